What follows belongs to an exercise in optimizing a design on an open flow for small area and a short achievable clock period; a production flow would make more cautious choices.
RTL that was checked went through simulation tests only; none was proved equivalent to the original.
The runs stand in the order in which they began. Some may have run side by side, so a run need not build on the results above it, and the first need not be the original design.
The series may have gaps, and a smaller design here may also do less where the tests do not look.
For run 2, only the layout was checked, not whether the RTL still works.

File: design/flow/config.mk
export PLATFORM = sky130hd
export DESIGN_NAME = discrete_555_top
export DESIGN_NICKNAME = discrete_555_top
export VERILOG_FILES = /design/flow/design.v
export SDC_FILE = /design/flow/constraint.sdc
export NUM_CORES = 4
export LEC_CHECK = 0
export CAP_MARGIN = 20
export CORE_MARGIN = 2
export CORE_UTILIZATION = 40
export SLEW_MARGIN = 20
File: design/flow/constraint.sdc
create_clock -name core_clock -period 48.0 [get_ports {clk}]
set_input_delay 9.6000 -clock core_clock [delete_from_list [all_inputs] [get_ports {clk}]]
set_output_delay 9.6000 -clock core_clock [all_outputs]
set_load 0.01 [all_outputs]
File: design/flow/design.v
`default_nettype none
package discrete_pkg;
    typedef logic [15:0] sample_t;
    typedef logic [11:0] ln_t;
    typedef logic [23:0] lnarg_t;
    typedef logic [31:0] cycles_t;
    typedef enum logic [1:0] {
        REG_VCTRL  = 2'd0,  
        REG_CTRL   = 2'd1,  
        REG_STATUS = 2'd2,  
        REG_HIGHLEN = 2'd3  
    } reg_addr_t;
    localparam sample_t LEVEL_HIGH = 16'h8000;
    localparam sample_t LEVEL_LOW  = 16'h0000;
endpackage
`default_nettype wire
`timescale 1ns/100ps
`default_nettype none
module audio_clk_enable (
    input  wire  clk,
    input  wire  arst_n,
    output logic audio_clk_en
);
    localparam discrete_pkg::cycles_t STEP = 32'(48000);
    localparam discrete_pkg::cycles_t WRAP = 32'(50000000);
    discrete_pkg::cycles_t phase_acc;  
    discrete_pkg::cycles_t phase_sum;
    logic    phase_hit;
    assign phase_sum = phase_acc + STEP;
    assign phase_hit = (phase_sum >= WRAP);
    always_ff @(posedge clk or negedge arst_n) begin
        if (!arst_n) begin
            phase_acc    <= '0;
            audio_clk_en <= 1'b0;
        end else begin
            if (phase_hit) begin
                phase_acc <= phase_sum - WRAP;  
            end else begin
                phase_acc <= phase_sum;
            end
            audio_clk_en <= phase_hit;  
        end
    end
endmodule
`default_nettype wire
`timescale 1ns/100ps
`default_nettype none
module vco_ctrl_regs (
    input  wire                    clk,
    input  wire                    arst_n,
    input  wire                    reg_wr,
    input  discrete_pkg::reg_addr_t reg_addr,
    input  discrete_pkg::sample_t   reg_wdata,
    output discrete_pkg::sample_t   reg_rdata,
    output discrete_pkg::sample_t   v_control,
    output logic                   run,
    output logic [2:0]             filt_shift,
    input  discrete_pkg::sample_t   vco_level,
    input  discrete_pkg::cycles_t   high_len
);
    always_ff @(posedge clk or negedge arst_n) begin
        if (!arst_n) begin
            v_control  <= '0;
            run        <= 1'b0;  
            filt_shift <= 3'(4);
        end else if (reg_wr) begin
            case (reg_addr)
                discrete_pkg::REG_VCTRL: begin
                    v_control <= reg_wdata;
                end
                discrete_pkg::REG_CTRL: begin
                    run        <= reg_wdata[0];
                    filt_shift <= reg_wdata[3:1];
                end
                default: begin
                end
            endcase
        end
    end
    always_comb begin
        case (reg_addr)
            discrete_pkg::REG_VCTRL:  reg_rdata = v_control;
            discrete_pkg::REG_CTRL:   reg_rdata = {12'd0, filt_shift, run};
            discrete_pkg::REG_STATUS: reg_rdata = {10'd0, high_len[20:16], vco_level[15]};  
            default:    reg_rdata = high_len[15:0];  
        endcase
    end
endmodule
`default_nettype wire
`timescale 1ns/100ps
`default_nettype none
module natural_log (
    input  wire                  clk,
    input  discrete_pkg::lnarg_t in_8_shifted,
    output discrete_pkg::ln_t    out_8_shifted
);
    localparam logic [20:0] LN2_16 = 21'd45426;  
    function automatic logic [15:0] ln_table(input logic [3:0] idx);
        case (idx)
            4'd0:    ln_table = 16'd0;
            4'd1:    ln_table = 16'd3973;
            4'd2:    ln_table = 16'd7719;
            4'd3:    ln_table = 16'd11262;
            4'd4:    ln_table = 16'd14624;
            4'd5:    ln_table = 16'd17821;
            4'd6:    ln_table = 16'd20870;
            4'd7:    ln_table = 16'd23783;
            4'd8:    ln_table = 16'd26572;
            4'd9:    ln_table = 16'd29248;
            4'd10:   ln_table = 16'd31818;
            4'd11:   ln_table = 16'd34291;
            4'd12:   ln_table = 16'd36675;
            4'd13:   ln_table = 16'd38975;
            4'd14:   ln_table = 16'd41196;
            default: ln_table = 16'd43345;
        endcase
    endfunction
    logic [4:0]  lead_pos;    
    discrete_pkg::lnarg_t      norm;        
    logic [3:0]  exp_q;       
    logic [3:0]  idx_q;       
    logic [7:0]  interp_q;    
    logic [15:0] tab_lo;
    logic [15:0] tab_hi;
    logic [16:0] tab_diff;
    logic [24:0] tab_step;
    logic [20:0] ln_sum_16;
    always_comb begin
        lead_pos = 5'd8;
        for (int i = 9; i < 24; i++) begin
            if (in_8_shifted[i]) lead_pos = 5'(i);
        end
        norm = in_8_shifted << (5'd23 - lead_pos);
    end
    always_ff @(posedge clk) begin
        exp_q    <= 4'(lead_pos - 5'd8);
        idx_q    <= norm[22:19];
        interp_q <= norm[18:11];
    end
    always_comb begin
        tab_lo = ln_table(idx_q);
        if (idx_q == 4'd15) begin
            tab_hi = LN2_16[15:0];  
        end else begin
            tab_hi = ln_table(idx_q + 4'd1);
        end
        tab_diff  = {1'b0, tab_hi} - {1'b0, tab_lo};  
        tab_step  = tab_diff * interp_q;
        ln_sum_16 = 21'(exp_q) * LN2_16 + 21'(tab_lo) + 21'(tab_step[24:8]);
    end
    always_ff @(posedge clk) begin
        out_8_shifted <= 12'((ln_sum_16 + 21'd128) >> 8);  
    end
endmodule
`default_nettype wire
`timescale 1ns/100ps
`default_nettype none
module astable_555_vco (
    input  wire                   clk,
    input  wire                   arst_n,
    input  wire                   audio_clk_en,
    input  wire                   run,
    input  discrete_pkg::sample_t v_control,
    output discrete_pkg::sample_t out,
    output discrete_pkg::cycles_t high_len
);
    localparam longint unsigned C35    = 1134;
    localparam longint unsigned R1     = 47000;
    localparam longint unsigned R2     = 27000;
    localparam longint unsigned CLK_HZ = 50000000;
    localparam longint unsigned LN2_16 = 45426;
    localparam longint unsigned TAU_HIGH_8 = (C35 * (R1 + R2) * CLK_HZ) >> 27;
    localparam longint unsigned TAU_LOW_16 = (C35 * R2 * CLK_HZ) >> 19;
    localparam discrete_pkg::cycles_t CYCLES_LOW = 32'((TAU_LOW_16 * LN2_16) >> 32);
    localparam discrete_pkg::sample_t V_MAX = 16'(32770 - 64);
    localparam logic [16:0] VCC = 17'(32770);
    discrete_pkg::sample_t       v_clamped;
    logic [16:0]   v_den;         
    logic [23:0]   v_ratio_8;     
    discrete_pkg::lnarg_t        lnarg_q;
    discrete_pkg::ln_t           ln_8;
    logic [63:0]   high_prod;
    discrete_pkg::cycles_t       cycles_high;   
    discrete_pkg::cycles_t       period_last;
    discrete_pkg::cycles_t       cnt;
    assign v_clamped = (v_control > V_MAX) ? V_MAX : v_control;
    assign v_den     = (VCC - {1'b0, v_clamped}) << 1;
    assign v_ratio_8 = {v_clamped, 8'd0} / 24'(v_den);
    always_ff @(posedge clk) begin
        lnarg_q <= 24'd256 + v_ratio_8;  
    end
    natural_log u_natural_log (
        .clk           (clk),
        .in_8_shifted  (lnarg_q),
        .out_8_shifted (ln_8)
    );
    assign high_prod = TAU_HIGH_8 * 64'(ln_8);
    always_ff @(posedge clk) begin
        cycles_high <= 32'(high_prod >> 16);  
    end
    assign period_last = high_len + CYCLES_LOW - 32'd1;
    always_ff @(posedge clk or negedge arst_n) begin
        if (!arst_n) begin
            cnt      <= '0;
            high_len <= '0;
            out      <= discrete_pkg::LEVEL_LOW;
        end else begin
            if (!run) begin
                cnt      <= '0;            
                high_len <= cycles_high;   
            end else if (cnt >= period_last) begin
                cnt      <= '0;
                high_len <= cycles_high;   
            end else begin
                cnt <= cnt + 32'd1;
            end
            if (audio_clk_en) begin
                out <= (run && (cnt < high_len)) ? discrete_pkg::LEVEL_HIGH : discrete_pkg::LEVEL_LOW;
            end
        end
    end
endmodule
`default_nettype wire
`timescale 1ns/100ps
`default_nettype none
module rc_lowpass (
    input  wire                   clk,
    input  wire                   arst_n,
    input  wire                   audio_clk_en,
    input  wire  [2:0]            filt_shift,
    input  discrete_pkg::sample_t in,
    output discrete_pkg::sample_t out
);
    logic [31:0]        state;   
    logic signed [32:0] diff;    
    logic signed [32:0] step;
    logic signed [32:0] next_state;
    always_comb begin
        diff       = $signed({1'b0, in, 16'd0}) - $signed({1'b0, state});
        step       = diff >>> filt_shift;  
        next_state = $signed({1'b0, state}) + step;
    end
    always_ff @(posedge clk or negedge arst_n) begin
        if (!arst_n) begin
            state <= '0;
        end else if (audio_clk_en) begin
            state <= next_state[31:0];
        end
    end
    assign out = 16'(state[31:16]);  
endmodule
`default_nettype wire
`timescale 1ns/100ps
`default_nettype none
module discrete_555_top (
    input  wire                     clk,
    input  wire                     arst_n,
    input  wire                     reg_wr,
    input  discrete_pkg::reg_addr_t reg_addr,
    input  discrete_pkg::sample_t   reg_wdata,
    output discrete_pkg::sample_t   reg_rdata,
    output logic                    audio_clk_en,
    output discrete_pkg::sample_t   vco_out,
    output discrete_pkg::sample_t   filt_out
);
    discrete_pkg::sample_t    v_control;
    logic       run;
    logic [2:0] filt_shift;
    discrete_pkg::cycles_t high_len;
    audio_clk_enable u_audio_clk_enable (
        .clk          (clk),
        .arst_n       (arst_n),
        .audio_clk_en (audio_clk_en)
    );
    vco_ctrl_regs u_vco_ctrl_regs (
        .clk        (clk),
        .arst_n     (arst_n),
        .reg_wr     (reg_wr),
        .reg_addr   (reg_addr),
        .reg_wdata  (reg_wdata),
        .reg_rdata  (reg_rdata),
        .v_control  (v_control),
        .run        (run),
        .filt_shift (filt_shift),
        .vco_level  (vco_out),     
        .high_len   (high_len)
    );
    astable_555_vco u_astable_555_vco (
        .clk          (clk),
        .arst_n       (arst_n),
        .audio_clk_en (audio_clk_en),
        .run          (run),
        .v_control    (v_control),
        .out          (vco_out),
        .high_len     (high_len)
    );
    rc_lowpass u_rc_lowpass (
        .clk          (clk),
        .arst_n       (arst_n),
        .audio_clk_en (audio_clk_en),
        .filt_shift   (filt_shift),
        .in           (vco_out),
        .out          (filt_out)
    );
endmodule
`default_nettype wire
File: design/flow/run.sh
#!/bin/bash
# synth_recipe.tcl (not shown) runs the flow's synth.tcl, then flattens the netlist and writes it again
# the make line also repeats each setting of config.mk as NAME=value (left out here)
make -C /OpenROAD-flow-scripts/flow DESIGN_CONFIG=/design/flow/config.mk WORK_HOME=/design/flow/orfs CLKGATE_MAP_FILE= SYNTH_SCRIPT=/design/flow/synth_recipe.tcl finish
==> impl_metrics.ini, run 1 <==
[logic_synthesis]
ys_seq_area_share_pct = 13.3
yosysWarnings = 5
synth-async-reset-ratio_pct = 59.7
yosys.area.top_type = ha_1
syn-cell-area_sq_um = 38200
syn_inst = 4668
synthTopCellsByArea = ha_1 18%, fa_1 9.7%, dfrtp_1 8.6%
synth_edf_count = 0
synth_ff_type = dfrtp_1
synth_seq_cells = 221
synthDistinctLibCells = 106
avgSynthCellArea_sq_um = 8.19
yosysTopAreaCellShare_pct = 17.7

[sta]
tightestPinTransition_ps = 924
max_freq_ghz = 0.0221
fin_ws_ps = 2770
drv_slew = 0
relSlewSlack_pct = 36.8
period_share_pct = 94.2
final_hold_viol_count = 0
fin_crit_ps = 45230
skew_ps = 28.5
setup_viol_count_final = 0

[detailed_routing]
drc = 0
first_pass_iters = 6
num_vias = 33800
ant_nets = 0
vias_per_cell = 5.58
drtIter0Drc = 2056
drt_wl_total_mm = 110
wl_per_cell_um = 18.1

[global_routing]
grt_pass1_vias = 32900
gr-usage-all-layers_pct = 21.9
grt_antenna_before_repair = 1
grt_max_degree = 82
grt_pass1_wl_mm = 176
grt_overflow_total = 0

[layout]
n_antenna_cell = 0
fill_cells = 9495
finalNetCount = 5524
fin_util_pct = 44.6
final_common_cell = ha_1
drive_gt1_share_pct = 11.2
areaGrowthSynthToFinish_pct = 10.7
final_cell_mix = 538 x ha_1, 384 x nand2_1, 382 x inv_1

[place]
hpwl_mm = 87.4
place_congestion = 0.952
pre_cts_ws_ps = -561
port_buffers = 54

[status]
status = complete, no violations

[worst_setup_path]
startpoint = u_vco_ctrl_regs.v_control[3]$_DFFE_PN0P_
cp.arrival_ps = 45720
cp_common_cell = o21a_1
critPathRequiredTime_ps = 48490
worstSetupStartpointType = register
timing.rr.start = u_vco_ctrl_regs.v_control[3]$_DFFE_PN0P_
crit_path_max_fanout = 22
cp-end-kind = register
critPathSlowestCell = or4_4
crit_type = register to register
crit_path_max_incr_delay_ps = 600

[clock_tree]
cts_buffer_depth = 3
cts-htree-levels = 1
tritoncts = built
postCtsHoldBufs = 0
cts.sinks = 221
root_buffer = clkbuf_16
cts_buffers = 29
insertion_delay_ps = 600
clk_pin_slew_ps = 70

[worst_hold_path]
hp-start = u_astable_555_vco.cycles_high[2]$_DFF_P_
hp-class = register to register

[run]
maxCapViolations = 0

[floorplan]
fp.dieW_um = 313
core-area_sq_um = 94900
initial_core_util_pct = 40.3
pin_count = 70
fp.dieH_um = 313
die-area_sq_um = 98000
rows = 113
[critical path: cells and delay by family (launching register included)]
family / cells / cell delay (ps)
compound gates: 117 / 22070
simple gates: 60 / 10650
fa+ha+maj: 20 / 6360
buf+inv: 16 / 2900
mux: 7 / 2640
flops: 1 / 370
[logic make-up (layout without fill, tap and decap cells)]
family	after synthesis	count (layout)	share of synthesized area [%]
simple gates	1415	1416	17.9
buf+inv	544	647	5.77
xor+xnor	355	355	8.14
fa+ha+maj	726	726	27.4
mux	267	267	7.87
other cells	1	29	0.00981
flops	221	221	13.3
compound gates	1139	1139	19.6
[routing by layer]
layer | up-vias | wire length (um) | share of wire [%] | GRT usage [%]
li1 | 16700 | - | - | -
met1 | 16200 | 50800 | 46 | 29.9
met2 | 797 | 51000 | 46 | 36.7
met3 | 198 | 4590 | 4.2 | 1.96
met4 | 0 | 3600 | 3.3 | 6.69
met5 | - | 0 | 0 | 0
[stage by stage]
stage                     cells  instance area (sq um)  TNS, ps  hold WS [ps]
after detailed placement   5981                  40700     -561           447
after CTS                  6035                  41800        0           431
final                      6065                  42300        0           438
after global routing       6065                  42300     -299           441
after global placement     5981                  40700        0           443
after floorplan            4696                  38400        0           439
[registers in the layout, summed over array words and instances, names as in the netlist, 3 cells and up]
name	flops
u_rc_lowpass.state	32
u_astable_555_vco.cnt	32
u_astable_555_vco.cycles_high	21
u_astable_555_vco.u_natural_log.out_8_shifted	12
u_astable_555_vco.u_natural_log.interp_q	8
u_astable_555_vco.lnarg_q	24
u_vco_ctrl_regs.filt_shift	3
u_astable_555_vco.u_natural_log.tab_lo	16
u_astable_555_vco.u_natural_log.idx_q	4
u_vco_ctrl_regs.v_control	16
u_astable_555_vco.high_len	21
u_astable_555_vco.u_natural_log.exp_q	4
u_audio_clk_enable.phase_acc	25
[synthesized netlist by cell type (8+ instances only)]
library cell	number
buf_4	34
or4_1	13
dfrtp_1	131
nor3_1	125
dfxtp_1	89
nand3_1	89
a21o_1	139
a2111oi_0	8
mux2_4	8
buf_2	11
a31oi_1	37
nand2b_1	58
a211oi_1	34
a21oi_1	307
and2_1	81
clkbuf_1	94
a21boi_0	13
mux2_2	163
nor2_1	380
or2_2	37
o21a_1	101
mux2i_1	88
o21ai_0	229
inv_1	382
nand3b_1	11
nor2b_1	58
nand2_1	385
xnor2_1	225
buf_1	15
or3_1	30
o31ai_1	27
ha_1	540
nand4_1	47
a22o_1	18
xor2_1	130
nor4_1	24
o22ai_1	11
o211ai_1	29
a22oi_1	12
a31o_2	9
fa_1	186
o31a_1	10
o21bai_1	46
and3_1	39
[area by class of cell]
class | count | area (sq um) | area share (%)
Clock inverter | 17 | 231 | 0.547
Sequential cell | 221 | 5090 | 12.0
Inverter | 387 | 1450 | 3.43
Tap cell | 1265 | 1580 | 3.74
Clock buffer | 37 | 816 | 1.93
Multi-Input combinational cell | 3932 | 31400 | 74.3
Timing Repair Buffer | 206 | 1710 | 4.03
[worst paths after layout]
path	end	slack, ps	cells after the start
min in group asynchronous	u_audio_clk_enable.phase_acc[29]$_DFF_PN0_	9010	1
setup / recovery	u_astable_555_vco.lnarg_q[0]$_DFF_P_	2770	220
hold / removal	u_astable_555_vco.high_len[2]$_DFFE_PN0P_	440	1
max in group asynchronous	u_rc_lowpass.state[15]$_DFFE_PN0P_	37770	2
setup reg to reg	u_astable_555_vco.lnarg_q[0]$_DFF_P_	2770	220
hold reg to reg	u_astable_555_vco.high_len[2]$_DFFE_PN0P_	440	1
[timing repair]
action,CTS,global route
cloned,0,1
pin swaps,0,12
resized for setup,5,74
endpoints found under the setup margin,1,2
setup buffers,0,28
Power of run 1 is not shown: default switching activity piles up to over one toggle a cycle in this logic, so the estimate is an artifact.
==> run 2: changes to the inputs <==
==> design/flow/design.v (replaced) <==
`default_nettype none
package discrete_pkg;
    typedef logic [15:0] sample_t;
    typedef logic [11:0] ln_t;
    typedef logic [23:0] lnarg_t;
    typedef logic [31:0] cycles_t;
    typedef enum logic [1:0] {
        REG_VCTRL  = 2'd0,  
        REG_CTRL   = 2'd1,  
        REG_STATUS = 2'd2,  
        REG_HIGHLEN = 2'd3  
    } reg_addr_t;
    localparam sample_t LEVEL_HIGH = 16'h8000;
    localparam sample_t LEVEL_LOW  = 16'h0000;
endpackage
`default_nettype wire
`timescale 1ns/100ps
`default_nettype none
module audio_clk_enable (
    input  wire  clk,
    input  wire  arst_n,
    output logic audio_clk_en
);
    logic [11:0] ph;
    wire aph_w0 = ph[0] ^ 1'b1;
    wire aph_w1 = ph[0] & 1'b1;
    wire aph_w2 = ph[1] ^ 1'b1 ^ aph_w1;
    wire aph_w3 = (ph[1] & 1'b1) | (ph[1] & aph_w1) | (1'b1 & aph_w1);
    wire aph_w4 = ph[2] ^ aph_w3;
    wire aph_w5 = ph[2] & aph_w3;
    wire aph_w6 = ph[3] ^ aph_w5;
    wire aph_w7 = ph[3] & aph_w5;
    wire aph_w8 = ph[4] ^ aph_w7;
    wire aph_w9 = ph[4] & aph_w7;
    wire aph_w10 = ph[5] ^ aph_w9;
    wire aph_w11 = ph[5] & aph_w9;
    wire aph_w12 = ph[6] ^ aph_w11;
    wire aph_w13 = ph[6] & aph_w11;
    wire aph_w14 = ph[7] ^ aph_w13;
    wire aph_w15 = ph[7] & aph_w13;
    wire aph_w16 = ph[8] ^ aph_w15;
    wire aph_w17 = ph[8] & aph_w15;
    wire aph_w18 = ph[9] ^ aph_w17;
    wire aph_w19 = ph[9] & aph_w17;
    wire aph_w20 = ph[10] ^ aph_w19;
    wire aph_w21 = ph[10] & aph_w19;
    wire aph_w22 = ph[11] ^ aph_w21;
    wire aph_w23 = ph[11] & aph_w21;
    wire [12:0] ph_sum = {aph_w23, aph_w22, aph_w20, aph_w18, aph_w16, aph_w14, aph_w12, aph_w10, aph_w8, aph_w6, aph_w4, aph_w2, aph_w0};
    always_ff @(posedge clk or negedge arst_n) begin
        if (!arst_n) begin
            ph           <= 12'd971;
            audio_clk_en <= 1'b0;
        end else begin
            if (ph_sum[12]) begin
                ph <= 12'd971 + {10'd0, ph_sum[1:0]};  
            end else begin
                ph <= ph_sum[11:0];
            end
            audio_clk_en <= ph_sum[12];  
        end
    end
endmodule
`default_nettype wire
`timescale 1ns/100ps
`default_nettype none
module vco_ctrl_regs (
    input  wire         clk,
    input  wire         arst_n,
    input  wire         reg_wr,
    input  wire  [1:0]  reg_addr,
    input  wire  [15:0] reg_wdata,
    output logic [15:0] reg_rdata,
    output logic [15:0] v_control,
    output logic        run,
    output logic [2:0]  filt_shift,
    input  wire         vco_level,
    input  wire  [19:0] high_len
);
    always_ff @(posedge clk or negedge arst_n) begin
        if (!arst_n) begin
            v_control  <= '0;
            run        <= 1'b0;  
            filt_shift <= 3'(4);
        end else if (reg_wr) begin
            case (reg_addr)
                2'd0: begin
                    v_control <= reg_wdata;
                end
                2'd1: begin
                    run        <= reg_wdata[0];
                    filt_shift <= reg_wdata[3:1];
                end
                default: begin
                end
            endcase
        end
    end
    always_comb begin
        case (reg_addr)
            2'd0:    reg_rdata = v_control;
            2'd1:    reg_rdata = {12'd0, filt_shift, run};
            2'd2:    reg_rdata = {11'd0, high_len[19:16], vco_level};
            default: reg_rdata = high_len[15:0];
        endcase
    end
endmodule
`default_nettype wire
`timescale 1ns/100ps
`default_nettype none
module natural_log (
    input  wire  [3:0]  e,         
    input  wire  [11:0] mant,      
    output logic [10:0] out_8_shifted
);
    function automatic logic [15:0] ln_lo(input logic [3:0] idx);
        case (idx)
            4'd0:    ln_lo = 16'd0;
            4'd1:    ln_lo = 16'd3973;
            4'd2:    ln_lo = 16'd7719;
            4'd3:    ln_lo = 16'd11262;
            4'd4:    ln_lo = 16'd14624;
            4'd5:    ln_lo = 16'd17821;
            4'd6:    ln_lo = 16'd20870;
            4'd7:    ln_lo = 16'd23783;
            4'd8:    ln_lo = 16'd26572;
            4'd9:    ln_lo = 16'd29248;
            4'd10:   ln_lo = 16'd31818;
            4'd11:   ln_lo = 16'd34291;
            4'd12:   ln_lo = 16'd36675;
            4'd13:   ln_lo = 16'd38975;
            4'd14:   ln_lo = 16'd41196;
            default: ln_lo = 16'd43345;
        endcase
    endfunction
    function automatic logic [11:0] ln_step(input logic [3:0] idx);
        case (idx)
            4'd0:    ln_step = 12'd3973;
            4'd1:    ln_step = 12'd3746;
            4'd2:    ln_step = 12'd3543;
            4'd3:    ln_step = 12'd3362;
            4'd4:    ln_step = 12'd3197;
            4'd5:    ln_step = 12'd3049;
            4'd6:    ln_step = 12'd2913;
            4'd7:    ln_step = 12'd2789;
            4'd8:    ln_step = 12'd2676;
            4'd9:    ln_step = 12'd2570;
            4'd10:   ln_step = 12'd2473;
            4'd11:   ln_step = 12'd2384;
            4'd12:   ln_step = 12'd2300;
            4'd13:   ln_step = 12'd2221;
            4'd14:   ln_step = 12'd2149;
            default: ln_step = 12'd2081;
        endcase
    endfunction
    function automatic logic [18:0] ln_exp(input logic [3:0] e);
        case (e)
            4'd0:    ln_exp = 19'd128;
            4'd1:    ln_exp = 19'd45554;
            4'd2:    ln_exp = 19'd90980;
            4'd3:    ln_exp = 19'd136406;
            4'd4:    ln_exp = 19'd181832;
            4'd5:    ln_exp = 19'd227258;
            4'd6:    ln_exp = 19'd272684;
            4'd7:    ln_exp = 19'd318110;
            default: ln_exp = 19'd363536;
        endcase
    endfunction
    wire  [3:0]  idx    = mant[11:8];
    wire  [7:0]  interp = mant[7:0];
    logic [11:0] dfv;
    logic [15:0] lov;
    logic [18:0] ev;
    always_comb begin
        dfv      = ln_step(idx);
        lov      = ln_lo(idx);
        ev       = ln_exp(e);
    end
    wire lns_w0 = (dfv[0] & interp[2]) ^ (dfv[1] & interp[1]) ^ (dfv[2] & interp[0]);
    wire lns_w1 = ((dfv[0] & interp[2]) & (dfv[1] & interp[1])) | ((dfv[0] & interp[2]) & (dfv[2] & interp[0])) | ((dfv[1] & interp[1]) & (dfv[2] & interp[0]));
    wire lns_w2 = (dfv[0] & interp[3]) ^ (dfv[1] & interp[2]) ^ (dfv[2] & interp[1]);
    wire lns_w3 = ((dfv[0] & interp[3]) & (dfv[1] & interp[2])) | ((dfv[0] & interp[3]) & (dfv[2] & interp[1])) | ((dfv[1] & interp[2]) & (dfv[2] & interp[1]));
    wire lns_w4 = (dfv[0] & interp[4]) ^ (dfv[1] & interp[3]) ^ (dfv[2] & interp[2]);
    wire lns_w5 = ((dfv[0] & interp[4]) & (dfv[1] & interp[3])) | ((dfv[0] & interp[4]) & (dfv[2] & interp[2])) | ((dfv[1] & interp[3]) & (dfv[2] & interp[2]));
    wire lns_w6 = (dfv[0] & interp[5]) ^ (dfv[1] & interp[4]) ^ (dfv[2] & interp[3]);
    wire lns_w7 = ((dfv[0] & interp[5]) & (dfv[1] & interp[4])) | ((dfv[0] & interp[5]) & (dfv[2] & interp[3])) | ((dfv[1] & interp[4]) & (dfv[2] & interp[3]));
    wire lns_w8 = (dfv[3] & interp[2]) ^ (dfv[4] & interp[1]) ^ (dfv[5] & interp[0]);
    wire lns_w9 = ((dfv[3] & interp[2]) & (dfv[4] & interp[1])) | ((dfv[3] & interp[2]) & (dfv[5] & interp[0])) | ((dfv[4] & interp[1]) & (dfv[5] & interp[0]));
    wire lns_w10 = (dfv[0] & interp[6]) ^ (dfv[1] & interp[5]) ^ (dfv[2] & interp[4]);
    wire lns_w11 = ((dfv[0] & interp[6]) & (dfv[1] & interp[5])) | ((dfv[0] & interp[6]) & (dfv[2] & interp[4])) | ((dfv[1] & interp[5]) & (dfv[2] & interp[4]));
    wire lns_w12 = (dfv[3] & interp[3]) ^ (dfv[4] & interp[2]) ^ (dfv[5] & interp[1]);
    wire lns_w13 = ((dfv[3] & interp[3]) & (dfv[4] & interp[2])) | ((dfv[3] & interp[3]) & (dfv[5] & interp[1])) | ((dfv[4] & interp[2]) & (dfv[5] & interp[1]));
    wire lns_w14 = (dfv[0] & interp[7]) ^ (dfv[1] & interp[6]) ^ (dfv[2] & interp[5]);
    wire lns_w15 = ((dfv[0] & interp[7]) & (dfv[1] & interp[6])) | ((dfv[0] & interp[7]) & (dfv[2] & interp[5])) | ((dfv[1] & interp[6]) & (dfv[2] & interp[5]));
    wire lns_w16 = (dfv[3] & interp[4]) ^ (dfv[4] & interp[3]) ^ (dfv[5] & interp[2]);
    wire lns_w17 = ((dfv[3] & interp[4]) & (dfv[4] & interp[3])) | ((dfv[3] & interp[4]) & (dfv[5] & interp[2])) | ((dfv[4] & interp[3]) & (dfv[5] & interp[2]));
    wire lns_w18 = (dfv[1] & interp[7]) ^ (dfv[2] & interp[6]) ^ (dfv[3] & interp[5]);
    wire lns_w19 = ((dfv[1] & interp[7]) & (dfv[2] & interp[6])) | ((dfv[1] & interp[7]) & (dfv[3] & interp[5])) | ((dfv[2] & interp[6]) & (dfv[3] & interp[5]));
    wire lns_w20 = (dfv[4] & interp[4]) ^ (dfv[5] & interp[3]) ^ (dfv[6] & interp[2]);
    wire lns_w21 = ((dfv[4] & interp[4]) & (dfv[5] & interp[3])) | ((dfv[4] & interp[4]) & (dfv[6] & interp[2])) | ((dfv[5] & interp[3]) & (dfv[6] & interp[2]));
    wire lns_w22 = (dfv[7] & interp[1]) ^ (dfv[8] & interp[0]) ^ lov[0];
    wire lns_w23 = ((dfv[7] & interp[1]) & (dfv[8] & interp[0])) | ((dfv[7] & interp[1]) & lov[0]) | ((dfv[8] & interp[0]) & lov[0]);
    wire lns_w24 = (dfv[2] & interp[7]) ^ (dfv[3] & interp[6]) ^ (dfv[4] & interp[5]);
    wire lns_w25 = ((dfv[2] & interp[7]) & (dfv[3] & interp[6])) | ((dfv[2] & interp[7]) & (dfv[4] & interp[5])) | ((dfv[3] & interp[6]) & (dfv[4] & interp[5]));
    wire lns_w26 = (dfv[5] & interp[4]) ^ (dfv[6] & interp[3]) ^ (dfv[7] & interp[2]);
    wire lns_w27 = ((dfv[5] & interp[4]) & (dfv[6] & interp[3])) | ((dfv[5] & interp[4]) & (dfv[7] & interp[2])) | ((dfv[6] & interp[3]) & (dfv[7] & interp[2]));
    wire lns_w28 = (dfv[8] & interp[1]) ^ (dfv[9] & interp[0]) ^ lov[1];
    wire lns_w29 = ((dfv[8] & interp[1]) & (dfv[9] & interp[0])) | ((dfv[8] & interp[1]) & lov[1]) | ((dfv[9] & interp[0]) & lov[1]);
    wire lns_w30 = (dfv[3] & interp[7]) ^ (dfv[4] & interp[6]) ^ (dfv[5] & interp[5]);
    wire lns_w31 = ((dfv[3] & interp[7]) & (dfv[4] & interp[6])) | ((dfv[3] & interp[7]) & (dfv[5] & interp[5])) | ((dfv[4] & interp[6]) & (dfv[5] & interp[5]));
    wire lns_w32 = (dfv[6] & interp[4]) ^ (dfv[7] & interp[3]) ^ (dfv[8] & interp[2]);
    wire lns_w33 = ((dfv[6] & interp[4]) & (dfv[7] & interp[3])) | ((dfv[6] & interp[4]) & (dfv[8] & interp[2])) | ((dfv[7] & interp[3]) & (dfv[8] & interp[2]));
    wire lns_w34 = (dfv[9] & interp[1]) ^ (dfv[10] & interp[0]) ^ lov[2];
    wire lns_w35 = ((dfv[9] & interp[1]) & (dfv[10] & interp[0])) | ((dfv[9] & interp[1]) & lov[2]) | ((dfv[10] & interp[0]) & lov[2]);
    wire lns_w36 = (dfv[4] & interp[7]) ^ (dfv[5] & interp[6]) ^ (dfv[6] & interp[5]);
    wire lns_w37 = ((dfv[4] & interp[7]) & (dfv[5] & interp[6])) | ((dfv[4] & interp[7]) & (dfv[6] & interp[5])) | ((dfv[5] & interp[6]) & (dfv[6] & interp[5]));
    wire lns_w38 = (dfv[7] & interp[4]) ^ (dfv[8] & interp[3]) ^ (dfv[9] & interp[2]);
    wire lns_w39 = ((dfv[7] & interp[4]) & (dfv[8] & interp[3])) | ((dfv[7] & interp[4]) & (dfv[9] & interp[2])) | ((dfv[8] & interp[3]) & (dfv[9] & interp[2]));
    wire lns_w40 = (dfv[10] & interp[1]) ^ (dfv[11] & interp[0]) ^ lov[3];
    wire lns_w41 = ((dfv[10] & interp[1]) & (dfv[11] & interp[0])) | ((dfv[10] & interp[1]) & lov[3]) | ((dfv[11] & interp[0]) & lov[3]);
    wire lns_w42 = (dfv[5] & interp[7]) ^ (dfv[6] & interp[6]) ^ (dfv[7] & interp[5]);
    wire lns_w43 = ((dfv[5] & interp[7]) & (dfv[6] & interp[6])) | ((dfv[5] & interp[7]) & (dfv[7] & interp[5])) | ((dfv[6] & interp[6]) & (dfv[7] & interp[5]));
    wire lns_w44 = (dfv[8] & interp[4]) ^ (dfv[9] & interp[3]) ^ (dfv[10] & interp[2]);
    wire lns_w45 = ((dfv[8] & interp[4]) & (dfv[9] & interp[3])) | ((dfv[8] & interp[4]) & (dfv[10] & interp[2])) | ((dfv[9] & interp[3]) & (dfv[10] & interp[2]));
    wire lns_w46 = (dfv[11] & interp[1]) ^ lov[4] ^ ev[4];
    wire lns_w47 = ((dfv[11] & interp[1]) & lov[4]) | ((dfv[11] & interp[1]) & ev[4]) | (lov[4] & ev[4]);
    wire lns_w48 = (dfv[6] & interp[7]) ^ (dfv[7] & interp[6]) ^ (dfv[8] & interp[5]);
    wire lns_w49 = ((dfv[6] & interp[7]) & (dfv[7] & interp[6])) | ((dfv[6] & interp[7]) & (dfv[8] & interp[5])) | ((dfv[7] & interp[6]) & (dfv[8] & interp[5]));
    wire lns_w50 = (dfv[9] & interp[4]) ^ (dfv[10] & interp[3]) ^ (dfv[11] & interp[2]);
    wire lns_w51 = ((dfv[9] & interp[4]) & (dfv[10] & interp[3])) | ((dfv[9] & interp[4]) & (dfv[11] & interp[2])) | ((dfv[10] & interp[3]) & (dfv[11] & interp[2]));
    wire lns_w52 = (dfv[7] & interp[7]) ^ (dfv[8] & interp[6]) ^ (dfv[9] & interp[5]);
    wire lns_w53 = ((dfv[7] & interp[7]) & (dfv[8] & interp[6])) | ((dfv[7] & interp[7]) & (dfv[9] & interp[5])) | ((dfv[8] & interp[6]) & (dfv[9] & interp[5]));
    wire lns_w54 = (dfv[10] & interp[4]) ^ (dfv[11] & interp[3]) ^ lov[6];
    wire lns_w55 = ((dfv[10] & interp[4]) & (dfv[11] & interp[3])) | ((dfv[10] & interp[4]) & lov[6]) | ((dfv[11] & interp[3]) & lov[6]);
    wire lns_w56 = (dfv[8] & interp[7]) ^ (dfv[9] & interp[6]) ^ (dfv[10] & interp[5]);
    wire lns_w57 = ((dfv[8] & interp[7]) & (dfv[9] & interp[6])) | ((dfv[8] & interp[7]) & (dfv[10] & interp[5])) | ((dfv[9] & interp[6]) & (dfv[10] & interp[5]));
    wire lns_w58 = (dfv[11] & interp[4]) ^ lov[7] ^ ev[7];
    wire lns_w59 = ((dfv[11] & interp[4]) & lov[7]) | ((dfv[11] & interp[4]) & ev[7]) | (lov[7] & ev[7]);
    wire lns_w60 = (dfv[9] & interp[7]) ^ (dfv[10] & interp[6]) ^ (dfv[11] & interp[5]);
    wire lns_w61 = ((dfv[9] & interp[7]) & (dfv[10] & interp[6])) | ((dfv[9] & interp[7]) & (dfv[11] & interp[5])) | ((dfv[10] & interp[6]) & (dfv[11] & interp[5]));
    wire lns_w62 = (dfv[10] & interp[7]) ^ (dfv[11] & interp[6]) ^ lov[9];
    wire lns_w63 = ((dfv[10] & interp[7]) & (dfv[11] & interp[6])) | ((dfv[10] & interp[7]) & lov[9]) | ((dfv[11] & interp[6]) & lov[9]);
    wire lns_w64 = (dfv[11] & interp[7]) ^ lov[10] ^ ev[10];
    wire lns_w65 = ((dfv[11] & interp[7]) & lov[10]) | ((dfv[11] & interp[7]) & ev[10]) | (lov[10] & ev[10]);
    wire lns_w66 = lns_w1 ^ lns_w2 ^ (dfv[3] & interp[0]);
    wire lns_w67 = (lns_w1 & lns_w2) | (lns_w1 & (dfv[3] & interp[0])) | (lns_w2 & (dfv[3] & interp[0]));
    wire lns_w68 = lns_w3 ^ lns_w4 ^ (dfv[3] & interp[1]);
    wire lns_w69 = (lns_w3 & lns_w4) | (lns_w3 & (dfv[3] & interp[1])) | (lns_w4 & (dfv[3] & interp[1]));
    wire lns_w70 = lns_w5 ^ lns_w6 ^ lns_w8;
    wire lns_w71 = (lns_w5 & lns_w6) | (lns_w5 & lns_w8) | (lns_w6 & lns_w8);
    wire lns_w72 = lns_w7 ^ lns_w9 ^ lns_w10;
    wire lns_w73 = (lns_w7 & lns_w9) | (lns_w7 & lns_w10) | (lns_w9 & lns_w10);
    wire lns_w74 = lns_w11 ^ lns_w13 ^ lns_w14;
    wire lns_w75 = (lns_w11 & lns_w13) | (lns_w11 & lns_w14) | (lns_w13 & lns_w14);
    wire lns_w76 = lns_w16 ^ (dfv[6] & interp[1]) ^ (dfv[7] & interp[0]);
    wire lns_w77 = (lns_w16 & (dfv[6] & interp[1])) | (lns_w16 & (dfv[7] & interp[0])) | ((dfv[6] & interp[1]) & (dfv[7] & interp[0]));
    wire lns_w78 = lns_w15 ^ lns_w17 ^ lns_w18;
    wire lns_w79 = (lns_w15 & lns_w17) | (lns_w15 & lns_w18) | (lns_w17 & lns_w18);
    wire lns_w80 = lns_w20 ^ lns_w22 ^ ev[0];
    wire lns_w81 = (lns_w20 & lns_w22) | (lns_w20 & ev[0]) | (lns_w22 & ev[0]);
    wire lns_w82 = lns_w19 ^ lns_w21 ^ lns_w23;
    wire lns_w83 = (lns_w19 & lns_w21) | (lns_w19 & lns_w23) | (lns_w21 & lns_w23);
    wire lns_w84 = lns_w24 ^ lns_w26 ^ lns_w28;
    wire lns_w85 = (lns_w24 & lns_w26) | (lns_w24 & lns_w28) | (lns_w26 & lns_w28);
    wire lns_w86 = lns_w25 ^ lns_w27 ^ lns_w29;
    wire lns_w87 = (lns_w25 & lns_w27) | (lns_w25 & lns_w29) | (lns_w27 & lns_w29);
    wire lns_w88 = lns_w30 ^ lns_w32 ^ lns_w34;
    wire lns_w89 = (lns_w30 & lns_w32) | (lns_w30 & lns_w34) | (lns_w32 & lns_w34);
    wire lns_w90 = lns_w31 ^ lns_w33 ^ lns_w35;
    wire lns_w91 = (lns_w31 & lns_w33) | (lns_w31 & lns_w35) | (lns_w33 & lns_w35);
    wire lns_w92 = lns_w36 ^ lns_w38 ^ lns_w40;
    wire lns_w93 = (lns_w36 & lns_w38) | (lns_w36 & lns_w40) | (lns_w38 & lns_w40);
    wire lns_w94 = lns_w37 ^ lns_w39 ^ lns_w41;
    wire lns_w95 = (lns_w37 & lns_w39) | (lns_w37 & lns_w41) | (lns_w39 & lns_w41);
    wire lns_w96 = lns_w42 ^ lns_w44 ^ lns_w46;
    wire lns_w97 = (lns_w42 & lns_w44) | (lns_w42 & lns_w46) | (lns_w44 & lns_w46);
    wire lns_w98 = lns_w43 ^ lns_w45 ^ lns_w47;
    wire lns_w99 = (lns_w43 & lns_w45) | (lns_w43 & lns_w47) | (lns_w45 & lns_w47);
    wire lns_w100 = lns_w48 ^ lns_w50 ^ lov[5];
    wire lns_w101 = (lns_w48 & lns_w50) | (lns_w48 & lov[5]) | (lns_w50 & lov[5]);
    wire lns_w102 = lns_w49 ^ lns_w51 ^ lns_w52;
    wire lns_w103 = (lns_w49 & lns_w51) | (lns_w49 & lns_w52) | (lns_w51 & lns_w52);
    wire lns_w104 = lns_w53 ^ lns_w55 ^ lns_w56;
    wire lns_w105 = (lns_w53 & lns_w55) | (lns_w53 & lns_w56) | (lns_w55 & lns_w56);
    wire lns_w106 = lns_w57 ^ lns_w59 ^ lns_w60;
    wire lns_w107 = (lns_w57 & lns_w59) | (lns_w57 & lns_w60) | (lns_w59 & lns_w60);
    wire lns_w108 = lns_w61 ^ lns_w62 ^ ev[9];
    wire lns_w109 = (lns_w61 & lns_w62) | (lns_w61 & ev[9]) | (lns_w62 & ev[9]);
    wire lns_w110 = lns_w65 ^ lov[11] ^ ev[11];
    wire lns_w111 = (lns_w65 & lov[11]) | (lns_w65 & ev[11]) | (lov[11] & ev[11]);
    wire lns_w112 = lns_w67 ^ lns_w68 ^ (dfv[4] & interp[0]);
    wire lns_w113 = (lns_w67 & lns_w68) | (lns_w67 & (dfv[4] & interp[0])) | (lns_w68 & (dfv[4] & interp[0]));
    wire lns_w114 = lns_w71 ^ lns_w72 ^ lns_w12;
    wire lns_w115 = (lns_w71 & lns_w72) | (lns_w71 & lns_w12) | (lns_w72 & lns_w12);
    wire lns_w116 = lns_w73 ^ lns_w74 ^ lns_w76;
    wire lns_w117 = (lns_w73 & lns_w74) | (lns_w73 & lns_w76) | (lns_w74 & lns_w76);
    wire lns_w118 = lns_w75 ^ lns_w77 ^ lns_w78;
    wire lns_w119 = (lns_w75 & lns_w77) | (lns_w75 & lns_w78) | (lns_w77 & lns_w78);
    wire lns_w120 = lns_w79 ^ lns_w81 ^ lns_w82;
    wire lns_w121 = (lns_w79 & lns_w81) | (lns_w79 & lns_w82) | (lns_w81 & lns_w82);
    wire lns_w122 = lns_w83 ^ lns_w85 ^ lns_w86;
    wire lns_w123 = (lns_w83 & lns_w85) | (lns_w83 & lns_w86) | (lns_w85 & lns_w86);
    wire lns_w124 = lns_w87 ^ lns_w89 ^ lns_w90;
    wire lns_w125 = (lns_w87 & lns_w89) | (lns_w87 & lns_w90) | (lns_w89 & lns_w90);
    wire lns_w126 = lns_w91 ^ lns_w93 ^ lns_w94;
    wire lns_w127 = (lns_w91 & lns_w93) | (lns_w91 & lns_w94) | (lns_w93 & lns_w94);
    wire lns_w128 = lns_w95 ^ lns_w97 ^ lns_w98;
    wire lns_w129 = (lns_w95 & lns_w97) | (lns_w95 & lns_w98) | (lns_w97 & lns_w98);
    wire lns_w130 = lns_w99 ^ lns_w101 ^ lns_w102;
    wire lns_w131 = (lns_w99 & lns_w101) | (lns_w99 & lns_w102) | (lns_w101 & lns_w102);
    wire lns_w132 = lns_w103 ^ lns_w104 ^ lns_w58;
    wire lns_w133 = (lns_w103 & lns_w104) | (lns_w103 & lns_w58) | (lns_w104 & lns_w58);
    wire lns_w134 = lns_w105 ^ lns_w106 ^ lov[8];
    wire lns_w135 = (lns_w105 & lns_w106) | (lns_w105 & lov[8]) | (lns_w106 & lov[8]);
    wire lns_w136 = lns_w109 ^ lns_w63 ^ lns_w64;
    wire lns_w137 = (lns_w109 & lns_w63) | (lns_w109 & lns_w64) | (lns_w63 & lns_w64);
    wire lns_w138 = lns_w111 ^ lov[12] ^ ev[12];
    wire lns_w139 = (lns_w111 & lov[12]) | (lns_w111 & ev[12]) | (lov[12] & ev[12]);
    wire lns_w140 = lns_w113 ^ lns_w69 ^ lns_w70;
    wire lns_w141 = (lns_w113 & lns_w69) | (lns_w113 & lns_w70) | (lns_w69 & lns_w70);
    wire lns_w142 = lns_w117 ^ lns_w118 ^ lns_w80;
    wire lns_w143 = (lns_w117 & lns_w118) | (lns_w117 & lns_w80) | (lns_w118 & lns_w80);
    wire lns_w144 = lns_w119 ^ lns_w120 ^ lns_w84;
    wire lns_w145 = (lns_w119 & lns_w120) | (lns_w119 & lns_w84) | (lns_w120 & lns_w84);
    wire lns_w146 = lns_w121 ^ lns_w122 ^ lns_w88;
    wire lns_w147 = (lns_w121 & lns_w122) | (lns_w121 & lns_w88) | (lns_w122 & lns_w88);
    wire lns_w148 = lns_w123 ^ lns_w124 ^ lns_w92;
    wire lns_w149 = (lns_w123 & lns_w124) | (lns_w123 & lns_w92) | (lns_w124 & lns_w92);
    wire lns_w150 = lns_w125 ^ lns_w126 ^ lns_w96;
    wire lns_w151 = (lns_w125 & lns_w126) | (lns_w125 & lns_w96) | (lns_w126 & lns_w96);
    wire lns_w152 = lns_w127 ^ lns_w128 ^ lns_w100;
    wire lns_w153 = (lns_w127 & lns_w128) | (lns_w127 & lns_w100) | (lns_w128 & lns_w100);
    wire lns_w154 = lns_w129 ^ lns_w130 ^ lns_w54;
    wire lns_w155 = (lns_w129 & lns_w130) | (lns_w129 & lns_w54) | (lns_w130 & lns_w54);
    wire lns_w156 = lns_w133 ^ lns_w134 ^ ev[8];
    wire lns_w157 = (lns_w133 & lns_w134) | (lns_w133 & ev[8]) | (lns_w134 & ev[8]);
    wire lns_w158 = lns_w135 ^ lns_w107 ^ lns_w108;
    wire lns_w159 = (lns_w135 & lns_w107) | (lns_w135 & lns_w108) | (lns_w107 & lns_w108);
    wire lns_w160 = lns_w139 ^ lov[13] ^ ev[13];
    wire lns_w161 = (lns_w139 & lov[13]) | (lns_w139 & ev[13]) | (lov[13] & ev[13]);
    wire lns_w162 = lns_w141 ^ lns_w114 ^ (dfv[6] & interp[0]);
    wire lns_w163 = (lns_w141 & lns_w114) | (lns_w141 & (dfv[6] & interp[0])) | (lns_w114 & (dfv[6] & interp[0]));
    wire lns_w164 = lns_w143 ^ lns_w144 ^ ev[1];
    wire lns_w165 = (lns_w143 & lns_w144) | (lns_w143 & ev[1]) | (lns_w144 & ev[1]);
    wire lns_w166 = lns_w145 ^ lns_w146 ^ ev[2];
    wire lns_w167 = (lns_w145 & lns_w146) | (lns_w145 & ev[2]) | (lns_w146 & ev[2]);
    wire lns_w168 = lns_w147 ^ lns_w148 ^ ev[3];
    wire lns_w169 = (lns_w147 & lns_w148) | (lns_w147 & ev[3]) | (lns_w148 & ev[3]);
    wire lns_w170 = lns_w151 ^ lns_w152 ^ ev[5];
    wire lns_w171 = (lns_w151 & lns_w152) | (lns_w151 & ev[5]) | (lns_w152 & ev[5]);
    wire lns_w172 = lns_w153 ^ lns_w154 ^ ev[6];
    wire lns_w173 = (lns_w153 & lns_w154) | (lns_w153 & ev[6]) | (lns_w154 & ev[6]);
    wire lns_w174 = lns_w155 ^ lns_w131 ^ lns_w132;
    wire lns_w175 = (lns_w155 & lns_w131) | (lns_w155 & lns_w132) | (lns_w131 & lns_w132);
    wire lns_w176 = lns_w161 ^ lov[14] ^ ev[14];
    wire lns_w177 = (lns_w161 & lov[14]) | (lns_w161 & ev[14]) | (lov[14] & ev[14]);
    wire lns_w178 = lns_w163 ^ lns_w115 ^ lns_w116;
    wire lns_w179 = (lns_w163 & lns_w115) | (lns_w163 & lns_w116) | (lns_w115 & lns_w116);
    wire lns_w180 = lns_w169 ^ lns_w149 ^ lns_w150;
    wire lns_w181 = (lns_w169 & lns_w149) | (lns_w169 & lns_w150) | (lns_w149 & lns_w150);
    wire lns_w182 = lns_w177 ^ lov[15] ^ ev[15];
    wire lns_w183 = (lns_w177 & lov[15]) | (lns_w177 & ev[15]) | (lov[15] & ev[15]);
    wire lns_w184 = (dfv[0] & interp[1]) ^ (dfv[1] & interp[0]);
    wire lns_w185 = (dfv[0] & interp[1]) & (dfv[1] & interp[0]);
    wire lns_w186 = lns_w0 ^ lns_w185;
    wire lns_w187 = lns_w0 & lns_w185;
    wire lns_w188 = lns_w66 ^ lns_w187;
    wire lns_w189 = lns_w66 & lns_w187;
    wire lns_w190 = lns_w112 ^ lns_w189;
    wire lns_w191 = lns_w112 & lns_w189;
    wire lns_w192 = lns_w140 ^ lns_w191;
    wire lns_w193 = lns_w140 & lns_w191;
    wire lns_w194 = lns_w162 ^ lns_w193;
    wire lns_w195 = lns_w162 & lns_w193;
    wire lns_w196 = lns_w178 ^ lns_w195;
    wire lns_w197 = lns_w178 & lns_w195;
    wire lns_w198 = lns_w179 ^ lns_w142 ^ lns_w197;
    wire lns_w199 = (lns_w179 & lns_w142) | (lns_w179 & lns_w197) | (lns_w142 & lns_w197);
    wire lns_w200 = lns_w164 ^ lns_w199;
    wire lns_w201 = lns_w164 & lns_w199;
    wire lns_w202 = lns_w165 ^ lns_w166 ^ lns_w201;
    wire lns_w203 = (lns_w165 & lns_w166) | (lns_w165 & lns_w201) | (lns_w166 & lns_w201);
    wire lns_w204 = lns_w167 ^ lns_w168 ^ lns_w203;
    wire lns_w205 = (lns_w167 & lns_w168) | (lns_w167 & lns_w203) | (lns_w168 & lns_w203);
    wire lns_w206 = lns_w180 ^ lns_w205;
    wire lns_w207 = lns_w180 & lns_w205;
    wire lns_w208 = lns_w181 ^ lns_w170 ^ lns_w207;
    wire lns_w209 = (lns_w181 & lns_w170) | (lns_w181 & lns_w207) | (lns_w170 & lns_w207);
    wire lns_w210 = lns_w171 ^ lns_w172 ^ lns_w209;
    wire lns_w211 = (lns_w171 & lns_w172) | (lns_w171 & lns_w209) | (lns_w172 & lns_w209);
    wire lns_w212 = lns_w173 ^ lns_w174 ^ lns_w211;
    wire lns_w213 = (lns_w173 & lns_w174) | (lns_w173 & lns_w211) | (lns_w174 & lns_w211);
    wire lns_w214 = lns_w175 ^ lns_w156 ^ lns_w213;
    wire lns_w215 = (lns_w175 & lns_w156) | (lns_w175 & lns_w213) | (lns_w156 & lns_w213);
    wire lns_w216 = lns_w157 ^ lns_w158 ^ lns_w215;
    wire lns_w217 = (lns_w157 & lns_w158) | (lns_w157 & lns_w215) | (lns_w158 & lns_w215);
    wire lns_w218 = lns_w159 ^ lns_w136 ^ lns_w217;
    wire lns_w219 = (lns_w159 & lns_w136) | (lns_w159 & lns_w217) | (lns_w136 & lns_w217);
    wire lns_w220 = lns_w137 ^ lns_w110 ^ lns_w219;
    wire lns_w221 = (lns_w137 & lns_w110) | (lns_w137 & lns_w219) | (lns_w110 & lns_w219);
    wire lns_w222 = lns_w138 ^ lns_w221;
    wire lns_w223 = lns_w138 & lns_w221;
    wire lns_w224 = lns_w160 ^ lns_w223;
    wire lns_w225 = lns_w160 & lns_w223;
    wire lns_w226 = lns_w176 ^ lns_w225;
    wire lns_w227 = lns_w176 & lns_w225;
    wire lns_w228 = lns_w182 ^ lns_w227;
    wire lns_w229 = lns_w182 & lns_w227;
    wire lns_w230 = lns_w183 ^ ev[16] ^ lns_w229;
    wire lns_w231 = (lns_w183 & ev[16]) | (lns_w183 & lns_w229) | (ev[16] & lns_w229);
    wire lns_w232 = ev[17] ^ lns_w231;
    wire lns_w233 = ev[17] & lns_w231;
    wire lns_w234 = ev[18] ^ lns_w233;
    wire lns_w235 = ev[18] & lns_w233;
    assign out_8_shifted = {lns_w234, lns_w232, lns_w230, lns_w228, lns_w226, lns_w224, lns_w222, lns_w220, lns_w218, lns_w216, lns_w214};
endmodule
`default_nettype wire
`timescale 1ns/100ps
`default_nettype none
module astable_555_vco (
    input  wire         clk,
    input  wire         arst_n,
    input  wire         audio_clk_en,
    input  wire         run,
    input  wire  [15:0] v_control,
    output logic        out_hi,      
    output logic [19:0] high_len     
);
    wire dsub_w0 = ~v_control[0] ^ 1'b1;
    wire dsub_w1 = ~v_control[0] & 1'b1;
    wire dsub_w2 = ~v_control[1] ^ 1'b1 ^ dsub_w1;
    wire dsub_w3 = (~v_control[1] & 1'b1) | (~v_control[1] & dsub_w1) | (1'b1 & dsub_w1);
    wire dsub_w4 = ~v_control[2] ^ dsub_w3;
    wire dsub_w5 = ~v_control[2] & dsub_w3;
    wire dsub_w6 = ~v_control[3] ^ dsub_w5;
    wire dsub_w7 = ~v_control[3] & dsub_w5;
    wire dsub_w8 = ~v_control[4] ^ dsub_w7;
    wire dsub_w9 = ~v_control[4] & dsub_w7;
    wire dsub_w10 = ~v_control[5] ^ dsub_w9;
    wire dsub_w11 = ~v_control[5] & dsub_w9;
    wire dsub_w12 = ~v_control[6] ^ dsub_w11;
    wire dsub_w13 = ~v_control[6] & dsub_w11;
    wire dsub_w14 = ~v_control[7] ^ dsub_w13;
    wire dsub_w15 = ~v_control[7] & dsub_w13;
    wire dsub_w16 = ~v_control[8] ^ dsub_w15;
    wire dsub_w17 = ~v_control[8] & dsub_w15;
    wire dsub_w18 = ~v_control[9] ^ dsub_w17;
    wire dsub_w19 = ~v_control[9] & dsub_w17;
    wire dsub_w20 = ~v_control[10] ^ dsub_w19;
    wire dsub_w21 = ~v_control[10] & dsub_w19;
    wire dsub_w22 = ~v_control[11] ^ dsub_w21;
    wire dsub_w23 = ~v_control[11] & dsub_w21;
    wire dsub_w24 = ~v_control[12] ^ dsub_w23;
    wire dsub_w25 = ~v_control[12] & dsub_w23;
    wire dsub_w26 = ~v_control[13] ^ dsub_w25;
    wire dsub_w27 = ~v_control[13] & dsub_w25;
    wire dsub_w28 = ~v_control[14] ^ dsub_w27;
    wire dsub_w29 = ~v_control[14] & dsub_w27;
    wire dsub_w30 = ~v_control[15] ^ 1'b1 ^ dsub_w29;
    wire dsub_w31 = (~v_control[15] & 1'b1) | (~v_control[15] & dsub_w29) | (1'b1 & dsub_w29);
    wire [15:0] d_raw = {dsub_w30, dsub_w28, dsub_w26, dsub_w24, dsub_w22, dsub_w20, dsub_w18, dsub_w16, dsub_w14, dsub_w12, dsub_w10, dsub_w8, dsub_w6, dsub_w4, dsub_w2, dsub_w0};
    wire v_clamp = v_control[15] | (&v_control[14:6] & ((|v_control[5:2]) | (v_control[1] & v_control[0])));
    wire [15:0] d0 = v_clamp ? 16'd64 : d_raw;
    wire [15:0] nd0 = ~d0;
    wire [6:0] t16 = 7'd64;
    wire [15:0] t16x = 16'(t16);
    wire [15:0] n16 = nd0;
    wire [16:0] c16;
    wire [15:0] s16;
    assign c16[0] = 1'b1;
    for (genvar j = 0; j < 16; j++) begin : g_row16
        assign s16[j] = t16x[j] ^ nd0[j] ^ c16[j];
        assign c16[j+1] = (t16x[j] & n16[j]) | (t16x[j] & c16[j]) | (n16[j] & c16[j]);
    end
    wire q16 = c16[16];
    wire [6:0] r16 = q16 ? s16[6:0] : t16[6:0];
    wire [7:0] t15 = {r16, 1'b0};
    wire [15:0] t15x = 16'(t15);
    wire [15:0] n15 = nd0;
    wire [16:0] c15;
    wire [15:0] s15;
    assign c15[0] = 1'b1;
    for (genvar j = 0; j < 16; j++) begin : g_row15
        assign s15[j] = t15x[j] ^ nd0[j] ^ c15[j];
        assign c15[j+1] = (t15x[j] & n15[j]) | (t15x[j] & c15[j]) | (n15[j] & c15[j]);
    end
    wire q15 = c15[16];
    wire [7:0] r15 = q15 ? s15[7:0] : t15[7:0];
    wire [8:0] t14 = {r15, 1'b0};
    wire [15:0] t14x = 16'(t14);
    wire [15:0] n14 = nd0;
    wire [16:0] c14;
    wire [15:0] s14;
    assign c14[0] = 1'b1;
    for (genvar j = 0; j < 16; j++) begin : g_row14
        assign s14[j] = t14x[j] ^ nd0[j] ^ c14[j];
        assign c14[j+1] = (t14x[j] & n14[j]) | (t14x[j] & c14[j]) | (n14[j] & c14[j]);
    end
    wire q14 = c14[16];
    wire [8:0] r14 = q14 ? s14[8:0] : t14[8:0];
    wire [9:0] t13 = {r14, 1'b0};
    wire [15:0] t13x = 16'(t13);
    wire [15:0] n13 = nd0;
    wire [16:0] c13;
    wire [15:0] s13;
    assign c13[0] = 1'b1;
    for (genvar j = 0; j < 16; j++) begin : g_row13
        assign s13[j] = t13x[j] ^ nd0[j] ^ c13[j];
        assign c13[j+1] = (t13x[j] & n13[j]) | (t13x[j] & c13[j]) | (n13[j] & c13[j]);
    end
    wire q13 = c13[16];
    wire [9:0] r13 = q13 ? s13[9:0] : t13[9:0];
    logic [15:0] nd_q1;
    logic [9:0] r_q1;
    logic [3:0] q_q1;
    always_ff @(posedge clk) begin
        nd_q1 <= nd0;
        r_q1  <= r13;
        q_q1  <= {q16, q15, q14, q13};
    end
    wire [10:0] t12 = {r_q1, 1'b0};
    wire [15:0] t12x = 16'(t12);
    wire [15:0] n12 = nd_q1;
    wire [16:0] c12;
    wire [15:0] s12;
    assign c12[0] = 1'b1;
    for (genvar j = 0; j < 16; j++) begin : g_row12
        assign s12[j] = t12x[j] ^ nd_q1[j] ^ c12[j];
        assign c12[j+1] = (t12x[j] & n12[j]) | (t12x[j] & c12[j]) | (n12[j] & c12[j]);
    end
    wire q12 = c12[16];
    wire [10:0] r12 = q12 ? s12[10:0] : t12[10:0];
    wire [11:0] t11 = {r12, 1'b0};
    wire [15:0] t11x = 16'(t11);
    wire [15:0] n11 = nd_q1;
    wire [16:0] c11;
    wire [15:0] s11;
    assign c11[0] = 1'b1;
    for (genvar j = 0; j < 16; j++) begin : g_row11
        assign s11[j] = t11x[j] ^ nd_q1[j] ^ c11[j];
        assign c11[j+1] = (t11x[j] & n11[j]) | (t11x[j] & c11[j]) | (n11[j] & c11[j]);
    end
    wire q11 = c11[16];
    wire [11:0] r11 = q11 ? s11[11:0] : t11[11:0];
    wire [12:0] t10 = {r11, 1'b0};
    wire [15:0] t10x = 16'(t10);
    wire [15:0] n10 = nd_q1;
    wire [16:0] c10;
    wire [15:0] s10;
    assign c10[0] = 1'b1;
    for (genvar j = 0; j < 16; j++) begin : g_row10
        assign s10[j] = t10x[j] ^ nd_q1[j] ^ c10[j];
        assign c10[j+1] = (t10x[j] & n10[j]) | (t10x[j] & c10[j]) | (n10[j] & c10[j]);
    end
    wire q10 = c10[16];
    wire [12:0] r10 = q10 ? s10[12:0] : t10[12:0];
    wire [13:0] t9 = {r10, 1'b0};
    wire [15:0] t9x = 16'(t9);
    wire [15:0] n9 = nd_q1;
    wire [16:0] c9;
    wire [15:0] s9;
    assign c9[0] = 1'b1;
    for (genvar j = 0; j < 16; j++) begin : g_row9
        assign s9[j] = t9x[j] ^ nd_q1[j] ^ c9[j];
        assign c9[j+1] = (t9x[j] & n9[j]) | (t9x[j] & c9[j]) | (n9[j] & c9[j]);
    end
    wire q9 = c9[16];
    wire [13:0] r9 = q9 ? s9[13:0] : t9[13:0];
    wire [14:0] t8 = {r9, 1'b1};
    wire [15:0] t8x = 16'(t8);
    wire [15:0] n8 = nd_q1;
    wire [16:0] c8;
    wire [15:0] s8;
    assign c8[0] = 1'b1;
    for (genvar j = 0; j < 16; j++) begin : g_row8
        assign s8[j] = t8x[j] ^ nd_q1[j] ^ c8[j];
        assign c8[j+1] = (t8x[j] & n8[j]) | (t8x[j] & c8[j]) | (n8[j] & c8[j]);
    end
    wire q8 = c8[16];
    wire [14:0] r8 = q8 ? s8[14:0] : t8[14:0];
    logic [15:0] nd_q2;
    logic [14:0] r_q2;
    logic [8:0] q_q2;
    always_ff @(posedge clk) begin
        nd_q2 <= nd_q1;
        r_q2  <= r8;
        q_q2  <= {q_q1[3], q_q1[2], q_q1[1], q_q1[0], q12, q11, q10, q9, q8};
    end
    wire [15:0] t7 = {r_q2, 1'b0};
    wire [15:0] t7x = 16'(t7);
    wire [15:0] n7 = nd_q2;
    wire [16:0] c7;
    wire [15:0] s7;
    assign c7[0] = 1'b1;
    for (genvar j = 0; j < 16; j++) begin : g_row7
        assign s7[j] = t7x[j] ^ nd_q2[j] ^ c7[j];
        assign c7[j+1] = (t7x[j] & n7[j]) | (t7x[j] & c7[j]) | (n7[j] & c7[j]);
    end
    wire q7 = c7[16];
    wire [15:0] r7 = q7 ? s7[15:0] : t7[15:0];
    wire [16:0] t6 = {r7, 1'b0};
    wire [16:0] t6x = 17'(t6);
    wire [16:0] n6 = {1'h1, nd_q2};
    wire [17:0] c6;
    wire [16:0] s6;
    assign c6[0] = 1'b1;
    for (genvar j = 0; j < 17; j++) begin : g_row6
        assign s6[j] = t6x[j] ^ nd_q2[j] ^ c6[j];
        assign c6[j+1] = (t6x[j] & n6[j]) | (t6x[j] & c6[j]) | (n6[j] & c6[j]);
    end
    wire q6 = c6[17];
    wire [15:0] r6 = q6 ? s6[15:0] : t6[15:0];
    wire [16:0] t5 = {r6, 1'b0};
    wire [16:0] t5x = 17'(t5);
    wire [16:0] n5 = {1'h1, nd_q2};
    wire [17:0] c5;
    wire [16:0] s5;
    assign c5[0] = 1'b1;
    for (genvar j = 0; j < 17; j++) begin : g_row5
        assign s5[j] = t5x[j] ^ nd_q2[j] ^ c5[j];
        assign c5[j+1] = (t5x[j] & n5[j]) | (t5x[j] & c5[j]) | (n5[j] & c5[j]);
    end
    wire q5 = c5[17];
    wire [15:0] r5 = q5 ? s5[15:0] : t5[15:0];
    wire [16:0] t4 = {r5, 1'b0};
    wire [16:0] t4x = 17'(t4);
    wire [16:0] n4 = {1'h1, nd_q2};
    wire [17:0] c4;
    wire [16:0] s4;
    assign c4[0] = 1'b1;
    for (genvar j = 0; j < 17; j++) begin : g_row4
        assign s4[j] = t4x[j] ^ nd_q2[j] ^ c4[j];
        assign c4[j+1] = (t4x[j] & n4[j]) | (t4x[j] & c4[j]) | (n4[j] & c4[j]);
    end
    wire q4 = c4[17];
    wire [15:0] r4 = q4 ? s4[15:0] : t4[15:0];
    logic [15:0] nd_q3;
    logic [15:0] r_q3;
    logic [12:0] q_q3;
    always_ff @(posedge clk) begin
        nd_q3 <= nd_q2;
        r_q3  <= r4;
        q_q3  <= {q_q2[8], q_q2[7], q_q2[6], q_q2[5], q_q2[4], q_q2[3], q_q2[2], q_q2[1], q_q2[0], q7, q6, q5, q4};
    end
    wire [16:0] t3 = {r_q3, 1'b0};
    wire [16:0] t3x = 17'(t3);
    wire [16:0] n3 = {1'h1, nd_q3};
    wire [17:0] c3;
    wire [16:0] s3;
    assign c3[0] = 1'b1;
    for (genvar j = 0; j < 17; j++) begin : g_row3
        assign s3[j] = t3x[j] ^ nd_q3[j] ^ c3[j];
        assign c3[j+1] = (t3x[j] & n3[j]) | (t3x[j] & c3[j]) | (n3[j] & c3[j]);
    end
    wire q3 = c3[17];
    wire [15:0] r3 = q3 ? s3[15:0] : t3[15:0];
    wire [16:0] t2 = {r3, 1'b0};
    wire [16:0] t2x = 17'(t2);
    wire [16:0] n2 = {1'h1, nd_q3};
    wire [17:0] c2;
    wire [16:0] s2;
    assign c2[0] = 1'b1;
    for (genvar j = 0; j < 17; j++) begin : g_row2
        assign s2[j] = t2x[j] ^ nd_q3[j] ^ c2[j];
        assign c2[j+1] = (t2x[j] & n2[j]) | (t2x[j] & c2[j]) | (n2[j] & c2[j]);
    end
    wire q2 = c2[17];
    wire [15:0] r2 = q2 ? s2[15:0] : t2[15:0];
    wire [16:0] t1 = {r2, 1'b0};
    wire [16:0] t1x = 17'(t1);
    wire [16:0] n1 = {1'h1, nd_q3};
    wire [17:0] c1;
    wire [16:0] s1;
    assign c1[0] = 1'b1;
    for (genvar j = 0; j < 17; j++) begin : g_row1
        assign s1[j] = t1x[j] ^ nd_q3[j] ^ c1[j];
        assign c1[j+1] = (t1x[j] & n1[j]) | (t1x[j] & c1[j]) | (n1[j] & c1[j]);
    end
    wire q1 = c1[17];
    wire [15:0] r1 = q1 ? s1[15:0] : t1[15:0];
    logic [15:0] nd_q4;
    logic [15:0] r_q4;
    logic [15:0] q_q4;
    always_ff @(posedge clk) begin
        nd_q4 <= nd_q3;
        r_q4  <= r1;
        q_q4  <= {q_q3[12], q_q3[11], q_q3[10], q_q3[9], q_q3[8], q_q3[7], q_q3[6], q_q3[5], q_q3[4], q_q3[3], q_q3[2], q_q3[1], q_q3[0], q3, q2, q1};
    end
    wire [16:0] t0 = {r_q4, 1'b0};
    wire [16:0] t0x = 17'(t0);
    wire [16:0] n0 = {1'h1, nd_q4};
    wire [17:0] c0;
    wire [16:0] s0;
    assign c0[0] = 1'b1;
    for (genvar j = 0; j < 17; j++) begin : g_row0
        assign s0[j] = t0x[j] ^ nd_q4[j] ^ c0[j];
        assign c0[j+1] = (t0x[j] & n0[j]) | (t0x[j] & c0[j]) | (n0[j] & c0[j]);
    end
    wire q0 = c0[17];
    wire [15:0] r0 = q0 ? s0[15:0] : t0[15:0];
    wire [16:0] q_all = {q_q4[15], q_q4[14], q_q4[13], q_q4[12], q_q4[11], q_q4[10], q_q4[9], q_q4[8], q_q4[7], q_q4[6], q_q4[5], q_q4[4], q_q4[3], q_q4[2], q_q4[1], q_q4[0], q0};
    wire lna_w0 = q_all[7] ^ 1'b1;
    wire lna_w1 = q_all[7] & 1'b1;
    wire lna_w2 = q_all[8] ^ lna_w1;
    wire lna_w3 = q_all[8] & lna_w1;
    wire lna_w4 = q_all[9] ^ lna_w3;
    wire lna_w5 = q_all[9] & lna_w3;
    wire lna_w6 = q_all[10] ^ lna_w5;
    wire lna_w7 = q_all[10] & lna_w5;
    wire lna_w8 = q_all[11] ^ lna_w7;
    wire lna_w9 = q_all[11] & lna_w7;
    wire lna_w10 = q_all[12] ^ lna_w9;
    wire lna_w11 = q_all[12] & lna_w9;
    wire lna_w12 = q_all[13] ^ lna_w11;
    wire lna_w13 = q_all[13] & lna_w11;
    wire lna_w14 = q_all[14] ^ lna_w13;
    wire lna_w15 = q_all[14] & lna_w13;
    wire lna_w16 = q_all[15] ^ lna_w15;
    wire lna_w17 = q_all[15] & lna_w15;
    wire lna_w18 = q_all[16] ^ lna_w17;
    wire lna_w19 = q_all[16] & lna_w17;
    wire [16:0] lnarg = {lna_w18, lna_w16, lna_w14, lna_w12, lna_w10, lna_w8, lna_w6, lna_w4, lna_w2, lna_w0, q_all[6], q_all[5], q_all[4], q_all[3], q_all[2], q_all[1], q_all[0]};   
    logic [3:0]  lead_e;
    logic [16:0] lead_norm;
    always_comb begin
        lead_e = 4'd0;
        for (int i = 9; i < 17; i++) begin
            if (lnarg[i]) lead_e = 4'(i - 8);
        end
        lead_norm = lnarg << (4'd8 - lead_e);
    end
    logic [3:0]  e_q;
    logic [11:0] m_q;
    assign e_q = lead_e;
    assign m_q = lead_norm[15:4];
    logic [10:0] ln_8;
    natural_log u_natural_log (
        .e             (e_q),
        .mant          (m_q),
        .out_8_shifted (ln_8)
    );
    logic [10:0] high_ln;    
    logic [19:0] cnt;
    logic        ph;
    wire hmul_w0 = high_ln[2] ^ ~high_ln[0] ^ 1'b1;
    wire hmul_w1 = (high_ln[2] & ~high_ln[0]) | (high_ln[2] & 1'b1) | (~high_ln[0] & 1'b1);
    wire hmul_w2 = high_ln[4] ^ ~high_ln[2] ^ ~high_ln[0];
    wire hmul_w3 = (high_ln[4] & ~high_ln[2]) | (high_ln[4] & ~high_ln[0]) | (~high_ln[2] & ~high_ln[0]);
    wire hmul_w4 = high_ln[5] ^ ~high_ln[3] ^ ~high_ln[1];
    wire hmul_w5 = (high_ln[5] & ~high_ln[3]) | (high_ln[5] & ~high_ln[1]) | (~high_ln[3] & ~high_ln[1]);
    wire hmul_w6 = high_ln[6] ^ ~high_ln[4] ^ ~high_ln[2];
    wire hmul_w7 = (high_ln[6] & ~high_ln[4]) | (high_ln[6] & ~high_ln[2]) | (~high_ln[4] & ~high_ln[2]);
    wire hmul_w8 = high_ln[7] ^ ~high_ln[5] ^ ~high_ln[3];
    wire hmul_w9 = (high_ln[7] & ~high_ln[5]) | (high_ln[7] & ~high_ln[3]) | (~high_ln[5] & ~high_ln[3]);
    wire hmul_w10 = high_ln[8] ^ ~high_ln[6] ^ ~high_ln[4];
    wire hmul_w11 = (high_ln[8] & ~high_ln[6]) | (high_ln[8] & ~high_ln[4]) | (~high_ln[6] & ~high_ln[4]);
    wire hmul_w12 = high_ln[9] ^ ~high_ln[7] ^ ~high_ln[5];
    wire hmul_w13 = (high_ln[9] & ~high_ln[7]) | (high_ln[9] & ~high_ln[5]) | (~high_ln[7] & ~high_ln[5]);
    wire hmul_w14 = high_ln[10] ^ ~high_ln[8] ^ ~high_ln[6];
    wire hmul_w15 = (high_ln[10] & ~high_ln[8]) | (high_ln[10] & ~high_ln[6]) | (~high_ln[8] & ~high_ln[6]);
    wire hmul_w16 = ~high_ln[9] ^ ~high_ln[7] ^ high_ln[3];
    wire hmul_w17 = (~high_ln[9] & ~high_ln[7]) | (~high_ln[9] & high_ln[3]) | (~high_ln[7] & high_ln[3]);
    wire hmul_w18 = ~high_ln[10] ^ ~high_ln[8] ^ high_ln[4];
    wire hmul_w19 = (~high_ln[10] & ~high_ln[8]) | (~high_ln[10] & high_ln[4]) | (~high_ln[8] & high_ln[4]);
    wire hmul_w20 = ~high_ln[9] ^ high_ln[5] ^ 1'b1;
    wire hmul_w21 = (~high_ln[9] & high_ln[5]) | (~high_ln[9] & 1'b1) | (high_ln[5] & 1'b1);
    wire hmul_w22 = ~high_ln[10] ^ high_ln[6] ^ 1'b1;
    wire hmul_w23 = (~high_ln[10] & high_ln[6]) | (~high_ln[10] & 1'b1) | (high_ln[6] & 1'b1);
    wire hmul_w24 = high_ln[8] ^ high_ln[1] ^ 1'b1;
    wire hmul_w25 = (high_ln[8] & high_ln[1]) | (high_ln[8] & 1'b1) | (high_ln[1] & 1'b1);
    wire hmul_w26 = high_ln[9] ^ high_ln[2] ^ ~high_ln[0];
    wire hmul_w27 = (high_ln[9] & high_ln[2]) | (high_ln[9] & ~high_ln[0]) | (high_ln[2] & ~high_ln[0]);
    wire hmul_w28 = high_ln[10] ^ high_ln[3] ^ ~high_ln[1];
    wire hmul_w29 = (high_ln[10] & high_ln[3]) | (high_ln[10] & ~high_ln[1]) | (high_ln[3] & ~high_ln[1]);
    wire hmul_w30 = high_ln[5] ^ ~high_ln[3] ^ ~high_ln[0];
    wire hmul_w31 = (high_ln[5] & ~high_ln[3]) | (high_ln[5] & ~high_ln[0]) | (~high_ln[3] & ~high_ln[0]);
    wire hmul_w32 = high_ln[6] ^ ~high_ln[4] ^ ~high_ln[1];
    wire hmul_w33 = (high_ln[6] & ~high_ln[4]) | (high_ln[6] & ~high_ln[1]) | (~high_ln[4] & ~high_ln[1]);
    wire hmul_w34 = high_ln[7] ^ ~high_ln[5] ^ ~high_ln[2];
    wire hmul_w35 = (high_ln[7] & ~high_ln[5]) | (high_ln[7] & ~high_ln[2]) | (~high_ln[5] & ~high_ln[2]);
    wire hmul_w36 = high_ln[8] ^ ~high_ln[6] ^ ~high_ln[3];
    wire hmul_w37 = (high_ln[8] & ~high_ln[6]) | (high_ln[8] & ~high_ln[3]) | (~high_ln[6] & ~high_ln[3]);
    wire hmul_w38 = high_ln[9] ^ ~high_ln[7] ^ ~high_ln[4];
    wire hmul_w39 = (high_ln[9] & ~high_ln[7]) | (high_ln[9] & ~high_ln[4]) | (~high_ln[7] & ~high_ln[4]);
    wire hmul_w40 = high_ln[10] ^ ~high_ln[8] ^ ~high_ln[5];
    wire hmul_w41 = (high_ln[10] & ~high_ln[8]) | (high_ln[10] & ~high_ln[5]) | (~high_ln[8] & ~high_ln[5]);
    wire hmul_w42 = ~high_ln[9] ^ ~high_ln[6] ^ high_ln[2];
    wire hmul_w43 = (~high_ln[9] & ~high_ln[6]) | (~high_ln[9] & high_ln[2]) | (~high_ln[6] & high_ln[2]);
    wire hmul_w44 = ~high_ln[10] ^ ~high_ln[7] ^ high_ln[3];
    wire hmul_w45 = (~high_ln[10] & ~high_ln[7]) | (~high_ln[10] & high_ln[3]) | (~high_ln[7] & high_ln[3]);
    wire hmul_w46 = ~high_ln[8] ^ high_ln[4] ^ 1'b1;
    wire hmul_w47 = (~high_ln[8] & high_ln[4]) | (~high_ln[8] & 1'b1) | (high_ln[4] & 1'b1);
    wire hmul_w48 = ~high_ln[9] ^ high_ln[5] ^ 1'b1;
    wire hmul_w49 = (~high_ln[9] & high_ln[5]) | (~high_ln[9] & 1'b1) | (high_ln[5] & 1'b1);
    wire hmul_w50 = ~high_ln[10] ^ high_ln[6] ^ 1'b1;
    wire hmul_w51 = (~high_ln[10] & high_ln[6]) | (~high_ln[10] & 1'b1) | (high_ln[6] & 1'b1);
    wire hmul_w52 = hmul_w1 ^ high_ln[3] ^ ~high_ln[1];
    wire hmul_w53 = (hmul_w1 & high_ln[3]) | (hmul_w1 & ~high_ln[1]) | (high_ln[3] & ~high_ln[1]);
    wire hmul_w54 = hmul_w9 ^ hmul_w10 ^ high_ln[0];
    wire hmul_w55 = (hmul_w9 & hmul_w10) | (hmul_w9 & high_ln[0]) | (hmul_w10 & high_ln[0]);
    wire hmul_w56 = hmul_w11 ^ hmul_w12 ^ high_ln[1];
    wire hmul_w57 = (hmul_w11 & hmul_w12) | (hmul_w11 & high_ln[1]) | (hmul_w12 & high_ln[1]);
    wire hmul_w58 = hmul_w13 ^ hmul_w14 ^ high_ln[2];
    wire hmul_w59 = (hmul_w13 & hmul_w14) | (hmul_w13 & high_ln[2]) | (hmul_w14 & high_ln[2]);
    wire hmul_w60 = hmul_w23 ^ high_ln[7] ^ high_ln[0];
    wire hmul_w61 = (hmul_w23 & high_ln[7]) | (hmul_w23 & high_ln[0]) | (high_ln[7] & high_ln[0]);
    wire hmul_w62 = hmul_w29 ^ high_ln[4] ^ ~high_ln[2];
    wire hmul_w63 = (hmul_w29 & high_ln[4]) | (hmul_w29 & ~high_ln[2]) | (high_ln[4] & ~high_ln[2]);
    wire hmul_w64 = hmul_w37 ^ hmul_w38 ^ high_ln[0];
    wire hmul_w65 = (hmul_w37 & hmul_w38) | (hmul_w37 & high_ln[0]) | (hmul_w38 & high_ln[0]);
    wire hmul_w66 = hmul_w39 ^ hmul_w40 ^ high_ln[1];
    wire hmul_w67 = (hmul_w39 & hmul_w40) | (hmul_w39 & high_ln[1]) | (hmul_w40 & high_ln[1]);
    wire hmul_w68 = hmul_w53 ^ hmul_w2 ^ 1'b1;
    wire hmul_w69 = (hmul_w53 & hmul_w2) | (hmul_w53 & 1'b1) | (hmul_w2 & 1'b1);
    wire hmul_w70 = hmul_w59 ^ hmul_w15 ^ hmul_w16;
    wire hmul_w71 = (hmul_w59 & hmul_w15) | (hmul_w59 & hmul_w16) | (hmul_w15 & hmul_w16);
    wire hmul_w72 = hmul_w63 ^ hmul_w30 ^ 1'b1;
    wire hmul_w73 = (hmul_w63 & hmul_w30) | (hmul_w63 & 1'b1) | (hmul_w30 & 1'b1);
    wire hmul_w74 = hmul_w67 ^ hmul_w41 ^ hmul_w42;
    wire hmul_w75 = (hmul_w67 & hmul_w41) | (hmul_w67 & hmul_w42) | (hmul_w41 & hmul_w42);
    wire hmul_w76 = hmul_w69 ^ hmul_w3 ^ hmul_w4;
    wire hmul_w77 = (hmul_w69 & hmul_w3) | (hmul_w69 & hmul_w4) | (hmul_w3 & hmul_w4);
    wire hmul_w78 = hmul_w71 ^ hmul_w17 ^ hmul_w18;
    wire hmul_w79 = (hmul_w71 & hmul_w17) | (hmul_w71 & hmul_w18) | (hmul_w17 & hmul_w18);
    wire hmul_w80 = hmul_w73 ^ hmul_w31 ^ hmul_w32;
    wire hmul_w81 = (hmul_w73 & hmul_w31) | (hmul_w73 & hmul_w32) | (hmul_w31 & hmul_w32);
    wire hmul_w82 = hmul_w75 ^ hmul_w43 ^ hmul_w44;
    wire hmul_w83 = (hmul_w75 & hmul_w43) | (hmul_w75 & hmul_w44) | (hmul_w43 & hmul_w44);
    wire hmul_w84 = hmul_w77 ^ hmul_w5 ^ hmul_w6;
    wire hmul_w85 = (hmul_w77 & hmul_w5) | (hmul_w77 & hmul_w6) | (hmul_w5 & hmul_w6);
    wire hmul_w86 = hmul_w79 ^ hmul_w19 ^ hmul_w20;
    wire hmul_w87 = (hmul_w79 & hmul_w19) | (hmul_w79 & hmul_w20) | (hmul_w19 & hmul_w20);
    wire hmul_w88 = hmul_w81 ^ hmul_w33 ^ hmul_w34;
    wire hmul_w89 = (hmul_w81 & hmul_w33) | (hmul_w81 & hmul_w34) | (hmul_w33 & hmul_w34);
    wire hmul_w90 = hmul_w83 ^ hmul_w45 ^ hmul_w46;
    wire hmul_w91 = (hmul_w83 & hmul_w45) | (hmul_w83 & hmul_w46) | (hmul_w45 & hmul_w46);
    wire hmul_w92 = hmul_w85 ^ hmul_w7 ^ hmul_w8;
    wire hmul_w93 = (hmul_w85 & hmul_w7) | (hmul_w85 & hmul_w8) | (hmul_w7 & hmul_w8);
    wire hmul_w94 = hmul_w87 ^ hmul_w21 ^ hmul_w22;
    wire hmul_w95 = (hmul_w87 & hmul_w21) | (hmul_w87 & hmul_w22) | (hmul_w21 & hmul_w22);
    wire hmul_w96 = hmul_w89 ^ hmul_w35 ^ hmul_w36;
    wire hmul_w97 = (hmul_w89 & hmul_w35) | (hmul_w89 & hmul_w36) | (hmul_w35 & hmul_w36);
    wire hmul_w98 = hmul_w91 ^ hmul_w47 ^ hmul_w48;
    wire hmul_w99 = (hmul_w91 & hmul_w47) | (hmul_w91 & hmul_w48) | (hmul_w47 & hmul_w48);
    wire hmul_w100 = hmul_w99 ^ hmul_w49 ^ hmul_w50;
    wire hmul_w101 = (hmul_w99 & hmul_w49) | (hmul_w99 & hmul_w50) | (hmul_w49 & hmul_w50);
    wire hmul_w102 = hmul_w101 ^ hmul_w51 ^ high_ln[7];
    wire hmul_w103 = (hmul_w101 & hmul_w51) | (hmul_w101 & high_ln[7]) | (hmul_w51 & high_ln[7]);
    wire hmul_w104 = hmul_w103 ^ high_ln[8] ^ 1'b1;
    wire hmul_w105 = (hmul_w103 & high_ln[8]) | (hmul_w103 & 1'b1) | (high_ln[8] & 1'b1);
    wire hmul_w106 = hmul_w105 ^ high_ln[9] ^ 1'b1;
    wire hmul_w107 = (hmul_w105 & high_ln[9]) | (hmul_w105 & 1'b1) | (high_ln[9] & 1'b1);
    wire hmul_w108 = hmul_w107 ^ high_ln[10] ^ 1'b1;
    wire hmul_w109 = hmul_w93 ^ hmul_w54;
    wire hmul_w110 = hmul_w93 & hmul_w54;
    wire hmul_w111 = hmul_w55 ^ hmul_w56 ^ hmul_w110;
    wire hmul_w112 = (hmul_w55 & hmul_w56) | (hmul_w55 & hmul_w110) | (hmul_w56 & hmul_w110);
    wire hmul_w113 = hmul_w57 ^ hmul_w58 ^ hmul_w112;
    wire hmul_w114 = (hmul_w57 & hmul_w58) | (hmul_w57 & hmul_w112) | (hmul_w58 & hmul_w112);
    wire hmul_w115 = hmul_w70 ^ hmul_w114;
    wire hmul_w116 = hmul_w70 & hmul_w114;
    wire hmul_w117 = hmul_w78 ^ hmul_w116;
    wire hmul_w118 = hmul_w78 & hmul_w116;
    wire hmul_w119 = hmul_w86 ^ hmul_w118;
    wire hmul_w120 = hmul_w86 & hmul_w118;
    wire hmul_w121 = hmul_w94 ^ hmul_w120;
    wire hmul_w122 = hmul_w94 & hmul_w120;
    wire hmul_w123 = hmul_w95 ^ hmul_w60 ^ hmul_w122;
    wire hmul_w124 = (hmul_w95 & hmul_w60) | (hmul_w95 & hmul_w122) | (hmul_w60 & hmul_w122);
    wire hmul_w125 = hmul_w61 ^ hmul_w24 ^ hmul_w124;
    wire hmul_w126 = (hmul_w61 & hmul_w24) | (hmul_w61 & hmul_w124) | (hmul_w24 & hmul_w124);
    wire hmul_w127 = hmul_w25 ^ hmul_w26 ^ hmul_w126;
    wire hmul_w128 = (hmul_w25 & hmul_w26) | (hmul_w25 & hmul_w126) | (hmul_w26 & hmul_w126);
    wire hmul_w129 = hmul_w27 ^ hmul_w28 ^ hmul_w128;
    wire hmul_w130 = (hmul_w27 & hmul_w28) | (hmul_w27 & hmul_w128) | (hmul_w28 & hmul_w128);
    wire hmul_w131 = hmul_w62 ^ hmul_w130;
    wire hmul_w132 = hmul_w62 & hmul_w130;
    wire hmul_w133 = hmul_w72 ^ hmul_w132;
    wire hmul_w134 = hmul_w72 & hmul_w132;
    wire hmul_w135 = hmul_w80 ^ hmul_w134;
    wire hmul_w136 = hmul_w80 & hmul_w134;
    wire hmul_w137 = hmul_w88 ^ hmul_w136;
    wire hmul_w138 = hmul_w88 & hmul_w136;
    wire hmul_w139 = hmul_w96 ^ hmul_w138;
    wire hmul_w140 = hmul_w96 & hmul_w138;
    wire hmul_w141 = hmul_w97 ^ hmul_w64 ^ hmul_w140;
    wire hmul_w142 = (hmul_w97 & hmul_w64) | (hmul_w97 & hmul_w140) | (hmul_w64 & hmul_w140);
    wire hmul_w143 = hmul_w65 ^ hmul_w66 ^ hmul_w142;
    wire hmul_w144 = (hmul_w65 & hmul_w66) | (hmul_w65 & hmul_w142) | (hmul_w66 & hmul_w142);
    wire hmul_w145 = hmul_w74 ^ hmul_w144;
    wire hmul_w146 = hmul_w74 & hmul_w144;
    wire hmul_w147 = hmul_w82 ^ hmul_w146;
    wire hmul_w148 = hmul_w82 & hmul_w146;
    wire hmul_w149 = hmul_w90 ^ hmul_w148;
    wire hmul_w150 = hmul_w90 & hmul_w148;
    wire hmul_w151 = hmul_w98 ^ hmul_w150;
    wire hmul_w152 = hmul_w98 & hmul_w150;
    wire hmul_w153 = hmul_w100 ^ hmul_w152;
    wire hmul_w154 = hmul_w100 & hmul_w152;
    wire hmul_w155 = hmul_w102 ^ hmul_w154;
    wire hmul_w156 = hmul_w102 & hmul_w154;
    wire hmul_w157 = hmul_w104 ^ hmul_w156;
    wire hmul_w158 = hmul_w104 & hmul_w156;
    wire hmul_w159 = hmul_w106 ^ hmul_w158;
    wire hmul_w160 = hmul_w106 & hmul_w158;
    wire hmul_w161 = hmul_w108 ^ hmul_w160;
    wire hmul_w162 = hmul_w108 & hmul_w160;
    assign high_len = {hmul_w161, hmul_w159, hmul_w157, hmul_w155, hmul_w153, hmul_w151, hmul_w149, hmul_w147, hmul_w145, hmul_w143, hmul_w141, hmul_w139, hmul_w137, hmul_w135, hmul_w133, hmul_w131, hmul_w129, hmul_w127, hmul_w125, hmul_w123};
    wire cinc_w0 = cnt[0] ^ 1'b1;
    wire cinc_w1 = cnt[0] & 1'b1;
    wire cinc_w2 = cnt[1] ^ cinc_w1;
    wire cinc_w3 = cnt[1] & cinc_w1;
    wire cinc_w4 = cnt[2] ^ cinc_w3;
    wire cinc_w5 = cnt[2] & cinc_w3;
    wire cinc_w6 = cnt[3] ^ cinc_w5;
    wire cinc_w7 = cnt[3] & cinc_w5;
    wire cinc_w8 = cnt[4] ^ cinc_w7;
    wire cinc_w9 = cnt[4] & cinc_w7;
    wire cinc_w10 = cnt[5] ^ cinc_w9;
    wire cinc_w11 = cnt[5] & cinc_w9;
    wire cinc_w12 = cnt[6] ^ cinc_w11;
    wire cinc_w13 = cnt[6] & cinc_w11;
    wire cinc_w14 = cnt[7] ^ cinc_w13;
    wire cinc_w15 = cnt[7] & cinc_w13;
    wire cinc_w16 = cnt[8] ^ cinc_w15;
    wire cinc_w17 = cnt[8] & cinc_w15;
    wire cinc_w18 = cnt[9] ^ cinc_w17;
    wire cinc_w19 = cnt[9] & cinc_w17;
    wire cinc_w20 = cnt[10] ^ cinc_w19;
    wire cinc_w21 = cnt[10] & cinc_w19;
    wire cinc_w22 = cnt[11] ^ cinc_w21;
    wire cinc_w23 = cnt[11] & cinc_w21;
    wire cinc_w24 = cnt[12] ^ cinc_w23;
    wire cinc_w25 = cnt[12] & cinc_w23;
    wire cinc_w26 = cnt[13] ^ cinc_w25;
    wire cinc_w27 = cnt[13] & cinc_w25;
    wire cinc_w28 = cnt[14] ^ cinc_w27;
    wire cinc_w29 = cnt[14] & cinc_w27;
    wire cinc_w30 = cnt[15] ^ cinc_w29;
    wire cinc_w31 = cnt[15] & cinc_w29;
    wire cinc_w32 = cnt[16] ^ cinc_w31;
    wire cinc_w33 = cnt[16] & cinc_w31;
    wire cinc_w34 = cnt[17] ^ cinc_w33;
    wire cinc_w35 = cnt[17] & cinc_w33;
    wire cinc_w36 = cnt[18] ^ cinc_w35;
    wire cinc_w37 = cnt[18] & cinc_w35;
    wire cinc_w38 = cnt[19] ^ cinc_w37;
    wire cinc_w39 = cnt[19] & cinc_w37;
    wire [19:0] cnt_inc = {cinc_w38, cinc_w36, cinc_w34, cinc_w32, cinc_w30, cinc_w28, cinc_w26, cinc_w24, cinc_w22, cinc_w20, cinc_w18, cinc_w16, cinc_w14, cinc_w12, cinc_w10, cinc_w8, cinc_w6, cinc_w4, cinc_w2, cinc_w0};
    wire hi_end = ph && (cnt == high_len);
    wire wrap   = !ph && (cnt == 20'd30881);
    wire reload = !run || wrap;
    always_ff @(posedge clk) begin
        if (reload || hi_end) begin
            cnt <= '0;
        end else begin
            cnt <= cnt_inc;
        end
        if (reload) begin
            ph <= 1'b1;
        end else if (hi_end) begin
            ph <= 1'b0;
        end
    end
    always_ff @(posedge clk or negedge arst_n) begin
        if (!arst_n) begin
            high_ln <= '0;
            out_hi  <= 1'b0;
        end else begin
            if (reload) begin
                high_ln <= ln_8;
            end
            if (audio_clk_en) begin
                out_hi <= run && ph && !(cnt == high_len);
            end
        end
    end
endmodule
`default_nettype wire
`timescale 1ns/100ps
`default_nettype none
module rc_lowpass (
    input  wire         clk,
    input  wire         arst_n,
    input  wire         audio_clk_en,
    input  wire  [2:0]  filt_shift,
    input  wire         in_hi,
    output logic [15:0] out
);
    logic [31:0] state;   
    logic [32:0] w;
    logic [32:0] w_sh;
    logic [31:0] addend;
    logic        low_zero;
    logic [32:0] carry;
    logic [31:0] next_state;
    always_comb begin
        w    = {in_hi & ~state[31], state[31] ^ in_hi, state[30:0]};
        w_sh = $signed(w) >>> filt_shift;
        case (filt_shift)
            3'd0:    low_zero = 1'b1;
            3'd1:    low_zero = (state[0:0] == '0);
            3'd2:    low_zero = (state[1:0] == '0);
            3'd3:    low_zero = (state[2:0] == '0);
            3'd4:    low_zero = (state[3:0] == '0);
            3'd5:    low_zero = (state[4:0] == '0);
            3'd6:    low_zero = (state[5:0] == '0);
            default: low_zero = (state[6:0] == '0);
        endcase
        addend   = ~w_sh[31:0] & {32{audio_clk_en}};
        carry[0] = low_zero & audio_clk_en;
        for (int i = 0; i < 32; i++) begin
            next_state[i] = state[i] ^ addend[i] ^ carry[i];
            carry[i+1]    = (state[i] & addend[i]) | (carry[i] & (state[i] ^ addend[i]));
        end
    end
    always_ff @(posedge clk or negedge arst_n) begin
        if (!arst_n) begin
            state <= '0;
        end else begin
            state <= next_state;
        end
    end
    assign out = state[31:16];  
endmodule
`default_nettype wire
`timescale 1ns/100ps
`default_nettype none
module discrete_555_top (
    input  wire         clk,
    input  wire         arst_n,
    input  wire         reg_wr,
    input  wire  [1:0]  reg_addr,
    input  wire  [15:0] reg_wdata,
    output logic [15:0] reg_rdata,
    output logic        audio_clk_en,
    output logic [15:0] vco_out,
    output logic [15:0] filt_out
);
    logic [15:0] v_control;
    logic        run;
    logic [2:0]  filt_shift;
    logic [19:0] high_len;
    logic        vco_hi;
    audio_clk_enable u_audio_clk_enable (
        .clk          (clk),
        .arst_n       (arst_n),
        .audio_clk_en (audio_clk_en)
    );
    vco_ctrl_regs u_vco_ctrl_regs (
        .clk        (clk),
        .arst_n     (arst_n),
        .reg_wr     (reg_wr),
        .reg_addr   (reg_addr),
        .reg_wdata  (reg_wdata),
        .reg_rdata  (reg_rdata),
        .v_control  (v_control),
        .run        (run),
        .filt_shift (filt_shift),
        .vco_level  (vco_hi),
        .high_len   (high_len)
    );
    astable_555_vco u_astable_555_vco (
        .clk          (clk),
        .arst_n       (arst_n),
        .audio_clk_en (audio_clk_en),
        .run          (run),
        .v_control    (v_control),
        .out_hi       (vco_hi),
        .high_len     (high_len)
    );
    rc_lowpass u_rc_lowpass (
        .clk          (clk),
        .arst_n       (arst_n),
        .audio_clk_en (audio_clk_en),
        .filt_shift   (filt_shift),
        .in_hi        (vco_hi),
        .out          (filt_out)
    );
    assign vco_out = {vco_hi, 15'd0};
endmodule
`default_nettype wire
==> impl_metrics.ini, run 2 <==
[status]
status = complete, no violations

[sta]
fin_tns_setup_ps = 0
whs_ps = 325
setup_viol_count_final = 0
period_share_pct = 59.8
skew_ps = 20.9
final_hold_viol_count = 0
fin_crit_ps = 28710
tightestPinTransition_ps = 1050
drv_slew = 0
max_freq_ghz = 0.0348
rsz0062_at_grt = false
relSlewSlack_pct = 29.8

[detailed_routing]
drt_wl_total_mm = 48.7
drc = 0
ant_nets = 0
wl_per_cell_um = 16.3
num_vias = 15200
drtIter0Drc = 991
vias_per_cell = 5.08
first_pass_iters = 5

[layout]
final_cell_area_sq_um = 24900
fin_util_pct = 44.1
fill_cells = 5404
n_antenna_cell = 0
ff_latch_area_sq_um = 5620
largest_register_ffs = 32
top_regs = u_rc_lowpass.state (32), u_astable_555_vco.cnt (20)
final_common_cell = fa_1
finalNetCount = 2693
drive_gt1_share_pct = 7.79
final_cell_mix = 359 x fa_1, 311 x inv_1, 187 x nand2_1
top_register = u_rc_lowpass.state
multi_input_area_sq_um = 15400
areaGrowthSynthToFinish_pct = 9.21

[floorplan]
initial_core_util_pct = 40.4
fp.dieW_um = 243
rows = 87
core-area_sq_um = 56400
die-area_sq_um = 58900
pin_count = 70
fp.dieH_um = 243

[logic_synthesis]
yosysWarnings = 12
ys_seq_area_share_pct = 24.7
synth_seq_cells = 261
synth_common_cells = 359 x fa_1, 311 x inv_1, 187 x nand2_1
avgSynthCellArea_sq_um = 10.3
syn-cell-area_sq_um = 22800
yosys.area.top_type = fa_1
synth_most_common_cell = fa_1
synthTopCellsByArea = fa_1 32%, dfxtp_1 16%, dfrtp_1 7.6%
yosysTopAreaCellShare_pct = 31.6
synth-async-reset-ratio_pct = 29.5
synth_ff_type = dfxtp_1
syn_inst = 2209
synth_edf_count = 0
synthDistinctLibCells = 91

[worst_setup_path]
cp.arrival_ps = 29180
timing.critical_path.buf_inv = 8
critPathSlowestCell = nand2b_1
crit_type = register to register
crit_path_max_incr_delay_ps = 530
worstSetupStartpointType = register
crit_path_max_fanout = 20
critPathRequiredTime_ps = 48470
cpLargestDelayFamily = adder cells
cp_common_cell = fa_1
cp-end-kind = register

[global_routing]
grt_max_degree = 78
grt.busiest_layer = met2
grt_util_met1_pct = 22.7
gr-usage-all-layers_pct = 17.2
grt_use_met2_pct = 29.9
grt_pass1_wl_mm = 83.6
met3_usage_pct = 2.07
grt_antenna_before_repair = 2
grt_pass1_vias = 16400
grt_overflow_total = 0

[place]
place_congestion = 0.898
hpwl_mm = 39.7
port_buffers = 54
post_dp_cell_area_sq_um = 23800

[clock_tree]
cts-htree-levels = 1
cts.sinks = 261
insertion_delay_ps = 570
cts_buffers = 30
tritoncts = built
root_buffer = clkbuf_16
clk_pin_slew_ps = 60
cts_buffer_depth = 3
postCtsSetupRepairBufs = 0
postCtsHoldBufs = 0
post_cts_resized = 0

[run]
maxCapViolations = 0

[worst_hold_path]
hp-class = register to register
## run 2: changes by cell type after synthesis, sizes merged, moves of 166 or more
cell   before  now
nand2     385  189
a21oi     308   72
fa        186  359
xnor2     225   15
nor2      381  147
ha        540  104
o21ai     236   70
## run 2: layout make-up
cell class | instances | area share [%]
multi-input combinational | 1532 | 62.1
sequential | 261 | 22.6
inverter | 316 | 4.78
tap | 756 | 3.80
clock buffer | 45 | 3.61
timing repair buffer | 68 | 2.60
clock inverter | 11 | 0.503
## run 2: logic make-up (layout without fill, tap and decap cells)
kind of cell	Yosys count	count (layout)	share of synthesized area, %
other	1	15	0.0165
muxes	195	195	9.42
xor gates and xnor gates	33	33	1.30
AOI/OAI and AO/OA	295	295	8.83
DFF	261	261	24.7
buffers and inverters	430	440	7.81
and+or+nand+nor	530	530	10.6
adders and majority gates	464	464	37.3
## run 2: final timing paths
check | start | endpoint | slack (ps) | cells past startpoint
worst max-delay path | u_astable_555_vco.nd_q1[0]$_DFF_P_ | u_astable_555_vco.r_q2[12]$_DFF_P_ | 19290 | 79
worst min-delay path | u_astable_555_vco.q_q2[7]$_DFF_P_ | u_astable_555_vco.q_q3[11]$_DFF_P_ | 320 | 0
worst max register to register | u_astable_555_vco.nd_q1[0]$_DFF_P_ | u_astable_555_vco.r_q2[12]$_DFF_P_ | 19290 | 79
worst min register to register | u_astable_555_vco.q_q2[7]$_DFF_P_ | u_astable_555_vco.q_q3[11]$_DFF_P_ | 320 | 0
max in group asynchronous | arst_n | u_vco_ctrl_regs.filt_shift[0]$_DFFE_PN0P_ | 38410 | 1
min in group asynchronous | arst_n | u_rc_lowpass.state[14]$_DFF_PN0_ | 9070 | 1
## run 2: per-stage QoR
step                worst slack [ps]  cells
floorplan                      20110   2223
CTS                            19080   2989
global placement               19860   2933
finish                         19290   2989
global route                   17660   2989
detailed placement             19090   2933
## run 2: per-layer routing
| layer | share of wire (%) | up-vias |
|---|---|---|
| met1 | 44 | 7648 |
| met3 | 3.8 | 74 |
| met2 | 50 | 295 |
| met4 | 2.3 | 4 |
| li1 | - | 7158 |
| met5 | 0.049 | - |
Power of run 2 is left out for the same reason.
==> run 3: changes to the inputs <==
--- a/design/flow/design.v
+++ b/design/flow/design.v
@@ -511,25 +511,25 @@
     wire q13 = c13[16];
     wire [9:0] r13 = q13 ? s13[9:0] : t13[9:0];
-    logic [15:0] nd_q1;
-    logic [9:0] r_q1;
-    logic [3:0] q_q1;
-    always_ff @(posedge clk) begin
-        nd_q1 <= nd0;
-        r_q1  <= r13;
-        q_q1  <= {q16, q15, q14, q13};
-    end
-    wire [10:0] t12 = {r_q1, 1'b0};
+    wire [10:0] t12 = {r13, 1'b0};
     wire [15:0] t12x = 16'(t12);
-    wire [15:0] n12 = nd_q1;
+    wire [15:0] n12 = nd0;
     wire [16:0] c12;
     wire [15:0] s12;
     assign c12[0] = 1'b1;
     for (genvar j = 0; j < 16; j++) begin : g_row12
-        assign s12[j] = t12x[j] ^ nd_q1[j] ^ c12[j];
+        assign s12[j] = t12x[j] ^ nd0[j] ^ c12[j];
         assign c12[j+1] = (t12x[j] & n12[j]) | (t12x[j] & c12[j]) | (n12[j] & c12[j]);
     end
     wire q12 = c12[16];
     wire [10:0] r12 = q12 ? s12[10:0] : t12[10:0];
-    wire [11:0] t11 = {r12, 1'b0};
+    logic [15:0] nd_q1;
+    logic [10:0] r_q1;
+    logic [4:0] q_q1;
+    always_ff @(posedge clk) begin
+        nd_q1 <= nd0;
+        r_q1  <= r12;
+        q_q1  <= {q16, q15, q14, q13, q12};
+    end
+    wire [11:0] t11 = {r_q1, 1'b0};
     wire [15:0] t11x = 16'(t11);
     wire [15:0] n11 = nd_q1;
@@ -579,25 +579,25 @@
     wire q8 = c8[16];
     wire [14:0] r8 = q8 ? s8[14:0] : t8[14:0];
-    logic [15:0] nd_q2;
-    logic [14:0] r_q2;
-    logic [8:0] q_q2;
-    always_ff @(posedge clk) begin
-        nd_q2 <= nd_q1;
-        r_q2  <= r8;
-        q_q2  <= {q_q1[3], q_q1[2], q_q1[1], q_q1[0], q12, q11, q10, q9, q8};
-    end
-    wire [15:0] t7 = {r_q2, 1'b0};
+    wire [15:0] t7 = {r8, 1'b0};
     wire [15:0] t7x = 16'(t7);
-    wire [15:0] n7 = nd_q2;
+    wire [15:0] n7 = nd_q1;
     wire [16:0] c7;
     wire [15:0] s7;
     assign c7[0] = 1'b1;
     for (genvar j = 0; j < 16; j++) begin : g_row7
-        assign s7[j] = t7x[j] ^ nd_q2[j] ^ c7[j];
+        assign s7[j] = t7x[j] ^ nd_q1[j] ^ c7[j];
         assign c7[j+1] = (t7x[j] & n7[j]) | (t7x[j] & c7[j]) | (n7[j] & c7[j]);
     end
     wire q7 = c7[16];
     wire [15:0] r7 = q7 ? s7[15:0] : t7[15:0];
-    wire [16:0] t6 = {r7, 1'b0};
+    logic [15:0] nd_q2;
+    logic [15:0] r_q2;
+    logic [9:0] q_q2;
+    always_ff @(posedge clk) begin
+        nd_q2 <= nd_q1;
+        r_q2  <= r7;
+        q_q2  <= {q_q1[4], q_q1[3], q_q1[2], q_q1[1], q_q1[0], q11, q10, q9, q8, q7};
+    end
+    wire [16:0] t6 = {r_q2, 1'b0};
     wire [16:0] t6x = 17'(t6);
     wire [16:0] n6 = {1'h1, nd_q2};
@@ -635,25 +635,25 @@
     wire q4 = c4[17];
     wire [15:0] r4 = q4 ? s4[15:0] : t4[15:0];
-    logic [15:0] nd_q3;
-    logic [15:0] r_q3;
-    logic [12:0] q_q3;
-    always_ff @(posedge clk) begin
-        nd_q3 <= nd_q2;
-        r_q3  <= r4;
-        q_q3  <= {q_q2[8], q_q2[7], q_q2[6], q_q2[5], q_q2[4], q_q2[3], q_q2[2], q_q2[1], q_q2[0], q7, q6, q5, q4};
-    end
-    wire [16:0] t3 = {r_q3, 1'b0};
+    wire [16:0] t3 = {r4, 1'b0};
     wire [16:0] t3x = 17'(t3);
-    wire [16:0] n3 = {1'h1, nd_q3};
+    wire [16:0] n3 = {1'h1, nd_q2};
     wire [17:0] c3;
     wire [16:0] s3;
     assign c3[0] = 1'b1;
     for (genvar j = 0; j < 17; j++) begin : g_row3
-        assign s3[j] = t3x[j] ^ nd_q3[j] ^ c3[j];
+        assign s3[j] = t3x[j] ^ nd_q2[j] ^ c3[j];
         assign c3[j+1] = (t3x[j] & n3[j]) | (t3x[j] & c3[j]) | (n3[j] & c3[j]);
     end
     wire q3 = c3[17];
     wire [15:0] r3 = q3 ? s3[15:0] : t3[15:0];
-    wire [16:0] t2 = {r3, 1'b0};
+    logic [15:0] nd_q3;
+    logic [15:0] r_q3;
+    logic [13:0] q_q3;
+    always_ff @(posedge clk) begin
+        nd_q3 <= nd_q2;
+        r_q3  <= r3;
+        q_q3  <= {q_q2[9], q_q2[8], q_q2[7], q_q2[6], q_q2[5], q_q2[4], q_q2[3], q_q2[2], q_q2[1], q_q2[0], q6, q5, q4, q3};
+    end
+    wire [16:0] t2 = {r_q3, 1'b0};
     wire [16:0] t2x = 17'(t2);
     wire [16:0] n2 = {1'h1, nd_q3};
@@ -679,25 +679,17 @@
     wire q1 = c1[17];
     wire [15:0] r1 = q1 ? s1[15:0] : t1[15:0];
-    logic [15:0] nd_q4;
-    logic [15:0] r_q4;
-    logic [15:0] q_q4;
-    always_ff @(posedge clk) begin
-        nd_q4 <= nd_q3;
-        r_q4  <= r1;
-        q_q4  <= {q_q3[12], q_q3[11], q_q3[10], q_q3[9], q_q3[8], q_q3[7], q_q3[6], q_q3[5], q_q3[4], q_q3[3], q_q3[2], q_q3[1], q_q3[0], q3, q2, q1};
-    end
-    wire [16:0] t0 = {r_q4, 1'b0};
+    wire [16:0] t0 = {r1, 1'b0};
     wire [16:0] t0x = 17'(t0);
-    wire [16:0] n0 = {1'h1, nd_q4};
+    wire [16:0] n0 = {1'h1, nd_q3};
     wire [17:0] c0;
     wire [16:0] s0;
     assign c0[0] = 1'b1;
     for (genvar j = 0; j < 17; j++) begin : g_row0
-        assign s0[j] = t0x[j] ^ nd_q4[j] ^ c0[j];
+        assign s0[j] = t0x[j] ^ nd_q3[j] ^ c0[j];
         assign c0[j+1] = (t0x[j] & n0[j]) | (t0x[j] & c0[j]) | (n0[j] & c0[j]);
     end
     wire q0 = c0[17];
     wire [15:0] r0 = q0 ? s0[15:0] : t0[15:0];
-    wire [16:0] q_all = {q_q4[15], q_q4[14], q_q4[13], q_q4[12], q_q4[11], q_q4[10], q_q4[9], q_q4[8], q_q4[7], q_q4[6], q_q4[5], q_q4[4], q_q4[3], q_q4[2], q_q4[1], q_q4[0], q0};
+    wire [16:0] q_all = {q_q3[13], q_q3[12], q_q3[11], q_q3[10], q_q3[9], q_q3[8], q_q3[7], q_q3[6], q_q3[5], q_q3[4], q_q3[3], q_q3[2], q_q3[1], q_q3[0], q2, q1, q0};
     wire lna_w0 = q_all[7] ^ 1'b1;
     wire lna_w1 = q_all[7] & 1'b1;
@@ -732,6 +724,8 @@
     logic [3:0]  e_q;
     logic [11:0] m_q;
-    assign e_q = lead_e;
-    assign m_q = lead_norm[15:4];
+    always_ff @(posedge clk) begin
+        e_q <= lead_e;
+        m_q <= lead_norm[15:4];
+    end
     logic [10:0] ln_8;
     natural_log u_natural_log (
==> impl_metrics.ini, run 3 <==
[status]
status = complete, no violations

[clock_tree]
cts-htree-levels = 1
tritoncts = built
post_cts_resized = 0
clk_pin_slew_ps = 60
cts_buffers = 31
postCtsSetupRepairBufs = 0
cts_buffer_depth = 3
root_buffer = clkbuf_16
insertion_delay_ps = 570
cts.sinks = 265
postCtsHoldBufs = 0

[detailed_routing]
first_pass_iters = 5
drt_wl_total_mm = 46.1
num_vias = 14600
wl_per_cell_um = 15.8
drtIter0Drc = 663
ant_nets = 0
drc = 0
vias_per_cell = 4.98

[logic_synthesis]
synthTopCellsByArea = fa_1 32%, dfxtp_1 17%, dfrtp_1 7.6%
yosys.area.top_type = fa_1
ys_seq_area_share_pct = 25.1
syn_inst = 2152
yosysTopAreaCellShare_pct = 31.7
synth_most_common_cell = fa_1
yosysWarnings = 12
syn-cell-area_sq_um = 22700
synth_edf_count = 0
synth_common_cells = 360 x fa_1, 315 x inv_1, 203 x nand2_1
synthDistinctLibCells = 74
synth_seq_cells = 265
synth_ff_type = dfxtp_1
synth-async-reset-ratio_pct = 29.1
avgSynthCellArea_sq_um = 10.6

[layout]
top_register = u_rc_lowpass.state
n_antenna_cell = 0
fill_cells = 5337
ff_latch_area_sq_um = 5700
finalNetCount = 2634
final_common_cell = fa_1
final_cell_mix = 360 x fa_1, 315 x inv_1, 203 x nand2_1
areaGrowthSynthToFinish_pct = 9.22
top_regs = u_rc_lowpass.state (32), u_astable_555_vco.cnt (20)
drive_gt1_share_pct = 8.33
largest_register_ffs = 32
multi_input_area_sq_um = 15300

[worst_setup_path]
crit_path_max_fanout = 22
worstSetupStartpointType = register
crit_path_max_incr_delay_ps = 770
critPathSlowestCell = fa_1
crit_type = register to register
cp-end-kind = register
cp_common_cell = fa_1
cp.arrival_ps = 31540
critPathRequiredTime_ps = 48450

[global_routing]
gr-usage-all-layers_pct = 16.5
grt_pass1_wl_mm = 80.4
grt_overflow_total = 0
grt_pass1_vias = 15800
grt_antenna_before_repair = 0
grt_max_degree = 54

[floorplan]
pin_count = 70
core-area_sq_um = 56300
die-area_sq_um = 58700
initial_core_util_pct = 40.4
fp.dieW_um = 242
rows = 87
fp.dieH_um = 242

[sta]
period_share_pct = 64.8
setup_viol_count_final = 0
max_freq_ghz = 0.0322
tightestPinTransition_ps = 1090
fin_ws_ps = 16910
final_hold_viol_count = 0
skew_ps = 24.2
fin_tns_setup_ps = 0
rsz0062_at_grt = false
relSlewSlack_pct = 27.3
fin_crit_ps = 31090
drv_slew = 0

[worst_hold_path]
hp-class = register to register

[place]
port_buffers = 54
hpwl_mm = 37.3
place_congestion = 0.852
pre_cts_ws_ps = 16770

[run]
maxCapViolations = 0
run 3: cell count changes after synthesis, sizes merged, moves of 17 or more:
cell,previous run,this run
and2,40,79
nor2,147,71
clkbuf,46,63
mux2,54,77
a21oi,72,49
run 3: cells by family (layout without fill, tap and decap cells):
group,Yosys count,after routing,synth area share (%)
simple gates,506,506,10.7
other cells,1,15,0.0165
compound gates,229,229,6.88
fa+ha+maj,471,471,37.8
flops,265,265,25.1
xor+xnor,31,31,1.20
buf+inv,435,442,7.86
mux,214,214,10.5
run 3: critical path: cells and delay by family (launching register included):
kind / cells / cell delay (ps)
adders and majority gates: 64 / 26660
and+or+nand+nor: 10 / 2720
buffers and inverters: 8 / 690
DFF: 1 / 450
muxes: 1 / 410
run 3: per-stage QoR:
step                utilization (%)  std cells  instance area, sq um  hold WS, ps
finish                         44.1       2929                 24800          320
global route                   44.1       2929                 24800          340
CTS                            44.1       2929                 24800          325
detailed placement             42.2       2872                 23800          312
global placement               42.2       2872                 23800          310
floorplan                         -       2166                 22800          310
run 3: layer usage:
layer | vias to the layer above | part of all wire, % | track usage [%]
met2 | 201 | 51 | 29.4
li1 | 6900 | - | -
met1 | 7438 | 44 | 21.7
met4 | 0 | 1.8 | 3.72
met3 | 57 | 2.4 | 1.47
met5 | - | 0 | 0
run 3: layout make-up:
class / instances / area share, %
repair buffers: 67 / 2.56
clock inverters: 12 / 0.615
well taps: 756 / 3.81
multi-input cells: 1466 / 61.6
clock buffers: 45 / 3.59
inverters: 318 / 4.81
flip-flops and latches: 265 / 23.0
run 3: path summary, 6_finish.rpt:
path | startpoint | to | slack, ps | depth (start not counted)
setup / recovery | u_astable_555_vco.nd_q1[0]$_DFF_P_ | u_astable_555_vco.r_q2[2]$_DFF_P_ | 16910 | 83
hold / removal | u_astable_555_vco.q_q1[1]$_DFF_P_ | u_astable_555_vco.q_q2[6]$_DFF_P_ | 320 | 0
max in group asynchronous | arst_n | u_vco_ctrl_regs.filt_shift[0]$_DFFE_PN0P_ | 38020 | 2
hold reg to reg | u_astable_555_vco.q_q1[1]$_DFF_P_ | u_astable_555_vco.q_q2[6]$_DFF_P_ | 320 | 0
min in group asynchronous | arst_n | u_rc_lowpass.state[10]$_DFF_PN0_ | 8930 | 1
setup reg to reg | u_astable_555_vco.nd_q1[0]$_DFF_P_ | u_astable_555_vco.r_q2[2]$_DFF_P_ | 16910 | 83
Power of run 3 is left out for the same reason.
==> run 4: changes to the inputs <==
--- a/design/flow/design.v
+++ b/design/flow/design.v
@@ -72,5 +72,5 @@
     input  wire  [15:0] reg_wdata,
     output logic [15:0] reg_rdata,
-    output logic [15:0] v_control,
+    output logic [15:0] d_raw,
     output logic        run,
     output logic [2:0]  filt_shift,
@@ -78,13 +78,79 @@
     input  wire  [19:0] high_len
 );
+    wire wsub_w0 = ~reg_wdata[0] ^ 1'b1;
+    wire wsub_w1 = ~reg_wdata[0] & 1'b1;
+    wire wsub_w2 = ~reg_wdata[1] ^ 1'b1 ^ wsub_w1;
+    wire wsub_w3 = (~reg_wdata[1] & 1'b1) | (~reg_wdata[1] & wsub_w1) | (1'b1 & wsub_w1);
+    wire wsub_w4 = ~reg_wdata[2] ^ wsub_w3;
+    wire wsub_w5 = ~reg_wdata[2] & wsub_w3;
+    wire wsub_w6 = ~reg_wdata[3] ^ wsub_w5;
+    wire wsub_w7 = ~reg_wdata[3] & wsub_w5;
+    wire wsub_w8 = ~reg_wdata[4] ^ wsub_w7;
+    wire wsub_w9 = ~reg_wdata[4] & wsub_w7;
+    wire wsub_w10 = ~reg_wdata[5] ^ wsub_w9;
+    wire wsub_w11 = ~reg_wdata[5] & wsub_w9;
+    wire wsub_w12 = ~reg_wdata[6] ^ wsub_w11;
+    wire wsub_w13 = ~reg_wdata[6] & wsub_w11;
+    wire wsub_w14 = ~reg_wdata[7] ^ wsub_w13;
+    wire wsub_w15 = ~reg_wdata[7] & wsub_w13;
+    wire wsub_w16 = ~reg_wdata[8] ^ wsub_w15;
+    wire wsub_w17 = ~reg_wdata[8] & wsub_w15;
+    wire wsub_w18 = ~reg_wdata[9] ^ wsub_w17;
+    wire wsub_w19 = ~reg_wdata[9] & wsub_w17;
+    wire wsub_w20 = ~reg_wdata[10] ^ wsub_w19;
+    wire wsub_w21 = ~reg_wdata[10] & wsub_w19;
+    wire wsub_w22 = ~reg_wdata[11] ^ wsub_w21;
+    wire wsub_w23 = ~reg_wdata[11] & wsub_w21;
+    wire wsub_w24 = ~reg_wdata[12] ^ wsub_w23;
+    wire wsub_w25 = ~reg_wdata[12] & wsub_w23;
+    wire wsub_w26 = ~reg_wdata[13] ^ wsub_w25;
+    wire wsub_w27 = ~reg_wdata[13] & wsub_w25;
+    wire wsub_w28 = ~reg_wdata[14] ^ wsub_w27;
+    wire wsub_w29 = ~reg_wdata[14] & wsub_w27;
+    wire wsub_w30 = ~reg_wdata[15] ^ 1'b1 ^ wsub_w29;
+    wire wsub_w31 = (~reg_wdata[15] & 1'b1) | (~reg_wdata[15] & wsub_w29) | (1'b1 & wsub_w29);
+    wire [15:0] w_d = {wsub_w30, wsub_w28, wsub_w26, wsub_w24, wsub_w22, wsub_w20, wsub_w18, wsub_w16, wsub_w14, wsub_w12, wsub_w10, wsub_w8, wsub_w6, wsub_w4, wsub_w2, wsub_w0};
+    wire rsub_w0 = ~d_raw[0] ^ 1'b1;
+    wire rsub_w1 = ~d_raw[0] & 1'b1;
+    wire rsub_w2 = ~d_raw[1] ^ 1'b1 ^ rsub_w1;
+    wire rsub_w3 = (~d_raw[1] & 1'b1) | (~d_raw[1] & rsub_w1) | (1'b1 & rsub_w1);
+    wire rsub_w4 = ~d_raw[2] ^ rsub_w3;
+    wire rsub_w5 = ~d_raw[2] & rsub_w3;
+    wire rsub_w6 = ~d_raw[3] ^ rsub_w5;
+    wire rsub_w7 = ~d_raw[3] & rsub_w5;
+    wire rsub_w8 = ~d_raw[4] ^ rsub_w7;
+    wire rsub_w9 = ~d_raw[4] & rsub_w7;
+    wire rsub_w10 = ~d_raw[5] ^ rsub_w9;
+    wire rsub_w11 = ~d_raw[5] & rsub_w9;
+    wire rsub_w12 = ~d_raw[6] ^ rsub_w11;
+    wire rsub_w13 = ~d_raw[6] & rsub_w11;
+    wire rsub_w14 = ~d_raw[7] ^ rsub_w13;
+    wire rsub_w15 = ~d_raw[7] & rsub_w13;
+    wire rsub_w16 = ~d_raw[8] ^ rsub_w15;
+    wire rsub_w17 = ~d_raw[8] & rsub_w15;
+    wire rsub_w18 = ~d_raw[9] ^ rsub_w17;
+    wire rsub_w19 = ~d_raw[9] & rsub_w17;
+    wire rsub_w20 = ~d_raw[10] ^ rsub_w19;
+    wire rsub_w21 = ~d_raw[10] & rsub_w19;
+    wire rsub_w22 = ~d_raw[11] ^ rsub_w21;
+    wire rsub_w23 = ~d_raw[11] & rsub_w21;
+    wire rsub_w24 = ~d_raw[12] ^ rsub_w23;
+    wire rsub_w25 = ~d_raw[12] & rsub_w23;
+    wire rsub_w26 = ~d_raw[13] ^ rsub_w25;
+    wire rsub_w27 = ~d_raw[13] & rsub_w25;
+    wire rsub_w28 = ~d_raw[14] ^ rsub_w27;
+    wire rsub_w29 = ~d_raw[14] & rsub_w27;
+    wire rsub_w30 = ~d_raw[15] ^ 1'b1 ^ rsub_w29;
+    wire rsub_w31 = (~d_raw[15] & 1'b1) | (~d_raw[15] & rsub_w29) | (1'b1 & rsub_w29);
+    wire [15:0] v_rd = {rsub_w30, rsub_w28, rsub_w26, rsub_w24, rsub_w22, rsub_w20, rsub_w18, rsub_w16, rsub_w14, rsub_w12, rsub_w10, rsub_w8, rsub_w6, rsub_w4, rsub_w2, rsub_w0};
     always_ff @(posedge clk or negedge arst_n) begin
         if (!arst_n) begin
-            v_control  <= '0;
-            run        <= 1'b0;  
+            d_raw      <= 16'd32770;   
+            run        <= 1'b0;        
             filt_shift <= 3'(4);
         end else if (reg_wr) begin
             case (reg_addr)
                 2'd0: begin
-                    v_control <= reg_wdata;
+                    d_raw <= w_d;
                 end
                 2'd1: begin
@@ -99,5 +165,5 @@
     always_comb begin
         case (reg_addr)
-            2'd0:    reg_rdata = v_control;
+            2'd0:    reg_rdata = v_rd;
             2'd1:    reg_rdata = {12'd0, filt_shift, run};
             2'd2:    reg_rdata = {11'd0, high_len[19:16], vco_level};
@@ -423,315 +489,235 @@
     input  wire         audio_clk_en,
     input  wire         run,
-    input  wire  [15:0] v_control,
+    input  wire  [15:0] d_raw,       
     output logic        out_hi,      
     output logic [19:0] high_len     
 );
-    wire dsub_w0 = ~v_control[0] ^ 1'b1;
-    wire dsub_w1 = ~v_control[0] & 1'b1;
-    wire dsub_w2 = ~v_control[1] ^ 1'b1 ^ dsub_w1;
-    wire dsub_w3 = (~v_control[1] & 1'b1) | (~v_control[1] & dsub_w1) | (1'b1 & dsub_w1);
-    wire dsub_w4 = ~v_control[2] ^ dsub_w3;
-    wire dsub_w5 = ~v_control[2] & dsub_w3;
-    wire dsub_w6 = ~v_control[3] ^ dsub_w5;
-    wire dsub_w7 = ~v_control[3] & dsub_w5;
-    wire dsub_w8 = ~v_control[4] ^ dsub_w7;
-    wire dsub_w9 = ~v_control[4] & dsub_w7;
-    wire dsub_w10 = ~v_control[5] ^ dsub_w9;
-    wire dsub_w11 = ~v_control[5] & dsub_w9;
-    wire dsub_w12 = ~v_control[6] ^ dsub_w11;
-    wire dsub_w13 = ~v_control[6] & dsub_w11;
-    wire dsub_w14 = ~v_control[7] ^ dsub_w13;
-    wire dsub_w15 = ~v_control[7] & dsub_w13;
-    wire dsub_w16 = ~v_control[8] ^ dsub_w15;
-    wire dsub_w17 = ~v_control[8] & dsub_w15;
-    wire dsub_w18 = ~v_control[9] ^ dsub_w17;
-    wire dsub_w19 = ~v_control[9] & dsub_w17;
-    wire dsub_w20 = ~v_control[10] ^ dsub_w19;
-    wire dsub_w21 = ~v_control[10] & dsub_w19;
-    wire dsub_w22 = ~v_control[11] ^ dsub_w21;
-    wire dsub_w23 = ~v_control[11] & dsub_w21;
-    wire dsub_w24 = ~v_control[12] ^ dsub_w23;
-    wire dsub_w25 = ~v_control[12] & dsub_w23;
-    wire dsub_w26 = ~v_control[13] ^ dsub_w25;
-    wire dsub_w27 = ~v_control[13] & dsub_w25;
-    wire dsub_w28 = ~v_control[14] ^ dsub_w27;
-    wire dsub_w29 = ~v_control[14] & dsub_w27;
-    wire dsub_w30 = ~v_control[15] ^ 1'b1 ^ dsub_w29;
-    wire dsub_w31 = (~v_control[15] & 1'b1) | (~v_control[15] & dsub_w29) | (1'b1 & dsub_w29);
-    wire [15:0] d_raw = {dsub_w30, dsub_w28, dsub_w26, dsub_w24, dsub_w22, dsub_w20, dsub_w18, dsub_w16, dsub_w14, dsub_w12, dsub_w10, dsub_w8, dsub_w6, dsub_w4, dsub_w2, dsub_w0};
-    wire v_clamp = v_control[15] | (&v_control[14:6] & ((|v_control[5:2]) | (v_control[1] & v_control[0])));
-    wire [15:0] d0 = v_clamp ? 16'd64 : d_raw;
-    wire [15:0] nd0 = ~d0;
-    wire [6:0] t16 = 7'd64;
-    wire [15:0] t16x = 16'(t16);
-    wire [15:0] n16 = nd0;
-    wire [16:0] c16;
-    wire [15:0] s16;
-    assign c16[0] = 1'b1;
-    for (genvar j = 0; j < 16; j++) begin : g_row16
-        assign s16[j] = t16x[j] ^ nd0[j] ^ c16[j];
-        assign c16[j+1] = (t16x[j] & n16[j]) | (t16x[j] & c16[j]) | (n16[j] & c16[j]);
-    end
-    wire q16 = c16[16];
-    wire [6:0] r16 = q16 ? s16[6:0] : t16[6:0];
-    wire [7:0] t15 = {r16, 1'b0};
-    wire [15:0] t15x = 16'(t15);
-    wire [15:0] n15 = nd0;
-    wire [16:0] c15;
-    wire [15:0] s15;
-    assign c15[0] = 1'b1;
-    for (genvar j = 0; j < 16; j++) begin : g_row15
-        assign s15[j] = t15x[j] ^ nd0[j] ^ c15[j];
-        assign c15[j+1] = (t15x[j] & n15[j]) | (t15x[j] & c15[j]) | (n15[j] & c15[j]);
-    end
-    wire q15 = c15[16];
-    wire [7:0] r15 = q15 ? s15[7:0] : t15[7:0];
-    wire [8:0] t14 = {r15, 1'b0};
-    wire [15:0] t14x = 16'(t14);
-    wire [15:0] n14 = nd0;
-    wire [16:0] c14;
-    wire [15:0] s14;
-    assign c14[0] = 1'b1;
-    for (genvar j = 0; j < 16; j++) begin : g_row14
-        assign s14[j] = t14x[j] ^ nd0[j] ^ c14[j];
-        assign c14[j+1] = (t14x[j] & n14[j]) | (t14x[j] & c14[j]) | (n14[j] & c14[j]);
-    end
-    wire q14 = c14[16];
-    wire [8:0] r14 = q14 ? s14[8:0] : t14[8:0];
-    wire [9:0] t13 = {r14, 1'b0};
-    wire [15:0] t13x = 16'(t13);
-    wire [15:0] n13 = nd0;
-    wire [16:0] c13;
-    wire [15:0] s13;
-    assign c13[0] = 1'b1;
-    for (genvar j = 0; j < 16; j++) begin : g_row13
-        assign s13[j] = t13x[j] ^ nd0[j] ^ c13[j];
-        assign c13[j+1] = (t13x[j] & n13[j]) | (t13x[j] & c13[j]) | (n13[j] & c13[j]);
-    end
-    wire q13 = c13[16];
-    wire [9:0] r13 = q13 ? s13[9:0] : t13[9:0];
-    wire [10:0] t12 = {r13, 1'b0};
-    wire [15:0] t12x = 16'(t12);
-    wire [15:0] n12 = nd0;
-    wire [16:0] c12;
-    wire [15:0] s12;
-    assign c12[0] = 1'b1;
-    for (genvar j = 0; j < 16; j++) begin : g_row12
-        assign s12[j] = t12x[j] ^ nd0[j] ^ c12[j];
-        assign c12[j+1] = (t12x[j] & n12[j]) | (t12x[j] & c12[j]) | (n12[j] & c12[j]);
-    end
-    wire q12 = c12[16];
-    wire [10:0] r12 = q12 ? s12[10:0] : t12[10:0];
-    logic [15:0] nd_q1;
-    logic [10:0] r_q1;
-    logic [4:0] q_q1;
-    always_ff @(posedge clk) begin
-        nd_q1 <= nd0;
-        r_q1  <= r12;
-        q_q1  <= {q16, q15, q14, q13, q12};
-    end
-    wire [11:0] t11 = {r_q1, 1'b0};
-    wire [15:0] t11x = 16'(t11);
-    wire [15:0] n11 = nd_q1;
-    wire [16:0] c11;
-    wire [15:0] s11;
-    assign c11[0] = 1'b1;
-    for (genvar j = 0; j < 16; j++) begin : g_row11
-        assign s11[j] = t11x[j] ^ nd_q1[j] ^ c11[j];
-        assign c11[j+1] = (t11x[j] & n11[j]) | (t11x[j] & c11[j]) | (n11[j] & c11[j]);
-    end
-    wire q11 = c11[16];
-    wire [11:0] r11 = q11 ? s11[11:0] : t11[11:0];
-    wire [12:0] t10 = {r11, 1'b0};
-    wire [15:0] t10x = 16'(t10);
-    wire [15:0] n10 = nd_q1;
-    wire [16:0] c10;
-    wire [15:0] s10;
-    assign c10[0] = 1'b1;
-    for (genvar j = 0; j < 16; j++) begin : g_row10
-        assign s10[j] = t10x[j] ^ nd_q1[j] ^ c10[j];
-        assign c10[j+1] = (t10x[j] & n10[j]) | (t10x[j] & c10[j]) | (n10[j] & c10[j]);
-    end
-    wire q10 = c10[16];
-    wire [12:0] r10 = q10 ? s10[12:0] : t10[12:0];
-    wire [13:0] t9 = {r10, 1'b0};
-    wire [15:0] t9x = 16'(t9);
-    wire [15:0] n9 = nd_q1;
-    wire [16:0] c9;
-    wire [15:0] s9;
-    assign c9[0] = 1'b1;
-    for (genvar j = 0; j < 16; j++) begin : g_row9
-        assign s9[j] = t9x[j] ^ nd_q1[j] ^ c9[j];
-        assign c9[j+1] = (t9x[j] & n9[j]) | (t9x[j] & c9[j]) | (n9[j] & c9[j]);
-    end
-    wire q9 = c9[16];
-    wire [13:0] r9 = q9 ? s9[13:0] : t9[13:0];
-    wire [14:0] t8 = {r9, 1'b1};
-    wire [15:0] t8x = 16'(t8);
-    wire [15:0] n8 = nd_q1;
-    wire [16:0] c8;
-    wire [15:0] s8;
-    assign c8[0] = 1'b1;
-    for (genvar j = 0; j < 16; j++) begin : g_row8
-        assign s8[j] = t8x[j] ^ nd_q1[j] ^ c8[j];
-        assign c8[j+1] = (t8x[j] & n8[j]) | (t8x[j] & c8[j]) | (n8[j] & c8[j]);
-    end
-    wire q8 = c8[16];
-    wire [14:0] r8 = q8 ? s8[14:0] : t8[14:0];
-    wire [15:0] t7 = {r8, 1'b0};
-    wire [15:0] t7x = 16'(t7);
-    wire [15:0] n7 = nd_q1;
-    wire [16:0] c7;
-    wire [15:0] s7;
-    assign c7[0] = 1'b1;
-    for (genvar j = 0; j < 16; j++) begin : g_row7
-        assign s7[j] = t7x[j] ^ nd_q1[j] ^ c7[j];
-        assign c7[j+1] = (t7x[j] & n7[j]) | (t7x[j] & c7[j]) | (n7[j] & c7[j]);
-    end
-    wire q7 = c7[16];
-    wire [15:0] r7 = q7 ? s7[15:0] : t7[15:0];
-    logic [15:0] nd_q2;
-    logic [15:0] r_q2;
-    logic [9:0] q_q2;
+    localparam int K1 = 8;
+    wire v_clamp = ~|d_raw[15:6] | (d_raw[15] & ((|d_raw[14:2]) | (d_raw[1] & d_raw[0])));
+    wire [15:0] d = v_clamp ? 16'd64 : d_raw;
+    wire        s8 = ~|d[15:8];
+    wire [15:0] n1 = s8 ? {d[7:0], 8'd0} : d;
+    wire        s4 = ~|n1[15:12];
+    wire [15:0] n2 = s4 ? {n1[11:0], 4'd0} : n1;
+    wire        s2 = ~|n2[15:14];
+    wire [15:0] n3 = s2 ? {n2[13:0], 2'd0} : n2;
+    wire        s1 = ~n3[15];
+    wire [15:0] dn = s1 ? {n3[14:0], 1'b0} : n3;
+    wire [3:0]  z  = {s8, s4, s2, s1};
+    logic [18:0] sr_s [0:14];
+    logic [18:0] sr_c [0:14];
+    logic [13:0] q_pos;
+    logic [13:0] q_neg;
+    logic [15:0] dn_k [0:14];
+    logic [18:0] x_s, x_c;
+    logic [15:0] x_dn;
+    logic [3:0]  x_z;
+    logic [13:0] x_qp, x_qn;
+    assign sr_s[0] = 19'd16385;
+    assign sr_c[0] = 19'd0;
+    assign dn_k[0] = dn;
+    for (genvar k = 0; k < 14; k++) begin : g_srt
+        wire [18:0] s2w = {sr_s[k][17:0], 1'b0};
+        wire [18:0] c2w = {sr_c[k][17:0], 1'b0};
+        wire [3:0]  yh  = s2w[18:15] + c2w[18:15];
+        wire        qp  = ~yh[3];
+        wire        qn  = yh[3] & ~&yh;
+        wire [18:0] dx  = {3'd0, dn_k[k]};
+        wire [18:0] a   = ({19{qp}} & ~dx) | ({19{qn}} & dx);
+        wire [18:0] cy  = (s2w & c2w) | (s2w & a) | (c2w & a);
+        wire [18:0] sm  = s2w ^ c2w ^ a;
+        assign q_pos[13-k] = qp;
+        assign q_neg[13-k] = qn;
+        if (k == K1 - 1) begin : g_reg
+            always_ff @(posedge clk) begin
+                x_s  <= sm;
+                x_c  <= {cy[17:0], qp};
+                x_dn <= dn_k[k];
+            end
+            assign sr_s[k+1] = x_s;
+            assign sr_c[k+1] = x_c;
+            assign dn_k[k+1] = x_dn;
+        end else begin : g_comb
+            assign sr_s[k+1] = sm;
+            assign sr_c[k+1] = {cy[17:0], qp};
+            assign dn_k[k+1] = dn_k[k];
+        end
+    end
     always_ff @(posedge clk) begin
-        nd_q2 <= nd_q1;
-        r_q2  <= r7;
-        q_q2  <= {q_q1[4], q_q1[3], q_q1[2], q_q1[1], q_q1[0], q11, q10, q9, q8, q7};
-    end
-    wire [16:0] t6 = {r_q2, 1'b0};
-    wire [16:0] t6x = 17'(t6);
-    wire [16:0] n6 = {1'h1, nd_q2};
-    wire [17:0] c6;
-    wire [16:0] s6;
-    assign c6[0] = 1'b1;
-    for (genvar j = 0; j < 17; j++) begin : g_row6
-        assign s6[j] = t6x[j] ^ nd_q2[j] ^ c6[j];
-        assign c6[j+1] = (t6x[j] & n6[j]) | (t6x[j] & c6[j]) | (n6[j] & c6[j]);
-    end
-    wire q6 = c6[17];
-    wire [15:0] r6 = q6 ? s6[15:0] : t6[15:0];
-    wire [16:0] t5 = {r6, 1'b0};
-    wire [16:0] t5x = 17'(t5);
-    wire [16:0] n5 = {1'h1, nd_q2};
-    wire [17:0] c5;
-    wire [16:0] s5;
-    assign c5[0] = 1'b1;
-    for (genvar j = 0; j < 17; j++) begin : g_row5
-        assign s5[j] = t5x[j] ^ nd_q2[j] ^ c5[j];
-        assign c5[j+1] = (t5x[j] & n5[j]) | (t5x[j] & c5[j]) | (n5[j] & c5[j]);
-    end
-    wire q5 = c5[17];
-    wire [15:0] r5 = q5 ? s5[15:0] : t5[15:0];
-    wire [16:0] t4 = {r5, 1'b0};
-    wire [16:0] t4x = 17'(t4);
-    wire [16:0] n4 = {1'h1, nd_q2};
-    wire [17:0] c4;
-    wire [16:0] s4;
-    assign c4[0] = 1'b1;
-    for (genvar j = 0; j < 17; j++) begin : g_row4
-        assign s4[j] = t4x[j] ^ nd_q2[j] ^ c4[j];
-        assign c4[j+1] = (t4x[j] & n4[j]) | (t4x[j] & c4[j]) | (n4[j] & c4[j]);
-    end
-    wire q4 = c4[17];
-    wire [15:0] r4 = q4 ? s4[15:0] : t4[15:0];
-    wire [16:0] t3 = {r4, 1'b0};
-    wire [16:0] t3x = 17'(t3);
-    wire [16:0] n3 = {1'h1, nd_q2};
-    wire [17:0] c3;
-    wire [16:0] s3;
-    assign c3[0] = 1'b1;
-    for (genvar j = 0; j < 17; j++) begin : g_row3
-        assign s3[j] = t3x[j] ^ nd_q2[j] ^ c3[j];
-        assign c3[j+1] = (t3x[j] & n3[j]) | (t3x[j] & c3[j]) | (n3[j] & c3[j]);
-    end
-    wire q3 = c3[17];
-    wire [15:0] r3 = q3 ? s3[15:0] : t3[15:0];
-    logic [15:0] nd_q3;
-    logic [15:0] r_q3;
-    logic [13:0] q_q3;
+        x_z  <= z;
+        x_qp <= q_pos;
+        x_qn <= q_neg;
+    end
+    wire [13:0] qp_all = {x_qp[13:14-K1], q_pos[13-K1:0]};
+    wire [13:0] qn_all = {x_qn[13:14-K1], q_neg[13-K1:0]};
+    wire rsg_w0 = sr_s[14][0] ^ sr_c[14][0];
+    wire rsg_w1 = sr_s[14][0] & sr_c[14][0];
+    wire rsg_w2 = sr_s[14][1] ^ sr_c[14][1] ^ rsg_w1;
+    wire rsg_w3 = (sr_s[14][1] & sr_c[14][1]) | (sr_s[14][1] & rsg_w1) | (sr_c[14][1] & rsg_w1);
+    wire rsg_w4 = sr_s[14][2] ^ sr_c[14][2] ^ rsg_w3;
+    wire rsg_w5 = (sr_s[14][2] & sr_c[14][2]) | (sr_s[14][2] & rsg_w3) | (sr_c[14][2] & rsg_w3);
+    wire rsg_w6 = sr_s[14][3] ^ sr_c[14][3] ^ rsg_w5;
+    wire rsg_w7 = (sr_s[14][3] & sr_c[14][3]) | (sr_s[14][3] & rsg_w5) | (sr_c[14][3] & rsg_w5);
+    wire rsg_w8 = sr_s[14][4] ^ sr_c[14][4] ^ rsg_w7;
+    wire rsg_w9 = (sr_s[14][4] & sr_c[14][4]) | (sr_s[14][4] & rsg_w7) | (sr_c[14][4] & rsg_w7);
+    wire rsg_w10 = sr_s[14][5] ^ sr_c[14][5] ^ rsg_w9;
+    wire rsg_w11 = (sr_s[14][5] & sr_c[14][5]) | (sr_s[14][5] & rsg_w9) | (sr_c[14][5] & rsg_w9);
+    wire rsg_w12 = sr_s[14][6] ^ sr_c[14][6] ^ rsg_w11;
+    wire rsg_w13 = (sr_s[14][6] & sr_c[14][6]) | (sr_s[14][6] & rsg_w11) | (sr_c[14][6] & rsg_w11);
+    wire rsg_w14 = sr_s[14][7] ^ sr_c[14][7] ^ rsg_w13;
+    wire rsg_w15 = (sr_s[14][7] & sr_c[14][7]) | (sr_s[14][7] & rsg_w13) | (sr_c[14][7] & rsg_w13);
+    wire rsg_w16 = sr_s[14][8] ^ sr_c[14][8] ^ rsg_w15;
+    wire rsg_w17 = (sr_s[14][8] & sr_c[14][8]) | (sr_s[14][8] & rsg_w15) | (sr_c[14][8] & rsg_w15);
+    wire rsg_w18 = sr_s[14][9] ^ sr_c[14][9] ^ rsg_w17;
+    wire rsg_w19 = (sr_s[14][9] & sr_c[14][9]) | (sr_s[14][9] & rsg_w17) | (sr_c[14][9] & rsg_w17);
+    wire rsg_w20 = sr_s[14][10] ^ sr_c[14][10] ^ rsg_w19;
+    wire rsg_w21 = (sr_s[14][10] & sr_c[14][10]) | (sr_s[14][10] & rsg_w19) | (sr_c[14][10] & rsg_w19);
+    wire rsg_w22 = sr_s[14][11] ^ sr_c[14][11] ^ rsg_w21;
+    wire rsg_w23 = (sr_s[14][11] & sr_c[14][11]) | (sr_s[14][11] & rsg_w21) | (sr_c[14][11] & rsg_w21);
+    wire rsg_w24 = sr_s[14][12] ^ sr_c[14][12] ^ rsg_w23;
+    wire rsg_w25 = (sr_s[14][12] & sr_c[14][12]) | (sr_s[14][12] & rsg_w23) | (sr_c[14][12] & rsg_w23);
+    wire rsg_w26 = sr_s[14][13] ^ sr_c[14][13] ^ rsg_w25;
+    wire rsg_w27 = (sr_s[14][13] & sr_c[14][13]) | (sr_s[14][13] & rsg_w25) | (sr_c[14][13] & rsg_w25);
+    wire rsg_w28 = sr_s[14][14] ^ sr_c[14][14] ^ rsg_w27;
+    wire rsg_w29 = (sr_s[14][14] & sr_c[14][14]) | (sr_s[14][14] & rsg_w27) | (sr_c[14][14] & rsg_w27);
+    wire rsg_w30 = sr_s[14][15] ^ sr_c[14][15] ^ rsg_w29;
+    wire rsg_w31 = (sr_s[14][15] & sr_c[14][15]) | (sr_s[14][15] & rsg_w29) | (sr_c[14][15] & rsg_w29);
+    wire rsg_w32 = sr_s[14][16] ^ sr_c[14][16] ^ rsg_w31;
+    wire rsg_w33 = (sr_s[14][16] & sr_c[14][16]) | (sr_s[14][16] & rsg_w31) | (sr_c[14][16] & rsg_w31);
+    wire rsg_w34 = sr_s[14][17] ^ sr_c[14][17] ^ rsg_w33;
+    wire rsg_w35 = (sr_s[14][17] & sr_c[14][17]) | (sr_s[14][17] & rsg_w33) | (sr_c[14][17] & rsg_w33);
+    wire rsg_w36 = sr_s[14][18] ^ sr_c[14][18] ^ rsg_w35;
+    wire rsg_w37 = (sr_s[14][18] & sr_c[14][18]) | (sr_s[14][18] & rsg_w35) | (sr_c[14][18] & rsg_w35);
+    wire [0:0] rem_sign = {rsg_w36};
+    wire rem_neg = rem_sign[0];
+    wire tsub_w0 = qp_all[0] ^ ~qn_all[0];
+    wire tsub_w1 = qp_all[0] & ~qn_all[0];
+    wire tsub_w2 = qp_all[1] ^ ~qn_all[1] ^ tsub_w1;
+    wire tsub_w3 = (qp_all[1] & ~qn_all[1]) | (qp_all[1] & tsub_w1) | (~qn_all[1] & tsub_w1);
+    wire tsub_w4 = qp_all[2] ^ ~qn_all[2] ^ tsub_w3;
+    wire tsub_w5 = (qp_all[2] & ~qn_all[2]) | (qp_all[2] & tsub_w3) | (~qn_all[2] & tsub_w3);
+    wire tsub_w6 = qp_all[3] ^ ~qn_all[3] ^ tsub_w5;
+    wire tsub_w7 = (qp_all[3] & ~qn_all[3]) | (qp_all[3] & tsub_w5) | (~qn_all[3] & tsub_w5);
+    wire tsub_w8 = qp_all[4] ^ ~qn_all[4] ^ tsub_w7;
+    wire tsub_w9 = (qp_all[4] & ~qn_all[4]) | (qp_all[4] & tsub_w7) | (~qn_all[4] & tsub_w7);
+    wire tsub_w10 = qp_all[5] ^ ~qn_all[5] ^ tsub_w9;
+    wire tsub_w11 = (qp_all[5] & ~qn_all[5]) | (qp_all[5] & tsub_w9) | (~qn_all[5] & tsub_w9);
+    wire tsub_w12 = qp_all[6] ^ ~qn_all[6] ^ tsub_w11;
+    wire tsub_w13 = (qp_all[6] & ~qn_all[6]) | (qp_all[6] & tsub_w11) | (~qn_all[6] & tsub_w11);
+    wire tsub_w14 = qp_all[7] ^ ~qn_all[7] ^ tsub_w13;
+    wire tsub_w15 = (qp_all[7] & ~qn_all[7]) | (qp_all[7] & tsub_w13) | (~qn_all[7] & tsub_w13);
+    wire tsub_w16 = qp_all[8] ^ ~qn_all[8] ^ tsub_w15;
+    wire tsub_w17 = (qp_all[8] & ~qn_all[8]) | (qp_all[8] & tsub_w15) | (~qn_all[8] & tsub_w15);
+    wire tsub_w18 = qp_all[9] ^ ~qn_all[9] ^ tsub_w17;
+    wire tsub_w19 = (qp_all[9] & ~qn_all[9]) | (qp_all[9] & tsub_w17) | (~qn_all[9] & tsub_w17);
+    wire tsub_w20 = qp_all[10] ^ ~qn_all[10] ^ tsub_w19;
+    wire tsub_w21 = (qp_all[10] & ~qn_all[10]) | (qp_all[10] & tsub_w19) | (~qn_all[10] & tsub_w19);
+    wire tsub_w22 = qp_all[11] ^ ~qn_all[11] ^ tsub_w21;
+    wire tsub_w23 = (qp_all[11] & ~qn_all[11]) | (qp_all[11] & tsub_w21) | (~qn_all[11] & tsub_w21);
+    wire tsub_w24 = qp_all[12] ^ ~qn_all[12] ^ tsub_w23;
+    wire tsub_w25 = (qp_all[12] & ~qn_all[12]) | (qp_all[12] & tsub_w23) | (~qn_all[12] & tsub_w23);
+    wire tsub_w26 = qp_all[13] ^ ~qn_all[13] ^ tsub_w25;
+    wire tsub_w27 = (qp_all[13] & ~qn_all[13]) | (qp_all[13] & tsub_w25) | (~qn_all[13] & tsub_w25);
+    wire [13:0] t_diff = {tsub_w26, tsub_w24, tsub_w22, tsub_w20, tsub_w18, tsub_w16, tsub_w14, tsub_w12, tsub_w10, tsub_w8, tsub_w6, tsub_w4, tsub_w2, tsub_w0};
+    logic [13:0] y_t;
+    logic        y_neg;
+    logic [3:0]  y_z;
     always_ff @(posedge clk) begin
-        nd_q3 <= nd_q2;
-        r_q3  <= r3;
-        q_q3  <= {q_q2[9], q_q2[8], q_q2[7], q_q2[6], q_q2[5], q_q2[4], q_q2[3], q_q2[2], q_q2[1], q_q2[0], q6, q5, q4, q3};
-    end
-    wire [16:0] t2 = {r_q3, 1'b0};
-    wire [16:0] t2x = 17'(t2);
-    wire [16:0] n2 = {1'h1, nd_q3};
-    wire [17:0] c2;
-    wire [16:0] s2;
-    assign c2[0] = 1'b1;
-    for (genvar j = 0; j < 17; j++) begin : g_row2
-        assign s2[j] = t2x[j] ^ nd_q3[j] ^ c2[j];
-        assign c2[j+1] = (t2x[j] & n2[j]) | (t2x[j] & c2[j]) | (n2[j] & c2[j]);
-    end
-    wire q2 = c2[17];
-    wire [15:0] r2 = q2 ? s2[15:0] : t2[15:0];
-    wire [16:0] t1 = {r2, 1'b0};
-    wire [16:0] t1x = 17'(t1);
-    wire [16:0] n1 = {1'h1, nd_q3};
-    wire [17:0] c1;
-    wire [16:0] s1;
-    assign c1[0] = 1'b1;
-    for (genvar j = 0; j < 17; j++) begin : g_row1
-        assign s1[j] = t1x[j] ^ nd_q3[j] ^ c1[j];
-        assign c1[j+1] = (t1x[j] & n1[j]) | (t1x[j] & c1[j]) | (n1[j] & c1[j]);
-    end
-    wire q1 = c1[17];
-    wire [15:0] r1 = q1 ? s1[15:0] : t1[15:0];
-    wire [16:0] t0 = {r1, 1'b0};
-    wire [16:0] t0x = 17'(t0);
-    wire [16:0] n0 = {1'h1, nd_q3};
-    wire [17:0] c0;
-    wire [16:0] s0;
-    assign c0[0] = 1'b1;
-    for (genvar j = 0; j < 17; j++) begin : g_row0
-        assign s0[j] = t0x[j] ^ nd_q3[j] ^ c0[j];
-        assign c0[j+1] = (t0x[j] & n0[j]) | (t0x[j] & c0[j]) | (n0[j] & c0[j]);
-    end
-    wire q0 = c0[17];
-    wire [15:0] r0 = q0 ? s0[15:0] : t0[15:0];
-    wire [16:0] q_all = {q_q3[13], q_q3[12], q_q3[11], q_q3[10], q_q3[9], q_q3[8], q_q3[7], q_q3[6], q_q3[5], q_q3[4], q_q3[3], q_q3[2], q_q3[1], q_q3[0], q2, q1, q0};
-    wire lna_w0 = q_all[7] ^ 1'b1;
-    wire lna_w1 = q_all[7] & 1'b1;
-    wire lna_w2 = q_all[8] ^ lna_w1;
-    wire lna_w3 = q_all[8] & lna_w1;
-    wire lna_w4 = q_all[9] ^ lna_w3;
-    wire lna_w5 = q_all[9] & lna_w3;
-    wire lna_w6 = q_all[10] ^ lna_w5;
-    wire lna_w7 = q_all[10] & lna_w5;
-    wire lna_w8 = q_all[11] ^ lna_w7;
-    wire lna_w9 = q_all[11] & lna_w7;
-    wire lna_w10 = q_all[12] ^ lna_w9;
-    wire lna_w11 = q_all[12] & lna_w9;
-    wire lna_w12 = q_all[13] ^ lna_w11;
-    wire lna_w13 = q_all[13] & lna_w11;
-    wire lna_w14 = q_all[14] ^ lna_w13;
-    wire lna_w15 = q_all[14] & lna_w13;
-    wire lna_w16 = q_all[15] ^ lna_w15;
-    wire lna_w17 = q_all[15] & lna_w15;
-    wire lna_w18 = q_all[16] ^ lna_w17;
-    wire lna_w19 = q_all[16] & lna_w17;
-    wire [16:0] lnarg = {lna_w18, lna_w16, lna_w14, lna_w12, lna_w10, lna_w8, lna_w6, lna_w4, lna_w2, lna_w0, q_all[6], q_all[5], q_all[4], q_all[3], q_all[2], q_all[1], q_all[0]};   
-    logic [3:0]  lead_e;
-    logic [16:0] lead_norm;
+        y_t   <= t_diff;
+        y_neg <= rem_neg;
+        y_z   <= x_z;
+    end
+    wire qinc_w0 = y_t[0] ^ ~y_neg;
+    wire qinc_w1 = y_t[0] & ~y_neg;
+    wire qinc_w2 = y_t[1] ^ qinc_w1;
+    wire qinc_w3 = y_t[1] & qinc_w1;
+    wire qinc_w4 = y_t[2] ^ qinc_w3;
+    wire qinc_w5 = y_t[2] & qinc_w3;
+    wire qinc_w6 = y_t[3] ^ qinc_w5;
+    wire qinc_w7 = y_t[3] & qinc_w5;
+    wire qinc_w8 = y_t[4] ^ qinc_w7;
+    wire qinc_w9 = y_t[4] & qinc_w7;
+    wire qinc_w10 = y_t[5] ^ qinc_w9;
+    wire qinc_w11 = y_t[5] & qinc_w9;
+    wire qinc_w12 = y_t[6] ^ qinc_w11;
+    wire qinc_w13 = y_t[6] & qinc_w11;
+    wire qinc_w14 = y_t[7] ^ qinc_w13;
+    wire qinc_w15 = y_t[7] & qinc_w13;
+    wire qinc_w16 = y_t[8] ^ qinc_w15;
+    wire qinc_w17 = y_t[8] & qinc_w15;
+    wire qinc_w18 = y_t[9] ^ qinc_w17;
+    wire qinc_w19 = y_t[9] & qinc_w17;
+    wire qinc_w20 = y_t[10] ^ qinc_w19;
+    wire qinc_w21 = y_t[10] & qinc_w19;
+    wire qinc_w22 = y_t[11] ^ qinc_w21;
+    wire qinc_w23 = y_t[11] & qinc_w21;
+    wire qinc_w24 = y_t[12] ^ qinc_w23;
+    wire qinc_w25 = y_t[12] & qinc_w23;
+    wire qinc_w26 = y_t[13] ^ qinc_w25;
+    wire qinc_w27 = y_t[13] & qinc_w25;
+    wire [13:0] q_fl = {qinc_w26, qinc_w24, qinc_w22, qinc_w20, qinc_w18, qinc_w16, qinc_w14, qinc_w12, qinc_w10, qinc_w8, qinc_w6, qinc_w4, qinc_w2, qinc_w0};
+    logic [13:0] q_mask;
     always_comb begin
-        lead_e = 4'd0;
-        for (int i = 9; i < 17; i++) begin
-            if (lnarg[i]) lead_e = 4'(i - 8);
-        end
-        lead_norm = lnarg << (4'd8 - lead_e);
+        case (y_z)
+            4'd0:    q_mask = 14'h3fc0;
+            4'd1:    q_mask = 14'h3fe0;
+            4'd2:    q_mask = 14'h3ff0;
+            4'd3:    q_mask = 14'h3ff8;
+            4'd4:    q_mask = 14'h3ffc;
+            4'd5:    q_mask = 14'h3ffe;
+            default: q_mask = 14'h3fff;
+        endcase
     end
+    wire [13:0] q_m = q_fl & q_mask;
+    wire [14:0] one_hot = 15'd1 << (4'd13 - y_z);
+    wire lbadd_w0 = q_m[0] ^ one_hot[0];
+    wire lbadd_w1 = q_m[0] & one_hot[0];
+    wire lbadd_w2 = q_m[1] ^ one_hot[1] ^ lbadd_w1;
+    wire lbadd_w3 = (q_m[1] & one_hot[1]) | (q_m[1] & lbadd_w1) | (one_hot[1] & lbadd_w1);
+    wire lbadd_w4 = q_m[2] ^ one_hot[2] ^ lbadd_w3;
+    wire lbadd_w5 = (q_m[2] & one_hot[2]) | (q_m[2] & lbadd_w3) | (one_hot[2] & lbadd_w3);
+    wire lbadd_w6 = q_m[3] ^ one_hot[3] ^ lbadd_w5;
+    wire lbadd_w7 = (q_m[3] & one_hot[3]) | (q_m[3] & lbadd_w5) | (one_hot[3] & lbadd_w5);
+    wire lbadd_w8 = q_m[4] ^ one_hot[4] ^ lbadd_w7;
+    wire lbadd_w9 = (q_m[4] & one_hot[4]) | (q_m[4] & lbadd_w7) | (one_hot[4] & lbadd_w7);
+    wire lbadd_w10 = q_m[5] ^ one_hot[5] ^ lbadd_w9;
+    wire lbadd_w11 = (q_m[5] & one_hot[5]) | (q_m[5] & lbadd_w9) | (one_hot[5] & lbadd_w9);
+    wire lbadd_w12 = q_m[6] ^ one_hot[6] ^ lbadd_w11;
+    wire lbadd_w13 = (q_m[6] & one_hot[6]) | (q_m[6] & lbadd_w11) | (one_hot[6] & lbadd_w11);
+    wire lbadd_w14 = q_m[7] ^ one_hot[7] ^ lbadd_w13;
+    wire lbadd_w15 = (q_m[7] & one_hot[7]) | (q_m[7] & lbadd_w13) | (one_hot[7] & lbadd_w13);
+    wire lbadd_w16 = q_m[8] ^ one_hot[8] ^ lbadd_w15;
+    wire lbadd_w17 = (q_m[8] & one_hot[8]) | (q_m[8] & lbadd_w15) | (one_hot[8] & lbadd_w15);
+    wire lbadd_w18 = q_m[9] ^ one_hot[9] ^ lbadd_w17;
+    wire lbadd_w19 = (q_m[9] & one_hot[9]) | (q_m[9] & lbadd_w17) | (one_hot[9] & lbadd_w17);
+    wire lbadd_w20 = q_m[10] ^ one_hot[10] ^ lbadd_w19;
+    wire lbadd_w21 = (q_m[10] & one_hot[10]) | (q_m[10] & lbadd_w19) | (one_hot[10] & lbadd_w19);
+    wire lbadd_w22 = q_m[11] ^ one_hot[11] ^ lbadd_w21;
+    wire lbadd_w23 = (q_m[11] & one_hot[11]) | (q_m[11] & lbadd_w21) | (one_hot[11] & lbadd_w21);
+    wire lbadd_w24 = q_m[12] ^ one_hot[12] ^ lbadd_w23;
+    wire lbadd_w25 = (q_m[12] & one_hot[12]) | (q_m[12] & lbadd_w23) | (one_hot[12] & lbadd_w23);
+    wire lbadd_w26 = q_m[13] ^ one_hot[13] ^ lbadd_w25;
+    wire lbadd_w27 = (q_m[13] & one_hot[13]) | (q_m[13] & lbadd_w25) | (one_hot[13] & lbadd_w25);
+    wire lbadd_w28 = one_hot[14] ^ lbadd_w27;
+    wire lbadd_w29 = one_hot[14] & lbadd_w27;
+    wire [14:0] lb = {lbadd_w28, lbadd_w26, lbadd_w24, lbadd_w22, lbadd_w20, lbadd_w18, lbadd_w16, lbadd_w14, lbadd_w12, lbadd_w10, lbadd_w8, lbadd_w6, lbadd_w4, lbadd_w2, lbadd_w0};
+    wire [11:0] mant = lb[14] ? lb[13:2] : (lb[13] ? lb[12:1] : lb[11:0]);
+    wire [3:0]  e    = lb[14] ? y_z : (lb[13] ? y_z - 4'd1 : y_z - 4'd2);
     logic [3:0]  e_q;
     logic [11:0] m_q;
     always_ff @(posedge clk) begin
-        e_q <= lead_e;
-        m_q <= lead_norm[15:4];
+        e_q <= e;
+        m_q <= mant;
     end
-    logic [10:0] ln_8;
+    logic [10:0] ln_d;
+    logic [10:0] ln_q;
     natural_log u_natural_log (
         .e             (e_q),
         .mant          (m_q),
-        .out_8_shifted (ln_8)
+        .out_8_shifted (ln_d)
     );
+    always_ff @(posedge clk) begin
+        ln_q <= ln_d;
+    end
     logic [10:0] high_ln;    
     logic [19:0] cnt;
@@ -963,8 +949,8 @@
         end else begin
             if (reload) begin
-                high_ln <= ln_8;
+                high_ln <= ln_q;
             end
             if (audio_clk_en) begin
-                out_hi <= run && ph && !(cnt == high_len);
+                out_hi <= run && ph && !hi_end;
             end
         end
@@ -1032,5 +1018,5 @@
     output logic [15:0] filt_out
 );
-    logic [15:0] v_control;
+    logic [15:0] d_raw;
     logic        run;
     logic [2:0]  filt_shift;
@@ -1049,5 +1035,5 @@
         .reg_wdata  (reg_wdata),
         .reg_rdata  (reg_rdata),
-        .v_control  (v_control),
+        .d_raw      (d_raw),
         .run        (run),
         .filt_shift (filt_shift),
@@ -1060,5 +1046,5 @@
         .audio_clk_en (audio_clk_en),
         .run          (run),
-        .v_control    (v_control),
+        .d_raw        (d_raw),
         .out_hi       (vco_hi),
         .high_len     (high_len)
==> impl_metrics.ini, run 4 <==
[sta]
setup_viol_count_final = 0
tightestPinTransition_ps = 1030
rsz0062_at_grt = false
period_share_pct = 44.3
drv_slew = 0
skew_ps = 15.7
max_freq_ghz = 0.0471
relSlewSlack_pct = 30.9
fin_tns_setup_ps = 0
fin_crit_ps = 21240
fin_ws_ps = 26760
final_hold_viol_count = 0

[global_routing]
grt_overflow_total = 0
grt_antenna_before_repair = 1
grt_pass1_wl_mm = 95.6
grt_max_degree = 73
gr-usage-all-layers_pct = 17.4
grt_pass1_vias = 18600

[floorplan]
core-area_sq_um = 63200
fp.dieW_um = 257
rows = 92
fp.dieH_um = 257
die-area_sq_um = 66100
pin_count = 70
initial_core_util_pct = 40.5

[logic_synthesis]
yosysWarnings = 8
yosys.area.top_type = fa_1
syn_inst = 2674
synthDistinctLibCells = 88
yosysTopAreaCellShare_pct = 29.4
synth_most_common_cell = inv_1
synth_edf_count = 0
synthTopCellsByArea = fa_1 29%, dfxtp_1 13%, ha_1 9.1%
synth_seq_cells = 243
avgSynthCellArea_sq_um = 9.58
synth_common_cells = 415 x inv_1, 376 x fa_1, 221 x nand2_1
synth_ff_type = dfxtp_1
synth-async-reset-ratio_pct = 31.7
ys_seq_area_share_pct = 20.5
syn-cell-area_sq_um = 25600

[clock_tree]
cts.sinks = 243
cts-htree-levels = 1
insertion_delay_ps = 560
root_buffer = clkbuf_16
postCtsHoldBufs = 0
post_cts_resized = 0
clk_pin_slew_ps = 60
cts_buffers = 27
cts_buffer_depth = 3
postCtsSetupRepairBufs = 0
tritoncts = built

[layout]
areaGrowthSynthToFinish_pct = 8.07
fin_util_pct = 43.8
top_register = u_rc_lowpass.state
finalNetCount = 3221
final_cell_mix = 415 x inv_1, 376 x fa_1, 221 x nand2_1
n_antenna_cell = 0
top_regs = u_rc_lowpass.state (32), u_astable_555_vco.cnt (20), u_astable_555_vco.x_s (18)
largest_register_ffs = 32
fill_cells = 6012
drive_gt1_share_pct = 6.09
final_common_cell = inv_1

[detailed_routing]
vias_per_cell = 5.04
drc = 0
drt_wl_total_mm = 55.6
wl_per_cell_um = 15.9
ant_nets = 0
drtIter0Drc = 895
first_pass_iters = 5
num_vias = 17700

[worst_setup_path]
critPathSlowestCell = nor2_1
startpoint = reg_addr[1]
timing.critical_path.buf_inv = 2
cpLargestDelayFamily = buffers and inverters
path_cells = clkdlybuf4s50_1, nor2_1, a22o_1, clkdlybuf4s50_1
timing.rr.start = u_astable_555_vco.x_s[15]$_DFF_P_
crit_path_max_fanout = 12
cp_common_cell = clkdlybuf4s50_1
crit_path_max_incr_delay_ps = 640
cp.arrival_ps = 11640
cp-end-kind = output port
worstSetupStartpointType = input port
critPathRequiredTime_ps = 38400
ff2ff_setup_slack_ps = 26980
crit_type = input port to output port

[worst_hold_path]
hp-start = u_astable_555_vco.x_z[1]$_DFF_P_
hp-class = register to register

[run]
maxCapViolations = 0

[place]
pre_cts_ws_ps = 26600
hpwl_mm = 44.9
port_buffers = 54
place_congestion = 0.855

[status]
status = complete, no violations
## run 4: cell types whose count changed after synthesis, moves of 18 or more
cell      delta
inv_1      +100
a21oi_1     +95
ha_1        +83
nor2_1      +77
o21ai_0     +60
mux2_2      -59
clkbuf_1    +47
xnor2_1     +37
dfxtp_1     -22
xor2_1      +20
nand2_1     +18
## run 4: cell type report
class / instances / area, sq um / share of cell area [%]
multi-input cells: 1872 / 18200 / 65.6
flip-flops and latches: 243 / 5260 / 19.0
inverters: 421 / 1580 / 5.71
well taps: 846 / 1060 / 3.82
clock buffers: 31 / 753 / 2.72
repair buffers: 72 / 673 / 2.43
clock inverters: 19 / 186 / 0.673
## run 4: final timing paths
path | end | depth (start not counted)
max in group asynchronous | u_vco_ctrl_regs.filt_shift[1]$_DFFE_PN0P_ | 2
max | reg_rdata[4] | 4
min | u_astable_555_vco.y_z[1]$_DFF_P_ | 0
max reg2reg | u_astable_555_vco.y_t[12]$_DFF_P_ | 68
min reg2reg | u_astable_555_vco.y_z[1]$_DFF_P_ | 0
min in group asynchronous | u_vco_ctrl_regs.d_raw[13]$_DFFE_PN0P_ | 1
## run 4: through the flow
step / instances / hold slack [ps] / cell area (sq um)
after floorplan: 2691 / 310 / 25700
after global placement: 3454 / 323 / 26700
after detailed placement: 3454 / 322 / 26700
after CTS: 3504 / 339 / 27700
after global routing: 3504 / 347 / 27700
final: 3504 / 333 / 27700
## run 4: cell families after synthesis
kind of cell / share of synthesized area [%]
AOI/OAI and AO/OA: 9.56
other: 0.0293
xor gates and xnor gates: 3.62
DFF: 20.5
adders and majority gates: 38.7
and+or+nand+nor: 12.2
buffers and inverters: 8.97
muxes: 6.39
## run 4: routing by layer
metal,vias to the layer above,track usage [%],wire (um)
met3,70,1.99,1950
met5,-,0,0
met1,8860,23.6,25100
met4,0,3.46,1050
met2,304,30.1,27500
li1,8443,-,-
## run 4: worst reg2reg max path: cells and delay by family, from the launching register on
family | cells | cell delay [ps]
adders and majority gates | 18 | 7760
xor gates and xnor gates | 11 | 4570
AOI/OAI and AO/OA | 21 | 3440
and+or+nand+nor | 9 | 3120
buffers and inverters | 9 | 1740
DFF | 1 | 340
Power of run 4 is left out for the same reason.
==> run 5: changes to the inputs <==
--- a/design/flow/design.v
+++ b/design/flow/design.v
@@ -180,57 +180,7 @@
     output logic [10:0] out_8_shifted
 );
-    function automatic logic [15:0] ln_lo(input logic [3:0] idx);
-        case (idx)
-            4'd0:    ln_lo = 16'd0;
-            4'd1:    ln_lo = 16'd3973;
-            4'd2:    ln_lo = 16'd7719;
-            4'd3:    ln_lo = 16'd11262;
-            4'd4:    ln_lo = 16'd14624;
-            4'd5:    ln_lo = 16'd17821;
-            4'd6:    ln_lo = 16'd20870;
-            4'd7:    ln_lo = 16'd23783;
-            4'd8:    ln_lo = 16'd26572;
-            4'd9:    ln_lo = 16'd29248;
-            4'd10:   ln_lo = 16'd31818;
-            4'd11:   ln_lo = 16'd34291;
-            4'd12:   ln_lo = 16'd36675;
-            4'd13:   ln_lo = 16'd38975;
-            4'd14:   ln_lo = 16'd41196;
-            default: ln_lo = 16'd43345;
-        endcase
-    endfunction
-    function automatic logic [11:0] ln_step(input logic [3:0] idx);
-        case (idx)
-            4'd0:    ln_step = 12'd3973;
-            4'd1:    ln_step = 12'd3746;
-            4'd2:    ln_step = 12'd3543;
-            4'd3:    ln_step = 12'd3362;
-            4'd4:    ln_step = 12'd3197;
-            4'd5:    ln_step = 12'd3049;
-            4'd6:    ln_step = 12'd2913;
-            4'd7:    ln_step = 12'd2789;
-            4'd8:    ln_step = 12'd2676;
-            4'd9:    ln_step = 12'd2570;
-            4'd10:   ln_step = 12'd2473;
-            4'd11:   ln_step = 12'd2384;
-            4'd12:   ln_step = 12'd2300;
-            4'd13:   ln_step = 12'd2221;
-            4'd14:   ln_step = 12'd2149;
-            default: ln_step = 12'd2081;
-        endcase
-    endfunction
-    function automatic logic [18:0] ln_exp(input logic [3:0] e);
-        case (e)
-            4'd0:    ln_exp = 19'd128;
-            4'd1:    ln_exp = 19'd45554;
-            4'd2:    ln_exp = 19'd90980;
-            4'd3:    ln_exp = 19'd136406;
-            4'd4:    ln_exp = 19'd181832;
-            4'd5:    ln_exp = 19'd227258;
-            4'd6:    ln_exp = 19'd272684;
-            4'd7:    ln_exp = 19'd318110;
-            default: ln_exp = 19'd363536;
-        endcase
-    endfunction
+    localparam logic [255:0] LN_LO   = {16'd43345, 16'd41196, 16'd38975, 16'd36675, 16'd34291, 16'd31818, 16'd29248, 16'd26572, 16'd23783, 16'd20870, 16'd17821, 16'd14624, 16'd11262, 16'd7719, 16'd3973, 16'd0};
+    localparam logic [191:0] LN_STEP = {12'd2081, 12'd2149, 12'd2221, 12'd2300, 12'd2384, 12'd2473, 12'd2570, 12'd2676, 12'd2789, 12'd2913, 12'd3049, 12'd3197, 12'd3362, 12'd3543, 12'd3746, 12'd3973};
+    localparam logic [303:0] LN_EXP  = {19'd0, 19'd0, 19'd0, 19'd0, 19'd0, 19'd0, 19'd0, 19'd363536, 19'd318110, 19'd272684, 19'd227258, 19'd181832, 19'd136406, 19'd90980, 19'd45554, 19'd128};
     wire  [3:0]  idx    = mant[11:8];
     wire  [7:0]  interp = mant[7:0];
@@ -239,7 +189,7 @@
     logic [18:0] ev;
     always_comb begin
-        dfv      = ln_step(idx);
-        lov      = ln_lo(idx);
-        ev       = ln_exp(e);
+        dfv = LN_STEP[12*idx +: 12];
+        lov = LN_LO[16*idx +: 16];
+        ev  = LN_EXP[19*e +: 19];
     end
     wire lns_w0 = (dfv[0] & interp[2]) ^ (dfv[1] & interp[1]) ^ (dfv[2] & interp[0]);
@@ -493,231 +443,283 @@
     output logic [19:0] high_len     
 );
-    localparam int K1 = 8;
     wire v_clamp = ~|d_raw[15:6] | (d_raw[15] & ((|d_raw[14:2]) | (d_raw[1] & d_raw[0])));
-    wire [15:0] d = v_clamp ? 16'd64 : d_raw;
-    wire        s8 = ~|d[15:8];
-    wire [15:0] n1 = s8 ? {d[7:0], 8'd0} : d;
-    wire        s4 = ~|n1[15:12];
-    wire [15:0] n2 = s4 ? {n1[11:0], 4'd0} : n1;
-    wire        s2 = ~|n2[15:14];
-    wire [15:0] n3 = s2 ? {n2[13:0], 2'd0} : n2;
-    wire        s1 = ~n3[15];
-    wire [15:0] dn = s1 ? {n3[14:0], 1'b0} : n3;
-    wire [3:0]  z  = {s8, s4, s2, s1};
-    logic [18:0] sr_s [0:14];
-    logic [18:0] sr_c [0:14];
-    logic [13:0] q_pos;
-    logic [13:0] q_neg;
-    logic [15:0] dn_k [0:14];
-    logic [18:0] x_s, x_c;
-    logic [15:0] x_dn;
-    logic [3:0]  x_z;
-    logic [13:0] x_qp, x_qn;
-    assign sr_s[0] = 19'd16385;
-    assign sr_c[0] = 19'd0;
-    assign dn_k[0] = dn;
-    for (genvar k = 0; k < 14; k++) begin : g_srt
-        wire [18:0] s2w = {sr_s[k][17:0], 1'b0};
-        wire [18:0] c2w = {sr_c[k][17:0], 1'b0};
-        wire [3:0]  yh  = s2w[18:15] + c2w[18:15];
-        wire        qp  = ~yh[3];
-        wire        qn  = yh[3] & ~&yh;
-        wire [18:0] dx  = {3'd0, dn_k[k]};
-        wire [18:0] a   = ({19{qp}} & ~dx) | ({19{qn}} & dx);
-        wire [18:0] cy  = (s2w & c2w) | (s2w & a) | (c2w & a);
-        wire [18:0] sm  = s2w ^ c2w ^ a;
-        assign q_pos[13-k] = qp;
-        assign q_neg[13-k] = qn;
-        if (k == K1 - 1) begin : g_reg
-            always_ff @(posedge clk) begin
-                x_s  <= sm;
-                x_c  <= {cy[17:0], qp};
-                x_dn <= dn_k[k];
-            end
-            assign sr_s[k+1] = x_s;
-            assign sr_c[k+1] = x_c;
-            assign dn_k[k+1] = x_dn;
-        end else begin : g_comb
-            assign sr_s[k+1] = sm;
-            assign sr_c[k+1] = {cy[17:0], qp};
-            assign dn_k[k+1] = dn_k[k];
-        end
+    wire [15:0] d0 = v_clamp ? 16'd64 : d_raw;
+    wire [15:0] nd0 = ~d0;
+    wire dz0_7 = ~|d0[15:7];
+    wire dz0_8 = ~|d0[15:8];
+    wire dz0_9 = ~|d0[15:9];
+    wire dz0_10 = ~|d0[15:10];
+    wire dz0_11 = ~|d0[15:11];
+    wire dz0_12 = ~|d0[15:12];
+    wire dz0_13 = ~|d0[15:13];
+    wire dz0_14 = ~|d0[15:14];
+    wire dz0_15 = ~|d0[15:15];
+    wire [6:0] t16 = 7'd64;
+    wire [7:0] c16;
+    wire [6:0] x16;
+    assign c16[0] = 1'b1;
+    for (genvar j = 0; j < 7; j++) begin : g_row16
+        assign c16[j+1] = (t16[j] & nd0[j]) | (c16[j] & (t16[j] | nd0[j]));
+        assign x16[j] = nd0[j] ^ c16[j];
+    end
+    wire q16 = c16[7] & dz0_7;
+    wire [6:0] r16 = t16[6:0] ^ ({7{q16}} & x16[6:0]);
+    wire [7:0] t15 = {r16, 1'b0};
+    wire [8:0] c15;
+    wire [7:0] x15;
+    assign c15[0] = 1'b1;
+    for (genvar j = 0; j < 8; j++) begin : g_row15
+        assign c15[j+1] = (t15[j] & nd0[j]) | (c15[j] & (t15[j] | nd0[j]));
+        assign x15[j] = nd0[j] ^ c15[j];
+    end
+    wire q15 = c15[8] & dz0_8;
+    wire [7:0] r15 = t15[7:0] ^ ({8{q15}} & x15[7:0]);
+    wire [8:0] t14 = {r15, 1'b0};
+    wire [9:0] c14;
+    wire [8:0] x14;
+    assign c14[0] = 1'b1;
+    for (genvar j = 0; j < 9; j++) begin : g_row14
+        assign c14[j+1] = (t14[j] & nd0[j]) | (c14[j] & (t14[j] | nd0[j]));
+        assign x14[j] = nd0[j] ^ c14[j];
+    end
+    wire q14 = c14[9] & dz0_9;
+    wire [8:0] r14 = t14[8:0] ^ ({9{q14}} & x14[8:0]);
+    wire [9:0] t13 = {r14, 1'b0};
+    wire [10:0] c13;
+    wire [9:0] x13;
+    assign c13[0] = 1'b1;
+    for (genvar j = 0; j < 10; j++) begin : g_row13
+        assign c13[j+1] = (t13[j] & nd0[j]) | (c13[j] & (t13[j] | nd0[j]));
+        assign x13[j] = nd0[j] ^ c13[j];
     end
+    wire q13 = c13[10] & dz0_10;
+    wire [9:0] r13 = t13[9:0] ^ ({10{q13}} & x13[9:0]);
+    wire [10:0] t12 = {r13, 1'b0};
+    wire [11:0] c12;
+    wire [10:0] x12;
+    assign c12[0] = 1'b1;
+    for (genvar j = 0; j < 11; j++) begin : g_row12
+        assign c12[j+1] = (t12[j] & nd0[j]) | (c12[j] & (t12[j] | nd0[j]));
+        assign x12[j] = nd0[j] ^ c12[j];
+    end
+    wire q12 = c12[11] & dz0_11;
+    wire [10:0] r12 = t12[10:0] ^ ({11{q12}} & x12[10:0]);
+    wire [11:0] t11 = {r12, 1'b0};
+    wire [12:0] c11;
+    wire [11:0] x11;
+    assign c11[0] = 1'b1;
+    for (genvar j = 0; j < 12; j++) begin : g_row11
+        assign c11[j+1] = (t11[j] & nd0[j]) | (c11[j] & (t11[j] | nd0[j]));
+        assign x11[j] = nd0[j] ^ c11[j];
+    end
+    wire q11 = c11[12] & dz0_12;
+    wire [11:0] r11 = t11[11:0] ^ ({12{q11}} & x11[11:0]);
+    logic [15:0] d_q1;
+    logic [11:0] r_q1;
+    logic [5:0] q_q1;
     always_ff @(posedge clk) begin
-        x_z  <= z;
-        x_qp <= q_pos;
-        x_qn <= q_neg;
-    end
-    wire [13:0] qp_all = {x_qp[13:14-K1], q_pos[13-K1:0]};
-    wire [13:0] qn_all = {x_qn[13:14-K1], q_neg[13-K1:0]};
-    wire rsg_w0 = sr_s[14][0] ^ sr_c[14][0];
-    wire rsg_w1 = sr_s[14][0] & sr_c[14][0];
-    wire rsg_w2 = sr_s[14][1] ^ sr_c[14][1] ^ rsg_w1;
-    wire rsg_w3 = (sr_s[14][1] & sr_c[14][1]) | (sr_s[14][1] & rsg_w1) | (sr_c[14][1] & rsg_w1);
-    wire rsg_w4 = sr_s[14][2] ^ sr_c[14][2] ^ rsg_w3;
-    wire rsg_w5 = (sr_s[14][2] & sr_c[14][2]) | (sr_s[14][2] & rsg_w3) | (sr_c[14][2] & rsg_w3);
-    wire rsg_w6 = sr_s[14][3] ^ sr_c[14][3] ^ rsg_w5;
-    wire rsg_w7 = (sr_s[14][3] & sr_c[14][3]) | (sr_s[14][3] & rsg_w5) | (sr_c[14][3] & rsg_w5);
-    wire rsg_w8 = sr_s[14][4] ^ sr_c[14][4] ^ rsg_w7;
-    wire rsg_w9 = (sr_s[14][4] & sr_c[14][4]) | (sr_s[14][4] & rsg_w7) | (sr_c[14][4] & rsg_w7);
-    wire rsg_w10 = sr_s[14][5] ^ sr_c[14][5] ^ rsg_w9;
-    wire rsg_w11 = (sr_s[14][5] & sr_c[14][5]) | (sr_s[14][5] & rsg_w9) | (sr_c[14][5] & rsg_w9);
-    wire rsg_w12 = sr_s[14][6] ^ sr_c[14][6] ^ rsg_w11;
-    wire rsg_w13 = (sr_s[14][6] & sr_c[14][6]) | (sr_s[14][6] & rsg_w11) | (sr_c[14][6] & rsg_w11);
-    wire rsg_w14 = sr_s[14][7] ^ sr_c[14][7] ^ rsg_w13;
-    wire rsg_w15 = (sr_s[14][7] & sr_c[14][7]) | (sr_s[14][7] & rsg_w13) | (sr_c[14][7] & rsg_w13);
-    wire rsg_w16 = sr_s[14][8] ^ sr_c[14][8] ^ rsg_w15;
-    wire rsg_w17 = (sr_s[14][8] & sr_c[14][8]) | (sr_s[14][8] & rsg_w15) | (sr_c[14][8] & rsg_w15);
-    wire rsg_w18 = sr_s[14][9] ^ sr_c[14][9] ^ rsg_w17;
-    wire rsg_w19 = (sr_s[14][9] & sr_c[14][9]) | (sr_s[14][9] & rsg_w17) | (sr_c[14][9] & rsg_w17);
-    wire rsg_w20 = sr_s[14][10] ^ sr_c[14][10] ^ rsg_w19;
-    wire rsg_w21 = (sr_s[14][10] & sr_c[14][10]) | (sr_s[14][10] & rsg_w19) | (sr_c[14][10] & rsg_w19);
-    wire rsg_w22 = sr_s[14][11] ^ sr_c[14][11] ^ rsg_w21;
-    wire rsg_w23 = (sr_s[14][11] & sr_c[14][11]) | (sr_s[14][11] & rsg_w21) | (sr_c[14][11] & rsg_w21);
-    wire rsg_w24 = sr_s[14][12] ^ sr_c[14][12] ^ rsg_w23;
-    wire rsg_w25 = (sr_s[14][12] & sr_c[14][12]) | (sr_s[14][12] & rsg_w23) | (sr_c[14][12] & rsg_w23);
-    wire rsg_w26 = sr_s[14][13] ^ sr_c[14][13] ^ rsg_w25;
-    wire rsg_w27 = (sr_s[14][13] & sr_c[14][13]) | (sr_s[14][13] & rsg_w25) | (sr_c[14][13] & rsg_w25);
-    wire rsg_w28 = sr_s[14][14] ^ sr_c[14][14] ^ rsg_w27;
-    wire rsg_w29 = (sr_s[14][14] & sr_c[14][14]) | (sr_s[14][14] & rsg_w27) | (sr_c[14][14] & rsg_w27);
-    wire rsg_w30 = sr_s[14][15] ^ sr_c[14][15] ^ rsg_w29;
-    wire rsg_w31 = (sr_s[14][15] & sr_c[14][15]) | (sr_s[14][15] & rsg_w29) | (sr_c[14][15] & rsg_w29);
-    wire rsg_w32 = sr_s[14][16] ^ sr_c[14][16] ^ rsg_w31;
-    wire rsg_w33 = (sr_s[14][16] & sr_c[14][16]) | (sr_s[14][16] & rsg_w31) | (sr_c[14][16] & rsg_w31);
-    wire rsg_w34 = sr_s[14][17] ^ sr_c[14][17] ^ rsg_w33;
-    wire rsg_w35 = (sr_s[14][17] & sr_c[14][17]) | (sr_s[14][17] & rsg_w33) | (sr_c[14][17] & rsg_w33);
-    wire rsg_w36 = sr_s[14][18] ^ sr_c[14][18] ^ rsg_w35;
-    wire rsg_w37 = (sr_s[14][18] & sr_c[14][18]) | (sr_s[14][18] & rsg_w35) | (sr_c[14][18] & rsg_w35);
-    wire [0:0] rem_sign = {rsg_w36};
-    wire rem_neg = rem_sign[0];
-    wire tsub_w0 = qp_all[0] ^ ~qn_all[0];
-    wire tsub_w1 = qp_all[0] & ~qn_all[0];
-    wire tsub_w2 = qp_all[1] ^ ~qn_all[1] ^ tsub_w1;
-    wire tsub_w3 = (qp_all[1] & ~qn_all[1]) | (qp_all[1] & tsub_w1) | (~qn_all[1] & tsub_w1);
-    wire tsub_w4 = qp_all[2] ^ ~qn_all[2] ^ tsub_w3;
-    wire tsub_w5 = (qp_all[2] & ~qn_all[2]) | (qp_all[2] & tsub_w3) | (~qn_all[2] & tsub_w3);
-    wire tsub_w6 = qp_all[3] ^ ~qn_all[3] ^ tsub_w5;
-    wire tsub_w7 = (qp_all[3] & ~qn_all[3]) | (qp_all[3] & tsub_w5) | (~qn_all[3] & tsub_w5);
-    wire tsub_w8 = qp_all[4] ^ ~qn_all[4] ^ tsub_w7;
-    wire tsub_w9 = (qp_all[4] & ~qn_all[4]) | (qp_all[4] & tsub_w7) | (~qn_all[4] & tsub_w7);
-    wire tsub_w10 = qp_all[5] ^ ~qn_all[5] ^ tsub_w9;
-    wire tsub_w11 = (qp_all[5] & ~qn_all[5]) | (qp_all[5] & tsub_w9) | (~qn_all[5] & tsub_w9);
-    wire tsub_w12 = qp_all[6] ^ ~qn_all[6] ^ tsub_w11;
-    wire tsub_w13 = (qp_all[6] & ~qn_all[6]) | (qp_all[6] & tsub_w11) | (~qn_all[6] & tsub_w11);
-    wire tsub_w14 = qp_all[7] ^ ~qn_all[7] ^ tsub_w13;
-    wire tsub_w15 = (qp_all[7] & ~qn_all[7]) | (qp_all[7] & tsub_w13) | (~qn_all[7] & tsub_w13);
-    wire tsub_w16 = qp_all[8] ^ ~qn_all[8] ^ tsub_w15;
-    wire tsub_w17 = (qp_all[8] & ~qn_all[8]) | (qp_all[8] & tsub_w15) | (~qn_all[8] & tsub_w15);
-    wire tsub_w18 = qp_all[9] ^ ~qn_all[9] ^ tsub_w17;
-    wire tsub_w19 = (qp_all[9] & ~qn_all[9]) | (qp_all[9] & tsub_w17) | (~qn_all[9] & tsub_w17);
-    wire tsub_w20 = qp_all[10] ^ ~qn_all[10] ^ tsub_w19;
-    wire tsub_w21 = (qp_all[10] & ~qn_all[10]) | (qp_all[10] & tsub_w19) | (~qn_all[10] & tsub_w19);
-    wire tsub_w22 = qp_all[11] ^ ~qn_all[11] ^ tsub_w21;
-    wire tsub_w23 = (qp_all[11] & ~qn_all[11]) | (qp_all[11] & tsub_w21) | (~qn_all[11] & tsub_w21);
-    wire tsub_w24 = qp_all[12] ^ ~qn_all[12] ^ tsub_w23;
-    wire tsub_w25 = (qp_all[12] & ~qn_all[12]) | (qp_all[12] & tsub_w23) | (~qn_all[12] & tsub_w23);
-    wire tsub_w26 = qp_all[13] ^ ~qn_all[13] ^ tsub_w25;
-    wire tsub_w27 = (qp_all[13] & ~qn_all[13]) | (qp_all[13] & tsub_w25) | (~qn_all[13] & tsub_w25);
-    wire [13:0] t_diff = {tsub_w26, tsub_w24, tsub_w22, tsub_w20, tsub_w18, tsub_w16, tsub_w14, tsub_w12, tsub_w10, tsub_w8, tsub_w6, tsub_w4, tsub_w2, tsub_w0};
-    logic [13:0] y_t;
-    logic        y_neg;
-    logic [3:0]  y_z;
+        d_q1 <= d0;
+        r_q1 <= r11;
+        q_q1 <= {q16, q15, q14, q13, q12, q11};
+    end
+    wire [15:0] nd1 = ~d_q1;
+    wire dz1_7 = ~|d_q1[15:7];
+    wire dz1_8 = ~|d_q1[15:8];
+    wire dz1_9 = ~|d_q1[15:9];
+    wire dz1_10 = ~|d_q1[15:10];
+    wire dz1_11 = ~|d_q1[15:11];
+    wire dz1_12 = ~|d_q1[15:12];
+    wire dz1_13 = ~|d_q1[15:13];
+    wire dz1_14 = ~|d_q1[15:14];
+    wire dz1_15 = ~|d_q1[15:15];
+    wire [12:0] t10 = {r_q1, 1'b0};
+    wire [13:0] c10;
+    wire [12:0] x10;
+    assign c10[0] = 1'b1;
+    for (genvar j = 0; j < 13; j++) begin : g_row10
+        assign c10[j+1] = (t10[j] & nd1[j]) | (c10[j] & (t10[j] | nd1[j]));
+        assign x10[j] = nd1[j] ^ c10[j];
+    end
+    wire q10 = c10[13] & dz1_13;
+    wire [12:0] r10 = t10[12:0] ^ ({13{q10}} & x10[12:0]);
+    wire [13:0] t9 = {r10, 1'b0};
+    wire [14:0] c9;
+    wire [13:0] x9;
+    assign c9[0] = 1'b1;
+    for (genvar j = 0; j < 14; j++) begin : g_row9
+        assign c9[j+1] = (t9[j] & nd1[j]) | (c9[j] & (t9[j] | nd1[j]));
+        assign x9[j] = nd1[j] ^ c9[j];
+    end
+    wire q9 = c9[14] & dz1_14;
+    wire [13:0] r9 = t9[13:0] ^ ({14{q9}} & x9[13:0]);
+    wire [14:0] t8 = {r9, 1'b1};
+    wire [15:0] c8;
+    wire [14:0] x8;
+    assign c8[0] = 1'b1;
+    for (genvar j = 0; j < 15; j++) begin : g_row8
+        assign c8[j+1] = (t8[j] & nd1[j]) | (c8[j] & (t8[j] | nd1[j]));
+        assign x8[j] = nd1[j] ^ c8[j];
+    end
+    wire q8 = c8[15] & dz1_15;
+    wire [14:0] r8 = t8[14:0] ^ ({15{q8}} & x8[14:0]);
+    wire [15:0] t7 = {r8, 1'b0};
+    wire [16:0] c7;
+    wire [15:0] x7;
+    assign c7[0] = 1'b1;
+    for (genvar j = 0; j < 16; j++) begin : g_row7
+        assign c7[j+1] = (t7[j] & nd1[j]) | (c7[j] & (t7[j] | nd1[j]));
+        assign x7[j] = nd1[j] ^ c7[j];
+    end
+    wire q7 = c7[16];
+    wire [15:0] r7 = t7[15:0] ^ ({16{q7}} & x7[15:0]);
+    logic [15:0] d_q2;
+    logic [15:0] r_q2;
+    logic [9:0] q_q2;
     always_ff @(posedge clk) begin
-        y_t   <= t_diff;
-        y_neg <= rem_neg;
-        y_z   <= x_z;
-    end
-    wire qinc_w0 = y_t[0] ^ ~y_neg;
-    wire qinc_w1 = y_t[0] & ~y_neg;
-    wire qinc_w2 = y_t[1] ^ qinc_w1;
-    wire qinc_w3 = y_t[1] & qinc_w1;
-    wire qinc_w4 = y_t[2] ^ qinc_w3;
-    wire qinc_w5 = y_t[2] & qinc_w3;
-    wire qinc_w6 = y_t[3] ^ qinc_w5;
-    wire qinc_w7 = y_t[3] & qinc_w5;
-    wire qinc_w8 = y_t[4] ^ qinc_w7;
-    wire qinc_w9 = y_t[4] & qinc_w7;
-    wire qinc_w10 = y_t[5] ^ qinc_w9;
-    wire qinc_w11 = y_t[5] & qinc_w9;
-    wire qinc_w12 = y_t[6] ^ qinc_w11;
-    wire qinc_w13 = y_t[6] & qinc_w11;
-    wire qinc_w14 = y_t[7] ^ qinc_w13;
-    wire qinc_w15 = y_t[7] & qinc_w13;
-    wire qinc_w16 = y_t[8] ^ qinc_w15;
-    wire qinc_w17 = y_t[8] & qinc_w15;
-    wire qinc_w18 = y_t[9] ^ qinc_w17;
-    wire qinc_w19 = y_t[9] & qinc_w17;
-    wire qinc_w20 = y_t[10] ^ qinc_w19;
-    wire qinc_w21 = y_t[10] & qinc_w19;
-    wire qinc_w22 = y_t[11] ^ qinc_w21;
-    wire qinc_w23 = y_t[11] & qinc_w21;
-    wire qinc_w24 = y_t[12] ^ qinc_w23;
-    wire qinc_w25 = y_t[12] & qinc_w23;
-    wire qinc_w26 = y_t[13] ^ qinc_w25;
-    wire qinc_w27 = y_t[13] & qinc_w25;
-    wire [13:0] q_fl = {qinc_w26, qinc_w24, qinc_w22, qinc_w20, qinc_w18, qinc_w16, qinc_w14, qinc_w12, qinc_w10, qinc_w8, qinc_w6, qinc_w4, qinc_w2, qinc_w0};
-    logic [13:0] q_mask;
+        d_q2 <= d_q1;
+        r_q2 <= r7;
+        q_q2 <= {q_q1[5], q_q1[4], q_q1[3], q_q1[2], q_q1[1], q_q1[0], q10, q9, q8, q7};
+    end
+    wire [15:0] nd2 = ~d_q2;
+    wire dz2_7 = ~|d_q2[15:7];
+    wire dz2_8 = ~|d_q2[15:8];
+    wire dz2_9 = ~|d_q2[15:9];
+    wire dz2_10 = ~|d_q2[15:10];
+    wire dz2_11 = ~|d_q2[15:11];
+    wire dz2_12 = ~|d_q2[15:12];
+    wire dz2_13 = ~|d_q2[15:13];
+    wire dz2_14 = ~|d_q2[15:14];
+    wire dz2_15 = ~|d_q2[15:15];
+    wire [16:0] t6 = {r_q2, 1'b0};
+    wire [16:0] c6;
+    wire [15:0] x6;
+    assign c6[0] = 1'b1;
+    for (genvar j = 0; j < 16; j++) begin : g_row6
+        assign c6[j+1] = (t6[j] & nd2[j]) | (c6[j] & (t6[j] | nd2[j]));
+        assign x6[j] = nd2[j] ^ c6[j];
+    end
+    wire q6 = t6[16] | c6[16];
+    wire [15:0] r6 = t6[15:0] ^ ({16{q6}} & x6[15:0]);
+    wire [16:0] t5 = {r6, 1'b0};
+    wire [16:0] c5;
+    wire [15:0] x5;
+    assign c5[0] = 1'b1;
+    for (genvar j = 0; j < 16; j++) begin : g_row5
+        assign c5[j+1] = (t5[j] & nd2[j]) | (c5[j] & (t5[j] | nd2[j]));
+        assign x5[j] = nd2[j] ^ c5[j];
+    end
+    wire q5 = t5[16] | c5[16];
+    wire [15:0] r5 = t5[15:0] ^ ({16{q5}} & x5[15:0]);
+    wire [16:0] t4 = {r5, 1'b0};
+    wire [16:0] c4;
+    wire [15:0] x4;
+    assign c4[0] = 1'b1;
+    for (genvar j = 0; j < 16; j++) begin : g_row4
+        assign c4[j+1] = (t4[j] & nd2[j]) | (c4[j] & (t4[j] | nd2[j]));
+        assign x4[j] = nd2[j] ^ c4[j];
+    end
+    wire q4 = t4[16] | c4[16];
+    wire [15:0] r4 = t4[15:0] ^ ({16{q4}} & x4[15:0]);
+    logic [15:0] d_q3;
+    logic [15:0] r_q3;
+    logic [12:0] q_q3;
+    always_ff @(posedge clk) begin
+        d_q3 <= d_q2;
+        r_q3 <= r4;
+        q_q3 <= {q_q2[9], q_q2[8], q_q2[7], q_q2[6], q_q2[5], q_q2[4], q_q2[3], q_q2[2], q_q2[1], q_q2[0], q6, q5, q4};
+    end
+    wire [15:0] nd3 = ~d_q3;
+    wire dz3_7 = ~|d_q3[15:7];
+    wire dz3_8 = ~|d_q3[15:8];
+    wire dz3_9 = ~|d_q3[15:9];
+    wire dz3_10 = ~|d_q3[15:10];
+    wire dz3_11 = ~|d_q3[15:11];
+    wire dz3_12 = ~|d_q3[15:12];
+    wire dz3_13 = ~|d_q3[15:13];
+    wire dz3_14 = ~|d_q3[15:14];
+    wire dz3_15 = ~|d_q3[15:15];
+    wire [16:0] t3 = {r_q3, 1'b0};
+    wire [16:0] c3;
+    wire [15:0] x3;
+    assign c3[0] = 1'b1;
+    for (genvar j = 0; j < 16; j++) begin : g_row3
+        assign c3[j+1] = (t3[j] & nd3[j]) | (c3[j] & (t3[j] | nd3[j]));
+        assign x3[j] = nd3[j] ^ c3[j];
+    end
+    wire q3 = t3[16] | c3[16];
+    wire [15:0] r3 = t3[15:0] ^ ({16{q3}} & x3[15:0]);
+    wire [16:0] t2 = {r3, 1'b0};
+    wire [16:0] c2;
+    wire [15:0] x2;
+    assign c2[0] = 1'b1;
+    for (genvar j = 0; j < 16; j++) begin : g_row2
+        assign c2[j+1] = (t2[j] & nd3[j]) | (c2[j] & (t2[j] | nd3[j]));
+        assign x2[j] = nd3[j] ^ c2[j];
+    end
+    wire q2 = t2[16] | c2[16];
+    wire [15:0] r2 = t2[15:0] ^ ({16{q2}} & x2[15:0]);
+    wire [16:0] t1 = {r2, 1'b0};
+    wire [16:0] c1;
+    wire [15:0] x1;
+    assign c1[0] = 1'b1;
+    for (genvar j = 0; j < 16; j++) begin : g_row1
+        assign c1[j+1] = (t1[j] & nd3[j]) | (c1[j] & (t1[j] | nd3[j]));
+        assign x1[j] = nd3[j] ^ c1[j];
+    end
+    wire q1 = t1[16] | c1[16];
+    wire [15:0] r1 = t1[15:0] ^ ({16{q1}} & x1[15:0]);
+    wire [16:0] t0 = {r1, 1'b0};
+    wire [16:0] c0;
+    wire [15:0] x0;
+    assign c0[0] = 1'b1;
+    for (genvar j = 0; j < 16; j++) begin : g_row0
+        assign c0[j+1] = (t0[j] & nd3[j]) | (c0[j] & (t0[j] | nd3[j]));
+        assign x0[j] = nd3[j] ^ c0[j];
+    end
+    wire q0 = t0[16] | c0[16];
+    wire [15:0] r0 = t0[15:0] ^ ({16{q0}} & x0[15:0]);
+    wire [16:0] q_all = {q_q3[12], q_q3[11], q_q3[10], q_q3[9], q_q3[8], q_q3[7], q_q3[6], q_q3[5], q_q3[4], q_q3[3], q_q3[2], q_q3[1], q_q3[0], q3, q2, q1, q0};
+    wire lna_w0 = q_all[7] ^ 1'b1;
+    wire lna_w1 = q_all[7] & 1'b1;
+    wire lna_w2 = q_all[8] ^ lna_w1;
+    wire lna_w3 = q_all[8] & lna_w1;
+    wire lna_w4 = q_all[9] ^ lna_w3;
+    wire lna_w5 = q_all[9] & lna_w3;
+    wire lna_w6 = q_all[10] ^ lna_w5;
+    wire lna_w7 = q_all[10] & lna_w5;
+    wire lna_w8 = q_all[11] ^ lna_w7;
+    wire lna_w9 = q_all[11] & lna_w7;
+    wire lna_w10 = q_all[12] ^ lna_w9;
+    wire lna_w11 = q_all[12] & lna_w9;
+    wire lna_w12 = q_all[13] ^ lna_w11;
+    wire lna_w13 = q_all[13] & lna_w11;
+    wire lna_w14 = q_all[14] ^ lna_w13;
+    wire lna_w15 = q_all[14] & lna_w13;
+    wire lna_w16 = q_all[15] ^ lna_w15;
+    wire lna_w17 = q_all[15] & lna_w15;
+    wire lna_w18 = q_all[16] ^ lna_w17;
+    wire lna_w19 = q_all[16] & lna_w17;
+    wire [16:0] lnarg = {lna_w18, lna_w16, lna_w14, lna_w12, lna_w10, lna_w8, lna_w6, lna_w4, lna_w2, lna_w0, q_all[6], q_all[5], q_all[4], q_all[3], q_all[2], q_all[1], q_all[0]};   
+    logic [3:0]  lead_e;
+    logic [16:0] lead_norm;
     always_comb begin
-        case (y_z)
-            4'd0:    q_mask = 14'h3fc0;
-            4'd1:    q_mask = 14'h3fe0;
-            4'd2:    q_mask = 14'h3ff0;
-            4'd3:    q_mask = 14'h3ff8;
-            4'd4:    q_mask = 14'h3ffc;
-            4'd5:    q_mask = 14'h3ffe;
-            default: q_mask = 14'h3fff;
-        endcase
-    end
-    wire [13:0] q_m = q_fl & q_mask;
-    wire [14:0] one_hot = 15'd1 << (4'd13 - y_z);
-    wire lbadd_w0 = q_m[0] ^ one_hot[0];
-    wire lbadd_w1 = q_m[0] & one_hot[0];
-    wire lbadd_w2 = q_m[1] ^ one_hot[1] ^ lbadd_w1;
-    wire lbadd_w3 = (q_m[1] & one_hot[1]) | (q_m[1] & lbadd_w1) | (one_hot[1] & lbadd_w1);
-    wire lbadd_w4 = q_m[2] ^ one_hot[2] ^ lbadd_w3;
-    wire lbadd_w5 = (q_m[2] & one_hot[2]) | (q_m[2] & lbadd_w3) | (one_hot[2] & lbadd_w3);
-    wire lbadd_w6 = q_m[3] ^ one_hot[3] ^ lbadd_w5;
-    wire lbadd_w7 = (q_m[3] & one_hot[3]) | (q_m[3] & lbadd_w5) | (one_hot[3] & lbadd_w5);
-    wire lbadd_w8 = q_m[4] ^ one_hot[4] ^ lbadd_w7;
-    wire lbadd_w9 = (q_m[4] & one_hot[4]) | (q_m[4] & lbadd_w7) | (one_hot[4] & lbadd_w7);
-    wire lbadd_w10 = q_m[5] ^ one_hot[5] ^ lbadd_w9;
-    wire lbadd_w11 = (q_m[5] & one_hot[5]) | (q_m[5] & lbadd_w9) | (one_hot[5] & lbadd_w9);
-    wire lbadd_w12 = q_m[6] ^ one_hot[6] ^ lbadd_w11;
-    wire lbadd_w13 = (q_m[6] & one_hot[6]) | (q_m[6] & lbadd_w11) | (one_hot[6] & lbadd_w11);
-    wire lbadd_w14 = q_m[7] ^ one_hot[7] ^ lbadd_w13;
-    wire lbadd_w15 = (q_m[7] & one_hot[7]) | (q_m[7] & lbadd_w13) | (one_hot[7] & lbadd_w13);
-    wire lbadd_w16 = q_m[8] ^ one_hot[8] ^ lbadd_w15;
-    wire lbadd_w17 = (q_m[8] & one_hot[8]) | (q_m[8] & lbadd_w15) | (one_hot[8] & lbadd_w15);
-    wire lbadd_w18 = q_m[9] ^ one_hot[9] ^ lbadd_w17;
-    wire lbadd_w19 = (q_m[9] & one_hot[9]) | (q_m[9] & lbadd_w17) | (one_hot[9] & lbadd_w17);
-    wire lbadd_w20 = q_m[10] ^ one_hot[10] ^ lbadd_w19;
-    wire lbadd_w21 = (q_m[10] & one_hot[10]) | (q_m[10] & lbadd_w19) | (one_hot[10] & lbadd_w19);
-    wire lbadd_w22 = q_m[11] ^ one_hot[11] ^ lbadd_w21;
-    wire lbadd_w23 = (q_m[11] & one_hot[11]) | (q_m[11] & lbadd_w21) | (one_hot[11] & lbadd_w21);
-    wire lbadd_w24 = q_m[12] ^ one_hot[12] ^ lbadd_w23;
-    wire lbadd_w25 = (q_m[12] & one_hot[12]) | (q_m[12] & lbadd_w23) | (one_hot[12] & lbadd_w23);
-    wire lbadd_w26 = q_m[13] ^ one_hot[13] ^ lbadd_w25;
-    wire lbadd_w27 = (q_m[13] & one_hot[13]) | (q_m[13] & lbadd_w25) | (one_hot[13] & lbadd_w25);
-    wire lbadd_w28 = one_hot[14] ^ lbadd_w27;
-    wire lbadd_w29 = one_hot[14] & lbadd_w27;
-    wire [14:0] lb = {lbadd_w28, lbadd_w26, lbadd_w24, lbadd_w22, lbadd_w20, lbadd_w18, lbadd_w16, lbadd_w14, lbadd_w12, lbadd_w10, lbadd_w8, lbadd_w6, lbadd_w4, lbadd_w2, lbadd_w0};
-    wire [11:0] mant = lb[14] ? lb[13:2] : (lb[13] ? lb[12:1] : lb[11:0]);
-    wire [3:0]  e    = lb[14] ? y_z : (lb[13] ? y_z - 4'd1 : y_z - 4'd2);
+        lead_e = 4'd0;
+        for (int i = 9; i < 17; i++) begin
+            if (lnarg[i]) lead_e = 4'(i - 8);
+        end
+        lead_norm = lnarg << (4'd8 - lead_e);
+    end
     logic [3:0]  e_q;
     logic [11:0] m_q;
     always_ff @(posedge clk) begin
-        e_q <= e;
-        m_q <= mant;
+        e_q <= lead_e;
+        m_q <= lead_norm[15:4];
     end
-    logic [10:0] ln_d;
     logic [10:0] ln_q;
     natural_log u_natural_log (
         .e             (e_q),
         .mant          (m_q),
-        .out_8_shifted (ln_d)
+        .out_8_shifted (ln_q)
     );
-    always_ff @(posedge clk) begin
-        ln_q <= ln_d;
-    end
     logic [10:0] high_ln;    
     logic [19:0] cnt;
==> design/flow/flow/run.sh (new file) <==
#!/bin/bash
# Layout flow: the standard synthesis, then the combinational logic of
# that netlist re-mapped by ABC for area (registers, their names and cell
# types kept as they are), then the standard layout from floorplan on.
# Each tool's output goes to its own log file in the work folder.
set -euo pipefail
WORK=$(pwd)
LIB=$FLOW_HOME/platforms/sky130hd/lib/sky130_fd_sc_hd__tt_025C_1v80.lib
R=$WORK/orfs/results/sky130hd/discrete_555_top/base

bash standard.sh synth > synth.log 2>&1

cp $R/1_2_yosys.v $WORK/standard_synth.v
python3 flow/mkmodels.py $LIB 'sky130_fd_sc_hd__(fa|ha)_[0-9]+' > $WORK/cell_models.v 2> mkmodels.log

cat > $WORK/reopt.ys <<EOT
read_liberty -lib $LIB
read_verilog $WORK/standard_synth.v
hierarchy -top $FLOW_TOP
tee -o $WORK/reopt_before.txt stat -liberty $LIB
techmap -map $WORK/cell_models.v
techmap
opt -purge
abc -liberty $LIB -dont_use sky130_fd_sc_hd__lpflow* -dont_use sky130_fd_sc_hd__probe* -script "+strash;ifraig;dc2;strash;dch,-f;map,-a;topo;"
opt_clean -purge
splitnets
opt_clean -purge
hilomap -singleton -hicell sky130_fd_sc_hd__conb_1 HI -locell sky130_fd_sc_hd__conb_1 LO
insbuf -buf sky130_fd_sc_hd__buf_4 A X
opt_clean -purge
tee -o $WORK/reopt_after.txt stat -liberty $LIB
write_verilog -noattr -nohex -nodec $WORK/reopt.v
EOT
yosys -s $WORK/reopt.ys > reopt.log 2>&1

cp $WORK/reopt.v $R/1_2_yosys.v
touch $R/1_2_yosys.v
bash standard.sh > layout.log 2>&1
==> design/flow/flow/mkmodels.py (new file) <==
#!/usr/bin/env python3
"""Write Verilog models of the combinational cells of a liberty file:
one module per cell, its outputs as assigns of the liberty functions.
Cells whose names match the patterns given after the file are left out."""
import re, sys
lib = open(sys.argv[1]).read()
skip = [re.compile(p) for p in sys.argv[2:]]
out = []
for m in re.finditer(r'\n\s*cell\s*\(\s*"?([\w]+)"?\s*\)\s*\{', lib):
    name = m.group(1)
    # find cell body by brace matching
    i = m.end(); depth = 1
    while depth:
        c = lib[i]
        if c == '{': depth += 1
        elif c == '}': depth -= 1
        i += 1
    body = lib[m.end():i]
    if re.search(r'\b(ff|latch|statetable)\s*\(', body):
        continue
    if any(p.fullmatch(name) for p in skip):
        continue
    pins = []
    for pm in re.finditer(r'\n\s*pin\s*\(\s*"?(\w+)"?\s*\)\s*\{', body):
        j = pm.end(); dp = 1
        while dp:
            c = body[j]
            if c == '{': dp += 1
            elif c == '}': dp -= 1
            j += 1
        pb = body[pm.end():j]
        dirm = re.search(r'direction\s*:\s*"?(\w+)"?', pb)
        fm = re.search(r'\n\s*function\s*:\s*"([^"]*)"', pb)
        pins.append((pm.group(1), dirm.group(1) if dirm else None, fm.group(1) if fm else None))
    ins = [p for p, d, f in pins if d == 'input']
    outs = [(p, f) for p, d, f in pins if d == 'output']
    if not outs or any(f is None for p, f in outs):
        continue
    ports = ", ".join(ins + [p for p, f in outs])
    lines = [f"module {name} ({ports});"]
    for p in ins:
        lines.append(f"  input {p};")
    for p, f in outs:
        lines.append(f"  output {p};")
        lines.append(f"  assign {p} = {f.replace('!', '~')};")
    lines.append("endmodule")
    out.append("\n".join(lines))
print("\n".join(out))
==> design/flow/standard.sh (new file) <==
#!/bin/bash
# synth_recipe.tcl (not shown) runs the flow's synth.tcl, then flattens the netlist and writes it again
# the make line also repeats each setting of config.mk as NAME=value (left out here)
make -C /OpenROAD-flow-scripts/flow DESIGN_CONFIG=/design/flow/config.mk WORK_HOME=/design/flow/orfs CLKGATE_MAP_FILE= SYNTH_SCRIPT=/design/flow/synth_recipe.tcl "${@:-finish}"
--- a/design/flow/config.mk
+++ b/design/flow/config.mk
@@ -6,4 +6,5 @@
 export NUM_CORES = 4
 export LEC_CHECK = 0
+export ABC_AREA = 1
 export CAP_MARGIN = 20
 export CORE_MARGIN = 2
removed: design/flow/run.sh
==> impl_metrics.ini, run 5 <==
[status]
status = complete, no violations

[layout]
final_cell_mix = 495 x nand2_1, 477 x clkinv_1, 404 x nor2_1
n_antenna_cell = 0
largest_register_ffs = 32
final_cells = 3605
finalNetCount = 3210
areaGrowthSynthToFinish_pct = 10.7
top_regs = u_rc_lowpass.state (32), u_astable_555_vco.cnt (20)
drive_gt1_share_pct = 3.67
final_cell_area_sq_um = 23500
final_common_cell = nand2_1
top_register = u_rc_lowpass.state
fill_cells = 5274

[detailed_routing]
vias_per_cell = 4.95
wl_per_cell_um = 13.5
drc = 0
ant_nets = 0
drt_wl_total_mm = 48.8
drtIter0Drc = 946
first_pass_iters = 6
num_vias = 17800

[worst_setup_path]
cp.arrival_ps = 11940
crit_type = input port to output port
timing.rr.start = u_astable_555_vco.d_q1[0]$_DFF_P_
reg2reg_to = u_astable_555_vco.r_q2[12]$_DFF_P_
worstSetupStartpointType = input port
cp-end-kind = output port
ff2ff_setup_slack_ps = 30770
crit_path_max_fanout = 9
worstRegToRegCells = 125
critPathRequiredTime_ps = 38400

[clock_tree]
root_buffer = clkbuf_16
insertion_delay_ps = 550
postCtsHoldBufs = 0
postCtsSetupRepairBufs = 0
cts.sinks = 235
cts_buffer_depth = 3
clk_pin_slew_ps = 60
cts_buffers = 26
post_cts_resized = 0
tritoncts = built
cts-htree-levels = 1

[logic_synthesis]
syn-cell-area_sq_um = 21300
avgSynthCellArea_sq_um = 7.53
syn_inst = 2826
yosysWarnings = 5

[sta]
relSlewSlack_pct = 28.2
fin_crit_ps = 21540
fin_tns_setup_ps = 0
period_share_pct = 44.9
setup_viol_count_final = 0
final_hold_viol_count = 0
skew_ps = 17.8
max_freq_ghz = 0.0464
drv_slew = 0
tightestPinTransition_ps = 1070
rsz0062_at_grt = false

[floorplan]
initial_core_util_pct = 40.5
die-area_sq_um = 55100
pin_count = 70
rows = 84
fp.dieW_um = 235
fp.dieH_um = 235
core-area_sq_um = 52600

[worst_hold_path]
whs_endpoint = u_astable_555_vco.q_q3[6]$_DFF_P_
hold_depth = 0
hp-class = register to register
hp-start = u_astable_555_vco.q_q2[3]$_DFF_P_

[place]
post_dp_cell_area_sq_um = 22600
hpwl_mm = 40.4
place_congestion = 0.912
dpl.cell_count = 3557
port_buffers = 54

[global_routing]
gr-usage-all-layers_pct = 18.1
grt_antenna_before_repair = 0
grt_max_degree = 78
grt_pass1_wl_mm = 84.8
grt_overflow_total = 0
grt_pass1_vias = 17800

[run]
maxCapViolations = 0
run 5: cell types whose count changed in the layout (fill, tap and decap cells not counted), moves of 53 or more:
cell / change
and2_1: -76
clkinv_1: +475
fa_1: -204
ha_1: -67
inv_1: -415
mux2i_1: -104
nand2_1: +274
nor2_1: +257
nor3b_1: +53
o21ai_0: +71
xor2_1: +92
run 5: how the worst max path moves through the flow:
stage                     depth (start not counted)   startpoint           end
after floorplan                                   3  reg_addr[0]  reg_rdata[0]
after global routing                              7  reg_addr[0]  reg_rdata[3]
after CTS                                         7  reg_addr[1]  reg_rdata[3]
after detailed placement                          7  reg_addr[1]  reg_rdata[3]
after global placement                            7  reg_addr[0]  reg_rdata[3]
final                                             7  reg_addr[1]  reg_rdata[3]
run 5: metal layers:
metal | share of wire, % | global-route usage (%) | up-vias
met1 | 47 | 24.1 | 8281
li1 | - | - | 9141
met4 | 2.8 | 5.52 | 0
met3 | 4.0 | 2.03 | 79
met5 | 0 | 0 | -
met2 | 46 | 30.8 | 339
run 5: through the flow:
step / utilization [%] / hold slack (ps) / setup WS, ps
after CTS: 44.8 / 332 / 26500
after detailed placement: 42.9 / 315 / 26510
after global routing: 44.8 / 337 / 26310
final: 44.8 / 330 / 26460
after floorplan: - / 310 / 27780
after global placement: 42.9 / 316 / 26540
run 5: layout make-up:
class                   count  area (sq um)  area share [%]
multi-input cells        2097         14200            60.4
flip-flops and latches    235          5100            21.7
inverters                 476          1790            7.59
well taps                 688           861            3.66
clock buffers              27           654            2.78
repair buffers             61           594            2.52
clock inverters            21           328            1.39
run 5: worst max-delay path: stages:
cell and delay (ps):
clkdlybuf4s50_1 520, clkinv_1 100, nor2_1 480, clkinv_1 350, o22ai_1 190, a221o_2 150, clkdlybuf4s50_1 540
Power of run 5 is left out for the same reason.
==> run 6: changes to the inputs <==
==> design/flow/run.sh (new file) <==
#!/bin/bash
# synth_recipe.tcl (not shown) runs the flow's synth.tcl, then flattens the netlist and writes it again
# the make line also repeats each setting of config.mk as NAME=value (left out here)
make -C /OpenROAD-flow-scripts/flow DESIGN_CONFIG=/design/flow/config.mk WORK_HOME=/design/flow/orfs CLKGATE_MAP_FILE= SYNTH_SCRIPT=/design/flow/synth_recipe.tcl finish
--- a/design/flow/config.mk
+++ b/design/flow/config.mk
@@ -6,5 +6,4 @@
 export NUM_CORES = 4
 export LEC_CHECK = 0
-export ABC_AREA = 1
 export CAP_MARGIN = 20
 export CORE_MARGIN = 2
removed: design/flow/flow/run.sh
removed: design/flow/flow/mkmodels.py
removed: design/flow/standard.sh
==> impl_metrics.ini, run 6 <==
[worst_setup_path]
crit_path_max_fanout = 12
cp.arrival_ps = 11660
crit_path_max_incr_delay_ps = 640
path_cells = clkdlybuf4s50_1, nor2_1, a22o_1, clkdlybuf4s50_1
timing.rr.start = u_vco_ctrl_regs.filt_shift[2]$_DFFE_PN1P_
cpLargestDelayFamily = buffers and inverters
timing.critical_path.buf_inv = 2
crit_type = input port to output port
critPathSlowestCell = nor2_1
ff2ff_setup_slack_ps = 32960
worstRegToRegCells = 34
worstSetupStartpointType = input port
critPathRequiredTime_ps = 38400
reg2reg_to = u_rc_lowpass.state[31]$_DFF_PN0_
cp_common_cell = clkdlybuf4s50_1
cp-end-kind = output port

[layout]
n_antenna_cell = 0
drive_gt1_share_pct = 5.71
largest_register_ffs = 32
finalNetCount = 3548
areaGrowthSynthToFinish_pct = 7.26
final_common_cell = nand2_1
ff_latch_area_sq_um = 5100
final_cell_mix = 338 x nand2_1, 288 x nor2_1, 283 x inv_1
top_regs = u_rc_lowpass.state (32), u_astable_555_vco.cnt (20)
top_register = u_rc_lowpass.state
final_cells = 4119
fill_cells = 6653
multi_input_area_sq_um = 19700

[logic_synthesis]
ys_seq_area_share_pct = 19.1
syn-cell-area_sq_um = 26700
synthTopCellsByArea = fa_1 13%, dfxtp_1 12%, xnor2_1 8.6%
synth_most_common_cell = nand2_1
synthAdderAreaFrac_pct = 21.2
synth-async-reset-ratio_pct = 32.8
synthDistinctLibCells = 113
synth_seq_cells = 235
synth_comb_area_leader = adder cells
synth_ff_type = dfxtp_1
synth_edf_count = 0
synth_xor_xnor_area_share_pct = 11.1
yosysWarnings = 5
syn_inst = 3295
synth_compound_area_share_pct = 19.1
synthSimpleGateAreaFrac_pct = 19.2
avgSynthCellArea_sq_um = 8.10
synth_common_cells = 338 x nand2_1, 288 x nor2_1, 283 x inv_1
yosysTopAreaCellShare_pct = 12.9
synthMuxAreaShare_pct = 2.96
yosys.area.top_type = fa_1

[clock_tree]
cts.sinks = 235
postCtsHoldBufs = 0
insertion_delay_ps = 550
clk_pin_slew_ps = 60
post_cts_resized = 0
cts_buffers = 27
root_buffer = clkbuf_16
tritoncts = built
cts-htree-levels = 1
postCtsSetupRepairBufs = 0
cts_buffer_depth = 3

[global_routing]
grt_max_degree = 48
grt_pass1_wl_mm = 111
grt_pass1_vias = 21400
grt_antenna_before_repair = 0
grt_overflow_total = 0
gr-usage-all-layers_pct = 19.1

[place]
hpwl_mm = 53.0
dpl.cell_count = 4070
port_buffers = 54
place_congestion = 0.891

[sta]
period_share_pct = 44.3
relSlewSlack_pct = 27.5
skew_ps = 17.9
fin_tns_setup_ps = 0
drv_slew = 0
final_hold_viol_count = 0
fin_crit_ps = 21260
rsz0062_at_grt = false
setup_viol_count_final = 0
max_freq_ghz = 0.0470
tightestPinTransition_ps = 1090
whs_ps = 320

[worst_hold_path]
hp-class = register to register
hp-start = u_astable_555_vco.q_q2[9]$_DFF_P_
whs_endpoint = u_astable_555_vco.q_q3[12]$_DFF_P_
hold_depth = 0

[detailed_routing]
ant_nets = 0
num_vias = 22300
vias_per_cell = 5.42
drc = 0
drt_wl_total_mm = 67.0
drtIter0Drc = 1376
first_pass_iters = 7
wl_per_cell_um = 16.3

[run]
maxCapViolations = 0

[floorplan]
initial_core_util_pct = 40.5
pin_count = 70
fp.dieW_um = 262
die-area_sq_um = 68800
core-area_sq_um = 65900
fp.dieH_um = 262
rows = 94

[status]
status = complete, no violations
==> run 6: logic make-up after synthesis <==
kind of cell	Yosys count
and+or+nand+nor	1080
muxes	70
buffers and inverters	475
xor gates and xnor gates	336
adders and majority gates	363
other	1
DFF	235
AOI/OAI and AO/OA	735
==> run 6: worst reg2reg max path: cells and delay by family (launching register included) <==
| family | cells | cell delay, ps |
|---|---|---|
| flops | 1 | 970 |
| compound gates | 1 | 480 |
| fa+ha+maj | 30 | 12330 |
| xor+xnor | 2 | 290 |
| buf+inv | 1 | 840 |
==> run 6: metrics by stage <==
step	setup slack [ps]	utilization, %	instance area, sq um
final	26740	43.5	28600
after global routing	26500	43.5	28600
after CTS	26740	43.5	28600
after detailed placement	26740	42.0	27700
after global placement	26750	42.0	27700
after floorplan	27790	-	26700
==> run 6: worst max-delay path by stage <==
stage	from	endpoint	cells after the start
final	reg_addr[1]	reg_rdata[4]	4
after CTS	reg_addr[1]	reg_rdata[4]	4
after global routing	reg_addr[1]	reg_rdata[10]	5
after floorplan	reg_addr[1]	reg_rdata[11]	4
after global placement	reg_addr[1]	reg_rdata[10]	5
after detailed placement	reg_addr[1]	reg_rdata[4]	4
==> run 6: per-layer routing <==
layer / up-vias / routed length [um] / GRT usage [%]
li1: 11200 / - / -
met1: 10600 / 30300 / 25.1
met2: 390 / 33000 / 33.7
met3: 92 / 1940 / 1.41
met4: 0 / 1750 / 5.10
met5: - / 0 / 0
==> run 6: cell type report <==
| cell class | count | area share (%) |
|---|---|---|
| timing repair buffer | 68 | 2.25 |
| clock inverter | 13 | 0.533 |
| sequential | 235 | 17.8 |
| tap | 864 | 3.78 |
| inverter | 304 | 3.99 |
| clock buffer | 36 | 2.77 |
| multi-input combinational | 2599 | 68.9 |
Power of run 6 is left out for the same reason.
==> run 7: changes to the inputs <==
==> design/flow/flow/run.sh (new file) <==
#!/bin/bash
# Layout flow: the standard synthesis, then the combinational logic of
# that netlist re-mapped by ABC for area (registers, their names and cell
# types kept as they are), then the standard layout from floorplan on.
# Each tool's output goes to its own log file in the work folder.
set -euo pipefail
WORK=$(pwd)
LIB=$FLOW_HOME/platforms/sky130hd/lib/sky130_fd_sc_hd__tt_025C_1v80.lib
R=$WORK/orfs/results/sky130hd/discrete_555_top/base

bash standard.sh synth > synth.log 2>&1

cp $R/1_2_yosys.v $WORK/standard_synth.v
python3 flow/mkmodels.py $LIB 'sky130_fd_sc_hd__(fa|ha)_[0-9]+' > $WORK/cell_models.v 2> mkmodels.log

cat > $WORK/reopt.ys <<EOT
read_liberty -lib $LIB
read_verilog $WORK/standard_synth.v
hierarchy -top $FLOW_TOP
tee -o $WORK/reopt_before.txt stat -liberty $LIB
techmap -map $WORK/cell_models.v
techmap
opt -purge
abc -liberty $LIB -dont_use sky130_fd_sc_hd__lpflow* -dont_use sky130_fd_sc_hd__probe* -script "+strash;ifraig;dc2;strash;dch,-f;map,-a;topo;"
opt_clean -purge
splitnets
opt_clean -purge
hilomap -singleton -hicell sky130_fd_sc_hd__conb_1 HI -locell sky130_fd_sc_hd__conb_1 LO
insbuf -buf sky130_fd_sc_hd__buf_4 A X
opt_clean -purge
tee -o $WORK/reopt_after.txt stat -liberty $LIB
write_verilog -noattr -nohex -nodec $WORK/reopt.v
EOT
yosys -s $WORK/reopt.ys > reopt.log 2>&1

cp $WORK/reopt.v $R/1_2_yosys.v
touch $R/1_2_yosys.v
bash standard.sh "BUFFER_PORTS_ARGS=-buffer_cell sky130_fd_sc_hd__buf_2" finish > layout.log 2>&1
==> design/flow/flow/mkmodels.py (new file) <==
#!/usr/bin/env python3
"""Write Verilog models of the combinational cells of a liberty file:
one module per cell, its outputs as assigns of the liberty functions.
Cells whose names match the patterns given after the file are left out."""
import re, sys
lib = open(sys.argv[1]).read()
skip = [re.compile(p) for p in sys.argv[2:]]
out = []
for m in re.finditer(r'\n\s*cell\s*\(\s*"?([\w]+)"?\s*\)\s*\{', lib):
    name = m.group(1)
    # find cell body by brace matching
    i = m.end(); depth = 1
    while depth:
        c = lib[i]
        if c == '{': depth += 1
        elif c == '}': depth -= 1
        i += 1
    body = lib[m.end():i]
    if re.search(r'\b(ff|latch|statetable)\s*\(', body):
        continue
    if any(p.fullmatch(name) for p in skip):
        continue
    pins = []
    for pm in re.finditer(r'\n\s*pin\s*\(\s*"?(\w+)"?\s*\)\s*\{', body):
        j = pm.end(); dp = 1
        while dp:
            c = body[j]
            if c == '{': dp += 1
            elif c == '}': dp -= 1
            j += 1
        pb = body[pm.end():j]
        dirm = re.search(r'direction\s*:\s*"?(\w+)"?', pb)
        fm = re.search(r'\n\s*function\s*:\s*"([^"]*)"', pb)
        pins.append((pm.group(1), dirm.group(1) if dirm else None, fm.group(1) if fm else None))
    ins = [p for p, d, f in pins if d == 'input']
    outs = [(p, f) for p, d, f in pins if d == 'output']
    if not outs or any(f is None for p, f in outs):
        continue
    ports = ", ".join(ins + [p for p, f in outs])
    lines = [f"module {name} ({ports});"]
    for p in ins:
        lines.append(f"  input {p};")
    for p, f in outs:
        lines.append(f"  output {p};")
        lines.append(f"  assign {p} = {f.replace('!', '~')};")
    lines.append("endmodule")
    out.append("\n".join(lines))
print("\n".join(out))
==> design/flow/standard.sh (new file) <==
#!/bin/bash
# synth_recipe.tcl (not shown) runs the flow's synth.tcl, then flattens the netlist and writes it again
# the make line also repeats each setting of config.mk as NAME=value (left out here)
make -C /OpenROAD-flow-scripts/flow DESIGN_CONFIG=/design/flow/config.mk WORK_HOME=/design/flow/orfs CLKGATE_MAP_FILE= SYNTH_SCRIPT=/design/flow/synth_recipe.tcl "${@:-finish}"
--- a/design/flow/config.mk
+++ b/design/flow/config.mk
@@ -6,6 +6,8 @@
 export NUM_CORES = 4
 export LEC_CHECK = 0
+export ABC_AREA = 1
 export CAP_MARGIN = 20
 export CORE_MARGIN = 2
 export CORE_UTILIZATION = 40
+export CTS_BUF_LIST = sky130_fd_sc_hd__clkbuf_4
 export SLEW_MARGIN = 20
removed: design/flow/run.sh
==> impl_metrics.ini, run 7 <==
[detailed_routing]
drtIter0Drc = 957
first_pass_iters = 5
vias_per_cell = 4.93
drt_wl_total_mm = 48.7
num_vias = 18100
wl_per_cell_um = 13.3
ant_nets = 0
drc = 0

[worst_setup_path]
crit_path_max_fanout = 16
reg2reg_to = u_astable_555_vco.r_q2[12]$_DFF_P_
cp.arrival_ps = 11030
cp-end-kind = output port
timing.rr.start = u_astable_555_vco.d_q1[0]$_DFF_P_
critPathRequiredTime_ps = 38400
cp_common_cell = buf_2
path_cells = buf_2, nor2_1, clkinv_1, o211ai_1, buf_2
crit_type = input port to output port
worstRegToRegCells = 125
worstSetupStartpointType = input port
crit_path_max_incr_delay_ps = 690
ff2ff_setup_slack_ps = 30810
critPathSlowestCell = nor2_1

[layout]
final_cells = 3670
top_register = u_rc_lowpass.state
drive_gt1_share_pct = 7.11
final_cell_mix = 495 x nand2_1, 490 x clkinv_1, 404 x nor2_1
final_common_cell = nand2_1
finalNetCount = 3245
areaGrowthSynthToFinish_pct = 8.73
largest_register_ffs = 32
top_regs = u_rc_lowpass.state (32), u_astable_555_vco.cnt (20)

[clock_tree]
root_buffer = clkbuf_4
insertion_delay_ps = 750
postCtsSetupRepairBufs = 0
post_cts_resized = 0
cts-htree-levels = 2
clk_pin_slew_ps = 60
tritoncts = built
cts.sinks = 235
cts_buffer_depth = 3
cts_buffers = 60
postCtsHoldBufs = 0

[run]
maxCapViolations = 0

[sta]
final_hold_viol_count = 0
period_share_pct = 43.0
relSlewSlack_pct = 26.3
skew_ps = 46.1
setup_viol_count_final = 0
fin_ws_ps = 27370
fin_tns_setup_ps = 0
tightestPinTransition_ps = 1090
rsz0062_at_grt = false
fin_crit_ps = 20630
max_freq_ghz = 0.0485
drv_slew = 0

[logic_synthesis]
syn_inst = 2826
avgSynthCellArea_sq_um = 7.53
yosysWarnings = 5
syn-cell-area_sq_um = 21300

[global_routing]
gr-usage-all-layers_pct = 18.2
grt_max_degree = 78
grt_use_met2_pct = 30.4
grt_pass1_vias = 18100
grt_overflow_total = 0
grt_util_met1_pct = 24.2
met3_usage_pct = 2.17
grt_pass1_wl_mm = 85.1
grt.busiest_layer = met2
grt_antenna_before_repair = 1

[place]
dpl.cell_count = 3558
pre_cts_ws_ps = 27410
port_buffers = 54
hpwl_mm = 39.8
place_congestion = 0.905

[status]
status = complete, no violations

[floorplan]
die-area_sq_um = 55100
pin_count = 70
initial_core_util_pct = 40.5
core-area_sq_um = 52600
rows = 84
fp.dieW_um = 235
fp.dieH_um = 235

[worst_hold_path]
hold_depth = 0
hp-class = register to register
whs_endpoint = u_astable_555_vco.q_q3[7]$_DFF_P_
hp-start = u_astable_555_vco.q_q2[4]$_DFF_P_
-- run 7: how the worst max path moves through the flow --
stage               depth (start not counted)  slack [ps]      endpoint         from
global placement                            5       27410  reg_rdata[0]  reg_addr[0]
CTS                                         5       27410  reg_rdata[1]  reg_addr[0]
finish                                      5       27370  reg_rdata[1]  reg_addr[0]
floorplan                                   3       27780  reg_rdata[0]  reg_addr[0]
global route                                7       27180  reg_rdata[3]  reg_addr[1]
detailed placement                          5       27410  reg_rdata[1]  reg_addr[0]
-- run 7: layer usage --
layer  vias up  part of all wire, %  routed length (um)
met4         0                  3.3                1620
met3        91                  4.3                2090
met2       377                   46               22400
met5         -                    0                   0
li1       9249                    -                   -
met1      8383                   46               22600
-- run 7: critical path: cells and delay by family --
| kind | cells | cell delay (ps) |
|---|---|---|
| AOI/OAI and AO/OA | 1 | 230 |
| and+or+nand+nor | 1 | 690 |
| buffers and inverters | 3 | 510 |
-- run 7: stage by stage --
| step | cell area [sq um] | utilization, % | hold WS, ps |
|---|---|---|---|
| global route | 23100 | 44.0 | 314 |
| detailed placement | 22300 | 42.4 | 316 |
| CTS | 23100 | 44.0 | 315 |
| finish | 23100 | 44.0 | 309 |
| global placement | 22300 | 42.4 | 316 |
| floorplan | 21300 | - | 310 |
-- run 7: layout make-up --
cell class              count  area, sq um
fillers                  5337        29400
multi-input cells        2097        14200
flip-flops and latches    235         5100
inverters                 476         1790
well taps                 688          861
clock buffers              83          623
repair buffers             62          337
clock inverters            28          204
diodes                      1         2.50
Power of run 7 is left out for the same reason.
==> run 8: changes to the inputs <==
--- a/design/flow/flow/run.sh
+++ b/design/flow/flow/run.sh
@@ -36,3 +36,3 @@
 cp $WORK/reopt.v $R/1_2_yosys.v
 touch $R/1_2_yosys.v
-bash standard.sh "BUFFER_PORTS_ARGS=-buffer_cell sky130_fd_sc_hd__buf_2" finish > layout.log 2>&1
+bash standard.sh "BUFFER_PORTS_ARGS=-buffer_cell sky130_fd_sc_hd__buf_4" finish > layout.log 2>&1
--- a/design/flow/config.mk
+++ b/design/flow/config.mk
@@ -10,4 +10,3 @@
 export CORE_MARGIN = 2
 export CORE_UTILIZATION = 40
-export CTS_BUF_LIST = sky130_fd_sc_hd__clkbuf_4
 export SLEW_MARGIN = 20
==> impl_metrics.ini, run 8 <==
[layout]
largest_register_ffs = 32
drive_gt1_share_pct = 5.45
top_regs = u_rc_lowpass.state (32), u_astable_555_vco.cnt (20)
final_common_cell = nand2_1
areaGrowthSynthToFinish_pct = 9.97
top_register = u_rc_lowpass.state
n_antenna_cell = 0
final_cell_mix = 495 x nand2_1, 476 x clkinv_1, 404 x nor2_1
finalNetCount = 3210

[detailed_routing]
wl_per_cell_um = 13.4
drtIter0Drc = 962
num_vias = 17800
drt_wl_total_mm = 48.2
first_pass_iters = 5
drc = 0
vias_per_cell = 4.95
ant_nets = 0

[place]
hpwl_mm = 39.7
place_congestion = 0.922
port_buffers = 54

[logic_synthesis]
yosysWarnings = 5
avgSynthCellArea_sq_um = 7.53
syn-cell-area_sq_um = 21300
syn_inst = 2826

[worst_hold_path]
hold_depth = 0
hp-start = u_astable_555_vco.q_q1[1]$_DFF_P_
whs_endpoint = u_astable_555_vco.q_q2[5]$_DFF_P_
hp-class = register to register

[sta]
max_freq_ghz = 0.0484
relSlewSlack_pct = 25.2
drv_slew = 0
final_hold_viol_count = 0
skew_ps = 23.8
fin_crit_ps = 20650
setup_viol_count_final = 0
fin_tns_setup_ps = 0
period_share_pct = 43.0
tightestPinTransition_ps = 1110
rsz0062_at_grt = false

[floorplan]
core-area_sq_um = 52600
die-area_sq_um = 55100
fp.dieW_um = 235
fp.dieH_um = 235
initial_core_util_pct = 40.5
rows = 84
pin_count = 70

[worst_setup_path]
cp_common_cell = buf_4
reg2reg_to = u_astable_555_vco.r_q2[12]$_DFF_P_
crit_cells = 5
worstSetupStartpointType = input port
crit_path_max_incr_delay_ps = 730
timing.rr.start = u_astable_555_vco.d_q1[0]$_DFF_P_
path_cells = buf_4, nor2_1, clkinv_1, o211ai_1, buf_4
crit_path_max_fanout = 16
cp-end-kind = output port
timing.critical_path.buf_inv = 3
critPathSlowestCell = nor2_1
critPathRequiredTime_ps = 38400
ff2ff_setup_slack_ps = 30860
cpLargestDelayFamily = simple AND/OR/NAND/NOR gates
cp.arrival_ps = 11050
crit_type = input port to output port
worstRegToRegCells = 125

[clock_tree]
postCtsSetupRepairBufs = 0
postCtsHoldBufs = 0
clk_pin_slew_ps = 60
tritoncts = built
cts.sinks = 235
root_buffer = clkbuf_16
cts-htree-levels = 1
insertion_delay_ps = 560
cts_buffer_depth = 3
cts_buffers = 25
post_cts_resized = 0

[status]
status = complete, no violations

[run]
maxCapViolations = 0

[global_routing]
gr-usage-all-layers_pct = 17.7
grt_pass1_vias = 17400
grt_overflow_total = 0
grt_max_degree = 78
grt_antenna_before_repair = 0
grt_pass1_wl_mm = 82.9
run 8: worst max path at each step:
| stage | slack [ps] | from | end |
|---|---|---|---|
| 2_1_floorplan | 27780 | reg_addr[0] | reg_rdata[0] |
| 5_1_grt | 27130 | reg_addr[0] | reg_rdata[1] |
| 6_report | 27350 | reg_addr[0] | reg_rdata[1] |
| 4_1_cts | 27350 | reg_addr[0] | reg_rdata[0] |
| 3_5_place_dp | 27370 | reg_addr[0] | reg_rdata[0] |
| 3_3_place_gp | 27410 | reg_addr[0] | reg_rdata[0] |
run 8: layer usage:
metal	global-route usage (%)	vias to the layer above	wire [um]
li1	-	9142	-
met1	23.7	8240	22600
met2	30.4	387	22400
met3	1.72	72	1930
met4	5.22	0	1290
met5	0	-	0
run 8: final cells by class:
type                       instances  area (sq um)
clock inverter                    16           279
inverter                         476          1790
multi-input combinational       2097         14200
sequential                       235          5100
fill                            5293         29100
clock buffer                      29           682
tap                              688           861
timing repair buffer              62           469
run 8: metrics by stage:
step / utilization (%) / instances / worst slack [ps] / cell area (sq um) / hold slack (ps)
after CTS: 44.5 / 3603 / 27350 / 23400 / 328
after detailed placement: 42.7 / 3558 / 27370 / 22400 / 312
after global placement: 42.7 / 3558 / 27410 / 22400 / 316
final: 44.5 / 3603 / 27350 / 23400 / 327
after floorplan: - / 2840 / 27780 / 21300 / 310
after global routing: 44.5 / 3603 / 27130 / 23400 / 338
Power of run 8 is left out for the same reason.
==> run 9: changes to the inputs <==
--- a/design/flow/design.v
+++ b/design/flow/design.v
@@ -163,12 +163,9 @@
         end
     end
-    always_comb begin
-        case (reg_addr)
-            2'd0:    reg_rdata = v_rd;
-            2'd1:    reg_rdata = {12'd0, filt_shift, run};
-            2'd2:    reg_rdata = {11'd0, high_len[19:16], vco_level};
-            default: reg_rdata = high_len[15:0];
-        endcase
-    end
+    wire [15:0] rd_ctrl   = {12'd0, filt_shift, run};
+    wire [15:0] rd_status = {11'd0, high_len[19:16], vco_level};
+    wire [15:0] rd_lo     = reg_addr[0] ? rd_ctrl : v_rd;
+    wire [15:0] rd_hi     = reg_addr[0] ? high_len[15:0] : rd_status;
+    assign reg_rdata = reg_addr[1] ? rd_hi : rd_lo;
 endmodule
 `default_nettype wire
--- a/design/flow/flow/run.sh
+++ b/design/flow/flow/run.sh
@@ -36,3 +36,3 @@
 cp $WORK/reopt.v $R/1_2_yosys.v
 touch $R/1_2_yosys.v
-bash standard.sh "BUFFER_PORTS_ARGS=-buffer_cell sky130_fd_sc_hd__buf_4" finish > layout.log 2>&1
+bash standard.sh "BUFFER_PORTS_ARGS=-buffer_cell sky130_fd_sc_hd__buf_2" finish > layout.log 2>&1
--- a/design/flow/config.mk
+++ b/design/flow/config.mk
@@ -10,3 +10,4 @@
 export CORE_MARGIN = 2
 export CORE_UTILIZATION = 40
+export CTS_BUF_LIST = sky130_fd_sc_hd__clkbuf_4
 export SLEW_MARGIN = 20
==> impl_metrics.ini, run 9 <==
[status]
status = complete, no violations

[detailed_routing]
vias_per_cell = 4.91
ant_nets = 0
drc = 0
num_vias = 17800
drtIter0Drc = 808
wl_per_cell_um = 13.7
drt_wl_total_mm = 49.7
first_pass_iters = 5

[floorplan]
fp.dieH_um = 234
rows = 84
pin_count = 70
fp.dieW_um = 234
die-area_sq_um = 54500
core-area_sq_um = 52300
initial_core_util_pct = 40.3

[global_routing]
gr-usage-all-layers_pct = 18.6
grt_overflow_total = 0
grt_pass1_wl_mm = 83.5
grt_max_degree = 78
grt_pass1_vias = 17200
grt_antenna_before_repair = 1

[layout]
drive_gt1_share_pct = 7.16
top_regs = u_rc_lowpass.state (32), u_astable_555_vco.cnt (20)
largest_register_ffs = 32
final_cell_mix = 485 x clkinv_1, 452 x nand2_1, 400 x nor2_1
fill_cells = 5362
top_register = u_rc_lowpass.state
final_common_cell = clkinv_1
areaGrowthSynthToFinish_pct = 9.16
finalNetCount = 3197

[sta]
skew_ps = 50.6
max_freq_ghz = 0.0487
tightestPinTransition_ps = 919
drv_slew = 0
final_hold_viol_count = 0
period_share_pct = 42.8
fin_tns_setup_ps = 0
rsz0062_at_grt = false
fin_crit_ps = 20550
setup_viol_count_final = 0
relSlewSlack_pct = 38.1

[worst_hold_path]
whs_endpoint = u_astable_555_vco.q_q3[3]$_DFF_P_
hold_depth = 0
hp-class = register to register
hp-start = u_astable_555_vco.q_q2[0]$_DFF_P_

[clock_tree]
root_buffer = clkbuf_4
clk_pin_slew_ps = 60
tritoncts = built
cts-htree-levels = 2
cts_buffers = 61
insertion_delay_ps = 760
post_cts_resized = 0
cts.sinks = 235
postCtsSetupRepairBufs = 0
postCtsHoldBufs = 0
cts_buffer_depth = 3

[worst_setup_path]
ff2ff_setup_slack_ps = 30360
path_cells = buf_2, clkinv_1, nor2_1, buf_4, clkinv_1, o211ai_1, buf_2
crit_path_max_incr_delay_ps = 330
worstRegToRegCells = 121
worstSetupStartpointType = input port
critPathRequiredTime_ps = 38400
crit_type = input port to output port
timing.rr.start = u_astable_555_vco.d_q1[0]$_DFF_P_
crit_path_max_fanout = 9
reg2reg_to = u_astable_555_vco.r_q2[13]$_DFF_P_
cp-end-kind = output port
cpLargestDelayFamily = buffers and inverters
cp.arrival_ps = 10950
timing.critical_path.buf_inv = 5
critPathSlowestCell = clkinv_1
startpoint = reg_addr[0]

[place]
port_buffers = 54
place_congestion = 0.930
hpwl_mm = 40.9

[logic_synthesis]
syn_inst = 2770
yosysWarnings = 5
syn-cell-area_sq_um = 21100
avgSynthCellArea_sq_um = 7.61

[run]
maxCapViolations = 0
[run 9: worst max-delay path by stage]
stage	to	slack, ps	depth (start not counted)
after floorplan	reg_rdata[10]	27840	4
after global placement	reg_rdata[3]	27270	5
after detailed placement	reg_rdata[2]	27460	7
after CTS	reg_rdata[2]	27460	7
after global routing	reg_rdata[4]	27340	7
final	reg_rdata[2]	27450	7
[run 9: layout make-up]
cell class                      instances  area, sq um  share of cell area [%]
Clock buffer                           83          623                    2.71
Sequential cell                       235         5100                    22.2
Antenna cell                            1         2.50                  0.0109
Timing Repair Buffer                   70          397                    1.72
Multi-Input combinational cell       2048        14000                    61.0
Clock inverter                         29          230                    1.00
Tap cell                              688          861                    3.74
Inverter                              469         1760                    7.65
[run 9: metal layers]
metal	share of wire [%]	track usage, %
met1	46	24.3
met5	0	0
met3	3.9	2.40
met2	48	31.9
met4	2.6	5.74
[run 9: metrics by stage]
stage	cells	cell area (sq um)	hold WS (ps)	setup WS [ps]	util, %
after global routing	3623	23000	323	27340	43.9
after detailed placement	3510	22100	312	27460	42.3
after CTS	3622	23000	320	27460	43.9
after global placement	3509	22100	315	27270	42.3
after floorplan	2784	21100	310	27840	-
final	3623	23000	324	27450	43.9
Power of run 9 is left out for the same reason.
==> run 10: changes to the inputs <==
--- a/design/flow/flow/run.sh
+++ b/design/flow/flow/run.sh
@@ -1,6 +1,7 @@
 #!/bin/bash
 # Layout flow: the standard synthesis, then the combinational logic of
-# that netlist re-mapped by ABC for area (registers, their names and cell
-# types kept as they are), then the standard layout from floorplan on.
+# that netlist re-mapped by ABC (registers, their names and cell types kept
+# as they are): the read-back path from reg_addr to reg_rdata for delay, the
+# rest for area; then the standard layout from floorplan on.
 # Each tool's output goes to its own log file in the work folder.
 set -euo pipefail
@@ -22,4 +23,6 @@
 techmap
 opt -purge
+select -set io_cone w:reg_addr %co* w:reg_rdata %ci* %i
+abc -liberty $LIB -dont_use sky130_fd_sc_hd__lpflow* -dont_use sky130_fd_sc_hd__probe* -D 300 @io_cone
 abc -liberty $LIB -dont_use sky130_fd_sc_hd__lpflow* -dont_use sky130_fd_sc_hd__probe* -script "+strash;ifraig;dc2;strash;dch,-f;map,-a;topo;"
 opt_clean -purge
==> impl_metrics.ini, run 10 <==
[logic_synthesis]
syn_inst = 2644
syn-cell-area_sq_um = 22100
avgSynthCellArea_sq_um = 8.35
yosysWarnings = 5

[detailed_routing]
num_vias = 18900
wl_per_cell_um = 15.5
drc = 0
ant_nets = 0
first_pass_iters = 8
drt_wl_total_mm = 54.4
drtIter0Drc = 1175
vias_per_cell = 5.38

[clock_tree]
cts.sinks = 235
insertion_delay_ps = 760
cts_buffers = 60
postCtsHoldBufs = 0
postCtsSetupRepairBufs = 0
clk_pin_slew_ps = 70
cts-htree-levels = 2
tritoncts = built
post_cts_resized = 0
cts_buffer_depth = 3
root_buffer = clkbuf_4

[global_routing]
grt_antenna_before_repair = 1
grt_overflow_total = 0
grt_pass1_wl_mm = 91.5
grt_max_degree = 54
grt_pass1_vias = 18700
gr-usage-all-layers_pct = 19.3

[place]
hpwl_mm = 43.9
post_dp_cell_area_sq_um = 23100
place_congestion = 0.894
port_buffers = 54

[sta]
period_share_pct = 43.4
fin_tns_setup_ps = 0
setup_viol_count_final = 0
skew_ps = 64.4
relSlewSlack_pct = 25.6
max_freq_ghz = 0.0480
final_hold_viol_count = 0
fin_crit_ps = 20840
tightestPinTransition_ps = 1110
drv_slew = 0
rsz0062_at_grt = false

[run]
maxCapViolations = 0

[floorplan]
pin_count = 70
die-area_sq_um = 57100
initial_core_util_pct = 40.3
core-area_sq_um = 54900
rows = 86
fp.dieH_um = 239
fp.dieW_um = 239

[layout]
finalNetCount = 3064
final_cell_mix = 407 x clkinv_1, 253 x nand2_1, 179 x nor2_1
ff_latch_area_sq_um = 5100
final_cell_area_sq_um = 24000
top_regs = u_rc_lowpass.state (32), u_astable_555_vco.cnt (20)
drive_gt1_share_pct = 7.00
fill_cells = 5487
multi_input_area_sq_um = 15300
largest_register_ffs = 32
fin_util_pct = 43.7
final_common_cell = clkinv_1
areaGrowthSynthToFinish_pct = 8.51
top_register = u_rc_lowpass.state

[worst_setup_path]
reg2reg_to = u_astable_555_vco.m_q[11]$_DFF_P_
cp.arrival_ps = 11240
crit_type = input port to output port
crit_path_max_fanout = 15
critPathRequiredTime_ps = 38400
worstRegToRegCells = 57
cp-end-kind = output port
timing.rr.start = u_astable_555_vco.d_q3[2]$_DFF_P_
ff2ff_setup_slack_ps = 29920
worstSetupStartpointType = input port

[status]
status = complete, no violations

[worst_hold_path]
hold_depth = 0
whs_endpoint = u_astable_555_vco.q_q3[5]$_DFF_P_
hp-class = register to register
hp-start = u_astable_555_vco.q_q2[2]$_DFF_P_
run 10: stage by stage:
step / setup WS [ps] / hold slack, ps / std cells
global placement: 27310 / 313 / 3393
global route: 27080 / 300 / 3507
floorplan: 27730 / 310 / 2658
finish: 27160 / 309 / 3507
CTS: 27220 / 287 / 3506
detailed placement: 27240 / 313 / 3394
run 10: worst max path at each step:
stage                startpoint            end  slack, ps
finish              reg_addr[0]  reg_rdata[15]      27160
global route        reg_addr[0]  reg_rdata[15]      27080
CTS                 reg_addr[0]  reg_rdata[15]      27220
detailed placement  reg_addr[0]  reg_rdata[15]      27240
global placement    reg_addr[0]  reg_rdata[15]      27310
floorplan           reg_addr[0]  reg_rdata[15]      27730
run 10: layout make-up:
class / count / area share, %
diodes: 1 / 0.0104
clock buffers: 79 / 2.47
clock inverters: 33 / 0.971
inverters: 391 / 6.12
multi-input cells: 2000 / 64.0
flip-flops and latches: 235 / 21.3
well taps: 704 / 3.67
repair buffers: 64 / 1.45
run 10: critical path, stage by stage:
cell	delay (ps)
buf_2	120
nor2_1	780
clkinv_1	260
a21oi_1	160
o21ai_0	90
o21ai_0	80
buf_2	150
run 10: per-layer routing:
layer	share of wire [%]	track usage [%]	wire [um]
met2	47	32.8	25800
met1	46	25.6	25000
met3	4.4	2.40	2410
met5	0	0	0
met4	2.3	6.25	1240
Power of run 10 is left out for the same reason.
==> run 11: changes to the inputs <==
--- a/design/flow/flow/run.sh
+++ b/design/flow/flow/run.sh
@@ -1,7 +1,6 @@
 #!/bin/bash
 # Layout flow: the standard synthesis, then the combinational logic of
-# that netlist re-mapped by ABC (registers, their names and cell types kept
-# as they are): the read-back path from reg_addr to reg_rdata for delay, the
-# rest for area; then the standard layout from floorplan on.
+# that netlist re-mapped by ABC for area (registers, their names and cell
+# types kept as they are), then the standard layout from floorplan on.
 # Each tool's output goes to its own log file in the work folder.
 set -euo pipefail
@@ -23,6 +22,4 @@
 techmap
 opt -purge
-select -set io_cone w:reg_addr %co* w:reg_rdata %ci* %i
-abc -liberty $LIB -dont_use sky130_fd_sc_hd__lpflow* -dont_use sky130_fd_sc_hd__probe* -D 300 @io_cone
 abc -liberty $LIB -dont_use sky130_fd_sc_hd__lpflow* -dont_use sky130_fd_sc_hd__probe* -script "+strash;ifraig;dc2;strash;dch,-f;map,-a;topo;"
 opt_clean -purge
--- a/design/flow/config.mk
+++ b/design/flow/config.mk
@@ -10,4 +10,4 @@
 export CORE_MARGIN = 2
 export CORE_UTILIZATION = 40
-export CTS_BUF_LIST = sky130_fd_sc_hd__clkbuf_4
+export CTS_BUF_LIST = sky130_fd_sc_hd__clkbuf_8
 export SLEW_MARGIN = 20
==> impl_metrics.ini, run 11 <==
[sta]
final_hold_viol_count = 0
max_freq_ghz = 0.0487
fin_tns_setup_ps = 0
period_share_pct = 42.8
skew_ps = 32.3
rsz0062_at_grt = false
fin_crit_ps = 20550
relSlewSlack_pct = 38.5
tightestPinTransition_ps = 919
drv_slew = 0
setup_viol_count_final = 0

[clock_tree]
cts-htree-levels = 2
postCtsSetupRepairBufs = 0
clk_pin_slew_ps = 60
cts_buffers = 41
cts.sinks = 235
postCtsHoldBufs = 0
post_cts_resized = 0
cts_buffer_depth = 3
root_buffer = clkbuf_8
insertion_delay_ps = 580
tritoncts = built

[layout]
top_register = u_rc_lowpass.state
largest_register_ffs = 32
final_cell_mix = 469 x clkinv_1, 452 x nand2_1, 400 x nor2_1
finalNetCount = 3177
top_regs = u_rc_lowpass.state (32), u_astable_555_vco.cnt (20)
final_common_cell = clkinv_1
drive_gt1_share_pct = 6.22
fill_cells = 5329
areaGrowthSynthToFinish_pct = 9.50

[logic_synthesis]
syn_inst = 2770
yosysWarnings = 5
syn-cell-area_sq_um = 21100
avgSynthCellArea_sq_um = 7.61

[worst_setup_path]
timing.rr.start = u_astable_555_vco.d_q1[0]$_DFF_P_
ff2ff_setup_slack_ps = 30310
crit_path_max_incr_delay_ps = 330
reg2reg_to = u_astable_555_vco.r_q2[13]$_DFF_P_
crit_type = input port to output port
path_cells = buf_2, clkinv_1, nor2_1, buf_4, clkinv_1, o211ai_1, buf_2
critPathSlowestCell = clkinv_1
crit_path_max_fanout = 9
critPathRequiredTime_ps = 38400
worstSetupStartpointType = input port
worstRegToRegCells = 121
cp-end-kind = output port
cp.arrival_ps = 10950

[detailed_routing]
drtIter0Drc = 783
drc = 0
drt_wl_total_mm = 49.6
num_vias = 17700
first_pass_iters = 6
ant_nets = 0
wl_per_cell_um = 13.8
vias_per_cell = 4.94

[status]
status = complete, no violations

[worst_hold_path]
hp-start = u_astable_555_vco.q_q1[0]$_DFF_P_
hold_depth = 0
whs_endpoint = u_astable_555_vco.q_q2[4]$_DFF_P_
hp-class = register to register

[global_routing]
grt_pass1_wl_mm = 83.1
gr-usage-all-layers_pct = 18.6
grt_max_degree = 78
grt_antenna_before_repair = 1
grt_pass1_vias = 17000
grt_overflow_total = 0

[place]
hpwl_mm = 40.9
place_congestion = 0.930
port_buffers = 54

[floorplan]
initial_core_util_pct = 40.3
pin_count = 70
core-area_sq_um = 52300
die-area_sq_um = 54500
fp.dieW_um = 234
rows = 84
fp.dieH_um = 234

[run]
maxCapViolations = 0
run 11: per-stage QoR:
stage / area, sq um / std cells / hold slack, ps / utilization [%] / setup WS [ps]
floorplan: 21100 / 2784 / 310 / - / 27840
CTS: 23100 / 3583 / 325 / 44.1 / 27460
detailed placement: 22100 / 3510 / 312 / 42.3 / 27460
global placement: 22100 / 3509 / 315 / 42.3 / 27270
global route: 23100 / 3584 / 323 / 44.1 / 27340
finish: 23100 / 3584 / 318 / 44.1 / 27450
run 11: area by class of cell:
cell class	instances	area, sq um	share of cell area, %
Clock buffer	52	716	3.10
Antenna cell	1	2.50	0.0108
Sequential cell	235	5100	22.1
Multi-Input combinational cell	2048	14000	60.8
Tap cell	688	861	3.73
Timing Repair Buffer	70	397	1.72
Clock inverter	21	209	0.906
Inverter	469	1760	7.63
run 11: worst max path at each step:
stage	start	to
final	reg_addr[0]	reg_rdata[2]
after global routing	reg_addr[0]	reg_rdata[4]
after CTS	reg_addr[0]	reg_rdata[2]
after floorplan	reg_addr[0]	reg_rdata[10]
after global placement	reg_addr[0]	reg_rdata[3]
after detailed placement	reg_addr[0]	reg_rdata[2]
run 11: critical path, delay by kind of cell:
family          cells  cell delay, ps
buf+inv             5             920
compound gates      1             330
simple gates        1             110
run 11: metal layers:
metal  wire, um  vias up  GRT usage, %
met5          0        -             0
met4       1210        0          5.08
met3       1830       81          2.33
met2      23800      321          31.9
met1      22800     8253          24.6
li1           -     9034             -
Power of run 11 is left out for the same reason.
==> run 12: changes to the inputs <==
--- a/design/flow/flow/run.sh
+++ b/design/flow/flow/run.sh
@@ -22,5 +22,5 @@
 techmap
 opt -purge
-abc -liberty $LIB -dont_use sky130_fd_sc_hd__lpflow* -dont_use sky130_fd_sc_hd__probe* -script "+strash;ifraig;dc2;strash;dch,-f;map,-a;topo;"
+abc -liberty $LIB -dont_use sky130_fd_sc_hd__lpflow* -dont_use sky130_fd_sc_hd__probe* -script "+strash;ifraig;dc2;dc2;strash;dch,-f;amap;topo;"
 opt_clean -purge
 splitnets
--- a/design/flow/config.mk
+++ b/design/flow/config.mk
@@ -10,4 +10,4 @@
 export CORE_MARGIN = 2
 export CORE_UTILIZATION = 40
-export CTS_BUF_LIST = sky130_fd_sc_hd__clkbuf_8
+export CTS_BUF_LIST = sky130_fd_sc_hd__clkbuf_4
 export SLEW_MARGIN = 20
==> impl_metrics.ini, run 12 <==
[detailed_routing]
vias_per_cell = 5.25
drt_wl_total_mm = 50.1
ant_nets = 0
first_pass_iters = 6
drc = 0
wl_per_cell_um = 14.2
num_vias = 18500
drtIter0Drc = 1007

[clock_tree]
cts_buffer_depth = 3
postCtsSetupRepairBufs = 0
clk_pin_slew_ps = 70
cts_buffers = 58
root_buffer = clkbuf_4
tritoncts = built
postCtsHoldBufs = 0
post_cts_resized = 0
cts-htree-levels = 2
cts.sinks = 235
insertion_delay_ps = 790

[sta]
fin_tns_setup_ps = 0
tightestPinTransition_ps = 1120
fin_crit_ps = 21820
whs_ps = 318
period_share_pct = 45.5
setup_viol_count_final = 0
skew_ps = 55.3
final_hold_viol_count = 0
rsz0062_at_grt = false
drv_slew = 0
max_freq_ghz = 0.0458
relSlewSlack_pct = 24.8

[floorplan]
fp.dieH_um = 231
fp.dieW_um = 231
pin_count = 70
rows = 83
die-area_sq_um = 53500
core-area_sq_um = 51200
initial_core_util_pct = 40.3

[worst_setup_path]
critPathRequiredTime_ps = 48670
timing.rr.start = u_astable_555_vco.d_q3[0]$_DFF_P_
worstSetupStartpointType = register
cp-end-kind = register
ff2ff_setup_slack_ps = 26180
crit_path_max_incr_delay_ps = 480
worstRegToRegCells = 123
reg2reg_to = u_astable_555_vco.m_q[11]$_DFF_P_
critPathSlowestCell = clkinv_1
crit_path_max_fanout = 18
crit_type = register to register
cp.arrival_ps = 22500
cp_common_cell = nor2_1

[global_routing]
grt_overflow_total = 0
grt_pass1_wl_mm = 84.7
gr-usage-all-layers_pct = 19.0
grt_antenna_before_repair = 2
grt_max_degree = 78
grt_pass1_vias = 17400

[layout]
finalNetCount = 3117
final_common_cell = nor2_1
largest_register_ffs = 32
final_cell_mix = 517 x nor2_1, 407 x clkinv_1, 237 x o21ai_0
areaGrowthSynthToFinish_pct = 8.62
top_regs = u_rc_lowpass.state (32), u_astable_555_vco.cnt (20)
top_register = u_rc_lowpass.state
drive_gt1_share_pct = 5.87

[place]
place_congestion = 0.936
port_buffers = 54
hpwl_mm = 40.1

[worst_hold_path]
hp-start = u_astable_555_vco.q_q2[0]$_DFF_P_
whs_endpoint = u_astable_555_vco.q_q3[3]$_DFF_P_
hp-class = register to register
hold_depth = 0

[logic_synthesis]
syn_inst = 2694
syn-cell-area_sq_um = 20700
yosysWarnings = 5
avgSynthCellArea_sq_um = 7.67

[status]
status = complete, no violations

[run]
maxCapViolations = 0
run 12: through the flow:
stage               setup WS [ps]  utilization (%)  std cells  area [sq um]
floorplan                   27630                -       2708         20700
global placement            27310             42.4       3424         21700
detailed placement          26480             42.4       3424         21700
CTS                         26420             43.8       3526         22400
global route                23460             43.8       3529         22400
finish                      26180             43.8       3530         22400
run 12: critical path, delay by kind of cell (launching register included):
| family | cells | cell delay, ps |
|---|---|---|
| AO/OA/AOI/OAI | 66 | 12900 |
| flip-flops | 1 | 320 |
| buffers and inverters | 4 | 1480 |
| AND/OR/NAND/NOR | 53 | 6990 |
run 12: how the worst max path moves through the flow:
| stage | to | slack (ps) | cells past startpoint | startpoint |
|---|---|---|---|---|
| finish | u_astable_555_vco.m_q[11]$_DFF_P_ | 26180 | 123 | u_astable_555_vco.d_q3[0]$_DFF_P_ |
| global route | u_astable_555_vco.m_q[11]$_DFF_P_ | 23460 | 124 | u_astable_555_vco.d_q3[0]$_DFF_P_ |
| CTS | u_astable_555_vco.m_q[11]$_DFF_P_ | 26420 | 123 | u_astable_555_vco.d_q3[0]$_DFF_P_ |
| detailed placement | u_astable_555_vco.m_q[11]$_DFF_P_ | 26480 | 123 | u_astable_555_vco.d_q3[0]$_DFF_P_ |
| global placement | reg_rdata[15] | 27310 | 6 | reg_addr[1] |
| floorplan | reg_rdata[15] | 27630 | 3 | reg_addr[0] |
run 12: metal layers:
layer / GRT usage [%] / up-vias / share of wire (%)
met3: 3.04 / 97 / 4.8
met4: 6.25 / 0 / 2.9
met5: 0 / - / 0
li1: - / 9458 / -
met1: 26.1 / 8525 / 47
met2: 30.5 / 447 / 45
run 12: final cells by class:
type / instances / area, sq um
repair buffers: 69 / 397
fillers: 5146 / 28800
clock buffers: 75 / 563
diodes: 3 / 7.51
multi-input cells: 2049 / 13900
inverters: 392 / 1470
flip-flops and latches: 235 / 5100
well taps: 680 / 851
clock inverters: 27 / 146
Power of run 12 is left out for the same reason.
==> run 13: changes to the inputs <==
--- a/design/flow/flow/run.sh
+++ b/design/flow/flow/run.sh
@@ -1,6 +1,7 @@
 #!/bin/bash
 # Layout flow: the standard synthesis, then the combinational logic of
-# that netlist re-mapped by ABC for area (registers, their names and cell
-# types kept as they are), then the standard layout from floorplan on.
+# that netlist re-mapped by ABC (registers, their names and cell types kept
+# as they are): the read-back path from reg_addr to reg_rdata for delay, the
+# rest for area; then the standard layout from floorplan on.
 # Each tool's output goes to its own log file in the work folder.
 set -euo pipefail
@@ -14,4 +15,7 @@
 python3 flow/mkmodels.py $LIB 'sky130_fd_sc_hd__(fa|ha)_[0-9]+' > $WORK/cell_models.v 2> mkmodels.log
 
+# the register cell types, where the read-back cone stops
+FF_STOP=$(grep -oE '^ *sky130_fd_sc_hd__(df|edf|sdf|dl)[a-z0-9_]+' $WORK/standard_synth.v | sort -u | sed 's/^ */:-/' | tr -d '\n')
+
 cat > $WORK/reopt.ys <<EOT
 read_liberty -lib $LIB
@@ -22,4 +26,6 @@
 techmap
 opt -purge
+select -set io_cone w:reg_addr %co*$FF_STOP w:reg_rdata %ci*$FF_STOP %i c:* %i
+abc -liberty $LIB -dont_use sky130_fd_sc_hd__lpflow* -dont_use sky130_fd_sc_hd__probe* -D 200 @io_cone
 abc -liberty $LIB -dont_use sky130_fd_sc_hd__lpflow* -dont_use sky130_fd_sc_hd__probe* -script "+strash;ifraig;dc2;dc2;strash;dch,-f;amap;topo;"
 opt_clean -purge
==> impl_metrics.ini, run 13 <==
[clock_tree]
postCtsHoldBufs = 0
tritoncts = built
postCtsSetupRepairBufs = 0
clk_pin_slew_ps = 60
post_cts_resized = 0
cts_buffer_depth = 3
root_buffer = clkbuf_4
cts_buffers = 66
insertion_delay_ps = 730
cts.sinks = 235
cts-htree-levels = 3

[place]
dpl.cell_count = 3449
hpwl_mm = 39.8
place_congestion = 0.902
port_buffers = 54

[worst_setup_path]
cp_common_cell = nor2_1
cpLargestDelayFamily = compound AO/OA/AOI/OAI gates
crit_path_max_incr_delay_ps = 480
timing.critical_path.buf_inv = 5
critPathRequiredTime_ps = 48650
cp.arrival_ps = 21950
worstSetupStartpointType = register
crit_path_max_fanout = 17
cp-end-kind = register
critPathSlowestCell = clkinv_1
crit_type = register to register

[detailed_routing]
num_vias = 18800
first_pass_iters = 5
drt_wl_total_mm = 49.5
wl_per_cell_um = 13.9
drc = 0
drtIter0Drc = 1140
ant_nets = 0
vias_per_cell = 5.26

[sta]
period_share_pct = 44.4
drv_slew = 0
setup_viol_count_final = 0
fin_crit_ps = 21290
rsz0062_at_grt = false
relSlewSlack_pct = 30.1
tightestPinTransition_ps = 1040
max_freq_ghz = 0.0470
final_hold_viol_count = 0
skew_ps = 36.5
fin_tns_setup_ps = 0

[layout]
largest_register_ffs = 32
final_cells = 3569
finalNetCount = 3149
final_common_cell = nor2_1
areaGrowthSynthToFinish_pct = 9.59
drive_gt1_share_pct = 6.41
final_cell_mix = 518 x nor2_1, 431 x clkinv_1, 224 x nand2_1
top_regs = u_rc_lowpass.state (32), u_astable_555_vco.cnt (20)
top_register = u_rc_lowpass.state
fin_util_pct = 44.4

[global_routing]
grt_overflow_total = 0
grt_util_met1_pct = 25.8
grt_pass1_vias = 18000
grt_antenna_before_repair = 2
grt_pass1_wl_mm = 85.8
grt_max_degree = 78
grt_use_met2_pct = 31.5
met3_usage_pct = 2.92
grt.busiest_layer = met2
gr-usage-all-layers_pct = 19.1

[floorplan]
initial_core_util_pct = 40.5
rows = 83
fp.dieW_um = 232
fp.dieH_um = 232
die-area_sq_um = 53800
core-area_sq_um = 51300
pin_count = 70

[run]
maxCapViolations = 0

[worst_hold_path]
hp-class = register to register

[logic_synthesis]
yosysWarnings = 5
syn-cell-area_sq_um = 20800
avgSynthCellArea_sq_um = 7.64
syn_inst = 2722

[status]
status = complete, no violations
[run 13: worst register-to-register path, delay by kind of cell, from the launching register on]
family	cells	cell delay [ps]
compound gates	64	12960
flops	1	320
simple gates	50	6390
buf+inv	5	1550
[run 13: area by class of cell]
class / count / area (sq um)
well taps: 680 / 851
flip-flops and latches: 235 / 5100
multi-input cells: 2048 / 13900
diodes: 2 / 5.00
clock inverters: 29 / 294
repair buffers: 65 / 355
inverters: 421 / 1580
clock buffers: 89 / 668
fillers: 5235 / 28500
[run 13: per-layer routing]
metal  vias to the layer above  share of wire (%)
met3                        75                4.6
met1                      8684                 47
li1                       9552                  -
met2                       454                 46
met4                         0                1.9
met5                         -                  0
[run 13: through the flow]
stage	hold WS (ps)	area, sq um	setup slack [ps]
final	325	22800	26710
after global routing	330	22800	23050
after CTS	326	22800	26810
after detailed placement	312	21800	26910
after global placement	313	21800	27590
after floorplan	310	20800	27850
[run 13: final timing paths]
kind                                                    from                                    to  slack (ps)  cells past startpoint
setup / recovery           u_astable_555_vco.d_q3[0]$_DFF_P_     u_astable_555_vco.m_q[11]$_DFF_P_       26710                    119
hold / removal             u_astable_555_vco.q_q2[0]$_DFF_P_     u_astable_555_vco.q_q3[3]$_DFF_P_         320                      0
setup reg to reg           u_astable_555_vco.d_q3[0]$_DFF_P_     u_astable_555_vco.m_q[11]$_DFF_P_       26710                    119
hold reg to reg            u_astable_555_vco.q_q2[0]$_DFF_P_     u_astable_555_vco.q_q3[3]$_DFF_P_         320                      0
max in group asynchronous                             arst_n  u_vco_ctrl_regs.d_raw[7]$_DFFE_PN0P_       38330                      1
min in group asynchronous                             arst_n      u_rc_lowpass.state[23]$_DFF_PN0_        9020                      1
Power of run 13 is left out for the same reason.
==> run 14: changes to the inputs <==
--- a/design/flow/flow/run.sh
+++ b/design/flow/flow/run.sh
@@ -27,11 +27,13 @@
 opt -purge
 select -set io_cone w:reg_addr %co*$FF_STOP w:reg_rdata %ci*$FF_STOP %i c:* %i
-abc -liberty $LIB -dont_use sky130_fd_sc_hd__lpflow* -dont_use sky130_fd_sc_hd__probe* -D 200 @io_cone
-abc -liberty $LIB -dont_use sky130_fd_sc_hd__lpflow* -dont_use sky130_fd_sc_hd__probe* -script "+strash;ifraig;dc2;dc2;strash;dch,-f;amap;topo;"
+abc -liberty $LIB -dont_use sky130_fd_sc_hd__lpflow* -dont_use sky130_fd_sc_hd__probe* -D 200 -script "+strash;dch,-f;map,-D,200;topo;stime,-c;buffer,-c;upsize,-c;dnsize,-c;" @io_cone
+abc -liberty $LIB -dont_use sky130_fd_sc_hd__lpflow* -dont_use sky130_fd_sc_hd__probe* -script "+strash;ifraig;dc2;dc2;strash;dch,-f;map,-a;topo;"
 opt_clean -purge
 splitnets
 opt_clean -purge
-hilomap -singleton -hicell sky130_fd_sc_hd__conb_1 HI -locell sky130_fd_sc_hd__conb_1 LO
-insbuf -buf sky130_fd_sc_hd__buf_4 A X
+# internal wire names hidden, so that a register driving an output port
+# drives the port's net with no assign; one tie cell per constant bit
+rename -hide w:* i:* o:* %u %d
+hilomap -hicell sky130_fd_sc_hd__conb_1 HI -locell sky130_fd_sc_hd__conb_1 LO
 opt_clean -purge
 tee -o $WORK/reopt_after.txt stat -liberty $LIB
==> impl_metrics.ini, run 14 <==
[worst_setup_path]
cp.arrival_ps = 10540
crit_type = input port to output port
worstSetupStartpointType = input port
cp-end-kind = output port
critPathRequiredTime_ps = 38400
worstRegToRegCells = 124
crit_path_max_fanout = 17

[clock_tree]
root_buffer = clkbuf_4
cts_buffers = 61
cts_buffer_depth = 3
cts.sinks = 235
postCtsSetupRepairBufs = 0
insertion_delay_ps = 810
postCtsHoldBufs = 0
cts-htree-levels = 2
tritoncts = built
clk_pin_slew_ps = 70
post_cts_resized = 0

[detailed_routing]
num_vias = 18100
ant_nets = 0
wl_per_cell_um = 13.5
drt_wl_total_mm = 49.4
drtIter0Drc = 875
vias_per_cell = 4.96
drc = 0
first_pass_iters = 5

[logic_synthesis]
syn_inst = 2792
yosysWarnings = 5
syn-cell-area_sq_um = 21100
avgSynthCellArea_sq_um = 7.55

[sta]
fin_tns_setup_ps = 0
relSlewSlack_pct = 34.9
fin_crit_ps = 20140
fin_ws_ps = 27860
final_hold_viol_count = 0
setup_viol_count_final = 0
drv_slew = 0
tightestPinTransition_ps = 967
period_share_pct = 42.0
skew_ps = 61.8
rsz0062_at_grt = false
max_freq_ghz = 0.0497

[place]
port_buffers = 54
dpl.cell_count = 3543
pre_cts_ws_ps = 27880
hpwl_mm = 40.8
place_congestion = 0.916

[floorplan]
rows = 84
initial_core_util_pct = 40.3
core-area_sq_um = 52300
fp.dieH_um = 234
pin_count = 70
die-area_sq_um = 54600
fp.dieW_um = 234

[layout]
fin_util_pct = 44.3
areaGrowthSynthToFinish_pct = 10.0
fill_cells = 5340
top_regs = u_rc_lowpass.state (32), u_astable_555_vco.cnt (20)
final_cell_mix = 505 x clkinv_1, 470 x nand2_1, 378 x nor2_1
top_register = u_rc_lowpass.state
multi_input_area_sq_um = 14100
finalNetCount = 3230
ff_latch_area_sq_um = 5100
final_cells = 3661
drive_gt1_share_pct = 7.04
final_common_cell = clkinv_1
largest_register_ffs = 32

[status]
status = complete, no violations

[global_routing]
grt_pass1_vias = 17700
grt_util_met1_pct = 23.9
grt_pass1_wl_mm = 84.5
grt_overflow_total = 0
met3_usage_pct = 2.77
gr-usage-all-layers_pct = 18.8
grt_antenna_before_repair = 2
grt_max_degree = 50
grt.busiest_layer = met2
grt_use_met2_pct = 33.2

[worst_hold_path]
hold_depth = 0
hp-class = register to register

[run]
maxCapViolations = 0
==> run 14: layout make-up <==
cell class	count	share of cell area, %
inverter	495	8.12
clock inverter	27	1.04
antenna	4	0.0432
multi-input combinational	2061	60.8
clock buffer	87	2.82
timing repair buffer	64	1.50
tap	688	3.71
sequential	235	22.0
==> run 14: worst max-delay path, cell delays in order <==
cell	delay [ps]
buf_2	350
nand2_1	160
o2111ai_1	240
buf_2	190
==> run 14: per-layer routing <==
layer,up-vias,part of all wire (%)
met5,-,0
met3,76,3.8
met1,8519,45
li1,9236,-
met4,0,1.9
met2,313,49
==> run 14: metrics by stage <==
stage / hold WS, ps / cell area, sq um
floorplan: 310 / 21100
global placement: 315 / 22300
detailed placement: 312 / 22300
CTS: 314 / 23200
global route: 329 / 23200
finish: 321 / 23200
==> run 14: final timing paths <==
| check | from | end | slack [ps] |
|---|---|---|---|
| min in group asynchronous | arst_n | u_audio_clk_enable.ph[5]$_DFF_PN0_ | 8710 |
| worst max register to register | u_astable_555_vco.d_q1[1]$_DFF_P_ | u_astable_555_vco.r_q2[12]$_DFF_P_ | 30010 |
| max in group asynchronous | arst_n | u_astable_555_vco.high_ln[7]$_DFFE_PN0P_ | 38240 |
| worst max-delay path | reg_addr[0] | reg_rdata[2] | 27860 |
| worst min-delay path | u_astable_555_vco.q_q1[3]$_DFF_P_ | u_astable_555_vco.q_q2[7]$_DFF_P_ | 320 |
| worst min register to register | u_astable_555_vco.q_q1[3]$_DFF_P_ | u_astable_555_vco.q_q2[7]$_DFF_P_ | 320 |
Power of run 14 is left out for the same reason.
==> run 15: changes to the inputs <==
--- a/design/flow/flow/run.sh
+++ b/design/flow/flow/run.sh
@@ -1,7 +1,6 @@
 #!/bin/bash
 # Layout flow: the standard synthesis, then the combinational logic of
-# that netlist re-mapped by ABC (registers, their names and cell types kept
-# as they are): the read-back path from reg_addr to reg_rdata for delay, the
-# rest for area; then the standard layout from floorplan on.
+# that netlist re-mapped by ABC for area (registers, their names and cell
+# types kept as they are), then the standard layout from floorplan on.
 # Each tool's output goes to its own log file in the work folder.
 set -euo pipefail
@@ -15,7 +14,4 @@
 python3 flow/mkmodels.py $LIB 'sky130_fd_sc_hd__(fa|ha)_[0-9]+' > $WORK/cell_models.v 2> mkmodels.log
 
-# the register cell types, where the read-back cone stops
-FF_STOP=$(grep -oE '^ *sky130_fd_sc_hd__(df|edf|sdf|dl)[a-z0-9_]+' $WORK/standard_synth.v | sort -u | sed 's/^ */:-/' | tr -d '\n')
-
 cat > $WORK/reopt.ys <<EOT
 read_liberty -lib $LIB
@@ -26,6 +22,4 @@
 techmap
 opt -purge
-select -set io_cone w:reg_addr %co*$FF_STOP w:reg_rdata %ci*$FF_STOP %i c:* %i
-abc -liberty $LIB -dont_use sky130_fd_sc_hd__lpflow* -dont_use sky130_fd_sc_hd__probe* -D 200 -script "+strash;dch,-f;map,-D,200;topo;stime,-c;buffer,-c;upsize,-c;dnsize,-c;" @io_cone
 abc -liberty $LIB -dont_use sky130_fd_sc_hd__lpflow* -dont_use sky130_fd_sc_hd__probe* -script "+strash;ifraig;dc2;dc2;strash;dch,-f;map,-a;topo;"
 opt_clean -purge
==> impl_metrics.ini, run 15 <==
[status]
status = complete, no violations

[place]
hpwl_mm = 40.8
place_congestion = 0.966
post_dp_cell_area_sq_um = 22000
port_buffers = 54

[global_routing]
gr-usage-all-layers_pct = 18.8
grt_antenna_before_repair = 1
grt_overflow_total = 0
grt_max_degree = 78
grt_pass1_vias = 17400
grt_pass1_wl_mm = 83.4

[worst_setup_path]
crit_type = input port to output port
critPathSlowestCell = nor2_1
path_cells = buf_2, clkinv_1, nor2_1, clkinv_1, o21ai_0, buf_2
cp-end-kind = output port
cp.arrival_ps = 11490
crit_path_max_fanout = 10
critPathRequiredTime_ps = 38400
crit_path_max_incr_delay_ps = 560
worstSetupStartpointType = input port
cpLargestDelayFamily = buffers and inverters
timing.critical_path.buf_inv = 4

[layout]
final_cell_area_sq_um = 22800
final_common_cell = clkinv_1
areaGrowthSynthToFinish_pct = 9.42
largest_register_ffs = 32
drive_gt1_share_pct = 6.81
top_register = u_rc_lowpass.state
final_cell_mix = 476 x clkinv_1, 445 x nand2_1, 396 x nor2_1
top_regs = u_rc_lowpass.state (32), u_astable_555_vco.cnt (20)
finalNetCount = 3164

[logic_synthesis]
syn-cell-area_sq_um = 20800
avgSynthCellArea_sq_um = 7.63
syn_inst = 2731
yosysWarnings = 5

[clock_tree]
insertion_delay_ps = 830
post_cts_resized = 0
cts_buffer_depth = 3
postCtsHoldBufs = 0
root_buffer = clkbuf_4
cts.sinks = 235
tritoncts = built
postCtsSetupRepairBufs = 0
cts_buffers = 61
clk_pin_slew_ps = 70
cts-htree-levels = 2

[floorplan]
fp.dieW_um = 232
die-area_sq_um = 53900
rows = 83
initial_core_util_pct = 40.5
core-area_sq_um = 51400
fp.dieH_um = 232
pin_count = 70

[detailed_routing]
num_vias = 17900
drc = 0
wl_per_cell_um = 13.9
drtIter0Drc = 796
ant_nets = 0
drt_wl_total_mm = 49.8
vias_per_cell = 5.00
first_pass_iters = 5

[sta]
period_share_pct = 43.9
setup_viol_count_final = 0
tightestPinTransition_ps = 1020
skew_ps = 104
relSlewSlack_pct = 32.3
final_hold_viol_count = 0
rsz0062_at_grt = false
whs_ps = 299
fin_crit_ps = 21090
fin_tns_setup_ps = 0
drv_slew = 0
max_freq_ghz = 0.0474

[run]
maxCapViolations = 0

[worst_hold_path]
hp-class = register to register
==> run 15: layout make-up <==
cell class / instances / area (sq um)
fillers: 5224 / 28600
inverters: 461 / 1730
clock inverters: 20 / 141
multi-input cells: 2035 / 14000
diodes: 1 / 2.50
repair buffers: 58 / 307
well taps: 680 / 851
flip-flops and latches: 235 / 5100
clock buffers: 85 / 638
==> run 15: per-stage QoR <==
step	worst slack, ps	instances	utilization, %
after detailed placement	26880	3469	42.8
final	26910	3575	44.4
after global placement	26940	3469	42.8
after floorplan	27780	2731	-
after CTS	26880	3574	44.3
after global routing	26780	3575	44.4
==> run 15: final timing paths <==
path                                                        start                              endpoint  slack (ps)  depth (start not counted)
worst max-delay path                                  reg_addr[0]                          reg_rdata[4]       26910                          6
worst min-delay path            u_astable_555_vco.q_q2[0]$_DFF_P_     u_astable_555_vco.q_q3[3]$_DFF_P_         300                          0
worst max register to register  u_astable_555_vco.d_q1[0]$_DFF_P_    u_astable_555_vco.r_q2[14]$_DFF_P_       29830                        124
worst min register to register  u_astable_555_vco.q_q2[0]$_DFF_P_     u_astable_555_vco.q_q3[3]$_DFF_P_         300                          0
max in group asynchronous                                  arst_n   u_audio_clk_enable.ph[10]$_DFF_PN0_       38610                          1
min in group asynchronous                                  arst_n  u_vco_ctrl_regs.d_raw[3]$_DFFE_PN0P_        8820                          1
==> run 15: per-layer routing <==
layer | wire length [um] | up-vias | track usage (%)
met3 | 1790 | 112 | 2.27
met1 | 22100 | 8358 | 23.4
met2 | 24200 | 357 | 32.8
met4 | 1720 | 0 | 7.83
met5 | 0 | - | 0
li1 | - | 9050 | -
Power of run 15 is left out for the same reason.
==> run 16: changes to the inputs <==
--- a/design/flow/flow/run.sh
+++ b/design/flow/flow/run.sh
@@ -1,6 +1,7 @@
 #!/bin/bash
 # Layout flow: the standard synthesis, then the combinational logic of
-# that netlist re-mapped by ABC for area (registers, their names and cell
-# types kept as they are), then the standard layout from floorplan on.
+# that netlist re-mapped by ABC (registers, their names and cell types kept
+# as they are): the read-back path from reg_addr to reg_rdata for delay, the
+# rest for area; then the standard layout from floorplan on.
 # Each tool's output goes to its own log file in the work folder.
 set -euo pipefail
@@ -14,4 +15,7 @@
 python3 flow/mkmodels.py $LIB 'sky130_fd_sc_hd__(fa|ha)_[0-9]+' > $WORK/cell_models.v 2> mkmodels.log
 
+# the register cell types, where the read-back cone stops
+FF_STOP=$(grep -oE '^ *sky130_fd_sc_hd__(df|edf|sdf|dl)[a-z0-9_]+' $WORK/standard_synth.v | sort -u | sed 's/^ */:-/' | tr -d '\n')
+
 cat > $WORK/reopt.ys <<EOT
 read_liberty -lib $LIB
@@ -22,4 +26,6 @@
 techmap
 opt -purge
+select -set io_cone w:reg_addr %co*$FF_STOP w:reg_rdata %ci*$FF_STOP %i c:* %i
+abc -liberty $LIB -dont_use sky130_fd_sc_hd__lpflow* -dont_use sky130_fd_sc_hd__probe* -D 200 -script "+strash;dch,-f;map,-D,200;topo;stime,-c;buffer,-c;upsize,-c;dnsize,-c;" @io_cone
 abc -liberty $LIB -dont_use sky130_fd_sc_hd__lpflow* -dont_use sky130_fd_sc_hd__probe* -script "+strash;ifraig;dc2;dc2;strash;dch,-f;map,-a;topo;"
 opt_clean -purge
--- a/design/flow/config.mk
+++ b/design/flow/config.mk
@@ -10,4 +10,6 @@
 export CORE_MARGIN = 2
 export CORE_UTILIZATION = 40
-export CTS_BUF_LIST = sky130_fd_sc_hd__clkbuf_4
+export CTS_BUF_LIST = sky130_fd_sc_hd__clkbuf_8
+export CTS_CLUSTER_DIAMETER = 60
+export CTS_CLUSTER_SIZE = 24
 export SLEW_MARGIN = 20
==> impl_metrics.ini, run 16 <==
[clock_tree]
insertion_delay_ps = 630
clk_pin_slew_ps = 120
post_cts_resized = 0
cts.sinks = 235
cts_buffers = 24
tritoncts = built
root_buffer = clkbuf_8
cts-htree-levels = 1
postCtsHoldBufs = 0
cts_buffer_depth = 3
postCtsSetupRepairBufs = 0

[worst_setup_path]
crit_path_max_fanout = 17
reg2reg_to = u_astable_555_vco.r_q2[12]$_DFF_P_
timing.rr.start = u_astable_555_vco.d_q1[1]$_DFF_P_
ff2ff_setup_slack_ps = 29960
cp.arrival_ps = 10530
cp-end-kind = output port
path_cells = buf_2, nand2_1, o2111ai_1, buf_2
critPathRequiredTime_ps = 38400
crit_path_max_incr_delay_ps = 350
cp_common_cell = buf_2
worstSetupStartpointType = input port
crit_type = input port to output port
critPathSlowestCell = buf_2
worstRegToRegCells = 124

[sta]
tightestPinTransition_ps = 981
relSlewSlack_pct = 33.9
fin_tns_setup_ps = 0
fin_ws_ps = 27870
whs_ps = 340
skew_ps = 44.8
max_freq_ghz = 0.0497
rsz0062_at_grt = false
period_share_pct = 41.9
final_hold_viol_count = 0
setup_viol_count_final = 0
fin_crit_ps = 20130
drv_slew = 0

[floorplan]
initial_core_util_pct = 40.3
rows = 84
pin_count = 70
die-area_sq_um = 54600
core-area_sq_um = 52300
fp.dieW_um = 234
fp.dieH_um = 234

[detailed_routing]
num_vias = 17900
first_pass_iters = 5
wl_per_cell_um = 13.7
drc = 0
drt_wl_total_mm = 49.1
ant_nets = 0
drtIter0Drc = 889
vias_per_cell = 4.98

[layout]
ff_latch_area_sq_um = 5100
top_register = u_rc_lowpass.state
largest_register_ffs = 32
top_regs = u_rc_lowpass.state (32), u_astable_555_vco.cnt (20)
final_cell_mix = 488 x clkinv_1, 470 x nand2_1, 378 x nor2_1
drive_gt1_share_pct = 5.38
finalNetCount = 3193
fin_util_pct = 43.9
final_common_cell = clkinv_1
fill_cells = 5292
multi_input_area_sq_um = 14100
areaGrowthSynthToFinish_pct = 8.93

[global_routing]
grt_overflow_total = 0
grt_pass1_vias = 17400
gr-usage-all-layers_pct = 18.5
grt_pass1_wl_mm = 83.8
grt_antenna_before_repair = 1
grt_max_degree = 50

[worst_hold_path]
hp-start = u_astable_555_vco.q_q2[2]$_DFF_P_
hold_depth = 0
hp-class = register to register
whs_endpoint = u_astable_555_vco.q_q3[5]$_DFF_P_

[logic_synthesis]
yosysWarnings = 5
syn-cell-area_sq_um = 21100
avgSynthCellArea_sq_um = 7.55
syn_inst = 2792

[place]
port_buffers = 54
pre_cts_ws_ps = 27880
hpwl_mm = 40.8
place_congestion = 0.916

[status]
status = complete, no violations

[run]
maxCapViolations = 0
## run 16: worst max path at each step
stage                                                 start                           endpoint  slack, ps
after floorplan                                 reg_addr[1]                      reg_rdata[12]      28400
after global placement                          reg_addr[1]                       reg_rdata[4]      27920
after detailed placement                        reg_addr[1]                       reg_rdata[4]      27880
after CTS                                       reg_addr[1]                       reg_rdata[4]      27880
after global routing      u_astable_555_vco.d_q1[1]$_DFF_P_  u_astable_555_vco.r_q2[1]$_DFF_P_      27390
final                                           reg_addr[0]                       reg_rdata[2]      27870
## run 16: cell type report
class                   instances  area share, %
multi-input cells            2061           61.4
flip-flops and latches        235           22.2
inverters                     495           8.20
well taps                     688           3.75
repair buffers                 64           1.51
clock inverters                20           1.50
clock buffers                  24           1.44
diodes                          1         0.0109
## run 16: layer usage
metal	vias to the layer above	global-route usage [%]	share of wire (%)
met5	-	0	0
met4	0	4.13	1.8
met3	64	1.65	3.0
met2	260	33.0	49
met1	8429	24.2	46
li1	9120	-	-
## run 16: worst max-delay path: cells and delay by family
kind	cells	cell delay [ps]
AND/OR/NAND/NOR	1	160
buffers and inverters	2	540
AO/OA/AOI/OAI	1	230
## run 16: per-stage QoR
step                cells  area [sq um]
global route         3588         23000
floorplan            2792         21100
finish               3588         23000
global placement     3543         22300
CTS                  3587         23000
detailed placement   3543         22300
Power of run 16 is left out for the same reason.
==> run 17: changes to the inputs <==
--- a/design/flow/config.mk
+++ b/design/flow/config.mk
@@ -10,6 +10,6 @@
 export CORE_MARGIN = 2
 export CORE_UTILIZATION = 40
-export CTS_BUF_LIST = sky130_fd_sc_hd__clkbuf_8
-export CTS_CLUSTER_DIAMETER = 60
-export CTS_CLUSTER_SIZE = 24
+export CTS_BUF_LIST = sky130_fd_sc_hd__clkbuf_4
+export CTS_CLUSTER_DIAMETER = 40
+export CTS_CLUSTER_SIZE = 10
 export SLEW_MARGIN = 20
==> impl_metrics.ini, run 17 <==
[detailed_routing]
drc = 0
vias_per_cell = 4.98
drt_wl_total_mm = 49.2
num_vias = 18000
ant_nets = 0
wl_per_cell_um = 13.6
first_pass_iters = 5
drtIter0Drc = 866

[global_routing]
gr-usage-all-layers_pct = 18.6
grt_pass1_wl_mm = 84.0
grt_util_met1_pct = 24.0
grt_use_met2_pct = 33.0
met3_usage_pct = 2.14
grt.busiest_layer = met2
grt_antenna_before_repair = 1
grt_pass1_vias = 17500
grt_overflow_total = 0
grt_max_degree = 50

[clock_tree]
root_buffer = clkbuf_4
postCtsSetupRepairBufs = 0
cts-htree-levels = 2
cts.sinks = 235
postCtsHoldBufs = 0
cts_buffer_depth = 3
tritoncts = built
clk_pin_slew_ps = 100
post_cts_resized = 0
insertion_delay_ps = 740
cts_buffers = 40

[worst_setup_path]
startpoint = reg_addr[0]
worstSetupStartpointType = input port
cp.arrival_ps = 10530
cp-end-kind = output port
crit_path_max_fanout = 17
ff2ff_setup_slack_ps = 29960
timing.rr.start = u_astable_555_vco.d_q1[1]$_DFF_P_
critPathRequiredTime_ps = 38400
reg2reg_to = u_astable_555_vco.r_q2[12]$_DFF_P_
worstRegToRegCells = 124
cp-endpoint = reg_rdata[2]
crit_type = input port to output port

[sta]
skew_ps = 86.2
relSlewSlack_pct = 33.7
drv_slew = 0
fin_ws_ps = 27870
tightestPinTransition_ps = 984
final_hold_viol_count = 0
setup_viol_count_final = 0
period_share_pct = 41.9
max_freq_ghz = 0.0497
fin_crit_ps = 20130
fin_tns_setup_ps = 0
rsz0062_at_grt = false

[place]
dpl.cell_count = 3543
place_congestion = 0.916
pre_cts_ws_ps = 27880
port_buffers = 54
post_dp_cell_area_sq_um = 22300
hpwl_mm = 40.8

[layout]
finalNetCount = 3209
drive_gt1_share_pct = 6.19
fill_cells = 5340
top_regs = u_rc_lowpass.state (32), u_astable_555_vco.cnt (20)
largest_register_ffs = 32
final_common_cell = clkinv_1
final_cells = 3615
ff_latch_area_sq_um = 5100
top_register = u_rc_lowpass.state
final_cell_mix = 490 x clkinv_1, 470 x nand2_1, 378 x nor2_1
areaGrowthSynthToFinish_pct = 8.60
multi_input_area_sq_um = 14100
final_cell_area_sq_um = 22900

[floorplan]
rows = 84
fp.dieH_um = 234
fp.dieW_um = 234
die-area_sq_um = 54600
initial_core_util_pct = 40.3
pin_count = 70
core-area_sq_um = 52300

[logic_synthesis]
syn_inst = 2792
avgSynthCellArea_sq_um = 7.55
yosysWarnings = 5
syn-cell-area_sq_um = 21100

[status]
status = complete, no violations

[run]
maxCapViolations = 0

[worst_hold_path]
hp-class = register to register
run 17: changes by cell type in the layout (fill, tap and decap cells not counted), sizes merged:
cell	delta
inv	-10
clkinvlp	+5
clkbuf	+25
bufinv	+2
clkinv	+5
run 17: worst min path at each step:
| stage | startpoint | endpoint | slack [ps] | cells after the start |
|---|---|---|---|---|
| floorplan | u_astable_555_vco.q_q1[0]$_DFF_P_ | u_astable_555_vco.q_q2[4]$_DFF_P_ | 310 | 0 |
| global placement | u_astable_555_vco.q_q2[9]$_DFF_P_ | u_astable_555_vco.q_q3[12]$_DFF_P_ | 310 | 0 |
| detailed placement | u_astable_555_vco.q_q2[2]$_DFF_P_ | u_astable_555_vco.q_q3[5]$_DFF_P_ | 310 | 0 |
| CTS | u_astable_555_vco.q_q2[2]$_DFF_P_ | u_astable_555_vco.q_q3[5]$_DFF_P_ | 340 | 0 |
| global route | u_astable_555_vco.q_q2[0]$_DFF_P_ | u_astable_555_vco.q_q3[3]$_DFF_P_ | 340 | 0 |
| finish | u_astable_555_vco.q_q2[2]$_DFF_P_ | u_astable_555_vco.q_q3[5]$_DFF_P_ | 330 | 0 |
run 17: stage by stage:
| step | hold WS, ps | util (%) |
|---|---|---|
| detailed placement | 312 | 42.6 |
| floorplan | 310 | - |
| finish | 335 | 43.8 |
| CTS | 336 | 43.7 |
| global placement | 315 | 42.6 |
| global route | 343 | 43.8 |
run 17: final cells by class:
cell class                      instances  area share, %
Multi-Input combinational cell       2061           61.6
Sequential cell                       235           22.3
Inverter                              495           8.22
Tap cell                              688           3.76
Clock buffer                           49           1.61
Timing Repair Buffer                   64           1.52
Clock inverter                         22           1.04
Antenna cell                            1         0.0109
run 17: critical path, cell delays in order:
cell	delay [ps]
buf_2	350
nand2_1	160
o2111ai_1	230
buf_2	190
run 17: layer usage:
metal  vias up  share of wire [%]
met5         -                  0
met1      8482                 46
met2       275                 49
met4         0                2.3
li1       9157                  -
met3        76                3.1
Power of run 17 is left out for the same reason.
==> run 18: changes to the inputs <==
--- a/design/flow/config.mk
+++ b/design/flow/config.mk
@@ -10,6 +10,6 @@
 export CORE_MARGIN = 2
 export CORE_UTILIZATION = 40
-export CTS_BUF_LIST = sky130_fd_sc_hd__clkbuf_4
-export CTS_CLUSTER_DIAMETER = 40
-export CTS_CLUSTER_SIZE = 10
+export CTS_BUF_LIST = sky130_fd_sc_hd__clkbuf_8
+export CTS_CLUSTER_DIAMETER = 50
+export CTS_CLUSTER_SIZE = 16
 export SLEW_MARGIN = 20
==> impl_metrics.ini, run 18 <==
[worst_setup_path]
cpLargestDelayFamily = buffers and inverters
crit_type = input port to output port
worstRegToRegCells = 124
cp.arrival_ps = 10520
crit_path_max_fanout = 17
worstSetupStartpointType = input port
cp_common_cell = buf_2
critPathRequiredTime_ps = 38400
path_cells = buf_2, nand2_2, o221ai_1, buf_2
crit_path_max_incr_delay_ps = 360
cp-end-kind = output port
critPathSlowestCell = buf_2
timing.critical_path.buf_inv = 2
crit_cells = 4

[layout]
fin_util_pct = 43.8
top_register = u_rc_lowpass.state
final_common_cell = clkinv_1
areaGrowthSynthToFinish_pct = 8.70
largest_register_ffs = 32
drive_gt1_share_pct = 5.54
finalNetCount = 3197
top_regs = u_rc_lowpass.state (32), u_astable_555_vco.cnt (20)
final_cell_mix = 488 x clkinv_1, 470 x nand2_1, 378 x nor2_1

[place]
hpwl_mm = 40.8
place_congestion = 0.916
pre_cts_ws_ps = 27880
port_buffers = 54

[sta]
fin_tns_setup_ps = 0
relSlewSlack_pct = 34.1
max_freq_ghz = 0.0497
tightestPinTransition_ps = 978
rsz0062_at_grt = false
final_hold_viol_count = 0
fin_ws_ps = 27880
whs_ps = 329
period_share_pct = 41.9
setup_viol_count_final = 0
fin_crit_ps = 20120
skew_ps = 42.8
drv_slew = 0

[detailed_routing]
wl_per_cell_um = 13.6
ant_nets = 0
dr_wl_met2_mm = 24.2
routed.top_layer = met4
drt_wl_total_mm = 49.0
first_pass_iters = 5
num_vias = 17900
drc = 0
vias_per_cell = 4.98
drtIter0Drc = 925
wl_met1_mm = 22.4
met3_length_mm = 1.40

[global_routing]
grt_max_degree = 50
grt_antenna_before_repair = 1
gr-usage-all-layers_pct = 18.5
grt_overflow_total = 0
grt_pass1_wl_mm = 83.7
grt_pass1_vias = 17400

[clock_tree]
cts_buffer_depth = 3
root_buffer = clkbuf_8
tritoncts = built
cts.sinks = 235
postCtsHoldBufs = 0
cts-htree-levels = 1
clk_pin_slew_ps = 90
post_cts_resized = 0
cts_buffers = 28
postCtsSetupRepairBufs = 0
insertion_delay_ps = 640

[logic_synthesis]
syn_inst = 2792
yosysWarnings = 5
avgSynthCellArea_sq_um = 7.55
syn-cell-area_sq_um = 21100

[floorplan]
core-area_sq_um = 52300
fp.dieH_um = 234
die-area_sq_um = 54600
initial_core_util_pct = 40.3
rows = 84
pin_count = 70
fp.dieW_um = 234

[run]
maxCapViolations = 0

[status]
status = complete, no violations

[worst_hold_path]
hp-class = register to register
hold_depth = 0
[run 18: final timing paths]
check / to / start / slack, ps
worst max-delay path: reg_rdata[4] / reg_addr[1] / 27880
worst min-delay path: u_astable_555_vco.q_q2[6]$_DFF_P_ / u_astable_555_vco.q_q1[2]$_DFF_P_ / 330
worst max register to register: u_astable_555_vco.r_q2[12]$_DFF_P_ / u_astable_555_vco.d_q1[1]$_DFF_P_ / 29980
worst min register to register: u_astable_555_vco.q_q2[6]$_DFF_P_ / u_astable_555_vco.q_q1[2]$_DFF_P_ / 330
max in group asynchronous: u_astable_555_vco.high_ln[7]$_DFFE_PN0P_ / arst_n / 38100
min in group asynchronous: u_audio_clk_enable.ph[5]$_DFF_PN0_ / arst_n / 8870
[run 18: final cells by class]
type / instances / area [sq um]
multi-input combinational: 2061 / 14100
antenna: 1 / 2.50
clock buffer: 28 / 385
inverter: 495 / 1880
timing repair buffer: 64 / 348
fill: 5310 / 29400
sequential: 235 / 5100
clock inverter: 22 / 243
tap: 688 / 861
[run 18: per-layer routing]
metal	track usage, %	vias to the layer above
met2	32.9	263
met4	4.57	0
met5	0	-
li1	-	9124
met1	24.1	8430
met3	1.60	66
[run 18: stage by stage]
| step | std cells | instance area, sq um |
|---|---|---|
| detailed placement | 3543 | 22300 |
| global route | 3594 | 22900 |
| global placement | 3543 | 22300 |
| CTS | 3593 | 22900 |
| finish | 3594 | 22900 |
| floorplan | 2792 | 21100 |
Power of run 18 is left out for the same reason.
==> run 19: changes to the inputs <==
--- a/design/flow/config.mk
+++ b/design/flow/config.mk
@@ -9,5 +9,5 @@
 export CAP_MARGIN = 20
 export CORE_MARGIN = 2
-export CORE_UTILIZATION = 40
+export CORE_UTILIZATION = 60
 export CTS_BUF_LIST = sky130_fd_sc_hd__clkbuf_8
 export CTS_CLUSTER_DIAMETER = 50
==> impl_metrics.ini, run 19 <==
[status]
status = complete, no violations

[layout]
top_regs = u_rc_lowpass.state (32), u_astable_555_vco.cnt (20)
final_cell_mix = 488 x clkinv_1, 470 x nand2_1, 379 x nor2_1
top_register = u_rc_lowpass.state
finalNetCount = 3203
drive_gt1_share_pct = 5.83
final_common_cell = clkinv_1
largest_register_ffs = 32
fin_util_pct = 66.0
fill_cells = 3054
multi_input_area_sq_um = 14100
final_cells = 3372
n_antenna_cell = 0
areaGrowthSynthToFinish_pct = 8.11
ff_latch_area_sq_um = 5100

[floorplan]
pin_count = 70
fp.dieH_um = 191
die-area_sq_um = 36700
rows = 68
core-area_sq_um = 34500
fp.dieW_um = 191
initial_core_util_pct = 61.0

[detailed_routing]
wl_per_cell_um = 14.3
drt_wl_total_mm = 48.1
drtIter0Drc = 1034
num_vias = 18100
vias_per_cell = 5.37
first_pass_iters = 5
ant_nets = 0
drc = 0

[global_routing]
grt_overflow_total = 0
grt_pass1_vias = 17200
grt_antenna_before_repair = 1
gr-usage-all-layers_pct = 27.4
grt_pass1_wl_mm = 82.0
grt_max_degree = 78

[logic_synthesis]
syn-cell-area_sq_um = 21100
syn_inst = 2792
yosysWarnings = 5
avgSynthCellArea_sq_um = 7.55

[clock_tree]
root_buffer = clkbuf_8
postCtsHoldBufs = 0
cts_buffer_depth = 3
tritoncts = built
cts-htree-levels = 2
clk_pin_slew_ps = 80
cts.sinks = 235
postCtsSetupRepairBufs = 0
cts_buffers = 34
post_cts_resized = 0
insertion_delay_ps = 590

[sta]
fin_ws_ps = 27820
rsz0062_at_grt = false
fin_tns_setup_ps = 0
drv_slew = 0
fin_crit_ps = 20180
skew_ps = 34.0
max_freq_ghz = 0.0496
setup_viol_count_final = 0
tightestPinTransition_ps = 1010
relSlewSlack_pct = 32.6
period_share_pct = 42.0
final_hold_viol_count = 0

[worst_setup_path]
startpoint = reg_addr[1]
cp.arrival_ps = 10580
worstSetupStartpointType = input port
crit_path_max_fanout = 17
critPathRequiredTime_ps = 38400
cp-end-kind = output port
crit_type = input port to output port
timing.rr.start = u_astable_555_vco.d_q1[0]$_DFF_P_

[place]
pre_cts_ws_ps = 27850
hpwl_mm = 39.4
place_congestion = 0.932
port_buffers = 54
dpl.cell_count = 3310

[run]
maxCapViolations = 0

[worst_hold_path]
hp-start = u_astable_555_vco.q_q2[3]$_DFF_P_
hp-class = register to register
==> run 19: critical path, cell delays in order <==
cell and delay, ps:
buf_2 370, nand2_2 200, o21ai_0 230, buf_2 170
==> run 19: per-stage QoR <==
stage | hold slack, ps | instance area, sq um
after CTS | 297 | 22800
after global routing | 300 | 22800
after detailed placement | 312 | 22000
final | 296 | 22800
after global placement | 314 | 22000
after floorplan | 310 | 21100
==> run 19: worst paths after layout <==
path | to | slack, ps | cells past startpoint
worst max-delay path | reg_rdata[15] | 27820 | 4
min in group asynchronous | u_rc_lowpass.state[27]$_DFF_PN0_ | 9050 | 1
worst min-delay path | u_astable_555_vco.q_q3[6]$_DFF_P_ | 300 | 0
worst max register to register | u_astable_555_vco.r_q2[1]$_DFF_P_ | 30210 | 123
max in group asynchronous | u_astable_555_vco.high_ln[7]$_DFFE_PN0P_ | 38410 | 1
worst min register to register | u_astable_555_vco.q_q3[6]$_DFF_P_ | 300 | 0
==> run 19: area by class of cell <==
type | count | area share (%)
clock buffers | 38 | 2.29
flip-flops and latches | 235 | 22.4
clock inverters | 24 | 1.22
repair buffers | 64 | 1.54
well taps | 455 | 2.50
multi-input cells | 2061 | 61.8
inverters | 495 | 8.26
==> run 19: metal layers <==
metal  wire [um]  part of all wire (%)  track usage [%]  vias to the layer above
li1            -                     -                -                     9153
met1       22300                    46             37.5                     8425
met2       22400                    47             45.1                      421
met3        2220                   4.6             3.73                       93
met4        1220                   2.5             8.55                        0
met5           0                     0                0                        -
Power of run 19 is left out for the same reason.
==> run 20: changes to the inputs <==
--- a/design/flow/flow/run.sh
+++ b/design/flow/flow/run.sh
@@ -44,3 +44,3 @@
 cp $WORK/reopt.v $R/1_2_yosys.v
 touch $R/1_2_yosys.v
-bash standard.sh "BUFFER_PORTS_ARGS=-buffer_cell sky130_fd_sc_hd__buf_2" finish > layout.log 2>&1
+bash standard.sh "BUFFER_PORTS_ARGS=-buffer_cell sky130_fd_sc_hd__buf_1" finish > layout.log 2>&1
--- a/design/flow/config.mk
+++ b/design/flow/config.mk
@@ -9,5 +9,5 @@
 export CAP_MARGIN = 20
 export CORE_MARGIN = 2
-export CORE_UTILIZATION = 60
+export CORE_UTILIZATION = 40
 export CTS_BUF_LIST = sky130_fd_sc_hd__clkbuf_8
 export CTS_CLUSTER_DIAMETER = 50
==> impl_metrics.ini, run 20 <==
[status]
status = complete, no violations

[layout]
final_cell_area_sq_um = 22900
multi_input_area_sq_um = 14100
finalNetCount = 3199
fill_cells = 5353
ff_latch_area_sq_um = 5100
top_regs = u_rc_lowpass.state (32), u_astable_555_vco.cnt (20)
final_common_cell = clkinv_1
top_register = u_rc_lowpass.state
drive_gt1_share_pct = 3.92
final_cell_mix = 488 x clkinv_1, 470 x nand2_1, 378 x nor2_1
fin_util_pct = 43.8
largest_register_ffs = 32
areaGrowthSynthToFinish_pct = 8.76

[worst_setup_path]
crit_path_max_fanout = 17
worstSetupStartpointType = input port
cp-end-kind = output port
cp.arrival_ps = 11020
crit_type = input port to output port
critPathRequiredTime_ps = 38400

[place]
post_dp_cell_area_sq_um = 22200
hpwl_mm = 40.7
port_buffers = 54
place_congestion = 0.926

[floorplan]
fp.dieW_um = 234
initial_core_util_pct = 40.3
pin_count = 70
rows = 84
fp.dieH_um = 234
die-area_sq_um = 54600
core-area_sq_um = 52300

[clock_tree]
cts-htree-levels = 1
cts_buffers = 30
clk_pin_slew_ps = 90
tritoncts = built
cts_buffer_depth = 3
insertion_delay_ps = 660
cts.sinks = 235
postCtsSetupRepairBufs = 0
post_cts_resized = 0
postCtsHoldBufs = 0
root_buffer = clkbuf_8

[global_routing]
grt_max_degree = 78
grt_overflow_total = 0
grt_pass1_vias = 17400
grt_antenna_before_repair = 1
gr-usage-all-layers_pct = 18.4
grt_pass1_wl_mm = 82.9

[run]
maxCapViolations = 0

[sta]
tightestPinTransition_ps = 1050
rsz0062_at_grt = false
drv_slew = 0
skew_ps = 77.9
fin_crit_ps = 20620
max_freq_ghz = 0.0485
whs_ps = 283
relSlewSlack_pct = 30.0
fin_tns_setup_ps = 0
period_share_pct = 43.0
final_hold_viol_count = 0
setup_viol_count_final = 0

[detailed_routing]
drtIter0Drc = 867
ant_nets = 0
drc = 0
drt_wl_total_mm = 49.1
vias_per_cell = 5.00
wl_per_cell_um = 13.6
num_vias = 18000
first_pass_iters = 5

[logic_synthesis]
yosysWarnings = 5
syn_inst = 2792
syn-cell-area_sq_um = 21100
avgSynthCellArea_sq_um = 7.55

[worst_hold_path]
hp-class = register to register
[run 20: worst paths after layout]
kind / end / slack (ps) / cells past startpoint / start
worst max-delay path: reg_rdata[4] / 27380 / 4 / reg_addr[1]
worst min-delay path: u_astable_555_vco.q_q3[3]$_DFF_P_ / 280 / 0 / u_astable_555_vco.q_q2[0]$_DFF_P_
worst max register to register: u_astable_555_vco.r_q2[12]$_DFF_P_ / 30040 / 124 / u_astable_555_vco.d_q1[1]$_DFF_P_
worst min register to register: u_astable_555_vco.q_q3[3]$_DFF_P_ / 280 / 0 / u_astable_555_vco.q_q2[0]$_DFF_P_
max in group asynchronous: u_astable_555_vco.high_ln[6]$_DFFE_PN0P_ / 38420 / 2 / arst_n
min in group asynchronous: u_audio_clk_enable.ph[5]$_DFF_PN0_ / 9080 / 2 / arst_n
[run 20: layout make-up]
class,instances,share of cell area (%)
diodes,1,0.0109
clock buffers,32,1.92
clock inverters,23,1.15
inverters,495,8.21
multi-input cells,2061,61.5
flip-flops and latches,235,22.2
well taps,688,3.75
repair buffers,64,1.24
[run 20: through the flow]
stage          worst slack [ps]  std cells
2_1_floorplan             28400       2792
3_3_place_gp              27460       3543
3_5_place_dp              27380       3543
4_1_cts                   27380       3598
5_1_grt                   27230       3599
6_report                  27380       3599
[run 20: worst max-delay path: stages]
cell	delay, ps
buf_1	760
nand2_2	240
o221ai_1	240
buf_1	170
[run 20: layer usage]
layer / vias to the layer above / global-route usage [%] / share of wire (%)
met5: - / 0 / 0
met4: 0 / 5.54 / 2.4
met3: 75 / 1.56 / 3.0
met2: 307 / 32.5 / 49
met1: 8502 / 23.7 / 45
li1: 9126 / - / -
Power of run 20 is left out for the same reason.
==> run 21: changes to the inputs <==
--- a/design/flow/flow/run.sh
+++ b/design/flow/flow/run.sh
@@ -44,3 +44,3 @@
 cp $WORK/reopt.v $R/1_2_yosys.v
 touch $R/1_2_yosys.v
-bash standard.sh "BUFFER_PORTS_ARGS=-buffer_cell sky130_fd_sc_hd__buf_1" finish > layout.log 2>&1
+bash standard.sh "BUFFER_PORTS_ARGS=-buffer_cell sky130_fd_sc_hd__buf_2" finish > layout.log 2>&1
--- a/design/flow/config.mk
+++ b/design/flow/config.mk
@@ -11,5 +11,5 @@
 export CORE_UTILIZATION = 40
 export CTS_BUF_LIST = sky130_fd_sc_hd__clkbuf_8
-export CTS_CLUSTER_DIAMETER = 50
-export CTS_CLUSTER_SIZE = 16
+export CTS_CLUSTER_DIAMETER = 55
+export CTS_CLUSTER_SIZE = 20
 export SLEW_MARGIN = 20
==> impl_metrics.ini, run 21 <==
[global_routing]
grt_pass1_wl_mm = 83.6
grt_antenna_before_repair = 1
grt_overflow_total = 0
grt_pass1_vias = 17400
gr-usage-all-layers_pct = 18.5
grt_max_degree = 50

[layout]
areaGrowthSynthToFinish_pct = 9.13
largest_register_ffs = 32
drive_gt1_share_pct = 5.51
final_cell_mix = 488 x clkinv_1, 470 x nand2_1, 378 x nor2_1
top_regs = u_rc_lowpass.state (32), u_astable_555_vco.cnt (20)
finalNetCount = 3195
fill_cells = 5294
final_cell_area_sq_um = 23000
top_register = u_rc_lowpass.state
final_common_cell = clkinv_1
fin_util_pct = 44.0

[sta]
fin_crit_ps = 20130
tightestPinTransition_ps = 974
drv_slew = 0
setup_viol_count_final = 0
final_hold_viol_count = 0
whs_ps = 336
max_freq_ghz = 0.0497
relSlewSlack_pct = 35.1
period_share_pct = 41.9
skew_ps = 30.4
fin_tns_setup_ps = 0
rsz0062_at_grt = false

[logic_synthesis]
yosysWarnings = 5
avgSynthCellArea_sq_um = 7.55
syn_inst = 2792
syn-cell-area_sq_um = 21100

[clock_tree]
postCtsHoldBufs = 0
cts.sinks = 235
root_buffer = clkbuf_8
cts_buffers = 26
cts-htree-levels = 1
insertion_delay_ps = 610
tritoncts = built
post_cts_resized = 0
postCtsSetupRepairBufs = 0
cts_buffer_depth = 3
clk_pin_slew_ps = 100

[worst_setup_path]
critPathSlowestCell = buf_2
cp.arrival_ps = 10530
crit_path_max_incr_delay_ps = 370
worstSetupStartpointType = input port
cp_common_cell = buf_2
crit_type = input port to output port
crit_path_max_fanout = 17
timing.critical_path.buf_inv = 2
critPathRequiredTime_ps = 38400
cpLargestDelayFamily = buffers and inverters
cp-end-kind = output port
path_cells = buf_2, nand2_2, o221ai_1, buf_2

[detailed_routing]
vias_per_cell = 4.98
drc = 0
drt_wl_total_mm = 49.0
first_pass_iters = 5
num_vias = 17900
drtIter0Drc = 946
wl_per_cell_um = 13.6
ant_nets = 0

[floorplan]
fp.dieH_um = 234
rows = 84
core-area_sq_um = 52300
fp.dieW_um = 234
die-area_sq_um = 54600
pin_count = 70
initial_core_util_pct = 40.3

[place]
place_congestion = 0.916
hpwl_mm = 40.8
port_buffers = 54
post_dp_cell_area_sq_um = 22300

[run]
maxCapViolations = 0

[status]
status = complete, no violations

[worst_hold_path]
hp-class = register to register
run 21: layout make-up:
type	count	area (sq um)	area share, %
multi-input cells	2061	14100	61.3
repair buffers	64	348	1.51
clock buffers	27	372	1.61
clock inverters	21	345	1.50
flip-flops and latches	235	5100	22.2
diodes	1	2.50	0.0109
well taps	688	861	3.74
inverters	495	1880	8.18
run 21: path summary, 6_finish.rpt:
check,startpoint,to,cells after the start,slack [ps]
min in group asynchronous,arst_n,u_rc_lowpass.state[12]$_DFF_PN0_,1,8890
max in group asynchronous,arst_n,u_astable_555_vco.high_ln[7]$_DFFE_PN0P_,2,38080
worst min register to register,u_astable_555_vco.q_q2[2]$_DFF_P_,u_astable_555_vco.q_q3[5]$_DFF_P_,0,340
worst max register to register,u_astable_555_vco.d_q1[1]$_DFF_P_,u_astable_555_vco.r_q2[12]$_DFF_P_,124,29950
worst min-delay path,u_astable_555_vco.q_q2[2]$_DFF_P_,u_astable_555_vco.q_q3[5]$_DFF_P_,0,340
worst max-delay path,reg_addr[1],reg_rdata[4],4,27870
run 21: worst reg2reg max path: cells and delay by family (launching register included):
kind	cells	cell delay (ps)
xor+xnor	2	360
compound gates	44	7340
simple gates	62	7520
buf+inv	16	2250
flops	1	460
run 21: through the flow:
stage,std cells,worst slack (ps)
2_1_floorplan,2792,28400
3_3_place_gp,3543,27920
3_5_place_dp,3543,27880
4_1_cts,3591,27880
5_1_grt,3592,27380
6_report,3592,27870
run 21: layer usage:
metal	vias to the layer above	track usage [%]	share of wire, %
li1	9121	-	-
met1	8423	24.1	46
met2	292	33.0	49
met3	56	1.71	3.4
met4	0	4.09	1.7
met5	-	0	0
Power of run 21 is left out for the same reason.
==> run 22: changes to the inputs <==
--- a/design/flow/config.mk
+++ b/design/flow/config.mk
@@ -7,9 +7,9 @@
 export LEC_CHECK = 0
 export ABC_AREA = 1
-export CAP_MARGIN = 20
+export CAP_MARGIN = 5
 export CORE_MARGIN = 2
 export CORE_UTILIZATION = 40
 export CTS_BUF_LIST = sky130_fd_sc_hd__clkbuf_8
-export CTS_CLUSTER_DIAMETER = 55
-export CTS_CLUSTER_SIZE = 20
-export SLEW_MARGIN = 20
+export CTS_CLUSTER_DIAMETER = 50
+export CTS_CLUSTER_SIZE = 16
+export SLEW_MARGIN = 5
==> impl_metrics.ini, run 22 <==
[global_routing]
gr-usage-all-layers_pct = 18.5
grt_max_degree = 50
grt.busiest_layer = met2
met3_usage_pct = 1.60
grt_use_met2_pct = 32.9
grt_pass1_vias = 17400
grt_pass1_wl_mm = 83.7
grt_overflow_total = 0
grt_antenna_before_repair = 1
grt_util_met1_pct = 24.1

[worst_setup_path]
crit_path_max_fanout = 17
critPathRequiredTime_ps = 38400
cp.arrival_ps = 10540
crit_type = input port to output port
ff2ff_setup_slack_ps = 29990
worstRegToRegCells = 124
cp-end-kind = output port
worstSetupStartpointType = input port

[sta]
fin_crit_ps = 20140
max_freq_ghz = 0.0497
setup_viol_count_final = 0
skew_ps = 40.8
drv_slew = 0
relSlewSlack_pct = 22.4
tightestPinTransition_ps = 1160
final_hold_viol_count = 0
rsz0062_at_grt = false
fin_tns_setup_ps = 0
period_share_pct = 41.9

[layout]
final_cell_mix = 488 x clkinv_1, 470 x nand2_1, 378 x nor2_1
fin_util_pct = 43.8
fill_cells = 5309
finalNetCount = 3197
largest_register_ffs = 32
final_common_cell = clkinv_1
drive_gt1_share_pct = 5.54
top_regs = u_rc_lowpass.state (32), u_astable_555_vco.cnt (20)
areaGrowthSynthToFinish_pct = 8.68
top_register = u_rc_lowpass.state

[detailed_routing]
wl_per_cell_um = 13.6
drc = 0
first_pass_iters = 5
drt_wl_total_mm = 49.0
vias_per_cell = 4.98
ant_nets = 0
drtIter0Drc = 932
num_vias = 17900

[worst_hold_path]
hold_depth = 0
hp-class = register to register

[floorplan]
die-area_sq_um = 54600
fp.dieH_um = 234
rows = 84
core-area_sq_um = 52300
pin_count = 70
initial_core_util_pct = 40.3
fp.dieW_um = 234

[clock_tree]
tritoncts = built
cts.sinks = 235
clk_pin_slew_ps = 100
cts_buffer_depth = 3
cts-htree-levels = 1
postCtsHoldBufs = 0
postCtsSetupRepairBufs = 0
post_cts_resized = 0
insertion_delay_ps = 630
root_buffer = clkbuf_8
cts_buffers = 28

[status]
status = complete, no violations

[place]
hpwl_mm = 40.8
port_buffers = 54
place_congestion = 0.916

[logic_synthesis]
avgSynthCellArea_sq_um = 7.55
syn_inst = 2792
syn-cell-area_sq_um = 21100
yosysWarnings = 5

[run]
maxCapViolations = 0
run 22: cell type report:
cell class | count | area (sq um) | area share (%)
multi-input combinational | 2061 | 14100 | 61.5
sequential | 235 | 5100 | 22.3
inverter | 495 | 1880 | 8.22
tap | 688 | 861 | 3.76
clock buffer | 28 | 385 | 1.68
timing repair buffer | 64 | 348 | 1.52
clock inverter | 22 | 243 | 1.06
antenna | 1 | 2.50 | 0.0109
run 22: critical path, cell delays in order:
cell	delay [ps]
buf_2	340
nand2_1	160
o2111ai_1	250
buf_2	180
run 22: path summary, 6_finish.rpt:
path                                                   startpoint                                       end
worst max-delay path                                  reg_addr[0]                              reg_rdata[1]
worst min-delay path            u_astable_555_vco.q_q2[9]$_DFF_P_        u_astable_555_vco.q_q3[12]$_DFF_P_
worst max register to register  u_astable_555_vco.d_q1[1]$_DFF_P_        u_astable_555_vco.r_q2[12]$_DFF_P_
worst min register to register  u_astable_555_vco.q_q2[9]$_DFF_P_        u_astable_555_vco.q_q3[12]$_DFF_P_
max in group asynchronous                                  arst_n  u_astable_555_vco.high_ln[7]$_DFFE_PN0P_
min in group asynchronous                                  arst_n        u_audio_clk_enable.ph[5]$_DFF_PN0_
run 22: stage by stage:
step	instance area, sq um	setup slack [ps]	hold slack (ps)	cells
after CTS	22900	27880	325	3593
after detailed placement	22300	27880	312	3543
after global placement	22300	27920	315	3543
final	22900	27860	330	3594
after floorplan	21100	28400	310	2792
after global routing	22900	27380	322	3594
run 22: layer usage:
layer,share of wire (%),up-vias
li1,-,9127
met1,46,8426
met2,49,266
met3,2.9,71
met4,2.1,0
met5,0,-
Power of run 22 is left out for the same reason.
==> run 23: changes to the inputs <==
--- a/design/flow/flow/run.sh
+++ b/design/flow/flow/run.sh
@@ -3,5 +3,6 @@
 # that netlist re-mapped by ABC (registers, their names and cell types kept
 # as they are): the read-back path from reg_addr to reg_rdata for delay, the
-# rest for area; then the standard layout from floorplan on.
+# rest for area; half adders whose sum is unused become AND gates; then
+# the standard layout from floorplan on.
 # Each tool's output goes to its own log file in the work folder.
 set -euo pipefail
@@ -42,5 +43,7 @@
 yosys -s $WORK/reopt.ys > reopt.log 2>&1
 
-cp $WORK/reopt.v $R/1_2_yosys.v
+python3 flow/fixcells.py $WORK/reopt.v $WORK/reopt_fixed.v > fixcells.log 2>&1
+
+cp $WORK/reopt_fixed.v $R/1_2_yosys.v
 touch $R/1_2_yosys.v
 bash standard.sh "BUFFER_PORTS_ARGS=-buffer_cell sky130_fd_sc_hd__buf_2" finish > layout.log 2>&1
==> design/flow/flow/fixcells.py (new file) <==
#!/usr/bin/env python3
"""Replace half adders whose SUM output drives nothing by AND gates (the
carry of a half adder is A & B). usage: fixcells.py IN.v OUT.v"""
import re, sys
from collections import Counter
txt = open(sys.argv[1]).read()
cell_re = re.compile(r'(sky130_fd_sc_hd__\w+)\s+(\S+)\s*\((.*?)\);', re.S)
use = Counter()
for m in cell_re.finditer(txt):
    for p, n in re.findall(r'\.(\w+)\(([^)]*)\)', m.group(3)):
        use[n.strip()] += 1
# nets on ports are used outside
for m in re.finditer(r'^\s*(?:input|output|inout)\s+(?:\[[^\]]*\]\s*)?([^;]+);', txt, re.M):
    for n in m.group(1).split(','):
        use[n.strip()] += 1
count = 0
def fix(m):
    global count
    typ, name, body = m.group(1), m.group(2), m.group(3)
    if not re.fullmatch(r'sky130_fd_sc_hd__ha_1', typ):
        return m.group(0)
    pins = dict((p, n.strip()) for p, n in re.findall(r'\.(\w+)\(([^)]*)\)', body))
    s = pins.get('SUM', '')
    if s and use[s] > 1:
        return m.group(0)
    if 'COUT' not in pins or not pins['COUT']:
        return m.group(0)
    count += 1
    return (f"sky130_fd_sc_hd__and2_1 {name} (\n    .A({pins['A']}),\n    .B({pins['B']}),\n"
            f"    .X({pins['COUT']})\n  );")
out = cell_re.sub(fix, txt)
open(sys.argv[2], 'w').write(out)
print(f"half adders with an unused sum replaced by and2: {count}")
--- a/design/flow/config.mk
+++ b/design/flow/config.mk
@@ -7,5 +7,5 @@
 export LEC_CHECK = 0
 export ABC_AREA = 1
-export CAP_MARGIN = 5
+export CAP_MARGIN = 20
 export CORE_MARGIN = 2
 export CORE_UTILIZATION = 40
@@ -13,3 +13,3 @@
 export CTS_CLUSTER_DIAMETER = 50
 export CTS_CLUSTER_SIZE = 16
-export SLEW_MARGIN = 5
+export SLEW_MARGIN = 20
==> impl_metrics.ini, run 23 <==
[clock_tree]
cts-htree-levels = 1
cts.sinks = 235
root_buffer = clkbuf_8
clk_pin_slew_ps = 100
cts_buffer_depth = 3
cts_buffers = 28
postCtsHoldBufs = 0
insertion_delay_ps = 620
tritoncts = built
postCtsSetupRepairBufs = 0
post_cts_resized = 0

[global_routing]
grt_antenna_before_repair = 1
gr-usage-all-layers_pct = 18.6
grt_pass1_wl_mm = 83.7
grt_pass1_vias = 17400
grt_max_degree = 78
grt_overflow_total = 0

[worst_setup_path]
cp-end-kind = output port
cp.arrival_ps = 10530
cp_common_cell = buf_2
worstRegToRegCells = 124
startpoint = reg_addr[1]
critPathRequiredTime_ps = 38400
worstSetupStartpointType = input port
crit_path_max_incr_delay_ps = 360
timing.rr.start = u_astable_555_vco.d_q1[1]$_DFF_P_
crit_path_max_fanout = 17
crit_type = input port to output port
cpLargestDelayFamily = buffers and inverters
critPathSlowestCell = buf_2
reg2reg_to = u_astable_555_vco.r_q2[1]$_DFF_P_
path_cells = buf_2, nand2_2, o221ai_1, buf_2
timing.critical_path.buf_inv = 2
ff2ff_setup_slack_ps = 29990

[sta]
fin_tns_setup_ps = 0
drv_slew = 0
period_share_pct = 41.9
setup_viol_count_final = 0
final_hold_viol_count = 0
relSlewSlack_pct = 35.5
max_freq_ghz = 0.0497
rsz0062_at_grt = false
fin_crit_ps = 20130
skew_ps = 27.7
tightestPinTransition_ps = 958

[layout]
areaGrowthSynthToFinish_pct = 9.02
fin_util_pct = 44.4
final_cell_mix = 488 x clkinv_1, 470 x nand2_1, 378 x nor2_1
finalNetCount = 3180
top_regs = u_rc_lowpass.state (32), u_astable_555_vco.cnt (20)
top_register = u_rc_lowpass.state
fill_cells = 5222
largest_register_ffs = 32
ff_latch_area_sq_um = 5100
final_common_cell = clkinv_1
multi_input_area_sq_um = 14000
drive_gt1_share_pct = 5.44

[detailed_routing]
ant_nets = 0
wl_per_cell_um = 13.8
drt_wl_total_mm = 49.5
drc = 0
vias_per_cell = 5.00
num_vias = 17900
first_pass_iters = 6
drtIter0Drc = 890

[logic_synthesis]
syn_inst = 2792
avgSynthCellArea_sq_um = 7.52
syn-cell-area_sq_um = 21000
yosysWarnings = 5

[worst_hold_path]
whs_endpoint = u_astable_555_vco.q_q3[12]$_DFF_P_
hp-start = u_astable_555_vco.q_q2[9]$_DFF_P_
hold_depth = 0
hp-class = register to register

[floorplan]
pin_count = 70
fp.dieW_um = 233
rows = 83
core-area_sq_um = 51600
initial_core_util_pct = 40.7
die-area_sq_um = 54300
fp.dieH_um = 233

[status]
status = complete, no violations

[run]
maxCapViolations = 0

[place]
hpwl_mm = 40.8
port_buffers = 54
place_congestion = 0.922
==> run 23: worst register-to-register path, delay by kind of cell, from the launching register on <==
family          cells  cell delay (ps)
compound gates     44             7360
xor+xnor            2              370
buf+inv            16             2250
flops               1              440
simple gates       62             7440
==> run 23: metal layers <==
layer	track usage, %	up-vias	wire (um)
met4	4.64	0	986
met5	0	-	0
met1	24.1	8476	22400
met3	2.05	54	1850
met2	32.9	290	24200
li1	-	9115	-
==> run 23: how the worst max path moves through the flow <==
stage / end / slack, ps / cells past startpoint
floorplan: reg_rdata[12] / 28400 / 4
CTS: reg_rdata[4] / 27870 / 4
finish: reg_rdata[4] / 27870 / 4
global placement: reg_rdata[4] / 27920 / 4
global route: u_astable_555_vco.r_q2[1]$_DFF_P_ / 27170 / 123
detailed placement: reg_rdata[4] / 27870 / 4
==> run 23: area by class of cell <==
cell class / instances / share of cell area, %
antenna: 1 / 0.0109
sequential: 235 / 22.3
multi-input combinational: 2061 / 61.2
clock buffer: 29 / 1.74
inverter: 495 / 8.22
timing repair buffer: 61 / 1.44
tap: 680 / 3.72
clock inverter: 22 / 1.38
==> run 23: per-stage QoR <==
step                hold slack, ps  setup slack (ps)  instances  instance area, sq um
floorplan                      310             28400       2792                 21000
global placement               316             27920       3532                 22200
detailed placement             313             27870       3532                 22200
CTS                            332             27870       3583                 22900
global route                   343             27170       3584                 22900
finish                         333             27870       3584                 22900
Power of run 23 is left out for the same reason.

[separate check: timing with driven ports]
The results above use ideal ports. As a check the final layouts listed here were re-extracted and re-timed, cells and wires unchanged.
Step 1 (the two cells are an assumption about what drives the block):
set clk [get_ports {clk}]
set_driving_cell -lib_cell sky130_fd_sc_hd__clkbuf_16 $clk
set_driving_cell -lib_cell sky130_fd_sc_hd__buf_2 [delete_from_list [all_inputs] $clk]
Step 2 also shifts input and output timing later by t, the mid clock arrival at the registers, as if the neighbouring blocks saw the same clock.
Slacks: no drivers / after step 1 / after step 2; pairs: no drivers / after step 1.
run	t, ns	setup WS [ns]	latest minus earliest clock arrival (ns)	pins driven straight from the clock port
run 1	0.647	2.767 / 2.767 / 2.767	0.030 / 0.031	1
run 2	0.617	19.286 / 19.286 / 19.286	0.021 / 0.022	1
run 3	0.619	16.912 / 16.912 / 16.912	0.029 / 0.029	1
run 4	0.605	26.756 / 26.735 / 26.735	0.016 / 0.016	1
run 5	0.597	26.463 / 26.432 / 26.432	0.020 / 0.019	1
run 6	0.602	26.735 / 26.712 / 26.712	0.025 / 0.026	1
run 7	0.770	27.375 / 27.354 / 27.354	0.055 / 0.055	1
run 8	0.601	27.349 / 27.326 / 27.326	0.024 / 0.024	1
run 9	0.780	27.448 / 27.423 / 27.423	0.051 / 0.051	1
run 10	0.777	27.160 / 27.141 / 27.141	0.067 / 0.068	1
run 11	0.615	27.445 / 27.421 / 27.421	0.032 / 0.033	1
run 12	0.819	26.176 / 26.176 / 26.176	0.068 / 0.068	1
run 13	0.769	26.707 / 26.707 / 26.707	0.050 / 0.050	1
run 14	0.829	27.861 / 27.841 / 27.841	0.066 / 0.067	1
run 15	0.830	26.909 / 26.886 / 26.886	0.104 / 0.104	1
run 16	0.659	27.873 / 27.853 / 27.853	0.046 / 0.047	1
run 17	0.748	27.871 / 27.851 / 27.851	0.090 / 0.089	1
run 18	0.664	27.879 / 27.856 / 27.856	0.044 / 0.044	1
run 19	0.621	27.825 / 27.802 / 27.802	0.039 / 0.039	1
run 20	0.677	27.381 / 27.354 / 27.354	0.079 / 0.079	1
run 21	0.653	27.875 / 27.852 / 27.852	0.034 / 0.033	1
run 22	0.663	27.865 / 27.844 / 27.844	0.041 / 0.041	1
run 23	0.655	27.866 / 27.843 / 27.843	0.030 / 0.029	1
After both steps every run listed still meets setup and hold. The setup slack of run 5, which loses most, moves by -0.031 ns with the drivers and by -0.031 ns with both steps.
